This is an optimization exercise on Yosys and OpenROAD, whose aim is small area, a short achievable clock period and few clock cycles, not a production implementation.
At most, simulation tests tie the RTL to the original design; equivalence was not proved.
Order is by start time. A run may have started before the one above it ended, and the first run may already hold edits.
Not every run is shown, and edits may drop behaviour that the tests do not exercise.
Only the layout flow was run in runs 2 to 8, 13, 14, 24 and 25; the RTL was not checked for function there.
Power is estimated from default activity; no workload was simulated.

==> flow/design.v <==
module pipe_exe_md #(
  parameter logic [31:0] DIV0_LO = 32'hFFFFFFFF
) (
  input  logic        clock,
  input  logic        resetn,
  input  logic        ebubble,
  input  logic [3:0]  ealuc,
  input  logic        ealuimm,
  input  logic        eshift,
  input  logic        ejal,
  input  logic [3:0]  emd,
  input  logic [31:0] ea,
  input  logic [31:0] eb,
  input  logic [31:0] eimm,
  input  logic [31:0] esa,
  input  logic [31:0] epc4,
  input  logic [4:0]  ern0,
  output logic [31:0] ealu,
  output logic [4:0]  ern,
  output logic        md_stall
);
  localparam logic [1:0] ST_IDLE = 2'd0;
  localparam logic [1:0] ST_RUN  = 2'd1;
  localparam logic [1:0] ST_DONE = 2'd2;
  localparam logic [3:0] MD_MULT  = 4'd1;
  localparam logic [3:0] MD_MULTU = 4'd2;
  localparam logic [3:0] MD_DIV   = 4'd3;
  localparam logic [3:0] MD_DIVU  = 4'd4;
  localparam logic [3:0] MD_MFHI  = 4'd5;
  localparam logic [3:0] MD_MFLO  = 4'd6;
  localparam logic [3:0] MD_MTHI  = 4'd7;
  localparam logic [3:0] MD_MTLO  = 4'd8;
  logic [1:0]  state_q, state_d;
  logic [4:0]  count_q, count_d;
  logic [31:0] hi_q, lo_q;
  logic [31:0] opA_q, opA_d;
  logic [31:0] opB_q, opB_d;
  logic [63:0] mcand_q, mcand_d;
  logic [63:0] prod_q, prod_d;
  logic [31:0] rem_q, rem_d;
  logic        isMul_q, isMul_d;
  logic        negRes_q, negRes_d;
  logic        negA_q, negA_d;
  logic [31:0] aluA, aluB, aluRes;
  logic        mdStart, startSigned, aNeg, bNeg;
  logic [63:0] prodStep, prodFinal;
  logic [32:0] remShift, remDiff;
  logic        qBit;
  logic [31:0] remStep, quoStep, remFinal, quoFinal;
  logic        divZero, earlyDone, lastIter;
  assign aluA = eshift  ? esa  : ea;
  assign aluB = ealuimm ? eimm : eb;
  always_comb begin
    aluRes = 32'd0;
    case (ealuc[2:0])
      3'b000: aluRes = aluA + aluB;
      3'b100: aluRes = aluA - aluB;
      3'b001: aluRes = aluA & aluB;
      3'b101: aluRes = aluA | aluB;
      3'b010: aluRes = aluA ^ aluB;
      3'b110: aluRes = {aluB[15:0], 16'd0};
      3'b011: aluRes = aluB << aluA[4:0];
      3'b111: aluRes = ealuc[3] ? 32'($signed(aluB) >>> aluA[4:0])
                                : (aluB >> aluA[4:0]);
      default: aluRes = 32'd0;
    endcase
  end
  always_comb begin
    ealu = aluRes;
    ern  = ern0;
    if (ejal) begin
      ealu = epc4 + 32'd4;
      ern  = 5'd31;
    end else if (emd == MD_MFHI) begin
      ealu = hi_q;
    end else if (emd == MD_MFLO) begin
      ealu = lo_q;
    end
  end
  assign mdStart = (state_q == ST_IDLE) && !ebubble &&
                   (emd == MD_MULT || emd == MD_MULTU ||
                    emd == MD_DIV  || emd == MD_DIVU);
  assign md_stall = resetn && (mdStart || state_q == ST_RUN);
  assign startSigned = (emd == MD_MULT) || (emd == MD_DIV);
  assign aNeg = startSigned && ea[31];
  assign bNeg = startSigned && eb[31];
  assign prodStep = prod_q + (opB_q[0] ? mcand_q : 64'd0);
  assign remShift = {rem_q, opA_q[31]};
  assign remDiff  = remShift - {1'b0, opB_q};
  assign qBit     = ~remDiff[32];
  assign remStep  = qBit ? remDiff[31:0] : remShift[31:0];
  assign quoStep  = {opA_q[30:0], qBit};
  assign divZero   = (opB_q == 32'd0);
  assign prodFinal = negRes_q ? (64'd0 - prodStep) : prodStep;
  assign quoFinal  = negRes_q ? (32'd0 - quoStep) : quoStep;
  assign remFinal  = negA_q ? (32'd0 - remStep) : remStep;
  assign earlyDone = 1'b0;
  assign lastIter = (count_q == 5'd31) || earlyDone;
  always_comb begin
    state_d  = state_q;
    count_d  = count_q;
    opA_d    = opA_q;
    opB_d    = opB_q;
    mcand_d  = mcand_q;
    prod_d   = prod_q;
    rem_d    = rem_q;
    isMul_d  = isMul_q;
    negRes_d = negRes_q;
    negA_d   = negA_q;
    case (state_q)
      ST_IDLE: begin
        if (mdStart) begin
          opA_d    = aNeg ? (32'd0 - ea) : ea;
          opB_d    = bNeg ? (32'd0 - eb) : eb;
          mcand_d  = {32'd0, opA_d};
          prod_d   = 64'd0;
          rem_d    = 32'd0;
          count_d  = 5'd0;
          isMul_d  = (emd == MD_MULT) || (emd == MD_MULTU);
          negRes_d = aNeg ^ bNeg;
          negA_d   = aNeg;
          state_d  = ST_RUN;
        end
      end
      ST_RUN: begin
        if (isMul_q) begin
          prod_d  = prodStep;
          mcand_d = {mcand_q[62:0], 1'b0};
          opB_d   = {1'b0, opB_q[31:1]};
        end else begin
          rem_d = remStep;
          opA_d = quoStep;
        end
        count_d = count_q + 5'd1;
        if (lastIter) begin
          state_d = ST_DONE;
        end
      end
      ST_DONE: state_d = ST_IDLE;
      default: state_d = ST_IDLE;
    endcase
  end
  always_ff @(posedge clock or negedge resetn) begin
    if (!resetn) begin
      state_q  <= ST_IDLE;
      count_q  <= 5'd0;
      opA_q    <= 32'd0;
      opB_q    <= 32'd0;
      mcand_q  <= 64'd0;
      prod_q   <= 64'd0;
      rem_q    <= 32'd0;
      isMul_q  <= 1'b0;
      negRes_q <= 1'b0;
      negA_q   <= 1'b0;
    end else begin
      state_q  <= state_d;
      count_q  <= count_d;
      opA_q    <= opA_d;
      opB_q    <= opB_d;
      mcand_q  <= mcand_d;
      prod_q   <= prod_d;
      rem_q    <= rem_d;
      isMul_q  <= isMul_d;
      negRes_q <= negRes_d;
      negA_q   <= negA_d;
    end
  end
  always_ff @(posedge clock or negedge resetn) begin
    if (!resetn) begin
      hi_q <= 32'd0;
      lo_q <= 32'd0;
    end else if (state_q == ST_RUN && lastIter) begin
      if (isMul_q) begin
        {hi_q, lo_q} <= prodFinal;
      end else begin
        hi_q <= remFinal;
        lo_q <= divZero ? DIV0_LO : quoFinal;
      end
    end else if (state_q == ST_IDLE && !ebubble) begin
      if (emd == MD_MTHI) hi_q <= ea;
      if (emd == MD_MTLO) lo_q <= ea;
    end
  end
endmodule
==> flow/run.sh <==
#!/bin/bash
# synth_recipe.tcl (not shown) runs the flow's synth.tcl, then flattens the netlist and writes it again
# the make line also repeats each setting of config.mk as NAME=value (left out here)
make -C /OpenROAD-flow-scripts/flow DESIGN_CONFIG=/design/flow/config.mk WORK_HOME=/design/flow/orfs CLKGATE_MAP_FILE= SYNTH_SCRIPT=/design/flow/synth_recipe.tcl finish
==> flow/config.mk <==
export PLATFORM = sky130hd
export DESIGN_NAME = pipe_exe_md
export DESIGN_NICKNAME = pipe_exe_md
export VERILOG_FILES = /design/flow/design.v
export SDC_FILE = /design/flow/constraint.sdc
export NUM_CORES = 4
export LEC_CHECK = 0
export CAP_MARGIN = 20
export CORE_MARGIN = 2
export CORE_UTILIZATION = 40
export SLEW_MARGIN = 20
==> flow/constraint.sdc <==
create_clock -name core_clock -period 9.0 [get_ports {clock}]
set_input_delay 1.8000 -clock core_clock [delete_from_list [all_inputs] [get_ports {clock}]]
set_output_delay 1.8000 -clock core_clock [all_outputs]
set_load 0.01 [all_outputs]
==> results of run 1 <==
==> state kept, by name (all words and copies together) (netlist names), 5 cells and up <==
register	cells
mcand_q	64
prod_q	64
hi_q	32
lo_q	32
opA_q	32
opB_q	32
rem_q	32
count_q	5
==> synthesized netlist by cell type, types with 30 or more instances <==
| cell | count |
|---|---|
| a211oi_1 | 89 |
| a21o_1 | 53 |
| a21oi_1 | 422 |
| a221o_1 | 34 |
| a31oi_1 | 34 |
| and2_1 | 93 |
| and3_1 | 37 |
| clkbuf_1 | 262 |
| dfrtp_1 | 298 |
| ha_1 | 199 |
| inv_1 | 153 |
| mux2_2 | 30 |
| mux2i_1 | 237 |
| nand2_1 | 533 |
| nand2b_1 | 49 |
| nand3_1 | 142 |
| nand4_1 | 47 |
| nor2_1 | 415 |
| nor3_1 | 99 |
| nor4_1 | 44 |
| o211ai_1 | 34 |
| o21a_1 | 30 |
| o21ai_0 | 440 |
| o22ai_1 | 76 |
| o31ai_1 | 59 |
| or3_1 | 44 |
| xnor2_1 | 181 |
| xor2_1 | 135 |
==> worst paths after layout <==
check,from,end,slack [ps]
max in group asynchronous,resetn,isMul_q$_DFFE_PN0P_,5070
hold / removal,prod_q[53]$_DFFE_PN0P_,prod_q[53]$_DFFE_PN0P_,490
min in group asynchronous,resetn,prod_q[40]$_DFFE_PN0P_,990
setup / recovery,eb[6],ealu[23],270
setup reg to reg,opB_q[0]$_DFFE_PN0P_,hi_q[15]$_DFFE_PN0P_,1950
hold reg to reg,prod_q[53]$_DFFE_PN0P_,prod_q[53]$_DFFE_PN0P_,490
==> metrics by stage <==
step | hold WS [ps] | cell area [um2] | instances | utilization, %
after floorplan | 456 | 35000 | 4750 | -
after global placement | 472 | 39600 | 6075 | 45.6
after detailed placement | 478 | 39600 | 6075 | 45.6
after CTS | 493 | 41000 | 6151 | 47.2
after global routing | 515 | 41100 | 6152 | 47.4
final | 492 | 41100 | 6155 | 47.4
==> worst reg2reg max path: cells and delay by family (launching register included) <==
| kind | cells | cell delay (ps) |
|---|---|---|
| AO/OA/AOI/OAI | 4 | 1290 |
| buffers and inverters | 1 | 520 |
| adder cells (fa/ha/maj) | 1 | 370 |
| XOR/XNOR | 2 | 790 |
| AND/OR/NAND/NOR | 7 | 3110 |
| flip-flops | 1 | 770 |
==> power by group through the flow <==
stage	Sequential [W]	Clock, W	Combinational (W)
floorplan	0.00223	0	0.00613
global placement	0.00252	0	0.00883
detailed placement	0.00253	0	0.00888
CTS	0.00252	0.00173	0.00892
global route	0.00260	0.00178	0.00982
finish	0.00255	0.00171	0.00917
==> layout make-up <==
| cell class | count | share of cell area (%) |
|---|---|---|
| clock buffers | 54 | 2.79 |
| repair buffers | 488 | 10.3 |
| well taps | 1155 | 3.52 |
| flip-flops and latches | 298 | 18.2 |
| diodes | 3 | 0.0183 |
| multi-input cells | 3978 | 63.2 |
| clock inverters | 22 | 0.576 |
| inverters | 157 | 1.43 |
==> logic make-up after synthesis <==
kind of cell / Yosys count / synth area share (%)
xor gates and xnor gates: 316 / 7.90
adders and majority gates: 202 / 7.28
AOI/OAI and AO/OA: 1553 / 28.2
DFF: 298 / 21.3
muxes: 270 / 7.86
and+or+nand+nor: 1637 / 22.3
buffers and inverters: 474 / 5.23
==> repair_timing <==
| item | 4_1_cts | 5_1_grt |
|---|---|---|
| pin swaps | 0 | 3 |
| gates resized for setup | 4 | 16 |
| setup buffers | 0 | 0 |
| setup endpoints to repair | 5 | 9 |
| hold buffers | 0 | 0 |
==> metal layers <==
layer | up-vias | global-route usage [%] | wire (um)
met5 | - | 0 | 66
met4 | 10 | 18.1 | 9990
met3 | 404 | 7.80 | 16300
met2 | 1969 | 53.9 | 71300
met1 | 18900 | 51.2 | 74100
li1 | 17800 | - | -
==> summary.txt, run 1 <==
Status
  • Status: complete, no violations

STA
  • Setup_tns: 0 ps
  • Final setup violation count: 0
  • Unrepaired setup endpoints after global routing: no
  • Peak Freq: about 110 MHz
  • Post-route minimum period: between 8000 and 9000 ps
  • Final Cycle Share: 97.0%
  • Worst slew margin: 26.9%
  • Slew Viols, Final: 0
  • Clock Skews: between 50 and 60 ps
  • Worst slew pin tran: 1090 ps
  • Final hold violation count: 0
  • Final worst slack: between 200 and 300 ps

Pwr
  • Switch share: a little under three fifths
  • Clock share of power: 12.8%
  • Combinational Power Share: around two thirds
  • Power Density: ~330 nW/um2
  • Sw Pwr: ~0.0074 W
  • Int Power: 0.00603 W
  • Total power: 0.0134 W
  • Leakage: 17.2 nW
  • Sequential share of power: around a fifth
  • Maximum VDD drop: around 280 uV

Min path
  • Worst hold stages: 2
  • HP Class: reg -> reg

Yosys
  • Syn nets: 5131
  • Top-area cell type share of the netlist area: about a fifth
  • Post-Syn Area: 35000 um2
  • Async S/R FF share, synth: 100%
  • Cell variety after synth: approximately 110
  • Fraction of the yosys area taken by sequential cells: a little over a fifth
  • Synth Warn #: 1
  • Avg Synthesized Cell Area: ~7.4 um2
  • Post-synth EDFFs: 0
  • Synth area leaders: dfrtp_1, ha_1, mux2i_1, o21ai_0, a21oi_1
  • Top_reg_cell synth: dfrtp_1
  • Synth Instances: 4750
  • Leading area contributor after synthesis: dfrtp_1
  • Synthesis-stage register bit count: roughly 300

GRT
  • Gr ovfl total: 0
  • Vias in the first global route: approximately 36000
  • Initial antenna violation count: 6
  • First-pass GRT wire length: around 250 mm
  • Largest net degree at the start of global routing: 84
  • All-Layer GR Usage: between 30% and 40%

Worst setup path
  • Worst path depth: 23
  • Max Fanout on Critical Path: 3
  • Worst path max stage delay: roughly 610 ps
  • Worst path bufs/invs: 5
  • Critical path, cell by cell: clkdlybuf4s50_1 > mux2i_2 > inv_1 > or3_4 > nor3_1 > buf_4 > a21oi_1 > xnor2_1 > ha_1 > a21o_1 > a21oi_1 > o21bai_1 > a21o_1 > a21o_1 > a2111oi_2 > buf_4 > nor2_1 > a21o_1 > a21oi_2 > o21bai_1 > xnor2_1 > a221oi_1 > clkdlybuf4s50_1
  • Worst R2R Path Depth: 15
  • Crit path arrival time: 6930 ps
  • CP Class: in -> out
  • Crit path max-delay cell type: clkdlybuf4s50_1
  • Crit. End Element: primary output
  • CP startpoint kind: input pin
  • Crit path top cell by count: a21o_1
  • Top cell family by delay on the critical path: compound AO/OA/AOI/OAI gates
  • CP Data Required Time: around 7000 ps

Finish
  • Fraction of layout cells with a size suffix above 1: about 9.8%
  • Final #Nets: 5345
  • Fillers: between 8000 and 9000
  • Most common cell after layout, fill and taps aside: nand2_1
  • Area taken by flip-flops and latches: approximately 7500 um2
  • Synth-to-Final Area Change: 17.2%
  • Most frequent cells in the layout: nand2_1, o21ai_0, a21oi_1, nor2_1, dfrtp_1
  • Area of the multi-input gates: about 26000 um2

Place
  • Post-DP HPWL: 136 mm
  • Placement Setup Slack: -30.2 ps
  • GP Congestion: around 1.1
  • Port bufs: between 200 and 250

Flow run
  • Max Cap Violations: 0

Clock network
  • Clock Sinks: just under 300
  • CTS buffer count: 41
  • Worst skew pair latency: 620 ps
  • H-tree Lvls: 2
  • Clk buf depth: 3
  • TritonCTS clock tree: done
  • Worst-path clk slew: ~50 ps
  • Root buffer cell: clkbuf_16

Drt
  • DRC viols: 0
  • Routed vias: between 30000 and 40000
  • 1st-pass router iterations: 8
  • Routed Antenna Nets: 0
  • Final wirelength: between 150 and 200 mm
  • Drt wl/cell: about 28 um
  • Initial DRC Count: between 4000 and 5000
  • Number of vias per cell: about 6.4

Floorplanning
  • Starting density of the core: around two fifths
  • # IOs: ~220
  • Die Area: 90000 um2
  • Core ar.: between 80000 and 90000 um2
  • Die Span X: between 300 and 400 um
  • Die H: ~300 um
  • Site Rows: 108
Testbench counts, summed over its fixed seeds: cycles 238,863.
==> run 2: changes to the inputs <==
==> flow/design.v (replaced) <==
module pipe_exe_md #(
  parameter logic [31:0] DIV0_LO = 32'hFFFFFFFF
) (
  input  logic        clock,
  input  logic        resetn,
  input  logic        ebubble,
  input  logic [3:0]  ealuc,
  input  logic        ealuimm,
  input  logic        eshift,
  input  logic        ejal,
  input  logic [3:0]  emd,
  input  logic [31:0] ea,
  input  logic [31:0] eb,
  input  logic [31:0] eimm,
  input  logic [31:0] esa,
  input  logic [31:0] epc4,
  input  logic [4:0]  ern0,
  output logic [31:0] ealu,
  output logic [4:0]  ern,
  output logic        md_stall
);
  localparam logic [3:0] MD_MULT  = 4'd1;
  localparam logic [3:0] MD_MULTU = 4'd2;
  localparam logic [3:0] MD_DIV   = 4'd3;
  localparam logic [3:0] MD_DIVU  = 4'd4;
  localparam logic [3:0] MD_MFHI  = 4'd5;
  localparam logic [3:0] MD_MFLO  = 4'd6;
  localparam logic [3:0] MD_MTHI  = 4'd7;
  localparam logic [3:0] MD_MTLO  = 4'd8;
  logic [31:0] hi_q, lo_q;
  logic [32:0] d_q;           
  logic        busy_q;
  logic        mul_q;         
  logic        sgn_q;         
  logic        fix_q;         
  logic        fixing_q;      
  logic        negq_q, negr_q;
  logic [3:0]  cnt_q;         
  logic [31:0] aluA, aluB, aluRes;
  assign aluA = eshift  ? esa  : ea;
  assign aluB = ealuimm ? eimm : eb;
  logic        aluSub;
  logic [31:0] aluBx, aluSum;
  logic [32:0] aluSumC;
  assign aluSub  = ealuc[2];
  assign aluBx   = aluB ^ {32{aluSub}};
  assign aluSumC = {aluA, 1'b1} + {aluBx, aluSub};
  assign aluSum  = aluSumC[32:1];
  logic        shLeft, shFill;
  logic [31:0] shIn, shOut, shRes;
  logic [32:0] shWide;
  assign shLeft = ~ealuc[2];
  assign shFill = ealuc[2] & ealuc[3] & aluB[31];
  always_comb begin
    for (int i = 0; i < 32; i++) shIn[i] = shLeft ? aluB[31-i] : aluB[i];
  end
  assign shWide = 33'($signed({shFill, shIn}) >>> aluA[4:0]);
  assign shOut  = shWide[31:0];
  always_comb begin
    for (int i = 0; i < 32; i++) shRes[i] = shLeft ? shOut[31-i] : shOut[i];
  end
  always_comb begin
    aluRes = 32'd0;
    case (ealuc[1:0])
      2'b00: aluRes = aluSum;
      2'b01: aluRes = ealuc[2] ? (aluA | aluB) : (aluA & aluB);
      2'b10: aluRes = ealuc[2] ? {aluB[15:0], 16'd0} : (aluA ^ aluB);
      2'b11: aluRes = shRes;
      default: aluRes = 32'd0;
    endcase
  end
  always_comb begin
    ealu = aluRes;
    ern  = ern0;
    if (ejal) begin
      ealu = epc4 + 32'd4;
      ern  = 5'd31;
    end else if (emd == MD_MFHI) begin
      ealu = hi_q;
    end else if (emd == MD_MFLO) begin
      ealu = lo_q;
    end
  end
  logic isMul, isDiv, isHL, start;
  assign isMul = !ebubble && (emd == MD_MULT || emd == MD_MULTU);
  assign isDiv = !ebubble && (emd == MD_DIV  || emd == MD_DIVU);
  assign isHL  = !ebubble && (emd == MD_MFHI || emd == MD_MFLO ||
                              emd == MD_MTHI || emd == MD_MTLO);
  assign md_stall = resetn && busy_q && isHL;
  logic        dSigned, aNeg, bNeg;
  logic [31:0] absA, absB;
  logic [5:0]  zA, zB;
  logic [5:0]  sh;            
  logic        bZero, qZero;
  logic [32:0] dAlign;
  function automatic logic [5:0] clz32(input logic [31:0] x);
    logic [15:0]      z1;
    logic [15:0]      c1;
    logic [7:0]       z2;
    logic [7:0][1:0]  c2;
    logic [3:0]       z3;
    logic [3:0][2:0]  c3;
    logic [1:0]       z4;
    logic [1:0][3:0]  c4;
    logic             z5;
    logic [4:0]       c5;
    for (int i = 0; i < 16; i++) begin
      z1[i] = ~(x[2*i+1] | x[2*i]);
      c1[i] = ~x[2*i+1];
    end
    for (int i = 0; i < 8; i++) begin
      z2[i] = z1[2*i+1] & z1[2*i];
      c2[i] = z1[2*i+1] ? {1'b1, c1[2*i]} : {1'b0, c1[2*i+1]};
    end
    for (int i = 0; i < 4; i++) begin
      z3[i] = z2[2*i+1] & z2[2*i];
      c3[i] = z2[2*i+1] ? {1'b1, c2[2*i]} : {1'b0, c2[2*i+1]};
    end
    for (int i = 0; i < 2; i++) begin
      z4[i] = z3[2*i+1] & z3[2*i];
      c4[i] = z3[2*i+1] ? {1'b1, c3[2*i]} : {1'b0, c3[2*i+1]};
    end
    z5 = z4[1] & z4[0];
    c5 = z4[1] ? {1'b1, c4[0]} : {1'b0, c4[1]};
    clz32 = z5 ? 6'd32 : {1'b0, c5};
  endfunction
  function automatic logic [31:0] cneg32(input logic [31:0] x, input logic neg);
    logic below;
    below = 1'b0;
    for (int i = 0; i < 32; i++) begin
      cneg32[i] = x[i] ^ (neg & below);
      below = below | x[i];
    end
  endfunction
  assign dSigned = (emd == MD_DIV);
  assign aNeg  = dSigned && ea[31];
  assign bNeg  = dSigned && eb[31];
  assign absA  = cneg32(ea, aNeg);
  assign absB  = cneg32(eb, bNeg);
  assign zA    = clz32(absA);
  assign zB    = clz32(absB);
  assign bZero = (eb == 32'd0);
  assign qZero = (zA > zB);
  assign sh    = zB - zA;
  assign dAlign = {absB, 1'b0} << {sh[5:1], 1'b0};
  logic [35:0] accX, aX, mSum;
  logic        lastMul;
  assign lastMul = (cnt_q == 4'd0);
  assign accX = {{4{sgn_q & hi_q[31]}}, hi_q};
  assign aX   = {{4{sgn_q & d_q[31]}}, d_q[31:0]};
  logic        mNeg;
  logic [35:0] pp0, pp1, pp2, pp3, s1, c1, s2, c2, s3, c3;
  assign mNeg = sgn_q & lastMul;
  assign pp0 = lo_q[0] ? aX : 36'd0;
  assign pp1 = lo_q[1] ? {aX[34:0], 1'b0} : 36'd0;
  assign pp2 = lo_q[2] ? {aX[33:0], 2'b0} : 36'd0;
  assign pp3 = (lo_q[3] ? {aX[32:0], 3'b0} : 36'd0) ^ {36{mNeg}};
  assign s1 = accX ^ pp0 ^ pp1;
  assign c1 = (accX & pp0) | (accX & pp1) | (pp0 & pp1);
  assign s2 = s1 ^ {c1[34:0], 1'b0} ^ pp2;
  assign c2 = (s1 & {c1[34:0], 1'b0}) | (s1 & pp2) | ({c1[34:0], 1'b0} & pp2);
  assign s3 = s2 ^ {c2[34:0], 1'b0} ^ pp3;
  assign c3 = (s2 & {c2[34:0], 1'b0}) | (s2 & pp3) | ({c2[34:0], 1'b0} & pp3);
  assign mSum = s3 + {c3[34:0], mNeg};
  logic [33:0] t1, t2;
  logic        q1, q2;
  logic [31:0] r1, r2;
  assign t1 = {2'b0, hi_q} - {1'b0, d_q};
  assign q1 = ~t1[33];
  assign r1 = q1 ? t1[31:0] : hi_q;
  assign t2 = {2'b0, r1} - {2'b0, d_q[32:1]};
  assign q2 = ~t2[33];
  assign r2 = q2 ? t2[31:0] : r1;
  always_ff @(posedge clock or negedge resetn) begin
    if (!resetn) begin
      busy_q <= 1'b0;
      mul_q  <= 1'b0;
      sgn_q  <= 1'b0;
      fix_q  <= 1'b0;
      fixing_q <= 1'b0;
      negq_q <= 1'b0;
      negr_q <= 1'b0;
      cnt_q  <= 4'd0;
    end else if (isMul) begin
      busy_q <= 1'b1;
      mul_q  <= 1'b1;
      fixing_q <= 1'b0;
      sgn_q  <= (emd == MD_MULT);
      cnt_q  <= 4'd7;
    end else if (isDiv) begin
      busy_q <= !(bZero || qZero);
      mul_q  <= 1'b0;
      fix_q  <= aNeg || bNeg;
      fixing_q <= 1'b0;
      negq_q <= aNeg ^ bNeg;
      negr_q <= aNeg;
      cnt_q  <= 4'(sh[5:1]);
    end else if (busy_q) begin
      if (cnt_q != 4'd0) begin
        cnt_q <= cnt_q - 4'd1;
      end else if (!mul_q && fix_q && !fixing_q) begin
        fixing_q <= 1'b1;
      end else begin
        fixing_q <= 1'b0;
        busy_q <= 1'b0;
      end
    end
  end
  always_ff @(posedge clock) begin
    if (isMul) begin
      d_q <= {1'b0, ea};
    end else if (isDiv) begin
      d_q <= dAlign;
    end else if (busy_q && !mul_q) begin
      d_q <= {2'b0, d_q[32:2]};
    end
  end
  always_ff @(posedge clock or negedge resetn) begin
    if (!resetn) begin
      hi_q <= 32'd0;
      lo_q <= 32'd0;
    end else if (isMul) begin
      hi_q <= 32'd0;
      lo_q <= eb;
    end else if (isDiv) begin
      hi_q <= (bZero || qZero) ? ea : absA;
      lo_q <= bZero ? DIV0_LO : 32'd0;
    end else if (busy_q) begin
      if (mul_q) begin
        hi_q <= mSum[35:4];
        lo_q <= {mSum[3:0], lo_q[31:4]};
      end else if (!fixing_q) begin
        hi_q <= r2;
        lo_q <= {lo_q[29:0], q1, q2};
      end else begin
        hi_q <= cneg32(hi_q, negr_q);
        lo_q <= cneg32(lo_q, negq_q);
      end
    end else if (!ebubble) begin
      if (emd == MD_MTHI) hi_q <= ea;
      if (emd == MD_MTLO) lo_q <= ea;
    end
  end
endmodule
==> run 2 against run 1 <==
Compared with the run above: still clean on timing, DRC and antenna; first-iteration DRC count grew 6.5%; worst setup slack lost 190 ps; clock-buffer cell count shrank 45.
==> summary.txt, run 2 <==
Status
  • Status: complete, no violations (unchanged)

Yosys
  • Cell variety after synth: 106 (was 112)
  • Synth area leaders: ha_1, fa_1, a21oi_1, dfrtp_1, xnor2_1 (was dfrtp_1, ha_1, mux2i_1, o21ai_0, a21oi_1)
  • Leading area contributor after synthesis: ha_1 (was dfrtp_1)
  • Avg Synthesized Cell Area: 7.16 um2 (was 7.38 um2)
  • Top-area cell type share of the netlist area: 8.61% (was 21.3%)
  • Post-synth EDFFs: 32 (was 0)
  • Top-count cell post-synth: nand2_1 (unchanged)
  • Synth Warn #: 1 (unchanged)
  • Syn nets: 4692 (was 5131)
  • Top_reg_cell synth: dfrtp_1 (unchanged)
  • Post-Syn Area: 30100 um2 (was 35000 um2)
  • Synthesis-stage register bit count: 108 (was 298)
  • Async S/R FF share, synth: 69.4% (was 100%)
  • Synth cell count leaders: nand2_1, a21oi_1, nor2_1 (was nand2_1, o21ai_0, a21oi_1)
  • Fraction of the yosys area taken by sequential cells: 9.50% (was 21.3%)
  • Synth Instances: 4204 (was 4750)

Floorplanning
  • Core ar.: 74400 um2 (was 86800 um2)
  • Die Area: 77400 um2 (was 90000 um2)
  • Die H: 278 um (was 300 um)
  • Starting density of the core: 40.4% (about the same)
  • Die Span X: 278 um (was 300 um)
  • Site Rows: 100 (was 108)
  • # IOs: 217 (unchanged)

Finish
  • Biggest register: d_q
  • Synth-to-Final Area Change: 14.4% (was 17.2%)
  • Area taken by flip-flops and latches: 2860 um2 (was 7460 um2)
  • Final #Nets: 4829 (was 5345)
  • Final Util: 46.2% (was 47.4%)
  • Most frequent cells in the layout: nand2_1, a21oi_1, nor2_1, o21ai_0, inv_1 (was nand2_1, o21ai_0, a21oi_1, nor2_1, dfrtp_1)
  • Most common cell after layout, fill and taps aside: nand2_1 (unchanged)
  • Area of the multi-input gates: 25000 um2 (was 26000 um2)
  • Max reg flops: 33
  • Largest regs: d_q: 33 flops, hi_q: 32 flops, lo_q: 32 flops (was mcand_q: 64 flops, prod_q: 64 flops)
  • Finished Layout Cells: 5320 (was 6155)
  • Fraction of layout cells with a size suffix above 1: 9.89% (was 9.81%)
  • Fillers: 7615 (was 8886)

Worst setup path
  • CP startpoint kind: input pin (unchanged)
  • Max Fanout on Critical Path: 11 (was 3)
  • Crit path arrival time: 7120 ps (was 6930 ps)
  • CP Class: in -> out (unchanged)
  • Crit. End Element: primary output (unchanged)
  • Worst R2R Path Depth: 27 (was 15)
  • CP Data Required Time: 7200 ps (about the same)

STA
  • Setup_tns: 0 ps (unchanged)
  • Worst slew margin: 18.7% (was 26.9%)
  • Unrepaired setup endpoints after global routing: no (unchanged)
  • Hold_ws: 526 ps (was 492 ps)
  • Slew Viols, Final: 0 (unchanged)
  • Clock Skews: 15.8 ps (was 53.7 ps)
  • Worst slew pin tran: 1220 ps (was 1090 ps)
  • Post-route minimum period: 8920 ps (was 8730 ps)
  • Final setup violation count: 0 (unchanged)
  • Final hold violation count: 0 (unchanged)
  • Final Cycle Share: 99.1% (was 97.0%)
  • Peak Freq: 112 MHz (was 115 MHz)

Min path
  • HP Class: reg -> reg (unchanged)
  • Worst hold stages: 2 (unchanged)

GRT
  • First-pass GRT wire length: 216 mm (was 248 mm)
  • All-Layer GR Usage: 37.3% (was 36.8%)
  • Largest net degree at the start of global routing: 75 (was 84)
  • Gr ovfl total: 0 (unchanged)
  • Vias in the first global route: 31700 (was 35900)
  • Initial antenna violation count: 15 (was 6)

Place
  • Post-DP HPWL: 119 mm (was 136 mm)
  • GP Congestion: 1.05 (was 1.06)
  • Placed cells: 5299 (was 6075)
  • Port bufs: 216 (unchanged)

Drt
  • 1st-pass router iterations: 6 (was 8)
  • Routed vias: 34400 (was 39200)
  • Initial DRC Count: 5073 (was 4763)
  • Routed Antenna Nets: 0 (unchanged)
  • Number of vias per cell: 6.47 (was 6.36)
  • Final wirelength: 149 mm (was 172 mm)
  • DRC viols: 0 (unchanged)
  • Drt wl/cell: 28.0 um (was 27.9 um)

Clock network
  • CTS buffer count: 9 (was 41)
  • TritonCTS clock tree: done (unchanged)
  • Worst-path clk slew: 90 ps (was 50 ps)
  • Clk buf depth: 2 (was 3)
  • Worst skew pair latency: 380 ps (was 620 ps)
  • H-tree Lvls: 3 (was 2)
  • Root buffer cell: clkbuf_16 (unchanged)
  • Clock Sinks: 108 (was 298)

Flow run
  • Max Cap Violations: 0 (unchanged)
==> run 2: cell count changes in the layout (fill, tap and decap cells not counted), moves of 76 or more <==
cell     before  now
nand3_1     142   66
inv_1       152  291
nand2_1     530  432
o21ai_0     439  329
mux2i_1     230  131
fa_1          3  101
dfrtp_1     295   72
==> run 2: per-layer routing <==
layer  vias to the layer above  GRT usage [%]  wire (um)
li1                      15400              -          -
met1                     16300           50.1      59900
met2                      2244           54.9      61300
met3                       417           10.2      18900
met4                        16           18.0       8840
met5                         -              0         96
==> run 2: cells by family after synthesis <==
group / synth area share (%)
AO/OA/AOI/OAI: 29.1
AND/OR/NAND/NOR: 20.2
buffers and inverters: 7.82
adder cells (fa/ha/maj): 15.4
XOR/XNOR: 8.94
multiplexers: 9.05
flip-flops: 9.50
==> run 2: stage by stage <==
step | worst slack (ps) | instance area (um2)
6_report | 83.7 | 34400
4_1_cts | 90.6 | 34400
5_1_grt | 31.0 | 34400
3_3_place_gp | 160 | 34100
2_1_floorplan | 317 | 30100
3_5_place_dp | 94.3 | 34100
==> run 2: worst max-delay path: stages <==
cell	delay, ps
buf_2	270
buf_4	230
buf_4	250
mux2i_1	670
buf_4	240
inv_1	130
mux4_2	530
mux2i_1	270
nor2_1	80
a21o_1	200
o21a_1	180
o21ai_0	290
o21ai_0	190
a222oi_1	340
a211oi_1	140
a21oi_1	540
a221oi_1	200
clkdlybuf4s50_1	570
==> run 2: path summary, 6_finish.rpt <==
kind / from / end / slack, ps
worst max-delay path: ealuimm / ealu[14] / 80
worst min-delay path: fix_q$_DFFE_PN0P_ / fix_q$_DFFE_PN0P_ / 530
worst max register to register: d_q[7]$_DFFE_PP_ / hi_q[1]$_DFFE_PN0P_ / 690
worst min register to register: fix_q$_DFFE_PN0P_ / fix_q$_DFFE_PN0P_ / 530
max in group asynchronous: resetn / fixing_q$_DFFE_PN0P_ / 6760
min in group asynchronous: resetn / hi_q[25]$_DFFE_PN0P_ / 1210
==> run 2: cell type report <==
cell class,instances,share of cell area [%]
inverters,298,3.25
flip-flops and latches,108,8.32
clock inverters,7,0.255
clock buffers,9,0.654
repair buffers,444,11.3
multi-input cells,3480,72.7
diodes,5,0.0364
well taps,969,3.52
==> run 2: repair_timing <==
| item | in CTS | in global routing |
|---|---|---|
| endpoints found under the setup margin | 0 | 4 |
| gates resized for setup | 0 | 2 |
| hold buffers | 0 | 0 |
| endpoints found under the hold margin | 0 | 0 |
| setup buffers | 0 | 0 |
Power of run 2 is not shown: the default activity estimate is doubtful for this run.
==> run 3: changes to the inputs <==
--- a/flow/config.mk
+++ b/flow/config.mk
@@ -9,3 +9,4 @@
 export CORE_MARGIN = 2
 export CORE_UTILIZATION = 40
+export SETUP_SLACK_MARGIN = 3
 export SLEW_MARGIN = 20
==> run 3 against run 2 <==
Compared with the run above: still clean on timing, DRC and antenna; clock skew decreased by 4.8 ps; cell count increased by 6.5%; sequential cell count unchanged; worst setup slack improved by 1600 ps; core utilization increased by 9.2 points; non-clock buffer count increased by 347; synthesized cell count unchanged; die area unchanged; sequential share of layout area decreased by 1.3 points; wire length increased by 11%; clock-buffer cell count increased by 3; largest cell class unchanged.
==> summary.txt, run 3 <==
Status
  • Status: complete, no violations (unchanged)

Drt
  • Routed Antenna Nets: 0 (unchanged)
  • Final wirelength: 166 mm (was 149 mm)
  • DRC viols: 0 (unchanged)
  • Routed vias: 36800 (was 34400)
  • Initial DRC Count: 5564 (was 5073)
  • 1st-pass router iterations: 8 (was 6)
  • Drt wl/cell: 29.2 um (was 28.0 um)
  • Number of vias per cell: 6.50 (was 6.47)

Worst setup path
  • CP Class: in -> out (unchanged)
  • CP Data Required Time: 7200 ps (about the same)
  • R2r startpoint: d_q[7]$_DFFE_PP_ (unchanged)
  • Critical path, cell by cell: buf_16 > buf_12 > mux2i_4 > xnor2_1 > ha_1 > o21a_1 > o21a_1 > and3_4 > nand2_4 > a2111o_1 > o211ai_1 > buf_4 > a311o_1 > a21oi_2 > nor2_1 > a2111oi_2 > xnor2_1 > a21oi_1 > o221ai_2 > buf_2 (was buf_2 > buf_4 > buf_4 > mux2i_1 > buf_4 > inv_1 > mux4_2 > mux2i_1 > nor2_1 > a21o_1 > o21a_1 > o21ai_0 > o21ai_0 > a222oi_1 > a211oi_1 > a21oi_1 > a221oi_1 > clkdlybuf4s50_1)
  • Worst path max stage delay: 390 ps (was 670 ps)
  • Crit. End Element: primary output (unchanged)
  • Max Fanout on Critical Path: 7 (was 11)
  • Critical path startpoint: ealuimm (unchanged)
  • CP startpoint kind: input pin (unchanged)
  • Crit path max-delay cell type: mux2i_4 (was mux2i_1)
  • Crit path arrival time: 5550 ps (was 7120 ps)

Clock network
  • CTS buffer count: 9 (unchanged)
  • Root buffer cell: clkbuf_16 (unchanged)
  • Worst skew pair latency: 390 ps (was 380 ps)
  • Worst-path clk slew: 80 ps (was 90 ps)
  • TritonCTS clock tree: done (unchanged)
  • Clock Sinks: 108 (unchanged)
  • Clk buf depth: 2 (unchanged)
  • Post-cts hold buffer count: 0 (unchanged)
  • H-tree Lvls: 3 (unchanged)

STA
  • Setup_tns: 0 ps (unchanged)
  • Final Cycle Share: 81.6% (was 99.1%)
  • Unrepaired setup endpoints after global routing: yes (was no)
  • Peak Freq: 136 MHz (was 112 MHz)
  • Worst slew margin: 17.2% (was 18.7%)
  • Final setup violation count: 0 (unchanged)
  • Clock Skews: 10.9 ps (was 15.8 ps)
  • Worst slew pin tran: 1230 ps (was 1220 ps)
  • Slew Viols, Final: 0 (unchanged)
  • Final hold violation count: 0 (unchanged)
  • Final worst slack: 1650 ps (was 83.7 ps)
  • Post-route minimum period: 7350 ps (was 8920 ps)
  • Hold_ws: 487 ps (was 526 ps)

Finish
  • Largest regs: d_q: 33 flops, hi_q: 32 flops, lo_q: 32 flops (unchanged)
  • Synth-to-Final Area Change: 37.1% (was 14.4%)
  • Final #Nets: 5179 (was 4829)
  • Most frequent cells in the layout: buf_4, nand2_1, a21oi_1, nor2_1, inv_1 (was nand2_1, a21oi_1, nor2_1, o21ai_0, inv_1)
  • Fillers: 7065 (was 7615)
  • Finished Layout Cells: 5668 (was 5320)
  • Biggest register: d_q (unchanged)
  • Most common cell after layout, fill and taps aside: buf_4 (was nand2_1)
  • Fraction of layout cells with a size suffix above 1: 29.4% (was 9.89%)
  • Max reg flops: 33 (unchanged)

Yosys
  • Top_reg_cell synth: dfrtp_1 (unchanged)
  • Post-synth EDFFs: 32 (unchanged)
  • Syn nets: 4692 (unchanged)
  • Mux share of post-synthesis cell area: 9.05% (unchanged)
  • Cell variety after synth: 106 (unchanged)
  • Async S/R FF share, synth: 69.4% (unchanged)
  • Leading area contributor after synthesis: ha_1 (unchanged)
  • Post-Syn Area: 30100 um2 (unchanged)
  • Synth Warn #: 1 (unchanged)
  • Synth cell count leaders: nand2_1, a21oi_1, nor2_1 (unchanged)
  • Synthesis-stage register bit count: 108 (unchanged)
  • Largest family of logic cells by synthesized area: compound AO/OA/AOI/OAI gates (unchanged)
  • Top-count cell post-synth: nand2_1 (unchanged)
  • Synth Instances: 4204 (unchanged)
  • Simple-gate area share of the yosys netlist: 20.2% (unchanged)
  • Compound-Gate Fraction of Synth Area: 29.1% (unchanged)
  • Xor/xnor cell area share of the yosys netlist: 8.94% (unchanged)
  • Post-synthesis adder-cell area fraction: 15.4% (unchanged)
  • Top-area cell type share of the netlist area: 8.61% (unchanged)
  • Synth area leaders: ha_1, fa_1, a21oi_1, dfrtp_1, xnor2_1 (unchanged)
  • Fraction of the yosys area taken by sequential cells: 9.50% (unchanged)
  • Avg Synthesized Cell Area: 7.16 um2 (unchanged)

Floorplanning
  • Die H: 278 um (unchanged)
  • Site Rows: 100 (unchanged)
  • # IOs: 217 (unchanged)
  • Die Area: 77400 um2 (unchanged)
  • Core ar.: 74400 um2 (unchanged)
  • Starting density of the core: 40.4% (unchanged)
  • Die Span X: 278 um (unchanged)

Min path
  • HP Start: negr_q$_DFFE_PN0P_ (was fix_q$_DFFE_PN0P_)
  • HP Class: reg -> reg (unchanged)

GRT
  • Gr ovfl total: 0 (unchanged)
  • Largest net degree at the start of global routing: 63 (was 75)
  • All-Layer GR Usage: 41.4% (was 37.3%)
  • Vias in the first global route: 34000 (was 31700)
  • First-pass GRT wire length: 237 mm (was 216 mm)
  • Initial antenna violation count: 7 (was 15)

Place
  • Post-DP HPWL: 123 mm (was 119 mm)
  • Placement Setup Slack: 537 ps (was 94.3 ps)
  • Port bufs: 216 (unchanged)
  • GP Congestion: 1.03 (was 1.05)
  • Placed cells: 5260 (was 5299)

Flow run
  • Max Cap Violations: 0 (unchanged)
-- run 3: changes by cell type in the layout (fill, tap and decap cells not counted), moves of 44 or more --
cell             previous run  this run
a21oi_1                   379       313
a21oi_2                     1        60
buf_4                     227       449
buf_6                       1        86
clkdlybuf4s50_1           211        97
dlygate4sd2_1               0        45
mux2i_1                   131        72
mux2i_4                     1        45
o21ai_0                   329       230
o21ai_1                     3        53
-- run 3: metrics by stage --
step,cell area (um2),util (%)
final,41300,55.4
after global placement,34300,46.1
after detailed placement,34300,46.1
after global routing,41300,55.4
after floorplan,30900,-
after CTS,40000,53.7
-- run 3: worst paths after layout --
path | end | depth (start not counted) | slack [ps]
max | ealu[30] | 20 | 1650
min | negr_q$_DFFE_PN0P_ | 2 | 490
min reg2reg | negr_q$_DFFE_PN0P_ | 2 | 490
min in group asynchronous | hi_q[11]$_DFFE_PN0P_ | 1 | 1370
max reg2reg | hi_q[17]$_DFFE_PN0P_ | 29 | 2750
max in group asynchronous | lo_q[0]$_DFFE_PN0P_ | 2 | 6390
-- run 3: final cells by class --
type	count	area (um2)	share of cell area (%)
clock inverter	4	23.8	0.0576
inverter	298	1160	2.82
timing repair buffer	791	7310	17.7
clock buffer	12	246	0.597
multi-input combinational	3482	28400	68.8
antenna	3	7.51	0.0182
timing repair inverter	1	8.76	0.0212
sequential	108	2890	7.00
tap	969	1210	2.94
-- run 3: what timing repair did --
action,in CTS,in global routing
pin swaps,243,123
setup buffers,311,61
endpoints found under the setup margin,102,98
gates resized for setup,977,175
gates cloned,16,1
-- run 3: cells by family (layout without fill, tap and decap cells) --
group	after synthesis	count (layout)
other	0	3
adders and majority gates	309	309
muxes	223	223
xor gates and xnor gates	307	307
buffers and inverters	616	1106
DFF	108	108
AOI/OAI and AO/OA	1362	1363
and+or+nand+nor	1279	1280
-- run 3: worst max-delay path: cells and delay by family --
family	cells	cell delay (ps)
and+or+nand+nor	3	360
buffers and inverters	4	570
AOI/OAI and AO/OA	9	1790
adders and majority gates	1	270
muxes	1	390
xor gates and xnor gates	2	360
-- run 3: layer usage --
metal | up-vias | part of all wire, % | track usage (%)
met5 | - | 0.089 | 1.00
met4 | 8 | 5.8 | 19.4
met3 | 435 | 14 | 13.8
met2 | 2472 | 40 | 58.6
met1 | 17800 | 40 | 56.3
li1 | 16200 | - | -
Power of run 3 is not shown: the default activity estimate is doubtful for this run.
==> run 4: changes to the inputs <==
--- a/flow/design.v
+++ b/flow/design.v
@@ -43,5 +43,5 @@
   logic [31:0] aluBx, aluSum;
   logic [32:0] aluSumC;
-  assign aluSub  = ealuc[2];
+  assign aluSub  = (ealuc[2:0] == 3'b100);
   assign aluBx   = aluB ^ {32{aluSub}};
   assign aluSumC = {aluA, 1'b1} + {aluBx, aluSub};
@@ -64,15 +64,18 @@
     case (ealuc[1:0])
       2'b00: aluRes = aluSum;
-      2'b01: aluRes = ealuc[2] ? (aluA | aluB) : (aluA & aluB);
-      2'b10: aluRes = ealuc[2] ? {aluB[15:0], 16'd0} : (aluA ^ aluB);
+      2'b01: aluRes = ealuc[2] ? (aluA | aluBx) : (aluA & aluBx);
+      2'b10: aluRes = ealuc[2] ? {aluB[15:0], 16'd0} : (aluA ^ aluBx);
       2'b11: aluRes = shRes;
       default: aluRes = 32'd0;
     endcase
   end
+  logic [31:0] pc8;
+  pem_add #(30) u_pc8 (.a(epc4[31:2]), .b(30'd0), .cin(1'b1), .s(pc8[31:2]));
+  assign pc8[1:0] = epc4[1:0];
   always_comb begin
     ealu = aluRes;
     ern  = ern0;
     if (ejal) begin
-      ealu = epc4 + 32'd4;
+      ealu = pc8;
       ern  = 5'd31;
     end else if (emd == MD_MFHI) begin
@@ -162,12 +165,12 @@
   assign s3 = s2 ^ {c2[34:0], 1'b0} ^ pp3;
   assign c3 = (s2 & {c2[34:0], 1'b0}) | (s2 & pp3) | ({c2[34:0], 1'b0} & pp3);
-  assign mSum = s3 + {c3[34:0], mNeg};
+  pem_add #(36) u_madd (.a(s3), .b({c3[34:0], mNeg}), .cin(1'b0), .s(mSum));
   logic [33:0] t1, t2;
   logic        q1, q2;
   logic [31:0] r1, r2;
-  assign t1 = {2'b0, hi_q} - {1'b0, d_q};
+  pem_add #(34) u_sub1 (.a({2'b0, hi_q}), .b(~{1'b0, d_q}), .cin(1'b1), .s(t1));
   assign q1 = ~t1[33];
   assign r1 = q1 ? t1[31:0] : hi_q;
-  assign t2 = {2'b0, r1} - {2'b0, d_q[32:1]};
+  pem_add #(34) u_sub2 (.a({2'b0, r1}), .b(~{2'b0, d_q[32:1]}), .cin(1'b1), .s(t2));
   assign q2 = ~t2[33];
   assign r2 = q2 ? t2[31:0] : r1;
@@ -243,2 +246,33 @@
   end
 endmodule
+module pem_add #(
+  parameter int N = 32
+) (
+  input  logic [N-1:0] a,
+  input  logic [N-1:0] b,
+  input  logic         cin,
+  output logic [N-1:0] s
+);
+  logic [N-1:0] p, g, pp, gg;
+  always_comb begin
+    p = a ^ b;
+    g = a & b;
+    gg = g;
+    pp = p;
+    gg[0] = g[0] | (p[0] & cin);
+    for (int d = 1; d < N; d = d * 2) begin
+      for (int i = 2 * d - 1; i < N; i = i + 2 * d) begin
+        gg[i] = gg[i] | (pp[i] & gg[i-d]);
+        pp[i] = pp[i] & pp[i-d];
+      end
+    end
+    for (int d = 64; d >= 1; d = d / 2) begin
+      for (int i = 3 * d - 1; i < N; i = i + 2 * d) begin
+        gg[i] = gg[i] | (pp[i] & gg[i-d]);
+        pp[i] = pp[i] & pp[i-d];
+      end
+    end
+    s[0] = p[0] ^ cin;
+    for (int i = 1; i < N; i++) s[i] = p[i] ^ gg[i-1];
+  end
+endmodule
--- a/flow/config.mk
+++ b/flow/config.mk
@@ -9,4 +9,3 @@
 export CORE_MARGIN = 2
 export CORE_UTILIZATION = 40
-export SETUP_SLACK_MARGIN = 3
 export SLEW_MARGIN = 20
==> run 4 against run 3 <==
Compared with the run above: die area shrank 1.1%; clock-buffer cell count shrank 3; largest cell class unchanged; wire length down 13%; critical path depth shrank 1; synthesized cell count down 4.5%; synthesized area down 1.2%; sequential share of layout area increased by 1.5 points; core utilization shrank 9.4 points.
==> summary.txt, run 4 <==
Status
  • Status: complete, no violations (unchanged)

Finish
  • Largest regs: d_q: 33 flops, hi_q: 32 flops, lo_q: 32 flops (unchanged)
  • Finished Layout Cells: 5073 (was 5668)
  • Synth-to-Final Area Change: 13.5% (was 37.1%)
  • Fraction of layout cells with a size suffix above 1: 9.87% (was 29.4%)
  • Final #Nets: 4621 (was 5179)
  • Fillers: 7560 (was 7065)
  • Max reg flops: 33 (unchanged)
  • Most common cell after layout, fill and taps aside: nand2_1 (was buf_4)
  • Biggest register: d_q (unchanged)
  • Most frequent cells in the layout: nand2_1, a21oi_1, nor2_1, o21ai_0, inv_1 (was buf_4, nand2_1, a21oi_1, nor2_1, inv_1)

Worst setup path
  • Crit. End Element: primary output (unchanged)
  • Crit path max-delay cell type: a2111oi_0 (was mux2i_4)
  • CP startpoint kind: input pin (unchanged)
  • Crit path arrival time: 6950 ps (was 5550 ps)
  • Top cell family by delay on the critical path: compound AO/OA/AOI/OAI gates (unchanged)
  • Worst path bufs/invs: 5 (was 4)
  • Worst path max stage delay: 820 ps (was 390 ps)
  • Critical path, cell by cell: buf_4 > buf_4 > mux2i_1 > buf_4 > xnor2_1 > ha_1 > o2111ai_1 > o21a_1 > o211ai_1 > nand4_1 > a21oi_1 > a21o_1 > a21oi_1 > xor2_1 > nor4_1 > a2111oi_0 > buf_4 > a21oi_1 > clkdlybuf4s50_1 (was buf_16 > buf_12 > mux2i_4 > xnor2_1 > ha_1 > o21a_1 > o21a_1 > and3_4 > nand2_4 > a2111o_1 > o211ai_1 > buf_4 > a311o_1 > a21oi_2 > nor2_1 > a2111oi_2 > xnor2_1 > a21oi_1 > o221ai_2 > buf_2)
  • Crit path top cell by count: buf_4
  • CP Class: in -> out (unchanged)
  • Max Fanout on Critical Path: 37 (was 7)
  • CP Data Required Time: 7200 ps (about the same)

Clock network
  • TritonCTS clock tree: done (unchanged)
  • Clock Sinks: 108 (unchanged)
  • CTS buffer count: 9 (unchanged)
  • H-tree Lvls: 3 (unchanged)
  • Root buffer cell: clkbuf_16 (unchanged)
  • Clk buf depth: 2 (unchanged)
  • Post-cts hold buffer count: 0 (unchanged)
  • Post-CTS sizing: 0 (was 977)
  • Worst skew pair latency: 390 ps (about the same)
  • Post CTS Setup Buffer Count: 0 (was 311)
  • Worst-path clk slew: 80 ps (about the same)

Yosys
  • Compound-Gate Fraction of Synth Area: 26.6% (was 29.1%)
  • Fraction of the yosys area taken by sequential cells: 9.61% (was 9.50%)
  • Largest family of logic cells by synthesized area: compound AO/OA/AOI/OAI gates (unchanged)
  • Post-Syn Area: 29700 um2 (was 30100 um2)
  • Top_reg_cell synth: dfrtp_1 (unchanged)
  • Mux share of post-synthesis cell area: 11.5% (was 9.05%)
  • Xor/xnor cell area share of the yosys netlist: 7.68% (was 8.94%)
  • Avg Synthesized Cell Area: 7.41 um2 (was 7.16 um2)
  • Top-area cell type share of the netlist area: 9.96% (was 8.61%)
  • Syn nets: 4529 (was 4692)
  • Synth area leaders: fa_1, ha_1, dfrtp_1, mux2i_1, a21oi_1 (was ha_1, fa_1, a21oi_1, dfrtp_1, xnor2_1)
  • Synth Warn #: 4 (was 1)
  • Leading area contributor after synthesis: fa_1 (was ha_1)
  • Synth Instances: 4015 (was 4204)
  • Cell variety after synth: 97 (was 106)
  • Async S/R FF share, synth: 69.4% (unchanged)
  • Post-synthesis adder-cell area fraction: 17.8% (was 15.4%)
  • Post-synth EDFFs: 32 (unchanged)
  • Synthesis-stage register bit count: 108 (unchanged)
  • Synth cell count leaders: nand2_1, a21oi_1, nor2_1 (unchanged)
  • Top-count cell post-synth: nand2_1 (unchanged)
  • Simple-gate area share of the yosys netlist: 18.6% (was 20.2%)

STA
  • Final setup violation count: 0 (unchanged)
  • Slew Viols, Final: 0 (unchanged)
  • Final hold violation count: 0 (unchanged)
  • Post-route minimum period: 8750 ps (was 7350 ps)
  • Setup_tns: 0 ps (unchanged)
  • Final Cycle Share: 97.2% (was 81.6%)
  • Unrepaired setup endpoints after global routing: no (was yes)
  • Worst slew margin: 16.9% (was 17.2%)
  • Peak Freq: 114 MHz (was 136 MHz)
  • Worst slew pin tran: 1220 ps (was 1230 ps)
  • Clock Skews: 19.5 ps (was 10.9 ps)

Place
  • Post-DP HPWL: 116 mm (was 123 mm)
  • Port bufs: 216 (unchanged)
  • Placed cells: 5055 (was 5260)
  • GP Congestion: 1.06 (was 1.03)

Min path
  • HP Class: reg -> reg (unchanged)

Drt
  • 1st-pass router iterations: 7 (was 8)
  • DRC viols: 0 (unchanged)
  • Routed Antenna Nets: 0 (unchanged)
  • Initial DRC Count: 4940 (was 5564)
  • Number of vias per cell: 6.47 (was 6.50)
  • Drt wl/cell: 28.4 um (was 29.2 um)
  • Final wirelength: 144 mm (was 166 mm)
  • Routed vias: 32800 (was 36800)

Floorplanning
  • Site Rows: 99 (was 100)
  • Die H: 277 um (was 278 um)
  • Die Span X: 277 um (was 278 um)
  • Starting density of the core: 40.6% (was 40.4%)
  • # IOs: 217 (unchanged)
  • Core ar.: 73300 um2 (was 74400 um2)
  • Die Area: 76500 um2 (was 77400 um2)

GRT
  • First-pass GRT wire length: 210 mm (was 237 mm)
  • All-Layer GR Usage: 36.6% (was 41.4%)
  • Largest net degree at the start of global routing: 73 (was 63)
  • Gr ovfl total: 0 (unchanged)
  • Vias in the first global route: 30500 (was 34000)
  • Initial antenna violation count: 13 (was 7)

Flow run
  • Max Cap Violations: 0 (unchanged)
run 4: cells by family (layout without fill, tap and decap cells):
group / count (synthesis) / after routing
other: 0 / 2
AOI/OAI and AO/OA: 1222 / 1222
muxes: 283 / 283
adders and majority gates: 335 / 335
and+or+nand+nor: 1172 / 1172
xor gates and xnor gates: 260 / 260
DFF: 108 / 108
buffers and inverters: 635 / 732
run 4: worst paths after layout:
kind,start,end,slack (ps),cells past startpoint
setup / recovery,ealuimm,ealu[21],250,19
hold / removal,fix_q$_DFFE_PN0P_,fix_q$_DFFE_PN0P_,530,2
setup reg to reg,hi_q[0]$_DFFE_PN0P_,hi_q[29]$_DFFE_PN0P_,880,30
hold reg to reg,fix_q$_DFFE_PN0P_,fix_q$_DFFE_PN0P_,530,2
max in group asynchronous,resetn,busy_q$_DFF_PN0_,6290,2
min in group asynchronous,resetn,hi_q[2]$_DFFE_PN0P_,1290,1
run 4: area by class of cell:
class                           count  area (um2)  share of cell area (%)
Inverter                          305        1140                    3.39
Clock inverter                      7        68.8                   0.204
Clock buffer                        9         225                   0.667
Tap cell                          959        1200                    3.55
Antenna cell                        2        5.00                  0.0148
Sequential cell                   108        2860                    8.48
Multi-Input combinational cell   3272       24600                    72.8
Timing Repair Buffer              411        3680                    10.9
run 4: tightest hold or removal path: cells and delay by family (launching register included):
| family | cells | cell delay [ps] |
|---|---|---|
| flip-flops | 1 | 380 |
| AO/OA/AOI/OAI | 1 | 60 |
| AND/OR/NAND/NOR | 1 | 60 |
run 4: stage by stage:
stage	util (%)	worst slack [ps]	hold slack, ps	cell area [um2]
2_1_floorplan	-	736	472	29700
3_3_place_gp	45.6	323	498	33500
3_5_place_dp	45.6	439	509	33500
4_1_cts	46.0	411	528	33800
5_1_grt	46.0	5.67	579	33800
6_report	46.0	249	533	33800
run 4: layer usage:
metal	vias to the layer above	GRT usage, %	wire (um)	part of all wire (%)
met2	2098	54.2	60400	42
met3	343	7.77	16700	12
li1	14600	-	-	-
met1	15800	50.3	58700	41
met4	12	17.9	8440	5.8
met5	-	0	76	0.053
Power of run 4 is not shown: the default activity estimate is doubtful for this run.
==> run 5: changes to the inputs <==
--- a/flow/config.mk
+++ b/flow/config.mk
@@ -9,3 +9,4 @@
 export CORE_MARGIN = 2
 export CORE_UTILIZATION = 40
+export SETUP_SLACK_MARGIN = 1.5
 export SLEW_MARGIN = 20
==> run 5 against run 4 <==
Compared with the run above: highest routed layer unchanged; cell count increased by 1.3%; still clean on timing, DRC and antenna; global-route usage decreased by 0.51 points; synthesized cell count unchanged; core utilization increased by 2.4 points; fmax increased by 14%; non-clock buffer count increased by 64; synthesized area unchanged; critical path depth decreased by 4; sequential share of layout area decreased by 0.41 points; worst setup slack improved by 1100 ps; critical path type unchanged.
==> summary.txt, run 5 <==
Status
  • Status: complete, no violations (unchanged)

Yosys
  • Mux share of post-synthesis cell area: 11.5% (unchanged)
  • Compound-Gate Fraction of Synth Area: 26.6% (unchanged)
  • Synth Instances: 4015 (unchanged)
  • Largest family of logic cells by synthesized area: compound AO/OA/AOI/OAI gates (unchanged)
  • Top_reg_cell synth: dfrtp_1 (unchanged)
  • Synth Warn #: 4 (unchanged)
  • Post-Syn Area: 29700 um2 (unchanged)
  • Top-area cell type share of the netlist area: 9.96% (unchanged)
  • Fraction of the yosys area taken by sequential cells: 9.61% (unchanged)
  • Top-count cell post-synth: nand2_1 (unchanged)
  • Avg Synthesized Cell Area: 7.41 um2 (unchanged)
  • Synth area leaders: fa_1, ha_1, dfrtp_1, mux2i_1, a21oi_1 (unchanged)
  • Simple-gate area share of the yosys netlist: 18.6% (unchanged)
  • Syn nets: 4529 (unchanged)
  • Xor/xnor cell area share of the yosys netlist: 7.68% (unchanged)
  • Synthesis-stage register bit count: 108 (unchanged)
  • Post-synthesis adder-cell area fraction: 17.8% (unchanged)
  • Post-synth EDFFs: 32 (unchanged)
  • Async S/R FF share, synth: 69.4% (unchanged)
  • Synth cell count leaders: nand2_1, a21oi_1, nor2_1 (unchanged)
  • Cell variety after synth: 97 (unchanged)
  • Leading area contributor after synthesis: fa_1 (unchanged)

Flow run
  • Max Cap Violations: 0 (unchanged)

Clock network
  • TritonCTS clock tree: done (unchanged)
  • H-tree Lvls: 3 (unchanged)
  • Worst skew pair latency: 370 ps (was 390 ps)
  • Post-cts hold buffer count: 0 (unchanged)
  • Worst-path clk slew: 80 ps (about the same)
  • Clock Sinks: 108 (unchanged)
  • CTS buffer count: 9 (unchanged)
  • Clk buf depth: 2 (unchanged)
  • Root buffer cell: clkbuf_16 (unchanged)

STA
  • Setup_tns: 0 ps (unchanged)
  • Final worst slack: 1350 ps (was 249 ps)
  • Peak Freq: 131 MHz (was 114 MHz)
  • Final setup violation count: 0 (unchanged)
  • Worst slew pin tran: 1130 ps (was 1220 ps)
  • Unrepaired setup endpoints after global routing: yes (was no)
  • Post-route minimum period: 7650 ps (was 8750 ps)
  • Clock Skews: 11.2 ps (was 19.5 ps)
  • Worst slew margin: 24.1% (was 16.9%)
  • Slew Viols, Final: 0 (unchanged)
  • Final Cycle Share: 85.0% (was 97.2%)
  • Final hold violation count: 0 (unchanged)

Place
  • Post-DP HPWL: 113 mm (was 116 mm)
  • Port bufs: 216 (unchanged)
  • Placement Setup Slack: 350 ps (was 439 ps)
  • GP Congestion: 1.07 (was 1.06)

Drt
  • DRC viols: 0 (unchanged)
  • Initial DRC Count: 4880 (was 4940)
  • Final wirelength: 146 mm (was 144 mm)
  • 1st-pass router iterations: 7 (unchanged)
  • Drt wl/cell: 28.3 um (was 28.4 um)
  • Number of vias per cell: 6.52 (was 6.47)
  • Routed vias: 33500 (was 32800)
  • Routed Antenna Nets: 0 (unchanged)

GRT
  • Initial antenna violation count: 8 (was 13)
  • Vias in the first global route: 30800 (was 30500)
  • All-Layer GR Usage: 36.1% (was 36.6%)
  • Gr ovfl total: 0 (unchanged)
  • First-pass GRT wire length: 208 mm (was 210 mm)
  • Largest net degree at the start of global routing: 73 (unchanged)

Finish
  • Most common cell after layout, fill and taps aside: nand2_1 (unchanged)
  • Largest regs: d_q: 33 flops, hi_q: 32 flops, lo_q: 32 flops (unchanged)
  • Final #Nets: 4687 (was 4621)
  • Most frequent cells in the layout: nand2_1, nor2_1, inv_1, a21oi_1, o21ai_0 (was nand2_1, a21oi_1, nor2_1, o21ai_0, inv_1)
  • Max reg flops: 33 (unchanged)
  • Synth-to-Final Area Change: 19.3% (was 13.5%)
  • Fraction of layout cells with a size suffix above 1: 15.3% (was 9.87%)
  • Biggest register: d_q (unchanged)

Floorplanning
  • Starting density of the core: 40.6% (unchanged)
  • Core ar.: 73300 um2 (unchanged)
  • Die Span X: 277 um (unchanged)
  • # IOs: 217 (unchanged)
  • Site Rows: 99 (unchanged)
  • Die H: 277 um (unchanged)
  • Die Area: 76500 um2 (unchanged)

Worst setup path
  • Worst path max stage delay: 560 ps (was 820 ps)
  • Max Fanout on Critical Path: 10 (was 37)
  • CP startpoint kind: input pin (unchanged)
  • Crit path arrival time: 5850 ps (was 6950 ps)
  • Crit path max-delay cell type: clkdlybuf4s50_1 (was a2111oi_0)
  • CP Data Required Time: 7200 ps (about the same)
  • Crit path top cell by count: mux2i_1 (was buf_4)
  • Critical path, cell by cell: clkdlybuf4s50_1 > buf_4 > mux2i_1 > mux4_2 > mux2_2 > mux2i_1 > mux2i_1 > mux2i_1 > a21oi_1 > o221ai_2 > a22oi_2 > nand2_1 > o21ai_0 > o21ai_0 > clkdlybuf4s50_1 (was buf_4 > buf_4 > mux2i_1 > buf_4 > xnor2_1 > ha_1 > o2111ai_1 > o21a_1 > o211ai_1 > nand4_1 > a21oi_1 > a21o_1 > a21oi_1 > xor2_1 > nor4_1 > a2111oi_0 > buf_4 > a21oi_1 > clkdlybuf4s50_1)
  • CP Class: in -> out (unchanged)
  • Crit. End Element: primary output (unchanged)

Min path
  • HP Class: reg -> reg (unchanged)
[run 5: critical path, delay by kind of cell]
| family | cells | cell delay (ps) |
|---|---|---|
| buffers and inverters | 3 | 1320 |
| muxes | 6 | 1540 |
| AOI/OAI and AO/OA | 5 | 1080 |
| and+or+nand+nor | 1 | 110 |
[run 5: metrics by stage]
stage               hold WS (ps)  util (%)  instances  cell area [um2]
floorplan                    472         -       4015            29800
global placement             494      45.6       5048            33400
detailed placement           515      45.6       5049            33400
CTS                          531      47.2       5099            34600
global route                 563      48.4       5137            35500
finish                       543      48.4       5139            35500
[run 5: kinds of logic (layout without fill, tap and decap cells)]
logic type	Yosys count	count (layout)
mux	283	283
other cells	0	2
compound gates	1222	1223
xor+xnor	260	261
flops	108	108
fa+ha+maj	335	335
buf+inv	635	796
simple gates	1172	1172
[run 5: layout make-up]
cell class              count  area (um2)
inverters                 305        1150
clock inverters             4        25.0
diodes                      2        5.00
fillers                  7418       37800
flip-flops and latches    108        2870
well taps                 959        1200
multi-input cells        3274       25600
repair buffers            475        4390
clock buffers              12         236
[run 5: per-layer routing]
| layer | share of wire, % | wire length [um] | global-route usage (%) | vias up |
|---|---|---|---|---|
| li1 | - | - | - | 14700 |
| met1 | 40 | 57800 | 48.8 | 16000 |
| met2 | 41 | 60300 | 53.3 | 2337 |
| met3 | 13 | 18600 | 9.28 | 401 |
| met4 | 6.1 | 8860 | 17.5 | 8 |
| met5 | 0.040 | 59 | 0 | - |
[run 5: repair_timing]
action,CTS,global route
setup buffers,29,34
cloned,5,4
endpoints found under the setup margin,95,96
pin swaps,51,71
resized for setup,214,150
[run 5: final timing paths]
kind / to / start / slack (ps) / cells after the start
max in group asynchronous: busy_q$_DFF_PN0_ / resetn / 6350 / 2
min: fix_q$_DFFE_PN0P_ / fix_q$_DFFE_PN0P_ / 540 / 2
max: ealu[4] / eb[27] / 1350 / 15
min in group asynchronous: hi_q[0]$_DFFE_PN0P_ / resetn / 1360 / 1
min reg2reg: fix_q$_DFFE_PN0P_ / fix_q$_DFFE_PN0P_ / 540 / 2
max reg2reg: hi_q[31]$_DFFE_PN0P_ / hi_q[0]$_DFFE_PN0P_ / 1760 / 32
Power of run 5 is not shown: the default activity estimate is doubtful for this run.
==> run 6: changes to the inputs <==
--- a/flow/design.v
+++ b/flow/design.v
@@ -29,4 +29,6 @@
   localparam logic [3:0] MD_MTLO  = 4'd8;
   logic [31:0] hi_q, lo_q;
+  logic        hx_q;          
+  logic        bprev_q;       
   logic [32:0] d_q;           
   logic        busy_q;
@@ -147,23 +149,44 @@
   assign sh    = zB - zA;
   assign dAlign = {absB, 1'b0} << {sh[5:1], 1'b0};
-  logic [35:0] accX, aX, mSum;
+  function automatic logic [83:0] csa42(input logic [41:0] x, input logic [41:0] y,
+                                        input logic [41:0] z);
+    logic [41:0] sm, cy;
+    sm = x ^ y ^ z;
+    cy = (x & y) | (x & z) | (y & z);
+    csa42 = {cy[40:0], 1'b0, sm};
+  endfunction
+  logic [41:0] accX, aX, mSum, corr;
+  logic [3:0][41:0] pp;
+  logic [3:0]  bNegD;
+  logic [8:0]  bWin;
   logic        lastMul;
+  logic [83:0] l1a, l1b, l2, l3;
   assign lastMul = (cnt_q == 4'd0);
-  assign accX = {{4{sgn_q & hi_q[31]}}, hi_q};
-  assign aX   = {{4{sgn_q & d_q[31]}}, d_q[31:0]};
-  logic        mNeg;
-  logic [35:0] pp0, pp1, pp2, pp3, s1, c1, s2, c2, s3, c3;
-  assign mNeg = sgn_q & lastMul;
-  assign pp0 = lo_q[0] ? aX : 36'd0;
-  assign pp1 = lo_q[1] ? {aX[34:0], 1'b0} : 36'd0;
-  assign pp2 = lo_q[2] ? {aX[33:0], 2'b0} : 36'd0;
-  assign pp3 = (lo_q[3] ? {aX[32:0], 3'b0} : 36'd0) ^ {36{mNeg}};
-  assign s1 = accX ^ pp0 ^ pp1;
-  assign c1 = (accX & pp0) | (accX & pp1) | (pp0 & pp1);
-  assign s2 = s1 ^ {c1[34:0], 1'b0} ^ pp2;
-  assign c2 = (s1 & {c1[34:0], 1'b0}) | (s1 & pp2) | ({c1[34:0], 1'b0} & pp2);
-  assign s3 = s2 ^ {c2[34:0], 1'b0} ^ pp3;
-  assign c3 = (s2 & {c2[34:0], 1'b0}) | (s2 & pp3) | ({c2[34:0], 1'b0} & pp3);
-  pem_add #(36) u_madd (.a(s3), .b({c3[34:0], mNeg}), .cin(1'b0), .s(mSum));
+  assign accX = {{9{hx_q}}, hi_q};
+  assign aX   = {{10{sgn_q & d_q[31]}}, d_q[31:0]};
+  assign bWin = {lo_q[7:0], bprev_q};
+  always_comb begin
+    for (int i = 0; i < 4; i++) begin
+      logic b0, b1, b2;
+      logic [41:0] m;
+      b0 = bWin[2*i];
+      b1 = bWin[2*i+1];
+      b2 = bWin[2*i+2];
+      m = ((b1 ^ b0) ? aX : 42'd0) |
+          (((b2 & ~b1 & ~b0) | (~b2 & b1 & b0)) ? {aX[40:0], 1'b0} : 42'd0);
+      bNegD[i] = b2;
+      pp[i] = (m ^ {42{b2}}) << (2 * i);
+    end
+    pp[1][0] = bNegD[0];
+    pp[2][2] = bNegD[1];
+    pp[3][4] = bNegD[2];
+    corr = (lastMul && !sgn_q && lo_q[7]) ? {aX[33:0], 8'd0} : 42'd0;
+    corr[6] = bNegD[3];
+  end
+  assign l1a = csa42(accX, pp[0], pp[1]);
+  assign l1b = csa42(pp[2], pp[3], corr);
+  assign l2  = csa42(l1a[41:0], l1a[83:42], l1b[41:0]);
+  assign l3  = csa42(l2[41:0], l2[83:42], l1b[83:42]);
+  pem_add #(42) u_madd (.a(l3[41:0]), .b(l3[83:42]), .cin(1'b0), .s(mSum));
   logic [33:0] t1, t2;
   logic        q1, q2;
@@ -190,5 +213,5 @@
       fixing_q <= 1'b0;
       sgn_q  <= (emd == MD_MULT);
-      cnt_q  <= 4'd7;
+      cnt_q  <= 4'd3;
     end else if (isDiv) begin
       busy_q <= !(bZero || qZero);
@@ -223,7 +246,11 @@
       hi_q <= 32'd0;
       lo_q <= 32'd0;
+      hx_q <= 1'b0;
+      bprev_q <= 1'b0;
     end else if (isMul) begin
       hi_q <= 32'd0;
       lo_q <= eb;
+      hx_q <= 1'b0;
+      bprev_q <= 1'b0;
     end else if (isDiv) begin
       hi_q <= (bZero || qZero) ? ea : absA;
@@ -231,6 +258,8 @@
     end else if (busy_q) begin
       if (mul_q) begin
-        hi_q <= mSum[35:4];
-        lo_q <= {mSum[3:0], lo_q[31:4]};
+        hi_q <= mSum[39:8];
+        lo_q <= {mSum[7:0], lo_q[31:8]};
+        hx_q <= mSum[40];
+        bprev_q <= lo_q[7];
       end else if (!fixing_q) begin
         hi_q <= r2;
--- a/flow/config.mk
+++ b/flow/config.mk
@@ -6,4 +6,5 @@
 export NUM_CORES = 4
 export LEC_CHECK = 0
+export ABC_AREA = 1
 export CAP_MARGIN = 20
 export CORE_MARGIN = 2
==> run 6 against run 5 <==
Compared with the run above: synthesized area rose by 0.53%; first-iteration DRC count down 11%; global-route usage is essentially flat; largest cell class unchanged.
==> summary.txt, run 6 <==
STA
  • Post-route minimum period: 7640 ps (was 7650 ps)
  • Unrepaired setup endpoints after global routing: yes (unchanged)
  • Slew Viols, Final: 0 (unchanged)
  • Worst slew margin: 28.6% (was 24.1%)
  • Final Cycle Share: 84.9% (was 85.0%)
  • Clock Skews: 17.6 ps (was 11.2 ps)
  • Final setup violation count: 0 (unchanged)
  • Setup_tns: 0 ps (unchanged)
  • Worst slew pin tran: 1070 ps (was 1130 ps)
  • Peak Freq: 131 MHz (about the same)
  • Final hold violation count: 0 (unchanged)

Worst setup path
  • Worst path max stage delay: 570 ps (was 560 ps)
  • Worst path bufs/invs: 5 (was 3)
  • Crit path top cell by count: o21ai_0 (was mux2i_1)
  • Max Fanout on Critical Path: 3 (was 10)
  • R2r startpoint: hi_q[0]$_DFFE_PN0P_ (unchanged)
  • Critical path, cell by cell: dlygate4sd2_1 > inv_1 > o21ai_1 > buf_4 > nand2_1 > nand2_1 > nand2_1 > o21ai_1 > o21ai_0 > o21ai_0 > inv_1 > nand2_1 > o21ai_1 > o21ai_0 > o211ai_1 > nand3_1 > o21ai_0 > o211ai_1 > o21ai_2 > o21ai_0 > clkdlybuf4s50_1 (was clkdlybuf4s50_1 > buf_4 > mux2i_1 > mux4_2 > mux2_2 > mux2i_1 > mux2i_1 > mux2i_1 > a21oi_1 > o221ai_2 > a22oi_2 > nand2_1 > o21ai_0 > o21ai_0 > clkdlybuf4s50_1)
  • Crit path max-delay cell type: clkdlybuf4s50_1 (unchanged)
  • Crit path arrival time: 5840 ps (was 5850 ps)
  • CP Data Required Time: 7200 ps (about the same)
  • Critical path startpoint: eb[29] (was eb[27])
  • CP startpoint kind: input pin (unchanged)
  • Crit. End Element: primary output (unchanged)
  • Top cell family by delay on the critical path: compound AO/OA/AOI/OAI gates (was multiplexers)
  • CP Class: in -> out (unchanged)

Place
  • Placed cells: 5683 (was 5049)
  • Post-DP HPWL: 114 mm (was 113 mm)
  • Port bufs: 216 (unchanged)
  • Placed inst area: 33700 um2 (was 33400 um2)
  • GP Congestion: 1.05 (was 1.07)

Finish
  • Design Area, Final: 36500 um2 (was 35500 um2)
  • Largest regs: d_q: 33 flops, hi_q: 32 flops, lo_q: 32 flops (unchanged)
  • Finished Layout Cells: 5795 (was 5139)
  • Biggest register: d_q (unchanged)
  • Most common cell after layout, fill and taps aside: nand2_1 (unchanged)
  • Synth-to-Final Area Change: 22.1% (was 19.3%)
  • Diodes inserted: 0 (was 2)
  • Fraction of layout cells with a size suffix above 1: 14.3% (was 15.3%)
  • Most frequent cells in the layout: nand2_1, inv_1, o21ai_0, nor2_1, xor2_1 (was nand2_1, nor2_1, inv_1, a21oi_1, o21ai_0)
  • Max reg flops: 33 (unchanged)
  • Final #Nets: 5385 (was 4687)

GRT
  • Initial antenna violation count: 5 (was 8)
  • Gr ovfl total: 0 (unchanged)
  • First-pass GRT wire length: 210 mm (was 208 mm)
  • Largest net degree at the start of global routing: 71 (was 73)
  • All-Layer GR Usage: 36.1% (about the same)
  • Vias in the first global route: 32000 (was 30800)

Floorplanning
  • Die H: 277 um (about the same)
  • Starting density of the core: 40.3% (was 40.6%)
  • Core ar.: 74200 um2 (was 73300 um2)
  • Site Rows: 100 (was 99)
  • Die Area: 77000 um2 (was 76500 um2)
  • # IOs: 217 (unchanged)
  • Die Span X: 277 um (about the same)

Drt
  • Drt wl/cell: 24.8 um (was 28.3 um)
  • Initial DRC Count: 4332 (was 4880)
  • 1st-pass router iterations: 7 (unchanged)
  • DRC viols: 0 (unchanged)
  • Routed Antenna Nets: 0 (unchanged)
  • Routed vias: 34600 (was 33500)
  • Final wirelength: 144 mm (was 146 mm)
  • Number of vias per cell: 5.98 (was 6.52)

Yosys
  • Cell variety after synth: 60 (was 97)
  • Top-area cell type share of the netlist area: 12.6% (was 9.96%)
  • Async S/R FF share, synth: 70.0% (was 69.4%)
  • Top-count cell post-synth: nand2_1 (unchanged)
  • Top_reg_cell synth: dfrtp_1 (unchanged)
  • Synth Warn #: 4 (unchanged)
  • Fraction of the yosys area taken by sequential cells: 9.73% (was 9.61%)
  • Synthesis-stage register bit count: 110 (was 108)
  • Post-synth EDFFs: 32 (unchanged)
  • Synth area leaders: fa_1, nand2_1, o21ai_0, inv_1, ha_1 (was fa_1, ha_1, dfrtp_1, mux2i_1, a21oi_1)
  • Leading area contributor after synthesis: fa_1 (unchanged)
  • Syn nets: 5143 (was 4529)
  • Synth cell count leaders: nand2_1, inv_1, o21ai_0 (was nand2_1, a21oi_1, nor2_1)
  • Avg Synthesized Cell Area: 6.53 um2 (was 7.41 um2)
  • Post-Syn Area: 29900 um2 (was 29700 um2)
  • Synth Instances: 4579 (was 4015)

Clock network
  • Worst skew pair latency: 400 ps (was 370 ps)
  • TritonCTS clock tree: done (unchanged)
  • Root buffer cell: clkbuf_16 (unchanged)
  • CTS buffer count: 9 (unchanged)
  • Clock Sinks: 110 (was 108)
  • Worst-path clk slew: 70 ps (was 80 ps)
  • Clk buf depth: 2 (unchanged)
  • H-tree Lvls: 3 (unchanged)

Min path
  • HP Start: d_q[32]$_SDFFE_PP0P_ (was fix_q$_DFFE_PN0P_)
  • HP Class: reg -> reg (unchanged)

Flow run
  • Max Cap Violations: 0 (unchanged)

Status
  • Status: complete, no violations (unchanged)
## run 6: changes by cell type in the layout (fill, tap and decap cells not counted), sizes merged, moves of 81 or more
cell / previous run / this run
and2: 83 / 2
inv: 302 / 686
mux2i: 172 / 54
nand2: 398 / 895
nand3: 71 / 195
o211ai: 52 / 150
o21ai: 307 / 510
o22ai: 41 / 164
xnor2: 163 / 63
xor2: 98 / 265
## run 6: metal layers
| layer | GRT usage (%) | part of all wire [%] | vias to the layer above | wire (um) |
|---|---|---|---|---|
| met5 | 0 | 0.043 | - | 62 |
| met4 | 15.1 | 5.1 | 10 | 7270 |
| met3 | 6.70 | 11 | 355 | 16100 |
| met2 | 53.8 | 42 | 1978 | 60100 |
| met1 | 50.9 | 42 | 16500 | 60500 |
| li1 | - | - | 15800 | - |
## run 6: cell type report
class / count / area, um2
fill: 7733 / 37700
multi-input combinational: 3508 / 24800
timing repair buffer: 495 / 4580
sequential: 110 / 2920
inverter: 695 / 2630
tap: 969 / 1210
clock buffer: 10 / 239
clock inverter: 6 / 68.8
timing repair inverter: 2 / 15.0
## run 6: repair_timing
item                       4_1_cts  5_1_grt
setup buffers                   40       47
gates resized for setup        325      336
pin swaps                       43       96
hold buffers                     0        0
setup endpoints to repair      102      102
gates cloned                     1        8
## run 6: per-stage QoR
stage | hold slack (ps) | setup slack (ps) | utilization, %
after global placement | 466 | 9.70 | 45.4
after CTS | 479 | 1490 | 47.2
final | 478 | 1360 | 49.2
after detailed placement | 466 | -110 | 45.4
after global routing | 512 | 1130 | 49.2
after floorplan | 449 | 1530 | -
## run 6: worst paths after layout
| kind | depth (start not counted) | end | slack (ps) |
|---|---|---|---|
| setup / recovery | 21 | ealu[20] | 1360 |
| hold / removal | 2 | d_q[32]$_SDFFE_PP0P_ | 480 |
| setup reg to reg | 51 | hi_q[8]$_DFFE_PN0P_ | 1670 |
| hold reg to reg | 2 | d_q[32]$_SDFFE_PP0P_ | 480 |
| max in group asynchronous | 2 | lo_q[3]$_DFFE_PN0P_ | 6330 |
| min in group asynchronous | 1 | hi_q[0]$_DFFE_PN0P_ | 1340 |
## run 6: worst reg2reg max path: cells and delay by family (launching register included)
kind            cells  cell delay [ps]
compound gates     14             2450
fa+ha+maj           3              870
buf+inv            10             1130
flops               1              390
simple gates       24             2350
## run 6: cells by family after synthesis
kind of cell / after synthesis / synth area share (%)
and+or+nand+nor: 1458 / 20.1
AOI/OAI and AO/OA: 1282 / 25.5
buffers and inverters: 961 / 12.4
adders and majority gates: 385 / 20.8
xor gates and xnor gates: 328 / 9.63
DFF: 110 / 9.73
muxes: 55 / 1.85
Power of run 6 is left out: the tool's default activity adds up to more than one toggle a clock period on the data nets, which glitch-free logic cannot reach.
==> run 7: changes to the inputs <==
--- a/flow/config.mk
+++ b/flow/config.mk
@@ -9,5 +9,5 @@
 export CAP_MARGIN = 20
 export CORE_MARGIN = 2
-export CORE_UTILIZATION = 40
-export SETUP_SLACK_MARGIN = 1.5
+export CORE_UTILIZATION = 60
+export SETUP_SLACK_MARGIN = 2.5
 export SLEW_MARGIN = 20
==> run 7 against run 6 <==
Compared with the run above: synthesized cell count unchanged; synthesized area unchanged; the run now fails in 5_1_grt.
==> summary.txt, run 7 <==
Yosys
  • Leading area contributor after synthesis: fa_1 (unchanged)
  • Top-area cell type share of the netlist area: 12.6% (unchanged)
  • Synth area leaders: fa_1, nand2_1, o21ai_0, inv_1, ha_1 (unchanged)
  • Cell variety after synth: 60 (unchanged)
  • Top-count cell post-synth: nand2_1 (unchanged)
  • Synth Instances: 4579 (unchanged)
  • Synthesis-stage register bit count: 110 (unchanged)
  • Syn nets: 5143 (unchanged)
  • Post-Syn Area: 29900 um2 (unchanged)
  • Avg Synthesized Cell Area: 6.53 um2 (unchanged)
  • Fraction of the yosys area taken by sequential cells: 9.73% (unchanged)
  • Async S/R FF share, synth: 70.0% (unchanged)
  • Synth Warn #: 4 (unchanged)
  • Top_reg_cell synth: dfrtp_1 (unchanged)
  • Synth cell count leaders: nand2_1, inv_1, o21ai_0 (unchanged)
  • Post-synth EDFFs: 32 (unchanged)

Floorplanning
  • Die Span X: 227 um (was 277 um)
  • Starting density of the core: 61.0% (was 40.3%)
  • # IOs: 217 (unchanged)
  • Die H: 227 um (was 277 um)
  • Site Rows: 81 (was 100)

Place
  • GP Congestion: 1.13 (was 1.05)
  • Placed cells: 5305 (was 5683)
  • Port bufs: 216 (unchanged)
  • Post-DP HPWL: 107 mm (was 114 mm)

GRT
  • All-Layer GR Usage: approximately 80%
  • Gr ovfl total: 81
  • Initial antenna violation count: 31
  • Largest net degree at the start of global routing: 70

STA
  • WEP type: output port
  • Crit. endpoint post-GRT repair: ealu[28]

Clock network
  • H-tree Lvls: 3 (unchanged)
  • Post-cts hold buffer count: 0 (unchanged)
  • Clk buf depth: 2 (unchanged)
  • Root buffer cell: clkbuf_16 (unchanged)
  • Clock Sinks: 110 (unchanged)
  • CTS buffer count: 9 (unchanged)

Status
  • Last stage: 5_1_grt
  • Error: [ERROR GRT-0232] Routing congestion too high. Check the congestion heatmap in the GUI.
  • Status: aborted with a tool error (was complete, no violations)
-- run 7: cell counts after synthesis --
Identical to the previous run, type by type.
-- run 7: timing repair --
action,in CTS
endpoints found under the setup margin,103
cloned,16
gates resized for setup,894
pin swaps,216
setup buffers,213
-- run 7: worst max path at each step --
stage	start	end	slack, ps	depth (start not counted)
4_1_cts	ealuimm	ealu[28]	1720	34
3_3_place_gp	ealuc[1]	ealu[30]	530	31
3_5_place_dp	ealuc[1]	ealu[29]	380	23
2_1_floorplan	ealuc[2]	ealu[30]	1880	31
-- run 7: metal layers --
metal	GRT overflow	GRT usage, %
met2	35	91.5
met3	3	64.3
met1	3	80.1
met5	1	46.0
met4	39	71.7
-- run 7: cells by family after synthesis --
family | share of synthesized area, %
XOR/XNOR | 9.63
AND/OR/NAND/NOR | 20.1
adder cells (fa/ha/maj) | 20.8
buffers and inverters | 12.4
multiplexers | 1.85
AO/OA/AOI/OAI | 25.5
flip-flops | 9.73
-- run 7: per-stage QoR --
stage,util [%],setup slack [ps],hold WS [ps],instance area (um2)
after detailed placement,67.1,381,482,32900
after global placement,67.1,528,464,32900
after floorplan,-,1880,449,30300
after CTS,76.5,1720,495,37500
==> run 8: changes to the inputs <==
==> flow/flow/run.sh (new file) <==
#!/bin/bash
set -euo pipefail
export BUFFER_PORTS_ARGS="-buffer_cell sky130_fd_sc_hd__buf_2"
bash standard.sh > standard_flow.log 2>&1
==> flow/standard.sh (new file) <==
#!/bin/bash
# synth_recipe.tcl (not shown) runs the flow's synth.tcl, then flattens the netlist and writes it again
# the make line also repeats each setting of config.mk as NAME=value (left out here)
make -C /OpenROAD-flow-scripts/flow DESIGN_CONFIG=/design/flow/config.mk WORK_HOME=/design/flow/orfs CLKGATE_MAP_FILE= SYNTH_SCRIPT=/design/flow/synth_recipe.tcl "${@:-finish}"
--- a/flow/config.mk
+++ b/flow/config.mk
@@ -9,5 +9,5 @@
 export CAP_MARGIN = 20
 export CORE_MARGIN = 2
-export CORE_UTILIZATION = 60
-export SETUP_SLACK_MARGIN = 2.5
+export CORE_UTILIZATION = 40
+export SETUP_SLACK_MARGIN = 1.5
 export SLEW_MARGIN = 20
removed: flow/run.sh
==> run 8 against run 7 <==
Compared with the run above: now clean on timing, DRC and antenna; synthesized cell count stayed put; synthesized area did not move.
==> summary.txt, run 8 <==
Drt
  • Number of vias per cell: a little over 6
  • Drt wl/cell: about 25 um
  • DRC viols: 0
  • 1st-pass router iterations: 6
  • Routed Antenna Nets: 0
  • Final wirelength: about 140 mm
  • Initial DRC Count: approximately 4500
  • Routed vias: about 35000

Place
  • Post-DP HPWL: 111 mm (was 107 mm)
  • Port bufs: 216 (unchanged)
  • GP Congestion: 1.05 (was 1.13)

Floorplanning
  • Starting density of the core: 40.3% (was 61.0%)
  • Die Span X: 277 um (was 227 um)
  • Die H: 277 um (was 227 um)
  • Core ar.: approximately 74000 um2
  • Die Area: between 70000 and 80000 um2
  • # IOs: 217 (unchanged)
  • Site Rows: 100 (was 81)

Yosys
  • Top-count cell post-synth: nand2_1 (unchanged)
  • Syn nets: 5143 (unchanged)
  • Post-Syn Area: 29900 um2 (unchanged)
  • Top_reg_cell synth: dfrtp_1 (unchanged)
  • Leading area contributor after synthesis: fa_1 (unchanged)
  • Synthesis-stage register bit count: 110 (unchanged)
  • Synth cell count leaders: nand2_1, inv_1, o21ai_0 (unchanged)
  • Avg Synthesized Cell Area: 6.53 um2 (unchanged)
  • Top-area cell type share of the netlist area: 12.6% (unchanged)
  • Synth Instances: 4579 (unchanged)
  • Cell variety after synth: 60 (unchanged)
  • Fraction of the yosys area taken by sequential cells: 9.73% (unchanged)
  • Post-synth EDFFs: 32 (unchanged)
  • Async S/R FF share, synth: 70.0% (unchanged)
  • Synth Warn #: 4 (unchanged)
  • Synth area leaders: fa_1, nand2_1, o21ai_0, inv_1, ha_1 (unchanged)

STA
  • Post-route minimum period: about 7500 ps
  • Slew Viols, Final: 0
  • Final Cycle Share: between 80% and 90%
  • Worst slew margin: 24.5%
  • Final hold violation count: 0
  • Worst slew pin tran: 1130 ps
  • Clock Skews: approximately 16 ps
  • Final setup violation count: 0
  • Peak Freq: approximately 130 MHz
  • Unrepaired setup endpoints after global routing: yes
  • Setup_tns: 0 ps

Clock network
  • Post-cts hold buffer count: 0 (unchanged)
  • Worst-path clk slew: approximately 90 ps
  • Root buffer cell: clkbuf_16 (unchanged)
  • Clock Sinks: 110 (unchanged)
  • TritonCTS clock tree: done
  • H-tree Lvls: 3 (unchanged)
  • CTS buffer count: 9 (unchanged)
  • Clk buf depth: 2 (unchanged)
  • Worst skew pair latency: 410 ps

Worst setup path
  • Crit. End Element: primary output
  • Reg2reg setup slack: about 1800 ps
  • Crit path arrival time: about 5700 ps
  • CP Class: in -> out
  • Max Fanout on Critical Path: 5
  • CP startpoint kind: input pin
  • CP Data Required Time: ~7000 ps

Finish
  • Largest regs: d_q: 33 flops, hi_q: 32 flops, lo_q: 32 flops
  • Fraction of layout cells with a size suffix above 1: 16.0%
  • Fillers: around 7700
  • Max reg flops: 33
  • Final #Nets: approximately 5300
  • Biggest register: d_q
  • Synth-to-Final Area Change: 17.0%
  • Most common cell after layout, fill and taps aside: nand2_1
  • Most frequent cells in the layout: nand2_1, inv_1, o21ai_0, nor2_1, xor2_1

GRT
  • Initial antenna violation count: 5
  • Met2 usage: roughly half
  • Grt met1 use: approximately 49%
  • Largest net degree at the start of global routing: between 70 and 80
  • First-pass GRT wire length: around 210 mm
  • Busiest layer in global routing: met2
  • Gr ovfl total: 0
  • Met3 GRT Util: 9.69%
  • All-Layer GR Usage: between 30% and 40%
  • Vias in the first global route: roughly 32000

Flow run
  • Max Cap Violations: 0

Status
  • Status: complete, no violations (was aborted with a tool error)

Min path
  • HP Class: reg -> reg
==> run 8: cell counts after synthesis <==
No cell type changed its count.
==> run 8: critical path, stage by stage <==
cell      delay [ps]
buf_2            210
inv_1            150
o21ai_0          190
buf_4            200
xor2_1           450
inv_1            100
ha_1             400
a21oi_1          190
nand2_2          100
nand4_1           90
nand3_2          110
a21oi_2          200
inv_2             80
nand2_4           80
nand2_4           50
nand4_1           90
o211ai_1         120
nand3b_1         120
o211ai_1         120
a21oi_1          150
o21a_1           140
o22ai_1           60
nand2_1           70
o211ai_1         150
nand2_1          130
buf_2            130
==> run 8: cell families (layout without fill, tap and decap cells) <==
| logic type | Yosys count | in the layout | share of synthesized area, % |
|---|---|---|---|
| other cells | 0 | 1 | 0 |
| compound gates | 1282 | 1282 | 25.5 |
| xor+xnor | 328 | 328 | 9.63 |
| simple gates | 1458 | 1458 | 20.1 |
| flops | 110 | 110 | 9.73 |
| buf+inv | 961 | 1166 | 12.4 |
| mux | 55 | 55 | 1.85 |
| fa+ha+maj | 385 | 385 | 20.8 |
==> run 8: final timing paths <==
path                                       from              endpoint  depth (start not counted)
hold reg to reg            d_q[32]$_SDFFE_PP0P_  d_q[32]$_SDFFE_PP0P_                          2
hold / removal             d_q[32]$_SDFFE_PP0P_  d_q[32]$_SDFFE_PP0P_                          2
max in group asynchronous                resetn   lo_q[7]$_DFFE_PN0P_                          2
setup reg to reg            hi_q[0]$_DFFE_PN0P_  hi_q[20]$_DFFE_PN0P_                         49
setup / recovery                          eb[9]              ealu[28]                         26
min in group asynchronous                resetn   hi_q[2]$_DFFE_PN0P_                          1
==> run 8: repair_timing <==
item | 4_1_cts | 5_1_grt
pin swaps | 31 | 102
endpoints found under the setup margin | 95 | 90
gates cloned | 4 | 8
gates resized for setup | 160 | 256
setup buffers | 27 | 92
==> run 8: stage by stage <==
stage,area [um2],instances,utilization (%),worst slack [ps],hold slack (ps)
after CTS,33100,5652,44.6,1440,488
after detailed placement,32000,5605,43.1,303,474
after global routing,35000,5753,47.1,1300,518
after floorplan,29900,4579,-,1530,449
after global placement,32000,5605,43.1,317,470
final,35000,5754,47.1,1510,492
==> run 8: final cells by class <==
cell class	instances	area, um2	area share (%)
antenna	1	2.50	0.00715
clock buffer	9	225	0.644
clock inverter	7	67.6	0.193
inverter	695	2650	7.59
multi-input combinational	3508	24500	70.0
sequential	110	2920	8.35
tap	969	1210	3.47
timing repair buffer	453	3390	9.68
timing repair inverter	2	15.0	0.0429
==> run 8: routing by layer <==
layer  part of all wire (%)  vias to the layer above
li1                       -                    15700
met1                     41                    16600
met2                     41                     2189
met3                     13                      364
met4                    5.0                        8
met5                   0.11                        -
Power of run 8 is left out for the same reason.
==> run 9: changes to the inputs <==
--- a/flow/design.v
+++ b/flow/design.v
@@ -156,14 +156,12 @@
     csa42 = {cy[40:0], 1'b0, sm};
   endfunction
-  logic [41:0] accX, aX, mSum, corr;
+  logic [41:0] accX, aX, mSum, negs;
   logic [3:0][41:0] pp;
   logic [3:0]  bNegD;
   logic [8:0]  bWin;
-  logic        lastMul;
   logic [83:0] l1a, l1b, l2, l3;
-  assign lastMul = (cnt_q == 4'd0);
   assign accX = {{9{hx_q}}, hi_q};
   assign aX   = {{10{sgn_q & d_q[31]}}, d_q[31:0]};
-  assign bWin = {lo_q[7:0], bprev_q};
+  assign bWin = fixing_q ? 9'b000000010 : {lo_q[7:0], bprev_q};
   always_comb begin
     for (int i = 0; i < 4; i++) begin
@@ -181,9 +179,8 @@
     pp[2][2] = bNegD[1];
     pp[3][4] = bNegD[2];
-    corr = (lastMul && !sgn_q && lo_q[7]) ? {aX[33:0], 8'd0} : 42'd0;
-    corr[6] = bNegD[3];
+    negs = {35'd0, bNegD[3], 6'd0};
   end
   assign l1a = csa42(accX, pp[0], pp[1]);
-  assign l1b = csa42(pp[2], pp[3], corr);
+  assign l1b = csa42(pp[2], pp[3], negs);
   assign l2  = csa42(l1a[41:0], l1a[83:42], l1b[41:0]);
   assign l3  = csa42(l2[41:0], l2[83:42], l1b[83:42]);
@@ -198,36 +195,48 @@
   assign q2 = ~t2[33];
   assign r2 = q2 ? t2[31:0] : r1;
+  logic mulRun, mulFix, divRun, divFix, lastCyc, writeHi, writeLo;
+  logic divImm, run;
+  assign run     = busy_q & !isMul & !isDiv;
+  assign lastCyc = (cnt_q == 4'd0);
+  assign mulRun  = run &  mul_q & !fixing_q;
+  assign mulFix  = run &  mul_q &  fixing_q;
+  assign divRun  = run & !mul_q & !fixing_q;
+  assign divFix  = run & !mul_q &  fixing_q;
+  assign divImm  = bZero | qZero;
+  assign writeHi = !busy_q && !ebubble && (emd == MD_MTHI);
+  assign writeLo = !busy_q && !ebubble && (emd == MD_MTLO);
   always_ff @(posedge clock or negedge resetn) begin
     if (!resetn) begin
-      busy_q <= 1'b0;
-      mul_q  <= 1'b0;
-      sgn_q  <= 1'b0;
-      fix_q  <= 1'b0;
+      busy_q   <= 1'b0;
+      mul_q    <= 1'b0;
+      sgn_q    <= 1'b0;
+      fix_q    <= 1'b0;
       fixing_q <= 1'b0;
-      negq_q <= 1'b0;
-      negr_q <= 1'b0;
-      cnt_q  <= 4'd0;
+      negq_q   <= 1'b0;
+      negr_q   <= 1'b0;
+      cnt_q    <= 4'd0;
     end else if (isMul) begin
-      busy_q <= 1'b1;
-      mul_q  <= 1'b1;
+      busy_q   <= 1'b1;
+      mul_q    <= 1'b1;
+      sgn_q    <= (emd == MD_MULT);
+      fix_q    <= (emd == MD_MULTU) && eb[31];
       fixing_q <= 1'b0;
-      sgn_q  <= (emd == MD_MULT);
-      cnt_q  <= 4'd3;
+      cnt_q    <= 4'd3;
     end else if (isDiv) begin
-      busy_q <= !(bZero || qZero);
-      mul_q  <= 1'b0;
-      fix_q  <= aNeg || bNeg;
+      busy_q   <= !divImm;
+      mul_q    <= 1'b0;
+      fix_q    <= aNeg || bNeg;
       fixing_q <= 1'b0;
-      negq_q <= aNeg ^ bNeg;
-      negr_q <= aNeg;
-      cnt_q  <= 4'(sh[5:1]);
+      negq_q   <= aNeg ^ bNeg;
+      negr_q   <= aNeg;
+      cnt_q    <= 4'(sh[5:1]);
     end else if (busy_q) begin
-      if (cnt_q != 4'd0) begin
+      if (!lastCyc) begin
         cnt_q <= cnt_q - 4'd1;
-      end else if (!mul_q && fix_q && !fixing_q) begin
+      end else if (fix_q && !fixing_q) begin
         fixing_q <= 1'b1;
       end else begin
         fixing_q <= 1'b0;
-        busy_q <= 1'b0;
+        busy_q   <= 1'b0;
       end
     end
@@ -238,5 +247,5 @@
     end else if (isDiv) begin
       d_q <= dAlign;
-    end else if (busy_q && !mul_q) begin
+    end else if (divRun) begin
       d_q <= {2'b0, d_q[32:2]};
     end
@@ -244,32 +253,45 @@
   always_ff @(posedge clock or negedge resetn) begin
     if (!resetn) begin
-      hi_q <= 32'd0;
-      lo_q <= 32'd0;
-      hx_q <= 1'b0;
+      hx_q    <= 1'b0;
       bprev_q <= 1'b0;
     end else if (isMul) begin
-      hi_q <= 32'd0;
-      lo_q <= eb;
-      hx_q <= 1'b0;
+      hx_q    <= 1'b0;
       bprev_q <= 1'b0;
-    end else if (isDiv) begin
-      hi_q <= (bZero || qZero) ? ea : absA;
-      lo_q <= bZero ? DIV0_LO : 32'd0;
-    end else if (busy_q) begin
-      if (mul_q) begin
-        hi_q <= mSum[39:8];
-        lo_q <= {mSum[7:0], lo_q[31:8]};
-        hx_q <= mSum[40];
-        bprev_q <= lo_q[7];
-      end else if (!fixing_q) begin
-        hi_q <= r2;
-        lo_q <= {lo_q[29:0], q1, q2};
-      end else begin
-        hi_q <= cneg32(hi_q, negr_q);
-        lo_q <= cneg32(lo_q, negq_q);
-      end
-    end else if (!ebubble) begin
-      if (emd == MD_MTHI) hi_q <= ea;
-      if (emd == MD_MTLO) lo_q <= ea;
+    end else if (mulRun) begin
+      hx_q    <= mSum[40];
+      bprev_q <= lo_q[7];
+    end
+  end
+  logic selHiEa, selHiAbs, selHiHold, selLoDz, selLoHold, selLoEa;
+  logic [31:0] hiD, loD;
+  assign selHiEa   = (isDiv & divImm) | writeHi;
+  assign selHiAbs  = isDiv & !divImm;
+  assign selHiHold = !isMul & !isDiv & !busy_q & !writeHi;
+  assign selLoDz   = isDiv & bZero;
+  assign selLoEa   = writeLo;
+  assign selLoHold = !isMul & !isDiv & (mulFix | (!busy_q & !writeLo));
+  always_comb begin
+    hiD = ({32{selHiEa}}   & ea)
+        | ({32{selHiAbs}}  & absA)
+        | ({32{mulRun}}    & mSum[39:8])
+        | ({32{mulFix}}    & mSum[31:0])
+        | ({32{divRun}}    & r2)
+        | ({32{divFix}}    & cneg32(hi_q, negr_q))
+        | ({32{selHiHold}} & hi_q);
+    loD = ({32{isMul}}     & eb)
+        | ({32{selLoDz}}   & DIV0_LO)
+        | ({32{mulRun}}    & {mSum[7:0], lo_q[31:8]})
+        | ({32{divRun}}    & {lo_q[29:0], q1, q2})
+        | ({32{divFix}}    & cneg32(lo_q, negq_q))
+        | ({32{selLoEa}}   & ea)
+        | ({32{selLoHold}} & lo_q);
+  end
+  always_ff @(posedge clock or negedge resetn) begin
+    if (!resetn) begin
+      hi_q <= 32'd0;
+      lo_q <= 32'd0;
+    end else begin
+      hi_q <= hiD;
+      lo_q <= loD;
     end
   end
==> flow/run.sh (new file) <==
#!/bin/bash
# synth_recipe.tcl (not shown) runs the flow's synth.tcl, then flattens the netlist and writes it again
# the make line also repeats each setting of config.mk as NAME=value (left out here)
make -C /OpenROAD-flow-scripts/flow DESIGN_CONFIG=/design/flow/config.mk WORK_HOME=/design/flow/orfs CLKGATE_MAP_FILE= SYNTH_SCRIPT=/design/flow/synth_recipe.tcl finish
removed: flow/flow/run.sh
removed: flow/standard.sh
==> run 9 against run 8 <==
Compared with the run above: worst hold slack gained 5.8 ps; clock-buffer cell count up 4; highest routed layer unchanged; synthesized area shrank 5.4%; design area increased by 2.0%; still clean; first-iteration DRC count down 8.6%; core utilization up 3.8 points.
==> summary.txt, run 9 <==
STA
  • Final setup violation count: 0 (unchanged)
  • Slew Viols, Final: 0 (unchanged)
  • Unrepaired setup endpoints after global routing: yes (unchanged)
  • Worst slew pin tran: 1100 ps (was 1130 ps)
  • Setup_tns: 0 ps (unchanged)
  • Final Cycle Share: 85.1% (was 83.2%)
  • Peak Freq: 131 MHz (was 133 MHz)
  • Clock Skews: 20.5 ps (was 15.8 ps)
  • Final hold violation count: 0 (unchanged)
  • Post-route minimum period: 7650 ps (was 7490 ps)
  • Worst slew margin: 26.1% (was 24.5%)

Finish
  • Synth-to-Final Area Change: 26.1% (was 17.0%)
  • Final Util: 51.0% (was 47.1%)
  • Max reg flops: 33 (unchanged)
  • Fraction of layout cells with a size suffix above 1: 17.6% (was 16.0%)
  • Final #Nets: 5148 (was 5343)
  • Biggest register: d_q (unchanged)
  • Design Area, Final: 35700 um2 (was 35000 um2)
  • Largest regs: d_q: 33 flops, hi_q: 32 flops, lo_q: 32 flops (unchanged)
  • Most frequent cells in the layout: nand2_1, inv_1, o21ai_0, buf_4, xor2_1 (was nand2_1, inv_1, o21ai_0, nor2_1, xor2_1)
  • Most common cell after layout, fill and taps aside: nand2_1 (unchanged)

Worst setup path
  • Max Fanout on Critical Path: 7 (was 5)
  • Reg2reg setup slack: 1470 ps (was 1750 ps)
  • Crit. End Element: primary output (unchanged)
  • CP Class: in -> out (unchanged)
  • Reg-to-reg endpoint: hi_q[2]$_DFF_PN0_ (was hi_q[20]$_DFFE_PN0P_)
  • Crit path max-delay cell type: ha_4 (was xor2_1)
  • CP startpoint kind: input pin (unchanged)
  • CP Data Required Time: 7200 ps (about the same)
  • Worst R2R Path Depth: 52 (was 49)
  • Crit path arrival time: 5850 ps (was 5690 ps)
  • Worst path max stage delay: 290 ps (was 450 ps)
  • R2r startpoint: hi_q[0]$_DFF_PN0_ (was hi_q[0]$_DFFE_PN0P_)

Clock network
  • Worst skew pair latency: 400 ps (was 410 ps)
  • H-tree Lvls: 3 (unchanged)
  • Clk buf depth: 2 (unchanged)
  • Root buffer cell: clkbuf_16 (unchanged)
  • CTS buffer count: 9 (unchanged)
  • Worst-path clk slew: 80 ps (was 90 ps)
  • TritonCTS clock tree: done (unchanged)
  • Clock Sinks: 110 (unchanged)

Min path
  • Worst hold stages: 2 (unchanged)
  • HP Start: d_q[32]$_SDFFE_PP0P_ (unchanged)
  • HP Class: reg -> reg (unchanged)
  • Hold Path End: d_q[32]$_SDFFE_PP0P_ (unchanged)

Floorplanning
  • Die Span X: 270 um (was 277 um)
  • Die Area: 72900 um2 (was 77000 um2)
  • Starting density of the core: 40.4% (was 40.3%)
  • Site Rows: 97 (was 100)
  • Core ar.: 70000 um2 (was 74200 um2)
  • # IOs: 217 (unchanged)
  • Die H: 270 um (was 277 um)

Status
  • Status: complete, no violations (unchanged)

Drt
  • Drt wl/cell: 26.0 um (was 24.7 um)
  • Number of vias per cell: 6.06 (about the same)
  • DRC viols: 0 (unchanged)
  • 1st-pass router iterations: 6 (unchanged)
  • Routed Antenna Nets: 0 (unchanged)
  • Initial DRC Count: 4153 (was 4542)
  • Routed vias: 33600 (was 34900)
  • Final wirelength: 144 mm (was 142 mm)

Yosys
  • Top_reg_cell synth: dfrtp_1 (unchanged)
  • Async S/R FF share, synth: 70.0% (unchanged)
  • Post-Syn Area: 28300 um2 (was 29900 um2)
  • Top-count cell post-synth: nand2_1 (unchanged)
  • Top-area cell type share of the netlist area: 11.0% (was 12.6%)
  • Post-synth EDFFs: 32 (unchanged)
  • Cell variety after synth: 68 (was 60)
  • Synthesis-stage register bit count: 110 (unchanged)
  • Fraction of the yosys area taken by sequential cells: 10.3% (was 9.73%)
  • Syn nets: 4823 (was 5143)
  • Synth area leaders: fa_1, nand2_1, ha_1, xor2_1, o21ai_0 (was fa_1, nand2_1, o21ai_0, inv_1, ha_1)
  • Avg Synthesized Cell Area: 6.64 um2 (was 6.53 um2)
  • Synth Warn #: 4 (unchanged)
  • Synth cell count leaders: nand2_1, inv_1, o21ai_0 (unchanged)
  • Synth Instances: 4261 (was 4579)
  • Leading area contributor after synthesis: fa_1 (unchanged)

GRT
  • Initial antenna violation count: 13 (was 5)
  • All-Layer GR Usage: 37.9% (was 35.4%)
  • First-pass GRT wire length: 207 mm (was 206 mm)
  • Gr ovfl total: 0 (unchanged)
  • Vias in the first global route: 31100 (was 31700)
  • Largest net degree at the start of global routing: 98 (was 73)

Place
  • Port bufs: 216 (unchanged)
  • Placed inst area: 32400 um2 (was 32000 um2)
  • GP Congestion: 1.04 (was 1.05)
  • Post-DP HPWL: 115 mm (was 111 mm)

Flow run
  • Max Cap Violations: 0 (unchanged)
## run 9: cell count changes after synthesis, sizes merged, moves of 33 or more
cell and change:
o21ai -62, nand2 -45, inv -141, o211ai -37, clkbuf -33, o22ai +48
## run 9: cell type report
class | instances | area, um2
Sequential cell | 110 | 2910
Inverter | 559 | 2130
Timing Repair inverter | 2 | 15.0
Timing Repair Buffer | 531 | 4860
Tap cell | 940 | 1180
Clock inverter | 3 | 21.3
Fill cell | 7086 | 34300
Multi-Input combinational cell | 3373 | 24300
Antenna cell | 2 | 5.00
Clock buffer | 13 | 250
## run 9: worst max-delay path: cells and delay by family
family | cells | cell delay, ps
AND/OR/NAND/NOR | 15 | 1580
AO/OA/AOI/OAI | 9 | 1330
buffers and inverters | 8 | 660
adder cells (fa/ha/maj) | 1 | 290
XOR/XNOR | 1 | 200
## run 9: how the worst max path moves through the flow
| stage | startpoint | to | slack [ps] |
|---|---|---|---|
| after global routing | hi_q[0]$_DFF_PN0_ | hi_q[31]$_DFF_PN0_ | 1080 |
| after CTS | hi_q[0]$_DFF_PN0_ | hi_q[30]$_DFF_PN0_ | 1280 |
| after global placement | ealuc[0] | ealu[30] | 160 |
| after floorplan | ealuc[2] | ealu[30] | 1490 |
| final | ealuc[0] | ealu[28] | 1350 |
| after detailed placement | ealuc[0] | ealu[30] | 170 |
## run 9: timing repair
action                     4_1_cts  5_1_grt
setup buffers                   58       61
hold endpoints to repair         0        0
setup endpoints to repair       97      100
pin swaps                       83      148
gates resized for setup        349      335
hold buffers                     0        0
gates cloned                     2        6
## run 9: per-stage QoR
stage	worst slack (ps)	std cells	hold slack, ps
floorplan	1490	4261	449
detailed placement	169	5388	471
global placement	164	5388	466
finish	1350	5533	498
global route	1080	5531	518
CTS	1280	5464	490
## run 9: kinds of logic (layout without fill, tap and decap cells)
| family | after synthesis | after routing | share of synthesized area (%) |
|---|---|---|---|
| adder cells (fa/ha/maj) | 383 | 383 | 21.1 |
| AND/OR/NAND/NOR | 1449 | 1449 | 21.9 |
| buffers and inverters | 778 | 1108 | 10.4 |
| multiplexers | 42 | 42 | 1.49 |
| other | 0 | 2 | 0 |
| XOR/XNOR | 308 | 308 | 9.56 |
| flip-flops | 110 | 110 | 10.3 |
| AO/OA/AOI/OAI | 1191 | 1191 | 25.2 |
## run 9: layer usage
| metal | global-route usage, % | up-vias | part of all wire (%) |
|---|---|---|---|
| met5 | 0 | - | 0.024 |
| met4 | 24.4 | 6 | 7.8 |
| met3 | 6.50 | 480 | 9.7 |
| met2 | 59.0 | 2013 | 43 |
| met1 | 48.6 | 15900 | 39 |
| li1 | - | 15200 | - |
Testbench counts for the RTL of run 9, summed over its fixed seeds: cycles 31,550.
Power of run 9 is left out for the same reason.
==> run 10: changes to the inputs <==
==> flow/flow/run.sh (new file) <==
#!/bin/bash
set -euo pipefail
export BUFFER_PORTS_ARGS="-buffer_cell sky130_fd_sc_hd__buf_2"
bash standard.sh > standard_flow.log 2>&1
==> flow/standard.sh (new file) <==
#!/bin/bash
# synth_recipe.tcl (not shown) runs the flow's synth.tcl, then flattens the netlist and writes it again
# the make line also repeats each setting of config.mk as NAME=value (left out here)
make -C /OpenROAD-flow-scripts/flow DESIGN_CONFIG=/design/flow/config.mk WORK_HOME=/design/flow/orfs CLKGATE_MAP_FILE= SYNTH_SCRIPT=/design/flow/synth_recipe.tcl "${@:-finish}"
removed: flow/run.sh
==> run 10 against run 9 <==
Compared with the run above: first-iteration DRC count fell by 1.4%; synthesized cell count stayed put; highest routed layer unchanged; critical path depth is 2 lower.
==> summary.txt, run 10 <==
Status
  • Status: complete, no violations (unchanged)

Worst setup path
  • Crit path arrival time: 5800 ps (was 5850 ps)
  • CP Data Required Time: 7200 ps (about the same)
  • Max Fanout on Critical Path: 5 (was 7)
  • Crit. End Element: primary output (unchanged)
  • Reg-to-reg endpoint: hi_q[30]$_DFF_PN0_ (was hi_q[2]$_DFF_PN0_)
  • CP Class: in -> out (unchanged)
  • R2r startpoint: d_q[7]$_DFFE_PP_ (was hi_q[0]$_DFF_PN0_)
  • Crit path top cell by count: o21ai_2
  • Worst path max stage delay: 270 ps (was 290 ps)
  • Worst Setup EP: ealu[30] (was ealu[28])
  • Crit path max-delay cell type: ha_4 (unchanged)
  • Critical path startpoint: ealuc[0] (unchanged)
  • Reg2reg setup slack: 1600 ps (was 1470 ps)
  • Worst R2R Path Depth: 49 (was 52)
  • CP startpoint kind: input pin (unchanged)

Finish
  • Final #Nets: 5032 (was 5148)
  • Final Util: 47.1% (was 51.0%)
  • Fraction of layout cells with a size suffix above 1: 17.2% (was 17.6%)
  • Most common cell after layout, fill and taps aside: nand2_1 (unchanged)
  • Largest regs: d_q: 33 flops, hi_q: 32 flops, lo_q: 32 flops (unchanged)
  • Most frequent cells in the layout: nand2_1, inv_1, o21ai_0, xor2_1, nor2_1 (was nand2_1, inv_1, o21ai_0, buf_4, xor2_1)
  • Biggest register: d_q (unchanged)
  • Synth-to-Final Area Change: 16.6% (was 26.1%)
  • Max reg flops: 33 (unchanged)

Flow run
  • Max Cap Violations: 0 (unchanged)

Clock network
  • TritonCTS clock tree: done (unchanged)
  • Worst skew pair latency: 390 ps (was 400 ps)
  • CTS buffer count: 9 (unchanged)
  • H-tree Lvls: 3 (unchanged)
  • Worst-path clk slew: 90 ps (was 80 ps)
  • Clock Sinks: 110 (unchanged)
  • Clk buf depth: 2 (unchanged)
  • Root buffer cell: clkbuf_16 (unchanged)
  • Post-cts hold buffer count: 0 (unchanged)

Place
  • Post-DP HPWL: 108 mm (was 115 mm)
  • GP Congestion: 1.06 (was 1.04)
  • Port bufs: 216 (unchanged)

GRT
  • Largest net degree at the start of global routing: 79 (was 98)
  • Initial antenna violation count: 6 (was 13)
  • Gr ovfl total: 0 (unchanged)
  • All-Layer GR Usage: 36.1% (was 37.9%)
  • Vias in the first global route: 30800 (was 31100)
  • First-pass GRT wire length: 198 mm (was 207 mm)

Drt
  • Final wirelength: 138 mm (was 144 mm)
  • Post-Route M1 WL: 52.1 mm (was 56.1 mm)
  • Top sig layer: met5 (unchanged)
  • 1st-pass router iterations: 9 (was 6)
  • Routed Antenna Nets: 0 (unchanged)
  • Drt wl/cell: 25.4 um (was 26.0 um)
  • Routed vias: 33100 (was 33600)
  • Initial DRC Count: 4093 (was 4153)
  • DRC viols: 0 (unchanged)
  • Met2 Routed Length: 59.3 mm (was 62.7 mm)
  • Number of vias per cell: 6.11 (was 6.06)
  • Met3 wire length: 14.3 mm (was 14.0 mm)

Yosys
  • Synth Instances: 4261 (unchanged)
  • Synth cell count leaders: nand2_1, inv_1, o21ai_0 (unchanged)
  • Top-count cell post-synth: nand2_1 (unchanged)
  • Fraction of the yosys area taken by sequential cells: 10.3% (unchanged)
  • Synthesis-stage register bit count: 110 (unchanged)
  • Syn nets: 4823 (unchanged)
  • Leading area contributor after synthesis: fa_1 (unchanged)
  • Async S/R FF share, synth: 70.0% (unchanged)
  • Post-Syn Area: 28300 um2 (unchanged)
  • Avg Synthesized Cell Area: 6.64 um2 (unchanged)
  • Post-synth EDFFs: 32 (unchanged)
  • Cell variety after synth: 68 (unchanged)
  • Synth area leaders: fa_1, nand2_1, ha_1, xor2_1, o21ai_0 (unchanged)
  • Top-area cell type share of the netlist area: 11.0% (unchanged)
  • Top_reg_cell synth: dfrtp_1 (unchanged)
  • Synth Warn #: 4 (unchanged)

Min path
  • HP Class: reg -> reg (unchanged)

STA
  • Worst slew margin: 15.4% (was 26.1%)
  • Post-route minimum period: 7600 ps (was 7650 ps)
  • Final hold violation count: 0 (unchanged)
  • Peak Freq: 132 MHz (was 131 MHz)
  • Unrepaired setup endpoints after global routing: yes (unchanged)
  • Worst slew pin tran: 1270 ps (was 1100 ps)
  • Final Cycle Share: 84.4% (was 85.1%)
  • Final setup violation count: 0 (unchanged)
  • Clock Skews: 13.7 ps (was 20.5 ps)
  • Setup_tns: 0 ps (unchanged)
  • Slew Viols, Final: 0 (unchanged)

Floorplanning
  • Site Rows: 97 (unchanged)
  • Die Span X: 270 um (unchanged)
  • # IOs: 217 (unchanged)
  • Starting density of the core: 40.4% (unchanged)
  • Die Area: 72900 um2 (unchanged)
  • Die H: 270 um (unchanged)
  • Core ar.: 70000 um2 (unchanged)
## run 10: worst min path at each step
| stage | endpoint | slack, ps | from | cells past startpoint |
|---|---|---|---|---|
| 3_3_place_gp | d_q[32]$_SDFFE_PP0P_ | 460 | d_q[32]$_SDFFE_PP0P_ | 2 |
| 4_1_cts | d_q[32]$_SDFFE_PP0P_ | 480 | d_q[32]$_SDFFE_PP0P_ | 2 |
| 6_report | d_q[32]$_SDFFE_PP0P_ | 480 | d_q[32]$_SDFFE_PP0P_ | 2 |
| 2_1_floorplan | fix_q$_DFFE_PN0N_ | 450 | fix_q$_DFFE_PN0N_ | 2 |
| 3_5_place_dp | d_q[32]$_SDFFE_PP0P_ | 470 | d_q[32]$_SDFFE_PP0P_ | 2 |
| 5_1_grt | d_q[32]$_SDFFE_PP0P_ | 510 | d_q[32]$_SDFFE_PP0P_ | 2 |
## run 10: routing by layer
layer / vias to the layer above / track usage, %
li1: 14900 / -
met1: 15500 / 44.4
met2: 2047 / 56.1
met3: 569 / 7.91
met4: 6 / 25.2
met5: - / 0
## run 10: cells by family (layout without fill, tap and decap cells)
family | after synthesis | in the layout | synth area share, %
other cells | 0 | 5 | 0
flops | 110 | 110 | 10.3
buf+inv | 778 | 991 | 10.4
fa+ha+maj | 383 | 383 | 21.1
simple gates | 1449 | 1450 | 21.9
xor+xnor | 308 | 308 | 9.56
mux | 42 | 42 | 1.49
compound gates | 1191 | 1191 | 25.2
## run 10: cell type report
type | instances | area, um2
Clock buffer | 10 | 229
Inverter | 559 | 2170
Timing Repair Buffer | 412 | 2900
Antenna cell | 5 | 12.5
Timing Repair inverter | 4 | 25.0
Clock inverter | 6 | 37.5
Tap cell | 940 | 1180
Fill cell | 7401 | 37000
Sequential cell | 110 | 2910
Multi-Input combinational cell | 3374 | 23500
## run 10: repair_timing
| item | in CTS | in global routing |
|---|---|---|
| gates cloned | 5 | 6 |
| setup buffers | 34 | 74 |
| endpoints found under the setup margin | 64 | 97 |
| gates resized for setup | 131 | 222 |
| pin swaps | 41 | 94 |
## run 10: worst max-delay path, delay by kind of cell
family	cells	cell delay [ps]
AND/OR/NAND/NOR	11	1260
XOR/XNOR	1	200
AO/OA/AOI/OAI	11	1600
buffers and inverters	8	660
adder cells (fa/ha/maj)	1	270
## run 10: per-stage QoR
stage	setup slack [ps]	instances	hold slack, ps	instance area, um2
floorplan	1490	4261	449	28400
global placement	437	5279	465	30400
detailed placement	392	5279	468	30400
CTS	1360	5334	481	31500
global route	1140	5415	510	33000
finish	1400	5420	484	33000
Power of run 10 is left out for the same reason.
==> run 11: changes to the inputs <==
--- a/flow/design.v
+++ b/flow/design.v
@@ -43,10 +43,8 @@
   assign aluB = ealuimm ? eimm : eb;
   logic        aluSub;
-  logic [31:0] aluBx, aluSum;
-  logic [32:0] aluSumC;
+  logic [31:0] aluBx, aluSum, aluP, aluG;
   assign aluSub  = (ealuc[2:0] == 3'b100);
   assign aluBx   = aluB ^ {32{aluSub}};
-  assign aluSumC = {aluA, 1'b1} + {aluBx, aluSub};
-  assign aluSum  = aluSumC[32:1];
+  pem_ks32 u_alu_add (.a(aluA), .b(aluBx), .cin(aluSub), .s(aluSum), .p(aluP), .g(aluG));
   logic        shLeft, shFill;
   logic [31:0] shIn, shOut, shRes;
@@ -66,6 +64,6 @@
     case (ealuc[1:0])
       2'b00: aluRes = aluSum;
-      2'b01: aluRes = ealuc[2] ? (aluA | aluBx) : (aluA & aluBx);
-      2'b10: aluRes = ealuc[2] ? {aluB[15:0], 16'd0} : (aluA ^ aluBx);
+      2'b01: aluRes = ealuc[2] ? (aluP | aluG) : aluG;
+      2'b10: aluRes = ealuc[2] ? {aluB[15:0], 16'd0} : aluP;
       2'b11: aluRes = shRes;
       default: aluRes = 32'd0;
@@ -328,2 +326,31 @@
   end
 endmodule
+module pem_ks32 (
+  input  logic [31:0] a,
+  input  logic [31:0] b,
+  input  logic        cin,
+  output logic [31:0] s,
+  output logic [31:0] p,
+  output logic [31:0] g
+);
+  logic [31:0] gg, pp, gn, pn;
+  always_comb begin
+    p = a ^ b;
+    g = a & b;
+    gg = g;
+    pp = p;
+    gg[0] = g[0] | (p[0] & cin);
+    for (int d = 1; d < 32; d = d * 2) begin
+      gn = gg;
+      pn = pp;
+      for (int i = d; i < 32; i++) begin
+        gn[i] = gg[i] | (pp[i] & gg[i-d]);
+        pn[i] = pp[i] & pp[i-d];
+      end
+      gg = gn;
+      pp = pn;
+    end
+    s[0] = p[0] ^ cin;
+    for (int i = 1; i < 32; i++) s[i] = p[i] ^ gg[i-1];
+  end
+endmodule
==> run 11 against run 10 <==
Compared with the run above: non-clock buffer count down 21; clock skew up 3.6 ps; fmax up 0.48%; sequential cell count unchanged; design area down 1.3%; worst hold slack better by 14 ps; clock-buffer cell count up 1; sequential share of layout area up 0.11 points; highest routed layer unchanged; worst setup slack better by 36 ps; critical path type unchanged; first-iteration DRC count down 14%; core utilization down 0.77 points; synthesized area up 0.56%.
==> summary.txt, run 11 <==
Status
  • Status: complete, no violations (unchanged)

STA
  • Worst slew pin tran: 1080 ps (was 1270 ps)
  • Setup_tns: 0 ps (unchanged)
  • Final Cycle Share: 84.0% (was 84.4%)
  • Clock Skews: 17.4 ps (was 13.7 ps)
  • Peak Freq: 132 MHz (about the same)
  • Worst slew margin: 27.8% (was 15.4%)
  • Unrepaired setup endpoints after global routing: yes (unchanged)
  • Slew Viols, Final: 0 (unchanged)
  • Post-route minimum period: 7560 ps (was 7600 ps)
  • Final setup violation count: 0 (unchanged)
  • Final hold violation count: 0 (unchanged)

Worst setup path
  • Reg-to-reg endpoint: hi_q[5]$_DFF_PN0_ (was hi_q[30]$_DFF_PN0_)
  • CP Class: in -> out (unchanged)
  • Crit path max-delay cell type: fa_2 (was ha_4)
  • CP startpoint kind: input pin (unchanged)
  • R2r startpoint: d_q[4]$_DFFE_PP_ (was d_q[7]$_DFFE_PP_)
  • Reg2reg setup slack: 1820 ps (was 1600 ps)
  • Worst R2R Path Depth: 46 (was 49)
  • Crit. End Element: primary output (unchanged)
  • Max Fanout on Critical Path: 5 (unchanged)
  • Worst path max stage delay: 390 ps (was 270 ps)
  • Crit path arrival time: 5760 ps (was 5800 ps)
  • CP Data Required Time: 7200 ps (about the same)
  • Crit path top cell by count: nand2_2 (was o21ai_2)

Min path
  • HP Start: fix_q$_DFFE_PN0N_ (was d_q[32]$_SDFFE_PP0P_)
  • HP Class: reg -> reg (unchanged)
  • Hold Path End: fix_q$_DFFE_PN0N_ (was d_q[32]$_SDFFE_PP0P_)
  • Worst hold stages: 2 (unchanged)

Clock network
  • H-tree Lvls: 3 (unchanged)
  • Root buffer cell: clkbuf_16 (unchanged)
  • Clock Sinks: 110 (unchanged)
  • Clk buf depth: 2 (unchanged)
  • TritonCTS clock tree: done (unchanged)
  • Worst skew pair latency: 380 ps (was 390 ps)
  • Worst-path clk slew: 80 ps (was 90 ps)
  • CTS buffer count: 9 (unchanged)

Drt
  • 1st-pass router iterations: 6 (was 9)
  • Final wirelength: 142 mm (was 138 mm)
  • Drt wl/cell: 26.5 um (was 25.4 um)
  • Initial DRC Count: 3535 (was 4093)
  • Number of vias per cell: 6.06 (was 6.11)
  • DRC viols: 0 (unchanged)
  • Routed vias: 32400 (was 33100)
  • Routed Antenna Nets: 0 (unchanged)

Yosys
  • Top-count cell post-synth: nand2_1 (unchanged)
  • Synthesis-stage register bit count: 110 (unchanged)
  • Post-Syn Area: 28500 um2 (was 28300 um2)
  • Synth Warn #: 5 (was 4)
  • Syn nets: 4784 (was 4823)
  • Cell variety after synth: 73 (was 68)
  • Synth area leaders: fa_1, nand2_1, ha_1, o21ai_0, xor2_1 (was fa_1, nand2_1, ha_1, xor2_1, o21ai_0)
  • Top_reg_cell synth: dfrtp_1 (unchanged)
  • Synth cell count leaders: nand2_1, inv_1, o21ai_0 (unchanged)
  • Top-area cell type share of the netlist area: 11.0% (about the same)
  • Synth Instances: 4221 (was 4261)
  • Avg Synthesized Cell Area: 6.74 um2 (was 6.64 um2)
  • Leading area contributor after synthesis: fa_1 (unchanged)
  • Async S/R FF share, synth: 70.0% (unchanged)
  • Fraction of the yosys area taken by sequential cells: 10.2% (was 10.3%)
  • Post-synth EDFFs: 32 (unchanged)

GRT
  • Gr ovfl total: 0 (unchanged)
  • All-Layer GR Usage: 37.7% (was 36.1%)
  • First-pass GRT wire length: 205 mm (was 198 mm)
  • Initial antenna violation count: 16 (was 6)
  • Largest net degree at the start of global routing: 89 (was 79)
  • Vias in the first global route: 30600 (was 30800)

Place
  • GP Congestion: 1.07 (was 1.06)
  • Post-DP HPWL: 115 mm (was 108 mm)
  • Port bufs: 216 (unchanged)

Floorplanning
  • Core ar.: 70300 um2 (was 70000 um2)
  • Site Rows: 97 (unchanged)
  • Die H: 271 um (was 270 um)
  • Die Area: 73300 um2 (was 72900 um2)
  • # IOs: 217 (unchanged)
  • Die Span X: 271 um (was 270 um)
  • Starting density of the core: 40.5% (was 40.4%)

Finish
  • Largest regs: d_q: 33 flops, hi_q: 32 flops, lo_q: 32 flops (unchanged)
  • Most common cell after layout, fill and taps aside: nand2_1 (unchanged)
  • Biggest register: d_q (unchanged)
  • Synth-to-Final Area Change: 14.4% (was 16.6%)
  • Most frequent cells in the layout: nand2_1, inv_1, o21ai_0, xor2_1, a21oi_1 (was nand2_1, inv_1, o21ai_0, xor2_1, nor2_1)
  • Final #Nets: 4971 (was 5032)
  • Fraction of layout cells with a size suffix above 1: 16.9% (was 17.2%)
  • Fillers: 7400 (was 7401)
  • Max reg flops: 33 (unchanged)

Flow run
  • Max Cap Violations: 0 (unchanged)
==> run 11: cell type report <==
type / count / area [um2] / area share (%)
timing repair buffer: 391 / 2560 / 7.86
tap: 940 / 1180 / 3.61
sequential: 110 / 2910 / 8.95
inverter: 569 / 2160 / 6.65
clock buffer: 11 / 264 / 0.811
clock inverter: 5 / 46.3 / 0.142
multi-input combinational: 3327 / 23400 / 72.0
antenna: 3 / 7.51 / 0.0231
==> run 11: worst max-delay path by stage <==
stage,cells after the start,slack [ps],startpoint,endpoint
6_report,31,1440,ealuc[0],ealu[24]
3_3_place_gp,32,410,ealuc[0],ealu[28]
2_1_floorplan,32,1520,eshift,ealu[30]
4_1_cts,34,1500,ealuc[1],ealu[30]
3_5_place_dp,32,460,ealuc[0],ealu[28]
5_1_grt,33,1260,ealuc[0],ealu[30]
==> run 11: cell families (layout without fill, tap and decap cells) <==
| group | count (synthesis) | after routing | synth area share, % |
|---|---|---|---|
| adder cells (fa/ha/maj) | 384 | 384 | 21.0 |
| flip-flops | 110 | 110 | 10.2 |
| buffers and inverters | 785 | 976 | 10.6 |
| other | 0 | 3 | 0 |
| AO/OA/AOI/OAI | 1224 | 1224 | 25.6 |
| multiplexers | 45 | 45 | 1.58 |
| XOR/XNOR | 305 | 305 | 9.51 |
| AND/OR/NAND/NOR | 1368 | 1369 | 21.4 |
==> run 11: critical path: cells and delay by family <==
kind | cells | cell delay [ps]
buf+inv | 7 | 780
xor+xnor | 1 | 220
fa+ha+maj | 1 | 390
compound gates | 9 | 1190
simple gates | 13 | 1370
==> run 11: timing repair <==
item	in CTS	in global routing
cloned	2	1
gates resized for setup	113	171
hold buffers	0	0
pin swaps	28	72
endpoints found under the setup margin	55	87
setup buffers	25	41
==> run 11: stage by stage <==
step	utilization, %	area (um2)	instances	worst slack, ps	hold WS [ps]
finish	46.3	32600	5356	1440	498
global route	46.3	32600	5354	1260	512
CTS	45.0	31600	5311	1500	495
detailed placement	43.7	30700	5268	462	471
global placement	43.7	30700	5268	407	475
floorplan	-	28500	4221	1520	449
==> run 11: layer usage <==
layer	wire length [um]	part of all wire (%)	global-route usage (%)	vias to the layer above
li1	-	-	-	14800
met1	53000	37	45.4	15300
met2	62700	44	59.6	1881
met3	13500	9.5	7.37	496
met4	12800	9.0	28.0	14
met5	88	0.062	0	-
Testbench counts for the RTL of run 11, summed over its fixed seeds: cycles 31,550.
Power of run 11 is left out for the same reason.
==> run 12: changes to the inputs <==
==> flow/flow/run.sh (replaced) <==
#!/bin/bash
# The standard layout, with two changes to how the layout is made:
#  - the port buffers are buf_2 cells instead of the slow delay buffer that
#    buffer_ports picks by default (every port still gets its own buffer);
#  - the resizer may change a cell's footprint when it sizes gates.
# Synthesis is the standard one, unchanged.
set -euo pipefail
export BUFFER_PORTS_ARGS="-buffer_cell sky130_fd_sc_hd__buf_2"
sed 's/CLKGATE_MAP_FILE= /CLKGATE_MAP_FILE= MATCH_CELL_FOOTPRINT=0 /' standard.sh > standard_fp.sh
grep -q 'MATCH_CELL_FOOTPRINT=0' standard_fp.sh
bash standard_fp.sh > standard_flow.log 2>&1
--- a/flow/config.mk
+++ b/flow/config.mk
@@ -10,4 +10,4 @@
 export CORE_MARGIN = 2
 export CORE_UTILIZATION = 40
-export SETUP_SLACK_MARGIN = 1.5
+export SETUP_SLACK_MARGIN = 2.5
 export SLEW_MARGIN = 20
==> run 12 against run 11 <==
Compared with the run above: fmax rose by 1.7%; first-iteration DRC count rose by 29%; worst setup slack improved by 120 ps; via count rose by 5.5%; cell count rose by 3.7%.
==> summary.txt, run 12 <==
Status
  • Status: complete, no violations (unchanged)

Finish
  • Most common cell after layout, fill and taps aside: nand2_1 (unchanged)
  • Fraction of layout cells with a size suffix above 1: 28.4% (was 16.9%)
  • Largest regs: d_q: 33 flops, hi_q: 32 flops, lo_q: 32 flops (unchanged)
  • Biggest register: d_q (unchanged)
  • Synth-to-Final Area Change: 30.0% (was 14.4%)
  • Final #Nets: 5168 (was 4971)
  • Max reg flops: 33 (unchanged)
  • Fillers: 6807 (was 7400)
  • Most frequent cells in the layout: nand2_1, inv_1, o21ai_0, buf_4, xor2_1 (was nand2_1, inv_1, o21ai_0, xor2_1, a21oi_1)

STA
  • Clock Skews: 14.4 ps (was 17.4 ps)
  • Final setup violation count: 0 (unchanged)
  • Final hold violation count: 0 (unchanged)
  • Post-route minimum period: 7440 ps (was 7560 ps)
  • Final worst slack: 1560 ps (was 1440 ps)
  • Peak Freq: 134 MHz (was 132 MHz)
  • Worst slew pin tran: 1060 ps (was 1080 ps)
  • Final Cycle Share: 82.6% (was 84.0%)
  • Setup_tns: 0 ps (unchanged)
  • Slew Viols, Final: 0 (unchanged)
  • Unrepaired setup endpoints after global routing: yes (unchanged)
  • Worst slew margin: 29.0% (was 27.8%)

Yosys
  • Cell variety after synth: 73 (unchanged)
  • Post-Syn Area: 28500 um2 (unchanged)
  • Async S/R FF share, synth: 70.0% (unchanged)
  • Synthesis-stage register bit count: 110 (unchanged)
  • Synth Warn #: 5 (unchanged)
  • Top_reg_cell synth: dfrtp_1 (unchanged)
  • Syn nets: 4784 (unchanged)
  • Synth cell count leaders: nand2_1, inv_1, o21ai_0 (unchanged)
  • Avg Synthesized Cell Area: 6.74 um2 (unchanged)
  • Top-area cell type share of the netlist area: 11.0% (unchanged)
  • Post-synth EDFFs: 32 (unchanged)
  • Fraction of the yosys area taken by sequential cells: 10.2% (unchanged)
  • Leading area contributor after synthesis: fa_1 (unchanged)
  • Top-count cell post-synth: nand2_1 (unchanged)
  • Synth area leaders: fa_1, nand2_1, ha_1, o21ai_0, xor2_1 (unchanged)
  • Synth Instances: 4221 (unchanged)

Drt
  • Routed vias: 34200 (was 32400)
  • Final wirelength: 144 mm (was 142 mm)
  • Number of vias per cell: 6.16 (was 6.06)
  • Drt wl/cell: 25.8 um (was 26.5 um)
  • DRC viols: 0 (unchanged)
  • Initial DRC Count: 4572 (was 3535)
  • Routed Antenna Nets: 0 (unchanged)
  • 1st-pass router iterations: 8 (was 6)

Worst setup path
  • Crit path max-delay cell type: ha_4 (was fa_2)
  • Worst path max stage delay: 250 ps (was 390 ps)
  • CP Data Required Time: 7200 ps (about the same)
  • Crit path arrival time: 5640 ps (was 5760 ps)
  • Max Fanout on Critical Path: 7 (was 5)
  • Crit path top cell by count: buf_4 (was nand2_2)
  • CP startpoint kind: input pin (unchanged)
  • CP Class: in -> out (unchanged)
  • Crit. End Element: primary output (unchanged)

GRT
  • Largest net degree at the start of global routing: 81 (was 89)
  • First-pass GRT wire length: 206 mm (was 205 mm)
  • All-Layer GR Usage: 37.2% (was 37.7%)
  • Met3 GRT Util: 9.67% (was 7.37%)
  • Gr ovfl total: 0 (unchanged)
  • Initial antenna violation count: 10 (was 16)
  • Busiest layer in global routing: met2 (unchanged)
  • Vias in the first global route: 31900 (was 30600)
  • Grt met1 use: 45.5% (was 45.4%)
  • Met2 usage: 57.3% (was 59.6%)

Clock network
  • Clock Sinks: 110 (unchanged)
  • Worst skew pair latency: 390 ps (was 380 ps)
  • Worst-path clk slew: 80 ps (about the same)
  • CTS buffer count: 9 (unchanged)
  • TritonCTS clock tree: done (unchanged)
  • H-tree Lvls: 3 (unchanged)
  • Root buffer cell: clkbuf_16 (unchanged)
  • Clk buf depth: 2 (unchanged)

Floorplanning
  • # IOs: 217 (unchanged)
  • Die Area: 73300 um2 (unchanged)
  • Starting density of the core: 40.5% (unchanged)
  • Die Span X: 271 um (unchanged)
  • Site Rows: 97 (unchanged)
  • Core ar.: 70300 um2 (unchanged)
  • Die H: 271 um (unchanged)

Place
  • GP Congestion: 1.06 (was 1.07)
  • Port bufs: 216 (unchanged)
  • Post-DP HPWL: 107 mm (was 115 mm)
  • Placement Setup Slack: 873 ps (was 462 ps)

Flow run
  • Max Cap Violations: 0 (unchanged)

Min path
  • HP Class: reg -> reg (unchanged)
run 12: worst max-delay path, delay by kind of cell:
family	cells	cell delay [ps]
xor gates and xnor gates	2	350
adders and majority gates	1	250
AOI/OAI and AO/OA	5	830
buffers and inverters	15	1750
and+or+nand+nor	5	640
run 12: cell families after synthesis:
logic type	count (synthesis)	share of synthesized area [%]
adders and majority gates	384	21.0
and+or+nand+nor	1368	21.4
AOI/OAI and AO/OA	1224	25.6
muxes	45	1.58
DFF	110	10.2
buffers and inverters	785	10.6
xor gates and xnor gates	305	9.51
run 12: timing repair:
item,in CTS,in global routing
setup buffers,180,96
endpoints found under the hold margin,0,0
gates cloned,13,6
hold buffers,0,0
pin swaps,152,209
gates resized for setup,513,406
setup endpoints to repair,100,99
run 12: per-layer routing:
layer	vias up	part of all wire, %
met1	16100	36
met2	2270	43
met4	8	8.6
li1	15200	-
met3	648	12
met5	-	0.038
run 12: path summary, 6_finish.rpt:
kind,start,end,slack (ps),cells past startpoint
worst min register to register,d_q[32]$_SDFFE_PP0P_,d_q[32]$_SDFFE_PP0P_,510,2
min in group asynchronous,resetn,hi_q[21]$_DFF_PN0_,1340,1
max in group asynchronous,resetn,lo_q[3]$_DFF_PN0_,6360,2
worst max-delay path,ealuc[0],ealu[10],1560,28
worst max register to register,d_q[1]$_DFFE_PP_,hi_q[1]$_DFF_PN0_,1900,51
worst min-delay path,d_q[32]$_SDFFE_PP0P_,d_q[32]$_SDFFE_PP0P_,510,2
run 12: area by class of cell:
type,count,area (um2),area share (%)
sequential,110,2910,7.88
clock inverter,5,62.6,0.169
clock buffer,11,254,0.687
tap,940,1180,3.18
timing repair buffer,584,4700,12.7
inverter,569,2250,6.08
multi-input combinational,3328,25600,69.2
timing repair inverter,3,31.3,0.0846
antenna,4,10.0,0.0271
run 12: metrics by stage:
step	utilization, %	hold slack (ps)	area [um2]	std cells
2_1_floorplan	-	449	29000	4221
3_3_place_gp	44.0	467	30900	5239
3_5_place_dp	44.0	495	30900	5239
4_1_cts	49.1	509	34500	5448
5_1_grt	52.6	524	37000	5551
6_report	52.6	506	37000	5554
Power of run 12 is left out for the same reason.
==> run 13: changes to the inputs <==
--- a/flow/design.v
+++ b/flow/design.v
@@ -222,11 +222,11 @@
       cnt_q    <= 4'd3;
     end else if (isDiv) begin
-      busy_q   <= !divImm;
+      busy_q   <= !divImm || aNeg;
       mul_q    <= 1'b0;
       fix_q    <= aNeg || bNeg;
-      fixing_q <= 1'b0;
-      negq_q   <= aNeg ^ bNeg;
+      fixing_q <= divImm;
+      negq_q   <= !divImm && (aNeg ^ bNeg);
       negr_q   <= aNeg;
-      cnt_q    <= 4'(sh[5:1]);
+      cnt_q    <= divImm ? 4'd0 : 4'(sh[5:1]);
     end else if (busy_q) begin
       if (!lastCyc) begin
@@ -263,6 +263,6 @@
   logic selHiEa, selHiAbs, selHiHold, selLoDz, selLoHold, selLoEa;
   logic [31:0] hiD, loD;
-  assign selHiEa   = (isDiv & divImm) | writeHi;
-  assign selHiAbs  = isDiv & !divImm;
+  assign selHiEa   = writeHi;
+  assign selHiAbs  = isDiv;
   assign selHiHold = !isMul & !isDiv & !busy_q & !writeHi;
   assign selLoDz   = isDiv & bZero;
--- a/flow/config.mk
+++ b/flow/config.mk
@@ -10,4 +10,4 @@
 export CORE_MARGIN = 2
 export CORE_UTILIZATION = 40
-export SETUP_SLACK_MARGIN = 2.5
+export SETUP_SLACK_MARGIN = 1.5
 export SLEW_MARGIN = 20
==> run 13 against run 12 <==
Compared with the run above: die area down 0.41%; wire length down 3.7%; cell count down 2.6%; clock skew up 1.8 ps; critical path type unchanged; highest routed layer unchanged; critical path depth down 1.
==> summary.txt, run 13 <==
Worst setup path
  • CP startpoint kind: input pin (unchanged)
  • Crit. End Element: primary output (unchanged)
  • Worst path max stage delay: 300 ps (was 250 ps)
  • Top cell family by delay on the critical path: compound AO/OA/AOI/OAI gates (was buffers and inverters)
  • CP Class: in -> out (unchanged)
  • Reg2reg setup slack: 1860 ps (was 1900 ps)
  • Crit path arrival time: 5700 ps (was 5640 ps)
  • Worst path bufs/invs: 7 (was 15)
  • Max Fanout on Critical Path: 4 (was 7)
  • Crit path max-delay cell type: o211ai_1 (was ha_4)
  • CP Data Required Time: 7200 ps (about the same)

Floorplanning
  • Site Rows: 97 (unchanged)
  • Die Span X: 270 um (was 271 um)
  • Core ar.: 70000 um2 (was 70300 um2)
  • Starting density of the core: 40.5% (about the same)
  • # IOs: 217 (unchanged)
  • Die H: 270 um (was 271 um)
  • Die Area: 73000 um2 (was 73300 um2)

Finish
  • Most frequent cells in the layout: nand2_1, inv_1, o21ai_0, xor2_1, a21oi_1 (was nand2_1, inv_1, o21ai_0, buf_4, xor2_1)
  • Fillers: 7289 (was 6807)
  • Most common cell after layout, fill and taps aside: nand2_1 (unchanged)
  • Synth-to-Final Area Change: 17.0% (was 30.0%)
  • Largest regs: d_q: 33 flops, hi_q: 32 flops, lo_q: 32 flops (unchanged)
  • Fraction of layout cells with a size suffix above 1: 18.3% (was 28.4%)
  • Biggest register: d_q (unchanged)
  • Final #Nets: 5024 (was 5168)
  • Max reg flops: 33 (unchanged)

STA
  • Worst slew margin: 29.7% (was 29.0%)
  • Post-route minimum period: 7500 ps (was 7440 ps)
  • Clock Skews: 16.2 ps (was 14.4 ps)
  • Unrepaired setup endpoints after global routing: yes (unchanged)
  • Final Cycle Share: 83.3% (was 82.6%)
  • Final hold violation count: 0 (unchanged)
  • Worst slew pin tran: 1050 ps (was 1060 ps)
  • Setup_tns: 0 ps (unchanged)
  • Hold_ws: 489 ps (was 506 ps)
  • Final worst slack: 1500 ps (was 1560 ps)
  • Peak Freq: 133 MHz (was 134 MHz)
  • Slew Viols, Final: 0 (unchanged)
  • Final setup violation count: 0 (unchanged)

Yosys
  • Syn nets: 4802 (was 4784)
  • Synth cell count leaders: nand2_1, inv_1, o21ai_0 (unchanged)
  • Synthesis-stage register bit count: 110 (unchanged)
  • Synth Warn #: 5 (unchanged)
  • Top-count cell post-synth: nand2_1 (unchanged)
  • Synth Instances: 4239 (was 4221)
  • Post-Syn Area: 28300 um2 (was 28500 um2)
  • Synth area leaders: fa_1, nand2_1, ha_1, o21ai_0, xor2_1 (unchanged)
  • Fraction of the yosys area taken by sequential cells: 10.3% (was 10.2%)
  • Async S/R FF share, synth: 70.0% (unchanged)
  • Top-area cell type share of the netlist area: 11.1% (was 11.0%)
  • Leading area contributor after synthesis: fa_1 (unchanged)
  • Post-synth EDFFs: 32 (unchanged)
  • Top_reg_cell synth: dfrtp_1 (unchanged)
  • Avg Synthesized Cell Area: 6.68 um2 (was 6.74 um2)
  • Cell variety after synth: 64 (was 73)

Clock network
  • CTS buffer count: 9 (unchanged)
  • TritonCTS clock tree: done (unchanged)
  • H-tree Lvls: 3 (unchanged)
  • Worst-path clk slew: 80 ps (about the same)
  • Clk buf depth: 2 (unchanged)
  • Root buffer cell: clkbuf_16 (unchanged)
  • Clock Sinks: 110 (unchanged)
  • Worst skew pair latency: 390 ps (about the same)

Place
  • GP Congestion: 1.07 (was 1.06)
  • Placement Setup Slack: 77.6 ps (was 873 ps)
  • Post-DP HPWL: 109 mm (was 107 mm)
  • Port bufs: 216 (unchanged)

GRT
  • Initial antenna violation count: 9 (was 10)
  • First-pass GRT wire length: 200 mm (was 206 mm)
  • Largest net degree at the start of global routing: 89 (was 81)
  • All-Layer GR Usage: 36.3% (was 37.2%)
  • Gr ovfl total: 0 (unchanged)
  • Vias in the first global route: 30700 (was 31900)

Flow run
  • Max Cap Violations: 0 (unchanged)

Drt
  • Routed Antenna Nets: 0 (unchanged)
  • Initial DRC Count: 4358 (was 4572)
  • Final wirelength: 138 mm (was 144 mm)
  • Drt wl/cell: 25.6 um (was 25.8 um)
  • Number of vias per cell: 6.13 (was 6.16)
  • Routed vias: 33200 (was 34200)
  • DRC viols: 0 (unchanged)
  • 1st-pass router iterations: 9 (was 8)

Status
  • Status: complete, no violations (unchanged)

Min path
  • HP Class: reg -> reg (unchanged)
run 13: layout make-up:
type,count,area (um2),share of cell area (%)
diodes,2,5.00,0.0151
clock buffers,12,289,0.872
clock inverters,4,23.8,0.0717
inverters,581,2220,6.69
multi-input cells,3329,23500,70.8
flip-flops and latches,110,2910,8.79
well taps,940,1180,3.55
repair buffers,425,3010,9.08
repair inverters,5,37.5,0.113
run 13: routing by layer:
layer,up-vias,track usage [%],wire length (um)
met2,2041,55.4,58700
met3,507,6.52,13700
met4,8,24.8,11900
met1,15700,46.7,53900
li1,14900,-,-
met5,-,0,50
run 13: stage by stage:
step	std cells	cell area, um2	utilization, %
floorplan	4239	28300	-
global placement	5280	30500	43.6
detailed placement	5280	30500	43.6
CTS	5333	31700	45.3
global route	5406	33200	47.3
finish	5408	33200	47.4
run 13: path summary, 6_finish.rpt:
path	start	endpoint	cells past startpoint
hold reg to reg	d_q[32]$_SDFFE_PP0P_	d_q[32]$_SDFFE_PP0P_	2
min in group asynchronous	resetn	hi_q[18]$_DFF_PN0_	1
setup / recovery	eb[2]	ealu[29]	27
max in group asynchronous	resetn	lo_q[3]$_DFF_PN0_	2
setup reg to reg	fixing_q$_DFFE_PN0P_	hi_q[31]$_DFF_PN0_	40
hold / removal	d_q[32]$_SDFFE_PP0P_	d_q[32]$_SDFFE_PP0P_	2
run 13: what timing repair did:
item,CTS,global route
setup buffers,34,65
hold buffers,0,0
setup endpoints to repair,92,96
resized for setup,175,206
gates cloned,3,8
pin swaps,40,82
run 13: worst register-to-register path: cells and delay by family, from the launching register on:
family	cells	cell delay, ps
fa+ha+maj	5	2170
buf+inv	6	610
simple gates	18	2040
xor+xnor	1	160
flops	1	450
compound gates	10	1570
run 13: kinds of logic (layout without fill, tap and decap cells):
logic type	Yosys count	after routing	share of synthesized area, %
other cells	0	2	0
flops	110	110	10.3
buf+inv	800	1027	11.0
compound gates	1221	1221	25.7
xor+xnor	307	307	9.52
fa+ha+maj	384	384	21.1
simple gates	1371	1371	20.8
mux	46	46	1.62
Power of run 13 is left out for the same reason.
==> run 14: changes to the inputs <==
--- a/flow/config.mk
+++ b/flow/config.mk
@@ -9,5 +9,5 @@
 export CAP_MARGIN = 20
 export CORE_MARGIN = 2
-export CORE_UTILIZATION = 40
+export CORE_UTILIZATION = 50
 export SETUP_SLACK_MARGIN = 1.5
 export SLEW_MARGIN = 20
==> run 14 against run 13 <==
Compared with the run above: design area fell by 1.0%; non-clock buffer count increased by 1; fmax increased by 0.69%; still clean on timing, DRC and antenna; worst hold slack lost 4.2 ps; core utilization grew 11 points; via count decreased by 0.20%; highest routed layer unchanged; clock skew down 2.7 ps.
==> summary.txt, run 14 <==
Status
  • Status: complete, no violations (unchanged)

GRT
  • Gr ovfl total: 0 (unchanged)
  • All-Layer GR Usage: 44.7% (was 36.3%)
  • Initial antenna violation count: 9 (unchanged)
  • Vias in the first global route: 30400 (was 30700)
  • First-pass GRT wire length: 197 mm (was 200 mm)
  • Largest net degree at the start of global routing: 97 (was 89)

Drt
  • Number of vias per cell: 6.34 (was 6.13)
  • DRC viols: 0 (unchanged)
  • Final wirelength: 136 mm (was 138 mm)
  • Routed vias: 33100 (was 33200)
  • Routed Antenna Nets: 0 (unchanged)
  • Initial DRC Count: 4895 (was 4358)
  • Drt wl/cell: 26.0 um (was 25.6 um)
  • 1st-pass router iterations: 6 (was 9)

Worst setup path
  • Crit path arrival time: 5640 ps (was 5700 ps)
  • Max Fanout on Critical Path: 5 (was 4)
  • CP Data Required Time: 7200 ps (about the same)
  • CP Class: in -> out (unchanged)
  • CP startpoint kind: input pin (unchanged)
  • Crit. End Element: primary output (unchanged)

Yosys
  • Synth Warn #: 5 (unchanged)
  • Top-count cell post-synth: nand2_1 (unchanged)
  • Synthesis-stage register bit count: 110 (unchanged)
  • Top_reg_cell synth: dfrtp_1 (unchanged)
  • Async S/R FF share, synth: 70.0% (unchanged)
  • Fraction of the yosys area taken by sequential cells: 10.3% (unchanged)
  • Synth area leaders: fa_1, nand2_1, ha_1, o21ai_0, xor2_1 (unchanged)
  • Synth Instances: 4239 (unchanged)
  • Leading area contributor after synthesis: fa_1 (unchanged)
  • Post-synth EDFFs: 32 (unchanged)
  • Synth cell count leaders: nand2_1, inv_1, o21ai_0 (unchanged)
  • Top-area cell type share of the netlist area: 11.1% (unchanged)
  • Syn nets: 4802 (unchanged)
  • Cell variety after synth: 64 (unchanged)
  • Post-Syn Area: 28300 um2 (unchanged)
  • Avg Synthesized Cell Area: 6.68 um2 (unchanged)

Finish
  • Biggest register: d_q (unchanged)
  • Synth-to-Final Area Change: 15.8% (was 17.0%)
  • Fraction of layout cells with a size suffix above 1: 18.1% (was 18.3%)
  • Fillers: 5630 (was 7289)
  • Most common cell after layout, fill and taps aside: nand2_1 (unchanged)
  • Max reg flops: 33 (unchanged)
  • Most frequent cells in the layout: nand2_1, inv_1, o21ai_0, xor2_1, a21oi_1 (unchanged)
  • Largest regs: d_q: 33 flops, hi_q: 32 flops, lo_q: 32 flops (unchanged)
  • Final #Nets: 5023 (was 5024)

Clock network
  • H-tree Lvls: 3 (unchanged)
  • Clock Sinks: 110 (unchanged)
  • Clk buf depth: 2 (unchanged)
  • CTS buffer count: 9 (unchanged)
  • Root buffer cell: clkbuf_16 (unchanged)
  • TritonCTS clock tree: done (unchanged)
  • Worst skew pair latency: 400 ps (was 390 ps)
  • Worst-path clk slew: 80 ps (about the same)

Place
  • Post-DP HPWL: 107 mm (was 109 mm)
  • Port bufs: 216 (unchanged)
  • GP Congestion: 1.05 (was 1.07)

STA
  • Clock Skews: 13.5 ps (was 16.2 ps)
  • Worst slew pin tran: 1150 ps (was 1050 ps)
  • Final hold violation count: 0 (unchanged)
  • Setup_tns: 0 ps (unchanged)
  • Worst slew margin: 22.6% (was 29.7%)
  • Post-route minimum period: 7440 ps (was 7500 ps)
  • Unrepaired setup endpoints after global routing: yes (unchanged)
  • Final setup violation count: 0 (unchanged)
  • Slew Viols, Final: 0 (unchanged)
  • Final Cycle Share: 82.7% (was 83.3%)
  • Peak Freq: 134 MHz (was 133 MHz)

Floorplanning
  • Starting density of the core: 50.4% (was 40.5%)
  • Die Span X: 242 um (was 270 um)
  • Site Rows: 87 (was 97)
  • Die H: 242 um (was 270 um)
  • # IOs: 217 (unchanged)
  • Core ar.: 56200 um2 (was 70000 um2)
  • Die Area: 58600 um2 (was 73000 um2)

Min path
  • HP Class: reg -> reg (unchanged)

Flow run
  • Max Cap Violations: 0 (unchanged)
## run 14: cell count changes in the layout (fill, tap and decap cells not counted), sizes merged
cell,previous run,this run
buf,416,420
bufinv,0,1
clkbuf,21,15
clkinv,9,11
clkinvlp,12,9
inv,569,570
## run 14: worst paths after layout
check	from	endpoint	slack, ps	cells past startpoint
max	eb[27]	ealu[15]	1560	16
min	d_q[32]$_SDFFE_PP0P_	d_q[32]$_SDFFE_PP0P_	480	2
max reg2reg	hi_q[0]$_DFF_PN0_	hi_q[31]$_DFF_PN0_	1730	50
min reg2reg	d_q[32]$_SDFFE_PP0P_	d_q[32]$_SDFFE_PP0P_	480	2
max in group asynchronous	resetn	lo_q[3]$_DFF_PN0_	6440	2
min in group asynchronous	resetn	hx_q$_DFFE_PN0P_	1380	1
## run 14: area by class of cell
cell class | instances | area, um2 | area share [%]
antenna | 2 | 5.00 | 0.0153
inverter | 581 | 2220 | 6.76
multi-input combinational | 3329 | 23400 | 71.4
timing repair buffer | 426 | 2970 | 9.06
timing repair inverter | 3 | 22.5 | 0.0686
clock inverter | 7 | 73.8 | 0.225
sequential | 110 | 2910 | 8.88
clock buffer | 9 | 225 | 0.686
tap | 756 | 946 | 2.88
## run 14: critical path, cell delays in order
cell and delay, ps:
buf_2 230, inv_1 80, o21ai_0 630, mux2i_1 240, mux2i_1 240, mux2i_1 130
mux2i_1 290, o21ai_1 170, o21ai_0 230, inv_1 80, o21ai_0 530, a221oi_2 170
o21ai_2 260, o211ai_1 220, o21ai_1 170, buf_2 160
## run 14: metal layers
metal,vias to the layer above,share of wire [%],GRT usage [%]
met5,-,0.050,0
met4,12,6.4,23.3
met3,486,13,12.0
met2,2189,41,65.6
met1,15500,40,60.0
li1,14900,-,-
## run 14: timing repair
item | in CTS | in global routing
cloned | 4 | 4
gates resized for setup | 184 | 183
setup endpoints to repair | 95 | 93
hold buffers | 0 | 0
pin swaps | 44 | 82
setup buffers | 38 | 53
## run 14: logic make-up (layout without fill, tap and decap cells)
group                    count (synthesis)  in the layout  share of synthesized area, %
adder cells (fa/ha/maj)                384            384                          21.1
multiplexers                            46             46                          1.62
AND/OR/NAND/NOR                       1371           1371                          20.8
XOR/XNOR                               307            307                          9.52
AO/OA/AOI/OAI                         1221           1221                          25.7
other                                    0              2                             0
flip-flops                             110            110                          10.3
buffers and inverters                  800           1026                          11.0
## run 14: stage by stage
stage	hold WS [ps]	cells	setup WS (ps)	util, %	instance area [um2]
final	485	5223	1560	58.4	32800
after global routing	515	5222	1310	58.4	32800
after CTS	487	5164	1500	56.2	31600
after detailed placement	475	5106	169	54.1	30400
after global placement	465	5106	284	54.1	30400
after floorplan	450	4239	1490	-	28300
Power of run 14 is left out for the same reason.
==> run 15: changes to the inputs <==
--- a/flow/design.v
+++ b/flow/design.v
@@ -222,11 +222,11 @@
       cnt_q    <= 4'd3;
     end else if (isDiv) begin
-      busy_q   <= !divImm || aNeg;
+      busy_q   <= !divImm;
       mul_q    <= 1'b0;
       fix_q    <= aNeg || bNeg;
-      fixing_q <= divImm;
-      negq_q   <= !divImm && (aNeg ^ bNeg);
+      fixing_q <= 1'b0;
+      negq_q   <= aNeg ^ bNeg;
       negr_q   <= aNeg;
-      cnt_q    <= divImm ? 4'd0 : 4'(sh[5:1]);
+      cnt_q    <= 4'(sh[5:1]);
     end else if (busy_q) begin
       if (!lastCyc) begin
@@ -263,6 +263,6 @@
   logic selHiEa, selHiAbs, selHiHold, selLoDz, selLoHold, selLoEa;
   logic [31:0] hiD, loD;
-  assign selHiEa   = writeHi;
-  assign selHiAbs  = isDiv;
+  assign selHiEa   = (isDiv & divImm) | writeHi;
+  assign selHiAbs  = isDiv & !divImm;
   assign selHiHold = !isMul & !isDiv & !busy_q & !writeHi;
   assign selLoDz   = isDiv & bZero;
--- a/flow/config.mk
+++ b/flow/config.mk
@@ -7,7 +7,7 @@
 export LEC_CHECK = 0
 export ABC_AREA = 1
-export CAP_MARGIN = 20
+export CAP_MARGIN = 10
 export CORE_MARGIN = 2
-export CORE_UTILIZATION = 50
+export CORE_UTILIZATION = 40
 export SETUP_SLACK_MARGIN = 1.5
-export SLEW_MARGIN = 20
+export SLEW_MARGIN = 10
==> run 15 against run 14 <==
Compared with the run above: first-iteration DRC count shrank 8.3%; critical endpoint is now ealu[26]; worst hold slack improved by 0.59 ps; fmax is 0.63% higher; highest routed layer unchanged; design area is 0.82% lower; register-to-register slack improved by 150 ps; critical path depth grew 12.
==> summary.txt, run 15 <==
Yosys
  • Synth area leaders: fa_1, nand2_1, ha_1, o21ai_0, xor2_1 (unchanged)
  • Fraction of the yosys area taken by sequential cells: 10.2% (was 10.3%)
  • Async S/R FF share, synth: 70.0% (unchanged)
  • Top-area cell type share of the netlist area: 11.0% (was 11.1%)
  • Syn nets: 4784 (was 4802)
  • Leading area contributor after synthesis: fa_1 (unchanged)
  • Simple-gate area share of the yosys netlist: 21.4% (was 20.8%)
  • Post-synthesis adder-cell area fraction: 21.0% (was 21.1%)
  • Cell variety after synth: 73 (was 64)
  • Synth cell count leaders: nand2_1, inv_1, o21ai_0 (unchanged)
  • Synth Instances: 4221 (was 4239)
  • Synthesis-stage register bit count: 110 (unchanged)
  • Avg Synthesized Cell Area: 6.74 um2 (was 6.68 um2)
  • Mux share of post-synthesis cell area: 1.58% (was 1.62%)
  • Post-Syn Area: 28500 um2 (was 28300 um2)
  • Post-synth EDFFs: 32 (unchanged)
  • Xor/xnor cell area share of the yosys netlist: 9.51% (was 9.52%)
  • Synth Warn #: 5 (unchanged)
  • Top_reg_cell synth: dfrtp_1 (unchanged)
  • Compound-Gate Fraction of Synth Area: 25.6% (was 25.7%)
  • Largest family of logic cells by synthesized area: compound AO/OA/AOI/OAI gates (unchanged)
  • Top-count cell post-synth: nand2_1 (unchanged)

Worst setup path
  • CP startpoint kind: input pin (unchanged)
  • Crit path arrival time: 5600 ps (was 5640 ps)
  • Worst path max stage delay: 380 ps (was 630 ps)
  • Crit. End Element: primary output (unchanged)
  • Reg-to-reg endpoint: hi_q[30]$_DFF_PN0_ (was hi_q[31]$_DFF_PN0_)
  • CP Class: in -> out (unchanged)
  • Reg2reg setup slack: 1880 ps (was 1730 ps)
  • Worst R2R Path Depth: 43 (was 50)
  • Crit path max-delay cell type: ha_1 (was o21ai_0)
  • Crit path top cell by count: nand2_2 (was mux2i_1)
  • R2r startpoint: fixing_q$_DFFE_PN0P_ (was hi_q[0]$_DFF_PN0_)
  • CP Data Required Time: 7200 ps (about the same)
  • Max Fanout on Critical Path: 5 (unchanged)

Place
  • Port bufs: 216 (unchanged)
  • Post-DP HPWL: 109 mm (was 107 mm)
  • GP Congestion: 1.06 (was 1.05)
  • Placed cells: 5258 (was 5106)

Finish
  • Max reg flops: 33 (unchanged)
  • Final Util: 46.3% (was 58.4%)
  • Synth-to-Final Area Change: 14.4% (was 15.8%)
  • Biggest register: d_q (unchanged)
  • Largest regs: d_q: 33 flops, hi_q: 32 flops, lo_q: 32 flops (unchanged)
  • Most frequent cells in the layout: nand2_1, inv_1, o21ai_0, xor2_1, a21oi_1 (unchanged)
  • Most common cell after layout, fill and taps aside: nand2_1 (unchanged)
  • Fraction of layout cells with a size suffix above 1: 16.5% (was 18.1%)
  • Finished Layout Cells: 5340 (was 5223)
  • Final #Nets: 4953 (was 5023)
  • Fillers: 7291 (was 5630)

Drt
  • Routed Antenna Nets: 0 (unchanged)
  • Number of vias per cell: 6.11 (was 6.34)
  • DRC viols: 0 (unchanged)
  • 1st-pass router iterations: 9 (was 6)
  • Initial DRC Count: 4491 (was 4895)
  • Drt wl/cell: 25.7 um (was 26.0 um)
  • Final wirelength: 137 mm (was 136 mm)
  • Routed vias: 32600 (was 33100)

Floorplanning
  • Starting density of the core: 40.5% (was 50.4%)
  • Core ar.: 70300 um2 (was 56200 um2)
  • Site Rows: 97 (was 87)
  • # IOs: 217 (unchanged)
  • Die Span X: 271 um (was 242 um)
  • Die H: 271 um (was 242 um)
  • Die Area: 73300 um2 (was 58600 um2)

STA
  • Peak Freq: 135 MHz (was 134 MHz)
  • Final hold violation count: 0 (unchanged)
  • Slew Viols, Final: 0 (unchanged)
  • Final Cycle Share: 82.2% (was 82.7%)
  • Setup_tns: 0 ps (unchanged)
  • Post-route minimum period: 7400 ps (was 7440 ps)
  • Worst slew pin tran: 1300 ps (was 1150 ps)
  • Worst slew margin: 12.9% (was 22.6%)
  • Final setup violation count: 0 (unchanged)
  • Unrepaired setup endpoints after global routing: yes (unchanged)
  • Clock Skews: 18.9 ps (was 13.5 ps)

Clock network
  • Clk buf depth: 2 (unchanged)
  • H-tree Lvls: 3 (unchanged)
  • Worst skew pair latency: 380 ps (was 400 ps)
  • Clock Sinks: 110 (unchanged)
  • TritonCTS clock tree: done (unchanged)
  • Worst-path clk slew: 90 ps (was 80 ps)
  • Root buffer cell: clkbuf_16 (unchanged)
  • CTS buffer count: 9 (unchanged)

GRT
  • Met3 GRT Util: 8.48% (was 12.0%)
  • Busiest layer in global routing: met2 (unchanged)
  • Gr ovfl total: 0 (unchanged)
  • Grt met1 use: 45.1% (was 60.0%)
  • Met2 usage: 55.3% (was 65.6%)
  • Vias in the first global route: 30600 (was 30400)
  • First-pass GRT wire length: 199 mm (was 197 mm)
  • Initial antenna violation count: 13 (was 9)
  • All-Layer GR Usage: 36.1% (was 44.7%)
  • Largest net degree at the start of global routing: 76 (was 97)

Min path
  • Worst hold stages: 2 (unchanged)
  • HP Start: d_q[32]$_SDFFE_PP0P_ (unchanged)
  • HP Class: reg -> reg (unchanged)
  • Hold Path End: d_q[32]$_SDFFE_PP0P_ (unchanged)

Flow run
  • Max Cap Violations: 0 (unchanged)

Status
  • Status: complete, no violations (unchanged)
==> run 15: cell families (layout without fill, tap and decap cells) <==
group           count (synthesis)  count (layout)
fa+ha+maj                     384             384
compound gates               1224            1224
simple gates                 1368            1368
flops                         110             110
buf+inv                       785             959
xor+xnor                      305             305
mux                            45              45
other cells                     0               5
==> run 15: cell type report <==
cell class | instances | area (um2) | share of cell area, %
antenna | 5 | 12.5 | 0.0384
clock buffer | 10 | 250 | 0.769
clock inverter | 6 | 51.3 | 0.158
inverter | 569 | 2180 | 6.70
multi-input combinational | 3326 | 23400 | 71.9
sequential | 110 | 2910 | 8.94
tap | 940 | 1180 | 3.61
timing repair buffer | 373 | 2570 | 7.91
timing repair inverter | 1 | 5.00 | 0.0154
==> run 15: how the worst max path moves through the flow <==
| stage | cells past startpoint | to | from |
|---|---|---|---|
| after floorplan | 32 | ealu[30] | eshift |
| after global placement | 54 | hi_q[30]$_DFF_PN0_ | hi_q[0]$_DFF_PN0_ |
| after detailed placement | 54 | hi_q[30]$_DFF_PN0_ | hi_q[0]$_DFF_PN0_ |
| after CTS | 43 | hi_q[30]$_DFF_PN0_ | fixing_q$_DFFE_PN0P_ |
| after global routing | 43 | hi_q[30]$_DFF_PN0_ | fixing_q$_DFFE_PN0P_ |
| final | 28 | ealu[26] | eb[7] |
==> run 15: stage by stage <==
stage / area, um2 / setup slack, ps / hold WS, ps
4_1_cts: 31400 / 1470 / 482
2_1_floorplan: 28500 / 1520 / 449
6_report: 32500 / 1600 / 485
5_1_grt: 32500 / 1350 / 511
3_5_place_dp: 30600 / 497 / 469
3_3_place_gp: 30600 / 607 / 465
==> run 15: worst max-delay path: cells and delay by family <==
family / cells / cell delay (ps)
xor+xnor: 1 / 210
simple gates: 11 / 860
fa+ha+maj: 1 / 380
buf+inv: 5 / 620
compound gates: 10 / 1720
==> run 15: timing repair <==
action                     4_1_cts  5_1_grt
setup endpoints to repair       58       89
hold buffers                     0        0
setup buffers                   12       42
pin swaps                       18       77
gates resized for setup         94      204
cloned                           1        6
==> run 15: metal layers <==
layer	vias up	routed length, um
met5	-	101
met4	16	11100
met3	525	15200
met2	2028	58700
met1	15300	52400
li1	14700	-
Testbench counts for the RTL of run 15, summed over its fixed seeds: cycles 31,550.
Power of run 15 is left out for the same reason.
==> run 16: changes to the inputs <==
--- a/flow/config.mk
+++ b/flow/config.mk
@@ -7,7 +7,7 @@
 export LEC_CHECK = 0
 export ABC_AREA = 1
-export CAP_MARGIN = 10
+export CAP_MARGIN = 20
 export CORE_MARGIN = 2
-export CORE_UTILIZATION = 40
+export CORE_UTILIZATION = 50
 export SETUP_SLACK_MARGIN = 1.5
-export SLEW_MARGIN = 10
+export SLEW_MARGIN = 20
==> run 16 against run 15 <==
Compared with the run above: core utilization is 11 points higher; fmax is 2.7% lower; worst hold slack better by 3.3 ps; design area is 0.22% lower; global-route usage is 8.2 points higher; cell count is 3.2% lower; wire length is 1.5% lower; sequential share of layout area hardly changed; synthesized area stayed put; sequential cell count stayed put; critical endpoint is now ealu[28].
==> summary.txt, run 16 <==
Floorplanning
  • # IOs: 217 (unchanged)
  • Core ar.: 56300 um2 (was 70300 um2)
  • Die H: 243 um (was 271 um)
  • Site Rows: 87 (was 97)
  • Die Area: 58800 um2 (was 73300 um2)
  • Die Span X: 243 um (was 271 um)
  • Starting density of the core: 50.6% (was 40.5%)

Drt
  • Routed Antenna Nets: 0 (unchanged)
  • Number of vias per cell: 6.40 (was 6.11)
  • Initial DRC Count: 4728 (was 4491)
  • Final wirelength: 135 mm (was 137 mm)
  • Routed vias: 33100 (was 32600)
  • DRC viols: 0 (unchanged)
  • 1st-pass router iterations: 8 (was 9)
  • Drt wl/cell: 26.2 um (was 25.7 um)

Clock network
  • Clock Sinks: 110 (unchanged)
  • H-tree Lvls: 3 (unchanged)
  • Root buffer cell: clkbuf_16 (unchanged)
  • Worst-path clk slew: 80 ps (was 90 ps)
  • TritonCTS clock tree: done (unchanged)
  • Post-cts hold buffer count: 0 (unchanged)
  • CTS buffer count: 9 (unchanged)
  • Clk buf depth: 2 (unchanged)
  • Worst skew pair latency: 390 ps (was 380 ps)

Yosys
  • Cell variety after synth: 73 (unchanged)
  • Top_reg_cell synth: dfrtp_1 (unchanged)
  • Post-Syn Area: 28500 um2 (unchanged)
  • Avg Synthesized Cell Area: 6.74 um2 (unchanged)
  • Top-count cell post-synth: nand2_1 (unchanged)
  • Synth cell count leaders: nand2_1, inv_1, o21ai_0 (unchanged)
  • Top-area cell type share of the netlist area: 11.0% (unchanged)
  • Synth Warn #: 5 (unchanged)
  • Fraction of the yosys area taken by sequential cells: 10.2% (unchanged)
  • Synthesis-stage register bit count: 110 (unchanged)
  • Leading area contributor after synthesis: fa_1 (unchanged)
  • Synth area leaders: fa_1, nand2_1, ha_1, o21ai_0, xor2_1 (unchanged)
  • Post-synth EDFFs: 32 (unchanged)
  • Syn nets: 4784 (unchanged)
  • Async S/R FF share, synth: 70.0% (unchanged)
  • Synth Instances: 4221 (unchanged)

GRT
  • Gr ovfl total: 0 (unchanged)
  • Initial antenna violation count: 5 (was 13)
  • Largest net degree at the start of global routing: 82 (was 76)
  • First-pass GRT wire length: 196 mm (was 199 mm)
  • All-Layer GR Usage: 44.2% (was 36.1%)
  • Vias in the first global route: 29900 (was 30600)

Worst setup path
  • R2r startpoint: d_q[5]$_DFFE_PP_ (was fixing_q$_DFFE_PN0P_)
  • CP startpoint kind: input pin (unchanged)
  • Worst path max stage delay: 330 ps (was 380 ps)
  • Crit path max-delay cell type: a221oi_1 (was ha_1)
  • Worst path bufs/invs: 7 (was 5)
  • Max Fanout on Critical Path: 8 (was 5)
  • Crit path top cell by count: nand2_2 (unchanged)
  • CP Class: in -> out (unchanged)
  • Top cell family by delay on the critical path: simple AND/OR/NAND/NOR gates (was compound AO/OA/AOI/OAI gates)
  • CP Data Required Time: 7200 ps (about the same)
  • Worst R2R Path Depth: 55 (was 43)
  • Reg2reg setup slack: 1860 ps (was 1880 ps)
  • Crit path arrival time: 5800 ps (was 5600 ps)
  • Reg-to-reg endpoint: hi_q[30]$_DFF_PN0_ (unchanged)
  • Crit. End Element: primary output (unchanged)

Place
  • Post-DP HPWL: 108 mm (was 109 mm)
  • Port bufs: 216 (unchanged)
  • GP Congestion: 1.11 (was 1.06)

Flow run
  • Max Cap Violations: 0 (unchanged)

Finish
  • Fillers: 5765 (was 7291)
  • Most common cell after layout, fill and taps aside: nand2_1 (unchanged)
  • Most frequent cells in the layout: nand2_1, inv_1, o21ai_0, xor2_1, a21oi_1 (unchanged)
  • Final #Nets: 4971 (was 4953)
  • Max reg flops: 33 (unchanged)
  • Synth-to-Final Area Change: 14.1% (was 14.4%)
  • Biggest register: d_q (unchanged)
  • Largest regs: d_q: 33 flops, hi_q: 32 flops, lo_q: 32 flops (unchanged)
  • Fraction of layout cells with a size suffix above 1: 17.1% (was 16.5%)

Min path
  • HP Class: reg -> reg (unchanged)
  • HP Start: d_q[32]$_SDFFE_PP0P_ (unchanged)
  • Worst hold stages: 2 (unchanged)
  • Hold Path End: d_q[32]$_SDFFE_PP0P_ (unchanged)

STA
  • Setup_tns: 0 ps (unchanged)
  • Slew Viols, Final: 0 (unchanged)
  • Final setup violation count: 0 (unchanged)
  • Unrepaired setup endpoints after global routing: yes (unchanged)
  • Final hold violation count: 0 (unchanged)
  • Clock Skews: 18.2 ps (was 18.9 ps)
  • Final Cycle Share: 84.4% (was 82.2%)
  • Peak Freq: 132 MHz (was 135 MHz)
  • Worst slew margin: 25.5% (was 12.9%)
  • Post-route minimum period: 7600 ps (was 7400 ps)
  • Worst slew pin tran: 1120 ps (was 1300 ps)

Status
  • Status: complete, no violations (unchanged)
[run 16: layout make-up]
class                      count  area (um2)  area share, %
antenna                        2        5.00         0.0154
clock buffer                   9         225          0.694
clock inverter                 7        66.3          0.204
inverter                     569        2170           6.70
multi-input combinational   3326       23500           72.3
sequential                   110        2920           8.98
tap                          756         946           2.91
timing repair buffer         392        2670           8.21
[run 16: through the flow]
| stage | utilization (%) | setup slack, ps | area (um2) | hold WS (ps) | std cells |
|---|---|---|---|---|---|
| after floorplan | - | 1520 | 28500 | 449 | 4221 |
| after global placement | 54.1 | 663 | 30500 | 476 | 5082 |
| after detailed placement | 54.1 | 688 | 30500 | 470 | 5082 |
| after CTS | 55.5 | 1430 | 31200 | 483 | 5117 |
| after global routing | 57.7 | 1170 | 32500 | 515 | 5169 |
| final | 57.7 | 1400 | 32500 | 489 | 5171 |
[run 16: how the worst max path moves through the flow]
stage,startpoint,end,slack [ps],depth (start not counted)
4_1_cts,ealuc[1],ealu[30],1430,32
5_1_grt,ealuc[0],ealu[30],1170,33
3_3_place_gp,ea[0],hi_q[25]$_DFF_PN0_,660,33
6_report,ealuc[0],ealu[28],1400,30
2_1_floorplan,eshift,ealu[30],1520,32
3_5_place_dp,ealuimm,ealu[30],690,32
[run 16: routing by layer]
| layer | GRT usage (%) | share of wire, % | vias to the layer above |
|---|---|---|---|
| met5 | 0 | 0.13 | - |
| met4 | 21.4 | 6.0 | 8 |
| met3 | 10.9 | 13 | 432 |
| met2 | 66.4 | 42 | 2273 |
| met1 | 59.4 | 39 | 15600 |
| li1 | - | - | 14800 |
[run 16: what timing repair did]
| item | CTS | global route |
|---|---|---|
| setup buffers | 19 | 50 |
| pin swaps | 15 | 89 |
| gates cloned | 0 | 2 |
| resized for setup | 91 | 230 |
| setup endpoints to repair | 61 | 87 |
[run 16: worst register-to-register path, delay by kind of cell (launching register included)]
family	cells	cell delay, ps
adder cells (fa/ha/maj)	2	710
AND/OR/NAND/NOR	25	2120
flip-flops	1	380
AO/OA/AOI/OAI	17	2500
buffers and inverters	11	1320
[run 16: kinds of logic (layout without fill, tap and decap cells)]
| group | after synthesis | after routing | synth area share, % |
|---|---|---|---|
| mux | 45 | 45 | 1.58 |
| other cells | 0 | 2 | 0 |
| simple gates | 1368 | 1368 | 21.4 |
| flops | 110 | 110 | 10.2 |
| fa+ha+maj | 384 | 384 | 21.0 |
| buf+inv | 785 | 977 | 10.6 |
| compound gates | 1224 | 1224 | 25.6 |
| xor+xnor | 305 | 305 | 9.51 |
Power of run 16 is left out for the same reason.
==> run 17: changes to the inputs <==
--- a/flow/config.mk
+++ b/flow/config.mk
@@ -9,5 +9,5 @@
 export CAP_MARGIN = 20
 export CORE_MARGIN = 2
-export CORE_UTILIZATION = 50
+export CORE_UTILIZATION = 40
 export SETUP_SLACK_MARGIN = 1.5
 export SLEW_MARGIN = 20
==> run 17 against run 16 <==
Compared with the run above: clock-buffer cell count grew 1; critical path type unchanged; fmax rose by 2.5%; via count fell by 1.8%; sequential cell count is the same.
==> summary.txt, run 17 <==
Drt
  • Routed Antenna Nets: 0 (unchanged)
  • 1st-pass router iterations: 8 (unchanged)
  • Drt wl/cell: 25.7 um (was 26.2 um)
  • Met3 wire length: 14.9 mm (was 17.9 mm)
  • DRC viols: 0 (unchanged)
  • Number of vias per cell: 6.08 (was 6.40)
  • Post-Route M1 WL: 52.6 mm (was 52.3 mm)
  • Routed vias: 32500 (was 33100)
  • Final wirelength: 137 mm (was 135 mm)
  • Met2 Routed Length: 58.9 mm (was 56.9 mm)
  • Top sig layer: met5 (unchanged)
  • Initial DRC Count: 4262 (was 4728)

STA
  • Final hold violation count: 0 (unchanged)
  • Post-route minimum period: 7420 ps (was 7600 ps)
  • Slew Viols, Final: 0 (unchanged)
  • Final Cycle Share: 82.4% (was 84.4%)
  • Setup_tns: 0 ps (unchanged)
  • Unrepaired setup endpoints after global routing: yes (unchanged)
  • Worst slew margin: 22.2% (was 25.5%)
  • Peak Freq: 135 MHz (was 132 MHz)
  • Clock Skews: 19.6 ps (was 18.2 ps)
  • Worst slew pin tran: 1160 ps (was 1120 ps)
  • Final setup violation count: 0 (unchanged)

Yosys
  • Synthesis-stage register bit count: 110 (unchanged)
  • Synth cell count leaders: nand2_1, inv_1, o21ai_0 (unchanged)
  • Post-Syn Area: 28500 um2 (unchanged)
  • Fraction of the yosys area taken by sequential cells: 10.2% (unchanged)
  • Top-area cell type share of the netlist area: 11.0% (unchanged)
  • Avg Synthesized Cell Area: 6.74 um2 (unchanged)
  • Synth Instances: 4221 (unchanged)
  • Synth area leaders: fa_1, nand2_1, ha_1, o21ai_0, xor2_1 (unchanged)
  • Cell variety after synth: 73 (unchanged)
  • Async S/R FF share, synth: 70.0% (unchanged)
  • Post-synth EDFFs: 32 (unchanged)
  • Top-count cell post-synth: nand2_1 (unchanged)
  • Leading area contributor after synthesis: fa_1 (unchanged)
  • Top_reg_cell synth: dfrtp_1 (unchanged)
  • Syn nets: 4784 (unchanged)
  • Synth Warn #: 5 (unchanged)

GRT
  • Vias in the first global route: 30600 (was 29900)
  • All-Layer GR Usage: 36.1% (was 44.2%)
  • Initial antenna violation count: 13 (was 5)
  • Largest net degree at the start of global routing: 76 (was 82)
  • Gr ovfl total: 0 (unchanged)
  • First-pass GRT wire length: 199 mm (was 196 mm)

Floorplanning
  • Die H: 271 um (was 243 um)
  • Site Rows: 97 (was 87)
  • Die Span X: 271 um (was 243 um)
  • # IOs: 217 (unchanged)
  • Starting density of the core: 40.5% (was 50.6%)
  • Die Area: 73300 um2 (was 58800 um2)
  • Core ar.: 70300 um2 (was 56300 um2)

Worst setup path
  • Crit path top cell by count: nand2_2 (unchanged)
  • Worst path max stage delay: 390 ps (was 330 ps)
  • Worst R2R Path Depth: 43 (was 55)
  • Top cell family by delay on the critical path: compound AO/OA/AOI/OAI gates (was simple AND/OR/NAND/NOR gates)
  • CP startpoint kind: input pin (unchanged)
  • Crit. End Element: primary output (unchanged)
  • Reg-to-reg endpoint: hi_q[30]$_DFF_PN0_ (unchanged)
  • Worst path bufs/invs: 5 (was 7)
  • Reg2reg setup slack: 1900 ps (was 1860 ps)
  • R2r startpoint: fixing_q$_DFFE_PN0P_ (was d_q[5]$_DFFE_PP_)
  • Crit path arrival time: 5620 ps (was 5800 ps)
  • Crit path max-delay cell type: ha_1 (was a221oi_1)
  • Max Fanout on Critical Path: 5 (was 8)
  • CP Class: in -> out (unchanged)
  • CP Data Required Time: 7200 ps (about the same)

Status
  • Status: complete, no violations (unchanged)

Finish
  • Synth-to-Final Area Change: 14.5% (was 14.1%)
  • Biggest register: d_q (unchanged)
  • Fraction of layout cells with a size suffix above 1: 16.6% (was 17.1%)
  • Largest regs: d_q: 33 flops, hi_q: 32 flops, lo_q: 32 flops (unchanged)
  • Final #Nets: 4955 (was 4971)
  • Max reg flops: 33 (unchanged)
  • Fillers: 7279 (was 5765)
  • Most common cell after layout, fill and taps aside: nand2_1 (unchanged)
  • Most frequent cells in the layout: nand2_1, inv_1, o21ai_0, xor2_1, a21oi_1 (unchanged)

Flow run
  • Max Cap Violations: 0 (unchanged)

Min path
  • Hold Path End: d_q[32]$_SDFFE_PP0P_ (unchanged)
  • Worst hold stages: 2 (unchanged)
  • HP Start: d_q[32]$_SDFFE_PP0P_ (unchanged)
  • HP Class: reg -> reg (unchanged)

Clock network
  • Clock Sinks: 110 (unchanged)
  • H-tree Lvls: 3 (unchanged)
  • Worst skew pair latency: 380 ps (was 390 ps)
  • Post-cts hold buffer count: 0 (unchanged)
  • Root buffer cell: clkbuf_16 (unchanged)
  • Clk buf depth: 2 (unchanged)
  • TritonCTS clock tree: done (unchanged)
  • Worst-path clk slew: 90 ps (was 80 ps)
  • CTS buffer count: 9 (unchanged)

Place
  • Port bufs: 216 (unchanged)
  • GP Congestion: 1.06 (was 1.11)
  • Post-DP HPWL: 109 mm (was 108 mm)
-- run 17: cell counts after synthesis --
No cell type changed its count.
-- run 17: worst max-delay path by stage --
stage / from / end / slack, ps / cells after the start
finish: eb[7] / ealu[26] / 1580 / 28
global route: fixing_q$_DFFE_PN0P_ / hi_q[30]$_DFF_PN0_ / 1380 / 43
CTS: fixing_q$_DFFE_PN0P_ / hi_q[30]$_DFF_PN0_ / 1470 / 43
detailed placement: hi_q[0]$_DFF_PN0_ / hi_q[30]$_DFF_PN0_ / 500 / 54
global placement: hi_q[0]$_DFF_PN0_ / hi_q[30]$_DFF_PN0_ / 610 / 54
floorplan: eshift / ealu[30] / 1520 / 32
-- run 17: logic make-up after synthesis --
logic type / synth area share, %
buffers and inverters: 10.6
AOI/OAI and AO/OA: 25.6
adders and majority gates: 21.0
DFF: 10.2
muxes: 1.58
and+or+nand+nor: 21.4
xor gates and xnor gates: 9.51
-- run 17: final cells by class --
cell class                      count  area (um2)  area share [%]
Sequential cell                   110        2910            8.93
Inverter                          569        2180            6.70
Clock inverter                      6        51.3           0.157
Antenna cell                        5        12.5          0.0384
Multi-Input combinational cell   3326       23400            71.8
Timing Repair Buffer              375        2600            7.98
Timing Repair inverter              1        5.00          0.0154
Tap cell                          940        1180            3.61
Clock buffer                       10         250           0.768
-- run 17: metrics by stage --
stage	utilization [%]	area, um2	hold WS [ps]	cells	setup slack, ps
finish	46.4	32600	484	5342	1580
global route	46.3	32600	511	5337	1380
CTS	44.7	31400	482	5287	1470
detailed placement	43.6	30600	469	5258	497
global placement	43.6	30600	465	5258	607
floorplan	-	28500	449	4221	1520
-- run 17: metal layers --
metal  up-vias  global-route usage (%)
met5         -                       0
met4        14                    24.0
met3       514                    8.48
met2      1932                    55.3
met1     15300                    45.1
li1      14700                       -
-- run 17: worst reg2reg max path, delay by kind of cell, from the launching register on --
kind / cells / cell delay [ps]
AOI/OAI and AO/OA: 12 / 1780
xor gates and xnor gates: 1 / 110
buffers and inverters: 10 / 970
adders and majority gates: 5 / 2050
DFF: 1 / 430
and+or+nand+nor: 15 / 1640
-- run 17: what timing repair did --
| action | 4_1_cts | 5_1_grt |
|---|---|---|
| endpoints found under the setup margin | 58 | 89 |
| cloned | 1 | 6 |
| setup buffers | 12 | 44 |
| gates resized for setup | 94 | 208 |
| pin swaps | 18 | 77 |
Power of run 17 is left out for the same reason.
==> run 18: changes to the inputs <==
--- a/flow/design.v
+++ b/flow/design.v
@@ -222,11 +222,11 @@
       cnt_q    <= 4'd3;
     end else if (isDiv) begin
-      busy_q   <= !divImm;
+      busy_q   <= !divImm || aNeg;
       mul_q    <= 1'b0;
       fix_q    <= aNeg || bNeg;
-      fixing_q <= 1'b0;
-      negq_q   <= aNeg ^ bNeg;
+      fixing_q <= divImm;
+      negq_q   <= !divImm && (aNeg ^ bNeg);
       negr_q   <= aNeg;
-      cnt_q    <= 4'(sh[5:1]);
+      cnt_q    <= divImm ? 4'd0 : 4'(sh[5:1]);
     end else if (busy_q) begin
       if (!lastCyc) begin
@@ -261,27 +261,23 @@
     end
   end
-  logic selHiEa, selHiAbs, selHiHold, selLoDz, selLoHold, selLoEa;
+  logic selHiAbs, selHiKeep, selLoDz, selLoKeep, selLoEa;
   logic [31:0] hiD, loD;
-  assign selHiEa   = (isDiv & divImm) | writeHi;
-  assign selHiAbs  = isDiv & !divImm;
-  assign selHiHold = !isMul & !isDiv & !busy_q & !writeHi;
+  assign selHiAbs  = isDiv | writeHi;
+  assign selHiKeep = divFix | (!isMul & !isDiv & !busy_q & !writeHi);
   assign selLoDz   = isDiv & bZero;
   assign selLoEa   = writeLo;
-  assign selLoHold = !isMul & !isDiv & (mulFix | (!busy_q & !writeLo));
+  assign selLoKeep = divFix | (!isMul & !isDiv & (mulFix | (!busy_q & !writeLo)));
   always_comb begin
-    hiD = ({32{selHiEa}}   & ea)
-        | ({32{selHiAbs}}  & absA)
+    hiD = ({32{selHiAbs}}  & absA)
         | ({32{mulRun}}    & mSum[39:8])
         | ({32{mulFix}}    & mSum[31:0])
         | ({32{divRun}}    & r2)
-        | ({32{divFix}}    & cneg32(hi_q, negr_q))
-        | ({32{selHiHold}} & hi_q);
+        | ({32{selHiKeep}} & cneg32(hi_q, divFix & negr_q));
     loD = ({32{isMul}}     & eb)
         | ({32{selLoDz}}   & DIV0_LO)
         | ({32{mulRun}}    & {mSum[7:0], lo_q[31:8]})
         | ({32{divRun}}    & {lo_q[29:0], q1, q2})
-        | ({32{divFix}}    & cneg32(lo_q, negq_q))
         | ({32{selLoEa}}   & ea)
-        | ({32{selLoHold}} & lo_q);
+        | ({32{selLoKeep}} & cneg32(lo_q, divFix & negq_q));
   end
   always_ff @(posedge clock or negedge resetn) begin
--- a/flow/config.mk
+++ b/flow/config.mk
@@ -7,7 +7,7 @@
 export LEC_CHECK = 0
 export ABC_AREA = 1
-export CAP_MARGIN = 20
+export CAP_MARGIN = 0
 export CORE_MARGIN = 2
 export CORE_UTILIZATION = 40
 export SETUP_SLACK_MARGIN = 1.5
-export SLEW_MARGIN = 20
+export SLEW_MARGIN = 0
==> run 18 against run 17 <==
Compared with the run above: critical path depth is 1 higher; design area is 1.4% lower; critical path type unchanged; still clean on timing, DRC and antenna; cell count down 0.58%; core utilization increased by 0.39 points; fmax fell by 0.98%.
==> summary.txt, run 18 <==
Status
  • Status: complete, no violations (unchanged)

STA
  • Final hold violation count: 0 (unchanged)
  • Unrepaired setup endpoints after global routing: yes (unchanged)
  • Post-route minimum period: 7490 ps (was 7420 ps)
  • Peak Freq: 134 MHz (was 135 MHz)
  • Final Cycle Share: 83.2% (was 82.4%)
  • Final setup violation count: 0 (unchanged)
  • Slew Viols, Final: 0 (unchanged)
  • Worst slew margin: 13.1% (was 22.2%)
  • Setup_tns: 0 ps (unchanged)
  • Worst slew pin tran: 1290 ps (was 1160 ps)
  • Clock Skews: 9.24 ps (was 19.6 ps)

Drt
  • 1st-pass router iterations: 7 (was 8)
  • DRC viols: 0 (unchanged)
  • Routed vias: 31800 (was 32500)
  • Number of vias per cell: 5.98 (was 6.08)
  • Initial DRC Count: 3703 (was 4262)
  • Final wirelength: 128 mm (was 137 mm)
  • Routed Antenna Nets: 0 (unchanged)
  • Drt wl/cell: 24.1 um (was 25.7 um)

Floorplanning
  • # IOs: 217 (unchanged)
  • Starting density of the core: 40.5% (about the same)
  • Die H: 268 um (was 271 um)
  • Die Span X: 268 um (was 271 um)
  • Site Rows: 96 (was 97)
  • Core ar.: 68700 um2 (was 70300 um2)
  • Die Area: 71700 um2 (was 73300 um2)

GRT
  • Largest net degree at the start of global routing: 71 (was 76)
  • Busiest layer in global routing: met2 (unchanged)
  • Met3 GRT Util: 7.38% (was 8.48%)
  • Met2 usage: 55.2% (was 55.3%)
  • Vias in the first global route: 29500 (was 30600)
  • All-Layer GR Usage: 35.2% (was 36.1%)
  • Grt met1 use: 46.2% (was 45.1%)
  • Gr ovfl total: 0 (unchanged)
  • Initial antenna violation count: 5 (was 13)
  • First-pass GRT wire length: 189 mm (was 199 mm)

Worst setup path
  • CP Class: in -> out (unchanged)
  • Worst R2R Path Depth: 42 (was 43)
  • Worst path max stage delay: 390 ps (about the same)
  • Crit. End Element: primary output (unchanged)
  • Worst path depth: 29 (was 28)
  • Crit path max-delay cell type: ha_1 (unchanged)
  • CP startpoint kind: input pin (unchanged)
  • Top cell family by delay on the critical path: compound AO/OA/AOI/OAI gates (unchanged)
  • CP Data Required Time: 7200 ps (about the same)
  • Crit path arrival time: 5690 ps (was 5620 ps)
  • Max Fanout on Critical Path: 5 (unchanged)
  • Worst path bufs/invs: 5 (unchanged)
  • Crit path top cell by count: nand2_2 (unchanged)

Clock network
  • Post-cts hold buffer count: 0 (unchanged)
  • H-tree Lvls: 3 (unchanged)
  • Clk buf depth: 2 (unchanged)
  • TritonCTS clock tree: done (unchanged)
  • CTS buffer count: 9 (unchanged)
  • Worst skew pair latency: 390 ps (was 380 ps)
  • Clock Sinks: 110 (unchanged)
  • Root buffer cell: clkbuf_16 (unchanged)
  • Worst-path clk slew: 90 ps (about the same)

Yosys
  • Compound-Gate Fraction of Synth Area: 24.6% (was 25.6%)
  • Top_reg_cell synth: dfrtp_1 (unchanged)
  • Mux share of post-synthesis cell area: 1.87% (was 1.58%)
  • Xor/xnor cell area share of the yosys netlist: 9.25% (was 9.51%)
  • Fraction of the yosys area taken by sequential cells: 10.5% (was 10.2%)
  • Syn nets: 4736 (was 4784)
  • Avg Synthesized Cell Area: 6.67 um2 (was 6.74 um2)
  • Async S/R FF share, synth: 70.0% (unchanged)
  • Post-Syn Area: 27800 um2 (was 28500 um2)
  • Synth area leaders: fa_1, nand2_1, ha_1, o21ai_0, xor2_1 (unchanged)
  • Synth Instances: 4173 (was 4221)
  • Post-synth EDFFs: 32 (unchanged)
  • Leading area contributor after synthesis: fa_1 (unchanged)
  • Top-count cell post-synth: nand2_1 (unchanged)
  • Synth Warn #: 5 (unchanged)
  • Cell variety after synth: 67 (was 73)
  • Post-synthesis adder-cell area fraction: 21.5% (was 21.0%)
  • Largest family of logic cells by synthesized area: compound AO/OA/AOI/OAI gates (unchanged)
  • Synthesis-stage register bit count: 110 (unchanged)
  • Top-area cell type share of the netlist area: 11.3% (was 11.0%)
  • Synth cell count leaders: nand2_1, inv_1, o21ai_0 (unchanged)
  • Simple-gate area share of the yosys netlist: 21.5% (was 21.4%)

Min path
  • Worst hold stages: 2 (unchanged)
  • HP Class: reg -> reg (unchanged)

Finish
  • Biggest register: d_q (unchanged)
  • Most frequent cells in the layout: nand2_1, inv_1, o21ai_0, xor2_1, ha_1 (was nand2_1, inv_1, o21ai_0, xor2_1, a21oi_1)
  • Largest regs: d_q: 33 flops, hi_q: 32 flops, lo_q: 32 flops (unchanged)
  • Max reg flops: 33 (unchanged)
  • Synth-to-Final Area Change: 15.5% (was 14.5%)
  • Fraction of layout cells with a size suffix above 1: 17.1% (was 16.6%)
  • Most common cell after layout, fill and taps aside: nand2_1 (unchanged)
  • Final #Nets: 4938 (was 4955)
  • Diodes inserted: 0 (was 5)

Place
  • Post-DP HPWL: 104 mm (was 109 mm)
  • GP Congestion: 1.03 (was 1.06)
  • Port bufs: 216 (unchanged)

Flow run
  • Max Cap Violations: 0 (unchanged)
[run 18: path summary, 6_finish.rpt]
check | from | endpoint | slack, ps
max | eb[7] | ealu[30] | 1510
min | d_q[32]$_SDFFE_PP0P_ | d_q[32]$_SDFFE_PP0P_ | 480
max reg2reg | fixing_q$_DFFE_PN0P_ | hi_q[30]$_DFF_PN0_ | 1700
min reg2reg | d_q[32]$_SDFFE_PP0P_ | d_q[32]$_SDFFE_PP0P_ | 480
max in group asynchronous | resetn | hi_q[0]$_DFF_PN0_ | 6390
min in group asynchronous | resetn | hi_q[20]$_DFF_PN0_ | 1380
[run 18: timing repair]
action                     in CTS  in global routing
setup buffers                  39                 44
cloned                          3                  2
setup endpoints to repair      95                100
gates resized for setup       150                174
pin swaps                      42                 74
[run 18: cells by family after synthesis]
family,after synthesis
simple gates,1390
compound gates,1150
buf+inv,794
fa+ha+maj,384
xor+xnor,293
flops,110
mux,52
[run 18: cell type report]
class                   count  area (um2)
multi-input cells        3269       22800
repair inverters            5        37.5
repair buffers            403        2710
clock buffers               9         225
flip-flops and latches    110        2910
clock inverters             7        65.1
inverters                 577        2210
well taps                 931        1160
fillers                  7332       36600
[run 18: stage by stage]
| stage | utilization [%] | hold slack, ps | instances | setup WS (ps) | instance area [um2] |
|---|---|---|---|---|---|
| 4_1_cts | 45.4 | 488 | 5265 | 1400 | 31200 |
| 6_report | 46.7 | 481 | 5311 | 1510 | 32100 |
| 2_1_floorplan | - | 450 | 4173 | 1490 | 27800 |
| 3_5_place_dp | 43.8 | 474 | 5207 | 477 | 30100 |
| 5_1_grt | 46.7 | 529 | 5311 | 1100 | 32100 |
| 3_3_place_gp | 43.8 | 472 | 5207 | 506 | 30100 |
[run 18: worst min-delay path, cell delays in order (launching register included)]
cell and delay (ps):
dfxtp_1 320, nand3_1 80, nand2_1 50
[run 18: metal layers]
layer / vias to the layer above / wire length (um) / part of all wire (%)
li1: 14500 / - / -
met1: 15100 / 50800 / 40
met2: 1823 / 56000 / 44
met3: 361 / 14100 / 11
met4: 8 / 7250 / 5.7
met5: - / 47 / 0.037
Testbench counts for the RTL of run 18, summed over its fixed seeds: cycles 31,588.
Power of run 18 is left out for the same reason.
==> run 19: changes to the inputs <==
--- a/flow/config.mk
+++ b/flow/config.mk
@@ -7,7 +7,7 @@
 export LEC_CHECK = 0
 export ABC_AREA = 1
-export CAP_MARGIN = 0
+export CAP_MARGIN = 10
 export CORE_MARGIN = 2
 export CORE_UTILIZATION = 40
-export SETUP_SLACK_MARGIN = 1.5
-export SLEW_MARGIN = 0
+export SETUP_SLACK_MARGIN = 1.0
+export SLEW_MARGIN = 10
==> run 19 against run 18 <==
Compared with the run above: worst setup slack got worse by 380 ps; global-route usage decreased by 0.23 points; clock skew increased by 7.3 ps; worst hold slack about the same; wire length decreased by 0.56%; first-iteration DRC count increased by 4.6%; design area decreased by 2.2%; non-clock buffer count decreased by 33; critical endpoint is now ealu[8]; core utilization decreased by 1.0 points.
==> summary.txt, run 19 <==
Drt
  • Number of vias per cell: 5.97 (was 5.98)
  • Initial DRC Count: 3875 (was 3703)
  • Routed Antenna Nets: 0 (unchanged)
  • DRC viols: 0 (unchanged)
  • Drt wl/cell: 24.1 um (about the same)
  • 1st-pass router iterations: 8 (was 7)
  • Final wirelength: 127 mm (was 128 mm)
  • Routed vias: 31500 (was 31800)

Clock network
  • TritonCTS clock tree: done (unchanged)
  • H-tree Lvls: 3 (unchanged)
  • Worst-path clk slew: 90 ps (about the same)
  • CTS buffer count: 9 (unchanged)
  • Worst skew pair latency: 390 ps (about the same)
  • Root buffer cell: clkbuf_16 (unchanged)
  • Clock Sinks: 110 (unchanged)
  • Post-cts hold buffer count: 0 (unchanged)
  • Clk buf depth: 2 (unchanged)

Floorplanning
  • Die Area: 71700 um2 (unchanged)
  • Core ar.: 68700 um2 (unchanged)
  • Die H: 268 um (unchanged)
  • Die Span X: 268 um (unchanged)
  • Site Rows: 96 (unchanged)
  • # IOs: 217 (unchanged)
  • Starting density of the core: 40.5% (unchanged)

Worst setup path
  • Crit path top cell by count: o21ai_0 (was nand2_2)
  • CP Class: in -> out (unchanged)
  • CP startpoint kind: input pin (unchanged)
  • Max Fanout on Critical Path: 49 (was 5)
  • Critical path, cell by cell: buf_4 > buf_4 > inv_4 > buf_6 > o21ai_0 > nand2_1 > o21ai_0 > o21ai_0 > o21ai_0 > o21ai_0 > a21oi_1 > a21oi_1 > o211ai_1 > nand3_1 > o21ai_0 > o21ai_0 > nor2_1 > o21ai_0 > buf_2
  • Worst path max stage delay: 470 ps (was 390 ps)
  • Crit path max-delay cell type: buf_4 (was ha_1)
  • Worst path bufs/invs: 5 (unchanged)
  • CP Data Required Time: 7200 ps (about the same)
  • Crit path arrival time: 6070 ps (was 5690 ps)
  • Crit. End Element: primary output (unchanged)
  • Top cell family by delay on the critical path: compound AO/OA/AOI/OAI gates (unchanged)

Min path
  • HP Class: reg -> reg (unchanged)

Flow run
  • Max Cap Violations: 0 (unchanged)

Finish
  • Most frequent cells in the layout: nand2_1, inv_1, o21ai_0, xor2_1, ha_1 (unchanged)
  • Synth-to-Final Area Change: 12.9% (was 15.5%)
  • Fraction of layout cells with a size suffix above 1: 14.3% (was 17.1%)
  • Most common cell after layout, fill and taps aside: nand2_1 (unchanged)
  • Largest regs: d_q: 33 flops, hi_q: 32 flops, lo_q: 32 flops (unchanged)
  • Max reg flops: 33 (unchanged)
  • Biggest register: d_q (unchanged)
  • Final #Nets: 4902 (was 4938)

Yosys
  • Post-synth EDFFs: 32 (unchanged)
  • Synth area leaders: fa_1, nand2_1, ha_1, o21ai_0, xor2_1 (unchanged)
  • Leading area contributor after synthesis: fa_1 (unchanged)
  • Syn nets: 4736 (unchanged)
  • Async S/R FF share, synth: 70.0% (unchanged)
  • Top-count cell post-synth: nand2_1 (unchanged)
  • Avg Synthesized Cell Area: 6.67 um2 (unchanged)
  • Synth cell count leaders: nand2_1, inv_1, o21ai_0 (unchanged)
  • Synth Instances: 4173 (unchanged)
  • Top-area cell type share of the netlist area: 11.3% (unchanged)
  • Synth Warn #: 5 (unchanged)
  • Top_reg_cell synth: dfrtp_1 (unchanged)
  • Post-Syn Area: 27800 um2 (unchanged)
  • Synthesis-stage register bit count: 110 (unchanged)
  • Fraction of the yosys area taken by sequential cells: 10.5% (unchanged)
  • Cell variety after synth: 67 (unchanged)

Place
  • Port bufs: 216 (unchanged)
  • Post-DP HPWL: 104 mm (about the same)
  • Placement Setup Slack: 302 ps (was 477 ps)
  • GP Congestion: 1.03 (about the same)

GRT
  • Largest net degree at the start of global routing: 83 (was 71)
  • Gr ovfl total: 0 (unchanged)
  • All-Layer GR Usage: 34.9% (was 35.2%)
  • First-pass GRT wire length: 187 mm (was 189 mm)
  • Initial antenna violation count: 8 (was 5)
  • Vias in the first global route: 29000 (was 29500)

STA
  • Final Cycle Share: 87.5% (was 83.2%)
  • Post-route minimum period: 7870 ps (was 7490 ps)
  • Final hold violation count: 0 (unchanged)
  • Slew Viols, Final: 0 (unchanged)
  • Unrepaired setup endpoints after global routing: yes (unchanged)
  • Final setup violation count: 0 (unchanged)
  • Peak Freq: 127 MHz (was 134 MHz)
  • Setup_tns: 0 ps (unchanged)
  • Worst slew pin tran: 1150 ps (was 1290 ps)
  • Worst slew margin: 22.7% (was 13.1%)
  • Clock Skews: 16.6 ps (was 9.24 ps)
  • Final worst slack: 1130 ps (was 1510 ps)

Status
  • Status: complete, no violations (unchanged)
## run 19: cell counts after synthesis
Identical to the previous run, type by type.
## run 19: area by class of cell
cell class                      instances  area [um2]
Multi-Input combinational cell       3269       22400
Sequential cell                       110        2910
Fill cell                            7313       37300
Clock buffer                            9         225
Timing Repair Buffer                  370        2450
Antenna cell                            5        12.5
Inverter                              577        2190
Clock inverter                          7        63.8
Tap cell                              931        1160
Timing Repair inverter                  2        12.5
## run 19: per-stage QoR
stage	std cells	instance area, um2	hold slack [ps]	utilization [%]
floorplan	4173	27800	450	-
global placement	5214	30100	462	43.8
detailed placement	5214	30100	465	43.8
CTS	5231	30500	478	44.4
global route	5275	31400	498	45.7
finish	5280	31400	481	45.7
## run 19: kinds of logic after synthesis
| group | synth area share, % |
|---|---|
| and+or+nand+nor | 21.5 |
| AOI/OAI and AO/OA | 24.6 |
| buffers and inverters | 10.8 |
| muxes | 1.87 |
| adders and majority gates | 21.5 |
| DFF | 10.5 |
| xor gates and xnor gates | 9.25 |
## run 19: worst register-to-register path, delay by kind of cell (launching register included)
family | cells | cell delay, ps
and+or+nand+nor | 20 | 2140
adders and majority gates | 5 | 2130
AOI/OAI and AO/OA | 9 | 1810
buffers and inverters | 5 | 640
DFF | 1 | 530
xor gates and xnor gates | 1 | 160
## run 19: repair_timing
action                                  4_1_cts  5_1_grt
cloned                                        0        5
pin swaps                                     1       27
resized for setup                            39      135
endpoints found under the setup margin       46       89
setup buffers                                 1       39
## run 19: per-layer routing
| layer | global-route usage (%) | wire [um] | up-vias |
|---|---|---|---|
| met5 | 0 | 79 | - |
| met4 | 14.2 | 5760 | 12 |
| met3 | 7.42 | 14000 | 283 |
| met2 | 54.7 | 55900 | 1772 |
| met1 | 46.7 | 51800 | 15000 |
| li1 | - | - | 14500 |
## run 19: worst paths after layout
path,startpoint,endpoint,slack [ps],cells after the start
max,ealuc[2],ealu[8],1130,19
max reg2reg,fixing_q$_DFFE_PN0P_,hi_q[30]$_DFF_PN0_,1450,40
min in group asynchronous,resetn,hi_q[27]$_DFF_PN0_,1270,1
max in group asynchronous,resetn,hi_q[3]$_DFF_PN0_,6350,2
min reg2reg,d_q[32]$_SDFFE_PP0P_,d_q[32]$_SDFFE_PP0P_,480,2
min,d_q[32]$_SDFFE_PP0P_,d_q[32]$_SDFFE_PP0P_,480,2
Power of run 19 is left out for the same reason.
==> run 20: changes to the inputs <==
--- a/flow/config.mk
+++ b/flow/config.mk
@@ -10,4 +10,4 @@
 export CORE_MARGIN = 2
 export CORE_UTILIZATION = 40
-export SETUP_SLACK_MARGIN = 1.0
+export SETUP_SLACK_MARGIN = 2.0
 export SLEW_MARGIN = 10
==> run 20 against run 19 <==
Compared with the run above: critical endpoint is now ealu[30]; sequential share of layout area is 0.88 points lower; sequential cell count unchanged; clock-buffer cell count unchanged; via count rose by 3.5%; synthesized cell count did not move; design area increased by 11%.
==> summary.txt, run 20 <==
Status
  • Status: complete, no violations (unchanged)

GRT
  • All-Layer GR Usage: 35.6% (was 34.9%)
  • First-pass GRT wire length: 191 mm (was 187 mm)
  • Initial antenna violation count: 10 (was 8)
  • Largest net degree at the start of global routing: 62 (was 83)
  • Gr ovfl total: 0 (unchanged)
  • Vias in the first global route: 29800 (was 29000)

STA
  • Final setup violation count: 0 (unchanged)
  • Post-route minimum period: 7600 ps (was 7870 ps)
  • Worst slew margin: 18.5% (was 22.7%)
  • Final Cycle Share: 84.5% (was 87.5%)
  • Peak Freq: 132 MHz (was 127 MHz)
  • Worst slew pin tran: 1210 ps (was 1150 ps)
  • Clock Skews: 14.0 ps (was 16.6 ps)
  • Unrepaired setup endpoints after global routing: yes (unchanged)
  • Slew Viols, Final: 0 (unchanged)
  • Setup_tns: 0 ps (unchanged)
  • Final hold violation count: 0 (unchanged)

Yosys
  • Avg Synthesized Cell Area: 6.67 um2 (unchanged)
  • Cell variety after synth: 67 (unchanged)
  • Syn nets: 4736 (unchanged)
  • Post-Syn Area: 27800 um2 (unchanged)
  • Top-area cell type share of the netlist area: 11.3% (unchanged)
  • Synth Instances: 4173 (unchanged)
  • Largest family of logic cells by synthesized area: compound AO/OA/AOI/OAI gates (unchanged)
  • Post-synth EDFFs: 32 (unchanged)
  • Synth cell count leaders: nand2_1, inv_1, o21ai_0 (unchanged)
  • Top_reg_cell synth: dfrtp_1 (unchanged)
  • Compound-Gate Fraction of Synth Area: 24.6% (unchanged)
  • Leading area contributor after synthesis: fa_1 (unchanged)
  • Async S/R FF share, synth: 70.0% (unchanged)
  • Xor/xnor cell area share of the yosys netlist: 9.25% (unchanged)
  • Synth area leaders: fa_1, nand2_1, ha_1, o21ai_0, xor2_1 (unchanged)
  • Synth Warn #: 5 (unchanged)
  • Post-synthesis adder-cell area fraction: 21.5% (unchanged)
  • Simple-gate area share of the yosys netlist: 21.5% (unchanged)
  • Fraction of the yosys area taken by sequential cells: 10.5% (unchanged)
  • Mux share of post-synthesis cell area: 1.87% (unchanged)
  • Synthesis-stage register bit count: 110 (unchanged)
  • Top-count cell post-synth: nand2_1 (unchanged)

Finish
  • Fraction of layout cells with a size suffix above 1: 23.3% (was 14.3%)
  • Max reg flops: 33 (unchanged)
  • Design Area, Final: 34800 um2 (was 31400 um2)
  • Final #Nets: 5056 (was 4902)
  • Largest regs: d_q: 33 flops, hi_q: 32 flops, lo_q: 32 flops (unchanged)
  • Most frequent cells in the layout: nand2_1, inv_1, o21ai_0, buf_4, xor2_1 (was nand2_1, inv_1, o21ai_0, xor2_1, ha_1)
  • Biggest register: d_q (unchanged)
  • Synth-to-Final Area Change: 25.0% (was 12.9%)
  • Most common cell after layout, fill and taps aside: nand2_1 (unchanged)

Worst setup path
  • Worst path max stage delay: 280 ps (was 470 ps)
  • CP Class: in -> out (unchanged)
  • Max Fanout on Critical Path: 8 (was 49)
  • Crit path top cell by count: nand2_2 (was o21ai_0)
  • Crit path arrival time: 5800 ps (was 6070 ps)
  • CP Data Required Time: 7200 ps (about the same)
  • Crit path max-delay cell type: ha_4 (was buf_4)
  • CP startpoint kind: input pin (unchanged)
  • Crit. End Element: primary output (unchanged)

Clock network
  • Clock Sinks: 110 (unchanged)
  • Worst skew pair latency: 400 ps (was 390 ps)
  • CTS buffer count: 9 (unchanged)
  • Clk buf depth: 2 (unchanged)
  • Worst-path clk slew: 90 ps (about the same)
  • Root buffer cell: clkbuf_16 (unchanged)
  • H-tree Lvls: 3 (unchanged)
  • TritonCTS clock tree: done (unchanged)
  • Post-cts hold buffer count: 0 (unchanged)

Place
  • Port bufs: 216 (unchanged)
  • Placed inst area: 30200 um2 (was 30100 um2)
  • GP Congestion: 1.01 (was 1.03)
  • Post-DP HPWL: 104 mm (about the same)

Floorplanning
  • Site Rows: 96 (unchanged)
  • Die Span X: 268 um (unchanged)
  • Die H: 268 um (unchanged)
  • # IOs: 217 (unchanged)
  • Starting density of the core: 40.5% (unchanged)
  • Core ar.: 68700 um2 (unchanged)
  • Die Area: 71700 um2 (unchanged)

Drt
  • Routed vias: 32600 (was 31500)
  • Initial DRC Count: 4430 (was 3875)
  • Top sig layer: met5 (unchanged)
  • Number of vias per cell: 6.00 (was 5.97)
  • 1st-pass router iterations: 6 (was 8)
  • Routed Antenna Nets: 0 (unchanged)
  • DRC viols: 0 (unchanged)
  • Drt wl/cell: 24.4 um (was 24.1 um)
  • Post-Route M1 WL: 52.5 mm (was 51.8 mm)
  • Met3 wire length: 14.8 mm (was 14.0 mm)
  • Met2 Routed Length: 57.2 mm (was 55.9 mm)
  • Final wirelength: 132 mm (was 127 mm)

Flow run
  • Max Cap Violations: 0 (unchanged)

Min path
  • HP Class: reg -> reg (unchanged)
==> run 20: cell counts after synthesis <==
No cell type changed its count.
==> run 20: cell families after synthesis <==
kind of cell	after synthesis
XOR/XNOR	293
AND/OR/NAND/NOR	1390
adder cells (fa/ha/maj)	384
buffers and inverters	794
flip-flops	110
AO/OA/AOI/OAI	1150
multiplexers	52
==> run 20: metal layers <==
layer	vias up	track usage [%]
met4	18	16.9
li1	14800	-
met1	15500	46.9
met5	-	0
met2	1866	55.3
met3	397	7.88
==> run 20: area by class of cell <==
cell class,count,area (um2)
Clock buffer,9,225
Sequential cell,110,2920
Clock inverter,7,100
Timing Repair Buffer,519,4030
Antenna cell,1,2.50
Tap cell,931,1160
Multi-Input combinational cell,3272,24100
Inverter,577,2230
Timing Repair inverter,4,30.0
Fill cell,7014,33900
==> run 20: timing repair <==
item,4_1_cts,5_1_grt
setup buffers,98,92
cloned,9,11
pin swaps,98,203
gates resized for setup,276,393
hold endpoints to repair,0,0
setup endpoints to repair,103,102
==> run 20: worst max-delay path: cells and delay by family <==
kind / cells / cell delay [ps]
compound gates: 12 / 1510
simple gates: 13 / 1120
buf+inv: 9 / 890
fa+ha+maj: 1 / 280
xor+xnor: 1 / 190
==> run 20: worst paths after layout <==
| kind | from | endpoint | slack, ps | cells past startpoint |
|---|---|---|---|---|
| min reg2reg | d_q[32]$_SDFFE_PP0P_ | d_q[32]$_SDFFE_PP0P_ | 480 | 2 |
| max | ealuimm | ealu[30] | 1400 | 36 |
| max in group asynchronous | resetn | hi_q[5]$_DFF_PN0_ | 6390 | 2 |
| min in group asynchronous | resetn | hi_q[27]$_DFF_PN0_ | 1280 | 1 |
| min | d_q[32]$_SDFFE_PP0P_ | d_q[32]$_SDFFE_PP0P_ | 480 | 2 |
| max reg2reg | fixing_q$_DFFE_PN0P_ | hi_q[30]$_DFF_PN0_ | 2180 | 42 |
==> run 20: metrics by stage <==
step,cells,utilization [%],setup slack (ps),hold WS [ps]
global route,5429,50.6,1130,509
finish,5430,50.6,1400,485
detailed placement,5203,43.9,508,473
global placement,5203,43.9,516,465
floorplan,4173,-,1970,450
CTS,5326,47.1,1430,486
Power of run 20 is left out for the same reason.
==> run 21: changes to the inputs <==
--- a/flow/config.mk
+++ b/flow/config.mk
@@ -10,4 +10,4 @@
 export CORE_MARGIN = 2
 export CORE_UTILIZATION = 40
-export SETUP_SLACK_MARGIN = 2.0
+export SETUP_SLACK_MARGIN = 1.7
 export SLEW_MARGIN = 10
==> run 21 against run 20 <==
Compared with the run above: still clean; worst setup slack improved by 120 ps; via count fell by 2.0%; critical path depth down 2; synthesized cell count unchanged; sequential cell count unchanged; register-to-register slack worse by 250 ps.
==> summary.txt, run 21 <==
Floorplanning
  • # IOs: 217 (unchanged)
  • Site Rows: 96 (unchanged)
  • Die Span X: 268 um (unchanged)
  • Die Area: 71700 um2 (unchanged)
  • Core ar.: 68700 um2 (unchanged)
  • Starting density of the core: 40.5% (unchanged)
  • Die H: 268 um (unchanged)

Yosys
  • Leading area contributor after synthesis: fa_1 (unchanged)
  • Synthesis-stage register bit count: 110 (unchanged)
  • Top-area cell type share of the netlist area: 11.3% (unchanged)
  • Synth Warn #: 5 (unchanged)
  • Top_reg_cell synth: dfrtp_1 (unchanged)
  • Cell variety after synth: 67 (unchanged)
  • Synth cell count leaders: nand2_1, inv_1, o21ai_0 (unchanged)
  • Async S/R FF share, synth: 70.0% (unchanged)
  • Top-count cell post-synth: nand2_1 (unchanged)
  • Post-synth EDFFs: 32 (unchanged)
  • Post-Syn Area: 27800 um2 (unchanged)
  • Synth Instances: 4173 (unchanged)
  • Synth area leaders: fa_1, nand2_1, ha_1, o21ai_0, xor2_1 (unchanged)
  • Avg Synthesized Cell Area: 6.67 um2 (unchanged)
  • Fraction of the yosys area taken by sequential cells: 10.5% (unchanged)
  • Syn nets: 4736 (unchanged)

Worst setup path
  • CP Class: in -> out (unchanged)
  • Crit path top cell by count: nand2_2 (unchanged)
  • CP startpoint kind: input pin (unchanged)
  • CP Data Required Time: 7200 ps (about the same)
  • Max Fanout on Critical Path: 5 (was 8)
  • Worst path max stage delay: 390 ps (was 280 ps)
  • Crit. End Element: primary output (unchanged)
  • Crit path max-delay cell type: fa_2 (was ha_4)
  • Worst path bufs/invs: 7 (was 9)
  • Top cell family by delay on the critical path: compound AO/OA/AOI/OAI gates (unchanged)
  • Crit path arrival time: 5680 ps (was 5800 ps)

Finish
  • Biggest register: d_q (unchanged)
  • Area taken by flip-flops and latches: 2920 um2 (about the same)
  • Most common cell after layout, fill and taps aside: nand2_1 (unchanged)
  • Finished Layout Cells: 5340 (was 5430)
  • Most frequent cells in the layout: nand2_1, inv_1, o21ai_0, xor2_1, ha_1 (was nand2_1, inv_1, o21ai_0, buf_4, xor2_1)
  • Synth-to-Final Area Change: 19.2% (was 25.0%)
  • Fraction of layout cells with a size suffix above 1: 19.6% (was 23.3%)
  • Max reg flops: 33 (unchanged)
  • Final #Nets: 4963 (was 5056)
  • Largest regs: d_q: 33 flops, hi_q: 32 flops, lo_q: 32 flops (unchanged)
  • Area of the multi-input gates: 23400 um2 (was 24100 um2)
  • Fillers: 7124 (was 7014)

GRT
  • First-pass GRT wire length: 191 mm (about the same)
  • Initial antenna violation count: 8 (was 10)
  • Gr ovfl total: 0 (unchanged)
  • Vias in the first global route: 29500 (was 29800)
  • All-Layer GR Usage: 35.6% (about the same)
  • Largest net degree at the start of global routing: 92 (was 62)

Drt
  • Routed Antenna Nets: 0 (unchanged)
  • Routed vias: 32000 (was 32600)
  • Initial DRC Count: 4145 (was 4430)
  • Drt wl/cell: 24.4 um (about the same)
  • Number of vias per cell: 5.98 (was 6.00)
  • Final wirelength: 130 mm (was 132 mm)
  • DRC viols: 0 (unchanged)
  • 1st-pass router iterations: 9 (was 6)

Clock network
  • H-tree Lvls: 3 (unchanged)
  • Worst skew pair latency: 400 ps (about the same)
  • Clock Sinks: 110 (unchanged)
  • CTS buffer count: 9 (unchanged)
  • Root buffer cell: clkbuf_16 (unchanged)
  • Clk buf depth: 2 (unchanged)
  • TritonCTS clock tree: done (unchanged)
  • Worst-path clk slew: 90 ps (about the same)

STA
  • Final Cycle Share: 83.1% (was 84.5%)
  • Peak Freq: 134 MHz (was 132 MHz)
  • Hold_ws: 495 ps (was 485 ps)
  • Post-route minimum period: 7480 ps (was 7600 ps)
  • Slew Viols, Final: 0 (unchanged)
  • Final setup violation count: 0 (unchanged)
  • Setup_tns: 0 ps (unchanged)
  • Clock Skews: 12.4 ps (was 14.0 ps)
  • Worst slew pin tran: 1320 ps (was 1210 ps)
  • Final hold violation count: 0 (unchanged)
  • Worst slew margin: 11.0% (was 18.5%)
  • Unrepaired setup endpoints after global routing: yes (unchanged)

Place
  • Post-DP HPWL: 105 mm (was 104 mm)
  • Port bufs: 216 (unchanged)
  • Placed cells: 5193 (was 5203)
  • GP Congestion: 1.04 (was 1.01)

Flow run
  • Max Cap Violations: 0 (unchanged)

Status
  • Status: complete, no violations (unchanged)

Min path
  • HP Class: reg -> reg (unchanged)
-- run 21: cell families after synthesis --
family,Yosys count,synth area share [%]
and+or+nand+nor,1390,21.5
AOI/OAI and AO/OA,1150,24.6
buffers and inverters,794,10.8
adders and majority gates,384,21.5
xor gates and xnor gates,293,9.25
DFF,110,10.5
muxes,52,1.87
-- run 21: per-layer routing --
metal / up-vias / routed length (um) / GRT usage [%]
met2: 1809 / 55500 / 54.7
li1: 14600 / - / -
met3: 388 / 14700 / 7.88
met5: - / 66 / 0
met4: 8 / 7690 / 16.4
met1: 15100 / 52200 / 47.6
-- run 21: timing repair --
item	CTS	global route
setup buffers	67	49
setup endpoints to repair	101	102
pin swaps	53	120
resized for setup	223	301
gates cloned	7	4
hold buffers	0	0
-- run 21: layout make-up --
cell class / count / area share [%]
multi-input combinational: 3269 / 70.6
timing repair inverter: 6 / 0.128
clock inverter: 6 / 0.223
inverter: 577 / 6.72
tap: 931 / 3.51
timing repair buffer: 427 / 9.27
antenna: 4 / 0.0302
clock buffer: 10 / 0.755
sequential: 110 / 8.80
-- run 21: worst min-delay path, stage by stage (launching register included) --
cell     delay (ps)
dfxtp_1         320
nand3_1          90
nand2_1          50
-- run 21: worst paths after layout --
kind                                 startpoint              endpoint  slack, ps  cells after the start
min                        d_q[32]$_SDFFE_PP0P_  d_q[32]$_SDFFE_PP0P_        490                      2
max in group asynchronous                resetn     lo_q[1]$_DFF_PN0_       6400                      2
max                                     ealuimm              ealu[28]       1520                     34
max reg2reg                   hi_q[0]$_DFF_PN0_     hi_q[1]$_DFF_PN0_       1930                     52
min reg2reg                d_q[32]$_SDFFE_PP0P_  d_q[32]$_SDFFE_PP0P_        490                      2
min in group asynchronous                resetn    hi_q[26]$_DFF_PN0_       1440                      1
-- run 21: per-stage QoR --
| step | setup WS, ps | instance area, um2 | utilization (%) |
|---|---|---|---|
| final | 1520 | 33200 | 48.3 |
| after global routing | 1190 | 33200 | 48.3 |
| after CTS | 1520 | 31700 | 46.1 |
| after detailed placement | 560 | 30000 | 43.6 |
| after global placement | 642 | 30000 | 43.6 |
| after floorplan | 1660 | 27800 | - |
Power of run 21 is left out for the same reason.
==> run 22: changes to the inputs <==
--- a/flow/config.mk
+++ b/flow/config.mk
@@ -10,4 +10,4 @@
 export CORE_MARGIN = 2
 export CORE_UTILIZATION = 40
-export SETUP_SLACK_MARGIN = 1.7
+export SETUP_SLACK_MARGIN = 1.25
 export SLEW_MARGIN = 10
==> run 22 against run 21 <==
Compared with the run above: still clean; worst setup slack lost 220 ps; clock skew grew 2.6 ps; worst hold slack lost 14 ps; wire length shrank 1.6%; fmax shrank 2.8%; non-clock buffer count shrank 32.
==> summary.txt, run 22 <==
Status
  • Status: complete, no violations (unchanged)

Yosys
  • Synth Warn #: 5 (unchanged)
  • Async S/R FF share, synth: 70.0% (unchanged)
  • Top_reg_cell synth: dfrtp_1 (unchanged)
  • Post-synth EDFFs: 32 (unchanged)
  • Cell variety after synth: 67 (unchanged)
  • Avg Synthesized Cell Area: 6.67 um2 (unchanged)
  • Leading area contributor after synthesis: fa_1 (unchanged)
  • Top-count cell post-synth: nand2_1 (unchanged)
  • Synthesis-stage register bit count: 110 (unchanged)
  • Fraction of the yosys area taken by sequential cells: 10.5% (unchanged)
  • Top-area cell type share of the netlist area: 11.3% (unchanged)
  • Synth cell count leaders: nand2_1, inv_1, o21ai_0 (unchanged)
  • Synth Instances: 4173 (unchanged)
  • Syn nets: 4736 (unchanged)
  • Synth area leaders: fa_1, nand2_1, ha_1, o21ai_0, xor2_1 (unchanged)
  • Post-Syn Area: 27800 um2 (unchanged)

Finish
  • Most common cell after layout, fill and taps aside: nand2_1 (unchanged)
  • Largest regs: d_q: 33 flops, hi_q: 32 flops, lo_q: 32 flops (unchanged)
  • Biggest register: d_q (unchanged)
  • Synth-to-Final Area Change: 14.6% (was 19.2%)
  • Finished Layout Cells: 5307 (was 5340)
  • Most frequent cells in the layout: nand2_1, inv_1, o21ai_0, xor2_1, ha_1 (unchanged)
  • Fraction of layout cells with a size suffix above 1: 15.8% (was 19.6%)
  • Max reg flops: 33 (unchanged)
  • Final #Nets: 4928 (was 4963)

STA
  • Peak Freq: 130 MHz (was 134 MHz)
  • Slew Viols, Final: 0 (unchanged)
  • Final hold violation count: 0 (unchanged)
  • Worst slew margin: 22.1% (was 11.0%)
  • Final Cycle Share: 85.5% (was 83.1%)
  • Worst slew pin tran: 1160 ps (was 1320 ps)
  • Unrepaired setup endpoints after global routing: yes (unchanged)
  • Final setup violation count: 0 (unchanged)
  • Clock Skews: 15.1 ps (was 12.4 ps)
  • Post-route minimum period: 7700 ps (was 7480 ps)
  • Setup_tns: 0 ps (unchanged)

Floorplanning
  • Die Span X: 268 um (unchanged)
  • Core ar.: 68700 um2 (unchanged)
  • Die H: 268 um (unchanged)
  • Site Rows: 96 (unchanged)
  • Die Area: 71700 um2 (unchanged)
  • # IOs: 217 (unchanged)
  • Starting density of the core: 40.5% (unchanged)

Clock network
  • Post-cts hold buffer count: 0 (unchanged)
  • H-tree Lvls: 3 (unchanged)
  • Clk buf depth: 2 (unchanged)
  • Worst skew pair latency: 390 ps (was 400 ps)
  • TritonCTS clock tree: done (unchanged)
  • Root buffer cell: clkbuf_16 (unchanged)
  • Worst-path clk slew: 90 ps (about the same)
  • CTS buffer count: 9 (unchanged)
  • Clock Sinks: 110 (unchanged)

Drt
  • DRC viols: 0 (unchanged)
  • Routed vias: 31600 (was 32000)
  • 1st-pass router iterations: 7 (was 9)
  • Number of vias per cell: 5.96 (was 5.98)
  • Initial DRC Count: 3989 (was 4145)
  • Final wirelength: 128 mm (was 130 mm)
  • Drt wl/cell: 24.2 um (was 24.4 um)
  • Routed Antenna Nets: 0 (unchanged)

Worst setup path
  • CP Data Required Time: 7200 ps (about the same)
  • Crit. End Element: primary output (unchanged)
  • Crit path arrival time: 5900 ps (was 5680 ps)
  • CP startpoint kind: input pin (unchanged)
  • Worst path bufs/invs: 4 (was 7)
  • Crit path max-delay cell type: o211ai_1 (was fa_2)
  • Crit path top cell by count: o21ai_0 (was nand2_2)
  • Critical path, cell by cell: buf_16 > buf_4 > clkbuf_16 > nand2_1 > o21ai_0 > mux2i_1 > mux2i_1 > nand2_1 > o21ai_0 > o21ai_0 > o21ai_0 > a21oi_1 > a21oi_1 > o211ai_1 > nand3_1 > o21ai_0 > o21ai_0 > nor2_1 > o21ai_0 > buf_2
  • Worst path max stage delay: 470 ps (was 390 ps)
  • CP Class: in -> out (unchanged)
  • Max Fanout on Critical Path: 21 (was 5)
  • Top cell family by delay on the critical path: compound AO/OA/AOI/OAI gates (unchanged)

GRT
  • Initial antenna violation count: 8 (unchanged)
  • First-pass GRT wire length: 188 mm (was 191 mm)
  • All-Layer GR Usage: 35.0% (was 35.6%)
  • Gr ovfl total: 0 (unchanged)
  • Vias in the first global route: 29000 (was 29500)
  • Largest net degree at the start of global routing: 83 (was 92)

Flow run
  • Max Cap Violations: 0 (unchanged)

Min path
  • HP Class: reg -> reg (unchanged)

Place
  • Placed cells: 5214 (was 5193)
  • Port bufs: 216 (unchanged)
  • Post-DP HPWL: 104 mm (was 105 mm)
  • GP Congestion: 1.03 (was 1.04)
-- run 22: cell types whose count changed in the layout (fill, tap and decap cells not counted), sizes merged --
| cell | before | now |
|---|---|---|
| buf | 422 | 389 |
| diode | 4 | 6 |
| bufinv | 1 | 0 |
| inv | 563 | 565 |
| clkinvlp | 16 | 12 |
| clkinv | 9 | 10 |
-- run 22: worst paths after layout --
kind | start | end | slack (ps) | cells past startpoint
max | ealuimm | ealu[8] | 1300 | 20
min | d_q[32]$_SDFFE_PP0P_ | d_q[32]$_SDFFE_PP0P_ | 480 | 2
max reg2reg | fixing_q$_DFFE_PN0P_ | hi_q[30]$_DFF_PN0_ | 1720 | 41
min reg2reg | d_q[32]$_SDFFE_PP0P_ | d_q[32]$_SDFFE_PP0P_ | 480 | 2
max in group asynchronous | resetn | hi_q[3]$_DFF_PN0_ | 6370 | 2
min in group asynchronous | resetn | hi_q[27]$_DFF_PN0_ | 1270 | 1
-- run 22: routing by layer --
| metal | up-vias | global-route usage (%) | wire length (um) |
|---|---|---|---|
| met3 | 297 | 7.34 | 14100 |
| met2 | 1734 | 54.5 | 55600 |
| met4 | 12 | 14.6 | 6280 |
| met5 | - | 0 | 79 |
| met1 | 15100 | 46.9 | 52200 |
| li1 | 14500 | - | - |
-- run 22: timing repair --
action / 4_1_cts / 5_1_grt
pin swaps: 14 / 63
gates resized for setup: 78 / 178
gates cloned: 0 / 8
setup buffers: 7 / 56
setup endpoints to repair: 56 / 94
endpoints found under the hold margin: 0 / 0
-- run 22: cell type report --
class / instances / area [um2]
Inverter: 577 / 2210
Timing Repair inverter: 3 / 20.0
Clock buffer: 9 / 225
Timing Repair Buffer: 395 / 2710
Sequential cell: 110 / 2910
Tap cell: 931 / 1160
Antenna cell: 6 / 15.0
Clock inverter: 7 / 63.8
Multi-Input combinational cell: 3269 / 22600
Fill cell: 7289 / 36800
-- run 22: cells by family (layout without fill, tap and decap cells) --
logic type / count (synthesis) / after routing / share of synthesized area [%]
AO/OA/AOI/OAI: 1150 / 1150 / 24.6
adder cells (fa/ha/maj): 384 / 384 / 21.5
XOR/XNOR: 293 / 293 / 9.25
AND/OR/NAND/NOR: 1390 / 1390 / 21.5
flip-flops: 110 / 110 / 10.5
multiplexers: 52 / 52 / 1.87
other: 0 / 6 / 0
buffers and inverters: 794 / 991 / 10.8
-- run 22: worst min-delay path, stage by stage, from the launching register on --
cell and delay, ps:
dfxtp_1 320, nand3_1 70, nand2_1 50
-- run 22: through the flow --
stage	setup WS, ps	utilization (%)	hold slack (ps)	instance area, um2
finish	1300	46.4	481	31900
floorplan	1310	-	450	27800
global placement	325	43.8	462	30100
detailed placement	302	43.8	465	30100
CTS	1170	44.7	478	30700
global route	1110	46.4	498	31900
Power of run 22 is left out for the same reason.
==> run 23: changes to the inputs <==
--- a/flow/config.mk
+++ b/flow/config.mk
@@ -10,4 +10,4 @@
 export CORE_MARGIN = 2
 export CORE_UTILIZATION = 40
-export SETUP_SLACK_MARGIN = 1.25
+export SETUP_SLACK_MARGIN = 1.5
 export SLEW_MARGIN = 10
==> run 23 against run 22 <==
Compared with the run above: register-to-register slack worse by 20 ps; critical path depth grew 9; fmax is 2.8% higher; global-route usage is 0.18 points higher; non-clock buffer count increased by 8; worst hold slack improved by 0.84 ps; core utilization up 0.34 points; largest cell class unchanged; via count up 0.45%; clock skew shrank 5.8 ps; clock-buffer cell count did not move.
==> summary.txt, run 23 <==
STA
  • Worst slew margin: 13.1% (was 22.1%)
  • Worst slew pin tran: 1290 ps (was 1160 ps)
  • Setup_tns: 0 ps (unchanged)
  • Final worst slack: 1510 ps (was 1300 ps)
  • Final hold violation count: 0 (unchanged)
  • Peak Freq: 134 MHz (was 130 MHz)
  • Clock Skews: 9.24 ps (was 15.1 ps)
  • Post-route minimum period: 7490 ps (was 7700 ps)
  • Unrepaired setup endpoints after global routing: yes (unchanged)
  • Final setup violation count: 0 (unchanged)
  • Final Cycle Share: 83.2% (was 85.5%)
  • Slew Viols, Final: 0 (unchanged)

Finish
  • Most frequent cells in the layout: nand2_1, inv_1, o21ai_0, xor2_1, ha_1 (unchanged)
  • Fillers: 7332 (was 7289)
  • Synth-to-Final Area Change: 15.5% (was 14.6%)
  • Final #Nets: 4938 (was 4928)
  • Finished Layout Cells: 5311 (was 5307)
  • Final Util: 46.7% (was 46.4%)
  • Largest regs: d_q: 33 flops, hi_q: 32 flops, lo_q: 32 flops (unchanged)
  • Area taken by flip-flops and latches: 2910 um2 (about the same)
  • Biggest register: d_q (unchanged)
  • Area of the multi-input gates: 22800 um2 (was 22600 um2)
  • Fraction of layout cells with a size suffix above 1: 17.1% (was 15.8%)
  • Max reg flops: 33 (unchanged)
  • Diodes inserted: 0 (was 6)
  • Most common cell after layout, fill and taps aside: nand2_1 (unchanged)

Yosys
  • Avg Synthesized Cell Area: 6.67 um2 (unchanged)
  • Largest family of logic cells by synthesized area: compound AO/OA/AOI/OAI gates (unchanged)
  • Synth cell count leaders: nand2_1, inv_1, o21ai_0 (unchanged)
  • Fraction of the yosys area taken by sequential cells: 10.5% (unchanged)
  • Post-Syn Area: 27800 um2 (unchanged)
  • Cell variety after synth: 67 (unchanged)
  • Compound-Gate Fraction of Synth Area: 24.6% (unchanged)
  • Mux share of post-synthesis cell area: 1.87% (unchanged)
  • Top-count cell post-synth: nand2_1 (unchanged)
  • Synth Instances: 4173 (unchanged)
  • Post-synth EDFFs: 32 (unchanged)
  • Simple-gate area share of the yosys netlist: 21.5% (unchanged)
  • Async S/R FF share, synth: 70.0% (unchanged)
  • Post-synthesis adder-cell area fraction: 21.5% (unchanged)
  • Synth area leaders: fa_1, nand2_1, ha_1, o21ai_0, xor2_1 (unchanged)
  • Leading area contributor after synthesis: fa_1 (unchanged)
  • Top-area cell type share of the netlist area: 11.3% (unchanged)
  • Syn nets: 4736 (unchanged)
  • Top_reg_cell synth: dfrtp_1 (unchanged)
  • Synthesis-stage register bit count: 110 (unchanged)
  • Xor/xnor cell area share of the yosys netlist: 9.25% (unchanged)
  • Synth Warn #: 5 (unchanged)

Floorplanning
  • Site Rows: 96 (unchanged)
  • Core ar.: 68700 um2 (unchanged)
  • Starting density of the core: 40.5% (unchanged)
  • Die Span X: 268 um (unchanged)
  • # IOs: 217 (unchanged)
  • Die Area: 71700 um2 (unchanged)
  • Die H: 268 um (unchanged)

Drt
  • DRC viols: 0 (unchanged)
  • Drt wl/cell: 24.1 um (was 24.2 um)
  • Initial DRC Count: 3703 (was 3989)
  • Routed vias: 31800 (was 31600)
  • 1st-pass router iterations: 7 (unchanged)
  • Routed Antenna Nets: 0 (unchanged)
  • Number of vias per cell: 5.98 (was 5.96)
  • Final wirelength: 128 mm (about the same)

GRT
  • Largest net degree at the start of global routing: 71 (was 83)
  • Vias in the first global route: 29500 (was 29000)
  • Initial antenna violation count: 5 (was 8)
  • Gr ovfl total: 0 (unchanged)
  • First-pass GRT wire length: 189 mm (was 188 mm)
  • All-Layer GR Usage: 35.2% (was 35.0%)

Min path
  • Hold Path End: d_q[32]$_SDFFE_PP0P_ (unchanged)
  • HP Class: reg -> reg (unchanged)
  • HP Start: d_q[32]$_SDFFE_PP0P_ (unchanged)
  • Worst hold stages: 2 (unchanged)

Clock network
  • CTS buffer count: 9 (unchanged)
  • TritonCTS clock tree: done (unchanged)
  • Clk buf depth: 2 (unchanged)
  • Root buffer cell: clkbuf_16 (unchanged)
  • Worst skew pair latency: 390 ps (about the same)
  • Worst-path clk slew: 90 ps (about the same)
  • Clock Sinks: 110 (unchanged)
  • H-tree Lvls: 3 (unchanged)

Worst setup path
  • R2r startpoint: fixing_q$_DFFE_PN0P_ (unchanged)
  • Crit path arrival time: 5690 ps (was 5900 ps)
  • Reg2reg setup slack: 1700 ps (was 1720 ps)
  • Max Fanout on Critical Path: 5 (was 21)
  • Reg-to-reg endpoint: hi_q[30]$_DFF_PN0_ (unchanged)
  • Crit path top cell by count: nand2_2 (was o21ai_0)
  • Worst path max stage delay: 390 ps (was 470 ps)
  • Crit. End Element: primary output (unchanged)
  • Worst R2R Path Depth: 42 (was 41)
  • CP Data Required Time: 7200 ps (about the same)
  • CP Class: in -> out (unchanged)
  • Crit path max-delay cell type: ha_1 (was o211ai_1)
  • CP startpoint kind: input pin (unchanged)

Place
  • Placement Setup Slack: 477 ps (was 302 ps)
  • Placed cells: 5207 (was 5214)
  • GP Congestion: 1.03 (about the same)
  • Port bufs: 216 (unchanged)
  • Post-DP HPWL: 104 mm (about the same)

Flow run
  • Max Cap Violations: 0 (unchanged)

Status
  • Status: complete, no violations (unchanged)
run 23: cell counts after synthesis:
Identical to the previous run, type by type.
run 23: worst max path at each step:
| stage | slack, ps | from | end | cells past startpoint |
|---|---|---|---|---|
| floorplan | 1490 | eshift | ealu[29] | 27 |
| global placement | 510 | fixing_q$_DFFE_PN0P_ | hi_q[30]$_DFF_PN0_ | 38 |
| detailed placement | 480 | fixing_q$_DFFE_PN0P_ | hi_q[30]$_DFF_PN0_ | 38 |
| CTS | 1400 | ealuimm | ealu[28] | 34 |
| global route | 1100 | fixing_q$_DFFE_PN0P_ | hi_q[30]$_DFF_PN0_ | 42 |
| finish | 1510 | eb[7] | ealu[30] | 29 |
run 23: worst max-delay path: cells and delay by family:
family                   cells  cell delay (ps)
AND/OR/NAND/NOR             11             1090
buffers and inverters        5              570
adder cells (fa/ha/maj)      1              390
XOR/XNOR                     1              260
AO/OA/AOI/OAI               11             1560
run 23: what timing repair did:
action                     CTS  global route
pin swaps                   42            74
gates cloned                 3             2
setup buffers               39            44
setup endpoints to repair   95           100
hold buffers                 0             0
gates resized for setup    150           174
run 23: kinds of logic after synthesis:
kind of cell	Yosys count
AOI/OAI and AO/OA	1150
xor gates and xnor gates	293
adders and majority gates	384
buffers and inverters	794
DFF	110
muxes	52
and+or+nand+nor	1390
run 23: through the flow:
| step | area [um2] | hold slack (ps) |
|---|---|---|
| detailed placement | 30100 | 474 |
| finish | 32100 | 481 |
| CTS | 31200 | 488 |
| global placement | 30100 | 472 |
| floorplan | 27800 | 450 |
| global route | 32100 | 529 |
run 23: layer usage:
| metal | vias up | part of all wire (%) | GRT usage [%] |
|---|---|---|---|
| li1 | 14500 | - | - |
| met1 | 15100 | 40 | 46.2 |
| met2 | 1823 | 44 | 55.2 |
| met3 | 361 | 11 | 7.38 |
| met4 | 8 | 5.7 | 16.5 |
| met5 | - | 0.037 | 0 |
run 23: cell type report:
| class | instances | area share [%] |
|---|---|---|
| clock inverter | 7 | 0.203 |
| timing repair inverter | 5 | 0.117 |
| tap | 931 | 3.63 |
| inverter | 577 | 6.88 |
| sequential | 110 | 9.07 |
| clock buffer | 9 | 0.701 |
| multi-input combinational | 3269 | 71.0 |
| timing repair buffer | 403 | 8.45 |
Power of run 23 is left out for the same reason.
==> run 24: changes to the inputs <==
--- a/flow/design.v
+++ b/flow/design.v
@@ -39,50 +39,9 @@
   logic        negq_q, negr_q;
   logic [3:0]  cnt_q;         
-  logic [31:0] aluA, aluB, aluRes;
-  assign aluA = eshift  ? esa  : ea;
-  assign aluB = ealuimm ? eimm : eb;
-  logic        aluSub;
-  logic [31:0] aluBx, aluSum, aluP, aluG;
-  assign aluSub  = (ealuc[2:0] == 3'b100);
-  assign aluBx   = aluB ^ {32{aluSub}};
-  pem_ks32 u_alu_add (.a(aluA), .b(aluBx), .cin(aluSub), .s(aluSum), .p(aluP), .g(aluG));
-  logic        shLeft, shFill;
-  logic [31:0] shIn, shOut, shRes;
-  logic [32:0] shWide;
-  assign shLeft = ~ealuc[2];
-  assign shFill = ealuc[2] & ealuc[3] & aluB[31];
-  always_comb begin
-    for (int i = 0; i < 32; i++) shIn[i] = shLeft ? aluB[31-i] : aluB[i];
-  end
-  assign shWide = 33'($signed({shFill, shIn}) >>> aluA[4:0]);
-  assign shOut  = shWide[31:0];
-  always_comb begin
-    for (int i = 0; i < 32; i++) shRes[i] = shLeft ? shOut[31-i] : shOut[i];
-  end
-  always_comb begin
-    aluRes = 32'd0;
-    case (ealuc[1:0])
-      2'b00: aluRes = aluSum;
-      2'b01: aluRes = ealuc[2] ? (aluP | aluG) : aluG;
-      2'b10: aluRes = ealuc[2] ? {aluB[15:0], 16'd0} : aluP;
-      2'b11: aluRes = shRes;
-      default: aluRes = 32'd0;
-    endcase
-  end
-  logic [31:0] pc8;
-  pem_add #(30) u_pc8 (.a(epc4[31:2]), .b(30'd0), .cin(1'b1), .s(pc8[31:2]));
-  assign pc8[1:0] = epc4[1:0];
-  always_comb begin
-    ealu = aluRes;
-    ern  = ern0;
-    if (ejal) begin
-      ealu = pc8;
-      ern  = 5'd31;
-    end else if (emd == MD_MFHI) begin
-      ealu = hi_q;
-    end else if (emd == MD_MFLO) begin
-      ealu = lo_q;
-    end
-  end
+  pem_alu u_alu (
+    .ealuc(ealuc), .ealuimm(ealuimm), .eshift(eshift), .ejal(ejal), .emd(emd),
+    .ea(ea), .eb(eb), .eimm(eimm), .esa(esa), .epc4(epc4), .ern0(ern0),
+    .hi(hi_q), .lo(lo_q), .ealu(ealu), .ern(ern)
+  );
   logic isMul, isDiv, isHL, start;
   assign isMul = !ebubble && (emd == MD_MULT || emd == MD_MULTU);
@@ -351,2 +310,66 @@
   end
 endmodule
+module pem_alu (
+  input  logic [3:0]  ealuc,
+  input  logic        ealuimm,
+  input  logic        eshift,
+  input  logic        ejal,
+  input  logic [3:0]  emd,
+  input  logic [31:0] ea,
+  input  logic [31:0] eb,
+  input  logic [31:0] eimm,
+  input  logic [31:0] esa,
+  input  logic [31:0] epc4,
+  input  logic [4:0]  ern0,
+  input  logic [31:0] hi,
+  input  logic [31:0] lo,
+  output logic [31:0] ealu,
+  output logic [4:0]  ern
+);
+  logic [31:0] aluA, aluB, aluRes;
+  assign aluA = eshift  ? esa  : ea;
+  assign aluB = ealuimm ? eimm : eb;
+  logic        aluSub;
+  logic [31:0] aluBx, aluSum, aluP, aluG;
+  assign aluSub  = (ealuc[2:0] == 3'b100);
+  assign aluBx   = aluB ^ {32{aluSub}};
+  pem_ks32 u_alu_add (.a(aluA), .b(aluBx), .cin(aluSub), .s(aluSum), .p(aluP), .g(aluG));
+  logic        shLeft, shFill;
+  logic [31:0] shIn, shOut, shRes;
+  logic [32:0] shWide;
+  assign shLeft = ~ealuc[2];
+  assign shFill = ealuc[2] & ealuc[3] & aluB[31];
+  always_comb begin
+    for (int i = 0; i < 32; i++) shIn[i] = shLeft ? aluB[31-i] : aluB[i];
+  end
+  assign shWide = 33'($signed({shFill, shIn}) >>> aluA[4:0]);
+  assign shOut  = shWide[31:0];
+  always_comb begin
+    for (int i = 0; i < 32; i++) shRes[i] = shLeft ? shOut[31-i] : shOut[i];
+  end
+  always_comb begin
+    aluRes = 32'd0;
+    case (ealuc[1:0])
+      2'b00: aluRes = aluSum;
+      2'b01: aluRes = ealuc[2] ? (aluP | aluG) : aluG;
+      2'b10: aluRes = ealuc[2] ? {aluB[15:0], 16'd0} : aluP;
+      2'b11: aluRes = shRes;
+      default: aluRes = 32'd0;
+    endcase
+  end
+  logic [31:0] pc8;
+  pem_add #(30) u_pc8 (.a(epc4[31:2]), .b(30'd0), .cin(1'b1), .s(pc8[31:2]));
+  assign pc8[1:0] = epc4[1:0];
+  always_comb begin
+    ealu = aluRes;
+    ern  = ern0;
+    if (ejal) begin
+      ealu = pc8;
+      ern  = 5'd31;
+    end else if (emd == 4'd5) begin
+      ealu = hi;
+    end else if (emd == 4'd6) begin
+      ealu = lo;
+    end
+  end
+endmodule
--- a/flow/config.mk
+++ b/flow/config.mk
@@ -12,2 +12,4 @@
 export SETUP_SLACK_MARGIN = 1.5
 export SLEW_MARGIN = 10
+export SYNTH_HIERARCHICAL = 1
+export SYNTH_MINIMUM_KEEP_SIZE = 800
==> run 24 against run 23 <==
Compared with the run above: cell count is 8.7% higher; critical path depth is 10 lower; worst hold slack better by 7.0 ps; synthesized area is 6.6% higher; register-to-register slack better by 100 ps.
==> summary.txt, run 24 <==
Status
  • Status: complete, no violations (unchanged)

GRT
  • First-pass GRT wire length: 211 mm (was 189 mm)
  • All-Layer GR Usage: 36.6% (was 35.2%)
  • Initial antenna violation count: 8 (was 5)
  • Vias in the first global route: 31800 (was 29500)
  • Largest net degree at the start of global routing: 100 (was 71)
  • Gr ovfl total: 0 (unchanged)

Yosys
  • Synth Instances: 4652 (was 4173)
  • Syn nets: 5215 (was 4736)
  • Top-count cell post-synth: nand2_1 (unchanged)
  • Post-synth EDFFs: 32 (unchanged)
  • Synthesis-stage register bit count: 110 (unchanged)
  • Synth area leaders: nand2_1, fa_1, nand3_1, ha_1, inv_1 (was fa_1, nand2_1, ha_1, o21ai_0, xor2_1)
  • Top-area cell type share of the netlist area: 12.3% (was 11.3%)
  • Synth Warn #: 12 (was 5)
  • Avg Synthesized Cell Area: 6.38 um2 (was 6.67 um2)
  • Fraction of the yosys area taken by sequential cells: 9.80% (was 10.5%)
  • Post-Syn Area: 29700 um2 (was 27800 um2)
  • Leading area contributor after synthesis: nand2_1 (was fa_1)
  • Synth cell count leaders: nand2_1, inv_1, nand3_1 (was nand2_1, inv_1, o21ai_0)
  • Cell variety after synth: 68 (was 67)
  • Async S/R FF share, synth: 70.0% (unchanged)
  • Top_reg_cell synth: dfrtp_1 (unchanged)

Clock network
  • TritonCTS clock tree: done (unchanged)
  • Clk buf depth: 2 (unchanged)
  • H-tree Lvls: 3 (unchanged)
  • Worst skew pair latency: 390 ps (about the same)
  • Root buffer cell: clkbuf_16 (unchanged)
  • Clock Sinks: 110 (unchanged)
  • Post-cts hold buffer count: 0 (unchanged)
  • Worst-path clk slew: 80 ps (was 90 ps)
  • CTS buffer count: 9 (unchanged)

Finish
  • Area taken by flip-flops and latches: 2920 um2 (was 2910 um2)
  • Biggest register: d_q (unchanged)
  • Fraction of layout cells with a size suffix above 1: 13.1% (was 17.1%)
  • Max reg flops: 33 (unchanged)
  • Fillers: 7862 (was 7332)
  • Synth-to-Final Area Change: 11.3% (was 15.5%)
  • Most frequent cells in the layout: nand2_1, inv_1, nand3_1, o21ai_0, xor2_1 (was nand2_1, inv_1, o21ai_0, xor2_1, ha_1)
  • Most common cell after layout, fill and taps aside: nand2_1 (unchanged)
  • Largest regs: d_q: 33 flops, hi_q: 32 flops, lo_q: 32 flops (unchanged)
  • Final #Nets: 5367 (was 4938)
  • Area of the multi-input gates: 23700 um2 (was 22800 um2)

Place
  • GP Congestion: 1.04 (was 1.03)
  • Post-DP HPWL: 117 mm (was 104 mm)
  • Port bufs: 216 (unchanged)

Flow run
  • Max Cap Violations: 0 (unchanged)

Worst setup path
  • CP startpoint kind: input pin (unchanged)
  • Crit. End Element: primary output (unchanged)
  • R2r startpoint: hi_q[0]$_DFF_PN0_ (was fixing_q$_DFFE_PN0P_)
  • Max Fanout on Critical Path: 18 (was 5)
  • CP Class: in -> out (unchanged)
  • Critical path startpoint: ealuc[0] (was eb[7])
  • Crit path arrival time: 5560 ps (was 5690 ps)
  • CP Data Required Time: 7200 ps (about the same)

Floorplanning
  • # IOs: 217 (unchanged)
  • Die Area: 76400 um2 (was 71700 um2)
  • Die H: 276 um (was 268 um)
  • Starting density of the core: 40.5% (about the same)
  • Site Rows: 99 (was 96)
  • Core ar.: 73200 um2 (was 68700 um2)
  • Die Span X: 276 um (was 268 um)

STA
  • Worst slew pin tran: 1140 ps (was 1290 ps)
  • Clock Skews: 13.7 ps (was 9.24 ps)
  • Final setup violation count: 0 (unchanged)
  • Unrepaired setup endpoints after global routing: yes (unchanged)
  • Final Cycle Share: 81.7% (was 83.2%)
  • Setup_tns: 0 ps (unchanged)
  • Worst slew margin: 24.2% (was 13.1%)
  • Hold_ws: 488 ps (was 481 ps)
  • Post-route minimum period: 7360 ps (was 7490 ps)
  • Final hold violation count: 0 (unchanged)
  • Peak Freq: 136 MHz (was 134 MHz)
  • Slew Viols, Final: 0 (unchanged)

Drt
  • Routed vias: 34700 (was 31800)
  • Final wirelength: 145 mm (was 128 mm)
  • Initial DRC Count: 4468 (was 3703)
  • DRC viols: 0 (unchanged)
  • 1st-pass router iterations: 6 (was 7)
  • Routed Antenna Nets: 0 (unchanged)
  • Drt wl/cell: 25.1 um (was 24.1 um)
  • Number of vias per cell: 6.01 (was 5.98)

Min path
  • HP Start: cnt_q[2]$_DFFE_PN0P_ (was d_q[32]$_SDFFE_PP0P_)
  • HP Class: reg -> reg (unchanged)
==> run 24: cell types whose count changed in the layout (fill, tap and decap cells not counted), sizes merged, moves of 20 or more <==
cell    change
buf        -49
inv       +111
mux2i      -50
nand2     +161
nand3     +404
nand4      +22
o211ai     -73
o21ai      -79
o221ai     -20
xnor2      -24
xor2       +24
==> run 24: area by class of cell <==
type / instances / area share (%)
Antenna cell: 5 / 0.0379
Clock buffer: 10 / 0.723
Clock inverter: 6 / 0.140
Inverter: 686 / 7.92
Multi-Input combinational cell: 3636 / 71.6
Sequential cell: 110 / 8.84
Tap cell: 959 / 3.63
Timing Repair Buffer: 355 / 6.91
Timing Repair inverter: 6 / 0.167
==> run 24: path summary, 6_finish.rpt <==
| path | endpoint | slack [ps] | depth (start not counted) |
|---|---|---|---|
| min in group asynchronous | hi_q[21]$_DFF_PN0_ | 1660 | 2 |
| hold / removal | cnt_q[2]$_DFFE_PN0P_ | 490 | 2 |
| setup reg to reg | hi_q[31]$_DFF_PN0_ | 1800 | 53 |
| max in group asynchronous | fixing_q$_DFFE_PN0P_ | 6200 | 3 |
| setup / recovery | ealu[18] | 1640 | 19 |
| hold reg to reg | cnt_q[2]$_DFFE_PN0P_ | 490 | 2 |
==> run 24: timing repair <==
item | 4_1_cts | 5_1_grt
setup buffers | 9 | 55
gates cloned | 1 | 8
pin swaps | 10 | 39
gates resized for setup | 44 | 138
endpoints found under the hold margin | 0 | 0
setup endpoints to repair | 40 | 83
==> run 24: metal layers <==
layer / up-vias / wire length [um] / global-route usage [%]
li1: 15900 / - / -
met1: 16400 / 59200 / 48.9
met2: 1993 / 62300 / 56.2
met3: 357 / 14200 / 6.06
met4: 2 / 9330 / 19.7
met5: - / 13 / 0
==> run 24: critical path, cell delays in order <==
cell      delay, ps
buf_2           170
nor2_4          150
nand2_4         200
buf_4           310
xnor2_2         380
ha_1            420
nand2_1         220
o21ai_0         150
a21oi_1         240
o21ai_2         160
a21boi_0        400
xor2_1          190
nand2_1          60
nand4_1         110
nand2_1          60
nand2_1         180
nand2_1         130
nand2_1          70
buf_2           130
==> run 24: modules after synthesis (local to each module, per instance) <==
module       cell area, um2  copies in the design
pem_alu                9320                     1
pipe_exe_md           20400                     1
==> run 24: logic make-up after synthesis <==
group           after synthesis  share of synthesized area [%]
mux                           2                         0.0675
fa+ha+maj                   384                           20.2
simple gates               1986                           29.9
buf+inv                     907                           12.2
flops                       110                           9.80
compound gates              970                           19.2
xor+xnor                    293                           8.70
==> run 24: metrics by stage <==
step                      std cells  util [%]  area, um2  worst slack (ps)
after global placement         5679      43.1      31500               658
after floorplan                4652         -      29700              1730
after global routing           5769      45.1      33000              1370
after CTS                      5705      43.7      32000              1500
final                          5773      45.1      33000              1640
after detailed placement       5679      43.1      31500               575
Power of run 24 is left out for the same reason.
==> run 25: changes to the inputs <==
--- a/flow/config.mk
+++ b/flow/config.mk
@@ -10,5 +10,5 @@
 export CORE_MARGIN = 2
 export CORE_UTILIZATION = 40
-export SETUP_SLACK_MARGIN = 1.5
+export SETUP_SLACK_MARGIN = 2.0
 export SLEW_MARGIN = 10
 export SYNTH_HIERARCHICAL = 1
==> run 25 against run 24 <==
Compared with the run above: worst setup slack gained 250 ps; wire length grew 4.2%; register-to-register slack gained 96 ps; die area is the same; sequential share of layout area shrank 0.51 points; worst hold slack gained 4.3 ps; sequential cell count is the same; cell count grew 1.0%; largest cell class unchanged; core utilization grew 2.7 points; critical path type is now reg -> reg; fmax grew 3.6%; critical path depth grew 34.
==> summary.txt, run 25 <==
Status
  • Status: complete, no violations (unchanged)

Drt
  • Initial DRC Count: 4713 (was 4468)
  • Final wirelength: 151 mm (was 145 mm)
  • Drt wl/cell: 25.9 um (was 25.1 um)
  • Number of vias per cell: 6.10 (was 6.01)
  • 1st-pass router iterations: 6 (unchanged)
  • Routed Antenna Nets: 0 (unchanged)
  • Routed vias: 35600 (was 34700)
  • DRC viols: 0 (unchanged)

STA
  • Clock Skews: 19.5 ps (was 13.7 ps)
  • Worst slew margin: 24.8% (was 24.2%)
  • Final setup violation count: 0 (unchanged)
  • Final Cycle Share: 78.9% (was 81.7%)
  • Post-route minimum period: 7100 ps (was 7360 ps)
  • Peak Freq: 141 MHz (was 136 MHz)
  • Setup_tns: 0 ps (unchanged)
  • Unrepaired setup endpoints after global routing: yes (unchanged)
  • Hold_ws: 493 ps (was 488 ps)
  • Final hold violation count: 0 (unchanged)
  • Worst slew pin tran: 1120 ps (was 1140 ps)
  • Slew Viols, Final: 0 (unchanged)
  • Final worst slack: 1900 ps (was 1640 ps)

Finish
  • Final Util: 47.8% (was 45.1%)
  • Final #Nets: 5428 (was 5367)
  • Most common cell after layout, fill and taps aside: nand2_1 (unchanged)
  • Biggest register: d_q (unchanged)
  • Max reg flops: 33 (unchanged)
  • Most frequent cells in the layout: nand2_1, inv_1, nand3_1, o21ai_0, xor2_1 (unchanged)
  • Synth-to-Final Area Change: 17.9% (was 11.3%)
  • Largest regs: d_q: 33 flops, hi_q: 32 flops, lo_q: 32 flops (unchanged)
  • Fraction of layout cells with a size suffix above 1: 18.0% (was 13.1%)

Floorplanning
  • # IOs: 217 (unchanged)
  • Die Area: 76400 um2 (unchanged)
  • Starting density of the core: 40.5% (unchanged)
  • Site Rows: 99 (unchanged)
  • Die H: 276 um (unchanged)
  • Die Span X: 276 um (unchanged)
  • Core ar.: 73200 um2 (unchanged)

Clock network
  • H-tree Lvls: 3 (unchanged)
  • Clk buf depth: 2 (unchanged)
  • TritonCTS clock tree: done (unchanged)
  • Clock Sinks: 110 (unchanged)
  • Root buffer cell: clkbuf_16 (unchanged)
  • Worst-path clk slew: 90 ps (was 80 ps)
  • CTS buffer count: 9 (unchanged)
  • Worst skew pair latency: 400 ps (was 390 ps)

Flow run
  • Max Cap Violations: 0 (unchanged)

GRT
  • Largest net degree at the start of global routing: 71 (was 100)
  • Vias in the first global route: 32700 (was 31800)
  • All-Layer GR Usage: 37.7% (was 36.6%)
  • Initial antenna violation count: 8 (unchanged)
  • Gr ovfl total: 0 (unchanged)
  • First-pass GRT wire length: 217 mm (was 211 mm)

Worst setup path
  • Worst R2R Path Depth: 53 (unchanged)
  • Worst path max stage delay: 420 ps (about the same)
  • Reg2reg setup slack: 1900 ps (was 1800 ps)
  • CP Data Required Time: 9270 ps (was 7200 ps)
  • Max Fanout on Critical Path: 6 (was 18)
  • R2r startpoint: hi_q[0]$_DFF_PN0_ (unchanged)
  • CP Class: reg -> reg (was in -> out)
  • Crit. End Element: register (was primary output)
  • Crit path top cell by count: nand2_2 (was nand2_1)
  • Crit path arrival time: 7370 ps (was 5560 ps)
  • Reg-to-reg endpoint: hi_q[31]$_DFF_PN0_ (unchanged)
  • CP startpoint kind: register (was input pin)
  • Crit path max-delay cell type: dfrtp_2 (was ha_1)

Yosys
  • Synthesis-stage register bit count: 110 (unchanged)
  • Synth area leaders: nand2_1, fa_1, nand3_1, ha_1, inv_1 (unchanged)
  • Avg Synthesized Cell Area: 6.38 um2 (unchanged)
  • Fraction of the yosys area taken by sequential cells: 9.80% (unchanged)
  • Synth cell count leaders: nand2_1, inv_1, nand3_1 (unchanged)
  • Syn nets: 5215 (unchanged)
  • Leading area contributor after synthesis: nand2_1 (unchanged)
  • Async S/R FF share, synth: 70.0% (unchanged)
  • Cell variety after synth: 68 (unchanged)
  • Synth Warn #: 12 (unchanged)
  • Synth Instances: 4652 (unchanged)
  • Post-Syn Area: 29700 um2 (unchanged)
  • Top-count cell post-synth: nand2_1 (unchanged)
  • Top_reg_cell synth: dfrtp_1 (unchanged)
  • Post-synth EDFFs: 32 (unchanged)
  • Top-area cell type share of the netlist area: 12.3% (unchanged)

Min path
  • HP Class: reg -> reg (unchanged)
  • Hold Path End: d_q[32]$_SDFFE_PP0P_ (was cnt_q[2]$_DFFE_PN0P_)
  • Worst hold stages: 2 (unchanged)
  • HP Start: d_q[32]$_SDFFE_PP0P_ (was cnt_q[2]$_DFFE_PN0P_)

Place
  • GP Congestion: 1.04 (about the same)
  • Placement Setup Slack: 675 ps (was 575 ps)
  • Post-DP HPWL: 118 mm (was 117 mm)
  • Port bufs: 216 (unchanged)
## run 25: changes by cell type in the layout (fill, tap and decap cells not counted), moves of 19 or more
cell and change:
o21ai_1 +21, buf_4 +37, o21ai_2 +19, o21ai_0 -46
nor2_1 -19, nand2_2 +41, nand2_1 -56
## run 25: worst max-delay path: cells and delay by family (launching register included)
family / cells / cell delay [ps]
AOI/OAI and AO/OA: 18 / 2460
adders and majority gates: 5 / 1420
buffers and inverters: 6 / 470
and+or+nand+nor: 23 / 2020
DFF: 1 / 420
xor gates and xnor gates: 1 / 180
## run 25: modules after synthesis, one instance, submodules excluded
module       flops+latches  cells inside  times used  area (um2)
pipe_exe_md            110          2802           1       20400
pem_alu                  0          1850           1        9320
## run 25: area by class of cell
| cell class | instances | area, um2 |
|---|---|---|
| fill | 7762 | 38200 |
| multi-input combinational | 3640 | 24900 |
| timing repair buffer | 409 | 2970 |
| sequential | 110 | 2920 |
| inverter | 686 | 2650 |
| tap | 959 | 1200 |
| clock buffer | 10 | 239 |
| timing repair inverter | 9 | 81.3 |
| clock inverter | 6 | 36.3 |
| antenna | 4 | 10.0 |
## run 25: cell families after synthesis
group | after synthesis | share of synthesized area [%]
adder cells (fa/ha/maj) | 384 | 20.2
XOR/XNOR | 293 | 8.70
buffers and inverters | 907 | 12.2
AND/OR/NAND/NOR | 1986 | 29.9
AO/OA/AOI/OAI | 970 | 19.2
multiplexers | 2 | 0.0675
flip-flops | 110 | 9.80
## run 25: through the flow
stage | std cells | instance area [um2]
after global routing | 5830 | 35000
after detailed placement | 5673 | 31500
after global placement | 5673 | 31500
final | 5833 | 35000
after CTS | 5747 | 32900
after floorplan | 4652 | 29700
## run 25: repair_timing
item,CTS,global route
pin swaps,35,101
setup buffers,46,73
setup endpoints to repair,95,96
gates cloned,12,9
gates resized for setup,176,339
hold buffers,0,0
## run 25: per-layer routing
layer  vias to the layer above  wire (um)  GRT usage [%]  part of all wire (%)
met2                      2267      63900           57.1                    42
met3                       503      16500           8.19                    11
li1                      16000          -              -                     -
met1                     16800      59700           49.2                    39
met4                         6      11000           22.3                   7.3
met5                         -         45              0                 0.030
## run 25: worst max path at each step
stage                 startpoint                  to  slack [ps]  cells past startpoint
2_1_floorplan  hi_q[0]$_DFF_PN0_  hi_q[31]$_DFF_PN0_        2000                     54
3_3_place_gp               ea[2]    d_q[7]$_DFFE_PP_         630                     31
3_5_place_dp               ea[2]    d_q[7]$_DFFE_PP_         680                     31
4_1_cts                  ealuimm            ealu[23]        1940                     21
5_1_grt        hi_q[0]$_DFF_PN0_  hi_q[31]$_DFF_PN0_        1450                     53
6_report       hi_q[0]$_DFF_PN0_  hi_q[31]$_DFF_PN0_        1900                     53
Power of run 25 is left out for the same reason.
==> run 26: changes to the inputs <==
==> flow/design.v: back to that of run 18 <==
--- a/flow/config.mk
+++ b/flow/config.mk
@@ -10,6 +10,5 @@
 export CORE_MARGIN = 2
 export CORE_UTILIZATION = 40
-export SETUP_SLACK_MARGIN = 2.0
+export PLACE_DENSITY = 0.75
+export SETUP_SLACK_MARGIN = 1.5
 export SLEW_MARGIN = 10
-export SYNTH_HIERARCHICAL = 1
-export SYNTH_MINIMUM_KEEP_SIZE = 800
==> run 26 against run 25 <==
Compared with the run above: critical endpoint is now ealu[30]; worst hold slack worse by 14 ps; still clean; global-route usage down 3.5 points; cell count down 8.9%; clock skew about the same; via count down 7.6%; sequential cell count unchanged.
==> summary.txt, run 26 <==
Status
  • Status: complete, no violations (unchanged)

Floorplanning
  • Die Span X: 268 um (was 276 um)
  • Site Rows: 96 (was 99)
  • # IOs: 217 (unchanged)
  • Die Area: 71700 um2 (was 76400 um2)
  • Core ar.: 68700 um2 (was 73200 um2)
  • Die H: 268 um (was 276 um)
  • Starting density of the core: 40.5% (about the same)

GRT
  • Initial antenna violation count: 18 (was 8)
  • Vias in the first global route: 29900 (was 32700)
  • Largest net degree at the start of global routing: 70 (was 71)
  • All-Layer GR Usage: 34.2% (was 37.7%)
  • Gr ovfl total: 0 (unchanged)
  • First-pass GRT wire length: 185 mm (was 217 mm)

Finish
  • Design Area, Final: 32500 um2 (was 35000 um2)
  • Synth-to-Final Area Change: 16.8% (was 17.9%)
  • Biggest register: d_q (unchanged)
  • Most frequent cells in the layout: nand2_1, inv_1, o21ai_0, xor2_1, ha_1 (was nand2_1, inv_1, nand3_1, o21ai_0, xor2_1)
  • Final #Nets: 4932 (was 5428)
  • Most common cell after layout, fill and taps aside: nand2_1 (unchanged)
  • Max reg flops: 33 (unchanged)
  • Fraction of layout cells with a size suffix above 1: 17.6% (was 18.0%)
  • Largest regs: d_q: 33 flops, hi_q: 32 flops, lo_q: 32 flops (unchanged)

STA
  • Unrepaired setup endpoints after global routing: yes (unchanged)
  • Final worst slack: 1480 ps (was 1900 ps)
  • Clock Skews: 19.9 ps (was 19.5 ps)
  • Peak Freq: 133 MHz (was 141 MHz)
  • Final Cycle Share: 83.6% (was 78.9%)
  • Worst slew margin: 12.3% (was 24.8%)
  • Slew Viols, Final: 0 (unchanged)
  • Setup_tns: 0 ps (unchanged)
  • Worst slew pin tran: 1310 ps (was 1120 ps)
  • Final setup violation count: 0 (unchanged)
  • Final hold violation count: 0 (unchanged)
  • Post-route minimum period: 7520 ps (was 7100 ps)

Worst setup path
  • Top cell family by delay on the critical path: compound AO/OA/AOI/OAI gates (unchanged)
  • Crit. End Element: primary output (was register)
  • CP Class: in -> out (was reg -> reg)
  • Worst path bufs/invs: 5 (was 6)
  • CP startpoint kind: input pin (was register)
  • Crit path arrival time: 5720 ps (was 7370 ps)
  • CP Data Required Time: 7200 ps (was 9270 ps)
  • Worst path max stage delay: 520 ps (was 420 ps)
  • Crit path top cell by count: nand2_2 (unchanged)
  • Max Fanout on Critical Path: 27 (was 6)
  • Crit path max-delay cell type: o21ai_0 (was dfrtp_2)

Clock network
  • TritonCTS clock tree: done (unchanged)
  • Root buffer cell: clkbuf_16 (unchanged)
  • Worst-path clk slew: 80 ps (was 90 ps)
  • Clock Sinks: 110 (unchanged)
  • Post-cts hold buffer count: 0 (unchanged)
  • Clk buf depth: 2 (unchanged)
  • Worst skew pair latency: 380 ps (was 400 ps)
  • H-tree Lvls: 3 (unchanged)
  • CTS buffer count: 9 (unchanged)

Yosys
  • Post-synth EDFFs: 32 (unchanged)
  • Simple-gate area share of the yosys netlist: 21.5% (was 29.9%)
  • Fraction of the yosys area taken by sequential cells: 10.5% (was 9.80%)
  • Compound-Gate Fraction of Synth Area: 24.6% (was 19.2%)
  • Top_reg_cell synth: dfrtp_1 (unchanged)
  • Xor/xnor cell area share of the yosys netlist: 9.25% (was 8.70%)
  • Top-area cell type share of the netlist area: 11.3% (was 12.3%)
  • Synth Instances: 4173 (was 4652)
  • Largest family of logic cells by synthesized area: compound AO/OA/AOI/OAI gates (was simple AND/OR/NAND/NOR gates)
  • Syn nets: 4736 (was 5215)
  • Top-count cell post-synth: nand2_1 (unchanged)
  • Async S/R FF share, synth: 70.0% (unchanged)
  • Post-synthesis adder-cell area fraction: 21.5% (was 20.2%)
  • Synthesis-stage register bit count: 110 (unchanged)
  • Leading area contributor after synthesis: fa_1 (was nand2_1)
  • Synth cell count leaders: nand2_1, inv_1, o21ai_0 (was nand2_1, inv_1, nand3_1)
  • Cell variety after synth: 67 (was 68)
  • Post-Syn Area: 27800 um2 (was 29700 um2)
  • Avg Synthesized Cell Area: 6.67 um2 (was 6.38 um2)
  • Mux share of post-synthesis cell area: 1.87% (was 0.0675%)
  • Synth area leaders: fa_1, nand2_1, ha_1, o21ai_0, xor2_1 (was nand2_1, fa_1, nand3_1, ha_1, inv_1)
  • Synth Warn #: 5 (was 12)

Drt
  • Initial DRC Count: 5059 (was 4713)
  • Final wirelength: 129 mm (was 151 mm)
  • DRC viols: 0 (unchanged)
  • Routed Antenna Nets: 0 (unchanged)
  • 1st-pass router iterations: 8 (was 6)
  • Routed vias: 32900 (was 35600)
  • Number of vias per cell: 6.19 (was 6.10)
  • Drt wl/cell: 24.2 um (was 25.9 um)

Min path
  • HP Class: reg -> reg (unchanged)

Place
  • GP Congestion: 1.09 (was 1.04)
  • Post-DP HPWL: 100 mm (was 118 mm)
  • Placed inst area: 29900 um2 (was 31500 um2)
  • Placement Setup Slack: 386 ps (was 675 ps)
  • Port bufs: 216 (unchanged)

Flow run
  • Max Cap Violations: 0 (unchanged)
## run 26: kinds of logic after synthesis
kind of cell	count (synthesis)
muxes	52
buffers and inverters	794
AOI/OAI and AO/OA	1150
xor gates and xnor gates	293
and+or+nand+nor	1390
adders and majority gates	384
DFF	110
## run 26: what timing repair did
action	4_1_cts	5_1_grt
endpoints found under the setup margin	97	97
setup buffers	35	55
pin swaps	38	98
gates resized for setup	166	222
gates cloned	6	8
## run 26: metal layers
metal	routed length (um)	part of all wire, %	up-vias	GRT usage (%)
met4	8880	6.9	24	18.9
met2	52900	41	2547	50.7
met5	147	0.11	-	0
met1	48100	37	15200	44.4
met3	18600	14	566	10.1
li1	-	-	14600	-
## run 26: cell type report
class	instances	area, um2
sequential	110	2910
clock buffer	9	225
timing repair inverter	4	25.0
tap	931	1160
inverter	577	2210
multi-input combinational	3271	23100
timing repair buffer	396	2780
fill	7018	36200
antenna	8	20.0
clock inverter	7	78.8
## run 26: path summary, 6_finish.rpt
| path | slack [ps] | to | start | depth (start not counted) |
|---|---|---|---|---|
| hold / removal | 480 | d_q[32]$_SDFFE_PP0P_ | d_q[32]$_SDFFE_PP0P_ | 2 |
| setup / recovery | 1480 | ealu[30] | eshift | 28 |
| min in group asynchronous | 1350 | hi_q[13]$_DFF_PN0_ | resetn | 1 |
| max in group asynchronous | 6360 | fixing_q$_DFFE_PN0P_ | resetn | 2 |
| setup reg to reg | 1770 | hi_q[31]$_DFF_PN0_ | hi_q[0]$_DFF_PN0_ | 50 |
| hold reg to reg | 480 | d_q[32]$_SDFFE_PP0P_ | d_q[32]$_SDFFE_PP0P_ | 2 |
## run 26: per-stage QoR
stage | std cells | hold WS, ps | utilization, %
final | 5313 | 478 | 47.3
after global routing | 5308 | 501 | 47.3
after CTS | 5242 | 477 | 45.3
after detailed placement | 5185 | 463 | 43.5
after global placement | 5185 | 465 | 43.5
after floorplan | 4173 | 450 | -
## run 26: tightest hold or removal path, stage by stage, from the launching register on
cell     delay, ps
dfxtp_1        320
nand3_1         70
nand2_1         50
Testbench counts for the RTL of run 26, summed over its fixed seeds: cycles 31,588.
Power of run 26 is left out for the same reason.
==> run 27: changes to the inputs <==
--- a/flow/config.mk
+++ b/flow/config.mk
@@ -10,5 +10,5 @@
 export CORE_MARGIN = 2
 export CORE_UTILIZATION = 40
-export PLACE_DENSITY = 0.75
+export GPL_ROUTABILITY_DRIVEN = 0
 export SETUP_SLACK_MARGIN = 1.5
 export SLEW_MARGIN = 10
==> run 27 against run 26 <==
Compared with the run above: die area did not move; clock-buffer cell count grew 2; core utilization rose by 0.18 points; global-route usage is essentially flat; sequential cell count unchanged; first-iteration DRC count is 20% lower; fmax down 1.6%; cell count is 0.55% higher; clock skew is 1.5 ps lower.
==> summary.txt, run 27 <==
Yosys
  • Fraction of the yosys area taken by sequential cells: 10.5% (unchanged)
  • Cell variety after synth: 67 (unchanged)
  • Synth cell count leaders: nand2_1, inv_1, o21ai_0 (unchanged)
  • Top-count cell post-synth: nand2_1 (unchanged)
  • Synth Warn #: 5 (unchanged)
  • Synthesis-stage register bit count: 110 (unchanged)
  • Async S/R FF share, synth: 70.0% (unchanged)
  • Post-Syn Area: 27800 um2 (unchanged)
  • Post-synth EDFFs: 32 (unchanged)
  • Avg Synthesized Cell Area: 6.67 um2 (unchanged)
  • Top_reg_cell synth: dfrtp_1 (unchanged)
  • Syn nets: 4736 (unchanged)
  • Synth area leaders: fa_1, nand2_1, ha_1, o21ai_0, xor2_1 (unchanged)
  • Leading area contributor after synthesis: fa_1 (unchanged)
  • Top-area cell type share of the netlist area: 11.3% (unchanged)
  • Synth Instances: 4173 (unchanged)

Clock network
  • Worst skew pair latency: 390 ps (was 380 ps)
  • Root buffer cell: clkbuf_16 (unchanged)
  • Post-cts hold buffer count: 0 (unchanged)
  • H-tree Lvls: 3 (unchanged)
  • CTS buffer count: 9 (unchanged)
  • Worst-path clk slew: 80 ps (about the same)
  • Clock Sinks: 110 (unchanged)
  • TritonCTS clock tree: done (unchanged)
  • Clk buf depth: 2 (unchanged)

Drt
  • Routed Antenna Nets: 0 (unchanged)
  • Final wirelength: 126 mm (was 129 mm)
  • 1st-pass router iterations: 8 (unchanged)
  • Routed vias: 31900 (was 32900)
  • Initial DRC Count: 4054 (was 5059)
  • Number of vias per cell: 5.97 (was 6.19)
  • DRC viols: 0 (unchanged)
  • Drt wl/cell: 23.5 um (was 24.2 um)

Finish
  • Max reg flops: 33 (unchanged)
  • Most frequent cells in the layout: nand2_1, inv_1, o21ai_0, xor2_1, ha_1 (unchanged)
  • Fraction of layout cells with a size suffix above 1: 18.0% (was 17.6%)
  • Most common cell after layout, fill and taps aside: nand2_1 (unchanged)
  • Synth-to-Final Area Change: 17.2% (was 16.8%)
  • Biggest register: d_q (unchanged)
  • Largest regs: d_q: 33 flops, hi_q: 32 flops, lo_q: 32 flops (unchanged)
  • Final #Nets: 4967 (was 4932)

Floorplanning
  • Die Span X: 268 um (unchanged)
  • Die H: 268 um (unchanged)
  • Site Rows: 96 (unchanged)
  • Starting density of the core: 40.5% (unchanged)
  • Die Area: 71700 um2 (unchanged)
  • Core ar.: 68700 um2 (unchanged)
  • # IOs: 217 (unchanged)

GRT
  • Largest net degree at the start of global routing: 101 (was 70)
  • Gr ovfl total: 0 (unchanged)
  • Vias in the first global route: 29600 (was 29900)
  • Initial antenna violation count: 6 (was 18)
  • All-Layer GR Usage: 34.2% (about the same)
  • First-pass GRT wire length: 185 mm (about the same)

Worst setup path
  • Crit. End Element: primary output (unchanged)
  • Max Fanout on Critical Path: 24 (was 27)
  • Worst path bufs/invs: 17 (was 5)
  • Worst path max stage delay: 390 ps (was 520 ps)
  • CP Class: in -> out (unchanged)
  • Crit path max-delay cell type: fa_2 (was o21ai_0)
  • CP startpoint kind: input pin (unchanged)
  • Crit path top cell by count: buf_4 (was nand2_2)
  • Top cell family by delay on the critical path: buffers and inverters (was compound AO/OA/AOI/OAI gates)
  • Crit path arrival time: 5850 ps (was 5720 ps)
  • CP Data Required Time: 7200 ps (about the same)

STA
  • Unrepaired setup endpoints after global routing: yes (unchanged)
  • Worst slew margin: 11.0% (was 12.3%)
  • Setup_tns: 0 ps (unchanged)
  • Clock Skews: 18.4 ps (was 19.9 ps)
  • Final setup violation count: 0 (unchanged)
  • Final Cycle Share: 85.0% (was 83.6%)
  • Slew Viols, Final: 0 (unchanged)
  • Hold_ws: 494 ps (was 478 ps)
  • Peak Freq: 131 MHz (was 133 MHz)
  • Worst slew pin tran: 1320 ps (was 1310 ps)
  • Final hold violation count: 0 (unchanged)
  • Post-route minimum period: 7650 ps (was 7520 ps)

Min path
  • HP Class: reg -> reg (unchanged)

Place
  • Post-DP HPWL: 100 mm (about the same)
  • Port bufs: 216 (unchanged)

Status
  • Status: complete, no violations (unchanged)

Flow run
  • Max Cap Violations: 0 (unchanged)
[run 27: cell types whose count changed in the layout (fill, tap and decap cells not counted), moves of 6 or more]
cell | previous run | this run
nand3_1 | 190 | 197
diode_2 | 8 | 2
nand3_2 | 25 | 17
buf_12 | 4 | 10
buf_4 | 150 | 191
o21ai_0 | 368 | 378
[run 27: cell families (layout without fill, tap and decap cells)]
group           after synthesis  count (layout)  share of synthesized area (%)
buf+inv                     794            1029                           10.8
flops                       110             110                           10.5
simple gates               1390            1391                           21.5
compound gates             1150            1150                           24.6
mux                          52              52                           1.87
xor+xnor                    293             293                           9.25
fa+ha+maj                   384             384                           21.5
other cells                   0               2                              0
[run 27: through the flow]
stage	util (%)	cell area [um2]	setup slack, ps	std cells
2_1_floorplan	-	27800	1490	4173
3_3_place_gp	43.8	30100	373	5208
3_5_place_dp	43.8	30100	238	5208
4_1_cts	45.6	31300	1420	5270
5_1_grt	47.5	32600	1160	5340
6_report	47.5	32600	1350	5342
[run 27: worst min-delay path: stages (launching register included)]
cell and delay (ps):
dfxtp_1 320, nand3_1 80, nand2_1 50
[run 27: final cells by class]
class	instances	area [um2]
Clock buffer	11	264
Timing Repair inverter	4	30.0
Sequential cell	110	2910
Tap cell	931	1160
Clock inverter	5	38.8
Timing Repair Buffer	432	3020
Antenna cell	2	5.00
Inverter	577	2220
Multi-Input combinational cell	3270	23000
Fill cell	7172	36100
[run 27: routing by layer]
layer	vias up	wire length (um)	global-route usage [%]
met4	6	7270	16.4
met3	389	15300	8.78
li1	14600	-	-
met2	1938	53900	52.9
met1	15000	49200	44.4
met5	-	40	0
[run 27: final timing paths]
path	start	end	slack (ps)	cells after the start
min reg2reg	d_q[32]$_SDFFE_PP0P_	d_q[32]$_SDFFE_PP0P_	490	2
max in group asynchronous	resetn	hi_q[28]$_DFF_PN0_	6420	2
min in group asynchronous	resetn	hx_q$_DFFE_PN0P_	1450	1
min	d_q[32]$_SDFFE_PP0P_	d_q[32]$_SDFFE_PP0P_	490	2
max	eshift	ealu[2]	1350	27
max reg2reg	d_q[4]$_DFFE_PP_	hi_q[28]$_DFF_PN0_	1830	49
[run 27: timing repair]
item                       CTS  global route
setup endpoints to repair   94           100
pin swaps                   32            95
resized for setup          160           206
setup buffers               42            66
gates cloned                 4             4
Power of run 27 is left out for the same reason.
==> run 28: changes to the inputs <==
--- a/flow/config.mk
+++ b/flow/config.mk
@@ -10,5 +10,5 @@
 export CORE_MARGIN = 2
 export CORE_UTILIZATION = 40
-export GPL_ROUTABILITY_DRIVEN = 0
 export SETUP_SLACK_MARGIN = 1.5
 export SLEW_MARGIN = 10
+export TNS_END_PERCENT = 5
==> run 28 against run 27 <==
Compared with the run above: still clean on timing, DRC and antenna; fmax shrank 0.17%; synthesized cell count unchanged; core utilization decreased by 0.21 points; global-route usage is 0.98 points higher; largest cell class unchanged; highest routed layer unchanged.
==> summary.txt, run 28 <==
Clock network
  • Worst-path clk slew: 90 ps (was 80 ps)
  • TritonCTS clock tree: done (unchanged)
  • H-tree Lvls: 3 (unchanged)
  • Worst skew pair latency: 410 ps (was 390 ps)
  • Root buffer cell: clkbuf_16 (unchanged)
  • Post-cts hold buffer count: 0 (unchanged)
  • Clock Sinks: 110 (unchanged)
  • CTS buffer count: 9 (unchanged)
  • Clk buf depth: 2 (unchanged)

Worst setup path
  • CP Class: in -> out (unchanged)
  • Reg2reg setup slack: 1770 ps (was 1830 ps)
  • Worst Setup EP: ealu[12] (was ealu[2])
  • Worst R2R Path Depth: 40 (was 49)
  • CP startpoint kind: input pin (unchanged)
  • R2r startpoint: fixing_q$_DFFE_PN0P_ (was d_q[4]$_DFFE_PP_)
  • Crit. End Element: primary output (unchanged)
  • Max Fanout on Critical Path: 4 (was 24)
  • CP Data Required Time: 7200 ps (about the same)
  • Reg-to-reg endpoint: hi_q[29]$_DFF_PN0_ (was hi_q[28]$_DFF_PN0_)
  • Critical path startpoint: eb[27] (was eshift)
  • Crit path arrival time: 5860 ps (was 5850 ps)

Drt
  • DRC viols: 0 (unchanged)
  • Final wirelength: 129 mm (was 126 mm)
  • 1st-pass router iterations: 6 (was 8)
  • Routed vias: 31800 (was 31900)
  • Drt wl/cell: 24.1 um (was 23.5 um)
  • Number of vias per cell: 5.94 (was 5.97)
  • Initial DRC Count: 3633 (was 4054)
  • Routed Antenna Nets: 0 (unchanged)

Yosys
  • Syn nets: 4736 (unchanged)
  • Fraction of the yosys area taken by sequential cells: 10.5% (unchanged)
  • Top_reg_cell synth: dfrtp_1 (unchanged)
  • Leading area contributor after synthesis: fa_1 (unchanged)
  • Cell variety after synth: 67 (unchanged)
  • Avg Synthesized Cell Area: 6.67 um2 (unchanged)
  • Async S/R FF share, synth: 70.0% (unchanged)
  • Synth area leaders: fa_1, nand2_1, ha_1, o21ai_0, xor2_1 (unchanged)
  • Post-synth EDFFs: 32 (unchanged)
  • Post-Syn Area: 27800 um2 (unchanged)
  • Synth Warn #: 5 (unchanged)
  • Synthesis-stage register bit count: 110 (unchanged)
  • Synth Instances: 4173 (unchanged)
  • Top-count cell post-synth: nand2_1 (unchanged)
  • Synth cell count leaders: nand2_1, inv_1, o21ai_0 (unchanged)
  • Top-area cell type share of the netlist area: 11.3% (unchanged)

Finish
  • Largest regs: d_q: 33 flops, hi_q: 32 flops, lo_q: 32 flops (unchanged)
  • Max reg flops: 33 (unchanged)
  • Most common cell after layout, fill and taps aside: nand2_1 (unchanged)
  • Synth-to-Final Area Change: 16.7% (was 17.2%)
  • Fillers: 7264 (was 7172)
  • Fraction of layout cells with a size suffix above 1: 17.6% (was 18.0%)
  • Final #Nets: 4971 (was 4967)
  • Biggest register: d_q (unchanged)
  • Most frequent cells in the layout: nand2_1, inv_1, o21ai_0, xor2_1, ha_1 (unchanged)

Floorplanning
  • Site Rows: 96 (unchanged)
  • Starting density of the core: 40.5% (unchanged)
  • Die Span X: 268 um (unchanged)
  • Core ar.: 68700 um2 (unchanged)
  • Die Area: 71700 um2 (unchanged)
  • # IOs: 217 (unchanged)
  • Die H: 268 um (unchanged)

Status
  • Status: complete, no violations (unchanged)

GRT
  • Gr ovfl total: 0 (unchanged)
  • Grt met1 use: 46.7% (was 44.4%)
  • Initial antenna violation count: 6 (unchanged)
  • All-Layer GR Usage: 35.2% (was 34.2%)
  • Vias in the first global route: 29400 (was 29600)
  • Busiest layer in global routing: met2 (unchanged)
  • Largest net degree at the start of global routing: 96 (was 101)
  • First-pass GRT wire length: 188 mm (was 185 mm)
  • Met3 GRT Util: 7.29% (was 8.78%)
  • Met2 usage: 54.8% (was 52.9%)

STA
  • Post-route minimum period: 7660 ps (was 7650 ps)
  • Hold_ws: 485 ps (was 494 ps)
  • Final setup violation count: 0 (unchanged)
  • Clock Skews: 13.6 ps (was 18.4 ps)
  • Unrepaired setup endpoints after global routing: yes (unchanged)
  • Final hold violation count: 0 (unchanged)
  • Peak Freq: 131 MHz (about the same)
  • Worst slew margin: 16.8% (was 11.0%)
  • Worst slew pin tran: 1230 ps (was 1320 ps)
  • Setup_tns: 0 ps (unchanged)
  • Slew Viols, Final: 0 (unchanged)
  • Final Cycle Share: 85.1% (was 85.0%)

Place
  • GP Congestion: 1.01
  • Port bufs: 216 (unchanged)
  • Post-DP HPWL: 104 mm (was 100 mm)

Flow run
  • Max Cap Violations: 0 (unchanged)

Min path
  • HP Class: reg -> reg (unchanged)
run 28: changes by cell type in the layout (fill, tap and decap cells not counted), sizes merged:
cell,change
clkbuf,-1
inv,+3
clkinvlp,+1
nor2,-1
buf,+2
run 28: layout make-up:
type                    instances  area (um2)  share of cell area (%)
flip-flops and latches        110        2910                    8.98
clock buffers                   9         225                   0.694
repair inverters                6        42.5                   0.131
diodes                          2        5.00                  0.0154
well taps                     931        1160                    3.59
inverters                     577        2210                    6.82
repair buffers                435        3050                    9.40
clock inverters                 7        63.8                   0.197
multi-input cells            3269       22800                    70.2
run 28: worst min-delay path by stage:
stage	slack, ps	depth (start not counted)	end	from
finish	490	2	d_q[32]$_SDFFE_PP0P_	d_q[32]$_SDFFE_PP0P_
global route	500	2	d_q[32]$_SDFFE_PP0P_	d_q[32]$_SDFFE_PP0P_
CTS	490	2	d_q[32]$_SDFFE_PP0P_	d_q[32]$_SDFFE_PP0P_
detailed placement	470	2	d_q[32]$_SDFFE_PP0P_	d_q[32]$_SDFFE_PP0P_
global placement	470	2	d_q[32]$_SDFFE_PP0P_	d_q[32]$_SDFFE_PP0P_
floorplan	450	2	d_q[32]$_SDFFE_PP0P_	d_q[32]$_SDFFE_PP0P_
run 28: cells by family after synthesis:
kind of cell	count (synthesis)	synth area share, %
AOI/OAI and AO/OA	1150	24.6
xor gates and xnor gates	293	9.25
adders and majority gates	384	21.5
buffers and inverters	794	10.8
DFF	110	10.5
muxes	52	1.87
and+or+nand+nor	1390	21.5
run 28: per-layer routing:
metal	vias up	wire length (um)
li1	14600	-
met5	-	55
met3	374	13500
met4	8	7150
met1	15000	52300
met2	1777	55800
run 28: metrics by stage:
stage | utilization (%) | setup WS (ps) | instances | instance area [um2]
2_1_floorplan | - | 1460 | 4173 | 27800
3_3_place_gp | 43.8 | 362 | 5209 | 30100
3_5_place_dp | 43.8 | 304 | 5209 | 30100
4_1_cts | 45.6 | 1340 | 5279 | 31300
5_1_grt | 47.2 | 1260 | 5344 | 32500
6_report | 47.3 | 1340 | 5346 | 32500
run 28: repair_timing:
item	CTS	global route
resized for setup	141	193
gates cloned	5	5
setup buffers	49	60
setup endpoints to repair	96	103
pin swaps	40	63
run 28: worst max-delay path, cell delays in order:
cell,delay [ps]
buf_2,160
inv_1,150
o21ai_1,560
mux2i_1,370
mux2i_1,290
mux2i_1,140
nand2_1,70
o21ai_0,150
nand2_1,90
o21ai_0,110
o21ai_0,680
nor2_1,90
o211ai_1,190
o21ai_0,110
o211ai_1,110
o21ai_0,300
o21ai_0,300
buf_2,180
Power of run 28 is left out for the same reason.
==> run 29: changes to the inputs <==
--- a/flow/config.mk
+++ b/flow/config.mk
@@ -12,3 +12,3 @@
 export SETUP_SLACK_MARGIN = 1.5
 export SLEW_MARGIN = 10
-export TNS_END_PERCENT = 5
+export TNS_END_PERCENT = 25
==> run 29 against run 28 <==
Compared with the run above: critical endpoint is now ealu[2]; clock skew up 3.5 ps; still clean on timing, DRC and antenna; sequential share of layout area about the same; worst setup slack better by 130 ps.
==> summary.txt, run 29 <==
Status
  • Status: complete, no violations (unchanged)

Floorplanning
  • Core ar.: 68700 um2 (unchanged)
  • # IOs: 217 (unchanged)
  • Site Rows: 96 (unchanged)
  • Die Span X: 268 um (unchanged)
  • Starting density of the core: 40.5% (unchanged)
  • Die H: 268 um (unchanged)
  • Die Area: 71700 um2 (unchanged)

Yosys
  • Top-area cell type share of the netlist area: 11.3% (unchanged)
  • Avg Synthesized Cell Area: 6.67 um2 (unchanged)
  • Post-Syn Area: 27800 um2 (unchanged)
  • Synth area leaders: fa_1, nand2_1, ha_1, o21ai_0, xor2_1 (unchanged)
  • Synthesis-stage register bit count: 110 (unchanged)
  • Syn nets: 4736 (unchanged)
  • Leading area contributor after synthesis: fa_1 (unchanged)
  • Post-synth EDFFs: 32 (unchanged)
  • Synth Instances: 4173 (unchanged)
  • Top_reg_cell synth: dfrtp_1 (unchanged)
  • Synth cell count leaders: nand2_1, inv_1, o21ai_0 (unchanged)
  • Top-count cell post-synth: nand2_1 (unchanged)
  • Synth Warn #: 5 (unchanged)
  • Fraction of the yosys area taken by sequential cells: 10.5% (unchanged)
  • Async S/R FF share, synth: 70.0% (unchanged)
  • Cell variety after synth: 67 (unchanged)

STA
  • Slew Viols, Final: 0 (unchanged)
  • Final setup violation count: 0 (unchanged)
  • Worst slew margin: 9.92% (was 16.8%)
  • Post-route minimum period: 7540 ps (was 7660 ps)
  • Peak Freq: 133 MHz (was 131 MHz)
  • Final hold violation count: 0 (unchanged)
  • Unrepaired setup endpoints after global routing: yes (unchanged)
  • Final Cycle Share: 83.7% (was 85.1%)
  • Worst slew pin tran: 1340 ps (was 1230 ps)
  • Setup_tns: 0 ps (unchanged)
  • Clock Skews: 17.1 ps (was 13.6 ps)

GRT
  • First-pass GRT wire length: 192 mm (was 188 mm)
  • Gr ovfl total: 0 (unchanged)
  • Largest net degree at the start of global routing: 92 (was 96)
  • All-Layer GR Usage: 35.9% (was 35.2%)
  • Initial antenna violation count: 5 (was 6)
  • Vias in the first global route: 29600 (was 29400)

Drt
  • Routed Antenna Nets: 0 (unchanged)
  • Number of vias per cell: 6.00 (was 5.94)
  • Drt wl/cell: 24.6 um (was 24.1 um)
  • Routed vias: 32000 (was 31800)
  • 1st-pass router iterations: 6 (unchanged)
  • Initial DRC Count: 3863 (was 3633)
  • DRC viols: 0 (unchanged)
  • Final wirelength: 131 mm (was 129 mm)

Worst setup path
  • Reg2reg setup slack: 1820 ps (was 1770 ps)
  • Max Fanout on Critical Path: 46 (was 4)
  • CP Class: in -> out (unchanged)
  • Worst path max stage delay: 500 ps (was 680 ps)
  • Worst R2R Path Depth: 49 (was 40)
  • Crit path arrival time: 5740 ps (was 5860 ps)
  • Reg-to-reg endpoint: hi_q[4]$_DFF_PN0_ (was hi_q[29]$_DFF_PN0_)
  • Crit path top cell by count: o211ai_1 (was o21ai_0)
  • Crit. End Element: primary output (unchanged)
  • R2r startpoint: hi_q[0]$_DFF_PN0_ (was fixing_q$_DFFE_PN0P_)
  • Critical path, cell by cell: buf_4 > buf_8 > inv_6 > buf_12 > nor2_1 > nor2_1 > nand2_1 > o21ai_0 > mux2i_1 > inv_1 > o21ai_0 > nand2_1 > o211ai_1 > o21ai_0 > o211ai_1 > o211ai_1 > a31oi_2 > o211ai_1 > o211ai_1 > o21ai_0 > buf_2 (was buf_2 > inv_1 > o21ai_1 > mux2i_1 > mux2i_1 > mux2i_1 > nand2_1 > o21ai_0 > nand2_1 > o21ai_0 > o21ai_0 > nor2_1 > o211ai_1 > o21ai_0 > o211ai_1 > o21ai_0 > o21ai_0 > buf_2)
  • CP startpoint kind: input pin (unchanged)
  • CP Data Required Time: 7200 ps (about the same)
  • Crit path max-delay cell type: o211ai_1 (was o21ai_0)

Clock network
  • Clock Sinks: 110 (unchanged)
  • Clk buf depth: 2 (unchanged)
  • Root buffer cell: clkbuf_16 (unchanged)
  • Worst skew pair latency: 380 ps (was 410 ps)
  • Worst-path clk slew: 80 ps (was 90 ps)
  • TritonCTS clock tree: done (unchanged)
  • H-tree Lvls: 3 (unchanged)
  • CTS buffer count: 9 (unchanged)

Finish
  • Most common cell after layout, fill and taps aside: nand2_1 (unchanged)
  • Biggest register: d_q (unchanged)
  • Max reg flops: 33 (unchanged)
  • Synth-to-Final Area Change: 16.5% (was 16.7%)
  • Largest regs: d_q: 33 flops, hi_q: 32 flops, lo_q: 32 flops (unchanged)
  • Most frequent cells in the layout: nand2_1, inv_1, o21ai_0, xor2_1, ha_1 (unchanged)
  • Fraction of layout cells with a size suffix above 1: 17.5% (was 17.6%)
  • Final #Nets: 4957 (was 4971)
  • Fillers: 7254 (was 7264)

Place
  • Post-DP HPWL: 106 mm (was 104 mm)
  • GP Congestion: 1.02 (was 1.01)
  • Port bufs: 216 (unchanged)

Min path
  • HP Class: reg -> reg (unchanged)
  • Worst hold stages: 2 (unchanged)
  • HP Start: d_q[32]$_SDFFE_PP0P_ (unchanged)
  • Hold Path End: d_q[32]$_SDFFE_PP0P_ (unchanged)

Flow run
  • Max Cap Violations: 0 (unchanged)
-- run 29: cell types whose count changed in the layout (fill, tap and decap cells not counted), moves of 5 or more --
cell | previous run | this run
buf_4 | 189 | 177
nand2_2 | 37 | 43
nor2_1 | 193 | 188
nor2_2 | 40 | 46
nand2_1 | 776 | 770
o21ai_4 | 11 | 6
-- run 29: cell families (layout without fill, tap and decap cells) --
kind of cell    Yosys count  in the layout  synth area share (%)
buf+inv                 794           1020                  10.8
simple gates           1390           1390                  21.5
mux                      52             52                  1.87
flops                   110            110                  10.5
fa+ha+maj               384            384                  21.5
compound gates         1150           1150                  24.6
other cells               0              3                     0
xor+xnor                293            293                  9.25
-- run 29: critical path: cells and delay by family --
kind / cells / cell delay (ps)
compound gates: 10 / 2150
buf+inv: 6 / 1030
simple gates: 4 / 560
mux: 1 / 160
-- run 29: through the flow --
stage / util, % / worst slack, ps / hold WS [ps] / std cells / cell area, um2
6_report: 47.2 / 1460 / 481 / 5333 / 32400
5_1_grt: 47.2 / 1290 / 503 / 5330 / 32400
4_1_cts: 45.8 / 1400 / 482 / 5275 / 31500
3_5_place_dp: 43.8 / 443 / 468 / 5205 / 30100
3_3_place_gp: 43.8 / 505 / 467 / 5205 / 30100
2_1_floorplan: - / 1480 / 450 / 4173 / 27800
-- run 29: area by class of cell --
cell class / instances / area [um2] / share of cell area [%]
flip-flops and latches: 110 / 2910 / 8.98
repair buffers: 423 / 2970 / 9.15
inverters: 577 / 2220 / 6.85
repair inverters: 4 / 30.0 / 0.0926
well taps: 931 / 1160 / 3.59
diodes: 3 / 7.51 / 0.0232
clock buffers: 10 / 229 / 0.706
clock inverters: 6 / 95.1 / 0.293
multi-input cells: 3269 / 22800 / 70.3
-- run 29: worst max path at each step --
stage | startpoint | end | slack [ps] | cells after the start
2_1_floorplan | hi_q[0]$_DFF_PN0_ | hi_q[31]$_DFF_PN0_ | 1480 | 51
3_3_place_gp | ealuc[0] | ealu[29] | 510 | 30
3_5_place_dp | ealuimm | ealu[29] | 440 | 31
4_1_cts | ea[2] | d_q[6]$_DFFE_PP_ | 1400 | 31
5_1_grt | ealuimm | ealu[26] | 1290 | 35
6_report | ealuc[2] | ealu[2] | 1460 | 21
-- run 29: per-layer routing --
layer	vias to the layer above	GRT usage [%]	part of all wire (%)
li1	14600	-	-
met1	15200	47.9	41
met2	1823	55.1	43
met3	368	7.61	11
met4	6	17.3	5.8
met5	-	0	0.023
-- run 29: timing repair --
item,CTS,global route
pin swaps,40,80
resized for setup,171,157
endpoints found under the setup margin,96,100
cloned,8,2
setup buffers,46,53
hold buffers,0,0
Power of run 29 is left out for the same reason.
==> run 30: changes to the inputs <==
--- a/flow/design.v
+++ b/flow/design.v
@@ -37,5 +37,5 @@
   logic        fix_q;         
   logic        fixing_q;      
-  logic        negq_q, negr_q;
+  logic        negq_q, negr_q;   
   logic [3:0]  cnt_q;         
   logic [31:0] aluA, aluB, aluRes;
@@ -85,5 +85,5 @@
     end
   end
-  logic isMul, isDiv, isHL, start;
+  logic isMul, isDiv, isHL;
   assign isMul = !ebubble && (emd == MD_MULT || emd == MD_MULTU);
   assign isDiv = !ebubble && (emd == MD_DIV  || emd == MD_DIVU);
==> flow/flow/run.sh (replaced) <==
#!/bin/bash
# The standard layout, with two changes to how the layout is made:
#  - the port buffers are buf_1 cells instead of the slow delay buffer that
#    buffer_ports picks by default (every port still gets its own buffer);
#  - the resizer may change a cell's footprint when it sizes gates.
# Synthesis is the standard one, unchanged.
set -euo pipefail
export BUFFER_PORTS_ARGS="-buffer_cell sky130_fd_sc_hd__buf_1"
sed 's/CLKGATE_MAP_FILE= /CLKGATE_MAP_FILE= MATCH_CELL_FOOTPRINT=0 /' standard.sh > standard_fp.sh
grep -q 'MATCH_CELL_FOOTPRINT=0' standard_fp.sh
bash standard_fp.sh > standard_flow.log 2>&1
--- a/flow/config.mk
+++ b/flow/config.mk
@@ -12,3 +12,2 @@
 export SETUP_SLACK_MARGIN = 1.5
 export SLEW_MARGIN = 10
-export TNS_END_PERCENT = 25
==> run 30 against run 29 <==
Compared with the run above: worst hold slack worse by 8.1 ps; critical path depth is 4 higher; register-to-register slack hardly changed; largest cell class unchanged.
==> summary.txt, run 30 <==
Yosys
  • Xor/xnor cell area share of the yosys netlist: 9.25% (unchanged)
  • Compound-Gate Fraction of Synth Area: 24.6% (unchanged)
  • Synth Instances: 4173 (unchanged)
  • Synth cell count leaders: nand2_1, inv_1, o21ai_0 (unchanged)
  • Post-synth EDFFs: 32 (unchanged)
  • Synth area leaders: fa_1, nand2_1, ha_1, o21ai_0, xor2_1 (unchanged)
  • Synthesis-stage register bit count: 110 (unchanged)
  • Leading area contributor after synthesis: fa_1 (unchanged)
  • Cell variety after synth: 67 (unchanged)
  • Syn nets: 4736 (unchanged)
  • Async S/R FF share, synth: 70.0% (unchanged)
  • Largest family of logic cells by synthesized area: compound AO/OA/AOI/OAI gates (unchanged)
  • Top-count cell post-synth: nand2_1 (unchanged)
  • Simple-gate area share of the yosys netlist: 21.5% (unchanged)
  • Top-area cell type share of the netlist area: 11.3% (unchanged)
  • Synth Warn #: 5 (unchanged)
  • Post-synthesis adder-cell area fraction: 21.5% (unchanged)
  • Fraction of the yosys area taken by sequential cells: 10.5% (unchanged)
  • Avg Synthesized Cell Area: 6.67 um2 (unchanged)
  • Post-Syn Area: 27800 um2 (unchanged)
  • Mux share of post-synthesis cell area: 1.87% (unchanged)
  • Top_reg_cell synth: dfrtp_1 (unchanged)

STA
  • Post-route minimum period: 7550 ps (was 7540 ps)
  • Slew Viols, Final: 0 (unchanged)
  • Hold_ws: 472 ps (was 481 ps)
  • Final worst slack: 1450 ps (was 1460 ps)
  • Worst slew pin tran: 1220 ps (was 1340 ps)
  • Setup_tns: 0 ps (unchanged)
  • Clock Skews: 11.3 ps (was 17.1 ps)
  • Final setup violation count: 0 (unchanged)
  • Peak Freq: 132 MHz (was 133 MHz)
  • Final hold violation count: 0 (unchanged)
  • Unrepaired setup endpoints after global routing: yes (unchanged)
  • Worst slew margin: 17.8% (was 9.92%)
  • Final Cycle Share: 83.9% (was 83.7%)

Finish
  • Biggest register: d_q (unchanged)
  • Final #Nets: 4983 (was 4957)
  • Synth-to-Final Area Change: 17.5% (was 16.5%)
  • Max reg flops: 33 (unchanged)
  • Most frequent cells in the layout: nand2_1, inv_1, o21ai_0, xor2_1, ha_1 (unchanged)
  • Fraction of layout cells with a size suffix above 1: 14.2% (was 17.5%)
  • Most common cell after layout, fill and taps aside: nand2_1 (unchanged)
  • Design Area, Final: 32700 um2 (was 32400 um2)
  • Largest regs: d_q: 33 flops, hi_q: 32 flops, lo_q: 32 flops (unchanged)

Worst setup path
  • Crit path arrival time: 5750 ps (was 5740 ps)
  • Crit path max-delay cell type: o21ai_0 (was o211ai_1)
  • Worst path bufs/invs: 12 (was 6)
  • Worst path max stage delay: 580 ps (was 500 ps)
  • CP Data Required Time: 7200 ps (about the same)
  • Crit. End Element: primary output (unchanged)
  • Top cell family by delay on the critical path: buffers and inverters (was compound AO/OA/AOI/OAI gates)
  • Reg2reg setup slack: 1830 ps (was 1820 ps)
  • CP Class: in -> out (unchanged)
  • CP startpoint kind: input pin (unchanged)
  • Max Fanout on Critical Path: 35 (was 46)
  • Crit path top cell by count: buf_4 (was o211ai_1)

Drt
  • Drt wl/cell: 24.0 um (was 24.6 um)
  • Routed vias: 31800 (was 32000)
  • Routed Antenna Nets: 0 (unchanged)
  • DRC viols: 0 (unchanged)
  • Initial DRC Count: 3785 (was 3863)
  • 1st-pass router iterations: 7 (was 6)
  • Final wirelength: 129 mm (was 131 mm)
  • Number of vias per cell: 5.94 (was 6.00)

Clock network
  • Clock Sinks: 110 (unchanged)
  • Clk buf depth: 2 (unchanged)
  • Worst skew pair latency: 380 ps (about the same)
  • H-tree Lvls: 3 (unchanged)
  • TritonCTS clock tree: done (unchanged)
  • Worst-path clk slew: 80 ps (about the same)
  • CTS buffer count: 9 (unchanged)
  • Root buffer cell: clkbuf_16 (unchanged)

GRT
  • All-Layer GR Usage: 35.0% (was 35.9%)
  • First-pass GRT wire length: 188 mm (was 192 mm)
  • Largest net degree at the start of global routing: 73 (was 92)
  • Gr ovfl total: 0 (unchanged)
  • Vias in the first global route: 29200 (was 29600)
  • Initial antenna violation count: 8 (was 5)

Floorplanning
  • # IOs: 217 (unchanged)
  • Die H: 268 um (unchanged)
  • Die Area: 71700 um2 (unchanged)
  • Core ar.: 68700 um2 (unchanged)
  • Starting density of the core: 40.5% (unchanged)
  • Die Span X: 268 um (unchanged)
  • Site Rows: 96 (unchanged)

Place
  • Port bufs: 216 (unchanged)
  • GP Congestion: 1.03 (was 1.02)
  • Placed inst area: 29900 um2 (was 30100 um2)
  • Post-DP HPWL: 104 mm (was 106 mm)
  • Placement Setup Slack: 353 ps (was 443 ps)

Flow run
  • Max Cap Violations: 0 (unchanged)

Status
  • Status: complete, no violations (unchanged)

Min path
  • HP Class: reg -> reg (unchanged)
## run 30: timing repair
action / 4_1_cts / 5_1_grt
hold endpoints to repair: 0 / 0
pin swaps: 38 / 105
hold buffers: 0 / 0
setup endpoints to repair: 95 / 104
setup buffers: 47 / 70
resized for setup: 171 / 247
cloned: 5 / 3
## run 30: worst paths after layout
check / endpoint / from / cells after the start
max: ealu[18] / eshift / 25
min: d_q[32]$_SDFFE_PP0P_ / d_q[32]$_SDFFE_PP0P_ / 2
max reg2reg: hi_q[29]$_DFF_PN0_ / fixing_q$_DFFE_PN0P_ / 43
min reg2reg: d_q[32]$_SDFFE_PP0P_ / d_q[32]$_SDFFE_PP0P_ / 2
max in group asynchronous: lo_q[1]$_DFF_PN0_ / resetn / 2
min in group asynchronous: hi_q[25]$_DFF_PN0_ / resetn / 1
## run 30: area by class of cell
type | instances | area [um2]
fillers | 7202 | 36000
clock buffers | 10 | 229
well taps | 931 | 1160
clock inverters | 6 | 95.1
repair inverters | 6 | 42.5
flip-flops and latches | 110 | 2910
diodes | 3 | 7.51
repair buffers | 447 | 2850
multi-input cells | 3269 | 23200
inverters | 577 | 2220
## run 30: kinds of logic after synthesis
group / after synthesis
simple gates: 1390
mux: 52
flops: 110
buf+inv: 794
compound gates: 1150
xor+xnor: 293
fa+ha+maj: 384
## run 30: worst min-delay path: cells and delay by family (launching register included)
family / cells / cell delay, ps
flip-flops: 1 / 310
AND/OR/NAND/NOR: 2 / 120
## run 30: through the flow
step	cells	util (%)
final	5359	47.6
after global routing	5356	47.6
after CTS	5283	45.3
after detailed placement	5215	43.5
after global placement	5215	43.5
after floorplan	4173	-
## run 30: per-layer routing
metal	GRT usage, %	vias to the layer above	share of wire [%]
met1	46.3	15100	40
met5	0	-	0.058
met4	15.3	10	5.3
met3	7.06	334	11
met2	55.4	1719	44
li1	-	14600	-
Testbench counts for the RTL of run 30, summed over its fixed seeds: cycles 31,588.
Power of run 30 is left out for the same reason.
==> run 31: changes to the inputs <==
==> flow/flow/run.sh (replaced) <==
#!/bin/bash
# The standard layout, with two changes to how the layout is made:
#  - the port buffers are buf_2 cells instead of the slow delay buffer that
#    buffer_ports picks by default (every port still gets its own buffer);
#  - the resizer may change a cell's footprint when it sizes gates.
# Synthesis is the standard one, unchanged.
set -euo pipefail
export BUFFER_PORTS_ARGS="-buffer_cell sky130_fd_sc_hd__buf_2"
sed 's/CLKGATE_MAP_FILE= /CLKGATE_MAP_FILE= MATCH_CELL_FOOTPRINT=0 /' standard.sh > standard_fp.sh
grep -q 'MATCH_CELL_FOOTPRINT=0' standard_fp.sh
bash standard_fp.sh > standard_flow.log 2>&1
--- a/flow/config.mk
+++ b/flow/config.mk
@@ -9,5 +9,5 @@
 export CAP_MARGIN = 10
 export CORE_MARGIN = 2
-export CORE_UTILIZATION = 40
+export CORE_UTILIZATION = 35
 export SETUP_SLACK_MARGIN = 1.5
 export SLEW_MARGIN = 10
==> run 31 against run 30 <==
Compared with the run above: worst setup slack got worse by 40 ps; core utilization fell by 6.4 points; register-to-register slack improved by 80 ps.
==> summary.txt, run 31 <==
Finish
  • Fraction of layout cells with a size suffix above 1: 17.0% (was 14.2%)
  • Most frequent cells in the layout: nand2_1, inv_1, o21ai_0, xor2_1, ha_1 (unchanged)
  • Finished Layout Cells: 5441 (was 5359)
  • Max reg flops: 33 (unchanged)
  • Biggest register: d_q (unchanged)
  • Synth-to-Final Area Change: 16.8% (was 17.5%)
  • Final #Nets: 4942 (was 4983)
  • Largest regs: d_q: 33 flops, hi_q: 32 flops, lo_q: 32 flops (unchanged)
  • Fillers: 8458 (was 7202)
  • Most common cell after layout, fill and taps aside: nand2_1 (unchanged)

STA
  • Clock Skews: 21.3 ps (was 11.3 ps)
  • Final Cycle Share: 84.4% (was 83.9%)
  • Final hold violation count: 0 (unchanged)
  • Post-route minimum period: 7590 ps (was 7550 ps)
  • Final worst slack: 1410 ps (was 1450 ps)
  • Peak Freq: 132 MHz (about the same)
  • Worst slew margin: 13.5% (was 17.8%)
  • Setup_tns: 0 ps (unchanged)
  • Worst slew pin tran: 1280 ps (was 1220 ps)
  • Slew Viols, Final: 0 (unchanged)
  • Final setup violation count: 0 (unchanged)
  • Unrepaired setup endpoints after global routing: yes (unchanged)

Min path
  • Worst hold stages: 2 (unchanged)
  • HP Class: reg -> reg (unchanged)

Yosys
  • Synth cell count leaders: nand2_1, inv_1, o21ai_0 (unchanged)
  • Synth area leaders: fa_1, nand2_1, ha_1, o21ai_0, xor2_1 (unchanged)
  • Post-synthesis adder-cell area fraction: 21.5% (unchanged)
  • Top-area cell type share of the netlist area: 11.3% (unchanged)
  • Fraction of the yosys area taken by sequential cells: 10.5% (unchanged)
  • Mux share of post-synthesis cell area: 1.87% (unchanged)
  • Top-count cell post-synth: nand2_1 (unchanged)
  • Top_reg_cell synth: dfrtp_1 (unchanged)
  • Synth Instances: 4173 (unchanged)
  • Syn nets: 4736 (unchanged)
  • Post-synth EDFFs: 32 (unchanged)
  • Synthesis-stage register bit count: 110 (unchanged)
  • Compound-Gate Fraction of Synth Area: 24.6% (unchanged)
  • Leading area contributor after synthesis: fa_1 (unchanged)
  • Simple-gate area share of the yosys netlist: 21.5% (unchanged)
  • Post-Syn Area: 27800 um2 (unchanged)
  • Avg Synthesized Cell Area: 6.67 um2 (unchanged)
  • Cell variety after synth: 67 (unchanged)
  • Async S/R FF share, synth: 70.0% (unchanged)
  • Largest family of logic cells by synthesized area: compound AO/OA/AOI/OAI gates (unchanged)
  • Xor/xnor cell area share of the yosys netlist: 9.25% (unchanged)
  • Synth Warn #: 5 (unchanged)

Clock network
  • CTS buffer count: 9 (unchanged)
  • Clock Sinks: 110 (unchanged)
  • Worst skew pair latency: 380 ps (about the same)
  • H-tree Lvls: 3 (unchanged)
  • Post-cts hold buffer count: 0 (unchanged)
  • Worst-path clk slew: 90 ps (was 80 ps)
  • Clk buf depth: 2 (unchanged)
  • Root buffer cell: clkbuf_16 (unchanged)
  • TritonCTS clock tree: done (unchanged)

Floorplanning
  • Site Rows: 103 (was 96)
  • Core ar.: 78900 um2 (was 68700 um2)
  • Die Area: 81700 um2 (was 71700 um2)
  • Die H: 286 um (was 268 um)
  • # IOs: 217 (unchanged)
  • Starting density of the core: 35.3% (was 40.5%)
  • Die Span X: 286 um (was 268 um)

GRT
  • Vias in the first global route: 29500 (was 29200)
  • Grt met1 use: 40.9% (was 46.3%)
  • Initial antenna violation count: 14 (was 8)
  • Largest net degree at the start of global routing: 75 (was 73)
  • Met2 usage: 47.7% (was 55.4%)
  • First-pass GRT wire length: 190 mm (was 188 mm)
  • Gr ovfl total: 0 (unchanged)
  • Met3 GRT Util: 6.08% (was 7.06%)
  • All-Layer GR Usage: 30.6% (was 35.0%)
  • Busiest layer in global routing: met2 (unchanged)

Drt
  • Initial DRC Count: 3801 (was 3785)
  • Number of vias per cell: 5.84 (was 5.94)
  • DRC viols: 0 (unchanged)
  • Routed vias: 31800 (about the same)
  • Drt wl/cell: 23.8 um (was 24.0 um)
  • Final wirelength: 130 mm (was 129 mm)
  • 1st-pass router iterations: 6 (was 7)
  • Routed Antenna Nets: 0 (unchanged)

Worst setup path
  • CP Data Required Time: 7200 ps (about the same)
  • Crit path arrival time: 5790 ps (was 5750 ps)
  • Reg2reg setup slack: 1910 ps (was 1830 ps)
  • CP startpoint kind: input pin (unchanged)
  • Crit. End Element: primary output (unchanged)
  • Max Fanout on Critical Path: 5 (was 35)
  • Worst R2R Path Depth: 51 (was 43)
  • CP Class: in -> out (unchanged)

Status
  • Status: complete, no violations (unchanged)

Place
  • Placed cells: 5315 (was 5215)
  • GP Congestion: 1.02 (was 1.03)
  • Port bufs: 216 (unchanged)
  • Post-DP HPWL: 104 mm (about the same)
  • Placement Setup Slack: 350 ps (was 353 ps)

Flow run
  • Max Cap Violations: 0 (unchanged)
==> run 31: cell counts after synthesis <==
No cell type changed its count.
==> run 31: cell type report <==
type	instances	area, um2	area share (%)
multi-input cells	3269	22800	70.3
flip-flops and latches	110	2910	8.97
repair buffers	409	2880	8.86
inverters	577	2210	6.82
well taps	1050	1310	4.04
clock buffers	9	225	0.693
clock inverters	7	78.8	0.243
repair inverters	3	22.5	0.0693
diodes	7	17.5	0.0539
==> run 31: worst max-delay path: stages <==
cell and delay, ps:
clkbuf_16 130, buf_6 110, o21ai_4 260, xor2_4 190
inv_2 60, ha_4 280, inv_2 40, buf_4 120
buf_4 120, buf_4 120, buf_4 120, buf_4 120
buf_4 120, buf_4 120, buf_4 120, buf_4 120
buf_4 120, buf_4 120, buf_4 120, buf_4 120
buf_4 120, buf_4 120, o211ai_1 160, a31oi_1 110
o211ai_1 310, o211ai_1 240, o21ai_0 130, buf_2 160
==> run 31: cells by family after synthesis <==
family / after synthesis
adders and majority gates: 384
buffers and inverters: 794
muxes: 52
AOI/OAI and AO/OA: 1150
DFF: 110
and+or+nand+nor: 1390
xor gates and xnor gates: 293
==> run 31: per-stage QoR <==
stage	util, %	hold slack [ps]	instance area, um2
2_1_floorplan	-	450	27800
3_3_place_gp	38.2	468	30100
3_5_place_dp	38.2	466	30100
4_1_cts	39.9	479	31400
5_1_grt	41.2	508	32500
6_report	41.2	484	32500
==> run 31: timing repair <==
action,in CTS,in global routing
cloned,4,3
setup buffers,52,44
endpoints found under the setup margin,92,99
pin swaps,37,77
gates resized for setup,167,195
==> run 31: path summary, 6_finish.rpt <==
path	endpoint	start
min reg2reg	d_q[32]$_SDFFE_PP0P_	d_q[32]$_SDFFE_PP0P_
min	d_q[32]$_SDFFE_PP0P_	d_q[32]$_SDFFE_PP0P_
max	ealu[2]	ealuimm
max reg2reg	hi_q[31]$_DFF_PN0_	hi_q[0]$_DFF_PN0_
max in group asynchronous	lo_q[1]$_DFF_PN0_	resetn
min in group asynchronous	hi_q[22]$_DFF_PN0_	resetn
==> run 31: per-layer routing <==
layer  wire [um]  vias to the layer above
li1            -                    14600
met1       53100                    15100
met2       56000                     1731
met3       13600                      342
met4        6860                        8
met5          47                        -
Power of run 31 is left out for the same reason.
==> run 32: changes to the inputs <==
--- a/flow/config.mk
+++ b/flow/config.mk
@@ -9,5 +9,5 @@
 export CAP_MARGIN = 10
 export CORE_MARGIN = 2
-export CORE_UTILIZATION = 35
+export CORE_UTILIZATION = 40
 export SETUP_SLACK_MARGIN = 1.5
 export SLEW_MARGIN = 10
==> run 32 against run 31 <==
Compared with the run above: clock skew decreased by 12 ps; worst setup slack improved by 100 ps; die area decreased by 12%; design area decreased by 1.1%; highest routed layer unchanged.
==> summary.txt, run 32 <==
Place
  • Port bufs: 216 (unchanged)
  • Post-DP HPWL: 104 mm (about the same)
  • GP Congestion: 1.03 (was 1.02)

STA
  • Worst slew margin: 13.1% (was 13.5%)
  • Peak Freq: 134 MHz (was 132 MHz)
  • Slew Viols, Final: 0 (unchanged)
  • Final Cycle Share: 83.2% (was 84.4%)
  • Setup_tns: 0 ps (unchanged)
  • Final setup violation count: 0 (unchanged)
  • Hold_ws: 481 ps (was 484 ps)
  • Final hold violation count: 0 (unchanged)
  • Worst slew pin tran: 1290 ps (was 1280 ps)
  • Clock Skews: 9.24 ps (was 21.3 ps)
  • Post-route minimum period: 7490 ps (was 7590 ps)
  • Unrepaired setup endpoints after global routing: yes (unchanged)

Clock network
  • H-tree Lvls: 3 (unchanged)
  • Post-cts hold buffer count: 0 (unchanged)
  • TritonCTS clock tree: done (unchanged)
  • Clk buf depth: 2 (unchanged)
  • CTS buffer count: 9 (unchanged)
  • Worst skew pair latency: 390 ps (was 380 ps)
  • Root buffer cell: clkbuf_16 (unchanged)
  • Clock Sinks: 110 (unchanged)
  • Worst-path clk slew: 90 ps (about the same)

GRT
  • Grt met1 use: 46.2% (was 40.9%)
  • All-Layer GR Usage: 35.2% (was 30.6%)
  • Met3 GRT Util: 7.38% (was 6.08%)
  • Largest net degree at the start of global routing: 71 (was 75)
  • Initial antenna violation count: 5 (was 14)
  • Met2 usage: 55.2% (was 47.7%)
  • Gr ovfl total: 0 (unchanged)
  • First-pass GRT wire length: 189 mm (was 190 mm)
  • Busiest layer in global routing: met2 (unchanged)
  • Vias in the first global route: 29500 (about the same)

Yosys
  • Synth area leaders: fa_1, nand2_1, ha_1, o21ai_0, xor2_1 (unchanged)
  • Fraction of the yosys area taken by sequential cells: 10.5% (unchanged)
  • Post-Syn Area: 27800 um2 (unchanged)
  • Top-area cell type share of the netlist area: 11.3% (unchanged)
  • Synthesis-stage register bit count: 110 (unchanged)
  • Post-synth EDFFs: 32 (unchanged)
  • Synth Instances: 4173 (unchanged)
  • Avg Synthesized Cell Area: 6.67 um2 (unchanged)
  • Async S/R FF share, synth: 70.0% (unchanged)
  • Synth Warn #: 5 (unchanged)
  • Synth cell count leaders: nand2_1, inv_1, o21ai_0 (unchanged)
  • Leading area contributor after synthesis: fa_1 (unchanged)
  • Syn nets: 4736 (unchanged)
  • Top_reg_cell synth: dfrtp_1 (unchanged)
  • Cell variety after synth: 67 (unchanged)
  • Top-count cell post-synth: nand2_1 (unchanged)

Drt
  • 1st-pass router iterations: 7 (was 6)
  • Routed Antenna Nets: 0 (unchanged)
  • Drt wl/cell: 24.1 um (was 23.8 um)
  • DRC viols: 0 (unchanged)
  • Number of vias per cell: 5.98 (was 5.84)
  • Routed vias: 31800 (about the same)
  • Final wirelength: 128 mm (was 130 mm)
  • Initial DRC Count: 3703 (was 3801)

Min path
  • HP Class: reg -> reg (unchanged)

Worst setup path
  • Crit path top cell by count: nand2_2 (was buf_4)
  • Worst path max stage delay: 390 ps (was 310 ps)
  • Crit path arrival time: 5690 ps (was 5790 ps)
  • Crit. End Element: primary output (unchanged)
  • CP Data Required Time: 7200 ps (about the same)
  • Max Fanout on Critical Path: 5 (unchanged)
  • CP startpoint kind: input pin (unchanged)
  • Crit path max-delay cell type: ha_1 (was o211ai_1)
  • CP Class: in -> out (unchanged)

Floorplanning
  • Die Area: 71700 um2 (was 81700 um2)
  • Site Rows: 96 (was 103)
  • Die H: 268 um (was 286 um)
  • Starting density of the core: 40.5% (was 35.3%)
  • # IOs: 217 (unchanged)
  • Core ar.: 68700 um2 (was 78900 um2)
  • Die Span X: 268 um (was 286 um)

Finish
  • Max reg flops: 33 (unchanged)
  • Final Util: 46.7% (was 41.2%)
  • Biggest register: d_q (unchanged)
  • Most common cell after layout, fill and taps aside: nand2_1 (unchanged)
  • Synth-to-Final Area Change: 15.5% (was 16.8%)
  • Fraction of layout cells with a size suffix above 1: 17.1% (was 17.0%)
  • Largest regs: d_q: 33 flops, hi_q: 32 flops, lo_q: 32 flops (unchanged)
  • Final #Nets: 4938 (was 4942)
  • Fillers: 7332 (was 8458)
  • Most frequent cells in the layout: nand2_1, inv_1, o21ai_0, xor2_1, ha_1 (unchanged)
  • Diodes inserted: 0 (was 7)

Status
  • Status: complete, no violations (unchanged)

Flow run
  • Max Cap Violations: 0 (unchanged)
[run 32: cell counts after synthesis]
No cell type changed its count.
[run 32: worst max-delay path, delay by kind of cell]
kind,cells,cell delay (ps)
AO/OA/AOI/OAI,11,1560
AND/OR/NAND/NOR,11,1090
buffers and inverters,5,570
adder cells (fa/ha/maj),1,390
XOR/XNOR,1,260
[run 32: what timing repair did]
action | 4_1_cts | 5_1_grt
endpoints found under the setup margin | 95 | 100
gates resized for setup | 150 | 174
hold endpoints to repair | 0 | 0
pin swaps | 42 | 74
cloned | 3 | 2
setup buffers | 39 | 44
[run 32: stage by stage]
step	setup slack, ps	area (um2)	std cells
detailed placement	477	30100	5207
floorplan	1490	27800	4173
global route	1100	32100	5311
finish	1510	32100	5311
CTS	1400	31200	5265
global placement	506	30100	5207
[run 32: worst paths after layout]
path / start / endpoint / slack (ps) / cells after the start
min in group asynchronous: resetn / hi_q[20]$_DFF_PN0_ / 1380 / 1
max: eb[7] / ealu[30] / 1510 / 29
max in group asynchronous: resetn / hi_q[0]$_DFF_PN0_ / 6390 / 2
max reg2reg: fixing_q$_DFFE_PN0P_ / hi_q[30]$_DFF_PN0_ / 1700 / 42
min: d_q[32]$_SDFFE_PP0P_ / d_q[32]$_SDFFE_PP0P_ / 480 / 2
min reg2reg: d_q[32]$_SDFFE_PP0P_ / d_q[32]$_SDFFE_PP0P_ / 480 / 2
[run 32: routing by layer]
metal / up-vias / routed length (um)
li1: 14500 / -
met2: 1823 / 56000
met4: 8 / 7250
met5: - / 47
met1: 15100 / 50800
met3: 361 / 14100
[run 32: final cells by class]
cell class,count,area [um2],area share [%]
Clock buffer,9,225,0.701
Timing Repair Buffer,403,2710,8.45
Sequential cell,110,2910,9.07
Tap cell,931,1160,3.63
Timing Repair inverter,5,37.5,0.117
Multi-Input combinational cell,3269,22800,71.0
Clock inverter,7,65.1,0.203
Inverter,577,2210,6.88
[run 32: kinds of logic (layout without fill, tap and decap cells)]
| kind of cell | Yosys count | count (layout) | synth area share (%) |
|---|---|---|---|
| compound gates | 1150 | 1150 | 24.6 |
| xor+xnor | 293 | 293 | 9.25 |
| fa+ha+maj | 384 | 384 | 21.5 |
| buf+inv | 794 | 1001 | 10.8 |
| flops | 110 | 110 | 10.5 |
| mux | 52 | 52 | 1.87 |
| simple gates | 1390 | 1390 | 21.5 |
Power of run 32 is left out for the same reason.
==> run 33: changes to the inputs <==
--- a/flow/config.mk
+++ b/flow/config.mk
@@ -10,4 +10,5 @@
 export CORE_MARGIN = 2
 export CORE_UTILIZATION = 40
+export GPL_TIMING_DRIVEN = 0
 export SETUP_SLACK_MARGIN = 1.5
 export SLEW_MARGIN = 10
==> run 33 against run 32 <==
Compared with the run above: still clean on timing, DRC and antenna; core utilization rose by 3.5 points; clock skew grew 14 ps; global-route usage increased by 6.1 points; die area did not move; non-clock buffer count increased by 253; worst setup slack worse by 500 ps; cell count increased by 4.7%; via count is 8.4% higher; design area increased by 7.4%; critical path depth grew 2; critical path type unchanged.
==> summary.txt, run 33 <==
STA
  • Worst slew pin tran: 1300 ps (was 1290 ps)
  • Final Cycle Share: 88.8% (was 83.2%)
  • Post-route minimum period: 7990 ps (was 7490 ps)
  • Slew Viols, Final: 0 (unchanged)
  • Unrepaired setup endpoints after global routing: yes (unchanged)
  • Worst slew margin: 12.6% (was 13.1%)
  • Clock Skews: 23.2 ps (was 9.24 ps)
  • Final hold violation count: 0 (unchanged)
  • Peak Freq: 125 MHz (was 134 MHz)
  • Final worst slack: 1010 ps (was 1510 ps)
  • Final setup violation count: 0 (unchanged)

Clock network
  • Clock Sinks: 110 (unchanged)
  • Worst skew pair latency: 400 ps (was 390 ps)
  • CTS buffer count: 9 (unchanged)
  • Root buffer cell: clkbuf_16 (unchanged)
  • H-tree Lvls: 3 (unchanged)
  • Clk buf depth: 2 (unchanged)
  • TritonCTS clock tree: done (unchanged)
  • Post-cts hold buffer count: 0 (unchanged)
  • Worst-path clk slew: 80 ps (was 90 ps)

GRT
  • Largest net degree at the start of global routing: 48 (was 71)
  • First-pass GRT wire length: 215 mm (was 189 mm)
  • Gr ovfl total: 0 (unchanged)
  • Initial antenna violation count: 8 (was 5)
  • All-Layer GR Usage: 41.3% (was 35.2%)
  • Vias in the first global route: 31600 (was 29500)

Yosys
  • Syn nets: 4736 (unchanged)
  • Synth Instances: 4173 (unchanged)
  • Post-Syn Area: 27800 um2 (unchanged)
  • Largest family of logic cells by synthesized area: compound AO/OA/AOI/OAI gates (unchanged)
  • Synth area leaders: fa_1, nand2_1, ha_1, o21ai_0, xor2_1 (unchanged)
  • Avg Synthesized Cell Area: 6.67 um2 (unchanged)
  • Fraction of the yosys area taken by sequential cells: 10.5% (unchanged)
  • Compound-Gate Fraction of Synth Area: 24.6% (unchanged)
  • Top-area cell type share of the netlist area: 11.3% (unchanged)
  • Mux share of post-synthesis cell area: 1.87% (unchanged)
  • Top-count cell post-synth: nand2_1 (unchanged)
  • Post-synthesis adder-cell area fraction: 21.5% (unchanged)
  • Simple-gate area share of the yosys netlist: 21.5% (unchanged)
  • Async S/R FF share, synth: 70.0% (unchanged)
  • Synthesis-stage register bit count: 110 (unchanged)
  • Cell variety after synth: 67 (unchanged)
  • Post-synth EDFFs: 32 (unchanged)
  • Synth cell count leaders: nand2_1, inv_1, o21ai_0 (unchanged)
  • Leading area contributor after synthesis: fa_1 (unchanged)
  • Xor/xnor cell area share of the yosys netlist: 9.25% (unchanged)
  • Synth Warn #: 5 (unchanged)
  • Top_reg_cell synth: dfrtp_1 (unchanged)

Drt
  • Drt wl/cell: 27.3 um (was 24.1 um)
  • Routed vias: 34400 (was 31800)
  • Final wirelength: 152 mm (was 128 mm)
  • Initial DRC Count: 5380 (was 3703)
  • Routed Antenna Nets: 0 (unchanged)
  • Number of vias per cell: 6.19 (was 5.98)
  • DRC viols: 0 (unchanged)
  • 1st-pass router iterations: 7 (unchanged)

Status
  • Status: complete, no violations (unchanged)

Place
  • Placement Setup Slack: -2920 ps (was 477 ps)
  • Port bufs: 213 (was 216)
  • Post-DP HPWL: 121 mm (was 104 mm)
  • GP Congestion: 1.08 (was 1.03)

Finish
  • Fillers: 7152 (was 7332)
  • Largest regs: d_q: 33 flops, hi_q: 32 flops, lo_q: 32 flops (unchanged)
  • Final Util: 50.2% (was 46.7%)
  • Biggest register: d_q (unchanged)
  • Synth-to-Final Area Change: 24.0% (was 15.5%)
  • Most common cell after layout, fill and taps aside: nand2_1 (unchanged)
  • Most frequent cells in the layout: nand2_1, inv_1, o21ai_0, xor2_1, buf_2 (was nand2_1, inv_1, o21ai_0, xor2_1, ha_1)
  • Max reg flops: 33 (unchanged)
  • Fraction of layout cells with a size suffix above 1: 21.0% (was 17.1%)
  • Final #Nets: 5186 (was 4938)

Worst setup path
  • Crit. End Element: primary output (unchanged)
  • Crit path top cell by count: buf_4 (was nand2_2)
  • Reg2reg setup slack: 1410 ps (was 1700 ps)
  • CP Class: in -> out (unchanged)
  • Max Fanout on Critical Path: 5 (unchanged)
  • CP Data Required Time: 7200 ps (about the same)
  • Crit path max-delay cell type: fa_2 (was ha_1)
  • Crit path arrival time: 6190 ps (was 5690 ps)
  • Worst path max stage delay: 410 ps (was 390 ps)
  • CP startpoint kind: input pin (unchanged)

Flow run
  • Max Cap Violations: 0 (unchanged)

Floorplanning
  • Die H: 268 um (unchanged)
  • Die Area: 71700 um2 (unchanged)
  • Starting density of the core: 40.5% (unchanged)
  • Core ar.: 68700 um2 (unchanged)
  • Site Rows: 96 (unchanged)
  • # IOs: 217 (unchanged)
  • Die Span X: 268 um (unchanged)

Min path
  • HP Class: reg -> reg (unchanged)
run 33: changes by cell type in the layout (fill, tap and decap cells not counted), sizes merged:
cell	before	now
clkbuf	10	179
buf	402	487
clkinvlp	16	10
bufinv	0	2
diode	0	2
inv	566	564
run 33: kinds of logic after synthesis:
| logic type | after synthesis |
|---|---|
| simple gates | 1390 |
| compound gates | 1150 |
| buf+inv | 794 |
| fa+ha+maj | 384 |
| xor+xnor | 293 |
| flops | 110 |
| mux | 52 |
run 33: cell type report:
type,count,area [um2],share of cell area (%)
inverters,577,2260,6.54
diodes,2,5.00,0.0145
clock inverters,6,110,0.319
repair buffers,439,3010,8.73
well taps,931,1160,3.38
multi-input cells,3269,23600,68.5
flip-flops and latches,110,2920,8.45
clock buffers,10,229,0.664
plain buffers,217,1190,3.44
run 33: path summary, 6_finish.rpt:
| path | from | cells past startpoint | to |
|---|---|---|---|
| setup / recovery | eb[1] | 31 | ealu[2] |
| hold reg to reg | d_q[32]$_SDFFE_PP0P_ | 2 | d_q[32]$_SDFFE_PP0P_ |
| min in group asynchronous | resetn | 1 | hx_q$_DFFE_PN0P_ |
| hold / removal | d_q[32]$_SDFFE_PP0P_ | 2 | d_q[32]$_SDFFE_PP0P_ |
| max in group asynchronous | resetn | 2 | hi_q[0]$_DFF_PN0_ |
| setup reg to reg | d_q[4]$_DFFE_PP_ | 51 | hi_q[25]$_DFF_PN0_ |
run 33: repair_timing:
item / in CTS / in global routing
setup endpoints to repair: 90 / 99
gates resized for setup: 547 / 312
hold endpoints to repair: 0 / 0
setup buffers: 157 / 65
cloned: 2 / 1
pin swaps: 97 / 130
run 33: stage by stage:
stage                     TNS, ps  cell area [um2]  hold WS, ps  cells
after global routing            0            34500          513   5559
final                           0            34500          482   5561
after detailed placement   -83460            30100          473   5318
after CTS                       0            33100          486   5493
after global placement     -84140            30100          466   5317
after floorplan                 0            27800          450   4173
run 33: worst max-delay path: cells and delay by family:
family	cells	cell delay, ps
AO/OA/AOI/OAI	5	930
buffers and inverters	23	2770
adder cells (fa/ha/maj)	1	410
XOR/XNOR	1	150
AND/OR/NAND/NOR	1	120
run 33: routing by layer:
metal  GRT usage [%]  wire, um  vias up
met1            56.2     60100    16400
li1                -         -    15100
met3            11.7     20800      504
met5               0        47        -
met2            60.0     61700     2467
met4            19.3      9180        6
Power of run 33 is left out for the same reason.
==> run 34: changes to the inputs <==
--- a/flow/config.mk
+++ b/flow/config.mk
@@ -10,5 +10,4 @@
 export CORE_MARGIN = 2
 export CORE_UTILIZATION = 40
-export GPL_TIMING_DRIVEN = 0
-export SETUP_SLACK_MARGIN = 1.5
+export SETUP_SLACK_MARGIN = 1.4
 export SLEW_MARGIN = 10
==> run 34 against run 33 <==
Compared with the run above: synthesized area unchanged; clock skew decreased by 5.5 ps; register-to-register slack gained 330 ps; core utilization down 3.3 points; cell count decreased by 4.3%; global-route usage down 6.2 points; sequential cell count is the same; synthesized cell count unchanged; sequential share of layout area rose by 0.59 points; largest cell class unchanged; critical path depth down 14; still clean.
==> summary.txt, run 34 <==
Status
  • Status: complete, no violations (unchanged)

Clock network
  • Clock Sinks: 110 (unchanged)
  • CTS buffer count: 9 (unchanged)
  • Worst-path clk slew: 90 ps (was 80 ps)
  • Post-cts hold buffer count: 0 (unchanged)
  • Worst skew pair latency: 400 ps (about the same)
  • TritonCTS clock tree: done (unchanged)
  • H-tree Lvls: 3 (unchanged)
  • Clk buf depth: 2 (unchanged)
  • Root buffer cell: clkbuf_16 (unchanged)

Drt
  • Routed vias: 31600 (was 34400)
  • Initial DRC Count: 3509 (was 5380)
  • 1st-pass router iterations: 6 (was 7)
  • Drt wl/cell: 24.0 um (was 27.3 um)
  • Met3 wire length: 13.6 mm (was 20.8 mm)
  • Met2 Routed Length: 56.1 mm (was 61.7 mm)
  • Routed Antenna Nets: 0 (unchanged)
  • Post-Route M1 WL: 51.8 mm (was 60.1 mm)
  • Top sig layer: met5 (unchanged)
  • Final wirelength: 128 mm (was 152 mm)
  • DRC viols: 0 (unchanged)
  • Number of vias per cell: 5.93 (was 6.19)

Finish
  • Fillers: 7323 (was 7152)
  • Most common cell after layout, fill and taps aside: nand2_1 (unchanged)
  • Area taken by flip-flops and latches: 2910 um2 (was 2920 um2)
  • Largest regs: d_q: 33 flops, hi_q: 32 flops, lo_q: 32 flops (unchanged)
  • Biggest register: d_q (unchanged)
  • Final #Nets: 4949 (was 5186)
  • Max reg flops: 33 (unchanged)
  • Fraction of layout cells with a size suffix above 1: 16.9% (was 21.0%)
  • Synth-to-Final Area Change: 15.8% (was 24.0%)
  • Area of the multi-input gates: 22800 um2 (was 23600 um2)
  • Most frequent cells in the layout: nand2_1, inv_1, o21ai_0, xor2_1, ha_1 (was nand2_1, inv_1, o21ai_0, xor2_1, buf_2)

Worst setup path
  • Crit. End Element: primary output (unchanged)
  • CP Data Required Time: 7200 ps (about the same)
  • Crit path arrival time: 5770 ps (was 6190 ps)
  • Max Fanout on Critical Path: 17 (was 5)
  • Reg-to-reg endpoint: hi_q[28]$_DFF_PN0_ (was hi_q[25]$_DFF_PN0_)
  • CP Class: in -> out (unchanged)
  • Reg2reg setup slack: 1740 ps (was 1410 ps)
  • Critical path, cell by cell: buf_12 > buf_4 > clkbuf_16 > o21ai_1 > mux2i_1 > mux2i_1 > mux2i_1 > mux2i_1 > o21ai_0 > o21ai_0 > nand2_1 > o21ai_0 > a22oi_1 > a311oi_1 > o22ai_1 > o21ai_0 > buf_2
  • Critical path startpoint: ealuimm (was eb[1])
  • Crit path max-delay cell type: o21ai_1 (was fa_2)
  • Worst R2R Path Depth: 53 (was 51)
  • R2r startpoint: hi_q[0]$_DFF_PN0_ (was d_q[4]$_DFFE_PP_)
  • CP startpoint kind: input pin (unchanged)
  • Worst Setup EP: ealu[0] (was ealu[2])
  • Worst path max stage delay: 530 ps (was 410 ps)

GRT
  • Vias in the first global route: 29300 (was 31600)
  • Largest net degree at the start of global routing: 92 (was 48)
  • First-pass GRT wire length: 188 mm (was 215 mm)
  • Gr ovfl total: 0 (unchanged)
  • All-Layer GR Usage: 35.1% (was 41.3%)
  • Initial antenna violation count: 4 (was 8)

Floorplanning
  • Die H: 268 um (unchanged)
  • Die Area: 71700 um2 (unchanged)
  • Starting density of the core: 40.5% (unchanged)
  • Site Rows: 96 (unchanged)
  • Die Span X: 268 um (unchanged)
  • # IOs: 217 (unchanged)
  • Core ar.: 68700 um2 (unchanged)

STA
  • Clock Skews: 17.6 ps (was 23.2 ps)
  • Final setup violation count: 0 (unchanged)
  • Peak Freq: 132 MHz (was 125 MHz)
  • Worst slew margin: 24.5% (was 12.6%)
  • Post-route minimum period: 7570 ps (was 7990 ps)
  • Unrepaired setup endpoints after global routing: yes (unchanged)
  • Worst slew pin tran: 1130 ps (was 1300 ps)
  • Setup_tns: 0 ps (unchanged)
  • Final Cycle Share: 84.1% (was 88.8%)
  • Final hold violation count: 0 (unchanged)
  • Slew Viols, Final: 0 (unchanged)

Yosys
  • Fraction of the yosys area taken by sequential cells: 10.5% (unchanged)
  • Synth area leaders: fa_1, nand2_1, ha_1, o21ai_0, xor2_1 (unchanged)
  • Synth Warn #: 5 (unchanged)
  • Leading area contributor after synthesis: fa_1 (unchanged)
  • Top_reg_cell synth: dfrtp_1 (unchanged)
  • Cell variety after synth: 67 (unchanged)
  • Top-count cell post-synth: nand2_1 (unchanged)
  • Top-area cell type share of the netlist area: 11.3% (unchanged)
  • Post-synth EDFFs: 32 (unchanged)
  • Synthesis-stage register bit count: 110 (unchanged)
  • Synth Instances: 4173 (unchanged)
  • Syn nets: 4736 (unchanged)
  • Post-Syn Area: 27800 um2 (unchanged)
  • Synth cell count leaders: nand2_1, inv_1, o21ai_0 (unchanged)
  • Async S/R FF share, synth: 70.0% (unchanged)
  • Avg Synthesized Cell Area: 6.67 um2 (unchanged)

Place
  • Post-DP HPWL: 104 mm (was 121 mm)
  • Port bufs: 216 (was 213)
  • GP Congestion: 1.01 (was 1.08)

Flow run
  • Max Cap Violations: 0 (unchanged)

Min path
  • HP Class: reg -> reg (unchanged)
==> run 34: final cells by class <==
type | count | area share [%]
sequential | 110 | 9.04
antenna | 1 | 0.00777
multi-input combinational | 3269 | 70.7
timing repair inverter | 5 | 0.117
tap | 931 | 3.62
inverter | 577 | 6.89
clock buffer | 10 | 0.777
clock inverter | 6 | 0.183
timing repair buffer | 414 | 8.70
==> run 34: cells by family (layout without fill, tap and decap cells) <==
| family | count (synthesis) | after routing | share of synthesized area, % |
|---|---|---|---|
| AOI/OAI and AO/OA | 1150 | 1150 | 24.6 |
| buffers and inverters | 794 | 1012 | 10.8 |
| muxes | 52 | 52 | 1.87 |
| xor gates and xnor gates | 293 | 293 | 9.25 |
| DFF | 110 | 110 | 10.5 |
| and+or+nand+nor | 1390 | 1390 | 21.5 |
| adders and majority gates | 384 | 384 | 21.5 |
| other | 0 | 1 | 0 |
==> run 34: metal layers <==
layer	track usage, %	vias to the layer above
met2	55.1	1687
met4	15.1	2
li1	-	14600
met3	7.54	311
met1	46.4	15000
met5	0	-
==> run 34: worst min path at each step <==
| stage | startpoint | endpoint | slack (ps) | cells past startpoint |
|---|---|---|---|---|
| after floorplan | d_q[32]$_SDFFE_PP0P_ | d_q[32]$_SDFFE_PP0P_ | 450 | 2 |
| after global placement | d_q[32]$_SDFFE_PP0P_ | d_q[32]$_SDFFE_PP0P_ | 460 | 2 |
| after detailed placement | d_q[32]$_SDFFE_PP0P_ | d_q[32]$_SDFFE_PP0P_ | 470 | 2 |
| after CTS | d_q[32]$_SDFFE_PP0P_ | d_q[32]$_SDFFE_PP0P_ | 480 | 2 |
| after global routing | d_q[32]$_SDFFE_PP0P_ | d_q[32]$_SDFFE_PP0P_ | 520 | 2 |
| final | d_q[32]$_SDFFE_PP0P_ | d_q[32]$_SDFFE_PP0P_ | 490 | 2 |
==> run 34: worst max-delay path: cells and delay by family <==
kind | cells | cell delay (ps)
compound gates | 8 | 2290
buf+inv | 4 | 550
mux | 4 | 1030
simple gates | 1 | 70
==> run 34: stage by stage <==
stage | instance area [um2] | cells | setup slack, ps | hold WS (ps) | utilization, %
detailed placement | 30100 | 5208 | 316 | 471 | 43.8
global placement | 30100 | 5208 | 468 | 462 | 43.8
finish | 32200 | 5323 | 1430 | 487 | 46.9
CTS | 31300 | 5276 | 1400 | 485 | 45.6
floorplan | 27800 | 4173 | 1430 | 450 | -
global route | 32200 | 5323 | 1220 | 519 | 46.9
==> run 34: timing repair <==
item                       4_1_cts  5_1_grt
cloned                           5        3
gates resized for setup        138      169
pin swaps                       34       67
setup buffers                   47       43
setup endpoints to repair       89      101
Power of run 34 is left out for the same reason.
==> run 35: changes to the inputs <==
--- a/flow/config.mk
+++ b/flow/config.mk
@@ -10,4 +10,4 @@
 export CORE_MARGIN = 2
 export CORE_UTILIZATION = 40
-export SETUP_SLACK_MARGIN = 1.4
+export SETUP_SLACK_MARGIN = 1.6
 export SLEW_MARGIN = 10
==> run 35 against run 34 <==
Compared with the run above: first-iteration DRC count grew 20%; synthesized cell count is the same; worst hold slack lost 9.4 ps; non-clock buffer count grew 15; via count grew 1.3%; critical path type unchanged; largest cell class unchanged.
==> summary.txt, run 35 <==
Status
  • Status: complete, no violations (unchanged)

Floorplanning
  • # IOs: 217 (unchanged)
  • Die H: 268 um (unchanged)
  • Site Rows: 96 (unchanged)
  • Die Span X: 268 um (unchanged)
  • Core ar.: 68700 um2 (unchanged)
  • Die Area: 71700 um2 (unchanged)
  • Starting density of the core: 40.5% (unchanged)

Yosys
  • Syn nets: 4736 (unchanged)
  • Synth area leaders: fa_1, nand2_1, ha_1, o21ai_0, xor2_1 (unchanged)
  • Top_reg_cell synth: dfrtp_1 (unchanged)
  • Synth Instances: 4173 (unchanged)
  • Cell variety after synth: 67 (unchanged)
  • Avg Synthesized Cell Area: 6.67 um2 (unchanged)
  • Synth cell count leaders: nand2_1, inv_1, o21ai_0 (unchanged)
  • Fraction of the yosys area taken by sequential cells: 10.5% (unchanged)
  • Post-synth EDFFs: 32 (unchanged)
  • Top-area cell type share of the netlist area: 11.3% (unchanged)
  • Leading area contributor after synthesis: fa_1 (unchanged)
  • Synth Warn #: 5 (unchanged)
  • Top-count cell post-synth: nand2_1 (unchanged)
  • Synthesis-stage register bit count: 110 (unchanged)
  • Post-Syn Area: 27800 um2 (unchanged)
  • Async S/R FF share, synth: 70.0% (unchanged)

Worst setup path
  • CP startpoint kind: input pin (unchanged)
  • CP Data Required Time: 7200 ps (about the same)
  • CP Class: in -> out (unchanged)
  • Reg2reg setup slack: 1800 ps (was 1740 ps)
  • Worst path max stage delay: 370 ps (was 530 ps)
  • Crit path max-delay cell type: fa_2 (was o21ai_1)
  • Worst R2R Path Depth: 51 (was 53)
  • Max Fanout on Critical Path: 5 (was 17)
  • Crit. End Element: primary output (unchanged)
  • Worst path bufs/invs: 14 (was 4)
  • Crit path top cell by count: buf_6
  • Crit path arrival time: 5920 ps (was 5770 ps)
  • Reg-to-reg endpoint: hi_q[31]$_DFF_PN0_ (was hi_q[28]$_DFF_PN0_)
  • Top cell family by delay on the critical path: buffers and inverters (was compound AO/OA/AOI/OAI gates)
  • R2r startpoint: hi_q[0]$_DFF_PN0_ (unchanged)

Finish
  • Biggest register: d_q (unchanged)
  • Final #Nets: 4965 (was 4949)
  • Most common cell after layout, fill and taps aside: nand2_1 (unchanged)
  • Fraction of layout cells with a size suffix above 1: 18.4% (was 16.9%)
  • Synth-to-Final Area Change: 17.8% (was 15.8%)
  • Largest regs: d_q: 33 flops, hi_q: 32 flops, lo_q: 32 flops (unchanged)
  • Max reg flops: 33 (unchanged)
  • Most frequent cells in the layout: nand2_1, inv_1, o21ai_0, xor2_1, ha_1 (unchanged)
  • Fillers: 7221 (was 7323)

STA
  • Final hold violation count: 0 (unchanged)
  • Worst slew margin: 16.5% (was 24.5%)
  • Post-route minimum period: 7720 ps (was 7570 ps)
  • Peak Freq: 130 MHz (was 132 MHz)
  • Unrepaired setup endpoints after global routing: yes (unchanged)
  • Setup_tns: 0 ps (unchanged)
  • Final setup violation count: 0 (unchanged)
  • Clock Skews: 12.2 ps (was 17.6 ps)
  • Final Cycle Share: 85.7% (was 84.1%)
  • Slew Viols, Final: 0 (unchanged)
  • Worst slew pin tran: 1240 ps (was 1130 ps)

Drt
  • 1st-pass router iterations: 6 (unchanged)
  • Number of vias per cell: 5.99 (was 5.93)
  • Initial DRC Count: 4227 (was 3509)
  • DRC viols: 0 (unchanged)
  • Drt wl/cell: 24.4 um (was 24.0 um)
  • Routed Antenna Nets: 0 (unchanged)
  • Final wirelength: 130 mm (was 128 mm)
  • Routed vias: 32000 (was 31600)

Clock network
  • CTS buffer count: 9 (unchanged)
  • Clk buf depth: 2 (unchanged)
  • H-tree Lvls: 3 (unchanged)
  • Root buffer cell: clkbuf_16 (unchanged)
  • TritonCTS clock tree: done (unchanged)
  • Clock Sinks: 110 (unchanged)
  • Worst-path clk slew: 80 ps (was 90 ps)
  • Worst skew pair latency: 390 ps (was 400 ps)

Place
  • Port bufs: 216 (unchanged)
  • GP Congestion: 1.02 (was 1.01)
  • Post-DP HPWL: 105 mm (was 104 mm)

Min path
  • HP Start: d_q[32]$_SDFFE_PP0P_ (unchanged)
  • Hold Path End: d_q[32]$_SDFFE_PP0P_ (unchanged)
  • HP Class: reg -> reg (unchanged)
  • Worst hold stages: 2 (unchanged)

GRT
  • Largest net degree at the start of global routing: 69 (was 92)
  • Initial antenna violation count: 7 (was 4)
  • Vias in the first global route: 29900 (was 29300)
  • Gr ovfl total: 0 (unchanged)
  • First-pass GRT wire length: 191 mm (was 188 mm)
  • All-Layer GR Usage: 35.7% (was 35.1%)

Flow run
  • Max Cap Violations: 0 (unchanged)
[run 35: how the worst max path moves through the flow]
stage,start,to,slack [ps],cells past startpoint
after CTS,ealuc[1],ealu[28],1400,33
after detailed placement,hi_q[0]$_DFF_PN0_,hi_q[31]$_DFF_PN0_,520,51
after global routing,ealuc[0],ealu[28],1090,33
final,ealuc[0],ealu[18],1280,34
after global placement,ea[2],d_q[18]$_DFFE_PP_,620,30
after floorplan,eshift,ealu[28],1610,33
[run 35: logic make-up (layout without fill, tap and decap cells)]
group | after synthesis | after routing | synth area share, %
adders and majority gates | 384 | 384 | 21.5
xor gates and xnor gates | 293 | 293 | 9.25
buffers and inverters | 794 | 1028 | 10.8
DFF | 110 | 110 | 10.5
muxes | 52 | 52 | 1.87
and+or+nand+nor | 1390 | 1390 | 21.5
AOI/OAI and AO/OA | 1150 | 1150 | 24.6
other | 0 | 1 | 0
[run 35: metal layers]
metal	wire (um)	GRT usage (%)	up-vias
met1	52200	46.8	15200
li1	-	-	14600
met5	66	0	-
met2	56400	55.5	1812
met4	6600	15.9	12
met3	15100	9.01	351
[run 35: worst reg2reg max path, delay by kind of cell (launching register included)]
kind / cells / cell delay [ps]
AOI/OAI and AO/OA: 15 / 2130
adders and majority gates: 5 / 1560
buffers and inverters: 7 / 510
DFF: 1 / 450
xor gates and xnor gates: 1 / 150
and+or+nand+nor: 23 / 2270
[run 35: area by class of cell]
class / count / area, um2 / area share, %
Timing Repair Buffer: 429 / 3070 / 9.38
Inverter: 577 / 2210 / 6.75
Antenna cell: 1 / 2.50 / 0.00764
Clock inverter: 5 / 55.1 / 0.168
Timing Repair inverter: 6 / 45.0 / 0.137
Sequential cell: 110 / 2910 / 8.89
Tap cell: 931 / 1160 / 3.55
Multi-Input combinational cell: 3269 / 23100 / 70.3
Clock buffer: 11 / 254 / 0.775
[run 35: metrics by stage]
step	instance area, um2	hold WS [ps]	instances	worst slack, ps	util [%]
2_1_floorplan	27800	450	4173	1610	-
6_report	32800	477	5339	1280	47.7
4_1_cts	31700	480	5282	1400	46.1
5_1_grt	32800	502	5338	1090	47.7
3_3_place_gp	30000	469	5194	622	43.7
3_5_place_dp	30000	467	5194	519	43.7
[run 35: what timing repair did]
item | in CTS | in global routing
hold buffers | 0 | 0
setup buffers | 64 | 52
setup endpoints to repair | 101 | 99
cloned | 8 | 4
pin swaps | 54 | 113
gates resized for setup | 221 | 203
Power of run 35 is left out for the same reason.

-- separate check: timing with driven ports --
The flow's constraints put no driver on any port. The routed layouts listed below were extracted and timed again, unchanged, in two steps.
Step 1 sets driving cells, clkbuf_16 on the clock port and buf_2 on the other inputs (assumed; they add their load-dependent delay and slew).
Step 2 moves the port delays by t, midway between the first and last clock arrival at a register: inputs arrive t later, outputs are due t later. That takes back most of the time a late clock gives input paths.
a / b / c = no drivers / after step 1 / after step 2; a / b = the first two.
run | shift t [ns] | setup slack, ns | hold slack, ns | worst slew at a driven data input, ns
run 1 | 0.659 | 0.272 / 0.245 / 0.245 | 0.492 / 0.492 / 0.492 | 0.11
run 2 | 0.433 | 0.084 / 0.057 / 0.057 | 0.526 / 0.526 / 0.526 | 0.12
run 3 | 0.446 | 1.652 / 1.555 / 1.555 | 0.487 / 0.487 / 0.487 | 0.12
run 4 | 0.439 | 0.249 / 0.220 / 0.220 | 0.533 / 0.533 / 0.533 | 0.09
run 5 | 0.424 | 1.349 / 1.322 / 1.258 | 0.543 / 0.543 / 0.543 | 0.12
run 6 | 0.447 | 1.361 / 1.340 / 1.199 | 0.478 / 0.478 / 0.478 | 0.06
run 8 | 0.457 | 1.508 / 1.427 / 1.114 | 0.492 / 0.492 / 0.492 | 0.15
run 9 | 0.441 | 1.346 / 1.301 / 1.068 | 0.498 / 0.498 / 0.498 | 0.13
run 10 | 0.443 | 1.402 / 1.355 / 1.355 | 0.484 / 0.484 / 0.484 | 0.10
run 11 | 0.434 | 1.438 / 1.394 / 1.307 | 0.498 / 0.498 / 0.498 | 0.12
run 12 | 0.447 | 1.562 / 1.505 / 1.505 | 0.506 / 0.506 / 0.506 | 0.18
run 13 | 0.436 | 1.505 / 1.411 / 1.277 | 0.489 / 0.489 / 0.489 | 0.13
run 14 | 0.445 | 1.556 / 1.418 / 1.205 | 0.485 / 0.485 / 0.485 | 0.19
run 15 | 0.436 | 1.603 / 1.542 / 1.278 | 0.485 / 0.485 / 0.485 | 0.12
run 16 | 0.441 | 1.401 / 1.356 / 1.283 | 0.489 / 0.489 / 0.489 | 0.09
run 17 | 0.434 | 1.584 / 1.529 / 1.295 | 0.484 / 0.484 / 0.484 | 0.12
run 18 | 0.436 | 1.511 / 1.440 / 1.221 | 0.481 / 0.481 / 0.481 | 0.08
run 19 | 0.437 | 1.129 / 1.083 / 0.858 | 0.481 / 0.481 / 0.481 | 0.10
run 20 | 0.447 | 1.397 / 1.295 / 1.295 | 0.485 / 0.485 / 0.485 | 0.10
run 21 | 0.447 | 1.519 / 1.386 / 1.386 | 0.495 / 0.495 / 0.495 | 0.15
run 22 | 0.435 | 1.301 / 1.172 / 1.172 | 0.481 / 0.481 / 0.481 | 0.19
run 23 | 0.436 | 1.511 / 1.440 / 1.221 | 0.481 / 0.481 / 0.481 | 0.08
run 24 | 0.443 | 1.643 / 1.624 / 1.367 | 0.488 / 0.488 / 0.488 | 0.08
run 25 | 0.456 | 1.896 / 1.896 / 1.601 | 0.493 / 0.493 / 0.493 | 0.06
run 26 | 0.426 | 1.476 / 1.367 / 1.214 | 0.478 / 0.478 / 0.478 | 0.19
run 27 | 0.442 | 1.352 / 1.190 / 1.190 | 0.494 / 0.494 / 0.494 | 0.19
run 28 | 0.459 | 1.339 / 1.271 / 1.271 | 0.485 / 0.485 / 0.485 | 0.16
run 29 | 0.426 | 1.465 / 1.401 / 1.272 | 0.481 / 0.481 / 0.481 | 0.11
run 30 | 0.424 | 1.448 / 1.302 / 1.218 | 0.472 / 0.472 / 0.472 | 0.16
run 31 | 0.428 | 1.408 / 1.308 / 1.308 | 0.484 / 0.484 / 0.484 | 0.15
run 32 | 0.436 | 1.511 / 1.440 / 1.221 | 0.481 / 0.481 / 0.481 | 0.08
run 33 | 0.453 | 1.008 / 0.941 / 0.941 | 0.482 / 0.482 / 0.482 | 0.09
run 34 | 0.449 | 1.434 / 1.358 / 1.297 | 0.487 / 0.487 / 0.487 | 0.11
run 35 | 0.441 | 1.284 / 1.236 / 1.236 | 0.477 / 0.477 / 0.477 | 0.10
After both steps every run listed still meets setup and hold. For run 8, which loses most, drivers alone change the setup slack by -0.081 ns; drivers and shift together by -0.394 ns.
